Context: an optimization exercise on an open-source flow, tuned for small area, a short achievable clock period and few clock cycles per item. The choices shown serve that exercise and are no tape-out recipe. Where RTL was checked, it was by simulation tests only, not by an equivalence proof against the original. Runs are listed by start time; runs that overlapped did not see each other's results, and the first one shown may already differ from the original design. Some runs may be left out. An edit can pass the tests and still lose a function that they never use. Only the layout flow was run in runs 3 to 9, 14, 16 to 19, 29 and 34; the RTL was not checked for function there.

==> flow/design.v <==
`default_nettype none
package rob_pkg;
    localparam int ROB_DEPTH = 8;
    localparam int ROB_TAG_W = $clog2(ROB_DEPTH);
    localparam int DATA_W    = 32;
    localparam int REG_IDX_W = 5;
    localparam int OP_W      = 3;
    typedef logic [DATA_W-1:0]    data_t;
    typedef logic [REG_IDX_W-1:0] reg_idx_t;
    typedef logic [ROB_TAG_W-1:0] rob_tag_t;
    typedef logic [OP_W-1:0]      op_t;
    localparam op_t OP_ADD = 3'd0;
    localparam op_t OP_SUB = 3'd1;
    localparam op_t OP_AND = 3'd2;
    localparam op_t OP_OR  = 3'd3;
    localparam op_t OP_XOR = 3'd4;
    localparam op_t OP_SLL = 3'd5;
    localparam op_t OP_SRL = 3'd6;
    localparam op_t OP_MUL = 3'd7;
    typedef struct packed {
        op_t      op;
        reg_idx_t rdst;
        data_t    a;
        data_t    b;
    } dispatch_req_t;
    typedef struct packed {
        logic     valid;
        op_t      op;
        rob_tag_t tag;
        data_t    a;
        data_t    b;
    } issue_req_t;
    typedef struct packed {
        logic     valid;
        rob_tag_t tag;
        data_t    data;
    } cdb_t;
    typedef struct packed {
        reg_idx_t rdst;
        rob_tag_t tag;
        data_t    data;
    } retire_t;
endpackage
`default_nettype wire
`timescale 1ns/1ps
`default_nettype none
module op_decode (
    input  wire logic                   clk,
    input  wire logic                   i_arst_n,
    input  wire logic                   i_disp_valid,
    input  wire rob_pkg::dispatch_req_t i_disp,
    output logic                        o_disp_ready,
    input  wire logic                   i_rob_full,
    input  wire rob_pkg::rob_tag_t      i_alloc_tag,
    output logic                        o_alloc_valid,
    output rob_pkg::reg_idx_t           o_alloc_rdst,
    output rob_pkg::issue_req_t         o_alu_issue,
    output rob_pkg::issue_req_t         o_mul_issue
);
    logic              disp_xfer;
    logic              is_mul;
    logic              alu_valid_q;
    logic              mul_valid_q;
    rob_pkg::op_t      op_q;
    rob_pkg::rob_tag_t tag_q;
    rob_pkg::data_t    a_q;
    rob_pkg::data_t    b_q;
    assign o_disp_ready  = ~i_rob_full;
    assign disp_xfer     = i_disp_valid & o_disp_ready;
    assign is_mul        = (i_disp.op == rob_pkg::OP_MUL);
    assign o_alloc_valid = disp_xfer;
    assign o_alloc_rdst  = i_disp.rdst;
    always_ff @(posedge clk or negedge i_arst_n) begin
        if (!i_arst_n) begin
            alu_valid_q <= 1'b0;
            mul_valid_q <= 1'b0;
        end else begin
            alu_valid_q <= disp_xfer & ~is_mul;
            mul_valid_q <= disp_xfer & is_mul;
        end
    end
    always_ff @(posedge clk) begin
        if (disp_xfer) begin
            op_q  <= i_disp.op;
            tag_q <= i_alloc_tag;
            a_q   <= i_disp.a;
            b_q   <= i_disp.b;
        end
    end
    always_comb begin
        o_alu_issue.valid = alu_valid_q;
        o_alu_issue.op    = op_q;
        o_alu_issue.tag   = tag_q;
        o_alu_issue.a     = a_q;
        o_alu_issue.b     = b_q;
        o_mul_issue.valid = mul_valid_q;
        o_mul_issue.op    = op_q;
        o_mul_issue.tag   = tag_q;
        o_mul_issue.a     = a_q;
        o_mul_issue.b     = b_q;
    end
endmodule
`default_nettype wire
`timescale 1ns/1ps
`default_nettype none
module alu_unit (
    input  wire logic                clk,
    input  wire logic                i_arst_n,
    input  wire rob_pkg::issue_req_t i_issue,
    output rob_pkg::cdb_t            o_cdb
);
    logic [4:0]        shamt;
    rob_pkg::data_t    result;
    logic              valid_q;
    rob_pkg::rob_tag_t tag_q;
    rob_pkg::data_t    data_q;
    assign shamt = i_issue.b[4:0];
    always_comb begin
        case (i_issue.op)
            rob_pkg::OP_ADD: result = i_issue.a + i_issue.b;
            rob_pkg::OP_SUB: result = i_issue.a - i_issue.b;
            rob_pkg::OP_AND: result = i_issue.a & i_issue.b;
            rob_pkg::OP_OR:  result = i_issue.a | i_issue.b;
            rob_pkg::OP_XOR: result = i_issue.a ^ i_issue.b;
            rob_pkg::OP_SLL: result = i_issue.a << shamt;
            rob_pkg::OP_SRL: result = i_issue.a >> shamt;
            default:         result = '0;
        endcase
    end
    always_ff @(posedge clk or negedge i_arst_n) begin
        if (!i_arst_n) begin
            valid_q <= 1'b0;
        end else begin
            valid_q <= i_issue.valid;
        end
    end
    always_ff @(posedge clk) begin
        if (i_issue.valid) begin
            tag_q  <= i_issue.tag;
            data_q <= result;
        end
    end
    assign o_cdb.valid = valid_q;
    assign o_cdb.tag   = tag_q;
    assign o_cdb.data  = data_q;
endmodule
`default_nettype wire
`timescale 1ns/1ps
`default_nettype none
module mul_unit #(
    parameter int P_MUL_STAGES = 3
) (
    input  wire logic                clk,
    input  wire logic                i_arst_n,
    input  wire rob_pkg::issue_req_t i_issue,
    output rob_pkg::cdb_t            o_cdb
);
    rob_pkg::data_t    pp_d [4];
    rob_pkg::data_t    pp_q [4];
    logic              valid_q [1:P_MUL_STAGES];
    rob_pkg::rob_tag_t tag_q [1:P_MUL_STAGES];
    rob_pkg::data_t    data_q [2:P_MUL_STAGES];
    always_comb begin
        logic [39:0] part;
        for (int k = 0; k < 4; k++) begin
            part    = 40'(i_issue.a) * 40'(i_issue.b[8*k +: 8]);
            pp_d[k] = rob_pkg::data_t'(part << (8 * k));
        end
    end
    always_ff @(posedge clk or negedge i_arst_n) begin
        if (!i_arst_n) begin
            for (int s = 1; s <= P_MUL_STAGES; s++) begin
                valid_q[s] <= 1'b0;
            end
        end else begin
            valid_q[1] <= i_issue.valid;
            for (int s = 2; s <= P_MUL_STAGES; s++) begin
                valid_q[s] <= valid_q[s-1];
            end
        end
    end
    always_ff @(posedge clk) begin
        for (int k = 0; k < 4; k++) begin
            pp_q[k] <= pp_d[k];
        end
        tag_q[1] <= i_issue.tag;
        data_q[2] <= pp_q[0] + pp_q[1] + pp_q[2] + pp_q[3];
        tag_q[2]  <= tag_q[1];
        for (int s = 3; s <= P_MUL_STAGES; s++) begin
            data_q[s] <= data_q[s-1];
            tag_q[s]  <= tag_q[s-1];
        end
    end
    assign o_cdb.valid = valid_q[P_MUL_STAGES];
    assign o_cdb.tag   = tag_q[P_MUL_STAGES];
    assign o_cdb.data  = data_q[P_MUL_STAGES];
endmodule
`default_nettype wire
`timescale 1ns/1ps
`default_nettype none
module reorder_buffer (
    input  wire logic              clk,
    input  wire logic              i_arst_n,
    input  wire logic              i_alloc_valid,
    input  wire rob_pkg::reg_idx_t i_alloc_rdst,
    output rob_pkg::rob_tag_t      o_alloc_tag,
    output logic                   o_full,
    input  wire rob_pkg::cdb_t     i_cdb_alu,
    input  wire rob_pkg::cdb_t     i_cdb_mul,
    output logic                   o_ret_valid,
    output rob_pkg::retire_t       o_ret,
    input  wire logic              i_ret_ready
);
    localparam int CNT_W = $clog2(rob_pkg::ROB_DEPTH + 1);
    logic [rob_pkg::ROB_DEPTH-1:0] ent_valid;
    logic [rob_pkg::ROB_DEPTH-1:0] ent_done;
    rob_pkg::reg_idx_t             ent_rdst [rob_pkg::ROB_DEPTH];
    rob_pkg::data_t                ent_data [rob_pkg::ROB_DEPTH];
    rob_pkg::rob_tag_t head_q;
    rob_pkg::rob_tag_t tail_q;
    logic [CNT_W-1:0]  count_q;
    logic              alloc;
    logic              retire;
    assign o_full      = (count_q == CNT_W'(rob_pkg::ROB_DEPTH));
    assign o_alloc_tag = tail_q;
    assign alloc  = i_alloc_valid & ~o_full;
    assign retire = o_ret_valid & i_ret_ready;
    assign o_ret_valid = ent_valid[head_q] & ent_done[head_q];
    assign o_ret.rdst  = ent_rdst[head_q];
    assign o_ret.tag   = head_q;
    assign o_ret.data  = ent_data[head_q];
    always_ff @(posedge clk or negedge i_arst_n) begin
        if (!i_arst_n) begin
            head_q  <= '0;
            tail_q  <= '0;
            count_q <= '0;
        end else begin
            if (alloc) begin
                tail_q <= tail_q + 1'b1;
            end
            if (retire) begin
                head_q <= head_q + 1'b1;
            end
            case ({alloc, retire})
                2'b10:   count_q <= count_q + 1'b1;
                2'b01:   count_q <= count_q - 1'b1;
                default: count_q <= count_q;
            endcase
        end
    end
    always_ff @(posedge clk or negedge i_arst_n) begin
        if (!i_arst_n) begin
            ent_valid <= '0;
            ent_done  <= '0;
        end else begin
            for (int i = 0; i < rob_pkg::ROB_DEPTH; i++) begin
                if (retire && head_q == rob_pkg::rob_tag_t'(i)) begin
                    ent_valid[i] <= 1'b0;
                    ent_done[i]  <= 1'b0;
                end else if (alloc && tail_q == rob_pkg::rob_tag_t'(i)) begin
                    ent_valid[i] <= 1'b1;
                    ent_done[i]  <= 1'b0;
                end else if ((i_cdb_alu.valid && i_cdb_alu.tag == rob_pkg::rob_tag_t'(i)) ||
                             (i_cdb_mul.valid && i_cdb_mul.tag == rob_pkg::rob_tag_t'(i))) begin
                    ent_done[i] <= 1'b1;
                end
            end
        end
    end
    always_ff @(posedge clk) begin
        for (int i = 0; i < rob_pkg::ROB_DEPTH; i++) begin
            if (alloc && tail_q == rob_pkg::rob_tag_t'(i)) begin
                ent_rdst[i] <= i_alloc_rdst;
            end
            if (i_cdb_alu.valid && i_cdb_alu.tag == rob_pkg::rob_tag_t'(i)) begin
                ent_data[i] <= i_cdb_alu.data;
            end else if (i_cdb_mul.valid && i_cdb_mul.tag == rob_pkg::rob_tag_t'(i)) begin
                ent_data[i] <= i_cdb_mul.data;
            end
        end
    end
endmodule
`default_nettype wire
`timescale 1ns/1ps
`default_nettype none
module ooo_core_top #(
    parameter int P_MUL_STAGES = 3
) (
    input  wire logic                   clk,
    input  wire logic                   i_arst_n,
    input  wire logic                   i_disp_valid,
    input  wire rob_pkg::dispatch_req_t i_disp,
    output logic                        o_disp_ready,
    output logic                        o_ret_valid,
    output rob_pkg::retire_t            o_ret,
    input  wire logic                   i_ret_ready
);
    logic                rob_full;
    rob_pkg::rob_tag_t   alloc_tag;
    logic                alloc_valid;
    rob_pkg::reg_idx_t   alloc_rdst;
    rob_pkg::issue_req_t alu_issue;
    rob_pkg::issue_req_t mul_issue;
    rob_pkg::cdb_t       cdb_alu;
    rob_pkg::cdb_t       cdb_mul;
    op_decode u_op_decode (
        .clk           (clk),
        .i_arst_n      (i_arst_n),
        .i_disp_valid  (i_disp_valid),
        .i_disp        (i_disp),
        .o_disp_ready  (o_disp_ready),
        .i_rob_full    (rob_full),
        .i_alloc_tag   (alloc_tag),
        .o_alloc_valid (alloc_valid),
        .o_alloc_rdst  (alloc_rdst),
        .o_alu_issue   (alu_issue),
        .o_mul_issue   (mul_issue)
    );
    alu_unit u_alu_unit (
        .clk      (clk),
        .i_arst_n (i_arst_n),
        .i_issue  (alu_issue),
        .o_cdb    (cdb_alu)
    );
    mul_unit #(
        .P_MUL_STAGES (P_MUL_STAGES)
    ) u_mul_unit (
        .clk      (clk),
        .i_arst_n (i_arst_n),
        .i_issue  (mul_issue),
        .o_cdb    (cdb_mul)
    );
    reorder_buffer u_reorder_buffer (
        .clk           (clk),
        .i_arst_n      (i_arst_n),
        .i_alloc_valid (alloc_valid),
        .i_alloc_rdst  (alloc_rdst),
        .o_alloc_tag   (alloc_tag),
        .o_full        (rob_full),
        .i_cdb_alu     (cdb_alu),
        .i_cdb_mul     (cdb_mul),
        .o_ret_valid   (o_ret_valid),
        .o_ret         (o_ret),
        .i_ret_ready   (i_ret_ready)
    );
endmodule
`default_nettype wire
`timescale 1ns/1ps
`default_nettype none
module ooo_core (
    input  wire logic        clk,
    input  wire logic        i_arst_n,
    input  wire logic        i_disp_valid,
    input  wire logic [2:0]  i_disp_op,
    input  wire logic [4:0]  i_disp_rdst,
    input  wire logic [31:0] i_disp_a,
    input  wire logic [31:0] i_disp_b,
    output logic             o_disp_ready,
    output logic             o_ret_valid,
    output logic [4:0]       o_ret_rdst,
    output logic [2:0]       o_ret_tag,
    output logic [31:0]      o_ret_data,
    input  wire logic        i_ret_ready
);
    rob_pkg::dispatch_req_t disp;
    rob_pkg::retire_t       ret;
    assign disp.op   = i_disp_op;
    assign disp.rdst = i_disp_rdst;
    assign disp.a    = i_disp_a;
    assign disp.b    = i_disp_b;
    assign o_ret_rdst = ret.rdst;
    assign o_ret_tag  = ret.tag;
    assign o_ret_data = ret.data;
    ooo_core_top #(
        .P_MUL_STAGES (3)
    ) u_core (
        .clk          (clk),
        .i_arst_n     (i_arst_n),
        .i_disp_valid (i_disp_valid),
        .i_disp       (disp),
        .o_disp_ready (o_disp_ready),
        .o_ret_valid  (o_ret_valid),
        .o_ret        (ret),
        .i_ret_ready  (i_ret_ready)
    );
endmodule
`default_nettype wire
==> flow/run.sh <==
#!/bin/bash
# synth_recipe.tcl (not shown) runs the flow's synth.tcl, then flattens the netlist and writes it again
# the make line also repeats each setting of config.mk as NAME=value (left out here)
make -C /OpenROAD-flow-scripts/flow DESIGN_CONFIG=/design/flow/config.mk WORK_HOME=/design/flow/orfs CLKGATE_MAP_FILE= SYNTH_SCRIPT=/design/flow/synth_recipe.tcl finish
==> flow/config.mk <==
export PLATFORM = sky130hd
export DESIGN_NAME = ooo_core
export DESIGN_NICKNAME = ooo_core
export VERILOG_FILES = /design/flow/design.v
export SDC_FILE = /design/flow/constraint.sdc
export NUM_CORES = 4
export LEC_CHECK = 0
export CAP_MARGIN = 20
export CORE_MARGIN = 2
export CORE_UTILIZATION = 40
export SLEW_MARGIN = 20
==> flow/constraint.sdc <==
create_clock -name core_clock -period 6.5 [get_ports {clk}]
set_input_delay 1.3000 -clock core_clock [delete_from_list [all_inputs] [get_ports {clk}]]
set_output_delay 1.3000 -clock core_clock [all_outputs]
set_load 0.01 [all_outputs]
==> results of run 1 <==
-- state kept, by name (all words and copies together), names as in the netlist, 4 cells and up --
register,cells
u_core.u_op_decode.b_q,32
u_core.u_mul_unit.tag_q,9
u_core.u_op_decode.a_q,32
u_core.u_reorder_buffer.ent_done,8
u_core.u_reorder_buffer.ent_valid,8
u_core.u_mul_unit.pp_q,80
u_core.u_reorder_buffer.ent_rdst,40
u_core.u_reorder_buffer.ent_data,256
u_core.u_alu_unit.data_q,32
u_core.u_mul_unit.data_q,64
u_core.u_reorder_buffer.count_q,4
-- final cells by class --
type	instances	area, um2
fill	10454	60480
multi-input combinational	2921	26220
sequential	586	15910
timing repair buffer	246	2140
tap	1488	1862
clock buffer	84	1823
inverter	429	1613
clock inverter	39	466.7
antenna	2	5.005
-- metrics by stage --
stage / instances / utilization, %
6_report: 5795 / 45.27
5_1_grt: 5793 / 45.27
4_1_cts: 5793 / 45.27
3_5_place_dp: 5670 / 43.20
3_3_place_gp: 5670 / 43.20
2_1_floorplan: 4171 / -
-- how the worst max path moves through the flow --
stage,slack (ps),endpoint,start
floorplan,230,u_core.u_mul_unit.pp_q[0][21],u_core.u_op_decode.b_q[2]
global placement,650,u_core.u_mul_unit.pp_q[0][31],u_core.u_op_decode.b_q[7]
detailed placement,640,u_core.u_mul_unit.pp_q[0][31],u_core.u_op_decode.b_q[6]
CTS,550,u_core.u_mul_unit.pp_q[0][31],u_core.u_op_decode.b_q[7]
global route,210,u_core.u_mul_unit.pp_q[0][31],u_core.u_op_decode.b_q[7]
finish,510,u_core.u_mul_unit.pp_q[0][31],u_core.u_op_decode.b_q[7]
-- worst max-delay path: stages (launching register included) --
cell                       delay (ps)
sky130_fd_sc_hd__edfxtp_1         590
sky130_fd_sc_hd__inv_1            280
sky130_fd_sc_hd__buf_4            290
sky130_fd_sc_hd__nor2_1            90
sky130_fd_sc_hd__fa_1             530
sky130_fd_sc_hd__fa_1             440
sky130_fd_sc_hd__fa_1             530
sky130_fd_sc_hd__fa_1             470
sky130_fd_sc_hd__ha_1             400
sky130_fd_sc_hd__nand2_1          140
sky130_fd_sc_hd__nor3_1           280
sky130_fd_sc_hd__nand3_1          140
sky130_fd_sc_hd__a211oi_1         680
sky130_fd_sc_hd__o311ai_1         210
sky130_fd_sc_hd__a21oi_1          370
sky130_fd_sc_hd__a211o_1          180
sky130_fd_sc_hd__a21oi_1           80
sky130_fd_sc_hd__xnor2_1          130
-- placed cells by master (no fill, tap or decap), drive strengths merged, types with 114 or more instances in the layout --
cell | netlist | layout
a21oi | 114 | 114
buf | 64 | 129
clkdlybuf4s50 | 0 | 117
dfxtp | 153 | 153
edfxtp | 401 | 401
fa | 361 | 361
ha | 268 | 268
inv | 414 | 420
mux2 | 334 | 334
nand2 | 337 | 337
nor2 | 541 | 541
o21ai | 123 | 123
xnor2 | 149 | 149
-- per-layer routing --
layer	track usage, %	part of all wire [%]
met5	0	0.028
met4	12.06	5.4
met3	4.835	8.1
met2	40.09	45
met1	33.79	41
-- logic make-up (layout without fill, tap and decap cells) --
kind of cell               count (synthesis)  count (layout)  share of synthesized area [%]
and+or+nand+nor                         1058            1058                          9.882
muxes                                    436             436                          11.61
DFF                                      586             586                          35.71
adders and majority gates                629             629                          23.75
other                                      0               2                              0
AOI/OAI and AO/OA                        613             613                          9.725
xor gates and xnor gates                 185             185                          3.655
buffers and inverters                    664             798                          5.669
==> metrics.json, run 1 <==
{
  "run_status": {"value": "finished clean"},
  "synthesis.area_per_instance": {"value": 10.68, "unit": "um2"},
  "grt_pass1_vias": {"value": 32809},
  "dpl_cell_area": {"value": 47740, "unit": "um2"},
  "synth_cell_type_count": {"value": 87},
  "min_period": {"value": 5990, "unit": "ps"},
  "holdCritStartpoint": {"value": "u_core.u_mul_unit.data_q[2][6]"},
  "cts_buffer_depth": {"value": 3},
  "fin_worst_hold_slack": {"value": 319.2, "unit": "ps"},
  "ys.flop_type": {"value": "sky130_fd_sc_hd__edfxtp_1"},
  "grt_first_pass_wirelength": {"value": 214.5, "unit": "mm"},
  "route.detailed.wl_per_inst": {"value": 24.97, "unit": "um"},
  "post_synth_main_area_contributors": {"value": "sky130_fd_sc_hd__edfxtp_1 (27%), sky130_fd_sc_hd__fa_1 (16%), sky130_fd_sc_hd__mux2_2 (8.4%)"},
  "post_detailed_route_via_to_cell_ratio": {"value": 5.661},
  "synth.most_common_cell": {"value": "sky130_fd_sc_hd__nor2_1"},
  "cts_repair_resizes": {"value": 0},
  "groute.usage.overall": {"value": 25.45, "unit": "%"},
  "cts_buffers": {"value": 67},
  "drt-pass1-iter-count": {"value": 9},
  "die_height": {"value": 337.7, "unit": "um"},
  "grt_remaining_overflow": {"value": 0},
  "worstReg2RegStart": {"value": "u_core.u_op_decode.b_q[7]"},
  "grt_setup_unrepaired": {"value": "false"},
  "synth-seq-cells": {"value": 586},
  "postCtsSetupBuffers": {"value": 0},
  "die_x": {"value": 337.7, "unit": "um"},
  "antenna_found_initial": {"value": 12},
  "maxCapViolations": {"value": 0},
  "layout_cell_share_with_drive_strength_beyond_1": {"value": 15.17, "unit": "%"},
  "fin_worst_skew": {"value": 43.20, "unit": "ps"},
  "worst_slew_margin_rel": {"value": 29.36, "unit": "%"},
  "dp_hpwl": {"value": 102.9, "unit": "mm"},
  "ctsRootBufferMaster": {"value": "sky130_fd_sc_hd__clkbuf_16"},
  "setup_slack": {"value": 509.6, "unit": "ps"},
  "critPathMaxFanout": {"value": 15},
  "synth_top_area_cell": {"value": "sky130_fd_sc_hd__edfxtp_1"},
  "grt_max_degree": {"value": 60},
  "pin_count": {"value": 118},
  "synth.yosys.warnings": {"value": 11},
  "hold_depth": {"value": 0},
  "cts-htree-levels": {"value": 3},
  "post-route-drc-count": {"value": 0},
  "drt_iter0_drc": {"value": 3283},
  "cp_data_required_time": {"value": 7010, "unit": "ps"},
  "detailedPlace.worstSlack": {"value": 639.2, "unit": "ps"},
  "timing.rr.end": {"value": "u_core.u_mul_unit.pp_q[0][31]"},
  "rr_worst_depth": {"value": 17},
  "final_setup_viols": {"value": 0},
  "worstSetupPathType": {"value": "reg2reg"},
  "placement_rows": {"value": 122},
  "cts_sinks": {"value": 586},
  "final_nets": {"value": 4956},
  "drtAntennaViolNets": {"value": 0},
  "synth_fp_nets": {"value": 4876},
  "synth.top_cells.by_count": {"value": "sky130_fd_sc_hd__nor2_1 (541), sky130_fd_sc_hd__inv_1 (408), sky130_fd_sc_hd__edfxtp_1 (401)"},
  "crit_path_end_kind": {"value": "register"},
  "sequential_share_of_the_synthesized_area": {"value": 35.71, "unit": "%"},
  "tritoncts_clock_tree": {"value": "built"},
  "postLayoutCellArea": {"value": 50040, "unit": "um2"},
  "report.final.hold_viol_count": {"value": 0},
  "tightestPinTransition": {"value": 1060, "unit": "ps"},
  "design.die.area": {"value": 114000, "unit": "um2"},
  "cts.reportedPaths.clkPinSlew": {"value": 70, "unit": "ps"},
  "synth_top_cell_area_share": {"value": 27.03, "unit": "%"},
  "synth-edff-count": {"value": 401},
  "area_growth_syn_to_layout": {"value": 12.33, "unit": "%"},
  "timing.final.max_slew_violations": {"value": 0},
  "portBuffers": {"value": 117},
  "cts.hold.buffers_added": {"value": 0},
  "vias": {"value": 32806},
  "postSynth.asyncResetShare": {"value": 5.461, "unit": "%"},
  "area_of_the_placeable_core": {"value": 110500, "unit": "um2"},
  "insertion_delay": {"value": 660, "unit": "ps"},
  "routability_cong": {"value": 0.9692},
  "final.period_utilization": {"value": 92.16, "unit": "%"},
  "crit_path_arrival_time": {"value": 6500, "unit": "ps"},
  "clock.fmax": {"value": 166.9, "unit": "MHz"},
  "setup_tns_after_final_layout": {"value": 0, "unit": "ps"},
  "min_to": {"value": "u_core.u_mul_unit.data_q[3][6]"},
  "floorplan.initialDensity": {"value": 40.30, "unit": "%"},
  "timing.hold.worst.class": {"value": "reg2reg"},
  "totalWireLength": {"value": 144.7, "unit": "mm"},
  "netlist_instances": {"value": 4171},
  "reg2reg_setup_slack": {"value": 510, "unit": "ps"},
  "cp-start-kind": {"value": "register"},
  "synth.cell_area": {"value": 44540, "unit": "um2"}
}
Testbench counts, summed over its fixed seeds: cycles 9,171, items 8,000.
Power of run 1 is not shown: the default activity estimate is doubtful for this run.
==> run 2: changes to the inputs <==
==> flow/design.v (replaced) <==
`default_nettype none
module mul_unit (
    input  wire logic [31:0] a,
    input  wire logic [31:0] b,
    output logic      [31:0] o_x,
    output logic      [31:0] o_y
);
    wire s1;
    wire c2;
    wire s3;
    wire c4;
    wire s5;
    wire c6;
    wire s7;
    wire c8;
    wire s9;
    wire c10;
    wire s11;
    wire c12;
    wire s13;
    wire c14;
    wire s15;
    wire c16;
    wire s17;
    wire c18;
    wire s19;
    wire c20;
    wire s21;
    wire c22;
    wire s23;
    wire c24;
    wire s25;
    wire c26;
    wire s27;
    wire c28;
    wire s29;
    wire c30;
    wire s31;
    wire c32;
    wire s33;
    wire c34;
    wire s35;
    wire c36;
    wire s37;
    wire c38;
    wire s39;
    wire c40;
    wire s41;
    wire c42;
    wire s43;
    wire c44;
    wire s45;
    wire c46;
    wire s47;
    wire c48;
    wire s49;
    wire c50;
    wire s51;
    wire c52;
    wire s53;
    wire c54;
    wire s55;
    wire c56;
    wire s57;
    wire c58;
    wire s59;
    wire c60;
    wire s61;
    wire c62;
    wire s63;
    wire c64;
    wire s65;
    wire c66;
    wire s67;
    wire c68;
    wire s69;
    wire c70;
    wire s71;
    wire c72;
    wire s73;
    wire c74;
    wire s75;
    wire c76;
    wire s77;
    wire c78;
    wire s79;
    wire c80;
    wire s81;
    wire c82;
    wire s83;
    wire c84;
    wire s85;
    wire c86;
    wire s87;
    wire c88;
    wire s89;
    wire c90;
    wire s91;
    wire c92;
    wire s93;
    wire c94;
    wire s95;
    wire c96;
    wire s97;
    wire c98;
    wire s99;
    wire c100;
    wire s101;
    wire c102;
    wire s103;
    wire c104;
    wire s105;
    wire c106;
    wire s107;
    wire c108;
    wire s109;
    wire c110;
    wire s111;
    wire c112;
    wire s113;
    wire c114;
    wire s115;
    wire c116;
    wire s117;
    wire c118;
    wire s119;
    wire c120;
    wire s121;
    wire c122;
    wire s123;
    wire c124;
    wire s125;
    wire c126;
    wire s127;
    wire c128;
    wire s129;
    wire c130;
    wire s131;
    wire c132;
    wire s133;
    wire c134;
    wire s135;
    wire c136;
    wire s137;
    wire c138;
    wire s139;
    wire c140;
    wire s141;
    wire c142;
    wire s143;
    wire c144;
    wire s145;
    wire c146;
    wire s147;
    wire c148;
    wire s149;
    wire c150;
    wire s151;
    wire c152;
    wire s153;
    wire c154;
    wire s155;
    wire c156;
    wire s157;
    wire c158;
    wire s159;
    wire c160;
    wire s161;
    wire c162;
    wire s163;
    wire c164;
    wire s165;
    wire c166;
    wire s167;
    wire c168;
    wire s169;
    wire c170;
    wire s171;
    wire c172;
    wire s173;
    wire c174;
    wire s175;
    wire c176;
    wire s177;
    wire c178;
    wire s179;
    wire c180;
    wire s181;
    wire c182;
    wire s183;
    wire c184;
    wire s185;
    wire c186;
    wire s187;
    wire c188;
    wire s189;
    wire c190;
    wire s191;
    wire c192;
    wire s193;
    wire c194;
    wire s195;
    wire c196;
    wire s197;
    wire c198;
    wire s199;
    wire c200;
    wire s201;
    wire c202;
    wire s203;
    wire c204;
    wire s205;
    wire c206;
    wire s207;
    wire c208;
    wire s209;
    wire c210;
    wire s211;
    wire c212;
    wire s213;
    wire c214;
    wire s215;
    wire c216;
    wire s217;
    wire c218;
    wire s219;
    wire c220;
    wire s221;
    wire c222;
    wire s223;
    wire c224;
    wire s225;
    wire c226;
    wire s227;
    wire c228;
    wire s229;
    wire c230;
    wire s231;
    wire c232;
    wire s233;
    wire c234;
    wire s235;
    wire c236;
    wire s237;
    wire c238;
    wire s239;
    wire c240;
    wire s241;
    wire c242;
    wire s243;
    wire c244;
    wire s245;
    wire c246;
    wire s247;
    wire c248;
    wire s249;
    wire c250;
    wire s251;
    wire c252;
    wire s253;
    wire c254;
    wire s255;
    wire c256;
    wire s257;
    wire c258;
    wire s259;
    wire c260;
    wire s261;
    wire c262;
    wire s263;
    wire c264;
    wire s265;
    wire c266;
    wire s267;
    wire c268;
    wire s269;
    wire c270;
    wire s271;
    wire c272;
    wire s273;
    wire c274;
    wire s275;
    wire c276;
    wire s277;
    wire c278;
    wire s279;
    wire c280;
    wire s281;
    wire c282;
    wire s283;
    wire c284;
    wire s285;
    wire c286;
    wire s287;
    wire c288;
    wire s289;
    wire c290;
    wire s291;
    wire c292;
    wire s293;
    wire c294;
    wire s295;
    wire c296;
    wire s297;
    wire c298;
    wire s299;
    wire c300;
    wire s301;
    wire c302;
    wire s303;
    wire c304;
    wire s305;
    wire c306;
    wire s307;
    wire c308;
    wire s309;
    wire c310;
    wire s311;
    wire c312;
    wire s313;
    wire c314;
    wire s315;
    wire c316;
    wire s317;
    wire c318;
    wire s319;
    wire c320;
    wire s321;
    wire c322;
    wire s323;
    wire c324;
    wire s325;
    wire c326;
    wire s327;
    wire c328;
    wire s329;
    wire c330;
    wire s331;
    wire c332;
    wire s333;
    wire c334;
    wire s335;
    wire c336;
    wire s337;
    wire c338;
    wire s339;
    wire c340;
    wire s341;
    wire c342;
    wire s343;
    wire c344;
    wire s345;
    wire c346;
    wire s347;
    wire c348;
    wire s349;
    wire c350;
    wire s351;
    wire c352;
    wire s353;
    wire c354;
    wire s355;
    wire c356;
    wire s357;
    wire c358;
    wire s359;
    wire c360;
    wire s361;
    wire c362;
    wire s363;
    wire c364;
    wire s365;
    wire c366;
    wire s367;
    wire c368;
    wire s369;
    wire c370;
    wire s371;
    wire c372;
    wire s373;
    wire c374;
    wire s375;
    wire c376;
    wire s377;
    wire c378;
    wire s379;
    wire c380;
    wire s381;
    wire c382;
    wire s383;
    wire c384;
    wire s385;
    wire c386;
    wire s387;
    wire c388;
    wire s389;
    wire c390;
    wire s391;
    wire c392;
    wire s393;
    wire c394;
    wire s395;
    wire c396;
    wire s397;
    wire c398;
    wire s399;
    wire c400;
    wire s401;
    wire c402;
    wire s403;
    wire c404;
    wire s405;
    wire c406;
    wire s407;
    wire c408;
    wire s409;
    wire c410;
    wire s411;
    wire c412;
    wire s413;
    wire c414;
    wire s415;
    wire c416;
    wire s417;
    wire c418;
    wire s419;
    wire c420;
    wire s421;
    wire c422;
    wire s423;
    wire c424;
    wire s425;
    wire c426;
    wire s427;
    wire c428;
    wire s429;
    wire c430;
    wire s431;
    wire c432;
    wire s433;
    wire c434;
    wire s435;
    wire c436;
    wire s437;
    wire c438;
    wire s439;
    wire c440;
    wire s441;
    wire c442;
    wire s443;
    wire c444;
    wire s445;
    wire c446;
    wire s447;
    wire c448;
    wire s449;
    wire c450;
    wire s451;
    wire c452;
    wire s453;
    wire c454;
    wire s455;
    wire c456;
    wire s457;
    wire c458;
    wire s459;
    wire c460;
    wire s461;
    wire c462;
    wire s463;
    wire c464;
    wire s465;
    wire c466;
    wire s467;
    wire c468;
    wire s469;
    wire c470;
    wire s471;
    wire c472;
    wire s473;
    wire c474;
    wire s475;
    wire c476;
    wire s477;
    wire c478;
    wire s479;
    wire c480;
    wire one0 = b[0] ^ 1'b0;
    wire two0 = (b[1] & ~b[0] & ~1'b0) | (~b[1] & b[0] & 1'b0);
    wire neg0 = b[1];
    wire pp0_0 = (one0 & a[0]) ^ neg0;
    wire pp0_1 = ((one0 & a[1]) | (two0 & a[0])) ^ neg0;
    wire pp0_2 = ((one0 & a[2]) | (two0 & a[1])) ^ neg0;
    wire pp0_3 = ((one0 & a[3]) | (two0 & a[2])) ^ neg0;
    wire pp0_4 = ((one0 & a[4]) | (two0 & a[3])) ^ neg0;
    wire pp0_5 = ((one0 & a[5]) | (two0 & a[4])) ^ neg0;
    wire pp0_6 = ((one0 & a[6]) | (two0 & a[5])) ^ neg0;
    wire pp0_7 = ((one0 & a[7]) | (two0 & a[6])) ^ neg0;
    wire pp0_8 = ((one0 & a[8]) | (two0 & a[7])) ^ neg0;
    wire pp0_9 = ((one0 & a[9]) | (two0 & a[8])) ^ neg0;
    wire pp0_10 = ((one0 & a[10]) | (two0 & a[9])) ^ neg0;
    wire pp0_11 = ((one0 & a[11]) | (two0 & a[10])) ^ neg0;
    wire pp0_12 = ((one0 & a[12]) | (two0 & a[11])) ^ neg0;
    wire pp0_13 = ((one0 & a[13]) | (two0 & a[12])) ^ neg0;
    wire pp0_14 = ((one0 & a[14]) | (two0 & a[13])) ^ neg0;
    wire pp0_15 = ((one0 & a[15]) | (two0 & a[14])) ^ neg0;
    wire pp0_16 = ((one0 & a[16]) | (two0 & a[15])) ^ neg0;
    wire pp0_17 = ((one0 & a[17]) | (two0 & a[16])) ^ neg0;
    wire pp0_18 = ((one0 & a[18]) | (two0 & a[17])) ^ neg0;
    wire pp0_19 = ((one0 & a[19]) | (two0 & a[18])) ^ neg0;
    wire pp0_20 = ((one0 & a[20]) | (two0 & a[19])) ^ neg0;
    wire pp0_21 = ((one0 & a[21]) | (two0 & a[20])) ^ neg0;
    wire pp0_22 = ((one0 & a[22]) | (two0 & a[21])) ^ neg0;
    wire pp0_23 = ((one0 & a[23]) | (two0 & a[22])) ^ neg0;
    wire pp0_24 = ((one0 & a[24]) | (two0 & a[23])) ^ neg0;
    wire pp0_25 = ((one0 & a[25]) | (two0 & a[24])) ^ neg0;
    wire pp0_26 = ((one0 & a[26]) | (two0 & a[25])) ^ neg0;
    wire pp0_27 = ((one0 & a[27]) | (two0 & a[26])) ^ neg0;
    wire pp0_28 = ((one0 & a[28]) | (two0 & a[27])) ^ neg0;
    wire pp0_29 = ((one0 & a[29]) | (two0 & a[28])) ^ neg0;
    wire pp0_30 = ((one0 & a[30]) | (two0 & a[29])) ^ neg0;
    wire pp0_31 = ((one0 & a[31]) | (two0 & a[30])) ^ neg0;
    wire one1 = b[2] ^ b[1];
    wire two1 = (b[3] & ~b[2] & ~b[1]) | (~b[3] & b[2] & b[1]);
    wire neg1 = b[3];
    wire pp1_2 = (one1 & a[0]) ^ neg1;
    wire pp1_3 = ((one1 & a[1]) | (two1 & a[0])) ^ neg1;
    wire pp1_4 = ((one1 & a[2]) | (two1 & a[1])) ^ neg1;
    wire pp1_5 = ((one1 & a[3]) | (two1 & a[2])) ^ neg1;
    wire pp1_6 = ((one1 & a[4]) | (two1 & a[3])) ^ neg1;
    wire pp1_7 = ((one1 & a[5]) | (two1 & a[4])) ^ neg1;
    wire pp1_8 = ((one1 & a[6]) | (two1 & a[5])) ^ neg1;
    wire pp1_9 = ((one1 & a[7]) | (two1 & a[6])) ^ neg1;
    wire pp1_10 = ((one1 & a[8]) | (two1 & a[7])) ^ neg1;
    wire pp1_11 = ((one1 & a[9]) | (two1 & a[8])) ^ neg1;
    wire pp1_12 = ((one1 & a[10]) | (two1 & a[9])) ^ neg1;
    wire pp1_13 = ((one1 & a[11]) | (two1 & a[10])) ^ neg1;
    wire pp1_14 = ((one1 & a[12]) | (two1 & a[11])) ^ neg1;
    wire pp1_15 = ((one1 & a[13]) | (two1 & a[12])) ^ neg1;
    wire pp1_16 = ((one1 & a[14]) | (two1 & a[13])) ^ neg1;
    wire pp1_17 = ((one1 & a[15]) | (two1 & a[14])) ^ neg1;
    wire pp1_18 = ((one1 & a[16]) | (two1 & a[15])) ^ neg1;
    wire pp1_19 = ((one1 & a[17]) | (two1 & a[16])) ^ neg1;
    wire pp1_20 = ((one1 & a[18]) | (two1 & a[17])) ^ neg1;
    wire pp1_21 = ((one1 & a[19]) | (two1 & a[18])) ^ neg1;
    wire pp1_22 = ((one1 & a[20]) | (two1 & a[19])) ^ neg1;
    wire pp1_23 = ((one1 & a[21]) | (two1 & a[20])) ^ neg1;
    wire pp1_24 = ((one1 & a[22]) | (two1 & a[21])) ^ neg1;
    wire pp1_25 = ((one1 & a[23]) | (two1 & a[22])) ^ neg1;
    wire pp1_26 = ((one1 & a[24]) | (two1 & a[23])) ^ neg1;
    wire pp1_27 = ((one1 & a[25]) | (two1 & a[24])) ^ neg1;
    wire pp1_28 = ((one1 & a[26]) | (two1 & a[25])) ^ neg1;
    wire pp1_29 = ((one1 & a[27]) | (two1 & a[26])) ^ neg1;
    wire pp1_30 = ((one1 & a[28]) | (two1 & a[27])) ^ neg1;
    wire pp1_31 = ((one1 & a[29]) | (two1 & a[28])) ^ neg1;
    wire one2 = b[4] ^ b[3];
    wire two2 = (b[5] & ~b[4] & ~b[3]) | (~b[5] & b[4] & b[3]);
    wire neg2 = b[5];
    wire pp2_4 = (one2 & a[0]) ^ neg2;
    wire pp2_5 = ((one2 & a[1]) | (two2 & a[0])) ^ neg2;
    wire pp2_6 = ((one2 & a[2]) | (two2 & a[1])) ^ neg2;
    wire pp2_7 = ((one2 & a[3]) | (two2 & a[2])) ^ neg2;
    wire pp2_8 = ((one2 & a[4]) | (two2 & a[3])) ^ neg2;
    wire pp2_9 = ((one2 & a[5]) | (two2 & a[4])) ^ neg2;
    wire pp2_10 = ((one2 & a[6]) | (two2 & a[5])) ^ neg2;
    wire pp2_11 = ((one2 & a[7]) | (two2 & a[6])) ^ neg2;
    wire pp2_12 = ((one2 & a[8]) | (two2 & a[7])) ^ neg2;
    wire pp2_13 = ((one2 & a[9]) | (two2 & a[8])) ^ neg2;
    wire pp2_14 = ((one2 & a[10]) | (two2 & a[9])) ^ neg2;
    wire pp2_15 = ((one2 & a[11]) | (two2 & a[10])) ^ neg2;
    wire pp2_16 = ((one2 & a[12]) | (two2 & a[11])) ^ neg2;
    wire pp2_17 = ((one2 & a[13]) | (two2 & a[12])) ^ neg2;
    wire pp2_18 = ((one2 & a[14]) | (two2 & a[13])) ^ neg2;
    wire pp2_19 = ((one2 & a[15]) | (two2 & a[14])) ^ neg2;
    wire pp2_20 = ((one2 & a[16]) | (two2 & a[15])) ^ neg2;
    wire pp2_21 = ((one2 & a[17]) | (two2 & a[16])) ^ neg2;
    wire pp2_22 = ((one2 & a[18]) | (two2 & a[17])) ^ neg2;
    wire pp2_23 = ((one2 & a[19]) | (two2 & a[18])) ^ neg2;
    wire pp2_24 = ((one2 & a[20]) | (two2 & a[19])) ^ neg2;
    wire pp2_25 = ((one2 & a[21]) | (two2 & a[20])) ^ neg2;
    wire pp2_26 = ((one2 & a[22]) | (two2 & a[21])) ^ neg2;
    wire pp2_27 = ((one2 & a[23]) | (two2 & a[22])) ^ neg2;
    wire pp2_28 = ((one2 & a[24]) | (two2 & a[23])) ^ neg2;
    wire pp2_29 = ((one2 & a[25]) | (two2 & a[24])) ^ neg2;
    wire pp2_30 = ((one2 & a[26]) | (two2 & a[25])) ^ neg2;
    wire pp2_31 = ((one2 & a[27]) | (two2 & a[26])) ^ neg2;
    wire one3 = b[6] ^ b[5];
    wire two3 = (b[7] & ~b[6] & ~b[5]) | (~b[7] & b[6] & b[5]);
    wire neg3 = b[7];
    wire pp3_6 = (one3 & a[0]) ^ neg3;
    wire pp3_7 = ((one3 & a[1]) | (two3 & a[0])) ^ neg3;
    wire pp3_8 = ((one3 & a[2]) | (two3 & a[1])) ^ neg3;
    wire pp3_9 = ((one3 & a[3]) | (two3 & a[2])) ^ neg3;
    wire pp3_10 = ((one3 & a[4]) | (two3 & a[3])) ^ neg3;
    wire pp3_11 = ((one3 & a[5]) | (two3 & a[4])) ^ neg3;
    wire pp3_12 = ((one3 & a[6]) | (two3 & a[5])) ^ neg3;
    wire pp3_13 = ((one3 & a[7]) | (two3 & a[6])) ^ neg3;
    wire pp3_14 = ((one3 & a[8]) | (two3 & a[7])) ^ neg3;
    wire pp3_15 = ((one3 & a[9]) | (two3 & a[8])) ^ neg3;
    wire pp3_16 = ((one3 & a[10]) | (two3 & a[9])) ^ neg3;
    wire pp3_17 = ((one3 & a[11]) | (two3 & a[10])) ^ neg3;
    wire pp3_18 = ((one3 & a[12]) | (two3 & a[11])) ^ neg3;
    wire pp3_19 = ((one3 & a[13]) | (two3 & a[12])) ^ neg3;
    wire pp3_20 = ((one3 & a[14]) | (two3 & a[13])) ^ neg3;
    wire pp3_21 = ((one3 & a[15]) | (two3 & a[14])) ^ neg3;
    wire pp3_22 = ((one3 & a[16]) | (two3 & a[15])) ^ neg3;
    wire pp3_23 = ((one3 & a[17]) | (two3 & a[16])) ^ neg3;
    wire pp3_24 = ((one3 & a[18]) | (two3 & a[17])) ^ neg3;
    wire pp3_25 = ((one3 & a[19]) | (two3 & a[18])) ^ neg3;
    wire pp3_26 = ((one3 & a[20]) | (two3 & a[19])) ^ neg3;
    wire pp3_27 = ((one3 & a[21]) | (two3 & a[20])) ^ neg3;
    wire pp3_28 = ((one3 & a[22]) | (two3 & a[21])) ^ neg3;
    wire pp3_29 = ((one3 & a[23]) | (two3 & a[22])) ^ neg3;
    wire pp3_30 = ((one3 & a[24]) | (two3 & a[23])) ^ neg3;
    wire pp3_31 = ((one3 & a[25]) | (two3 & a[24])) ^ neg3;
    wire one4 = b[8] ^ b[7];
    wire two4 = (b[9] & ~b[8] & ~b[7]) | (~b[9] & b[8] & b[7]);
    wire neg4 = b[9];
    wire pp4_8 = (one4 & a[0]) ^ neg4;
    wire pp4_9 = ((one4 & a[1]) | (two4 & a[0])) ^ neg4;
    wire pp4_10 = ((one4 & a[2]) | (two4 & a[1])) ^ neg4;
    wire pp4_11 = ((one4 & a[3]) | (two4 & a[2])) ^ neg4;
    wire pp4_12 = ((one4 & a[4]) | (two4 & a[3])) ^ neg4;
    wire pp4_13 = ((one4 & a[5]) | (two4 & a[4])) ^ neg4;
    wire pp4_14 = ((one4 & a[6]) | (two4 & a[5])) ^ neg4;
    wire pp4_15 = ((one4 & a[7]) | (two4 & a[6])) ^ neg4;
    wire pp4_16 = ((one4 & a[8]) | (two4 & a[7])) ^ neg4;
    wire pp4_17 = ((one4 & a[9]) | (two4 & a[8])) ^ neg4;
    wire pp4_18 = ((one4 & a[10]) | (two4 & a[9])) ^ neg4;
    wire pp4_19 = ((one4 & a[11]) | (two4 & a[10])) ^ neg4;
    wire pp4_20 = ((one4 & a[12]) | (two4 & a[11])) ^ neg4;
    wire pp4_21 = ((one4 & a[13]) | (two4 & a[12])) ^ neg4;
    wire pp4_22 = ((one4 & a[14]) | (two4 & a[13])) ^ neg4;
    wire pp4_23 = ((one4 & a[15]) | (two4 & a[14])) ^ neg4;
    wire pp4_24 = ((one4 & a[16]) | (two4 & a[15])) ^ neg4;
    wire pp4_25 = ((one4 & a[17]) | (two4 & a[16])) ^ neg4;
    wire pp4_26 = ((one4 & a[18]) | (two4 & a[17])) ^ neg4;
    wire pp4_27 = ((one4 & a[19]) | (two4 & a[18])) ^ neg4;
    wire pp4_28 = ((one4 & a[20]) | (two4 & a[19])) ^ neg4;
    wire pp4_29 = ((one4 & a[21]) | (two4 & a[20])) ^ neg4;
    wire pp4_30 = ((one4 & a[22]) | (two4 & a[21])) ^ neg4;
    wire pp4_31 = ((one4 & a[23]) | (two4 & a[22])) ^ neg4;
    wire one5 = b[10] ^ b[9];
    wire two5 = (b[11] & ~b[10] & ~b[9]) | (~b[11] & b[10] & b[9]);
    wire neg5 = b[11];
    wire pp5_10 = (one5 & a[0]) ^ neg5;
    wire pp5_11 = ((one5 & a[1]) | (two5 & a[0])) ^ neg5;
    wire pp5_12 = ((one5 & a[2]) | (two5 & a[1])) ^ neg5;
    wire pp5_13 = ((one5 & a[3]) | (two5 & a[2])) ^ neg5;
    wire pp5_14 = ((one5 & a[4]) | (two5 & a[3])) ^ neg5;
    wire pp5_15 = ((one5 & a[5]) | (two5 & a[4])) ^ neg5;
    wire pp5_16 = ((one5 & a[6]) | (two5 & a[5])) ^ neg5;
    wire pp5_17 = ((one5 & a[7]) | (two5 & a[6])) ^ neg5;
    wire pp5_18 = ((one5 & a[8]) | (two5 & a[7])) ^ neg5;
    wire pp5_19 = ((one5 & a[9]) | (two5 & a[8])) ^ neg5;
    wire pp5_20 = ((one5 & a[10]) | (two5 & a[9])) ^ neg5;
    wire pp5_21 = ((one5 & a[11]) | (two5 & a[10])) ^ neg5;
    wire pp5_22 = ((one5 & a[12]) | (two5 & a[11])) ^ neg5;
    wire pp5_23 = ((one5 & a[13]) | (two5 & a[12])) ^ neg5;
    wire pp5_24 = ((one5 & a[14]) | (two5 & a[13])) ^ neg5;
    wire pp5_25 = ((one5 & a[15]) | (two5 & a[14])) ^ neg5;
    wire pp5_26 = ((one5 & a[16]) | (two5 & a[15])) ^ neg5;
    wire pp5_27 = ((one5 & a[17]) | (two5 & a[16])) ^ neg5;
    wire pp5_28 = ((one5 & a[18]) | (two5 & a[17])) ^ neg5;
    wire pp5_29 = ((one5 & a[19]) | (two5 & a[18])) ^ neg5;
    wire pp5_30 = ((one5 & a[20]) | (two5 & a[19])) ^ neg5;
    wire pp5_31 = ((one5 & a[21]) | (two5 & a[20])) ^ neg5;
    wire one6 = b[12] ^ b[11];
    wire two6 = (b[13] & ~b[12] & ~b[11]) | (~b[13] & b[12] & b[11]);
    wire neg6 = b[13];
    wire pp6_12 = (one6 & a[0]) ^ neg6;
    wire pp6_13 = ((one6 & a[1]) | (two6 & a[0])) ^ neg6;
    wire pp6_14 = ((one6 & a[2]) | (two6 & a[1])) ^ neg6;
    wire pp6_15 = ((one6 & a[3]) | (two6 & a[2])) ^ neg6;
    wire pp6_16 = ((one6 & a[4]) | (two6 & a[3])) ^ neg6;
    wire pp6_17 = ((one6 & a[5]) | (two6 & a[4])) ^ neg6;
    wire pp6_18 = ((one6 & a[6]) | (two6 & a[5])) ^ neg6;
    wire pp6_19 = ((one6 & a[7]) | (two6 & a[6])) ^ neg6;
    wire pp6_20 = ((one6 & a[8]) | (two6 & a[7])) ^ neg6;
    wire pp6_21 = ((one6 & a[9]) | (two6 & a[8])) ^ neg6;
    wire pp6_22 = ((one6 & a[10]) | (two6 & a[9])) ^ neg6;
    wire pp6_23 = ((one6 & a[11]) | (two6 & a[10])) ^ neg6;
    wire pp6_24 = ((one6 & a[12]) | (two6 & a[11])) ^ neg6;
    wire pp6_25 = ((one6 & a[13]) | (two6 & a[12])) ^ neg6;
    wire pp6_26 = ((one6 & a[14]) | (two6 & a[13])) ^ neg6;
    wire pp6_27 = ((one6 & a[15]) | (two6 & a[14])) ^ neg6;
    wire pp6_28 = ((one6 & a[16]) | (two6 & a[15])) ^ neg6;
    wire pp6_29 = ((one6 & a[17]) | (two6 & a[16])) ^ neg6;
    wire pp6_30 = ((one6 & a[18]) | (two6 & a[17])) ^ neg6;
    wire pp6_31 = ((one6 & a[19]) | (two6 & a[18])) ^ neg6;
    wire one7 = b[14] ^ b[13];
    wire two7 = (b[15] & ~b[14] & ~b[13]) | (~b[15] & b[14] & b[13]);
    wire neg7 = b[15];
    wire pp7_14 = (one7 & a[0]) ^ neg7;
    wire pp7_15 = ((one7 & a[1]) | (two7 & a[0])) ^ neg7;
    wire pp7_16 = ((one7 & a[2]) | (two7 & a[1])) ^ neg7;
    wire pp7_17 = ((one7 & a[3]) | (two7 & a[2])) ^ neg7;
    wire pp7_18 = ((one7 & a[4]) | (two7 & a[3])) ^ neg7;
    wire pp7_19 = ((one7 & a[5]) | (two7 & a[4])) ^ neg7;
    wire pp7_20 = ((one7 & a[6]) | (two7 & a[5])) ^ neg7;
    wire pp7_21 = ((one7 & a[7]) | (two7 & a[6])) ^ neg7;
    wire pp7_22 = ((one7 & a[8]) | (two7 & a[7])) ^ neg7;
    wire pp7_23 = ((one7 & a[9]) | (two7 & a[8])) ^ neg7;
    wire pp7_24 = ((one7 & a[10]) | (two7 & a[9])) ^ neg7;
    wire pp7_25 = ((one7 & a[11]) | (two7 & a[10])) ^ neg7;
    wire pp7_26 = ((one7 & a[12]) | (two7 & a[11])) ^ neg7;
    wire pp7_27 = ((one7 & a[13]) | (two7 & a[12])) ^ neg7;
    wire pp7_28 = ((one7 & a[14]) | (two7 & a[13])) ^ neg7;
    wire pp7_29 = ((one7 & a[15]) | (two7 & a[14])) ^ neg7;
    wire pp7_30 = ((one7 & a[16]) | (two7 & a[15])) ^ neg7;
    wire pp7_31 = ((one7 & a[17]) | (two7 & a[16])) ^ neg7;
    wire one8 = b[16] ^ b[15];
    wire two8 = (b[17] & ~b[16] & ~b[15]) | (~b[17] & b[16] & b[15]);
    wire neg8 = b[17];
    wire pp8_16 = (one8 & a[0]) ^ neg8;
    wire pp8_17 = ((one8 & a[1]) | (two8 & a[0])) ^ neg8;
    wire pp8_18 = ((one8 & a[2]) | (two8 & a[1])) ^ neg8;
    wire pp8_19 = ((one8 & a[3]) | (two8 & a[2])) ^ neg8;
    wire pp8_20 = ((one8 & a[4]) | (two8 & a[3])) ^ neg8;
    wire pp8_21 = ((one8 & a[5]) | (two8 & a[4])) ^ neg8;
    wire pp8_22 = ((one8 & a[6]) | (two8 & a[5])) ^ neg8;
    wire pp8_23 = ((one8 & a[7]) | (two8 & a[6])) ^ neg8;
    wire pp8_24 = ((one8 & a[8]) | (two8 & a[7])) ^ neg8;
    wire pp8_25 = ((one8 & a[9]) | (two8 & a[8])) ^ neg8;
    wire pp8_26 = ((one8 & a[10]) | (two8 & a[9])) ^ neg8;
    wire pp8_27 = ((one8 & a[11]) | (two8 & a[10])) ^ neg8;
    wire pp8_28 = ((one8 & a[12]) | (two8 & a[11])) ^ neg8;
    wire pp8_29 = ((one8 & a[13]) | (two8 & a[12])) ^ neg8;
    wire pp8_30 = ((one8 & a[14]) | (two8 & a[13])) ^ neg8;
    wire pp8_31 = ((one8 & a[15]) | (two8 & a[14])) ^ neg8;
    wire one9 = b[18] ^ b[17];
    wire two9 = (b[19] & ~b[18] & ~b[17]) | (~b[19] & b[18] & b[17]);
    wire neg9 = b[19];
    wire pp9_18 = (one9 & a[0]) ^ neg9;
    wire pp9_19 = ((one9 & a[1]) | (two9 & a[0])) ^ neg9;
    wire pp9_20 = ((one9 & a[2]) | (two9 & a[1])) ^ neg9;
    wire pp9_21 = ((one9 & a[3]) | (two9 & a[2])) ^ neg9;
    wire pp9_22 = ((one9 & a[4]) | (two9 & a[3])) ^ neg9;
    wire pp9_23 = ((one9 & a[5]) | (two9 & a[4])) ^ neg9;
    wire pp9_24 = ((one9 & a[6]) | (two9 & a[5])) ^ neg9;
    wire pp9_25 = ((one9 & a[7]) | (two9 & a[6])) ^ neg9;
    wire pp9_26 = ((one9 & a[8]) | (two9 & a[7])) ^ neg9;
    wire pp9_27 = ((one9 & a[9]) | (two9 & a[8])) ^ neg9;
    wire pp9_28 = ((one9 & a[10]) | (two9 & a[9])) ^ neg9;
    wire pp9_29 = ((one9 & a[11]) | (two9 & a[10])) ^ neg9;
    wire pp9_30 = ((one9 & a[12]) | (two9 & a[11])) ^ neg9;
    wire pp9_31 = ((one9 & a[13]) | (two9 & a[12])) ^ neg9;
    wire one10 = b[20] ^ b[19];
    wire two10 = (b[21] & ~b[20] & ~b[19]) | (~b[21] & b[20] & b[19]);
    wire neg10 = b[21];
    wire pp10_20 = (one10 & a[0]) ^ neg10;
    wire pp10_21 = ((one10 & a[1]) | (two10 & a[0])) ^ neg10;
    wire pp10_22 = ((one10 & a[2]) | (two10 & a[1])) ^ neg10;
    wire pp10_23 = ((one10 & a[3]) | (two10 & a[2])) ^ neg10;
    wire pp10_24 = ((one10 & a[4]) | (two10 & a[3])) ^ neg10;
    wire pp10_25 = ((one10 & a[5]) | (two10 & a[4])) ^ neg10;
    wire pp10_26 = ((one10 & a[6]) | (two10 & a[5])) ^ neg10;
    wire pp10_27 = ((one10 & a[7]) | (two10 & a[6])) ^ neg10;
    wire pp10_28 = ((one10 & a[8]) | (two10 & a[7])) ^ neg10;
    wire pp10_29 = ((one10 & a[9]) | (two10 & a[8])) ^ neg10;
    wire pp10_30 = ((one10 & a[10]) | (two10 & a[9])) ^ neg10;
    wire pp10_31 = ((one10 & a[11]) | (two10 & a[10])) ^ neg10;
    wire one11 = b[22] ^ b[21];
    wire two11 = (b[23] & ~b[22] & ~b[21]) | (~b[23] & b[22] & b[21]);
    wire neg11 = b[23];
    wire pp11_22 = (one11 & a[0]) ^ neg11;
    wire pp11_23 = ((one11 & a[1]) | (two11 & a[0])) ^ neg11;
    wire pp11_24 = ((one11 & a[2]) | (two11 & a[1])) ^ neg11;
    wire pp11_25 = ((one11 & a[3]) | (two11 & a[2])) ^ neg11;
    wire pp11_26 = ((one11 & a[4]) | (two11 & a[3])) ^ neg11;
    wire pp11_27 = ((one11 & a[5]) | (two11 & a[4])) ^ neg11;
    wire pp11_28 = ((one11 & a[6]) | (two11 & a[5])) ^ neg11;
    wire pp11_29 = ((one11 & a[7]) | (two11 & a[6])) ^ neg11;
    wire pp11_30 = ((one11 & a[8]) | (two11 & a[7])) ^ neg11;
    wire pp11_31 = ((one11 & a[9]) | (two11 & a[8])) ^ neg11;
    wire one12 = b[24] ^ b[23];
    wire two12 = (b[25] & ~b[24] & ~b[23]) | (~b[25] & b[24] & b[23]);
    wire neg12 = b[25];
    wire pp12_24 = (one12 & a[0]) ^ neg12;
    wire pp12_25 = ((one12 & a[1]) | (two12 & a[0])) ^ neg12;
    wire pp12_26 = ((one12 & a[2]) | (two12 & a[1])) ^ neg12;
    wire pp12_27 = ((one12 & a[3]) | (two12 & a[2])) ^ neg12;
    wire pp12_28 = ((one12 & a[4]) | (two12 & a[3])) ^ neg12;
    wire pp12_29 = ((one12 & a[5]) | (two12 & a[4])) ^ neg12;
    wire pp12_30 = ((one12 & a[6]) | (two12 & a[5])) ^ neg12;
    wire pp12_31 = ((one12 & a[7]) | (two12 & a[6])) ^ neg12;
    wire one13 = b[26] ^ b[25];
    wire two13 = (b[27] & ~b[26] & ~b[25]) | (~b[27] & b[26] & b[25]);
    wire neg13 = b[27];
    wire pp13_26 = (one13 & a[0]) ^ neg13;
    wire pp13_27 = ((one13 & a[1]) | (two13 & a[0])) ^ neg13;
    wire pp13_28 = ((one13 & a[2]) | (two13 & a[1])) ^ neg13;
    wire pp13_29 = ((one13 & a[3]) | (two13 & a[2])) ^ neg13;
    wire pp13_30 = ((one13 & a[4]) | (two13 & a[3])) ^ neg13;
    wire pp13_31 = ((one13 & a[5]) | (two13 & a[4])) ^ neg13;
    wire one14 = b[28] ^ b[27];
    wire two14 = (b[29] & ~b[28] & ~b[27]) | (~b[29] & b[28] & b[27]);
    wire neg14 = b[29];
    wire pp14_28 = (one14 & a[0]) ^ neg14;
    wire pp14_29 = ((one14 & a[1]) | (two14 & a[0])) ^ neg14;
    wire pp14_30 = ((one14 & a[2]) | (two14 & a[1])) ^ neg14;
    wire pp14_31 = ((one14 & a[3]) | (two14 & a[2])) ^ neg14;
    wire one15 = b[30] ^ b[29];
    wire two15 = (b[31] & ~b[30] & ~b[29]) | (~b[31] & b[30] & b[29]);
    wire neg15 = b[31];
    wire pp15_30 = (one15 & a[0]) ^ neg15;
    wire pp15_31 = ((one15 & a[1]) | (two15 & a[0])) ^ neg15;
    assign s1 = pp0_24 ^ pp1_24;
    assign c2 = pp0_24 & pp1_24;
    assign s3 = pp0_25 ^ pp1_25;
    assign c4 = pp0_25 & pp1_25;
    assign s5 = pp0_26 ^ pp1_26 ^ pp2_26;
    assign c6 = (pp0_26 & pp1_26) | (pp0_26 & pp2_26) | (pp1_26 & pp2_26);
    assign s7 = pp3_26 ^ pp4_26;
    assign c8 = pp3_26 & pp4_26;
    assign s9 = pp0_27 ^ pp1_27 ^ pp2_27;
    assign c10 = (pp0_27 & pp1_27) | (pp0_27 & pp2_27) | (pp1_27 & pp2_27);
    assign s11 = pp3_27 ^ pp4_27;
    assign c12 = pp3_27 & pp4_27;
    assign s13 = pp0_28 ^ pp1_28 ^ pp2_28;
    assign c14 = (pp0_28 & pp1_28) | (pp0_28 & pp2_28) | (pp1_28 & pp2_28);
    assign s15 = pp3_28 ^ pp4_28 ^ pp5_28;
    assign c16 = (pp3_28 & pp4_28) | (pp3_28 & pp5_28) | (pp4_28 & pp5_28);
    assign s17 = pp6_28 ^ pp7_28;
    assign c18 = pp6_28 & pp7_28;
    assign s19 = pp0_29 ^ pp1_29 ^ pp2_29;
    assign c20 = (pp0_29 & pp1_29) | (pp0_29 & pp2_29) | (pp1_29 & pp2_29);
    assign s21 = pp3_29 ^ pp4_29 ^ pp5_29;
    assign c22 = (pp3_29 & pp4_29) | (pp3_29 & pp5_29) | (pp4_29 & pp5_29);
    assign s23 = pp6_29 ^ pp7_29;
    assign c24 = pp6_29 & pp7_29;
    assign s25 = pp0_30 ^ pp1_30 ^ pp2_30;
    assign c26 = (pp0_30 & pp1_30) | (pp0_30 & pp2_30) | (pp1_30 & pp2_30);
    assign s27 = pp3_30 ^ pp4_30 ^ pp5_30;
    assign c28 = (pp3_30 & pp4_30) | (pp3_30 & pp5_30) | (pp4_30 & pp5_30);
    assign s29 = pp6_30 ^ pp7_30 ^ pp8_30;
    assign c30 = (pp6_30 & pp7_30) | (pp6_30 & pp8_30) | (pp7_30 & pp8_30);
    assign s31 = pp9_30 ^ pp10_30;
    assign c32 = pp9_30 & pp10_30;
    assign s33 = pp0_31 ^ pp1_31 ^ pp2_31;
    assign c34 = (pp0_31 & pp1_31) | (pp0_31 & pp2_31) | (pp1_31 & pp2_31);
    assign s35 = pp3_31 ^ pp4_31 ^ pp5_31;
    assign c36 = (pp3_31 & pp4_31) | (pp3_31 & pp5_31) | (pp4_31 & pp5_31);
    assign s37 = pp6_31 ^ pp7_31 ^ pp8_31;
    assign c38 = (pp6_31 & pp7_31) | (pp6_31 & pp8_31) | (pp7_31 & pp8_31);
    assign s39 = pp9_31 ^ pp10_31;
    assign c40 = pp9_31 & pp10_31;
    assign s41 = pp0_16 ^ pp1_16;
    assign c42 = pp0_16 & pp1_16;
    assign s43 = pp0_17 ^ pp1_17;
    assign c44 = pp0_17 & pp1_17;
    assign s45 = pp0_18 ^ pp1_18 ^ pp2_18;
    assign c46 = (pp0_18 & pp1_18) | (pp0_18 & pp2_18) | (pp1_18 & pp2_18);
    assign s47 = pp3_18 ^ pp4_18;
    assign c48 = pp3_18 & pp4_18;
    assign s49 = pp0_19 ^ pp1_19 ^ pp2_19;
    assign c50 = (pp0_19 & pp1_19) | (pp0_19 & pp2_19) | (pp1_19 & pp2_19);
    assign s51 = pp3_19 ^ pp4_19;
    assign c52 = pp3_19 & pp4_19;
    assign s53 = pp0_20 ^ pp1_20 ^ pp2_20;
    assign c54 = (pp0_20 & pp1_20) | (pp0_20 & pp2_20) | (pp1_20 & pp2_20);
    assign s55 = pp3_20 ^ pp4_20 ^ pp5_20;
    assign c56 = (pp3_20 & pp4_20) | (pp3_20 & pp5_20) | (pp4_20 & pp5_20);
    assign s57 = pp6_20 ^ pp7_20;
    assign c58 = pp6_20 & pp7_20;
    assign s59 = pp0_21 ^ pp1_21 ^ pp2_21;
    assign c60 = (pp0_21 & pp1_21) | (pp0_21 & pp2_21) | (pp1_21 & pp2_21);
    assign s61 = pp3_21 ^ pp4_21 ^ pp5_21;
    assign c62 = (pp3_21 & pp4_21) | (pp3_21 & pp5_21) | (pp4_21 & pp5_21);
    assign s63 = pp6_21 ^ pp7_21;
    assign c64 = pp6_21 & pp7_21;
    assign s65 = pp0_22 ^ pp1_22 ^ pp2_22;
    assign c66 = (pp0_22 & pp1_22) | (pp0_22 & pp2_22) | (pp1_22 & pp2_22);
    assign s67 = pp3_22 ^ pp4_22 ^ pp5_22;
    assign c68 = (pp3_22 & pp4_22) | (pp3_22 & pp5_22) | (pp4_22 & pp5_22);
    assign s69 = pp6_22 ^ pp7_22 ^ pp8_22;
    assign c70 = (pp6_22 & pp7_22) | (pp6_22 & pp8_22) | (pp7_22 & pp8_22);
    assign s71 = pp9_22 ^ pp10_22;
    assign c72 = pp9_22 & pp10_22;
    assign s73 = pp0_23 ^ pp1_23 ^ pp2_23;
    assign c74 = (pp0_23 & pp1_23) | (pp0_23 & pp2_23) | (pp1_23 & pp2_23);
    assign s75 = pp3_23 ^ pp4_23 ^ pp5_23;
    assign c76 = (pp3_23 & pp4_23) | (pp3_23 & pp5_23) | (pp4_23 & pp5_23);
    assign s77 = pp6_23 ^ pp7_23 ^ pp8_23;
    assign c78 = (pp6_23 & pp7_23) | (pp6_23 & pp8_23) | (pp7_23 & pp8_23);
    assign s79 = pp9_23 ^ pp10_23;
    assign c80 = pp9_23 & pp10_23;
    assign s81 = s1 ^ pp2_24 ^ pp3_24;
    assign c82 = (s1 & pp2_24) | (s1 & pp3_24) | (pp2_24 & pp3_24);
    assign s83 = pp4_24 ^ pp5_24 ^ pp6_24;
    assign c84 = (pp4_24 & pp5_24) | (pp4_24 & pp6_24) | (pp5_24 & pp6_24);
    assign s85 = pp7_24 ^ pp8_24 ^ pp9_24;
    assign c86 = (pp7_24 & pp8_24) | (pp7_24 & pp9_24) | (pp8_24 & pp9_24);
    assign s87 = pp10_24 ^ pp11_24 ^ pp12_24;
    assign c88 = (pp10_24 & pp11_24) | (pp10_24 & pp12_24) | (pp11_24 & pp12_24);
    assign s89 = c2 ^ s3 ^ pp2_25;
    assign c90 = (c2 & s3) | (c2 & pp2_25) | (s3 & pp2_25);
    assign s91 = pp3_25 ^ pp4_25 ^ pp5_25;
    assign c92 = (pp3_25 & pp4_25) | (pp3_25 & pp5_25) | (pp4_25 & pp5_25);
    assign s93 = pp6_25 ^ pp7_25 ^ pp8_25;
    assign c94 = (pp6_25 & pp7_25) | (pp6_25 & pp8_25) | (pp7_25 & pp8_25);
    assign s95 = pp9_25 ^ pp10_25 ^ pp11_25;
    assign c96 = (pp9_25 & pp10_25) | (pp9_25 & pp11_25) | (pp10_25 & pp11_25);
    assign s97 = c4 ^ s5 ^ s7;
    assign c98 = (c4 & s5) | (c4 & s7) | (s5 & s7);
    assign s99 = pp5_26 ^ pp6_26 ^ pp7_26;
    assign c100 = (pp5_26 & pp6_26) | (pp5_26 & pp7_26) | (pp6_26 & pp7_26);
    assign s101 = pp8_26 ^ pp9_26 ^ pp10_26;
    assign c102 = (pp8_26 & pp9_26) | (pp8_26 & pp10_26) | (pp9_26 & pp10_26);
    assign s103 = pp11_26 ^ pp12_26 ^ pp13_26;
    assign c104 = (pp11_26 & pp12_26) | (pp11_26 & pp13_26) | (pp12_26 & pp13_26);
    assign s105 = c6 ^ c8 ^ s9;
    assign c106 = (c6 & c8) | (c6 & s9) | (c8 & s9);
    assign s107 = s11 ^ pp5_27 ^ pp6_27;
    assign c108 = (s11 & pp5_27) | (s11 & pp6_27) | (pp5_27 & pp6_27);
    assign s109 = pp7_27 ^ pp8_27 ^ pp9_27;
    assign c110 = (pp7_27 & pp8_27) | (pp7_27 & pp9_27) | (pp8_27 & pp9_27);
    assign s111 = pp10_27 ^ pp11_27 ^ pp12_27;
    assign c112 = (pp10_27 & pp11_27) | (pp10_27 & pp12_27) | (pp11_27 & pp12_27);
    assign s113 = c10 ^ c12 ^ s13;
    assign c114 = (c10 & c12) | (c10 & s13) | (c12 & s13);
    assign s115 = s15 ^ s17 ^ pp8_28;
    assign c116 = (s15 & s17) | (s15 & pp8_28) | (s17 & pp8_28);
    assign s117 = pp9_28 ^ pp10_28 ^ pp11_28;
    assign c118 = (pp9_28 & pp10_28) | (pp9_28 & pp11_28) | (pp10_28 & pp11_28);
    assign s119 = pp12_28 ^ pp13_28 ^ pp14_28;
    assign c120 = (pp12_28 & pp13_28) | (pp12_28 & pp14_28) | (pp13_28 & pp14_28);
    assign s121 = c14 ^ c16 ^ c18;
    assign c122 = (c14 & c16) | (c14 & c18) | (c16 & c18);
    assign s123 = s19 ^ s21 ^ s23;
    assign c124 = (s19 & s21) | (s19 & s23) | (s21 & s23);
    assign s125 = pp8_29 ^ pp9_29 ^ pp10_29;
    assign c126 = (pp8_29 & pp9_29) | (pp8_29 & pp10_29) | (pp9_29 & pp10_29);
    assign s127 = pp11_29 ^ pp12_29 ^ pp13_29;
    assign c128 = (pp11_29 & pp12_29) | (pp11_29 & pp13_29) | (pp12_29 & pp13_29);
    assign s129 = c20 ^ c22 ^ c24;
    assign c130 = (c20 & c22) | (c20 & c24) | (c22 & c24);
    assign s131 = s25 ^ s27 ^ s29;
    assign c132 = (s25 & s27) | (s25 & s29) | (s27 & s29);
    assign s133 = s31 ^ pp11_30 ^ pp12_30;
    assign c134 = (s31 & pp11_30) | (s31 & pp12_30) | (pp11_30 & pp12_30);
    assign s135 = pp13_30 ^ pp14_30 ^ pp15_30;
    assign c136 = (pp13_30 & pp14_30) | (pp13_30 & pp15_30) | (pp14_30 & pp15_30);
    assign s137 = c26 ^ c28 ^ c30;
    assign c138 = (c26 & c28) | (c26 & c30) | (c28 & c30);
    assign s139 = c32 ^ s33 ^ s35;
    assign c140 = (c32 & s33) | (c32 & s35) | (s33 & s35);
    assign s141 = s37 ^ s39 ^ pp11_31;
    assign c142 = (s37 & s39) | (s37 & pp11_31) | (s39 & pp11_31);
    assign s143 = pp12_31 ^ pp13_31 ^ pp14_31;
    assign c144 = (pp12_31 & pp13_31) | (pp12_31 & pp14_31) | (pp13_31 & pp14_31);
    assign s145 = pp0_10 ^ pp1_10;
    assign c146 = pp0_10 & pp1_10;
    assign s147 = pp0_11 ^ pp1_11;
    assign c148 = pp0_11 & pp1_11;
    assign s149 = pp0_12 ^ pp1_12 ^ pp2_12;
    assign c150 = (pp0_12 & pp1_12) | (pp0_12 & pp2_12) | (pp1_12 & pp2_12);
    assign s151 = pp3_12 ^ pp4_12;
    assign c152 = pp3_12 & pp4_12;
    assign s153 = pp0_13 ^ pp1_13 ^ pp2_13;
    assign c154 = (pp0_13 & pp1_13) | (pp0_13 & pp2_13) | (pp1_13 & pp2_13);
    assign s155 = pp3_13 ^ pp4_13;
    assign c156 = pp3_13 & pp4_13;
    assign s157 = pp0_14 ^ pp1_14 ^ pp2_14;
    assign c158 = (pp0_14 & pp1_14) | (pp0_14 & pp2_14) | (pp1_14 & pp2_14);
    assign s159 = pp3_14 ^ pp4_14 ^ pp5_14;
    assign c160 = (pp3_14 & pp4_14) | (pp3_14 & pp5_14) | (pp4_14 & pp5_14);
    assign s161 = pp6_14 ^ pp7_14;
    assign c162 = pp6_14 & pp7_14;
    assign s163 = pp0_15 ^ pp1_15 ^ pp2_15;
    assign c164 = (pp0_15 & pp1_15) | (pp0_15 & pp2_15) | (pp1_15 & pp2_15);
    assign s165 = pp3_15 ^ pp4_15 ^ pp5_15;
    assign c166 = (pp3_15 & pp4_15) | (pp3_15 & pp5_15) | (pp4_15 & pp5_15);
    assign s167 = pp6_15 ^ pp7_15;
    assign c168 = pp6_15 & pp7_15;
    assign s169 = s41 ^ pp2_16 ^ pp3_16;
    assign c170 = (s41 & pp2_16) | (s41 & pp3_16) | (pp2_16 & pp3_16);
    assign s171 = pp4_16 ^ pp5_16 ^ pp6_16;
    assign c172 = (pp4_16 & pp5_16) | (pp4_16 & pp6_16) | (pp5_16 & pp6_16);
    assign s173 = pp7_16 ^ pp8_16 ^ neg8;
    assign c174 = (pp7_16 & pp8_16) | (pp7_16 & neg8) | (pp8_16 & neg8);
    assign s175 = c42 ^ s43 ^ pp2_17;
    assign c176 = (c42 & s43) | (c42 & pp2_17) | (s43 & pp2_17);
    assign s177 = pp3_17 ^ pp4_17 ^ pp5_17;
    assign c178 = (pp3_17 & pp4_17) | (pp3_17 & pp5_17) | (pp4_17 & pp5_17);
    assign s179 = pp6_17 ^ pp7_17 ^ pp8_17;
    assign c180 = (pp6_17 & pp7_17) | (pp6_17 & pp8_17) | (pp7_17 & pp8_17);
    assign s181 = c44 ^ s45 ^ s47;
    assign c182 = (c44 & s45) | (c44 & s47) | (s45 & s47);
    assign s183 = pp5_18 ^ pp6_18 ^ pp7_18;
    assign c184 = (pp5_18 & pp6_18) | (pp5_18 & pp7_18) | (pp6_18 & pp7_18);
    assign s185 = pp8_18 ^ pp9_18 ^ neg9;
    assign c186 = (pp8_18 & pp9_18) | (pp8_18 & neg9) | (pp9_18 & neg9);
    assign s187 = c46 ^ c48 ^ s49;
    assign c188 = (c46 & c48) | (c46 & s49) | (c48 & s49);
    assign s189 = s51 ^ pp5_19 ^ pp6_19;
    assign c190 = (s51 & pp5_19) | (s51 & pp6_19) | (pp5_19 & pp6_19);
    assign s191 = pp7_19 ^ pp8_19 ^ pp9_19;
    assign c192 = (pp7_19 & pp8_19) | (pp7_19 & pp9_19) | (pp8_19 & pp9_19);
    assign s193 = c50 ^ c52 ^ s53;
    assign c194 = (c50 & c52) | (c50 & s53) | (c52 & s53);
    assign s195 = s55 ^ s57 ^ pp8_20;
    assign c196 = (s55 & s57) | (s55 & pp8_20) | (s57 & pp8_20);
    assign s197 = pp9_20 ^ pp10_20 ^ neg10;
    assign c198 = (pp9_20 & pp10_20) | (pp9_20 & neg10) | (pp10_20 & neg10);
    assign s199 = c54 ^ c56 ^ c58;
    assign c200 = (c54 & c56) | (c54 & c58) | (c56 & c58);
    assign s201 = s59 ^ s61 ^ s63;
    assign c202 = (s59 & s61) | (s59 & s63) | (s61 & s63);
    assign s203 = pp8_21 ^ pp9_21 ^ pp10_21;
    assign c204 = (pp8_21 & pp9_21) | (pp8_21 & pp10_21) | (pp9_21 & pp10_21);
    assign s205 = c60 ^ c62 ^ c64;
    assign c206 = (c60 & c62) | (c60 & c64) | (c62 & c64);
    assign s207 = s65 ^ s67 ^ s69;
    assign c208 = (s65 & s67) | (s65 & s69) | (s67 & s69);
    assign s209 = s71 ^ pp11_22 ^ neg11;
    assign c210 = (s71 & pp11_22) | (s71 & neg11) | (pp11_22 & neg11);
    assign s211 = c66 ^ c68 ^ c70;
    assign c212 = (c66 & c68) | (c66 & c70) | (c68 & c70);
    assign s213 = c72 ^ s73 ^ s75;
    assign c214 = (c72 & s73) | (c72 & s75) | (s73 & s75);
    assign s215 = s77 ^ s79 ^ pp11_23;
    assign c216 = (s77 & s79) | (s77 & pp11_23) | (s79 & pp11_23);
    assign s217 = c74 ^ c76 ^ c78;
    assign c218 = (c74 & c76) | (c74 & c78) | (c76 & c78);
    assign s219 = c80 ^ s81 ^ s83;
    assign c220 = (c80 & s81) | (c80 & s83) | (s81 & s83);
    assign s221 = s85 ^ s87 ^ neg12;
    assign c222 = (s85 & s87) | (s85 & neg12) | (s87 & neg12);
    assign s223 = c82 ^ c84 ^ c86;
    assign c224 = (c82 & c84) | (c82 & c86) | (c84 & c86);
    assign s225 = c88 ^ s89 ^ s91;
    assign c226 = (c88 & s89) | (c88 & s91) | (s89 & s91);
    assign s227 = s93 ^ s95 ^ pp12_25;
    assign c228 = (s93 & s95) | (s93 & pp12_25) | (s95 & pp12_25);
    assign s229 = c90 ^ c92 ^ c94;
    assign c230 = (c90 & c92) | (c90 & c94) | (c92 & c94);
    assign s231 = c96 ^ s97 ^ s99;
    assign c232 = (c96 & s97) | (c96 & s99) | (s97 & s99);
    assign s233 = s101 ^ s103 ^ neg13;
    assign c234 = (s101 & s103) | (s101 & neg13) | (s103 & neg13);
    assign s235 = c98 ^ c100 ^ c102;
    assign c236 = (c98 & c100) | (c98 & c102) | (c100 & c102);
    assign s237 = c104 ^ s105 ^ s107;
    assign c238 = (c104 & s105) | (c104 & s107) | (s105 & s107);
    assign s239 = s109 ^ s111 ^ pp13_27;
    assign c240 = (s109 & s111) | (s109 & pp13_27) | (s111 & pp13_27);
    assign s241 = c106 ^ c108 ^ c110;
    assign c242 = (c106 & c108) | (c106 & c110) | (c108 & c110);
    assign s243 = c112 ^ s113 ^ s115;
    assign c244 = (c112 & s113) | (c112 & s115) | (s113 & s115);
    assign s245 = s117 ^ s119 ^ neg14;
    assign c246 = (s117 & s119) | (s117 & neg14) | (s119 & neg14);
    assign s247 = c114 ^ c116 ^ c118;
    assign c248 = (c114 & c116) | (c114 & c118) | (c116 & c118);
    assign s249 = c120 ^ s121 ^ s123;
    assign c250 = (c120 & s121) | (c120 & s123) | (s121 & s123);
    assign s251 = s125 ^ s127 ^ pp14_29;
    assign c252 = (s125 & s127) | (s125 & pp14_29) | (s127 & pp14_29);
    assign s253 = c122 ^ c124 ^ c126;
    assign c254 = (c122 & c124) | (c122 & c126) | (c124 & c126);
    assign s255 = c128 ^ s129 ^ s131;
    assign c256 = (c128 & s129) | (c128 & s131) | (s129 & s131);
    assign s257 = s133 ^ s135 ^ neg15;
    assign c258 = (s133 & s135) | (s133 & neg15) | (s135 & neg15);
    assign s259 = c130 ^ c132 ^ c134;
    assign c260 = (c130 & c132) | (c130 & c134) | (c132 & c134);
    assign s261 = c136 ^ s137 ^ s139;
    assign c262 = (c136 & s137) | (c136 & s139) | (s137 & s139);
    assign s263 = s141 ^ s143 ^ pp15_31;
    assign c264 = (s141 & s143) | (s141 & pp15_31) | (s143 & pp15_31);
    assign s265 = pp0_6 ^ pp1_6;
    assign c266 = pp0_6 & pp1_6;
    assign s267 = pp0_7 ^ pp1_7;
    assign c268 = pp0_7 & pp1_7;
    assign s269 = pp0_8 ^ pp1_8 ^ pp2_8;
    assign c270 = (pp0_8 & pp1_8) | (pp0_8 & pp2_8) | (pp1_8 & pp2_8);
    assign s271 = pp3_8 ^ pp4_8;
    assign c272 = pp3_8 & pp4_8;
    assign s273 = pp0_9 ^ pp1_9 ^ pp2_9;
    assign c274 = (pp0_9 & pp1_9) | (pp0_9 & pp2_9) | (pp1_9 & pp2_9);
    assign s275 = pp3_9 ^ pp4_9;
    assign c276 = pp3_9 & pp4_9;
    assign s277 = s145 ^ pp2_10 ^ pp3_10;
    assign c278 = (s145 & pp2_10) | (s145 & pp3_10) | (pp2_10 & pp3_10);
    assign s279 = pp4_10 ^ pp5_10 ^ neg5;
    assign c280 = (pp4_10 & pp5_10) | (pp4_10 & neg5) | (pp5_10 & neg5);
    assign s281 = c146 ^ s147 ^ pp2_11;
    assign c282 = (c146 & s147) | (c146 & pp2_11) | (s147 & pp2_11);
    assign s283 = pp3_11 ^ pp4_11 ^ pp5_11;
    assign c284 = (pp3_11 & pp4_11) | (pp3_11 & pp5_11) | (pp4_11 & pp5_11);
    assign s285 = c148 ^ s149 ^ s151;
    assign c286 = (c148 & s149) | (c148 & s151) | (s149 & s151);
    assign s287 = pp5_12 ^ pp6_12 ^ neg6;
    assign c288 = (pp5_12 & pp6_12) | (pp5_12 & neg6) | (pp6_12 & neg6);
    assign s289 = c150 ^ c152 ^ s153;
    assign c290 = (c150 & c152) | (c150 & s153) | (c152 & s153);
    assign s291 = s155 ^ pp5_13 ^ pp6_13;
    assign c292 = (s155 & pp5_13) | (s155 & pp6_13) | (pp5_13 & pp6_13);
    assign s293 = c154 ^ c156 ^ s157;
    assign c294 = (c154 & c156) | (c154 & s157) | (c156 & s157);
    assign s295 = s159 ^ s161 ^ neg7;
    assign c296 = (s159 & s161) | (s159 & neg7) | (s161 & neg7);
    assign s297 = c158 ^ c160 ^ c162;
    assign c298 = (c158 & c160) | (c158 & c162) | (c160 & c162);
    assign s299 = s163 ^ s165 ^ s167;
    assign c300 = (s163 & s165) | (s163 & s167) | (s165 & s167);
    assign s301 = c164 ^ c166 ^ c168;
    assign c302 = (c164 & c166) | (c164 & c168) | (c166 & c168);
    assign s303 = s169 ^ s171 ^ s173;
    assign c304 = (s169 & s171) | (s169 & s173) | (s171 & s173);
    assign s305 = c170 ^ c172 ^ c174;
    assign c306 = (c170 & c172) | (c170 & c174) | (c172 & c174);
    assign s307 = s175 ^ s177 ^ s179;
    assign c308 = (s175 & s177) | (s175 & s179) | (s177 & s179);
    assign s309 = c176 ^ c178 ^ c180;
    assign c310 = (c176 & c178) | (c176 & c180) | (c178 & c180);
    assign s311 = s181 ^ s183 ^ s185;
    assign c312 = (s181 & s183) | (s181 & s185) | (s183 & s185);
    assign s313 = c182 ^ c184 ^ c186;
    assign c314 = (c182 & c184) | (c182 & c186) | (c184 & c186);
    assign s315 = s187 ^ s189 ^ s191;
    assign c316 = (s187 & s189) | (s187 & s191) | (s189 & s191);
    assign s317 = c188 ^ c190 ^ c192;
    assign c318 = (c188 & c190) | (c188 & c192) | (c190 & c192);
    assign s319 = s193 ^ s195 ^ s197;
    assign c320 = (s193 & s195) | (s193 & s197) | (s195 & s197);
    assign s321 = c194 ^ c196 ^ c198;
    assign c322 = (c194 & c196) | (c194 & c198) | (c196 & c198);
    assign s323 = s199 ^ s201 ^ s203;
    assign c324 = (s199 & s201) | (s199 & s203) | (s201 & s203);
    assign s325 = c200 ^ c202 ^ c204;
    assign c326 = (c200 & c202) | (c200 & c204) | (c202 & c204);
    assign s327 = s205 ^ s207 ^ s209;
    assign c328 = (s205 & s207) | (s205 & s209) | (s207 & s209);
    assign s329 = c206 ^ c208 ^ c210;
    assign c330 = (c206 & c208) | (c206 & c210) | (c208 & c210);
    assign s331 = s211 ^ s213 ^ s215;
    assign c332 = (s211 & s213) | (s211 & s215) | (s213 & s215);
    assign s333 = c212 ^ c214 ^ c216;
    assign c334 = (c212 & c214) | (c212 & c216) | (c214 & c216);
    assign s335 = s217 ^ s219 ^ s221;
    assign c336 = (s217 & s219) | (s217 & s221) | (s219 & s221);
    assign s337 = c218 ^ c220 ^ c222;
    assign c338 = (c218 & c220) | (c218 & c222) | (c220 & c222);
    assign s339 = s223 ^ s225 ^ s227;
    assign c340 = (s223 & s225) | (s223 & s227) | (s225 & s227);
    assign s341 = c224 ^ c226 ^ c228;
    assign c342 = (c224 & c226) | (c224 & c228) | (c226 & c228);
    assign s343 = s229 ^ s231 ^ s233;
    assign c344 = (s229 & s231) | (s229 & s233) | (s231 & s233);
    assign s345 = c230 ^ c232 ^ c234;
    assign c346 = (c230 & c232) | (c230 & c234) | (c232 & c234);
    assign s347 = s235 ^ s237 ^ s239;
    assign c348 = (s235 & s237) | (s235 & s239) | (s237 & s239);
    assign s349 = c236 ^ c238 ^ c240;
    assign c350 = (c236 & c238) | (c236 & c240) | (c238 & c240);
    assign s351 = s241 ^ s243 ^ s245;
    assign c352 = (s241 & s243) | (s241 & s245) | (s243 & s245);
    assign s353 = c242 ^ c244 ^ c246;
    assign c354 = (c242 & c244) | (c242 & c246) | (c244 & c246);
    assign s355 = s247 ^ s249 ^ s251;
    assign c356 = (s247 & s249) | (s247 & s251) | (s249 & s251);
    assign s357 = c248 ^ c250 ^ c252;
    assign c358 = (c248 & c250) | (c248 & c252) | (c250 & c252);
    assign s359 = s253 ^ s255 ^ s257;
    assign c360 = (s253 & s255) | (s253 & s257) | (s255 & s257);
    assign s361 = c254 ^ c256 ^ c258;
    assign c362 = (c254 & c256) | (c254 & c258) | (c256 & c258);
    assign s363 = s259 ^ s261 ^ s263;
    assign c364 = (s259 & s261) | (s259 & s263) | (s261 & s263);
    assign s365 = pp0_4 ^ pp1_4;
    assign c366 = pp0_4 & pp1_4;
    assign s367 = pp0_5 ^ pp1_5;
    assign c368 = pp0_5 & pp1_5;
    assign s369 = s265 ^ pp2_6 ^ pp3_6;
    assign c370 = (s265 & pp2_6) | (s265 & pp3_6) | (pp2_6 & pp3_6);
    assign s371 = c266 ^ s267 ^ pp2_7;
    assign c372 = (c266 & s267) | (c266 & pp2_7) | (s267 & pp2_7);
    assign s373 = c268 ^ s269 ^ s271;
    assign c374 = (c268 & s269) | (c268 & s271) | (s269 & s271);
    assign s375 = c270 ^ c272 ^ s273;
    assign c376 = (c270 & c272) | (c270 & s273) | (c272 & s273);
    assign s377 = c274 ^ c276 ^ s277;
    assign c378 = (c274 & c276) | (c274 & s277) | (c276 & s277);
    assign s379 = c278 ^ c280 ^ s281;
    assign c380 = (c278 & c280) | (c278 & s281) | (c280 & s281);
    assign s381 = c282 ^ c284 ^ s285;
    assign c382 = (c282 & c284) | (c282 & s285) | (c284 & s285);
    assign s383 = c286 ^ c288 ^ s289;
    assign c384 = (c286 & c288) | (c286 & s289) | (c288 & s289);
    assign s385 = c290 ^ c292 ^ s293;
    assign c386 = (c290 & c292) | (c290 & s293) | (c292 & s293);
    assign s387 = c294 ^ c296 ^ s297;
    assign c388 = (c294 & c296) | (c294 & s297) | (c296 & s297);
    assign s389 = c298 ^ c300 ^ s301;
    assign c390 = (c298 & c300) | (c298 & s301) | (c300 & s301);
    assign s391 = c302 ^ c304 ^ s305;
    assign c392 = (c302 & c304) | (c302 & s305) | (c304 & s305);
    assign s393 = c306 ^ c308 ^ s309;
    assign c394 = (c306 & c308) | (c306 & s309) | (c308 & s309);
    assign s395 = c310 ^ c312 ^ s313;
    assign c396 = (c310 & c312) | (c310 & s313) | (c312 & s313);
    assign s397 = c314 ^ c316 ^ s317;
    assign c398 = (c314 & c316) | (c314 & s317) | (c316 & s317);
    assign s399 = c318 ^ c320 ^ s321;
    assign c400 = (c318 & c320) | (c318 & s321) | (c320 & s321);
    assign s401 = c322 ^ c324 ^ s325;
    assign c402 = (c322 & c324) | (c322 & s325) | (c324 & s325);
    assign s403 = c326 ^ c328 ^ s329;
    assign c404 = (c326 & c328) | (c326 & s329) | (c328 & s329);
    assign s405 = c330 ^ c332 ^ s333;
    assign c406 = (c330 & c332) | (c330 & s333) | (c332 & s333);
    assign s407 = c334 ^ c336 ^ s337;
    assign c408 = (c334 & c336) | (c334 & s337) | (c336 & s337);
    assign s409 = c338 ^ c340 ^ s341;
    assign c410 = (c338 & c340) | (c338 & s341) | (c340 & s341);
    assign s411 = c342 ^ c344 ^ s345;
    assign c412 = (c342 & c344) | (c342 & s345) | (c344 & s345);
    assign s413 = c346 ^ c348 ^ s349;
    assign c414 = (c346 & c348) | (c346 & s349) | (c348 & s349);
    assign s415 = c350 ^ c352 ^ s353;
    assign c416 = (c350 & c352) | (c350 & s353) | (c352 & s353);
    assign s417 = c354 ^ c356 ^ s357;
    assign c418 = (c354 & c356) | (c354 & s357) | (c356 & s357);
    assign s419 = c358 ^ c360 ^ s361;
    assign c420 = (c358 & c360) | (c358 & s361) | (c360 & s361);
    assign s421 = pp0_2 ^ pp1_2;
    assign c422 = pp0_2 & pp1_2;
    assign s423 = pp0_3 ^ pp1_3;
    assign c424 = pp0_3 & pp1_3;
    assign s425 = s365 ^ pp2_4 ^ neg2;
    assign c426 = (s365 & pp2_4) | (s365 & neg2) | (pp2_4 & neg2);
    assign s427 = c366 ^ s367 ^ pp2_5;
    assign c428 = (c366 & s367) | (c366 & pp2_5) | (s367 & pp2_5);
    assign s429 = c368 ^ s369 ^ neg3;
    assign c430 = (c368 & s369) | (c368 & neg3) | (s369 & neg3);
    assign s431 = c370 ^ s371 ^ pp3_7;
    assign c432 = (c370 & s371) | (c370 & pp3_7) | (s371 & pp3_7);
    assign s433 = c372 ^ s373 ^ neg4;
    assign c434 = (c372 & s373) | (c372 & neg4) | (s373 & neg4);
    assign s435 = c374 ^ s375 ^ s275;
    assign c436 = (c374 & s375) | (c374 & s275) | (s375 & s275);
    assign s437 = c376 ^ s377 ^ s279;
    assign c438 = (c376 & s377) | (c376 & s279) | (s377 & s279);
    assign s439 = c378 ^ s379 ^ s283;
    assign c440 = (c378 & s379) | (c378 & s283) | (s379 & s283);
    assign s441 = c380 ^ s381 ^ s287;
    assign c442 = (c380 & s381) | (c380 & s287) | (s381 & s287);
    assign s443 = c382 ^ s383 ^ s291;
    assign c444 = (c382 & s383) | (c382 & s291) | (s383 & s291);
    assign s445 = c384 ^ s385 ^ s295;
    assign c446 = (c384 & s385) | (c384 & s295) | (s385 & s295);
    assign s447 = c386 ^ s387 ^ s299;
    assign c448 = (c386 & s387) | (c386 & s299) | (s387 & s299);
    assign s449 = c388 ^ s389 ^ s303;
    assign c450 = (c388 & s389) | (c388 & s303) | (s389 & s303);
    assign s451 = c390 ^ s391 ^ s307;
    assign c452 = (c390 & s391) | (c390 & s307) | (s391 & s307);
    assign s453 = c392 ^ s393 ^ s311;
    assign c454 = (c392 & s393) | (c392 & s311) | (s393 & s311);
    assign s455 = c394 ^ s395 ^ s315;
    assign c456 = (c394 & s395) | (c394 & s315) | (s395 & s315);
    assign s457 = c396 ^ s397 ^ s319;
    assign c458 = (c396 & s397) | (c396 & s319) | (s397 & s319);
    assign s459 = c398 ^ s399 ^ s323;
    assign c460 = (c398 & s399) | (c398 & s323) | (s399 & s323);
    assign s461 = c400 ^ s401 ^ s327;
    assign c462 = (c400 & s401) | (c400 & s327) | (s401 & s327);
    assign s463 = c402 ^ s403 ^ s331;
    assign c464 = (c402 & s403) | (c402 & s331) | (s403 & s331);
    assign s465 = c404 ^ s405 ^ s335;
    assign c466 = (c404 & s405) | (c404 & s335) | (s405 & s335);
    assign s467 = c406 ^ s407 ^ s339;
    assign c468 = (c406 & s407) | (c406 & s339) | (s407 & s339);
    assign s469 = c408 ^ s409 ^ s343;
    assign c470 = (c408 & s409) | (c408 & s343) | (s409 & s343);
    assign s471 = c410 ^ s411 ^ s347;
    assign c472 = (c410 & s411) | (c410 & s347) | (s411 & s347);
    assign s473 = c412 ^ s413 ^ s351;
    assign c474 = (c412 & s413) | (c412 & s351) | (s413 & s351);
    assign s475 = c414 ^ s415 ^ s355;
    assign c476 = (c414 & s415) | (c414 & s355) | (s415 & s355);
    assign s477 = c416 ^ s417 ^ s359;
    assign c478 = (c416 & s417) | (c416 & s359) | (s417 & s359);
    assign s479 = c418 ^ s419 ^ s363;
    assign c480 = (c418 & s419) | (c418 & s363) | (s419 & s363);
    assign o_x = {c478, c476, c474, c472, c470, c468, c466, c464, c462, c460, c458, c456, c454, c452, c450, c448, c446, c444, c442, c440, c438, c436, c434, c432, c430, c428, c426, c424, c422, s421, pp0_1, pp0_0};
    assign o_y = {s479, s477, s475, s473, s471, s469, s467, s465, s463, s461, s459, s457, s455, s453, s451, s449, s447, s445, s443, s441, s439, s437, s435, s433, s431, s429, s427, s425, s423, neg1, 1'b0, neg0};
endmodule
`default_nettype wire
`timescale 1ns/1ps
`default_nettype none
module ooo_core (
    input  wire logic        clk,
    input  wire logic        i_arst_n,
    input  wire logic        i_disp_valid,
    input  wire logic [2:0]  i_disp_op,
    input  wire logic [4:0]  i_disp_rdst,
    input  wire logic [31:0] i_disp_a,
    input  wire logic [31:0] i_disp_b,
    output logic             o_disp_ready,
    output logic             o_ret_valid,
    output logic [4:0]       o_ret_rdst,
    output logic [2:0]       o_ret_tag,
    output logic [31:0]      o_ret_data,
    input  wire logic        i_ret_ready
);
    function automatic logic [31:0] rev32(logic [31:0] v);
        for (int i = 0; i < 32; i++) rev32[i] = v[31-i];
    endfunction
    logic        en;
    logic        take;
    logic [31:0] a0, b0;
    logic        rev0;
    logic [31:0] onehot;
    always_comb begin
        onehot = 32'd1 << i_disp_b[4:0];
        rev0   = (i_disp_op == 3'd6);
        b0     = 32'd1;
        case (i_disp_op)
            3'd0: a0 = i_disp_a + i_disp_b;
            3'd1: a0 = i_disp_a - i_disp_b;
            3'd2: a0 = i_disp_a & i_disp_b;
            3'd3: a0 = i_disp_a | i_disp_b;
            3'd4: a0 = i_disp_a ^ i_disp_b;
            3'd5: begin a0 = i_disp_a;        b0 = onehot;   end
            3'd6: begin a0 = rev32(i_disp_a); b0 = onehot;   end
            default: begin a0 = i_disp_a;     b0 = i_disp_b; end
        endcase
    end
    logic        v1;
    logic [31:0] a1, b1;
    logic [4:0]  rdst1;
    logic        rev1;
    always_ff @(posedge clk or negedge i_arst_n) begin
        if (!i_arst_n) v1 <= 1'b0;
        else if (en)   v1 <= i_disp_valid;
    end
    always_ff @(posedge clk) begin
        if (en) begin
            a1    <= a0;
            b1    <= b0;
            rdst1 <= i_disp_rdst;
            rev1  <= rev0;
        end
    end
    logic [31:0] x1, y1;
    mul_unit u_mul (
        .a   (a1),
        .b   (b1),
        .o_x (x1),
        .o_y (y1)
    );
    logic        v2;
    logic [31:0] x2, y2;
    logic [4:0]  rdst2;
    logic        rev2;
    always_ff @(posedge clk or negedge i_arst_n) begin
        if (!i_arst_n) v2 <= 1'b0;
        else if (en)   v2 <= v1;
    end
    always_ff @(posedge clk) begin
        if (en) begin
            x2    <= x1;
            y2    <= y1;
            rdst2 <= rdst1;
            rev2  <= rev1;
        end
    end
    logic [31:0] sum2, res2;
    assign sum2 = x2 + y2;
    assign res2 = rev2 ? rev32(sum2) : sum2;
    logic        out_v, skid_v;
    logic [36:0] out_q, skid_q;
    logic [2:0]  tag_q;
    logic        push;
    assign en   = ~skid_v;
    assign push = en & v2;
    assign take = out_v & i_ret_ready;
    always_ff @(posedge clk or negedge i_arst_n) begin
        if (!i_arst_n) begin
            out_v  <= 1'b0;
            skid_v <= 1'b0;
            tag_q  <= 3'd0;
        end else begin
            if (take) tag_q <= tag_q + 3'd1;
            if (take || !out_v) begin
                out_v  <= skid_v | push;
                skid_v <= 1'b0;
            end else if (push) begin
                skid_v <= 1'b1;
            end
        end
    end
    always_ff @(posedge clk) begin
        if (take || !out_v) begin
            out_q <= skid_v ? skid_q : {rdst2, res2};
        end
        if (!skid_v) begin
            skid_q <= {rdst2, res2};
        end
    end
    assign o_disp_ready = en;
    assign o_ret_valid  = out_v;
    assign o_ret_rdst   = out_q[36:32];
    assign o_ret_data   = out_q[31:0];
    assign o_ret_tag    = tag_q;
endmodule
`default_nettype wire
==> run 2 against run 1 <==
Still clean on timing, DRC and antenna. Non-clock buffer count shrank 43. Worst hold slack improved by 100 ps. Via count decreased by 19%. Critical endpoint is now y2[31].
==> metrics.json, run 2 <==
{
  "layout_top_registers": {"value": "out_q: 37 flops, skid_q: 37 flops", "change": "was u_core.u_reorder_buffer.ent_data: 256 flops, u_core.u_mul_unit.pp_q: 80 flops, u_core.u_mul_unit.data_q: 64 flops"},
  "grt_setup_unrepaired": {"value": "false", "change": "unchanged"},
  "final.period_utilization": {"value": 83.80, "unit": "%", "change": "was 92.16%"},
  "route.detailed.wl_per_inst": {"value": 20.95, "unit": "um", "change": "was 24.97 um"},
  "die_x": {"value": 272.4, "unit": "um", "change": "was 337.7 um"},
  "ys.flop_type": {"value": "sky130_fd_sc_hd__edfxtp_1", "change": "unchanged"},
  "combined_area_of_the_multi_input_logic_cells": {"value": 20160, "unit": "um2", "change": "was 26220 um2"},
  "groute.usage.overall": {"value": 25.11, "unit": "%", "change": "was 25.45%"},
  "regArea": {"value": 6202, "unit": "um2", "change": "was 15910 um2"},
  "min_to": {"value": "rdst2[1]", "change": "was u_core.u_mul_unit.data_q[3][6]"},
  "sequential_share_of_the_synthesized_area": {"value": 21.52, "unit": "%", "change": "was 35.71%"},
  "cts_buffer_depth": {"value": 3, "change": "unchanged"},
  "postSynth.asyncResetShare": {"value": 3.182, "unit": "%", "change": "was 5.461%"},
  "rr_worst_depth": {"value": 19, "change": "was 17"},
  "cts.hold.buffers_added": {"value": 0, "change": "unchanged"},
  "post-route-drc-count": {"value": 0, "change": "unchanged"},
  "critPathMaxFanout": {"value": 17, "change": "was 15"},
  "cts-htree-levels": {"value": 1, "change": "was 3"},
  "synth-seq-cells": {"value": 220, "change": "was 586"},
  "drtAntennaViolNets": {"value": 0, "change": "unchanged"},
  "area_growth_syn_to_layout": {"value": 8.897, "unit": "%", "change": "was 12.33%"},
  "die_height": {"value": 272.4, "unit": "um", "change": "was 337.7 um"},
  "synth_fp_nets": {"value": 4099, "change": "was 4876"},
  "tightestPinTransition": {"value": 1098, "unit": "ps", "change": "was 1060 ps"},
  "grt_remaining_overflow": {"value": 0, "change": "unchanged"},
  "hold_depth": {"value": 0, "change": "unchanged"},
  "run_status": {"value": "finished clean", "change": "unchanged"},
  "worstReg2RegStart": {"value": "a1[21]", "change": "was u_core.u_op_decode.b_q[7]"},
  "setup_tns_after_final_layout": {"value": 0, "unit": "ps", "change": "unchanged"},
  "synth-edff-count": {"value": 176, "change": "was 401"},
  "cp-start-kind": {"value": "register", "change": "unchanged"},
  "timing.hold.worst.class": {"value": "reg2reg", "change": "unchanged"},
  "holdCritStartpoint": {"value": "rdst1[1]", "change": "was u_core.u_mul_unit.data_q[2][6]"},
  "vias": {"value": 26600, "change": "was 32806"},
  "critical_path.max_stage_delay": {"value": 740, "unit": "ps", "change": "was 680 ps"},
  "cp_data_required_time": {"value": 6840, "unit": "ps", "change": "was 7010 ps"},
  "clock.fmax": {"value": 183.6, "unit": "MHz", "change": "was 166.9 MHz"},
  "cp.buffers_inverters": {"value": 3, "change": "was 2"},
  "routability_cong": {"value": 0.9584, "change": "was 0.9692"},
  "placement_rows": {"value": 98, "change": "was 122"},
  "synthesis.area_per_instance": {"value": 7.849, "unit": "um2", "change": "was 10.68 um2"},
  "timing.critical_path.slowest_stage_cell": {"value": "sky130_fd_sc_hd__edfxtp_1", "change": "was sky130_fd_sc_hd__a211oi_1"},
  "drt_iter0_drc": {"value": 2569, "change": "was 3283"},
  "worstSetupPathType": {"value": "reg2reg", "change": "unchanged"},
  "post_detailed_route_via_to_cell_ratio": {"value": 5.889, "change": "was 5.661"},
  "dp.cells": {"value": 4469, "change": "was 5670"},
  "synth.yosys.warnings": {"value": 1, "change": "was 11"},
  "path_cells": {"value": "inv_1 -> nor2_1 -> nand2_1 -> o311a_1 -> o22ai_1 -> fa_1 -> fa_1 -> inv_1 -> fa_1 -> inv_1 -> fa_1 -> fa_1 -> xnor2_1 -> xnor2_1 -> xnor2_1 -> xnor2_1 -> xnor2_1 -> xnor2_1 -> xnor2_1", "change": "was inv_1 -> buf_4 -> nor2_1 -> fa_1 -> fa_1 -> fa_1 -> fa_1 -> ha_1 -> nand2_1 -> nor3_1 -> nand3_1 -> a211oi_1 -> o311ai_1 -> a21oi_1 -> a211o_1 -> a21oi_1 -> xnor2_1"},
  "portBuffers": {"value": 117, "change": "unchanged"},
  "cts_repair_resizes": {"value": 0, "change": "unchanged"},
  "post_layout_nonfiller_instances": {"value": 4517, "change": "was 5795"},
  "final_nets": {"value": 3975, "change": "was 4956"},
  "antenna_found_initial": {"value": 0, "change": "was 12"},
  "layout.filler_cells": {"value": 7170, "change": "was 10454"},
  "worst_slew_margin_rel": {"value": 26.56, "unit": "%", "change": "was 29.36%"},
  "ctsRootBufferMaster": {"value": "sky130_fd_sc_hd__clkbuf_16", "change": "unchanged"},
  "synth_cell_type_count": {"value": 87, "change": "unchanged"},
  "area_of_the_placeable_core": {"value": 71360, "unit": "um2", "change": "was 110500 um2"},
  "grt_max_degree": {"value": 127, "change": "was 60"},
  "final_setup_viols": {"value": 0, "change": "unchanged"},
  "insertion_delay": {"value": 590, "unit": "ps", "change": "was 660 ps"},
  "mostFrequentLayoutCells": {"value": "sky130_fd_sc_hd__a21oi_1 (426), sky130_fd_sc_hd__nand2_1 (370), sky130_fd_sc_hd__nor2_1 (311)", "change": "was sky130_fd_sc_hd__nor2_1 (540), sky130_fd_sc_hd__inv_1 (405), sky130_fd_sc_hd__edfxtp_1 (401)"},
  "synth.top_cells.by_count": {"value": "sky130_fd_sc_hd__a21oi_1 (426), sky130_fd_sc_hd__nand2_1 (370), sky130_fd_sc_hd__nor2_1 (311)", "change": "was sky130_fd_sc_hd__nor2_1 (541), sky130_fd_sc_hd__inv_1 (408), sky130_fd_sc_hd__edfxtp_1 (401)"},
  "synth.most_common_cell": {"value": "sky130_fd_sc_hd__a21oi_1", "change": "was sky130_fd_sc_hd__nor2_1"},
  "reg2reg_setup_slack": {"value": 1050, "unit": "ps", "change": "was 510 ps"},
  "synth_top_cell_area_share": {"value": 18.34, "unit": "%", "change": "was 27.03%"},
  "timing.final.max_slew_violations": {"value": 0, "change": "unchanged"},
  "design.die.area": {"value": 74200, "unit": "um2", "change": "was 114000 um2"},
  "totalWireLength": {"value": 94.65, "unit": "mm", "change": "was 144.7 mm"},
  "synth.cell_area": {"value": 28820, "unit": "um2", "change": "was 44540 um2"},
  "floorplan.initialDensity": {"value": 40.38, "unit": "%", "change": "was 40.30%"},
  "cts_sinks": {"value": 220, "change": "was 586"},
  "post_synth_main_area_contributors": {"value": "sky130_fd_sc_hd__edfxtp_1 (18%), sky130_fd_sc_hd__fa_1 (13%), sky130_fd_sc_hd__a21oi_1 (7.4%)", "change": "was sky130_fd_sc_hd__edfxtp_1 (27%), sky130_fd_sc_hd__fa_1 (16%), sky130_fd_sc_hd__mux2_2 (8.4%)"},
  "layout_cell_share_with_drive_strength_beyond_1": {"value": 4.879, "unit": "%", "change": "was 15.17%"},
  "report.final.hold_viol_count": {"value": 0, "change": "unchanged"},
  "pin_count": {"value": 118, "change": "unchanged"},
  "mostFrequentLayoutCell": {"value": "sky130_fd_sc_hd__a21oi_1", "change": "was sky130_fd_sc_hd__nor2_1"},
  "tritoncts_clock_tree": {"value": "built", "change": "unchanged"},
  "grt_pass1_vias": {"value": 24651, "change": "was 32809"},
  "grt_first_pass_wirelength": {"value": 145.9, "unit": "mm", "change": "was 214.5 mm"},
  "postCtsSetupBuffers": {"value": 0, "change": "unchanged"},
  "maxCapViolations": {"value": 0, "change": "unchanged"},
  "crit_path_frequent_cell": {"value": "sky130_fd_sc_hd__xnor2_1", "change": "was sky130_fd_sc_hd__fa_1"},
  "timing.critical_path.max_delay_family": {"value": "adder cells", "change": "unchanged"},
  "cts.reportedPaths.clkPinSlew": {"value": 70, "unit": "ps", "change": "about the same"},
  "fin_worst_skew": {"value": 27.54, "unit": "ps", "change": "was 43.20 ps"},
  "synth_top_area_cell": {"value": "sky130_fd_sc_hd__edfxtp_1", "change": "unchanged"},
  "crit_path_arrival_time": {"value": 5790, "unit": "ps", "change": "was 6500 ps"},
  "crit_path_end_kind": {"value": "register", "change": "unchanged"},
  "cts_buffers": {"value": 26, "change": "was 67"},
  "dp_hpwl": {"value": 70.47, "unit": "mm", "change": "was 102.9 mm"},
  "timing.rr.end": {"value": "y2[31]", "change": "was u_core.u_mul_unit.pp_q[0][31]"},
  "min_period": {"value": 5447, "unit": "ps", "change": "was 5990 ps"},
  "drt-pass1-iter-count": {"value": 6, "change": "was 9"},
  "netlist_instances": {"value": 3671, "change": "was 4171"}
}
run 2: worst max path at each step:
stage / start / endpoint / slack (ps) / depth (start not counted)
detailed placement: i_disp_b[2] / a1[31] / 660 / 17
CTS: a1[21] / y2[31] / 1090 / 19
finish: a1[21] / y2[31] / 1050 / 19
floorplan: b1[5] / y2[31] / 1140 / 21
global route: b1[5] / y2[31] / 760 / 18
global placement: i_disp_b[2] / a1[31] / 640 / 17
run 2: area by class of cell:
class | count | share of cell area (%)
clock inverters | 19 | 0.7417
flip-flops and latches | 220 | 19.77
inverters | 296 | 3.557
multi-input cells | 2800 | 64.26
diodes | 1 | 0.007975
clock buffers | 28 | 2.097
well taps | 950 | 3.788
repair buffers | 203 | 5.782
run 2: metal layers:
layer | share of wire [%] | up-vias | routed length (um) | GRT usage (%)
met3 | 6.2 | 255 | 5873 | 2.557
met5 | 0 | - | 0 | 0
met2 | 46 | 1088 | 43750 | 41.36
li1 | - | 12675 | - | -
met1 | 41 | 12582 | 38810 | 32.27
met4 | 6.6 | 0 | 6222 | 14.05
run 2: cells by family (layout without fill, tap and decap cells):
kind of cell / count (synthesis) / in the layout / synth area share [%]
other: 0 / 1 / 0
muxes: 50 / 50 / 1.785
xor gates and xnor gates: 192 / 192 / 5.836
adders and majority gates: 390 / 390 / 21.55
and+or+nand+nor: 858 / 858 / 12.71
AOI/OAI and AO/OA: 1310 / 1310 / 28.09
DFF: 220 / 220 / 21.52
buffers and inverters: 651 / 546 / 8.511
run 2: through the flow:
stage / utilization, % / area, um2 / hold WS (ps) / worst slack [ps]
after floorplan: - / 28820 / 400.3 / 1144
after global placement: 42.72 / 30490 / 403.9 / 638.6
after detailed placement: 42.72 / 30490 / 407.0 / 657.1
after CTS: 43.97 / 31380 / 421.1 / 1094
after global routing: 43.97 / 31380 / 428.2 / 760.2
final: 43.97 / 31380 / 419.2 / 1053
Testbench counts for the RTL of run 2, summed over its fixed seeds: cycles 9,171, items 8,000.
Power of run 2 is left out: the tool's default activity adds up to more than one toggle a clock period on the data nets, which glitch-free logic cannot reach.
==> run 3: too many edits to list; what changed since run 2 <==
flow/design.v: 1410 -> 1374 lines; modules unchanged: 0
  mul_unit: edited, 1289 -> 1093 lines, shown in part
  mul_final: new, 134 lines, not shown
  ooo_core: edited, 116 -> 142 lines, not shown
==> module mul_unit, changes in run 3, first 94 of 2378 lines <==
@@ -2,1288 +2,1092 @@
     input  wire logic [31:0] a,
-    input  wire logic [31:0] b,
-    output logic      [31:0] o_x,
-    output logic      [31:0] o_y
+    input  wire logic [15:0] i_one,
+    input  wire logic [15:0] i_two,
+    input  wire logic [15:0] i_neg,
+    output logic      [95:0] o_rows
 );
-    wire s1;
-    wire c2;
-    wire s3;
-    wire c4;
-    wire s5;
-    wire c6;
-    wire s7;
-    wire c8;
-    wire s9;
-    wire c10;
-    wire s11;
-    wire c12;
-    wire s13;
-    wire c14;
-    wire s15;
-    wire c16;
-    wire s17;
-    wire c18;
-    wire s19;
-    wire c20;
-    wire s21;
-    wire c22;
-    wire s23;
-    wire c24;
-    wire s25;
-    wire c26;
-    wire s27;
-    wire c28;
-    wire s29;
-    wire c30;
-    wire s31;
-    wire c32;
-    wire s33;
-    wire c34;
-    wire s35;
-    wire c36;
-    wire s37;
-    wire c38;
-    wire s39;
-    wire c40;
-    wire s41;
-    wire c42;
-    wire s43;
-    wire c44;
-    wire s45;
-    wire c46;
-    wire s47;
-    wire c48;
-    wire s49;
-    wire c50;
-    wire s51;
-    wire c52;
-    wire s53;
-    wire c54;
-    wire s55;
-    wire c56;
-    wire s57;
-    wire c58;
-    wire s59;
-    wire c60;
-    wire s61;
-    wire c62;
-    wire s63;
-    wire c64;
-    wire s65;
-    wire c66;
-    wire s67;
-    wire c68;
-    wire s69;
-    wire c70;
-    wire s71;
-    wire c72;
-    wire s73;
-    wire c74;
-    wire s75;
-    wire c76;
-    wire s77;
-    wire c78;
-    wire s79;
-    wire c80;
-    wire s81;
-    wire c82;
-    wire s83;
-    wire c84;
--- a/flow/config.mk
+++ b/flow/config.mk
@@ -7,2 +7,3 @@
 export LEC_CHECK = 0
+export ABC_CLOCK_PERIOD_IN_PS = 3600
 export CAP_MARGIN = 20
@@ -10,2 +11,3 @@
 export CORE_UTILIZATION = 40
+export SETUP_SLACK_MARGIN = 2.9
 export SLEW_MARGIN = 20
==> run 3 against run 2 <==
Maximum frequency rose by 36%. Critical path type unchanged. Non-clock buffer count rose by 166. Flip-flop and latch count rose by 45. Worst hold slack improved by 1.7 ps.
==> metrics.json, run 3 <==
{
  "critPathMaxFanout": {"value": 3, "change": "was 17"},
  "totalWireLength": {"value": 84.96, "unit": "mm", "change": "was 94.65 mm"},
  "report.final.hold_viol_count": {"value": 0, "change": "unchanged"},
  "placement_rows": {"value": 92, "change": "was 98"},
  "rr_worst_depth": {"value": 12, "change": "was 19"},
  "mostFrequentLayoutCell": {"value": "sky130_fd_sc_hd__inv_1", "change": "was sky130_fd_sc_hd__a21oi_1"},
  "drt_iter0_drc": {"value": 1915, "change": "was 2569"},
  "tightestPinTransition": {"value": 1008, "unit": "ps", "change": "was 1098 ps"},
  "post_synth_main_area_contributors": {"value": "sky130_fd_sc_hd__edfxtp_1 (26%), sky130_fd_sc_hd__fa_1 (15%), sky130_fd_sc_hd__xnor2_1 (9.0%)", "change": "was sky130_fd_sc_hd__edfxtp_1 (18%), sky130_fd_sc_hd__fa_1 (13%), sky130_fd_sc_hd__a21oi_1 (7.4%)"},
  "design.die.area": {"value": 65410, "unit": "um2", "change": "was 74200 um2"},
  "grt_first_pass_wirelength": {"value": 128.8, "unit": "mm", "change": "was 145.9 mm"},
  "insertion_delay": {"value": 600, "unit": "ps", "change": "was 590 ps"},
  "fin_worst_skew": {"value": 31.27, "unit": "ps", "change": "was 27.54 ps"},
  "final_setup_viols": {"value": 0, "change": "unchanged"},
  "drtAntennaViolNets": {"value": 0, "change": "unchanged"},
  "post-route-drc-count": {"value": 0, "change": "unchanged"},
  "min_to": {"value": "rdst2[0]", "change": "was rdst2[1]"},
  "cts.reportedPaths.clkPinSlew": {"value": 60, "unit": "ps", "change": "was 70 ps"},
  "sequential_share_of_the_synthesized_area": {"value": 29.79, "unit": "%", "change": "was 21.52%"},
  "synthesis.area_per_instance": {"value": 9.934, "unit": "um2", "change": "was 7.849 um2"},
  "drt-met1-wl": {"value": 33.26, "unit": "mm", "change": "was 38.81 mm"},
  "met2_wirelength_from_detailed_routing": {"value": 40.11, "unit": "mm", "change": "was 43.75 mm"},
  "cp-start-kind": {"value": "register", "change": "unchanged"},
  "timing.final.max_slew_violations": {"value": 0, "change": "unchanged"},
  "ys.flop_type": {"value": "sky130_fd_sc_hd__edfxtp_1", "change": "unchanged"},
  "grt_pass1_vias": {"value": 21015, "change": "was 24651"},
  "layout_top_registers": {"value": "rows2: 92 flops, out_q: 37 flops, skid_q: 37 flops", "change": "was out_q: 37 flops, skid_q: 37 flops"},
  "synth-edff-count": {"value": 221, "change": "was 176"},
  "die_x": {"value": 255.8, "unit": "um", "change": "was 272.4 um"},
  "ctsRootBufferMaster": {"value": "sky130_fd_sc_hd__clkbuf_16", "change": "unchanged"},
  "portBuffers": {"value": 117, "change": "unchanged"},
  "hold_depth": {"value": 0, "change": "unchanged"},
  "netlist_instances": {"value": 2552, "change": "was 3671"},
  "post_detailed_route_via_to_cell_ratio": {"value": 5.681, "change": "was 5.889"},
  "final_nets": {"value": 3180, "change": "was 3975"},
  "die_height": {"value": 255.8, "unit": "um", "change": "was 272.4 um"},
  "antenna_cells_inserted": {"value": 0, "change": "was 1"},
  "clock.fmax": {"value": 249.6, "unit": "MHz", "change": "was 183.6 MHz"},
  "timing.critical_path.slowest_stage_cell": {"value": "sky130_fd_sc_hd__edfxtp_1", "change": "unchanged"},
  "number_of_flip_flops_in_the_largest_register": {"value": 92},
  "synth.top_cells.by_count": {"value": "sky130_fd_sc_hd__a22oi_1 (267), sky130_fd_sc_hd__inv_1 (265), sky130_fd_sc_hd__xnor2_1 (260)", "change": "was sky130_fd_sc_hd__a21oi_1 (426), sky130_fd_sc_hd__nand2_1 (370), sky130_fd_sc_hd__nor2_1 (311)"},
  "final.period_utilization": {"value": 61.64, "unit": "%", "change": "was 83.80%"},
  "grt_max_degree": {"value": 82, "change": "was 127"},
  "pin_count": {"value": 118, "change": "unchanged"},
  "critical_path.max_stage_delay": {"value": 510, "unit": "ps", "change": "was 740 ps"},
  "regArea": {"value": 7553, "unit": "um2", "change": "was 6202 um2"},
  "largest-register": {"value": "rows2"},
  "routed.top_layer": {"value": "met4", "change": "unchanged"},
  "cts-htree-levels": {"value": 1, "change": "unchanged"},
  "groute.usage.overall": {"value": 25.57, "unit": "%", "change": "was 25.11%"},
  "synth_top_area_cell": {"value": "sky130_fd_sc_hd__edfxtp_1", "change": "unchanged"},
  "run_status": {"value": "finished clean", "change": "unchanged"},
  "timing.rr.end": {"value": "rows2[95]", "change": "was y2[31]"},
  "area_of_the_placeable_core": {"value": 62850, "unit": "um2", "change": "was 71360 um2"},
  "worstSetupPathType": {"value": "reg2reg", "change": "unchanged"},
  "drt-pass1-iter-count": {"value": 6, "change": "unchanged"},
  "synth.cell_area": {"value": 25350, "unit": "um2", "change": "was 28820 um2"},
  "min_period": {"value": 4006, "unit": "ps", "change": "was 5447 ps"},
  "worstReg2RegStart": {"value": "a1[25]", "change": "was a1[21]"},
  "synth_fp_nets": {"value": 2987, "change": "was 4099"},
  "critPathLaunch": {"value": "a1[25]", "change": "was a1[21]"},
  "cts_buffer_depth": {"value": 3, "change": "unchanged"},
  "holdCritStartpoint": {"value": "rdst1[0]", "change": "was rdst1[1]"},
  "maxCapViolations": {"value": 0, "change": "unchanged"},
  "cp_data_required_time": {"value": 6830, "unit": "ps", "change": "was 6840 ps"},
  "cts_sinks": {"value": 265, "change": "was 220"},
  "reg2reg_setup_slack": {"value": 2490, "unit": "ps", "change": "was 1050 ps"},
  "mostFrequentLayoutCells": {"value": "sky130_fd_sc_hd__inv_1 (244), sky130_fd_sc_hd__xnor2_1 (228), sky130_fd_sc_hd__edfxtp_1 (221)", "change": "was sky130_fd_sc_hd__a21oi_1 (426), sky130_fd_sc_hd__nand2_1 (370), sky130_fd_sc_hd__nor2_1 (311)"},
  "antenna_found_initial": {"value": 0, "change": "unchanged"},
  "cp.buffers_inverters": {"value": 1, "change": "was 3"},
  "setup_tns_after_final_layout": {"value": 0, "unit": "ps", "change": "unchanged"},
  "layout.filler_cells": {"value": 5620, "change": "was 7170"},
  "routability_cong": {"value": 0.9552, "change": "was 0.9584"},
  "route.detailed.wl_per_inst": {"value": 23.51, "unit": "um", "change": "was 20.95 um"},
  "crit_path_arrival_time": {"value": 4340, "unit": "ps", "change": "was 5790 ps"},
  "floorplan.initialDensity": {"value": 40.34, "unit": "%", "change": "was 40.38%"},
  "synth.yosys.warnings": {"value": 1, "change": "unchanged"},
  "grt_remaining_overflow": {"value": 0, "change": "unchanged"},
  "route.met3.wl": {"value": 5.632, "unit": "mm", "change": "was 5.873 mm"},
  "path_cells": {"value": "buf_6 -> a22oi_1 -> xor2_1 -> fa_1 -> fa_1 -> fa_1 -> fa_2 -> xnor2_2 -> xnor2_2 -> xnor2_1 -> xnor2_1 -> xnor2_1", "change": "was inv_1 -> nor2_1 -> nand2_1 -> o311a_1 -> o22ai_1 -> fa_1 -> fa_1 -> inv_1 -> fa_1 -> inv_1 -> fa_1 -> fa_1 -> xnor2_1 -> xnor2_1 -> xnor2_1 -> xnor2_1 -> xnor2_1 -> xnor2_1 -> xnor2_1"},
  "area_growth_syn_to_layout": {"value": 25.64, "unit": "%", "change": "was 8.897%"},
  "layout_cell_share_with_drive_strength_beyond_1": {"value": 22.87, "unit": "%", "change": "was 4.879%"},
  "synth-seq-cells": {"value": 265, "change": "was 220"},
  "tritoncts_clock_tree": {"value": "built", "change": "unchanged"},
  "dp_hpwl": {"value": 59.79, "unit": "mm", "change": "was 70.47 mm"},
  "cts_buffers": {"value": 29, "change": "was 26"},
  "timing.hold.worst.class": {"value": "reg2reg", "change": "unchanged"},
  "synth.most_common_cell": {"value": "sky130_fd_sc_hd__a22oi_1", "change": "was sky130_fd_sc_hd__a21oi_1"},
  "grt_setup_unrepaired": {"value": "true", "change": "was false"},
  "synth_cell_type_count": {"value": 82, "change": "was 87"},
  "timing.critical_path.max_delay_family": {"value": "adder cells", "change": "unchanged"},
  "crit_path_end_kind": {"value": "register", "change": "unchanged"},
  "worst_slew_margin_rel": {"value": 32.82, "unit": "%", "change": "was 26.56%"},
  "cts.hold.buffers_added": {"value": 0, "change": "unchanged"},
  "synth_top_cell_area_share": {"value": 26.18, "unit": "%", "change": "was 18.34%"},
  "combined_area_of_the_multi_input_logic_cells": {"value": 17690, "unit": "um2", "change": "was 20160 um2"},
  "vias": {"value": 20530, "change": "was 26600"},
  "postSynth.asyncResetShare": {"value": 2.642, "unit": "%", "change": "was 3.182%"}
}
-- run 3: cell families (layout without fill, tap and decap cells) --
| family | after synthesis | after routing | synth area share [%] |
|---|---|---|---|
| xor gates and xnor gates | 406 | 406 | 14.03 |
| AOI/OAI and AO/OA | 653 | 653 | 17.72 |
| adders and majority gates | 359 | 359 | 23.52 |
| and+or+nand+nor | 348 | 349 | 6.006 |
| muxes | 44 | 44 | 1.806 |
| DFF | 265 | 265 | 29.79 |
| buffers and inverters | 477 | 692 | 7.127 |
-- run 3: cell type report --
type | count | area share [%]
Multi-Input combinational cell | 1811 | 55.53
Sequential cell | 265 | 23.71
Timing Repair Buffer | 369 | 11.10
Tap cell | 846 | 3.323
Inverter | 268 | 3.217
Clock buffer | 37 | 2.498
Clock inverter | 17 | 0.5892
Timing Repair inverter | 1 | 0.02750
-- run 3: metrics by stage --
stage               std cells  hold WS [ps]  cell area [um2]  util, %  worst slack, ps
global route             3614         427.7            31850    50.68             2359
detailed placement       3357         407.0            27370    43.54             1240
finish                   3614         420.9            31850    50.68             2494
global placement         3357         403.7            27370    43.54             1292
floorplan                2552         400.3            25860        -             1967
CTS                      3567         421.4            30530    48.58             2518
-- run 3: routing by layer --
| layer | track usage (%) | vias to the layer above |
|---|---|---|
| li1 | - | 9193 |
| met1 | 31.82 | 10135 |
| met2 | 43.02 | 942 |
| met3 | 3.199 | 260 |
| met4 | 14.49 | 0 |
| met5 | 0 | - |
-- run 3: worst max-delay path by stage --
stage / to / cells after the start
after global placement: a1[25] / 13
final: rows2[95] / 12
after CTS: rows2[95] / 17
after detailed placement: a1[25] / 13
after floorplan: a1[25] / 16
after global routing: rows2[95] / 16
-- run 3: repair_timing --
item | CTS | global route
gates resized for setup | 188 | 222
setup endpoints to repair | 83 | 71
gates cloned | 3 | 0
pin swaps | 92 | 147
setup buffers | 153 | 47
Power of run 3 is left out for the same reason.
--- run 4: outline of the changes from run 3 ---
flow/design.v: 1374 -> 1386 lines; modules unchanged: 0
  mul_unit: edited, 1093 -> 983 lines, shown in part
  mul_final: edited, 134 -> 256 lines, not shown
  ooo_core: edited, 142 -> 142 lines
==> module mul_unit, changes in run 4, first 77 of 843 lines <==
@@ -5,3 +5,3 @@
     input  wire logic [15:0] i_neg,
-    output logic      [95:0] o_rows
+    output logic      [127:0] o_rows
 );
@@ -346,69 +346,14 @@
     wire ms339;
-    wire mc340;
+    wire ms340;
     wire ms341;
-    wire mc342;
+    wire ms342;
     wire ms343;
-    wire mc344;
+    wire ms344;
     wire ms345;
-    wire mc346;
+    wire ms346;
     wire ms347;
-    wire mc348;
+    wire ms348;
     wire ms349;
-    wire mc350;
+    wire ms350;
     wire ms351;
-    wire mc352;
-    wire ms353;
-    wire mc354;
-    wire ms355;
-    wire mc356;
-    wire ms357;
-    wire mc358;
-    wire ms359;
-    wire mc360;
-    wire ms361;
-    wire mc362;
-    wire ms363;
-    wire mc364;
-    wire ms365;
-    wire mc366;
-    wire ms367;
-    wire mc368;
-    wire ms369;
-    wire mc370;
-    wire ms371;
-    wire mc372;
-    wire ms373;
-    wire mc374;
-    wire ms375;
-    wire mc376;
-    wire ms377;
-    wire mc378;
-    wire ms379;
-    wire mc380;
-    wire ms381;
-    wire mc382;
-    wire ms383;
-    wire mc384;
-    wire ms385;
-    wire mc386;
-    wire ms387;
-    wire mc388;
-    wire ms389;
-    wire mc390;
-    wire ms391;
-    wire mc392;
-    wire ms393;
-    wire ms394;
-    wire ms395;
-    wire ms396;
-    wire ms397;
-    wire ms398;
-    wire ms399;
-    wire ms400;
-    wire ms401;
-    wire ms402;
-    wire ms403;
==> module ooo_core, changes in run 4 <==
@@ -18,3 +18,3 @@
     endfunction
-    localparam int ROWS = 3;
+    localparam int ROWS = 4;
     logic        en;
--- a/flow/config.mk
+++ b/flow/config.mk
@@ -7,3 +7,3 @@
 export LEC_CHECK = 0
-export ABC_CLOCK_PERIOD_IN_PS = 3600
+export ABC_CLOCK_PERIOD_IN_PS = 3300
 export CAP_MARGIN = 20
@@ -11,3 +11,3 @@
 export CORE_UTILIZATION = 40
-export SETUP_SLACK_MARGIN = 2.9
+export SETUP_SLACK_MARGIN = 3.2
 export SLEW_MARGIN = 20
==> run 4 against run 3 <==
Worst hold slack better by 2.7 ps. Synthesized cell count is 5.1% higher. Design area is 3.6% higher. Die area is 4.5% higher. Utilization is 0.39 points lower. Worst setup slack worse by 87 ps. Via count is 2.3% higher.
==> metrics.json, run 4 <==
{
  "drtAntennaViolNets": {"value": 0, "change": "unchanged"},
  "path_cells": {"value": "buf_12 -> or3b_4 -> buf_12 -> xnor2_2 -> ha_1 -> nor4bb_4 -> o2111a_2 -> o21ai_4 -> a32oi_4 -> a2111oi_4 -> nor4b_2 -> or3_1 -> a31oi_1 -> a31oi_1", "change": "was buf_6 -> a22oi_1 -> xor2_1 -> fa_1 -> fa_1 -> fa_1 -> fa_2 -> xnor2_2 -> xnor2_2 -> xnor2_1 -> xnor2_1 -> xnor2_1"},
  "placement_rows": {"value": 94, "change": "was 92"},
  "groute.usage.overall": {"value": 24.93, "unit": "%", "change": "was 25.57%"},
  "area_of_the_placeable_core": {"value": 65630, "unit": "um2", "change": "was 62850 um2"},
  "cts.hold.buffers_added": {"value": 0, "change": "unchanged"},
  "synth.top_cells.by_count": {"value": "sky130_fd_sc_hd__inv_1 (368), sky130_fd_sc_hd__a22oi_1 (264), sky130_fd_sc_hd__xnor2_1 (264)", "change": "was sky130_fd_sc_hd__a22oi_1 (267), sky130_fd_sc_hd__inv_1 (265), sky130_fd_sc_hd__xnor2_1 (260)"},
  "worstReg2RegStart": {"value": "rows2[22]", "change": "was a1[25]"},
  "cp_data_required_time": {"value": 6840, "unit": "ps", "change": "was 6830 ps"},
  "cts_buffer_depth": {"value": 3, "change": "unchanged"},
  "largest-register": {"value": "rows2", "change": "unchanged"},
  "synthesis.area_per_instance": {"value": 9.877, "unit": "um2", "change": "was 9.934 um2"},
  "floorplan.initialDensity": {"value": 40.38, "unit": "%", "change": "was 40.34%"},
  "cts_sinks": {"value": 292, "change": "was 265"},
  "maxCapViolations": {"value": 0, "change": "unchanged"},
  "totalWireLength": {"value": 86.00, "unit": "mm", "change": "was 84.96 mm"},
  "layout_top_registers": {"value": "rows2: 119 flops, out_q: 37 flops, skid_q: 37 flops", "change": "was rows2: 92 flops, out_q: 37 flops, skid_q: 37 flops"},
  "insertion_delay": {"value": 610, "unit": "ps", "change": "was 600 ps"},
  "pin_count": {"value": 118, "change": "unchanged"},
  "crit_path_end_kind": {"value": "register", "change": "unchanged"},
  "routability_cong": {"value": 0.9551, "change": "was 0.9552"},
  "crit_path_arrival_time": {"value": 4430, "unit": "ps", "change": "was 4340 ps"},
  "dpl_cell_area": {"value": 28580, "unit": "um2", "change": "was 27370 um2"},
  "timing.critical_path.max_delay_family": {"value": "compound AO/OA/AOI/OAI gates", "change": "was adder cells"},
  "cts.reportedPaths.clkPinSlew": {"value": 70, "unit": "ps", "change": "was 60 ps"},
  "synth.yosys.warnings": {"value": 1, "change": "unchanged"},
  "reg2reg_setup_slack": {"value": 2590, "unit": "ps", "change": "was 2490 ps"},
  "tritoncts_clock_tree": {"value": "built", "change": "unchanged"},
  "timing.critical_path.slowest_stage_cell": {"value": "sky130_fd_sc_hd__or3b_4", "change": "was sky130_fd_sc_hd__edfxtp_1"},
  "critical_path.max_stage_delay": {"value": 510, "unit": "ps", "change": "about the same"},
  "synth_fp_nets": {"value": 3118, "change": "was 2987"},
  "synth_cell_type_count": {"value": 79, "change": "was 82"},
  "post_synth_main_area_contributors": {"value": "sky130_fd_sc_hd__edfxtp_1 (28%), sky130_fd_sc_hd__fa_1 (15%), sky130_fd_sc_hd__xnor2_1 (8.7%)", "change": "was sky130_fd_sc_hd__edfxtp_1 (26%), sky130_fd_sc_hd__fa_1 (15%), sky130_fd_sc_hd__xnor2_1 (9.0%)"},
  "cp-start-kind": {"value": "input port", "change": "was register"},
  "final.period_utilization": {"value": 62.97, "unit": "%", "change": "was 61.64%"},
  "run_status": {"value": "finished clean", "change": "unchanged"},
  "antenna_found_initial": {"value": 0, "change": "unchanged"},
  "synth_top_cell_area_share": {"value": 28.10, "unit": "%", "change": "was 26.18%"},
  "final_setup_viols": {"value": 0, "change": "unchanged"},
  "area_growth_syn_to_layout": {"value": 24.55, "unit": "%", "change": "was 25.64%"},
  "portBuffers": {"value": 117, "change": "unchanged"},
  "mostFrequentLayoutCells": {"value": "sky130_fd_sc_hd__inv_1 (348), sky130_fd_sc_hd__edfxtp_1 (248), sky130_fd_sc_hd__xnor2_1 (230)", "change": "was sky130_fd_sc_hd__inv_1 (244), sky130_fd_sc_hd__xnor2_1 (228), sky130_fd_sc_hd__edfxtp_1 (221)"},
  "final_nets": {"value": 3276, "change": "was 3180"},
  "setup_tns_after_final_layout": {"value": 0, "unit": "ps", "change": "unchanged"},
  "layout.core_utilization": {"value": 50.29, "unit": "%", "change": "was 50.68%"},
  "synth-seq-cells": {"value": 292, "change": "was 265"},
  "vias": {"value": 20995, "change": "was 20530"},
  "number_of_flip_flops_in_the_largest_register": {"value": 119, "change": "was 92"},
  "layout_cell_share_with_drive_strength_beyond_1": {"value": 19.06, "unit": "%", "change": "was 22.87%"},
  "synth_top_area_cell": {"value": "sky130_fd_sc_hd__edfxtp_1", "change": "unchanged"},
  "timing.final.max_slew_violations": {"value": 0, "change": "unchanged"},
  "worst_slew_margin_rel": {"value": 29.44, "unit": "%", "change": "was 32.82%"},
  "synth-edff-count": {"value": 248, "change": "was 221"},
  "ctsRootBufferMaster": {"value": "sky130_fd_sc_hd__clkbuf_16", "change": "unchanged"},
  "grt_setup_unrepaired": {"value": "true", "change": "unchanged"},
  "rr_worst_depth": {"value": 16, "change": "was 12"},
  "sequential_share_of_the_synthesized_area": {"value": 31.56, "unit": "%", "change": "was 29.79%"},
  "critPathMaxFanout": {"value": 6, "change": "was 3"},
  "synth.most_common_cell": {"value": "sky130_fd_sc_hd__inv_1", "change": "was sky130_fd_sc_hd__a22oi_1"},
  "die_x": {"value": 261.4, "unit": "um", "change": "was 255.8 um"},
  "cts-htree-levels": {"value": 1, "change": "unchanged"},
  "timing.hold.worst.class": {"value": "reg2reg", "change": "unchanged"},
  "drt-pass1-iter-count": {"value": 6, "change": "unchanged"},
  "drt_iter0_drc": {"value": 1873, "change": "was 1915"},
  "grt_pass1_vias": {"value": 21576, "change": "was 21015"},
  "cp.buffers_inverters": {"value": 2, "change": "was 1"},
  "synth.cell_area": {"value": 26500, "unit": "um2", "change": "was 25350 um2"},
  "critPathLaunch": {"value": "i_disp_op[2]", "change": "was a1[25]"},
  "postLayoutCellArea": {"value": 33010, "unit": "um2", "change": "was 31850 um2"},
  "timing.critical_path.to": {"value": "a1[26]", "change": "was rows2[95]"},
  "grt_max_degree": {"value": 78, "change": "was 82"},
  "netlist_instances": {"value": 2683, "change": "was 2552"},
  "fin_worst_skew": {"value": 20.37, "unit": "ps", "change": "was 31.27 ps"},
  "ys.flop_type": {"value": "sky130_fd_sc_hd__edfxtp_1", "change": "unchanged"},
  "grt_remaining_overflow": {"value": 0, "change": "unchanged"},
  "route.detailed.wl_per_inst": {"value": 23.07, "unit": "um", "change": "was 23.51 um"},
  "die_height": {"value": 261.4, "unit": "um", "change": "was 255.8 um"},
  "cts_buffers": {"value": 31, "change": "was 29"},
  "min_period": {"value": 4093, "unit": "ps", "change": "was 4006 ps"},
  "worstSetupPathType": {"value": "in2reg", "change": "was reg2reg"},
  "tightestPinTransition": {"value": 1055, "unit": "ps", "change": "was 1008 ps"},
  "mostFrequentLayoutCell": {"value": "sky130_fd_sc_hd__inv_1", "change": "unchanged"},
  "antenna_cells_inserted": {"value": 0, "change": "unchanged"},
  "grt_first_pass_wirelength": {"value": 130.0, "unit": "mm", "change": "was 128.8 mm"},
  "crit_cells": {"value": 14, "change": "was 12"},
  "design.die.area": {"value": 68320, "unit": "um2", "change": "was 65410 um2"},
  "clock.fmax": {"value": 244.3, "unit": "MHz", "change": "was 249.6 MHz"},
  "postSynth.asyncResetShare": {"value": 2.397, "unit": "%", "change": "was 2.642%"},
  "post-route-drc-count": {"value": 0, "change": "unchanged"},
  "post_detailed_route_via_to_cell_ratio": {"value": 5.632, "change": "was 5.681"},
  "report.final.hold_viol_count": {"value": 0, "change": "unchanged"},
  "dp_hpwl": {"value": 58.53, "unit": "mm", "change": "was 59.79 mm"},
  "timing.rr.end": {"value": "out_q[0]", "change": "was rows2[95]"}
}
-- run 4: cell count changes in the layout (fill, tap and decap cells not counted), sizes merged, moves of 6 or more --
cell / change
dlymetal6s2s: -12
buf: -48
o221ai: -11
a21oi: +20
clkdlybuf4s50: +12
a31oi: +12
nor2: -11
inv: +106
xor2: -9
nand3: -6
edfxtp: +27
nand2: -14
-- run 4: area by class of cell --
type	instances	area (um2)
Fill cell	5938	32620
Multi-Input combinational cell	1817	17700
Sequential cell	292	8364
Timing Repair Buffer	327	3352
Inverter	371	1416
Tap cell	864	1081
Clock buffer	36	857.1
Clock inverter	20	230.2
Timing Repair inverter	1	8.758
-- run 4: what timing repair did --
action | in CTS | in global routing
pin swaps | 99 | 111
endpoints found under the setup margin | 116 | 104
resized for setup | 267 | 144
cloned | 5 | 4
setup buffers | 110 | 38
-- run 4: worst min path at each step --
stage	start	endpoint	cells after the start
2_1_floorplan	rdst1[0]	rdst2[0]	0
3_3_place_gp	rdst1[0]	rdst2[0]	0
3_5_place_dp	rdst1[1]	rdst2[1]	0
4_1_cts	rev1	rev2	0
5_1_grt	rdst1[1]	rdst2[1]	0
6_report	rdst1[1]	rdst2[1]	0
-- run 4: layer usage --
| layer | GRT usage [%] | vias to the layer above | routed length [um] |
|---|---|---|---|
| met4 | 12.03 | 0 | 5014 |
| met3 | 3.542 | 216 | 6011 |
| met2 | 41.47 | 982 | 40540 |
| met5 | 0 | - | 0 |
| li1 | - | 9466 | - |
| met1 | 31.98 | 10331 | 34440 |
-- run 4: worst register-to-register path, delay by kind of cell, from the launching register on --
kind	cells	cell delay [ps]
AND/OR/NAND/NOR	1	320
multiplexers	1	140
AO/OA/AOI/OAI	6	1030
buffers and inverters	4	410
adder cells (fa/ha/maj)	3	1230
flip-flops	1	340
XOR/XNOR	1	140
-- run 4: logic make-up (layout without fill, tap and decap cells) --
| kind of cell | count (synthesis) | count (layout) | synth area share, % |
|---|---|---|---|
| adder cells (fa/ha/maj) | 359 | 359 | 22.53 |
| XOR/XNOR | 401 | 401 | 13.25 |
| flip-flops | 292 | 292 | 31.56 |
| AND/OR/NAND/NOR | 336 | 337 | 5.704 |
| multiplexers | 45 | 45 | 1.747 |
| AO/OA/AOI/OAI | 675 | 675 | 17.01 |
| buffers and inverters | 575 | 755 | 8.201 |
-- run 4: through the flow --
step | cells | worst slack, ps | hold slack (ps)
floorplan | 2683 | 2080 | 400.3
global placement | 3515 | 1370 | 402.1
detailed placement | 3515 | 1345 | 407.1
CTS | 3686 | 2498 | 422.2
global route | 3728 | 2341 | 426.5
finish | 3728 | 2407 | 423.6
Power of run 4 is left out for the same reason.
--- run 5: outline of the changes from run 4 ---
flow/design.v: 1386 -> 1330 lines; modules unchanged: 0
  mul_unit: edited, 983 -> 1067 lines, shown in part
  mul_final: edited, 256 -> 125 lines, not shown
  ooo_core: edited, 142 -> 128 lines, not shown
  code outside the modules changed too, not shown
==> module mul_unit, changes in run 5, first 75 of 817 lines <==
@@ -5,3 +5,3 @@
     input  wire logic [15:0] i_neg,
-    output logic      [127:0] o_rows
+    output logic      [103:0] o_cs
 );
@@ -346,14 +346,56 @@
     wire ms339;
-    wire ms340;
+    wire mc340;
     wire ms341;
-    wire ms342;
+    wire mc342;
     wire ms343;
-    wire ms344;
+    wire mc344;
     wire ms345;
-    wire ms346;
+    wire mc346;
     wire ms347;
-    wire ms348;
+    wire mc348;
     wire ms349;
-    wire ms350;
+    wire mc350;
     wire ms351;
+    wire mc352;
+    wire ms353;
+    wire mc354;
+    wire ms355;
+    wire mc356;
+    wire ms357;
+    wire mc358;
+    wire ms359;
+    wire mc360;
+    wire ms361;
+    wire mc362;
+    wire ms363;
+    wire mc364;
+    wire ms365;
+    wire mc366;
+    wire ms367;
+    wire mc368;
+    wire ms369;
+    wire mc370;
+    wire ms371;
+    wire mc372;
+    wire ms373;
+    wire mc374;
+    wire ms375;
+    wire mc376;
+    wire ms377;
+    wire mc378;
+    wire ms379;
+    wire mc380;
+    wire ms381;
+    wire mc382;
+    wire ms383;
+    wire mc384;
+    wire ms385;
+    wire mc386;
+    wire ms387;
+    wire mc388;
+    wire ms389;
+    wire mc390;
+    wire ms391;
+    wire mc392;
+    wire top_pp;
     wire pp0_0 = (i_one[0] & a[0]) ^ i_neg[0];
@@ -630,354 +672,396 @@
     wire pp15_31 = ((i_one[15] & a[1]) | (i_two[15] & a[0])) ^ i_neg[15];
-    assign ms1 = i_neg[3] ^ pp0_6;
-    assign mc2 = i_neg[3] & pp0_6;
-    assign ms3 = pp0_7 ^ pp1_7;
-    assign mc4 = pp0_7 & pp1_7;
-    assign ms5 = i_neg[4] ^ pp0_8 ^ pp1_8;
--- a/flow/config.mk
+++ b/flow/config.mk
@@ -7,3 +7,2 @@
 export LEC_CHECK = 0
-export ABC_CLOCK_PERIOD_IN_PS = 3300
 export CAP_MARGIN = 20
@@ -11,3 +10,2 @@
 export CORE_UTILIZATION = 40
-export SETUP_SLACK_MARGIN = 3.2
 export SLEW_MARGIN = 20
==> run 5 against run 4 <==
Still clean. Global-route usage decreased by 0.82 points. Wire length decreased by 12%. Register-to-register slack got worse by 440 ps. Design area decreased by 17%. Flip-flop and latch count decreased by 53. Via count decreased by 11%. Sequential share of layout area increased by 0.87 points. First-iteration DRC count decreased by 4.0%. Critical endpoint is now a1[25].
==> metrics.json, run 5 <==
{
  "final.period_utilization": {"value": 73.17, "unit": "%", "change": "was 62.97%"},
  "cts_repair_resizes": {"value": 0, "change": "was 267"},
  "route.detailed.wl_per_inst": {"value": 23.29, "unit": "um", "change": "was 23.07 um"},
  "synth-edff-count": {"value": 233, "change": "was 248"},
  "maxCapViolations": {"value": 0, "change": "unchanged"},
  "area_of_the_placeable_core": {"value": 60250, "unit": "um2", "change": "was 65630 um2"},
  "run_status": {"value": "finished clean", "change": "unchanged"},
  "drt-pass1-iter-count": {"value": 6, "change": "unchanged"},
  "report.final.hold_viol_count": {"value": 0, "change": "unchanged"},
  "ys.flop_type": {"value": "sky130_fd_sc_hd__edfxtp_1", "change": "unchanged"},
  "tritoncts_clock_tree": {"value": "built", "change": "unchanged"},
  "vias": {"value": 18638, "change": "was 20995"},
  "pin_count": {"value": 118, "change": "unchanged"},
  "critPathMaxFanout": {"value": 19, "change": "was 6"},
  "post-route-drc-count": {"value": 0, "change": "unchanged"},
  "grt_pass1_vias": {"value": 18857, "change": "was 21576"},
  "design.die.area": {"value": 62720, "unit": "um2", "change": "was 68320 um2"},
  "largest-register": {"value": "cs2", "change": "was rows2"},
  "floorplan.initialDensity": {"value": 40.33, "unit": "%", "change": "was 40.38%"},
  "grt_setup_unrepaired": {"value": "false", "change": "was true"},
  "crit_path_arrival_time": {"value": 5070, "unit": "ps", "change": "was 4430 ps"},
  "min_period": {"value": 4756, "unit": "ps", "change": "was 4093 ps"},
  "antenna_found_initial": {"value": 1, "change": "was 0"},
  "number_of_flip_flops_in_the_largest_register": {"value": 104, "change": "was 119"},
  "groute.usage.overall": {"value": 24.12, "unit": "%", "change": "was 24.93%"},
  "postSynth.asyncResetShare": {"value": 2.510, "unit": "%", "change": "was 2.397%"},
  "sequential_share_of_the_synthesized_area": {"value": 29.42, "unit": "%", "change": "was 31.56%"},
  "grt_first_pass_wirelength": {"value": 116.0, "unit": "mm", "change": "was 130.0 mm"},
  "cp-start-kind": {"value": "input port", "change": "unchanged"},
  "synth.yosys.warnings": {"value": 1, "change": "unchanged"},
  "dp_hpwl": {"value": 55.30, "unit": "mm", "change": "was 58.53 mm"},
  "synth.cell_area": {"value": 24290, "unit": "um2", "change": "was 26500 um2"},
  "postCtsSetupBuffers": {"value": 0, "change": "was 110"},
  "worstSetupPathType": {"value": "in2reg", "change": "unchanged"},
  "ctsRootBufferMaster": {"value": "sky130_fd_sc_hd__clkbuf_16", "change": "unchanged"},
  "cts.reportedPaths.clkPinSlew": {"value": 70, "unit": "ps", "change": "about the same"},
  "insertion_delay": {"value": 580, "unit": "ps", "change": "was 610 ps"},
  "die_x": {"value": 250.4, "unit": "um", "change": "was 261.4 um"},
  "routability_cong": {"value": 0.9215, "change": "was 0.9551"},
  "final_setup_viols": {"value": 0, "change": "unchanged"},
  "post_detailed_route_via_to_cell_ratio": {"value": 5.747, "change": "was 5.632"},
  "tightestPinTransition": {"value": 1195, "unit": "ps", "change": "was 1055 ps"},
  "timing.final.max_slew_violations": {"value": 0, "change": "unchanged"},
  "placement_rows": {"value": 90, "change": "was 94"},
  "layout_cell_share_with_drive_strength_beyond_1": {"value": 5.569, "unit": "%", "change": "was 19.06%"},
  "synth_top_cell_area_share": {"value": 28.80, "unit": "%", "change": "was 28.10%"},
  "cts_sinks": {"value": 239, "change": "was 292"},
  "synth_fp_nets": {"value": 2854, "change": "was 3118"},
  "area_growth_syn_to_layout": {"value": 12.22, "unit": "%", "change": "was 24.55%"},
  "fin_worst_skew": {"value": 20.73, "unit": "ps", "change": "was 20.37 ps"},
  "cts_buffers": {"value": 30, "change": "was 31"},
  "setup_tns_after_final_layout": {"value": 0, "unit": "ps", "change": "unchanged"},
  "synth_cell_type_count": {"value": 73, "change": "was 79"},
  "cts.hold.buffers_added": {"value": 0, "change": "unchanged"},
  "synth_top_area_cell": {"value": "sky130_fd_sc_hd__edfxtp_1", "change": "unchanged"},
  "portBuffers": {"value": 117, "change": "unchanged"},
  "crit_path_end_kind": {"value": "register", "change": "unchanged"},
  "drt_iter0_drc": {"value": 1799, "change": "was 1873"},
  "synth.top_cells.by_count": {"value": "sky130_fd_sc_hd__a22oi_1 (264), sky130_fd_sc_hd__xnor2_1 (264), sky130_fd_sc_hd__inv_1 (257)", "change": "was sky130_fd_sc_hd__inv_1 (368), sky130_fd_sc_hd__a22oi_1 (264), sky130_fd_sc_hd__xnor2_1 (264)"},
  "timing.hold.worst.class": {"value": "reg2reg", "change": "unchanged"},
  "cts_buffer_depth": {"value": 3, "change": "unchanged"},
  "totalWireLength": {"value": 75.53, "unit": "mm", "change": "was 86.00 mm"},
  "drtAntennaViolNets": {"value": 0, "change": "unchanged"},
  "synthesis.area_per_instance": {"value": 10.04, "unit": "um2", "change": "was 9.877 um2"},
  "clock.fmax": {"value": 210.3, "unit": "MHz", "change": "was 244.3 MHz"},
  "netlist_instances": {"value": 2419, "change": "was 2683"},
  "layout.filler_cells": {"value": 5720, "change": "was 5938"},
  "cts-htree-levels": {"value": 1, "change": "unchanged"},
  "worst_slew_margin_rel": {"value": 20.32, "unit": "%", "change": "was 29.44%"},
  "final_nets": {"value": 2871, "change": "was 3276"},
  "grt_max_degree": {"value": 177, "change": "was 78"},
  "die_height": {"value": 250.4, "unit": "um", "change": "was 261.4 um"},
  "synth-seq-cells": {"value": 239, "change": "was 292"},
  "grt_remaining_overflow": {"value": 0, "change": "unchanged"},
  "post_synth_main_area_contributors": {"value": "sky130_fd_sc_hd__edfxtp_1 (29%), sky130_fd_sc_hd__fa_1 (16%), sky130_fd_sc_hd__xnor2_1 (9.5%)", "change": "was sky130_fd_sc_hd__edfxtp_1 (28%), sky130_fd_sc_hd__fa_1 (15%), sky130_fd_sc_hd__xnor2_1 (8.7%)"},
  "cp_data_required_time": {"value": 6810, "unit": "ps", "change": "was 6840 ps"},
  "mostFrequentLayoutCells": {"value": "sky130_fd_sc_hd__xnor2_1 (264), sky130_fd_sc_hd__a22oi_1 (264), sky130_fd_sc_hd__inv_1 (257)", "change": "was sky130_fd_sc_hd__inv_1 (348), sky130_fd_sc_hd__edfxtp_1 (248), sky130_fd_sc_hd__xnor2_1 (230)"},
  "layout_top_registers": {"value": "cs2: 104 flops, out_q: 37 flops, a1: 32 flops", "change": "was rows2: 119 flops, out_q: 37 flops, skid_q: 37 flops"}
}
run 5: per-stage QoR:
| stage | hold slack (ps) | std cells | setup WS, ps | util [%] | cell area [um2] |
|---|---|---|---|---|---|
| finish | 418.3 | 3243 | 1744 | 45.25 | 27260 |
| CTS | 419.5 | 3242 | 1835 | 45.25 | 27260 |
| detailed placement | 404.5 | 3186 | 1218 | 43.37 | 26130 |
| global placement | 402.2 | 3186 | 1228 | 43.37 | 26130 |
| floorplan | 400.3 | 2419 | 890.2 | - | 24300 |
| global route | 426.3 | 3243 | 1515 | 45.25 | 27260 |
run 5: final timing paths:
kind                              startpoint       end  slack [ps]  cells after the start
worst min-delay path                rdst1[1]  rdst2[1]         420                      0
max in group asynchronous           i_arst_n        v2        5320                      1
worst max register to register       neg1[5]   cs2[88]        2150                      9
min in group asynchronous           i_arst_n  tag_q[2]         960                      1
worst min register to register      rdst1[1]  rdst2[1]         420                      0
worst max-delay path            i_disp_op[1]    a1[25]        1740                     14
run 5: logic make-up (layout without fill, tap and decap cells):
group / after synthesis / after routing / synth area share (%)
XOR/XNOR: 406 / 406 / 14.64
adder cells (fa/ha/maj): 359 / 359 / 24.51
buffers and inverters: 438 / 479 / 6.788
other: 0 / 1 / 0
AND/OR/NAND/NOR: 311 / 311 / 5.598
AO/OA/AOI/OAI: 635 / 635 / 17.70
multiplexers: 31 / 31 / 1.349
flip-flops: 239 / 239 / 29.42
run 5: critical path, cell delays in order:
cell	delay, ps
sky130_fd_sc_hd__buf_2	200
sky130_fd_sc_hd__or2_2	340
sky130_fd_sc_hd__nor2_4	620
sky130_fd_sc_hd__xnor2_1	170
sky130_fd_sc_hd__ha_1	380
sky130_fd_sc_hd__a211o_1	290
sky130_fd_sc_hd__a311o_1	330
sky130_fd_sc_hd__o21ai_0	200
sky130_fd_sc_hd__nand2_1	210
sky130_fd_sc_hd__a311oi_1	430
sky130_fd_sc_hd__o21bai_1	120
sky130_fd_sc_hd__a21oi_1	200
sky130_fd_sc_hd__xor2_1	160
sky130_fd_sc_hd__o21ai_0	90
run 5: area by class of cell:
class,count,area [um2],area share (%)
antenna,1,2.502,0.009179
inverter,260,975.9,3.580
clock inverter,25,355.3,1.303
sequential,239,7147,26.22
clock buffer,31,775.7,2.845
timing repair buffer,163,1514,5.553
tap,782,978.4,3.589
multi-input combinational,1742,15510,56.90
run 5: layer usage:
layer / global-route usage [%] / wire length, um / vias up
met5: 0 / 0 / -
li1: - / - / 8410
met3: 3.190 / 5720 / 155
met2: 39.90 / 35660 / 882
met1: 32.29 / 31410 / 9191
met4: 8.999 / 2727 / 0
Power of run 5 is not shown: the default activity estimate is doubtful for this run.
==> run 6: changes to the inputs <==
--- a/flow/config.mk
+++ b/flow/config.mk
@@ -10,2 +10,3 @@
 export CORE_UTILIZATION = 40
+export SETUP_SLACK_MARGIN = 3.0
 export SLEW_MARGIN = 20
==> run 6 against run 5 <==
Clock skew down 5.3 ps. Global-route usage up 1.3 points. Clock-buffer cell count up 5. Largest cell class unchanged. Synthesized cell count unchanged. Utilization up 5.4 points. Worst setup slack better by 870 ps. Die area unchanged. Critical endpoint is now a1[22]. Critical path type unchanged. Cell count up 7.1%.
==> metrics.json, run 6 <==
{
  "run_status": {"value": "finished clean", "change": "unchanged"},
  "tritoncts_clock_tree": {"value": "built", "change": "unchanged"},
  "critPathMaxFanout": {"value": 4, "change": "was 19"},
  "portBuffers": {"value": 117, "change": "unchanged"},
  "design.die.area": {"value": 62720, "unit": "um2", "change": "unchanged"},
  "final_nets": {"value": 3101, "change": "was 2871"},
  "area_of_the_placeable_core": {"value": 60250, "unit": "um2", "change": "unchanged"},
  "setup_tns_after_final_layout": {"value": 0, "unit": "ps", "change": "unchanged"},
  "grt_remaining_overflow": {"value": 0, "change": "unchanged"},
  "synth.top_cells.by_count": {"value": "sky130_fd_sc_hd__a22oi_1 (264), sky130_fd_sc_hd__xnor2_1 (264), sky130_fd_sc_hd__inv_1 (257)", "change": "unchanged"},
  "cts_buffer_depth": {"value": 3, "change": "unchanged"},
  "cp_data_required_time": {"value": 6850, "unit": "ps", "change": "was 6810 ps"},
  "vias": {"value": 19786, "change": "was 18638"},
  "layout.core_utilization": {"value": 50.64, "unit": "%", "change": "was 45.25%"},
  "worstSetupPathType": {"value": "in2reg", "change": "unchanged"},
  "synth.yosys.warnings": {"value": 1, "change": "unchanged"},
  "drtAntennaViolNets": {"value": 0, "change": "unchanged"},
  "largest-register": {"value": "cs2", "change": "unchanged"},
  "cp-start-kind": {"value": "input port", "change": "unchanged"},
  "crit_path_arrival_time": {"value": 4240, "unit": "ps", "change": "was 5070 ps"},
  "min_period": {"value": 3891, "unit": "ps", "change": "was 4756 ps"},
  "groute.usage.overall": {"value": 25.43, "unit": "%", "change": "was 24.12%"},
  "dpl_cell_area": {"value": 26280, "unit": "um2", "change": "was 26130 um2"},
  "floorplan.initialDensity": {"value": 40.33, "unit": "%", "change": "unchanged"},
  "post-route-drc-count": {"value": 0, "change": "unchanged"},
  "die_x": {"value": 250.4, "unit": "um", "change": "unchanged"},
  "synthesis.area_per_instance": {"value": 10.04, "unit": "um2", "change": "unchanged"},
  "layout_top_registers": {"value": "cs2: 104 flops, out_q: 37 flops, a1: 32 flops", "change": "unchanged"},
  "placement_rows": {"value": 90, "change": "unchanged"},
  "tightestPinTransition": {"value": 1048, "unit": "ps", "change": "was 1195 ps"},
  "antenna_found_initial": {"value": 1, "change": "unchanged"},
  "maxCapViolations": {"value": 0, "change": "unchanged"},
  "reg2reg_setup_slack": {"value": 2900, "unit": "ps", "change": "was 2150 ps"},
  "route.detailed.wl_per_inst": {"value": 23.24, "unit": "um", "change": "was 23.29 um"},
  "post_detailed_route_via_to_cell_ratio": {"value": 5.699, "change": "was 5.747"},
  "synth_fp_nets": {"value": 2854, "change": "unchanged"},
  "worst_slew_margin_rel": {"value": 30.16, "unit": "%", "change": "was 20.32%"},
  "cts_buffers": {"value": 30, "change": "unchanged"},
  "final_setup_viols": {"value": 0, "change": "unchanged"},
  "drt_iter0_drc": {"value": 1775, "change": "was 1799"},
  "synth-seq-cells": {"value": 239, "change": "unchanged"},
  "layout.filler_cells": {"value": 5354, "change": "was 5720"},
  "dp_hpwl": {"value": 56.06, "unit": "mm", "change": "was 55.30 mm"},
  "grt_pass1_vias": {"value": 20195, "change": "was 18857"},
  "mostFrequentLayoutCells": {"value": "sky130_fd_sc_hd__xnor2_1 (248), sky130_fd_sc_hd__inv_1 (246), sky130_fd_sc_hd__edfxtp_1 (233)", "change": "was sky130_fd_sc_hd__xnor2_1 (264), sky130_fd_sc_hd__a22oi_1 (264), sky130_fd_sc_hd__inv_1 (257)"},
  "die_height": {"value": 250.4, "unit": "um", "change": "unchanged"},
  "synth-edff-count": {"value": 233, "change": "unchanged"},
  "report.final.hold_viol_count": {"value": 0, "change": "unchanged"},
  "cts_sinks": {"value": 239, "change": "unchanged"},
  "antenna_cells_inserted": {"value": 0, "change": "was 1"},
  "layout_cell_share_with_drive_strength_beyond_1": {"value": 21.12, "unit": "%", "change": "was 5.569%"},
  "timing.final.max_slew_violations": {"value": 0, "change": "unchanged"},
  "routability_cong": {"value": 0.9504, "change": "was 0.9215"},
  "grt_first_pass_wirelength": {"value": 122.4, "unit": "mm", "change": "was 116.0 mm"},
  "pin_count": {"value": 118, "change": "unchanged"},
  "insertion_delay": {"value": 600, "unit": "ps", "change": "was 580 ps"},
  "synth.cell_area": {"value": 24290, "unit": "um2", "change": "unchanged"},
  "timing.hold.worst.class": {"value": "reg2reg", "change": "unchanged"},
  "synth_top_cell_area_share": {"value": 28.80, "unit": "%", "change": "unchanged"},
  "post_synth_main_area_contributors": {"value": "sky130_fd_sc_hd__edfxtp_1 (29%), sky130_fd_sc_hd__fa_1 (16%), sky130_fd_sc_hd__xnor2_1 (9.5%)", "change": "unchanged"},
  "drt-pass1-iter-count": {"value": 7, "change": "was 6"},
  "mostFrequentLayoutCell": {"value": "sky130_fd_sc_hd__xnor2_1"},
  "final.period_utilization": {"value": 59.85, "unit": "%", "change": "was 73.17%"},
  "ys.flop_type": {"value": "sky130_fd_sc_hd__edfxtp_1", "change": "unchanged"},
  "ctsRootBufferMaster": {"value": "sky130_fd_sc_hd__clkbuf_16", "change": "unchanged"},
  "crit_path_end_kind": {"value": "register", "change": "unchanged"},
  "number_of_flip_flops_in_the_largest_register": {"value": 104, "change": "unchanged"},
  "cts.reportedPaths.clkPinSlew": {"value": 60, "unit": "ps", "change": "was 70 ps"},
  "clock.fmax": {"value": 257.0, "unit": "MHz", "change": "was 210.3 MHz"},
  "sequential_share_of_the_synthesized_area": {"value": 29.42, "unit": "%", "change": "unchanged"},
  "synth_cell_type_count": {"value": 73, "change": "unchanged"},
  "synth_top_area_cell": {"value": "sky130_fd_sc_hd__edfxtp_1", "change": "unchanged"},
  "totalWireLength": {"value": 80.70, "unit": "mm", "change": "was 75.53 mm"},
  "postLayoutCellArea": {"value": 30510, "unit": "um2", "change": "was 27260 um2"},
  "postSynth.asyncResetShare": {"value": 2.510, "unit": "%", "change": "unchanged"},
  "fin_worst_skew": {"value": 15.42, "unit": "ps", "change": "was 20.73 ps"},
  "grt_max_degree": {"value": 165, "change": "was 177"},
  "netlist_instances": {"value": 2419, "change": "unchanged"},
  "cts.hold.buffers_added": {"value": 0, "change": "unchanged"},
  "cts-htree-levels": {"value": 1, "change": "unchanged"},
  "grt_setup_unrepaired": {"value": "true", "change": "was false"},
  "fin_worst_hold_slack": {"value": 420.1, "unit": "ps", "change": "was 418.3 ps"},
  "area_growth_syn_to_layout": {"value": 25.58, "unit": "%", "change": "was 12.22%"}
}
[run 6: what timing repair did]
action	4_1_cts	5_1_grt
pin swaps	83	108
endpoints found under the setup margin	88	59
cloned	1	0
setup buffers	191	33
gates resized for setup	153	155
[run 6: path summary, 6_finish.rpt]
kind / startpoint / depth (start not counted) / to
worst min register to register: rdst2[0] / 0 / out_q[32]
worst min-delay path: rdst2[0] / 0 / out_q[32]
worst max-delay path: i_disp_op[2] / 13 / a1[22]
min in group asynchronous: i_arst_n / 1 / v1
max in group asynchronous: i_arst_n / 1 / tag_q[1]
worst max register to register: cs2[27] / 11 / out_q[0]
[run 6: metal layers]
metal	GRT usage (%)	routed length (um)	vias to the layer above
met5	0	0	-
met4	15.52	5191	0
met3	3.492	5724	240
met2	41.14	37510	983
met1	32.39	32280	9690
li1	-	-	8873
[run 6: worst max-delay path: stages]
cell and delay (ps):
sky130_fd_sc_hd__buf_12 100, sky130_fd_sc_hd__or4b_4 560, sky130_fd_sc_hd__nand2_4 90, sky130_fd_sc_hd__ha_4 190, sky130_fd_sc_hd__and4bb_1 220, sky130_fd_sc_hd__o311a_4 340, sky130_fd_sc_hd__o311ai_4 280, sky130_fd_sc_hd__a211oi_2 160
sky130_fd_sc_hd__nand4b_4 230, sky130_fd_sc_hd__a221oi_4 330, sky130_fd_sc_hd__xor2_1 170, sky130_fd_sc_hd__o21ai_1 70, sky130_fd_sc_hd__o21a_1 210
[run 6: final cells by class]
| type | instances | area (um2) | area share, % |
|---|---|---|---|
| multi-input combinational | 1743 | 16650 | 54.56 |
| sequential | 239 | 7147 | 23.43 |
| timing repair buffer | 392 | 3750 | 12.29 |
| inverter | 260 | 985.9 | 3.232 |
| tap | 782 | 978.4 | 3.207 |
| clock buffer | 36 | 783.3 | 2.567 |
| clock inverter | 20 | 217.7 | 0.7136 |
[run 6: metrics by stage]
stage                     worst slack (ps)  cells
after floorplan                       2054   2419
after global placement                1168   3191
after detailed placement              1046   3191
after CTS                             2680   3439
after global routing                  2435   3472
final                                 2609   3472
[run 6: cells by family after synthesis]
logic type               after synthesis  share of synthesized area [%]
buffers and inverters                438                          6.788
multiplexers                          31                          1.349
XOR/XNOR                             406                          14.64
adder cells (fa/ha/maj)              359                          24.51
flip-flops                           239                          29.42
AND/OR/NAND/NOR                      311                          5.598
AO/OA/AOI/OAI                        635                          17.70
Power of run 6 is not shown: the default activity estimate is doubtful for this run.
==> run 7: changes to the inputs <==
--- a/flow/design.v
+++ b/flow/design.v
@@ -1221,4 +1221,4 @@
     logic        take;
-    logic        is_mul, is_shift, is_sub;
-    logic [32:0] addsub;
+    logic        is_mul, is_shift;
+    logic [31:0] sum0, dif0;
     logic [31:0] a0;
@@ -1228,7 +1228,8 @@
     assign is_shift = (i_disp_op == 3'd5) | (i_disp_op == 3'd6);
-    assign is_sub   = (i_disp_op == 3'd1);
-    assign addsub   = {i_disp_a, 1'b1} + {i_disp_b ^ {32{is_sub}}, is_sub};
+    assign sum0     = i_disp_a + i_disp_b;
+    assign dif0     = i_disp_a - i_disp_b;
     always_comb begin
         case (i_disp_op)
-            3'd0, 3'd1: a0 = addsub[32:1];
+            3'd0:       a0 = sum0;
+            3'd1:       a0 = dif0;
             3'd2:       a0 = i_disp_a & i_disp_b;
--- a/flow/config.mk
+++ b/flow/config.mk
@@ -10,3 +10,3 @@
 export CORE_UTILIZATION = 40
-export SETUP_SLACK_MARGIN = 3.0
+export SETUP_SLACK_MARGIN = 3.2
 export SLEW_MARGIN = 20
==> run 7 against run 6 <==
Synthesized cell count increased by 2.2%. Clock-buffer cell count down 1. Synthesized area grew 2.2%. Register-to-register slack improved by 50 ps. Still clean. Worst setup slack worse by 430 ps. Global-route usage rose by 1.1 points. Design area rose by 6.4%. Die area increased by 2.1%. Cell count rose by 3.4%. Via count up 6.3%.
==> metrics.json, run 7 <==
{
  "drt_iter0_drc": {"value": 1909, "change": "was 1775"},
  "number_of_flip_flops_in_the_largest_register": {"value": 104, "change": "unchanged"},
  "timing.hold.worst.class": {"value": "reg2reg", "change": "unchanged"},
  "mostFrequentLayoutCell": {"value": "sky130_fd_sc_hd__buf_4", "change": "was sky130_fd_sc_hd__xnor2_1"},
  "tightestPinTransition": {"value": 924.3, "unit": "ps", "change": "was 1048 ps"},
  "path_cells": {"value": "buf_12 -> clkinvlp_4 -> buf_4 -> ha_4 -> and4b_2 -> buf_4 -> a31oi_4 -> xnor2_1 -> ha_1 -> a21o_1 -> o21bai_1 -> or3_1 -> o211ai_4 -> o31ai_4 -> a22oi_2 -> mux2i_1 -> a22o_1 -> a22oi_2", "change": "was buf_12 -> or4b_4 -> nand2_4 -> ha_4 -> and4bb_1 -> o311a_4 -> o311ai_4 -> a211oi_2 -> nand4b_4 -> a221oi_4 -> xor2_1 -> o21ai_1 -> o21a_1"},
  "timing.final.max_slew_violations": {"value": 0, "change": "unchanged"},
  "timing.critical_path.slowest_stage_cell": {"value": "sky130_fd_sc_hd__or3_1", "change": "was sky130_fd_sc_hd__or4b_4"},
  "report.final.hold_viol_count": {"value": 0, "change": "unchanged"},
  "post_synth_main_area_contributors": {"value": "sky130_fd_sc_hd__edfxtp_1 (28%), sky130_fd_sc_hd__fa_1 (16%), sky130_fd_sc_hd__xnor2_1 (9.3%)", "change": "was sky130_fd_sc_hd__edfxtp_1 (29%), sky130_fd_sc_hd__fa_1 (16%), sky130_fd_sc_hd__xnor2_1 (9.5%)"},
  "final_setup_viols": {"value": 0, "change": "unchanged"},
  "vias": {"value": 21040, "change": "was 19786"},
  "die_height": {"value": 253.1, "unit": "um", "change": "was 250.4 um"},
  "routability_cong": {"value": 0.9448, "change": "was 0.9504"},
  "cts.hold.buffers_added": {"value": 0, "change": "unchanged"},
  "min_period": {"value": 4318, "unit": "ps", "change": "was 3891 ps"},
  "route.met3.wl": {"value": 6.856, "unit": "mm", "change": "was 5.724 mm"},
  "crit_path_end_kind": {"value": "register", "change": "unchanged"},
  "timing.rr.end": {"value": "out_q[4]", "change": "was out_q[0]"},
  "cts_buffers": {"value": 29, "change": "was 30"},
  "area_of_the_placeable_core": {"value": 61480, "unit": "um2", "change": "was 60250 um2"},
  "grt_setup_unrepaired": {"value": "true", "change": "unchanged"},
  "drt-met1-wl": {"value": 34.17, "unit": "mm", "change": "was 32.28 mm"},
  "synthesis.area_per_instance": {"value": 10.04, "unit": "um2", "change": "about the same"},
  "cts_sinks": {"value": 239, "change": "unchanged"},
  "mostFrequentLayoutCells": {"value": "sky130_fd_sc_hd__buf_4 (253), sky130_fd_sc_hd__xnor2_1 (238), sky130_fd_sc_hd__edfxtp_1 (233)", "change": "was sky130_fd_sc_hd__xnor2_1 (248), sky130_fd_sc_hd__inv_1 (246), sky130_fd_sc_hd__edfxtp_1 (233)"},
  "cts_buffer_depth": {"value": 3, "change": "unchanged"},
  "timing.critical_path.to": {"value": "a1[24]", "change": "was a1[22]"},
  "totalWireLength": {"value": 87.96, "unit": "mm", "change": "was 80.70 mm"},
  "antenna_cells_inserted": {"value": 0, "change": "unchanged"},
  "synth.top_cells.by_count": {"value": "sky130_fd_sc_hd__a22oi_1 (264), sky130_fd_sc_hd__xnor2_1 (264), sky130_fd_sc_hd__inv_1 (252)", "change": "was sky130_fd_sc_hd__a22oi_1 (264), sky130_fd_sc_hd__xnor2_1 (264), sky130_fd_sc_hd__inv_1 (257)"},
  "crit_cells": {"value": 18, "change": "was 13"},
  "worstSetupPathType": {"value": "in2reg", "change": "unchanged"},
  "insertion_delay": {"value": 590, "unit": "ps", "change": "was 600 ps"},
  "setup_tns_after_final_layout": {"value": 0, "unit": "ps", "change": "unchanged"},
  "reg2reg_setup_slack": {"value": 2950, "unit": "ps", "change": "was 2900 ps"},
  "postSynth.asyncResetShare": {"value": 2.510, "unit": "%", "change": "unchanged"},
  "post_detailed_route_via_to_cell_ratio": {"value": 5.861, "change": "was 5.699"},
  "groute.usage.overall": {"value": 26.55, "unit": "%", "change": "was 25.43%"},
  "synth_cell_type_count": {"value": 78, "change": "was 73"},
  "cp.buffers_inverters": {"value": 4, "change": "was 1"},
  "cp_data_required_time": {"value": 6830, "unit": "ps", "change": "was 6850 ps"},
  "layout_top_registers": {"value": "cs2: 104 flops, out_q: 37 flops, a1: 32 flops", "change": "unchanged"},
  "area_growth_syn_to_layout": {"value": 30.84, "unit": "%", "change": "was 25.58%"},
  "drtAntennaViolNets": {"value": 0, "change": "unchanged"},
  "drt-pass1-iter-count": {"value": 8, "change": "was 7"},
  "grt_first_pass_wirelength": {"value": 128.7, "unit": "mm", "change": "was 122.4 mm"},
  "antenna_found_initial": {"value": 0, "change": "was 1"},
  "synth_top_cell_area_share": {"value": 28.19, "unit": "%", "change": "was 28.80%"},
  "floorplan.initialDensity": {"value": 40.37, "unit": "%", "change": "was 40.33%"},
  "synth-edff-count": {"value": 233, "change": "unchanged"},
  "synth.yosys.warnings": {"value": 1, "change": "unchanged"},
  "final_nets": {"value": 3229, "change": "was 3101"},
  "combined_area_of_the_multi_input_logic_cells": {"value": 17780, "unit": "um2", "change": "was 16650 um2"},
  "layout.filler_cells": {"value": 5324, "change": "was 5354"},
  "critPathMaxFanout": {"value": 5, "change": "was 4"},
  "grt_remaining_overflow": {"value": 0, "change": "unchanged"},
  "maxCapViolations": {"value": 0, "change": "unchanged"},
  "final.period_utilization": {"value": 66.44, "unit": "%", "change": "was 59.85%"},
  "route.detailed.wl_per_inst": {"value": 24.50, "unit": "um", "change": "was 23.24 um"},
  "ys.flop_type": {"value": "sky130_fd_sc_hd__edfxtp_1", "change": "unchanged"},
  "portBuffers": {"value": 117, "change": "unchanged"},
  "dp_hpwl": {"value": 59.89, "unit": "mm", "change": "was 56.06 mm"},
  "critPathLaunch": {"value": "i_disp_b[1]", "change": "was i_disp_op[2]"},
  "regArea": {"value": 7147, "unit": "um2", "change": "unchanged"},
  "tritoncts_clock_tree": {"value": "built", "change": "unchanged"},
  "clock.fmax": {"value": 231.6, "unit": "MHz", "change": "was 257.0 MHz"},
  "crit_path_arrival_time": {"value": 4650, "unit": "ps", "change": "was 4240 ps"},
  "grt_pass1_vias": {"value": 21082, "change": "was 20195"},
  "cp-start-kind": {"value": "input port", "change": "unchanged"},
  "die_x": {"value": 253.1, "unit": "um", "change": "was 250.4 um"},
  "routed.top_layer": {"value": "met4", "change": "unchanged"},
  "timing.critical_path.max_delay_family": {"value": "compound AO/OA/AOI/OAI gates", "change": "unchanged"},
  "cts.reportedPaths.clkPinSlew": {"value": 60, "unit": "ps", "change": "about the same"},
  "largest-register": {"value": "cs2", "change": "unchanged"},
  "met2_wirelength_from_detailed_routing": {"value": 41.43, "unit": "mm", "change": "was 37.51 mm"},
  "synth_top_area_cell": {"value": "sky130_fd_sc_hd__edfxtp_1", "change": "unchanged"},
  "fin_worst_skew": {"value": 11.34, "unit": "ps", "change": "was 15.42 ps"},
  "ctsRootBufferMaster": {"value": "sky130_fd_sc_hd__clkbuf_16", "change": "unchanged"},
  "synth_fp_nets": {"value": 2924, "change": "was 2854"},
  "rr_worst_depth": {"value": 12, "change": "was 11"},
  "post-route-drc-count": {"value": 0, "change": "unchanged"},
  "cts-htree-levels": {"value": 1, "change": "unchanged"},
  "synth-seq-cells": {"value": 239, "change": "unchanged"},
  "layout_cell_share_with_drive_strength_beyond_1": {"value": 28.89, "unit": "%", "change": "was 21.12%"},
  "sequential_share_of_the_synthesized_area": {"value": 28.80, "unit": "%", "change": "was 29.42%"},
  "placement_rows": {"value": 91, "change": "was 90"},
  "synth.cell_area": {"value": 24820, "unit": "um2", "change": "was 24290 um2"},
  "netlist_instances": {"value": 2473, "change": "was 2419"},
  "pin_count": {"value": 118, "change": "unchanged"},
  "grt_max_degree": {"value": 72, "change": "was 165"},
  "worstReg2RegStart": {"value": "cs2[13]", "change": "was cs2[27]"},
  "design.die.area": {"value": 64050, "unit": "um2", "change": "was 62720 um2"},
  "run_status": {"value": "finished clean", "change": "unchanged"},
  "critical_path.max_stage_delay": {"value": 360, "unit": "ps", "change": "was 560 ps"},
  "detailedPlace.worstSlack": {"value": 637.9, "unit": "ps", "change": "was 1046 ps"},
  "worst_slew_margin_rel": {"value": 38.26, "unit": "%", "change": "was 30.16%"},
  "setup_slack": {"value": 2182, "unit": "ps", "change": "was 2609 ps"}
}
==> run 7: cell count changes in the layout (fill, tap and decap cells not counted), sizes merged, moves of 10 or more <==
cell   before  now
o21ai     112   98
nor3       22   10
a31oi      14   24
buf       280  347
o22ai      27   14
xor2      142  118
a32o        3   31
ha        164  179
==> run 7: per-layer routing <==
layer	GRT usage, %	vias up
met5	0	-
met4	14.74	0
met3	3.906	297
met2	44.04	1121
met1	33.25	10382
li1	-	9240
==> run 7: metrics by stage <==
| step | hold WS [ps] | instances | util [%] | instance area [um2] |
|---|---|---|---|---|
| 3_3_place_gp | 402.1 | 3239 | 43.71 | 26880 |
| 3_5_place_dp | 406.5 | 3240 | 43.73 | 26890 |
| 6_report | 418.5 | 3590 | 52.82 | 32470 |
| 4_1_cts | 421.1 | 3512 | 50.17 | 30850 |
| 2_1_floorplan | 400.3 | 2473 | - | 25560 |
| 5_1_grt | 423.3 | 3590 | 52.82 | 32470 |
==> run 7: layout make-up <==
cell class              instances  share of cell area [%]
flip-flops and latches        239                   22.01
inverters                     255                   3.005
repair buffers                462                   14.21
clock buffers                  35                   2.304
multi-input cells            1791                   54.75
well taps                     790                   3.044
clock inverters                18                  0.6704
==> run 7: logic make-up after synthesis <==
| kind of cell | share of synthesized area, % |
|---|---|
| flip-flops | 28.80 |
| AND/OR/NAND/NOR | 6.392 |
| XOR/XNOR | 13.55 |
| adder cells (fa/ha/maj) | 24.83 |
| buffers and inverters | 6.866 |
| AO/OA/AOI/OAI | 18.04 |
| multiplexers | 1.522 |
==> run 7: how the worst min path moves through the flow <==
stage	from	to	slack (ps)	cells past startpoint
after detailed placement	rdst2[2]	out_q[34]	410	0
after floorplan	rdst2[0]	out_q[32]	400	0
after global routing	rdst1[0]	rdst2[0]	420	0
after global placement	rdst2[2]	out_q[34]	400	0
final	rdst1[4]	rdst2[4]	420	0
after CTS	rdst1[4]	rdst2[4]	420	0
==> run 7: worst reg2reg max path, cell delays in order (launching register included) <==
cell and delay [ps]:
sky130_fd_sc_hd__edfxtp_1 410, sky130_fd_sc_hd__fa_1 610, sky130_fd_sc_hd__ha_4 220, sky130_fd_sc_hd__a21o_1 190, sky130_fd_sc_hd__a2111o_1 390, sky130_fd_sc_hd__o211ai_1 320, sky130_fd_sc_hd__a2bb2oi_4 250, sky130_fd_sc_hd__buf_6 140
sky130_fd_sc_hd__a211oi_4 50, sky130_fd_sc_hd__o21a_1 230, sky130_fd_sc_hd__nor2_2 130, sky130_fd_sc_hd__xnor2_2 90, sky130_fd_sc_hd__mux2_4 270
==> run 7: what timing repair did <==
item                                    in CTS  in global routing
setup buffers                              215                 72
endpoints found under the setup margin     274                194
pin swaps                                  147                161
gates cloned                                 4                  6
resized for setup                          291                223
Power of run 7 is not shown: the default activity estimate is doubtful for this run.
==> run 8: too many edits to list; what changed since run 7 <==
flow/design.v: 1331 -> 1536 lines; modules unchanged: 0
  mul_unit: edited, 1067 -> 1253 lines, shown in part
  mul_final: edited, 125 -> 133 lines, not shown
  ooo_core: edited, 129 -> 140 lines, not shown
  code outside the modules changed too, not shown
==> module mul_unit, changes in run 8, first 75 of 1527 lines <==
@@ -5,3 +5,5 @@
     input  wire logic [15:0] i_neg,
-    output logic      [103:0] o_cs
+    input  wire logic        i_xrow,
+    input  wire logic        i_xinc,
+    output logic      [108:0] o_cs
 );
@@ -399,669 +401,853 @@
     wire mc392;
+    wire ms393;
+    wire mc394;
+    wire ms395;
+    wire mc396;
+    wire ms397;
+    wire mc398;
+    wire ms399;
+    wire mc400;
+    wire ms401;
+    wire mc402;
+    wire ms403;
+    wire mc404;
+    wire ms405;
+    wire mc406;
+    wire ms407;
+    wire mc408;
+    wire ms409;
+    wire mc410;
+    wire ms411;
+    wire mc412;
+    wire ms413;
+    wire mc414;
+    wire ms415;
+    wire mc416;
+    wire ms417;
+    wire mc418;
+    wire ms419;
+    wire mc420;
+    wire ms421;
+    wire mc422;
+    wire ms423;
+    wire mc424;
+    wire ms425;
+    wire mc426;
+    wire ms427;
+    wire mc428;
+    wire ms429;
+    wire mc430;
+    wire ms431;
+    wire mc432;
+    wire ms433;
+    wire mc434;
+    wire ms435;
+    wire mc436;
+    wire ms437;
+    wire mc438;
+    wire ms439;
+    wire mc440;
+    wire ms441;
+    wire mc442;
+    wire ms443;
+    wire mc444;
+    wire ms445;
+    wire mc446;
+    wire ms447;
+    wire mc448;
+    wire ms449;
+    wire mc450;
+    wire ms451;
+    wire mc452;
     wire top_pp;
-    wire pp0_0 = (i_one[0] & a[0]) ^ i_neg[0];
-    wire pp0_1 = ((i_one[0] & a[1]) | (i_two[0] & a[0])) ^ i_neg[0];
-    wire pp0_2 = ((i_one[0] & a[2]) | (i_two[0] & a[1])) ^ i_neg[0];
-    wire pp0_3 = ((i_one[0] & a[3]) | (i_two[0] & a[2])) ^ i_neg[0];
-    wire pp0_4 = ((i_one[0] & a[4]) | (i_two[0] & a[3])) ^ i_neg[0];
--- a/flow/config.mk
+++ b/flow/config.mk
@@ -10,3 +10,3 @@
 export CORE_UTILIZATION = 40
-export SETUP_SLACK_MARGIN = 3.2
+export SETUP_SLACK_MARGIN = 3.0
 export SLEW_MARGIN = 20
==> run 8 against run 7 <==
Worst setup slack improved by 440 ps. Wire length fell by 1.6%. Design area decreased by 3.5%. Maximum frequency rose by 11%. Utilization decreased by 2.1 points. Non-clock buffer count fell by 98.
==> metrics.json, run 8 <==
{
  "design.die.area": {"value": 64700, "unit": "um2", "change": "was 64050 um2"},
  "portBuffers": {"value": 117, "change": "unchanged"},
  "combined_area_of_the_multi_input_logic_cells": {"value": 17210, "unit": "um2", "change": "was 17780 um2"},
  "sequential_share_of_the_synthesized_area": {"value": 29.46, "unit": "%", "change": "was 28.80%"},
  "synth_cell_type_count": {"value": 65, "change": "was 78"},
  "regArea": {"value": 7387, "unit": "um2", "change": "was 7147 um2"},
  "ys.flop_type": {"value": "sky130_fd_sc_hd__edfxtp_1", "change": "unchanged"},
  "synth.cell_area": {"value": 25070, "unit": "um2", "change": "was 24820 um2"},
  "final.period_utilization": {"value": 59.60, "unit": "%", "change": "was 66.44%"},
  "groute.usage.overall": {"value": 26.53, "unit": "%", "change": "was 26.55%"},
  "route.detailed.wl_per_inst": {"value": 24.53, "unit": "um", "change": "was 24.50 um"},
  "critPathMaxFanout": {"value": 6, "change": "was 5"},
  "dp_hpwl": {"value": 58.62, "unit": "mm", "change": "was 59.89 mm"},
  "layout.filler_cells": {"value": 5447, "change": "was 5324"},
  "final_nets": {"value": 3091, "change": "was 3229"},
  "setup_tns_after_final_layout": {"value": 0, "unit": "ps", "change": "unchanged"},
  "synth.yosys.warnings": {"value": 1, "change": "unchanged"},
  "cts.reportedPaths.clkPinSlew": {"value": 60, "unit": "ps", "change": "about the same"},
  "crit_path_frequent_cell": {"value": "sky130_fd_sc_hd__buf_6"},
  "grt_remaining_overflow": {"value": 0, "change": "unchanged"},
  "worstReg2RegStart": {"value": "xrow1", "change": "was cs2[13]"},
  "grt_max_degree": {"value": 84, "change": "was 72"},
  "min_period": {"value": 3874, "unit": "ps", "change": "was 4318 ps"},
  "cts_sinks": {"value": 247, "change": "was 239"},
  "post-route-drc-count": {"value": 0, "change": "unchanged"},
  "timing.critical_path.slowest_stage_cell": {"value": "sky130_fd_sc_hd__fa_2", "change": "was sky130_fd_sc_hd__or3_1"},
  "maxCapViolations": {"value": 0, "change": "unchanged"},
  "timing.hold.worst.class": {"value": "reg2reg", "change": "unchanged"},
  "ctsRootBufferMaster": {"value": "sky130_fd_sc_hd__clkbuf_16", "change": "unchanged"},
  "pin_count": {"value": 118, "change": "unchanged"},
  "post_synth_main_area_contributors": {"value": "sky130_fd_sc_hd__edfxtp_1 (29%), sky130_fd_sc_hd__fa_1 (17%), sky130_fd_sc_hd__a22oi_1 (8.5%)", "change": "was sky130_fd_sc_hd__edfxtp_1 (28%), sky130_fd_sc_hd__fa_1 (16%), sky130_fd_sc_hd__xnor2_1 (9.3%)"},
  "run_status": {"value": "finished clean", "change": "unchanged"},
  "timing.final.max_slew_violations": {"value": 0, "change": "unchanged"},
  "drtAntennaViolNets": {"value": 0, "change": "unchanged"},
  "netlist_instances": {"value": 2509, "change": "was 2473"},
  "area_growth_syn_to_layout": {"value": 25.05, "unit": "%", "change": "was 30.84%"},
  "mostFrequentLayoutCells": {"value": "sky130_fd_sc_hd__a22oi_1 (247), sky130_fd_sc_hd__edfxtp_1 (241), sky130_fd_sc_hd__inv_1 (194)", "change": "was sky130_fd_sc_hd__buf_4 (253), sky130_fd_sc_hd__xnor2_1 (238), sky130_fd_sc_hd__edfxtp_1 (233)"},
  "antenna_cells_inserted": {"value": 0, "change": "unchanged"},
  "synth_top_cell_area_share": {"value": 28.86, "unit": "%", "change": "was 28.19%"},
  "post_detailed_route_via_to_cell_ratio": {"value": 5.919, "change": "was 5.861"},
  "timing.critical_path.max_delay_family": {"value": "adder cells", "change": "was compound AO/OA/AOI/OAI gates"},
  "placement_rows": {"value": 91, "change": "unchanged"},
  "grt_pass1_vias": {"value": 20873, "change": "was 21082"},
  "worst_slew_margin_rel": {"value": 41.60, "unit": "%", "change": "was 38.26%"},
  "grt_first_pass_wirelength": {"value": 130.1, "unit": "mm", "change": "was 128.7 mm"},
  "synth.top_cells.by_count": {"value": "sky130_fd_sc_hd__a22oi_1 (284), sky130_fd_sc_hd__inv_1 (259), sky130_fd_sc_hd__edfxtp_1 (241)", "change": "was sky130_fd_sc_hd__a22oi_1 (264), sky130_fd_sc_hd__xnor2_1 (264), sky130_fd_sc_hd__inv_1 (252)"},
  "layout.core_utilization": {"value": 50.71, "unit": "%", "change": "was 52.82%"},
  "cts-htree-levels": {"value": 1, "change": "unchanged"},
  "synth_top_area_cell": {"value": "sky130_fd_sc_hd__edfxtp_1", "change": "unchanged"},
  "die_x": {"value": 254.4, "unit": "um", "change": "was 253.1 um"},
  "synth_fp_nets": {"value": 2932, "change": "was 2924"},
  "routability_cong": {"value": 0.9374, "change": "was 0.9448"},
  "antenna_found_initial": {"value": 0, "change": "unchanged"},
  "cts_buffer_depth": {"value": 3, "change": "unchanged"},
  "vias": {"value": 20882, "change": "was 21040"},
  "cts_buffers": {"value": 29, "change": "unchanged"},
  "report.final.hold_viol_count": {"value": 0, "change": "unchanged"},
  "cp-start-kind": {"value": "register", "change": "was input port"},
  "synth.most_common_cell": {"value": "sky130_fd_sc_hd__a22oi_1"},
  "clock.fmax": {"value": 258.1, "unit": "MHz", "change": "was 231.6 MHz"},
  "worstSetupPathType": {"value": "reg2reg", "change": "was in2reg"},
  "drt_iter0_drc": {"value": 2526, "change": "was 1909"},
  "final_setup_viols": {"value": 0, "change": "unchanged"},
  "area_of_the_placeable_core": {"value": 61830, "unit": "um2", "change": "was 61480 um2"},
  "fin_worst_skew": {"value": 23.96, "unit": "ps", "change": "was 11.34 ps"},
  "crit_path_end_kind": {"value": "register", "change": "unchanged"},
  "grt_setup_unrepaired": {"value": "true", "change": "unchanged"},
  "layout_top_registers": {"value": "cs2: 109 flops, out_q: 37 flops, a1: 32 flops", "change": "was cs2: 104 flops, out_q: 37 flops, a1: 32 flops"},
  "tightestPinTransition": {"value": 876.0, "unit": "ps", "change": "was 924.3 ps"},
  "critPathLaunch": {"value": "xrow1", "change": "was i_disp_b[1]"},
  "totalWireLength": {"value": 86.56, "unit": "mm", "change": "was 87.96 mm"},
  "cts.hold.buffers_added": {"value": 0, "change": "unchanged"},
  "tritoncts_clock_tree": {"value": "built", "change": "unchanged"},
  "mostFrequentLayoutCell": {"value": "sky130_fd_sc_hd__a22oi_1", "change": "was sky130_fd_sc_hd__buf_4"},
  "critical_path.max_stage_delay": {"value": 580, "unit": "ps", "change": "was 360 ps"},
  "synth-seq-cells": {"value": 247, "change": "was 239"},
  "cp.buffers_inverters": {"value": 10, "change": "was 4"},
  "drt-pass1-iter-count": {"value": 6, "change": "was 8"},
  "layout_cell_share_with_drive_strength_beyond_1": {"value": 25.42, "unit": "%", "change": "was 28.89%"},
  "largest-register": {"value": "cs2", "change": "unchanged"},
  "die_height": {"value": 254.4, "unit": "um", "change": "was 253.1 um"},
  "path_cells": {"value": "buf_6 -> buf_6 -> buf_6 -> nor2b_4 -> buf_12 -> buf_6 -> buf_6 -> a22oi_2 -> xnor2_2 -> fa_2 -> inv_2 -> fa_2 -> inv_2 -> fa_2 -> inv_2 -> fa_2 -> inv_2 -> ha_4", "change": "was buf_12 -> clkinvlp_4 -> buf_4 -> ha_4 -> and4b_2 -> buf_4 -> a31oi_4 -> xnor2_1 -> ha_1 -> a21o_1 -> o21bai_1 -> or3_1 -> o211ai_4 -> o31ai_4 -> a22oi_2 -> mux2i_1 -> a22o_1 -> a22oi_2"},
  "insertion_delay": {"value": 590, "unit": "ps", "change": "about the same"},
  "number_of_flip_flops_in_the_largest_register": {"value": 109, "change": "was 104"},
  "synth-edff-count": {"value": 241, "change": "was 233"},
  "synthesis.area_per_instance": {"value": 9.993, "unit": "um2", "change": "was 10.04 um2"},
  "postSynth.asyncResetShare": {"value": 2.429, "unit": "%", "change": "was 2.510%"},
  "cp_data_required_time": {"value": 6830, "unit": "ps", "change": "about the same"},
  "holdCritStartpoint": {"value": "rdst2[0]", "change": "was rdst1[4]"},
  "floorplan.initialDensity": {"value": 40.55, "unit": "%", "change": "was 40.37%"},
  "crit_path_arrival_time": {"value": 4200, "unit": "ps", "change": "was 4650 ps"}
}
run 8: cell types whose count changed in the layout (fill, tap and decap cells not counted), moves of 23 or more:
cell and change:
sky130_fd_sc_hd__a21oi_1 +31, sky130_fd_sc_hd__a221oi_1 +23, sky130_fd_sc_hd__a22oi_1 +55, sky130_fd_sc_hd__a22oi_2 -37, sky130_fd_sc_hd__a32o_1 -29, sky130_fd_sc_hd__buf_4 -89, sky130_fd_sc_hd__fa_2 +36, sky130_fd_sc_hd__ha_1 -29
sky130_fd_sc_hd__inv_2 +23, sky130_fd_sc_hd__mux2_2 +46, sky130_fd_sc_hd__o21ai_0 +37, sky130_fd_sc_hd__o22ai_1 +38, sky130_fd_sc_hd__xnor2_1 -52
run 8: layout make-up:
type                            instances  share of cell area, %
Multi-Input combinational cell       1766                  54.88
Sequential cell                       247                  23.56
Timing Repair Buffer                  364                  12.06
Tap cell                              837                  3.340
Inverter                              260                  3.165
Clock buffer                           38                  2.422
Clock inverter                         16                 0.5667
run 8: repair_timing:
action | 4_1_cts | 5_1_grt
pin swaps | 51 | 102
setup endpoints to repair | 223 | 241
gates resized for setup | 201 | 164
setup buffers | 152 | 25
gates cloned | 10 | 3
run 8: layer usage:
| metal | GRT usage, % | routed length, um |
|---|---|---|
| met1 | 34.26 | 33850 |
| met2 | 41.72 | 38530 |
| met3 | 4.736 | 8007 |
| met4 | 15.82 | 6170 |
| met5 | 0 | 0 |
run 8: cells by family after synthesis:
logic type / count (synthesis) / synth area share (%)
other: 1 / 0.01496
adders and majority gates: 347 / 23.69
buffers and inverters: 497 / 7.665
AOI/OAI and AO/OA: 686 / 18.39
DFF: 247 / 29.46
muxes: 59 / 2.650
xor gates and xnor gates: 343 / 12.04
and+or+nand+nor: 329 / 6.083
run 8: worst paths after layout:
path                             end  cells past startpoint  slack (ps)
min in group asynchronous   tag_q[2]                      1         960
setup / recovery             cs2[71]                     18        2630
setup reg to reg             cs2[71]                     18        2630
max in group asynchronous         v1                      1        5330
hold / removal             out_q[32]                      0         420
hold reg to reg            out_q[32]                      0         420
run 8: per-stage QoR:
stage / setup WS, ps / cell area (um2) / hold WS (ps) / cells
after floorplan: 2167 / 25660 / 400.3 / 2509
after global placement: 1729 / 27150 / 400.6 / 3283
after detailed placement: 1649 / 27170 / 406.1 / 3284
after CTS: 2676 / 30470 / 419.5 / 3500
after global routing: 2564 / 31350 / 422.9 / 3528
final: 2626 / 31350 / 418.6 / 3528
run 8: worst register-to-register path, cell delays in order (launching register included):
cell and delay (ps):
sky130_fd_sc_hd__edfxtp_1 400, sky130_fd_sc_hd__buf_6 160, sky130_fd_sc_hd__buf_6 120, sky130_fd_sc_hd__buf_6 120, sky130_fd_sc_hd__nor2b_4 200, sky130_fd_sc_hd__buf_12 170, sky130_fd_sc_hd__buf_6 90, sky130_fd_sc_hd__buf_6 120
sky130_fd_sc_hd__a22oi_2 70, sky130_fd_sc_hd__xnor2_2 190, sky130_fd_sc_hd__fa_2 580, sky130_fd_sc_hd__inv_2 40, sky130_fd_sc_hd__fa_2 520, sky130_fd_sc_hd__inv_2 40, sky130_fd_sc_hd__fa_2 330, sky130_fd_sc_hd__inv_2 60
sky130_fd_sc_hd__fa_2 180, sky130_fd_sc_hd__inv_2 40, sky130_fd_sc_hd__ha_4 200
Power of run 8 is not shown: the default activity estimate is doubtful for this run.
==> run 9: changes to the inputs <==
--- a/flow/config.mk
+++ b/flow/config.mk
@@ -10,3 +10,3 @@
 export CORE_UTILIZATION = 40
-export SETUP_SLACK_MARGIN = 3.0
+export SETUP_SLACK_MARGIN = 3.4
 export SLEW_MARGIN = 20
==> run 9 against run 8 <==
Wire length is 12% higher. Sequential share of layout area is 0.94 points lower. Synthesized area unchanged. Design area rose by 4.2%. Largest cell class unchanged. Maximum frequency shrank 1.6%. First-iteration DRC count shrank 4.7%. Clock-buffer cell count down 2. Worst hold slack gained 0.87 ps. Worst setup slack worse by 62 ps. Die area is the same.
==> metrics.json, run 9 <==
{
  "run_status": {"value": "finished clean", "change": "unchanged"},
  "final_setup_viols": {"value": 0, "change": "unchanged"},
  "drtAntennaViolNets": {"value": 0, "change": "unchanged"},
  "timing.hold.worst.class": {"value": "reg2reg", "change": "unchanged"},
  "die_x": {"value": 254.4, "unit": "um", "change": "unchanged"},
  "cts_buffer_depth": {"value": 3, "change": "unchanged"},
  "groute.usage.overall": {"value": 29.43, "unit": "%", "change": "was 26.53%"},
  "synthesis.area_per_instance": {"value": 9.993, "unit": "um2", "change": "unchanged"},
  "layout_top_registers": {"value": "cs2: 109 flops, out_q: 37 flops, a1: 32 flops", "change": "unchanged"},
  "postSynth.asyncResetShare": {"value": 2.429, "unit": "%", "change": "unchanged"},
  "synth.most_common_cell": {"value": "sky130_fd_sc_hd__a22oi_1", "change": "unchanged"},
  "maxCapViolations": {"value": 0, "change": "unchanged"},
  "crit_path_arrival_time": {"value": 4320, "unit": "ps", "change": "was 4200 ps"},
  "grt_remaining_overflow": {"value": 0, "change": "unchanged"},
  "area_of_the_placeable_core": {"value": 61830, "unit": "um2", "change": "unchanged"},
  "worstReg2RegStart": {"value": "xrow1", "change": "unchanged"},
  "vias": {"value": 21578, "change": "was 20882"},
  "min_period": {"value": 3936, "unit": "ps", "change": "was 3874 ps"},
  "die_height": {"value": 254.4, "unit": "um", "change": "unchanged"},
  "dp_hpwl": {"value": 62.40, "unit": "mm", "change": "was 58.62 mm"},
  "pin_count": {"value": 118, "change": "unchanged"},
  "grt_max_degree": {"value": 80, "change": "was 84"},
  "portBuffers": {"value": 117, "change": "unchanged"},
  "floorplan.initialDensity": {"value": 40.55, "unit": "%", "change": "unchanged"},
  "timing.final.max_slew_violations": {"value": 0, "change": "unchanged"},
  "layout.filler_cells": {"value": 5355, "change": "was 5447"},
  "post_detailed_route_via_to_cell_ratio": {"value": 6.009, "change": "was 5.919"},
  "routability_cong": {"value": 0.9633, "change": "was 0.9374"},
  "path_cells": {"value": "buf_6 -> buf_16 -> nand2b_2 -> nand3_1 -> o21ai_0 -> fa_2 -> fa_1 -> inv_1 -> fa_2 -> fa_2 -> fa_2 -> inv_2 -> ha_1", "change": "was buf_6 -> buf_6 -> buf_6 -> nor2b_4 -> buf_12 -> buf_6 -> buf_6 -> a22oi_2 -> xnor2_2 -> fa_2 -> inv_2 -> fa_2 -> inv_2 -> fa_2 -> inv_2 -> fa_2 -> inv_2 -> ha_4"},
  "area_growth_syn_to_layout": {"value": 30.27, "unit": "%", "change": "was 25.05%"},
  "holdCritStartpoint": {"value": "rdst2[1]", "change": "was rdst2[0]"},
  "critPathMaxFanout": {"value": 8, "change": "was 6"},
  "cts_buffers": {"value": 30, "change": "was 29"},
  "cp_data_required_time": {"value": 6890, "unit": "ps", "change": "was 6830 ps"},
  "route.detailed.wl_per_inst": {"value": 27.09, "unit": "um", "change": "was 24.53 um"},
  "netlist_instances": {"value": 2509, "change": "unchanged"},
  "fin_worst_skew": {"value": 50.69, "unit": "ps", "change": "was 23.96 ps"},
  "cts.reportedPaths.clkPinSlew": {"value": 70, "unit": "ps", "change": "was 60 ps"},
  "grt_first_pass_wirelength": {"value": 141.1, "unit": "mm", "change": "was 130.1 mm"},
  "placement_rows": {"value": 91, "change": "unchanged"},
  "number_of_flip_flops_in_the_largest_register": {"value": 109, "change": "unchanged"},
  "synth_top_cell_area_share": {"value": 28.86, "unit": "%", "change": "unchanged"},
  "cts_sinks": {"value": 247, "change": "unchanged"},
  "grt_setup_unrepaired": {"value": "true", "change": "unchanged"},
  "global_route.usage.met3": {"value": 5.981, "unit": "%", "change": "was 4.736%"},
  "clock.fmax": {"value": 254.1, "unit": "MHz", "change": "was 258.1 MHz"},
  "setup_tns_after_final_layout": {"value": 0, "unit": "ps", "change": "unchanged"},
  "mostFrequentLayoutCells": {"value": "sky130_fd_sc_hd__edfxtp_1 (241), sky130_fd_sc_hd__a22oi_1 (225), sky130_fd_sc_hd__inv_1 (201)", "change": "was sky130_fd_sc_hd__a22oi_1 (247), sky130_fd_sc_hd__edfxtp_1 (241), sky130_fd_sc_hd__inv_1 (194)"},
  "globalRoute.busiestLayer": {"value": "met2", "change": "unchanged"},
  "insertion_delay": {"value": 640, "unit": "ps", "change": "was 590 ps"},
  "sequential_share_of_the_synthesized_area": {"value": 29.46, "unit": "%", "change": "unchanged"},
  "mostFrequentLayoutCell": {"value": "sky130_fd_sc_hd__edfxtp_1", "change": "was sky130_fd_sc_hd__a22oi_1"},
  "gr-usage-met2": {"value": 48.14, "unit": "%", "change": "was 41.72%"},
  "synth_fp_nets": {"value": 2932, "change": "unchanged"},
  "largest-register": {"value": "cs2", "change": "unchanged"},
  "synth_top_area_cell": {"value": "sky130_fd_sc_hd__edfxtp_1", "change": "unchanged"},
  "synth.yosys.warnings": {"value": 1, "change": "unchanged"},
  "worstSetupPathType": {"value": "reg2reg", "change": "unchanged"},
  "critPathLaunch": {"value": "xrow1", "change": "unchanged"},
  "design.die.area": {"value": 64700, "unit": "um2", "change": "unchanged"},
  "timing.critical_path.max_delay_family": {"value": "adder cells", "change": "unchanged"},
  "final.period_utilization": {"value": 60.55, "unit": "%", "change": "was 59.60%"},
  "cts-htree-levels": {"value": 1, "change": "unchanged"},
  "synth-seq-cells": {"value": 247, "change": "unchanged"},
  "cp.buffers_inverters": {"value": 4, "change": "was 10"},
  "tightestPinTransition": {"value": 1035, "unit": "ps", "change": "was 876.0 ps"},
  "synth-edff-count": {"value": 241, "change": "unchanged"},
  "crit_path_frequent_cell": {"value": "sky130_fd_sc_hd__fa_2", "change": "was sky130_fd_sc_hd__buf_6"},
  "timing.critical_path.slowest_stage_cell": {"value": "sky130_fd_sc_hd__fa_1", "change": "was sky130_fd_sc_hd__fa_2"},
  "synth.cell_area": {"value": 25070, "unit": "um2", "change": "unchanged"},
  "synth.top_cells.by_count": {"value": "sky130_fd_sc_hd__a22oi_1 (284), sky130_fd_sc_hd__inv_1 (259), sky130_fd_sc_hd__edfxtp_1 (241)", "change": "unchanged"},
  "worst_slew_margin_rel": {"value": 30.64, "unit": "%", "change": "was 41.60%"},
  "gr-usage-met1": {"value": 36.22, "unit": "%", "change": "was 34.26%"},
  "layout_cell_share_with_drive_strength_beyond_1": {"value": 30.33, "unit": "%", "change": "was 25.42%"},
  "crit_path_end_kind": {"value": "register", "change": "unchanged"},
  "totalWireLength": {"value": 97.29, "unit": "mm", "change": "was 86.56 mm"},
  "antenna_found_initial": {"value": 1, "change": "was 0"},
  "cp-start-kind": {"value": "register", "change": "unchanged"},
  "tritoncts_clock_tree": {"value": "built", "change": "unchanged"},
  "synth_cell_type_count": {"value": 65, "change": "unchanged"},
  "grt_pass1_vias": {"value": 21690, "change": "was 20873"},
  "critical_path.max_stage_delay": {"value": 540, "unit": "ps", "change": "was 580 ps"},
  "cts.hold.buffers_added": {"value": 0, "change": "unchanged"},
  "final_nets": {"value": 3154, "change": "was 3091"},
  "report.final.hold_viol_count": {"value": 0, "change": "unchanged"},
  "post-route-drc-count": {"value": 0, "change": "unchanged"},
  "drt_iter0_drc": {"value": 2408, "change": "was 2526"},
  "ctsRootBufferMaster": {"value": "sky130_fd_sc_hd__clkbuf_16", "change": "unchanged"},
  "drt-pass1-iter-count": {"value": 8, "change": "was 6"},
  "post_synth_main_area_contributors": {"value": "sky130_fd_sc_hd__edfxtp_1 (29%), sky130_fd_sc_hd__fa_1 (17%), sky130_fd_sc_hd__a22oi_1 (8.5%)", "change": "unchanged"},
  "ys.flop_type": {"value": "sky130_fd_sc_hd__edfxtp_1", "change": "unchanged"}
}
[run 9: repair_timing]
| action | CTS | global route |
|---|---|---|
| resized for setup | 401 | 200 |
| setup buffers | 184 | 53 |
| setup endpoints to repair | 311 | 133 |
| pin swaps | 78 | 117 |
| cloned | 18 | 5 |
[run 9: final cells by class]
type | count | area [um2] | area share, %
multi-input cells | 1768 | 17570 | 53.80
flip-flops and latches | 247 | 7388 | 22.62
repair buffers | 423 | 4657 | 14.26
well taps | 837 | 1047 | 3.206
inverters | 260 | 999.7 | 3.061
clock buffers | 36 | 803.3 | 2.459
clock inverters | 18 | 186.4 | 0.5708
repair inverters | 1 | 5.005 | 0.01532
diodes | 1 | 2.502 | 0.007662
[run 9: routing by layer]
metal | routed length [um] | part of all wire (%) | up-vias
li1 | - | - | 9169
met1 | 36280 | 37 | 10708
met2 | 45480 | 47 | 1288
met3 | 8934 | 9.2 | 411
met4 | 6581 | 6.8 | 2
met5 | 14 | 0.014 | -
[run 9: metrics by stage]
stage	util (%)	worst slack, ps	cell area, um2	hold WS [ps]	instances
floorplan	-	2167	25860	400.3	2509
global placement	44.09	2017	27260	400.7	3275
detailed placement	44.11	1997	27270	405.7	3276
CTS	50.79	2604	31400	417.8	3532
global route	52.82	2507	32660	426.5	3590
finish	52.83	2564	32660	419.5	3591
[run 9: cell families after synthesis]
group,after synthesis,synth area share [%]
xor gates and xnor gates,343,12.04
and+or+nand+nor,329,6.083
DFF,247,29.46
muxes,59,2.650
buffers and inverters,497,7.665
AOI/OAI and AO/OA,686,18.39
adders and majority gates,347,23.69
other,1,0.01496
[run 9: path summary, 6_finish.rpt]
kind	to	depth (start not counted)	slack (ps)
min in group asynchronous	v2	1	910
max reg2reg	cs2[92]	13	2560
min reg2reg	out_q[33]	0	420
min	out_q[33]	0	420
max in group asynchronous	out_v	1	5350
max	cs2[92]	13	2560
Power of run 9 is not shown: the default activity estimate is doubtful for this run.
==> run 10: too many edits to list; what changed since run 9 <==
flow/design.v: 1536 -> 1469 lines; modules unchanged: 1
  mul_unit: edited, 1253 -> 1189 lines, shown in part
  ooo_core: edited, 140 -> 137 lines
==> module mul_unit as of run 10, first 66 of 1189 lines <==
module mul_unit (
    input  wire logic [31:0] a,
    input  wire logic [15:0] i_one,
    input  wire logic [15:0] i_two,
    input  wire logic [15:0] i_neg,
    input  wire logic [31:0] i_x,
    input  wire logic        i_xinc,
    output logic      [108:0] o_cs
);
    wire ms1;
    wire mc2;
    wire ms3;
    wire mc4;
    wire ms5;
    wire mc6;
    wire ms7;
    wire mc8;
    wire ms9;
    wire mc10;
    wire ms11;
    wire mc12;
    wire ms13;
    wire mc14;
    wire ms15;
    wire mc16;
    wire ms17;
    wire mc18;
    wire ms19;
    wire mc20;
    wire ms21;
    wire mc22;
    wire ms23;
    wire mc24;
    wire ms25;
    wire mc26;
    wire ms27;
    wire mc28;
    wire ms29;
    wire mc30;
    wire ms31;
    wire mc32;
    wire ms33;
    wire mc34;
    wire ms35;
    wire mc36;
    wire ms37;
    wire mc38;
    wire ms39;
    wire mc40;
    wire ms41;
    wire mc42;
    wire ms43;
    wire mc44;
    wire ms45;
    wire mc46;
    wire ms47;
    wire mc48;
    wire ms49;
    wire mc50;
    wire ms51;
    wire mc52;
    wire ms53;
    wire mc54;
    wire ms55;
    wire mc56;
    wire ms57;
==> module ooo_core, changes in run 10 <==
@@ -50,6 +50,2 @@
                 neg0[j] = 1'b0;
-            end else if (is_addsub) begin
-                one0[j] = (j == 0);
-                two0[j] = bs[j];
-                neg0[j] = bs[j+16];
             end else begin
@@ -66,3 +62,4 @@
     logic        rev1;
-    logic        xrow1, xinc1;
+    logic [31:0] x1;
+    logic        xinc1;
     always_ff @(posedge clk or negedge i_arst_n) begin
@@ -79,3 +76,3 @@
             rev1  <= (i_disp_op == 3'd6);
-            xrow1 <= is_addsub;
+            x1    <= bs & {32{is_addsub}};
             xinc1 <= is_sub;
@@ -89,3 +86,3 @@
         .i_neg  (neg1),
-        .i_xrow (xrow1),
+        .i_x    (x1),
         .i_xinc (xinc1),
--- a/flow/config.mk
+++ b/flow/config.mk
@@ -10,3 +10,3 @@
 export CORE_UTILIZATION = 40
-export SETUP_SLACK_MARGIN = 3.4
+export SETUP_SLACK_MARGIN = 3.2
 export SLEW_MARGIN = 20
==> run 10 against run 9 <==
Worst hold slack got worse by 0.72 ps. Global-route usage shrank 3.2 points. Non-clock buffer count fell by 62. Maximum frequency rose by 7.9%. Design area shrank 4.3%. Register-to-register slack improved by 290 ps. Critical path depth shrank 1. Wire length decreased by 14%. Synthesized cell count is 7.0% lower. Clock skew down 3.1 ps. Utilization shrank 2.2 points. Critical path type unchanged.
==> metrics.json, run 10 <==
{
  "ys.flop_type": {"value": "sky130_fd_sc_hd__edfxtp_1", "change": "unchanged"},
  "post-route-drc-count": {"value": 0, "change": "unchanged"},
  "sequential_share_of_the_synthesized_area": {"value": 33.18, "unit": "%", "change": "was 29.46%"},
  "mostFrequentLayoutCell": {"value": "sky130_fd_sc_hd__xnor2_1", "change": "was sky130_fd_sc_hd__edfxtp_1"},
  "route.detailed.wl_per_inst": {"value": 24.68, "unit": "um", "change": "was 27.09 um"},
  "netlist_instances": {"value": 2334, "change": "was 2509"},
  "grt_pass1_vias": {"value": 19843, "change": "was 21690"},
  "drt_iter0_drc": {"value": 2146, "change": "was 2408"},
  "groute.usage.overall": {"value": 26.19, "unit": "%", "change": "was 29.43%"},
  "layout.core_utilization": {"value": 50.58, "unit": "%", "change": "was 52.83%"},
  "number_of_flip_flops_in_the_largest_register": {"value": 109, "change": "unchanged"},
  "vias": {"value": 19212, "change": "was 21578"},
  "timing.hold.worst.class": {"value": "reg2reg", "change": "unchanged"},
  "routability_cong": {"value": 0.9315, "change": "was 0.9633"},
  "floorplan.initialDensity": {"value": 40.54, "unit": "%", "change": "was 40.55%"},
  "synth_top_area_cell": {"value": "sky130_fd_sc_hd__edfxtp_1", "change": "unchanged"},
  "layout_top_registers": {"value": "cs2: 109 flops, out_q: 37 flops", "change": "was cs2: 109 flops, out_q: 37 flops, a1: 32 flops"},
  "mostFrequentLayoutCells": {"value": "sky130_fd_sc_hd__xnor2_1 (296), sky130_fd_sc_hd__edfxtp_1 (272), sky130_fd_sc_hd__inv_1 (244)", "change": "was sky130_fd_sc_hd__edfxtp_1 (241), sky130_fd_sc_hd__a22oi_1 (225), sky130_fd_sc_hd__inv_1 (201)"},
  "run_status": {"value": "finished clean", "change": "unchanged"},
  "crit_path_end_kind": {"value": "register", "change": "unchanged"},
  "drt-pass1-iter-count": {"value": 6, "change": "was 8"},
  "totalWireLength": {"value": 83.99, "unit": "mm", "change": "was 97.29 mm"},
  "synthesis.area_per_instance": {"value": 10.74, "unit": "um2", "change": "was 9.993 um2"},
  "synth_cell_type_count": {"value": 66, "change": "was 65"},
  "synth.yosys.warnings": {"value": 1, "change": "unchanged"},
  "antenna_found_initial": {"value": 1, "change": "unchanged"},
  "timing.final.max_slew_violations": {"value": 0, "change": "unchanged"},
  "cp_data_required_time": {"value": 6820, "unit": "ps", "change": "was 6890 ps"},
  "worstSetupPathType": {"value": "reg2reg", "change": "unchanged"},
  "synth.cell_area": {"value": 25070, "unit": "um2", "change": "about the same"},
  "postSynth.asyncResetShare": {"value": 2.158, "unit": "%", "change": "was 2.429%"},
  "post_detailed_route_via_to_cell_ratio": {"value": 5.646, "change": "was 6.009"},
  "die_x": {"value": 254.3, "unit": "um", "change": "was 254.4 um"},
  "grt_remaining_overflow": {"value": 0, "change": "unchanged"},
  "maxCapViolations": {"value": 0, "change": "unchanged"},
  "synth_top_cell_area_share": {"value": 32.58, "unit": "%", "change": "was 28.86%"},
  "final_nets": {"value": 2979, "change": "was 3154"},
  "design.die.area": {"value": 64680, "unit": "um2", "change": "was 64700 um2"},
  "ctsRootBufferMaster": {"value": "sky130_fd_sc_hd__clkbuf_16", "change": "unchanged"},
  "pin_count": {"value": 118, "change": "unchanged"},
  "post_synth_main_area_contributors": {"value": "sky130_fd_sc_hd__edfxtp_1 (33%), sky130_fd_sc_hd__fa_1 (18%), sky130_fd_sc_hd__xnor2_1 (11%)", "change": "was sky130_fd_sc_hd__edfxtp_1 (29%), sky130_fd_sc_hd__fa_1 (17%), sky130_fd_sc_hd__a22oi_1 (8.5%)"},
  "dp_hpwl": {"value": 57.77, "unit": "mm", "change": "was 62.40 mm"},
  "detailedPlace.worstSlack": {"value": 1952, "unit": "ps", "change": "was 1997 ps"},
  "cts.reportedPaths.clkPinSlew": {"value": 60, "unit": "ps", "change": "was 70 ps"},
  "largest-register": {"value": "cs2", "change": "unchanged"},
  "area_of_the_placeable_core": {"value": 61830, "unit": "um2", "change": "unchanged"},
  "tightestPinTransition": {"value": 1054, "unit": "ps", "change": "was 1035 ps"},
  "final_setup_viols": {"value": 0, "change": "unchanged"},
  "cp-start-kind": {"value": "register", "change": "unchanged"},
  "antenna_cells_inserted": {"value": 0, "change": "was 1"},
  "portBuffers": {"value": 117, "change": "unchanged"},
  "critPathMaxFanout": {"value": 4, "change": "was 8"},
  "grt_setup_unrepaired": {"value": "true", "change": "unchanged"},
  "area_growth_syn_to_layout": {"value": 24.75, "unit": "%", "change": "was 30.27%"},
  "placement_rows": {"value": 91, "change": "unchanged"},
  "cts_buffers": {"value": 34, "change": "was 30"},
  "grt_first_pass_wirelength": {"value": 125.9, "unit": "mm", "change": "was 141.1 mm"},
  "tritoncts_clock_tree": {"value": "built", "change": "unchanged"},
  "worst_slew_margin_rel": {"value": 29.74, "unit": "%", "change": "was 30.64%"},
  "cts-htree-levels": {"value": 2, "change": "was 1"},
  "synth_fp_nets": {"value": 2772, "change": "was 2932"},
  "synth.most_common_cell": {"value": "sky130_fd_sc_hd__xnor2_1", "change": "was sky130_fd_sc_hd__a22oi_1"},
  "grt_max_degree": {"value": 148, "change": "was 80"},
  "die_height": {"value": 254.3, "unit": "um", "change": "was 254.4 um"},
  "setup_tns_after_final_layout": {"value": 0, "unit": "ps", "change": "unchanged"},
  "insertion_delay": {"value": 580, "unit": "ps", "change": "was 640 ps"},
  "cts_buffer_depth": {"value": 3, "change": "unchanged"},
  "synth-edff-count": {"value": 272, "change": "was 241"},
  "synth-seq-cells": {"value": 278, "change": "was 247"},
  "final.period_utilization": {"value": 56.12, "unit": "%", "change": "was 60.55%"},
  "synth.top_cells.by_count": {"value": "sky130_fd_sc_hd__xnor2_1 (311), sky130_fd_sc_hd__inv_1 (293), sky130_fd_sc_hd__edfxtp_1 (272)", "change": "was sky130_fd_sc_hd__a22oi_1 (284), sky130_fd_sc_hd__inv_1 (259), sky130_fd_sc_hd__edfxtp_1 (241)"},
  "cts.hold.buffers_added": {"value": 0, "change": "unchanged"},
  "layout_cell_share_with_drive_strength_beyond_1": {"value": 24.05, "unit": "%", "change": "was 30.33%"},
  "min_period": {"value": 3648, "unit": "ps", "change": "was 3936 ps"},
  "cts_sinks": {"value": 278, "change": "was 247"},
  "drtAntennaViolNets": {"value": 0, "change": "unchanged"},
  "report.final.hold_viol_count": {"value": 0, "change": "unchanged"},
  "clock.fmax": {"value": 274.2, "unit": "MHz", "change": "was 254.1 MHz"},
  "crit_path_arrival_time": {"value": 3970, "unit": "ps", "change": "was 4320 ps"},
  "setup_slack": {"value": 2852, "unit": "ps", "change": "was 2564 ps"},
  "fin_worst_skew": {"value": 47.58, "unit": "ps", "change": "was 50.69 ps"}
}
-- run 10: changes by cell type after synthesis, sizes merged, moves of 27 or more --
cell,change
edfxtp,+31
nand2,-54
inv,+39
xnor2,+97
mux2i,+28
xor2,-64
clkbuf,-31
a21o,-27
a21oi,-41
-- run 10: cell type report --
cell class	count	area, um2
Clock buffer	43	904.6
Clock inverter	18	225.2
Fill cell	5426	30550
Inverter	303	1162
Multi-Input combinational cell	1563	15920
Sequential cell	278	8318
Tap cell	837	1047
Timing Repair Buffer	361	3690
-- run 10: critical path, stage by stage (launching register included) --
cell and delay, ps:
sky130_fd_sc_hd__edfxtp_1 380, sky130_fd_sc_hd__buf_6 160, sky130_fd_sc_hd__buf_12 130, sky130_fd_sc_hd__a22oi_2 240
sky130_fd_sc_hd__xnor2_2 160, sky130_fd_sc_hd__fa_2 460, sky130_fd_sc_hd__fa_2 540, sky130_fd_sc_hd__inv_2 40
sky130_fd_sc_hd__fa_2 330, sky130_fd_sc_hd__fa_2 360, sky130_fd_sc_hd__fa_2 340, sky130_fd_sc_hd__inv_2 70
sky130_fd_sc_hd__ha_4 190
-- run 10: repair_timing --
item | CTS | global route
setup endpoints to repair | 118 | 76
resized for setup | 270 | 48
pin swaps | 98 | 33
setup buffers | 186 | 14
gates cloned | 5 | 1
-- run 10: metrics by stage --
stage | cells | hold slack [ps] | instance area (um2)
6_report | 3403 | 418.8 | 31270
5_1_grt | 3403 | 428.3 | 31270
4_1_cts | 3388 | 419.5 | 30920
3_5_place_dp | 3136 | 405.7 | 27110
3_3_place_gp | 3135 | 401.6 | 27090
2_1_floorplan | 2334 | 400.3 | 25760
-- run 10: worst paths after layout --
check                      startpoint        to  slack (ps)  cells after the start
min reg2reg                  rdst1[3]  rdst2[3]         420                      0
max                           two1[0]   cs2[92]        2850                     12
min in group asynchronous    i_arst_n        v1         980                      1
max in group asynchronous    i_arst_n  tag_q[2]        5300                      1
min                          rdst1[3]  rdst2[3]         420                      0
max reg2reg                   two1[0]   cs2[92]        2850                     12
-- run 10: layer usage --
metal / GRT usage [%] / wire (um) / vias up
met5: 0 / 10 / -
met4: 11.08 / 4161 / 2
met3: 6.409 / 7880 / 283
met2: 42.45 / 38940 / 1038
met1: 33.43 / 33000 / 9507
li1: - / - / 8382
-- run 10: cell families after synthesis --
group	share of synthesized area (%)
xor+xnor	13.10
flops	33.18
buf+inv	7.512
fa+ha+maj	24.87
compound gates	14.54
simple gates	4.108
mux	2.690
Testbench counts for the RTL of run 10, summed over its fixed seeds: cycles 9,148, items 8,000.
Power of run 10 is not shown: the default activity estimate is doubtful for this run.
==> run 11: changes to the inputs <==
--- a/flow/config.mk
+++ b/flow/config.mk
@@ -10,3 +10,3 @@
 export CORE_UTILIZATION = 40
-export SETUP_SLACK_MARGIN = 3.2
+export SETUP_SLACK_MARGIN = 2.8
 export SLEW_MARGIN = 20
==> run 11 against run 10 <==
Critical path depth grew 1. Synthesized cell count is the same. Wire length shrank 2.2%. Synthesized area is the same. Register-to-register slack is essentially flat. Utilization shrank 1.6 points. Clock-buffer cell count is the same. Critical endpoint is now cs2[89]. Maximum frequency shrank 0.29%. Worst hold slack is essentially flat.
==> metrics.json, run 11 <==
{
  "worst_slew_margin_rel": {"value": 31.09, "unit": "%", "change": "was 29.74%"},
  "post_synth_main_area_contributors": {"value": "sky130_fd_sc_hd__edfxtp_1 (33%), sky130_fd_sc_hd__fa_1 (18%), sky130_fd_sc_hd__xnor2_1 (11%)", "change": "unchanged"},
  "timing.final.max_slew_violations": {"value": 0, "change": "unchanged"},
  "final.period_utilization": {"value": 56.28, "unit": "%", "change": "was 56.12%"},
  "mostFrequentLayoutCell": {"value": "sky130_fd_sc_hd__xnor2_1", "change": "unchanged"},
  "critPathMaxFanout": {"value": 5, "change": "was 4"},
  "cp_data_required_time": {"value": 6810, "unit": "ps", "change": "was 6820 ps"},
  "antenna_cells_inserted": {"value": 0, "change": "unchanged"},
  "synth.most_common_cell": {"value": "sky130_fd_sc_hd__xnor2_1", "change": "unchanged"},
  "clock.fmax": {"value": 273.3, "unit": "MHz", "change": "was 274.2 MHz"},
  "final_setup_viols": {"value": 0, "change": "unchanged"},
  "number_of_flip_flops_in_the_largest_register": {"value": 109, "change": "unchanged"},
  "synth-edff-count": {"value": 272, "change": "unchanged"},
  "dp_hpwl": {"value": 58.17, "unit": "mm", "change": "was 57.77 mm"},
  "layout_cell_share_with_drive_strength_beyond_1": {"value": 16.95, "unit": "%", "change": "was 24.05%"},
  "min_period": {"value": 3658, "unit": "ps", "change": "was 3648 ps"},
  "drt-met1-wl": {"value": 33.73, "unit": "mm", "change": "was 33.00 mm"},
  "cts-htree-levels": {"value": 2, "change": "unchanged"},
  "post_layout_nonfiller_instances": {"value": 3385, "change": "was 3403"},
  "route.met3.wl": {"value": 6.536, "unit": "mm", "change": "was 7.880 mm"},
  "layout_top_registers": {"value": "cs2: 109 flops, out_q: 37 flops", "change": "unchanged"},
  "placement_rows": {"value": 91, "change": "unchanged"},
  "synth-seq-cells": {"value": 278, "change": "unchanged"},
  "worstSetupPathType": {"value": "reg2reg", "change": "unchanged"},
  "synth_top_cell_area_share": {"value": 32.58, "unit": "%", "change": "unchanged"},
  "tritoncts_clock_tree": {"value": "built", "change": "unchanged"},
  "ys.flop_type": {"value": "sky130_fd_sc_hd__edfxtp_1", "change": "unchanged"},
  "post-route-drc-count": {"value": 0, "change": "unchanged"},
  "synth.cell_area": {"value": 25070, "unit": "um2", "change": "unchanged"},
  "crit_path_arrival_time": {"value": 3970, "unit": "ps", "change": "about the same"},
  "synth_compound_area_share": {"value": 14.54, "unit": "%", "change": "unchanged"},
  "netlist_instances": {"value": 2334, "change": "unchanged"},
  "timing.hold.worst.class": {"value": "reg2reg", "change": "unchanged"},
  "layout.filler_cells": {"value": 5614, "change": "was 5426"},
  "drtAntennaViolNets": {"value": 0, "change": "unchanged"},
  "synthXorXnorAreaFrac": {"value": 13.10, "unit": "%", "change": "unchanged"},
  "post_detailed_route_via_to_cell_ratio": {"value": 5.639, "change": "was 5.646"},
  "pin_count": {"value": 118, "change": "unchanged"},
  "floorplan.initialDensity": {"value": 40.54, "unit": "%", "change": "unchanged"},
  "area_growth_syn_to_layout": {"value": 20.78, "unit": "%", "change": "was 24.75%"},
  "cts_sinks": {"value": 278, "change": "unchanged"},
  "cp-start-kind": {"value": "register", "change": "unchanged"},
  "mostFrequentLayoutCells": {"value": "sky130_fd_sc_hd__xnor2_1 (303), sky130_fd_sc_hd__inv_1 (288), sky130_fd_sc_hd__edfxtp_1 (272)", "change": "was sky130_fd_sc_hd__xnor2_1 (296), sky130_fd_sc_hd__edfxtp_1 (272), sky130_fd_sc_hd__inv_1 (244)"},
  "route.detailed.wl_per_inst": {"value": 24.26, "unit": "um", "change": "was 24.68 um"},
  "area_of_the_placeable_core": {"value": 61830, "unit": "um2", "change": "unchanged"},
  "die_height": {"value": 254.3, "unit": "um", "change": "unchanged"},
  "critPathLaunch": {"value": "two1[0]", "change": "unchanged"},
  "ctsRootBufferMaster": {"value": "sky130_fd_sc_hd__clkbuf_16", "change": "unchanged"},
  "synth_cell_type_count": {"value": 66, "change": "unchanged"},
  "reg2reg_setup_slack": {"value": 2840, "unit": "ps", "change": "was 2850 ps"},
  "layout.core_utilization": {"value": 48.97, "unit": "%", "change": "was 50.58%"},
  "cts.hold.buffers_added": {"value": 0, "change": "unchanged"},
  "met2_wirelength_from_detailed_routing": {"value": 37.80, "unit": "mm", "change": "was 38.94 mm"},
  "combined_area_of_the_multi_input_logic_cells": {"value": 15240, "unit": "um2", "change": "was 15920 um2"},
  "synthesis.area_per_instance": {"value": 10.74, "unit": "um2", "change": "unchanged"},
  "cts_buffers": {"value": 35, "change": "was 34"},
  "synth.top_cells.by_count": {"value": "sky130_fd_sc_hd__xnor2_1 (311), sky130_fd_sc_hd__inv_1 (293), sky130_fd_sc_hd__edfxtp_1 (272)", "change": "unchanged"},
  "synth.yosys.warnings": {"value": 1, "change": "unchanged"},
  "vias": {"value": 19089, "change": "was 19212"},
  "drt-pass1-iter-count": {"value": 6, "change": "unchanged"},
  "setup_tns_after_final_layout": {"value": 0, "unit": "ps", "change": "unchanged"},
  "portBuffers": {"value": 117, "change": "unchanged"},
  "synth_top_area_cell": {"value": "sky130_fd_sc_hd__edfxtp_1", "change": "unchanged"},
  "tightestPinTransition": {"value": 1034, "unit": "ps", "change": "was 1054 ps"},
  "insertion_delay": {"value": 560, "unit": "ps", "change": "was 580 ps"},
  "routed.top_layer": {"value": "met4", "change": "was met5"},
  "die_x": {"value": 254.3, "unit": "um", "change": "unchanged"},
  "run_status": {"value": "finished clean", "change": "unchanged"},
  "grt_setup_unrepaired": {"value": "true", "change": "unchanged"},
  "grt_first_pass_wirelength": {"value": 122.0, "unit": "mm", "change": "was 125.9 mm"},
  "groute.usage.overall": {"value": 25.38, "unit": "%", "change": "was 26.19%"},
  "synthSimpleGateAreaFrac": {"value": 4.108, "unit": "%", "change": "unchanged"},
  "crit_path_end_kind": {"value": "register", "change": "unchanged"},
  "dp.cells": {"value": 3139, "change": "was 3136"},
  "worstReg2RegStart": {"value": "two1[0]", "change": "unchanged"},
  "report.final.hold_viol_count": {"value": 0, "change": "unchanged"},
  "grt_max_degree": {"value": 149, "change": "was 148"},
  "fin_worst_skew": {"value": 30.86, "unit": "ps", "change": "was 47.58 ps"},
  "antenna_found_initial": {"value": 2, "change": "was 1"},
  "regArea": {"value": 8318, "unit": "um2", "change": "unchanged"},
  "yosys.area_share.adder": {"value": 24.87, "unit": "%", "change": "unchanged"},
  "synthMuxAreaShare": {"value": 2.690, "unit": "%", "change": "unchanged"},
  "routability_cong": {"value": 0.9295, "change": "was 0.9315"},
  "synth_comb_area_leader": {"value": "adder cells", "change": "unchanged"},
  "postSynth.asyncResetShare": {"value": 2.158, "unit": "%", "change": "unchanged"},
  "design.die.area": {"value": 64680, "unit": "um2", "change": "unchanged"},
  "final_nets": {"value": 2962, "change": "was 2979"},
  "maxCapViolations": {"value": 0, "change": "unchanged"},
  "grt_remaining_overflow": {"value": 0, "change": "unchanged"},
  "totalWireLength": {"value": 82.12, "unit": "mm", "change": "was 83.99 mm"},
  "cts_buffer_depth": {"value": 3, "change": "unchanged"},
  "grt_pass1_vias": {"value": 19457, "change": "was 19843"},
  "drt_iter0_drc": {"value": 2168, "change": "was 2146"},
  "holdCritStartpoint": {"value": "rdst2[1]", "change": "was rdst1[3]"},
  "synth_fp_nets": {"value": 2772, "change": "unchanged"},
  "sequential_share_of_the_synthesized_area": {"value": 33.18, "unit": "%", "change": "unchanged"},
  "largest-register": {"value": "cs2", "change": "unchanged"},
  "cts.reportedPaths.clkPinSlew": {"value": 70, "unit": "ps", "change": "was 60 ps"}
}
-- run 11: cell counts after synthesis --
No cell type changed its count.
-- run 11: cell families after synthesis --
group	count (synthesis)
muxes	63
and+or+nand+nor	237
buffers and inverters	493
DFF	278
xor gates and xnor gates	375
adders and majority gates	362
AOI/OAI and AO/OA	526
-- run 11: final timing paths --
check | to | cells after the start
worst max-delay path | cs2[89] | 13
worst min-delay path | out_q[33] | 0
worst max register to register | cs2[89] | 13
worst min register to register | out_q[33] | 0
max in group asynchronous | v2 | 1
min in group asynchronous | tag_q[1] | 1
-- run 11: per-layer routing --
metal / global-route usage (%) / up-vias
li1: - / 8358
met1: 33.39 / 9516
met2: 40.86 / 988
met3: 4.572 / 227
met4: 11.48 / 0
met5: 0 / -
-- run 11: through the flow --
stage          setup slack (ps)  hold slack, ps  area [um2]
4_1_cts                    2788           418.5       29620
3_3_place_gp               2143           401.3       26850
6_report                   2842           418.6       30280
3_5_place_dp               2112           404.5       26850
5_1_grt                    2750           426.4       30280
2_1_floorplan              1960           400.3       25110
-- run 11: timing repair --
item	CTS	global route
resized for setup	40	97
hold endpoints to repair	0	0
pin swaps	8	54
setup buffers	148	33
setup endpoints to repair	44	20
cloned	4	0
-- run 11: cell type report --
type	count	share of cell area, %
well taps	837	3.459
clock buffers	43	3.199
repair buffers	341	10.98
multi-input cells	1565	50.34
flip-flops and latches	278	27.47
clock inverters	18	0.6695
inverters	303	3.885
-- run 11: worst max-delay path, cell delays in order, from the launching register on --
cell	delay, ps
sky130_fd_sc_hd__edfxtp_1	570
sky130_fd_sc_hd__buf_6	210
sky130_fd_sc_hd__a22oi_2	160
sky130_fd_sc_hd__xnor2_1	150
sky130_fd_sc_hd__fa_2	500
sky130_fd_sc_hd__fa_1	550
sky130_fd_sc_hd__inv_1	60
sky130_fd_sc_hd__fa_2	340
sky130_fd_sc_hd__inv_2	70
sky130_fd_sc_hd__fa_2	180
sky130_fd_sc_hd__inv_1	50
sky130_fd_sc_hd__fa_2	320
sky130_fd_sc_hd__inv_1	60
sky130_fd_sc_hd__ha_1	210
Power of run 11 is not shown: the default activity estimate is doubtful for this run.
==> run 12: changes to the inputs <==
--- a/flow/config.mk
+++ b/flow/config.mk
@@ -12 +12,2 @@
 export SLEW_MARGIN = 20
+export TNS_END_PERCENT = 0
==> run 12 against run 11 <==
Still clean on timing, DRC and antenna. Design area shrank 1.8%. Sequential share of layout area increased by 0.49 points. Synthesized area unchanged. Via count shrank 1.4%. Maximum frequency shrank 1.5%. Non-clock buffer count is 26 lower. Global-route usage shrank 0.79 points. Wire length shrank 3.2%. First-iteration DRC count decreased by 3.5%. Flip-flop and latch count is the same. Critical path type unchanged. Largest cell class unchanged.
==> metrics.json, run 12 <==
{
  "synthSimpleGateAreaFrac": {"value": 4.108, "unit": "%", "change": "unchanged"},
  "cts.hold.buffers_added": {"value": 0, "change": "unchanged"},
  "drtAntennaViolNets": {"value": 0, "change": "unchanged"},
  "route.detailed.wl_per_inst": {"value": 23.64, "unit": "um", "change": "was 24.26 um"},
  "cp-start-kind": {"value": "register", "change": "unchanged"},
  "synth_fp_nets": {"value": 2772, "change": "unchanged"},
  "regArea": {"value": 8318, "unit": "um2", "change": "unchanged"},
  "post_synth_main_area_contributors": {"value": "sky130_fd_sc_hd__edfxtp_1 (33%), sky130_fd_sc_hd__fa_1 (18%), sky130_fd_sc_hd__xnor2_1 (11%)", "change": "unchanged"},
  "grt_first_pass_wirelength": {"value": 118.9, "unit": "mm", "change": "was 122.0 mm"},
  "routability_cong": {"value": 0.9361, "change": "was 0.9295"},
  "crit_path_arrival_time": {"value": 4030, "unit": "ps", "change": "was 3970 ps"},
  "fin_worst_skew": {"value": 28.36, "unit": "ps", "change": "was 30.86 ps"},
  "number_of_flip_flops_in_the_largest_register": {"value": 109, "change": "unchanged"},
  "crit_path_end_kind": {"value": "register", "change": "unchanged"},
  "tritoncts_clock_tree": {"value": "built", "change": "unchanged"},
  "grt_max_degree": {"value": 160, "change": "was 149"},
  "area_of_the_placeable_core": {"value": 61830, "unit": "um2", "change": "unchanged"},
  "drt_iter0_drc": {"value": 2093, "change": "was 2168"},
  "cts_buffer_depth": {"value": 3, "change": "unchanged"},
  "synth.top_cells.by_count": {"value": "sky130_fd_sc_hd__xnor2_1 (311), sky130_fd_sc_hd__inv_1 (293), sky130_fd_sc_hd__edfxtp_1 (272)", "change": "unchanged"},
  "cts.reportedPaths.clkPinSlew": {"value": 60, "unit": "ps", "change": "was 70 ps"},
  "netlist_instances": {"value": 2334, "change": "unchanged"},
  "synth_top_cell_area_share": {"value": 32.58, "unit": "%", "change": "unchanged"},
  "postSynth.asyncResetShare": {"value": 2.158, "unit": "%", "change": "unchanged"},
  "grt_remaining_overflow": {"value": 0, "change": "unchanged"},
  "synth_cell_type_count": {"value": 66, "change": "unchanged"},
  "grt_pass1_vias": {"value": 19043, "change": "was 19457"},
  "synth-edff-count": {"value": 272, "change": "unchanged"},
  "totalWireLength": {"value": 79.47, "unit": "mm", "change": "was 82.12 mm"},
  "setup_tns_after_final_layout": {"value": 0, "unit": "ps", "change": "unchanged"},
  "final_nets": {"value": 2936, "change": "was 2962"},
  "floorplan.initialDensity": {"value": 40.54, "unit": "%", "change": "unchanged"},
  "antenna_cells_inserted": {"value": 0, "change": "unchanged"},
  "worstSetupPathType": {"value": "reg2reg", "change": "unchanged"},
  "die_x": {"value": 254.3, "unit": "um", "change": "unchanged"},
  "grt_setup_unrepaired": {"value": "true", "change": "unchanged"},
  "layout_cell_share_with_drive_strength_beyond_1": {"value": 14.22, "unit": "%", "change": "was 16.95%"},
  "vias": {"value": 18820, "change": "was 19089"},
  "setup_slack": {"value": 2784, "unit": "ps", "change": "was 2842 ps"},
  "synth.yosys.warnings": {"value": 1, "change": "unchanged"},
  "combined_area_of_the_multi_input_logic_cells": {"value": 15070, "unit": "um2", "change": "was 15240 um2"},
  "antenna_found_initial": {"value": 1, "change": "was 2"},
  "cts_buffers": {"value": 35, "change": "unchanged"},
  "cp_data_required_time": {"value": 6810, "unit": "ps", "change": "about the same"},
  "placement_rows": {"value": 91, "change": "unchanged"},
  "tightestPinTransition": {"value": 1067, "unit": "ps", "change": "was 1034 ps"},
  "synthMuxAreaShare": {"value": 2.690, "unit": "%", "change": "unchanged"},
  "critPathMaxFanout": {"value": 7, "change": "was 5"},
  "post_layout_nonfiller_instances": {"value": 3361, "change": "was 3385"},
  "crit_path_frequent_cell": {"value": "sky130_fd_sc_hd__fa_1", "change": "was sky130_fd_sc_hd__fa_2"},
  "area_growth_syn_to_layout": {"value": 18.65, "unit": "%", "change": "was 20.78%"},
  "final_setup_viols": {"value": 0, "change": "unchanged"},
  "die_height": {"value": 254.3, "unit": "um", "change": "unchanged"},
  "synthesis.area_per_instance": {"value": 10.74, "unit": "um2", "change": "unchanged"},
  "report.final.hold_viol_count": {"value": 0, "change": "unchanged"},
  "dp.cells": {"value": 3140, "change": "was 3139"},
  "synth_comb_area_leader": {"value": "adder cells", "change": "unchanged"},
  "post-route-drc-count": {"value": 0, "change": "unchanged"},
  "dp_hpwl": {"value": 57.17, "unit": "mm", "change": "was 58.17 mm"},
  "yosys.area_share.adder": {"value": 24.87, "unit": "%", "change": "unchanged"},
  "path_cells": {"value": "buf_6 -> a22oi_2 -> xnor2_2 -> fa_1 -> fa_1 -> inv_1 -> fa_2 -> fa_2 -> fa_1 -> inv_1 -> ha_1", "change": "was buf_6 -> a22oi_2 -> xnor2_1 -> fa_2 -> fa_1 -> inv_1 -> fa_2 -> inv_2 -> fa_2 -> inv_1 -> fa_2 -> inv_1 -> ha_1"},
  "timing.hold.worst.class": {"value": "reg2reg", "change": "unchanged"},
  "design.die.area": {"value": 64680, "unit": "um2", "change": "unchanged"},
  "drt-pass1-iter-count": {"value": 7, "change": "was 6"},
  "synthXorXnorAreaFrac": {"value": 13.10, "unit": "%", "change": "unchanged"},
  "worst_slew_margin_rel": {"value": 28.84, "unit": "%", "change": "was 31.09%"},
  "cts_sinks": {"value": 278, "change": "unchanged"},
  "timing.final.max_slew_violations": {"value": 0, "change": "unchanged"},
  "maxCapViolations": {"value": 0, "change": "unchanged"},
  "critical_path.max_stage_delay": {"value": 540, "unit": "ps", "change": "was 570 ps"},
  "timing.critical_path.slowest_stage_cell": {"value": "sky130_fd_sc_hd__edfxtp_1", "change": "unchanged"},
  "mostFrequentLayoutCell": {"value": "sky130_fd_sc_hd__xnor2_1", "change": "unchanged"},
  "min_period": {"value": 3716, "unit": "ps", "change": "was 3658 ps"},
  "synth.cell_area": {"value": 25070, "unit": "um2", "change": "unchanged"},
  "largest-register": {"value": "cs2", "change": "unchanged"},
  "portBuffers": {"value": 117, "change": "unchanged"},
  "synth_compound_area_share": {"value": 14.54, "unit": "%", "change": "unchanged"},
  "ctsRootBufferMaster": {"value": "sky130_fd_sc_hd__clkbuf_16", "change": "unchanged"},
  "synth_top_area_cell": {"value": "sky130_fd_sc_hd__edfxtp_1", "change": "unchanged"},
  "groute.usage.overall": {"value": 24.59, "unit": "%", "change": "was 25.38%"},
  "run_status": {"value": "finished clean", "change": "unchanged"},
  "insertion_delay": {"value": 560, "unit": "ps", "change": "about the same"},
  "clock.fmax": {"value": 269.1, "unit": "MHz", "change": "was 273.3 MHz"},
  "synth.most_common_cell": {"value": "sky130_fd_sc_hd__xnor2_1", "change": "unchanged"},
  "final.period_utilization": {"value": 57.17, "unit": "%", "change": "was 56.28%"},
  "layout.filler_cells": {"value": 5610, "change": "was 5614"},
  "layout_top_registers": {"value": "cs2: 109 flops, out_q: 37 flops", "change": "unchanged"},
  "mostFrequentLayoutCells": {"value": "sky130_fd_sc_hd__xnor2_1 (307), sky130_fd_sc_hd__inv_1 (293), sky130_fd_sc_hd__edfxtp_1 (272)", "change": "was sky130_fd_sc_hd__xnor2_1 (303), sky130_fd_sc_hd__inv_1 (288), sky130_fd_sc_hd__edfxtp_1 (272)"},
  "sequential_share_of_the_synthesized_area": {"value": 33.18, "unit": "%", "change": "unchanged"},
  "pin_count": {"value": 118, "change": "unchanged"},
  "cts-htree-levels": {"value": 2, "change": "unchanged"},
  "detailedPlace.worstSlack": {"value": 2164, "unit": "ps", "change": "was 2112 ps"},
  "ys.flop_type": {"value": "sky130_fd_sc_hd__edfxtp_1", "change": "unchanged"},
  "synth-seq-cells": {"value": 278, "change": "unchanged"},
  "post_detailed_route_via_to_cell_ratio": {"value": 5.600, "change": "was 5.639"}
}
## run 12: per-stage QoR
stage / hold slack (ps) / utilization [%] / cell area (um2)
finish: 417.4 / 48.11 / 29740
global route: 427.8 / 48.11 / 29740
CTS: 417.9 / 47.28 / 29230
detailed placement: 404.5 / 43.44 / 26860
global placement: 402.1 / 43.44 / 26860
floorplan: 400.3 / - / 25070
## run 12: metal layers
layer  global-route usage (%)  up-vias  wire (um)
met2                    40.26     1024      37240
met3                    4.470      222       7095
met4                    8.874        0       3094
li1                         -     8297          -
met1                    32.67     9277      32040
met5                        0        -          0
## run 12: cell type report
| class | count | area share (%) |
|---|---|---|
| sequential | 278 | 27.97 |
| timing repair buffer | 315 | 9.983 |
| tap | 837 | 3.521 |
| multi-input combinational | 1565 | 50.68 |
| clock inverter | 24 | 0.9844 |
| inverter | 303 | 3.870 |
| clock buffer | 39 | 2.995 |
## run 12: final timing paths
| kind | start | depth (start not counted) | slack, ps | end |
|---|---|---|---|---|
| setup / recovery | one1[10] | 11 | 2780 | cs2[92] |
| hold / removal | rdst2[1] | 0 | 420 | out_q[33] |
| setup reg to reg | one1[10] | 11 | 2780 | cs2[92] |
| hold reg to reg | rdst2[1] | 0 | 420 | out_q[33] |
| max in group asynchronous | i_arst_n | 1 | 5300 | tag_q[0] |
| min in group asynchronous | i_arst_n | 1 | 980 | tag_q[1] |
## run 12: timing repair
item                                    CTS  global route
endpoints found under the setup margin   38            16
endpoints found under the hold margin     0             0
resized for setup                        23            50
cloned                                    3             0
pin swaps                                 2            19
setup buffers                           116            39
## run 12: kinds of logic after synthesis
family,count (synthesis)
AOI/OAI and AO/OA,526
xor gates and xnor gates,375
adders and majority gates,362
buffers and inverters,493
DFF,278
muxes,63
and+or+nand+nor,237
## run 12: worst max-delay path: cells and delay by family, from the launching register on
kind	cells	cell delay [ps]
AOI/OAI and AO/OA	1	230
xor gates and xnor gates	1	150
adders and majority gates	6	2240
buffers and inverters	3	310
DFF	1	540
Power of run 12 is not shown: the default activity estimate is doubtful for this run.
==> run 13: changes to the inputs <==
--- a/flow/design.v
+++ b/flow/design.v
@@ -1372,2 +1372,5 @@
     always_comb begin
+        for (int j = 0; j < 16; j++) neg0[j] = bx[2*j+2] & is_mul;
+    end
+    always_comb begin
         for (int j = 0; j < 16; j++) begin
@@ -1376,3 +1379,2 @@
                 two0[j] = (bx[2*j+2] & ~bx[2*j+1] & ~bx[2*j]) | (~bx[2*j+2] & bx[2*j+1] & bx[2*j]);
-                neg0[j] = bx[2*j+2];
             end else if (is_shift) begin
@@ -1380,3 +1382,2 @@
                 two0[j] = (i_disp_b[4:1] == 4'(j)) & i_disp_b[0];
-                neg0[j] = 1'b0;
             end else begin
@@ -1384,3 +1385,2 @@
                 two0[j] = 1'b0;
-                neg0[j] = 1'b0;
             end
==> flow/flow/run.sh (new file) <==
#!/bin/bash
# The standard layout (standard.sh, unchanged ORFS steps), with one synthesis option:
# SYNTH_ARGS=-noabc skips the quick "abc -fast" inside Yosys's generic synth, so that
# extract_fa meets the carry-save adder tree as the RTL writes it and maps it onto
# full-adder cells without inverters between them. The main ABC mapping still runs.
# Registers and their names are the same as the standard synthesis's.
set -euo pipefail
cd "$(dirname "${BASH_SOURCE[0]}")/.."
export SYNTH_ARGS="-noabc"
bash standard.sh > flow_standard.log 2>&1
==> flow/standard.sh (new file) <==
#!/bin/bash
# synth_recipe.tcl (not shown) runs the flow's synth.tcl, then flattens the netlist and writes it again
# the make line also repeats each setting of config.mk as NAME=value (left out here)
make -C /OpenROAD-flow-scripts/flow DESIGN_CONFIG=/design/flow/config.mk WORK_HOME=/design/flow/orfs CLKGATE_MAP_FILE= SYNTH_SCRIPT=/design/flow/synth_recipe.tcl "${@:-finish}"
--- a/flow/config.mk
+++ b/flow/config.mk
@@ -12,2 +12 @@
 export SLEW_MARGIN = 20
-export TNS_END_PERCENT = 0
removed: flow/run.sh
==> run 13 against run 12 <==
Still clean on timing, DRC and antenna. Synthesized area decreased by 2.5%. Register-to-register slack improved by 40 ps. Die area decreased by 2.5%. Non-clock buffer count increased by 14. Wire length decreased by 3.2%. Cell count decreased by 8.9%. Utilization increased by 0.59 points. Synthesized cell count decreased by 10%. Global-route usage decreased by 0.38 points. Design area decreased by 1.2%. Clock-buffer cell count increased by 3. Largest cell class unchanged.
==> metrics.json, run 13 <==
{
  "synth_top_cell_area_share": {"value": 33.42, "unit": "%", "change": "was 32.58%"},
  "cts_buffer_depth": {"value": 3, "change": "unchanged"},
  "crit_path_arrival_time": {"value": 3970, "unit": "ps", "change": "was 4030 ps"},
  "layout.filler_cells": {"value": 5323, "change": "was 5610"},
  "fin_worst_hold_slack": {"value": 419.0, "unit": "ps", "change": "was 417.4 ps"},
  "grt_pass1_vias": {"value": 18932, "change": "was 19043"},
  "netlist_instances": {"value": 2089, "change": "was 2334"},
  "maxCapViolations": {"value": 0, "change": "unchanged"},
  "holdCritStartpoint": {"value": "rdst1[1]", "change": "was rdst2[1]"},
  "worstReg2RegStart": {"value": "one1[5]", "change": "was one1[10]"},
  "antenna_found_initial": {"value": 2, "change": "was 1"},
  "post_synth_main_area_contributors": {"value": "sky130_fd_sc_hd__edfxtp_1 (33%), sky130_fd_sc_hd__fa_1 (19%), sky130_fd_sc_hd__xnor2_1 (13%)", "change": "was sky130_fd_sc_hd__edfxtp_1 (33%), sky130_fd_sc_hd__fa_1 (18%), sky130_fd_sc_hd__xnor2_1 (11%)"},
  "pin_count": {"value": 118, "change": "unchanged"},
  "cts-htree-levels": {"value": 2, "change": "unchanged"},
  "setup_tns_after_final_layout": {"value": 0, "unit": "ps", "change": "unchanged"},
  "grt_max_degree": {"value": 143, "change": "was 160"},
  "floorplan.initialDensity": {"value": 40.49, "unit": "%", "change": "was 40.54%"},
  "crit_path_end_kind": {"value": "register", "change": "unchanged"},
  "synth.most_common_cell": {"value": "sky130_fd_sc_hd__xnor2_1", "change": "unchanged"},
  "largest-register": {"value": "cs2", "change": "unchanged"},
  "synth-seq-cells": {"value": 278, "change": "unchanged"},
  "worstSetupPathType": {"value": "reg2reg", "change": "unchanged"},
  "insertion_delay": {"value": 570, "unit": "ps", "change": "was 560 ps"},
  "grt_setup_unrepaired": {"value": "true", "change": "unchanged"},
  "sequential_share_of_the_synthesized_area": {"value": 34.04, "unit": "%", "change": "was 33.18%"},
  "synth_cell_type_count": {"value": 57, "change": "was 66"},
  "route.detailed.wl_per_inst": {"value": 25.12, "unit": "um", "change": "was 23.64 um"},
  "drt_iter0_drc": {"value": 2561, "change": "was 2093"},
  "layout_cell_share_with_drive_strength_beyond_1": {"value": 19.89, "unit": "%", "change": "was 14.22%"},
  "ys.flop_type": {"value": "sky130_fd_sc_hd__edfxtp_1", "change": "unchanged"},
  "final_setup_viols": {"value": 0, "change": "unchanged"},
  "cp_data_required_time": {"value": 6800, "unit": "ps", "change": "was 6810 ps"},
  "path_cells": {"value": "buf_4 -> buf_4 -> a22oi_1 -> xnor2_1 -> fa_1 -> fa_1 -> fa_1 -> fa_1 -> ha_1", "change": "was buf_6 -> a22oi_2 -> xnor2_2 -> fa_1 -> fa_1 -> inv_1 -> fa_2 -> fa_2 -> fa_1 -> inv_1 -> ha_1"},
  "gr-usage-met2": {"value": 37.39, "unit": "%", "change": "was 40.26%"},
  "crit_path_frequent_cell": {"value": "sky130_fd_sc_hd__fa_1", "change": "unchanged"},
  "mostFrequentLayoutCells": {"value": "sky130_fd_sc_hd__xnor2_1 (351), sky130_fd_sc_hd__edfxtp_1 (272), sky130_fd_sc_hd__a22oi_1 (223)", "change": "was sky130_fd_sc_hd__xnor2_1 (307), sky130_fd_sc_hd__inv_1 (293), sky130_fd_sc_hd__edfxtp_1 (272)"},
  "crit_cells": {"value": 9, "change": "was 11"},
  "postSynth.asyncResetShare": {"value": 2.158, "unit": "%", "change": "unchanged"},
  "critical_path.max_stage_delay": {"value": 530, "unit": "ps", "change": "was 540 ps"},
  "post-route-drc-count": {"value": 0, "change": "unchanged"},
  "portBuffers": {"value": 117, "change": "unchanged"},
  "timing.critical_path.slowest_stage_cell": {"value": "sky130_fd_sc_hd__edfxtp_1", "change": "unchanged"},
  "cts_sinks": {"value": 278, "change": "unchanged"},
  "post_detailed_route_via_to_cell_ratio": {"value": 6.018, "change": "was 5.600"},
  "report.final.hold_viol_count": {"value": 0, "change": "unchanged"},
  "globalRoute.busiestLayer": {"value": "met2", "change": "unchanged"},
  "synth_top_area_cell": {"value": "sky130_fd_sc_hd__edfxtp_1", "change": "unchanged"},
  "die_x": {"value": 251.2, "unit": "um", "change": "was 254.3 um"},
  "timing.critical_path.max_delay_family": {"value": "adder cells", "change": "unchanged"},
  "grt_remaining_overflow": {"value": 0, "change": "unchanged"},
  "regArea": {"value": 8318, "unit": "um2", "change": "unchanged"},
  "ctsRootBufferMaster": {"value": "sky130_fd_sc_hd__clkbuf_16", "change": "unchanged"},
  "gr-usage-met1": {"value": 31.73, "unit": "%", "change": "was 32.67%"},
  "groute.usage.overall": {"value": 24.21, "unit": "%", "change": "was 24.59%"},
  "area_of_the_placeable_core": {"value": 60360, "unit": "um2", "change": "was 61830 um2"},
  "timing.critical_path.to": {"value": "cs2[77]", "change": "was cs2[92]"},
  "rr_worst_depth": {"value": 9, "change": "was 11"},
  "die_height": {"value": 251.2, "unit": "um", "change": "was 254.3 um"},
  "synthesis.area_per_instance": {"value": 11.70, "unit": "um2", "change": "was 10.74 um2"},
  "grt_first_pass_wirelength": {"value": 116.1, "unit": "mm", "change": "was 118.9 mm"},
  "cts_buffers": {"value": 34, "change": "was 35"},
  "placement_rows": {"value": 90, "change": "was 91"},
  "final.period_utilization": {"value": 56.55, "unit": "%", "change": "was 57.17%"},
  "timing.final.max_slew_violations": {"value": 0, "change": "unchanged"},
  "totalWireLength": {"value": 76.92, "unit": "mm", "change": "was 79.47 mm"},
  "design.die.area": {"value": 63090, "unit": "um2", "change": "was 64680 um2"},
  "vias": {"value": 18428, "change": "was 18820"},
  "min_period": {"value": 3676, "unit": "ps", "change": "was 3716 ps"},
  "routability_cong": {"value": 0.9239, "change": "was 0.9361"},
  "layout_top_registers": {"value": "cs2: 109 flops, out_q: 37 flops", "change": "unchanged"},
  "number_of_flip_flops_in_the_largest_register": {"value": 109, "change": "unchanged"},
  "synth.cell_area": {"value": 24440, "unit": "um2", "change": "was 25070 um2"},
  "cts.hold.buffers_added": {"value": 0, "change": "unchanged"},
  "dp_hpwl": {"value": 50.71, "unit": "mm", "change": "was 57.17 mm"},
  "synth.yosys.warnings": {"value": 1, "change": "unchanged"},
  "tightestPinTransition": {"value": 1031, "unit": "ps", "change": "was 1067 ps"},
  "cp-start-kind": {"value": "register", "change": "unchanged"},
  "cp.buffers_inverters": {"value": 2, "change": "was 3"},
  "combined_area_of_the_multi_input_logic_cells": {"value": 15400, "unit": "um2", "change": "was 15070 um2"},
  "final_nets": {"value": 2690, "change": "was 2936"},
  "timing.hold.worst.class": {"value": "reg2reg", "change": "unchanged"},
  "cts.reportedPaths.clkPinSlew": {"value": 60, "unit": "ps", "change": "about the same"},
  "area_growth_syn_to_layout": {"value": 20.28, "unit": "%", "change": "was 18.65%"},
  "worst_slew_margin_rel": {"value": 31.26, "unit": "%", "change": "was 28.84%"},
  "global_route.usage.met3": {"value": 6.813, "unit": "%", "change": "was 4.470%"},
  "run_status": {"value": "finished clean", "change": "unchanged"},
  "timing.rr.end": {"value": "cs2[77]", "change": "was cs2[92]"},
  "reg2reg_setup_slack": {"value": 2820, "unit": "ps", "change": "was 2780 ps"},
  "tritoncts_clock_tree": {"value": "built", "change": "unchanged"},
  "clock.fmax": {"value": 272.1, "unit": "MHz", "change": "was 269.1 MHz"},
  "mostFrequentLayoutCell": {"value": "sky130_fd_sc_hd__xnor2_1", "change": "unchanged"},
  "drtAntennaViolNets": {"value": 0, "change": "unchanged"},
  "fin_worst_skew": {"value": 32.28, "unit": "ps", "change": "was 28.36 ps"},
  "drt-pass1-iter-count": {"value": 10, "change": "was 7"},
  "synth.top_cells.by_count": {"value": "sky130_fd_sc_hd__xnor2_1 (358), sky130_fd_sc_hd__edfxtp_1 (272), sky130_fd_sc_hd__a22oi_1 (256)", "change": "was sky130_fd_sc_hd__xnor2_1 (311), sky130_fd_sc_hd__inv_1 (293), sky130_fd_sc_hd__edfxtp_1 (272)"},
  "synth-edff-count": {"value": 272, "change": "unchanged"},
  "critPathLaunch": {"value": "one1[5]", "change": "was one1[10]"},
  "critPathMaxFanout": {"value": 6, "change": "was 7"},
  "synth_fp_nets": {"value": 2527, "change": "was 2772"}
}
## run 13: changes by cell type in the layout (fill, tap and decap cells not counted), moves of 31 or more
cell / previous run / this run
sky130_fd_sc_hd__and3_1: 1 / 37
sky130_fd_sc_hd__a221oi_1: 0 / 33
sky130_fd_sc_hd__xor2_1: 63 / 22
sky130_fd_sc_hd__xnor2_1: 307 / 351
sky130_fd_sc_hd__inv_1: 293 / 74
sky130_fd_sc_hd__o221a_2: 0 / 31
sky130_fd_sc_hd__mux2_2: 35 / 67
sky130_fd_sc_hd__o21ai_0: 90 / 48
## run 13: through the flow
| stage | utilization, % | std cells | worst slack (ps) | instance area (um2) |
|---|---|---|---|---|
| finish | 48.70 | 3062 | 2824 | 29390 |
| floorplan | - | 2089 | 1960 | 24490 |
| global placement | 43.32 | 2830 | 2139 | 26150 |
| CTS | 48.00 | 3045 | 2728 | 28970 |
| global route | 48.69 | 3060 | 2762 | 29390 |
| detailed placement | 43.32 | 2830 | 2095 | 26150 |
## run 13: layout make-up
| class | count | share of cell area, % |
|---|---|---|
| clock buffer | 42 | 3.069 |
| timing repair buffer | 329 | 11.30 |
| sequential | 278 | 28.30 |
| inverter | 74 | 0.9450 |
| multi-input combinational | 1535 | 52.40 |
| antenna | 2 | 0.01703 |
| clock inverter | 20 | 0.6385 |
| tap | 782 | 3.329 |
## run 13: cells by family (layout without fill, tap and decap cells)
logic type,count (synthesis),count (layout),share of synthesized area (%)
compound gates,514,514,15.32
xor+xnor,380,380,13.62
fa+ha+maj,362,362,25.51
flops,278,278,34.04
buf+inv,278,465,4.398
simple gates,209,211,3.983
mux,68,68,3.128
other cells,0,2,0
## run 13: timing repair
action | in CTS | in global routing
setup buffers | 148 | 15
gates cloned | 5 | 0
setup endpoints to repair | 41 | 23
resized for setup | 32 | 71
pin swaps | 11 | 45
## run 13: how the worst min path moves through the flow
stage,cells past startpoint,to
3_5_place_dp,0,out_q[32]
3_3_place_gp,0,rdst2[4]
5_1_grt,0,rdst2[1]
6_report,0,rdst2[1]
2_1_floorplan,0,cs2[0]
4_1_cts,0,rdst2[2]
## run 13: per-layer routing
| layer | vias to the layer above | share of wire [%] |
|---|---|---|
| met5 | - | 0.013 |
| met2 | 1139 | 44 |
| li1 | 7873 | - |
| met4 | 2 | 5.3 |
| met1 | 9122 | 40 |
| met3 | 292 | 10 |
## run 13: worst reg2reg max path, delay by kind of cell, from the launching register on
family / cells / cell delay [ps]
XOR/XNOR: 1 / 130
buffers and inverters: 2 / 360
AO/OA/AOI/OAI: 1 / 270
adder cells (fa/ha/maj): 5 / 2150
flip-flops: 1 / 530
Testbench counts for the RTL of run 13, summed over its fixed seeds: cycles 9,148, items 8,000.
Power of run 13 is not shown: the default activity estimate is doubtful for this run.
## Run 14: large edit since run 13, in outline
flow/design.v: 1469 -> 1465 lines; modules unchanged: 1
  mul_unit: edited, 1189 -> 1309 lines, shown in part
  mul_final: edited, 133 -> 9 lines, not shown
  code outside the modules changed too, not shown
==> module mul_unit, changes in run 14, first 75 of 1038 lines <==
@@ -7,3 +7,3 @@
     input  wire logic        i_xinc,
-    output logic      [108:0] o_cs
+    output logic      [78:0] o_cs
 );
@@ -461,2 +461,62 @@
     wire mc452;
+    wire ms453;
+    wire mc454;
+    wire ms455;
+    wire mc456;
+    wire ms457;
+    wire mc458;
+    wire ms459;
+    wire mc460;
+    wire ms461;
+    wire mc462;
+    wire ms463;
+    wire mc464;
+    wire ms465;
+    wire mc466;
+    wire ms467;
+    wire mc468;
+    wire ms469;
+    wire mc470;
+    wire ms471;
+    wire mc472;
+    wire ms473;
+    wire mc474;
+    wire ms475;
+    wire mc476;
+    wire ms477;
+    wire mc478;
+    wire ms479;
+    wire mc480;
+    wire ms481;
+    wire mc482;
+    wire ms483;
+    wire mc484;
+    wire ms485;
+    wire mc486;
+    wire ms487;
+    wire mc488;
+    wire ms489;
+    wire mc490;
+    wire ms491;
+    wire mc492;
+    wire ms493;
+    wire mc494;
+    wire ms495;
+    wire mc496;
+    wire ms497;
+    wire mc498;
+    wire ms499;
+    wire mc500;
+    wire ms501;
+    wire mc502;
+    wire ms503;
+    wire mc504;
+    wire ms505;
+    wire mc506;
+    wire ms507;
+    wire mc508;
+    wire ms509;
+    wire mc510;
+    wire ms511;
+    wire mc512;
     wire top_pp;
@@ -734,456 +794,516 @@
     wire pp15_31 = ((i_one[15] & a[1]) | (i_two[15] & a[0])) ^ i_neg[15];
-    assign ms1 = i_neg[0] ^ i_x[0];
-    assign mc2 = i_neg[0] & i_x[0];
-    assign ms3 = i_neg[1] ^ i_x[2];
-    assign mc4 = i_neg[1] & i_x[2];
-    assign ms5 = i_x[3] ^ mc4;
--- a/flow/flow/run.sh
+++ b/flow/flow/run.sh
@@ -6,2 +6,4 @@
 # Registers and their names are the same as the standard synthesis's.
+# Port buffers: every input and output port still gets its own buffer, but the smallest
+# plain buffer rather than a delay buffer; the resizer upsizes the ones that need it.
 set -euo pipefail
@@ -9,2 +11,3 @@
 export SYNTH_ARGS="-noabc"
+export BUFFER_PORTS_ARGS="-buffer_cell sky130_fd_sc_hd__buf_1"
 bash standard.sh > flow_standard.log 2>&1
==> run 14 against run 13 <==
Synthesized cell count decreased by 3.4%. Synthesized area decreased by 6.9%. Non-clock buffer count decreased by 9. Cell count decreased by 3.3%. Still clean. Maximum frequency decreased by 14%. Register-to-register slack got worse by 580 ps. Design area decreased by 5.3%. Largest cell class unchanged. Clock-buffer cell count decreased by 7. Flip-flop and latch count decreased by 30.
==> metrics.json, run 14 <==
{
  "run_status": {"value": "finished clean", "change": "unchanged"},
  "critPathLaunch": {"value": "two1[0]", "change": "was one1[5]"},
  "grt_first_pass_wirelength": {"value": 110.8, "unit": "mm", "change": "was 116.1 mm"},
  "synth.top_cells.by_count": {"value": "sky130_fd_sc_hd__xnor2_1 (359), sky130_fd_sc_hd__a22oi_1 (256), sky130_fd_sc_hd__edfxtp_1 (242)", "change": "was sky130_fd_sc_hd__xnor2_1 (358), sky130_fd_sc_hd__edfxtp_1 (272), sky130_fd_sc_hd__a22oi_1 (256)"},
  "grt_remaining_overflow": {"value": 0, "change": "unchanged"},
  "placement_rows": {"value": 87, "change": "was 90"},
  "pin_count": {"value": 118, "change": "unchanged"},
  "route.met3.wl": {"value": 7.053, "unit": "mm", "change": "was 7.848 mm"},
  "cp_data_required_time": {"value": 6830, "unit": "ps", "change": "was 6800 ps"},
  "synth_fp_nets": {"value": 2455, "change": "was 2527"},
  "design.die.area": {"value": 58800, "unit": "um2", "change": "was 63090 um2"},
  "floorplan.initialDensity": {"value": 40.43, "unit": "%", "change": "was 40.49%"},
  "grt_pass1_vias": {"value": 17755, "change": "was 18932"},
  "postSynth.asyncResetShare": {"value": 2.419, "unit": "%", "change": "was 2.158%"},
  "drt-met1-wl": {"value": 30.34, "unit": "mm", "change": "was 31.08 mm"},
  "routed.top_layer": {"value": "met4", "change": "was met5"},
  "synthesis.area_per_instance": {"value": 11.27, "unit": "um2", "change": "was 11.70 um2"},
  "timing.rr.end": {"value": "cs2[45]", "change": "was cs2[77]"},
  "setup_tns_after_final_layout": {"value": 0, "unit": "ps", "change": "unchanged"},
  "antenna_found_initial": {"value": 0, "change": "was 2"},
  "insertion_delay": {"value": 600, "unit": "ps", "change": "was 570 ps"},
  "grt_max_degree": {"value": 142, "change": "was 143"},
  "netlist_instances": {"value": 2018, "change": "was 2089"},
  "portBuffers": {"value": 117, "change": "unchanged"},
  "synth.most_common_cell": {"value": "sky130_fd_sc_hd__xnor2_1", "change": "unchanged"},
  "mostFrequentLayoutCell": {"value": "sky130_fd_sc_hd__xnor2_1", "change": "unchanged"},
  "rr_worst_depth": {"value": 11, "change": "was 9"},
  "clock.fmax": {"value": 235.0, "unit": "MHz", "change": "was 272.1 MHz"},
  "tritoncts_clock_tree": {"value": "built", "change": "unchanged"},
  "layout_top_registers": {"value": "cs2: 79 flops, out_q: 37 flops", "change": "was cs2: 109 flops, out_q: 37 flops"},
  "final.period_utilization": {"value": 65.46, "unit": "%", "change": "was 56.55%"},
  "post-route-drc-count": {"value": 0, "change": "unchanged"},
  "timing.final.max_slew_violations": {"value": 0, "change": "unchanged"},
  "mostFrequentLayoutCells": {"value": "sky130_fd_sc_hd__xnor2_1 (329), sky130_fd_sc_hd__edfxtp_1 (242), sky130_fd_sc_hd__a22oi_1 (158)", "change": "was sky130_fd_sc_hd__xnor2_1 (351), sky130_fd_sc_hd__edfxtp_1 (272), sky130_fd_sc_hd__a22oi_1 (223)"},
  "cts_buffers": {"value": 30, "change": "was 34"},
  "cts_buffer_depth": {"value": 3, "change": "unchanged"},
  "final_nets": {"value": 2617, "change": "was 2690"},
  "post_detailed_route_via_to_cell_ratio": {"value": 5.848, "change": "was 6.018"},
  "die_height": {"value": 242.5, "unit": "um", "change": "was 251.2 um"},
  "critPathMaxFanout": {"value": 8, "change": "was 6"},
  "cts_sinks": {"value": 248, "change": "was 278"},
  "tightestPinTransition": {"value": 1119, "unit": "ps", "change": "was 1031 ps"},
  "drt-pass1-iter-count": {"value": 6, "change": "was 10"},
  "ctsRootBufferMaster": {"value": "sky130_fd_sc_hd__clkbuf_16", "change": "unchanged"},
  "grt_setup_unrepaired": {"value": "true", "change": "unchanged"},
  "cp-start-kind": {"value": "register", "change": "unchanged"},
  "groute.usage.overall": {"value": 24.72, "unit": "%", "change": "was 24.21%"},
  "synth_top_cell_area_share": {"value": 31.94, "unit": "%", "change": "was 33.42%"},
  "crit_path_arrival_time": {"value": 4580, "unit": "ps", "change": "was 3970 ps"},
  "dp_hpwl": {"value": 52.90, "unit": "mm", "change": "was 50.71 mm"},
  "met2_wirelength_from_detailed_routing": {"value": 33.40, "unit": "mm", "change": "was 33.89 mm"},
  "synth.yosys.warnings": {"value": 1, "change": "unchanged"},
  "worst_slew_margin_rel": {"value": 25.30, "unit": "%", "change": "was 31.26%"},
  "timing.hold.worst.class": {"value": "reg2reg", "change": "unchanged"},
  "layout_cell_share_with_drive_strength_beyond_1": {"value": 25.01, "unit": "%", "change": "was 19.89%"},
  "reg2reg_setup_slack": {"value": 2240, "unit": "ps", "change": "was 2820 ps"},
  "worstReg2RegStart": {"value": "two1[0]", "change": "was one1[5]"},
  "synth_cell_type_count": {"value": 49, "change": "was 57"},
  "synth_top_area_cell": {"value": "sky130_fd_sc_hd__edfxtp_1", "change": "unchanged"},
  "post_synth_main_area_contributors": {"value": "sky130_fd_sc_hd__edfxtp_1 (32%), sky130_fd_sc_hd__fa_1 (20%), sky130_fd_sc_hd__xnor2_1 (14%)", "change": "was sky130_fd_sc_hd__edfxtp_1 (33%), sky130_fd_sc_hd__fa_1 (19%), sky130_fd_sc_hd__xnor2_1 (13%)"},
  "number_of_flip_flops_in_the_largest_register": {"value": 79, "change": "was 109"},
  "drt_iter0_drc": {"value": 1906, "change": "was 2561"},
  "largest-register": {"value": "cs2", "change": "unchanged"},
  "cts.hold.buffers_added": {"value": 0, "change": "unchanged"},
  "cts.reportedPaths.clkPinSlew": {"value": 60, "unit": "ps", "change": "about the same"},
  "totalWireLength": {"value": 73.84, "unit": "mm", "change": "was 76.92 mm"},
  "vias": {"value": 17311, "change": "was 18428"},
  "drtAntennaViolNets": {"value": 0, "change": "unchanged"},
  "worstSetupPathType": {"value": "reg2reg", "change": "unchanged"},
  "routability_cong": {"value": 0.9129, "change": "was 0.9239"},
  "die_x": {"value": 242.5, "unit": "um", "change": "was 251.2 um"},
  "min_period": {"value": 4255, "unit": "ps", "change": "was 3676 ps"},
  "maxCapViolations": {"value": 0, "change": "unchanged"},
  "route.detailed.wl_per_inst": {"value": 24.95, "unit": "um", "change": "was 25.12 um"},
  "synth.cell_area": {"value": 22750, "unit": "um2", "change": "was 24440 um2"},
  "final_setup_viols": {"value": 0, "change": "unchanged"},
  "sequential_share_of_the_synthesized_area": {"value": 32.60, "unit": "%", "change": "was 34.04%"},
  "area_growth_syn_to_layout": {"value": 22.40, "unit": "%", "change": "was 20.28%"},
  "crit_path_end_kind": {"value": "register", "change": "unchanged"},
  "fin_worst_skew": {"value": 36.12, "unit": "ps", "change": "was 32.28 ps"},
  "timing.critical_path.to": {"value": "cs2[45]", "change": "was cs2[77]"},
  "ys.flop_type": {"value": "sky130_fd_sc_hd__edfxtp_1", "change": "unchanged"},
  "synth-edff-count": {"value": 242, "change": "was 272"},
  "report.final.hold_viol_count": {"value": 0, "change": "unchanged"},
  "cts-htree-levels": {"value": 1, "change": "was 2"},
  "area_of_the_placeable_core": {"value": 56280, "unit": "um2", "change": "was 60360 um2"},
  "synth-seq-cells": {"value": 248, "change": "was 278"}
}
==> run 14: cell count changes after synthesis, sizes merged, moves of 5 or more <==
cell / change
nand2: +37
and3: -33
nor2: +33
mux2: -32
o221a: -31
edfxtp: -30
a21o: -14
clkbuf: -12
o21ai: +10
a21oi: +9
a31oi: -5
==> run 14: layer usage <==
| metal | GRT usage, % | vias up |
|---|---|---|
| met5 | 0 | - |
| met4 | 8.769 | 0 |
| met3 | 5.295 | 200 |
| met2 | 39.09 | 1014 |
| met1 | 33.54 | 8641 |
| li1 | - | 7456 |
==> run 14: logic make-up after synthesis <==
group | synth area share, %
AOI/OAI and AO/OA | 14.66
xor gates and xnor gates | 14.63
adders and majority gates | 27.34
buffers and inverters | 4.438
and+or+nand+nor | 4.597
DFF | 32.60
muxes | 1.732
==> run 14: what timing repair did <==
action                     4_1_cts  5_1_grt
setup endpoints to repair       49       40
resized for setup               90       64
pin swaps                       68       90
cloned                           0        1
setup buffers                  132       13
==> run 14: worst min-delay path by stage <==
stage,slack [ps],to,cells after the start,from
after detailed placement,410,out_q[35],0,rdst2[3]
final,420,out_q[35],0,rdst2[3]
after CTS,420,out_q[35],0,rdst2[3]
after global placement,400,rdst2[1],0,rdst1[1]
after global routing,420,rdst2[1],0,rdst1[1]
after floorplan,400,out_q[32],0,rdst2[0]
==> run 14: area by class of cell <==
cell class | instances | area, um2
Timing Repair Buffer | 320 | 2671
Antenna cell | 1 | 2.502
Fill cell | 4888 | 28430
Clock inverter | 20 | 302.8
Inverter | 72 | 270.3
Clock buffer | 35 | 769.5
Tap cell | 756 | 945.9
Multi-Input combinational cell | 1508 | 15470
Sequential cell | 248 | 7417
==> run 14: metrics by stage <==
| step | instances | cell area [um2] | util [%] | worst slack, ps | hold slack, ps |
|---|---|---|---|---|---|
| finish | 2960 | 27850 | 49.48 | 2245 | 418.5 |
| global route | 2959 | 27850 | 49.48 | 2182 | 421.7 |
| CTS | 2944 | 27380 | 48.64 | 2275 | 419.3 |
| global placement | 2756 | 24420 | 43.39 | 1553 | 400.4 |
| floorplan | 2018 | 23920 | - | 2160 | 400.3 |
| detailed placement | 2757 | 24440 | 43.43 | 1778 | 405.2 |
==> run 14: critical path, stage by stage (launching register included) <==
cell and delay [ps]:
sky130_fd_sc_hd__edfxtp_1 440, sky130_fd_sc_hd__buf_6 190, sky130_fd_sc_hd__buf_6 130, sky130_fd_sc_hd__buf_8 130
sky130_fd_sc_hd__a22oi_2 250, sky130_fd_sc_hd__xnor2_2 160, sky130_fd_sc_hd__fa_2 510, sky130_fd_sc_hd__fa_2 390
sky130_fd_sc_hd__fa_2 550, sky130_fd_sc_hd__fa_2 440, sky130_fd_sc_hd__fa_2 570, sky130_fd_sc_hd__ha_1 220
Power of run 14 is not shown: the default activity estimate is doubtful for this run.
==> run 15: changes to the inputs <==
==> flow/design.v: back to that of run 13 <==
==> run 15 against run 14 <==
Sequential share of layout area increased by 2.3 points. Worst setup slack improved by 570 ps. Die area increased by 7.3%. Clock-buffer cell count increased by 5. Critical path depth decreased by 3. Flip-flop and latch count increased by 30. Via count increased by 5.3%. Clock skew decreased by 12 ps. Critical path type unchanged. Largest cell class unchanged.
==> metrics.json, run 15 <==
{
  "timing.final.max_slew_violations": {"value": 0, "change": "unchanged"},
  "synth_top_cell_area_share": {"value": 33.42, "unit": "%", "change": "was 31.94%"},
  "fin_worst_skew": {"value": 24.36, "unit": "ps", "change": "was 36.12 ps"},
  "totalWireLength": {"value": 76.91, "unit": "mm", "change": "was 73.84 mm"},
  "tightestPinTransition": {"value": 1120, "unit": "ps", "change": "was 1119 ps"},
  "design.die.area": {"value": 63090, "unit": "um2", "change": "was 58800 um2"},
  "layout.filler_cells": {"value": 5420, "change": "was 4888"},
  "route.detailed.wl_per_inst": {"value": 25.03, "unit": "um", "change": "was 24.95 um"},
  "vias": {"value": 18223, "change": "was 17311"},
  "dp_hpwl": {"value": 51.74, "unit": "mm", "change": "was 52.90 mm"},
  "drt-pass1-iter-count": {"value": 7, "change": "was 6"},
  "worstSetupPathType": {"value": "reg2reg", "change": "unchanged"},
  "run_status": {"value": "finished clean", "change": "unchanged"},
  "cts_sinks": {"value": 278, "change": "was 248"},
  "final_nets": {"value": 2703, "change": "was 2617"},
  "synth-edff-count": {"value": 272, "change": "was 242"},
  "post-route-drc-count": {"value": 0, "change": "unchanged"},
  "grt_pass1_vias": {"value": 18964, "change": "was 17755"},
  "drt_iter0_drc": {"value": 2237, "change": "was 1906"},
  "layout_top_registers": {"value": "cs2: 109 flops, out_q: 37 flops", "change": "was cs2: 79 flops, out_q: 37 flops"},
  "post_detailed_route_via_to_cell_ratio": {"value": 5.930, "change": "was 5.848"},
  "synthesis.area_per_instance": {"value": 11.70, "unit": "um2", "change": "was 11.27 um2"},
  "antenna_cells_inserted": {"value": 0, "change": "was 1"},
  "cts.hold.buffers_added": {"value": 0, "change": "unchanged"},
  "placement_rows": {"value": 90, "change": "was 87"},
  "antenna_found_initial": {"value": 1, "change": "was 0"},
  "postLayoutCellArea": {"value": 28780, "unit": "um2", "change": "was 27850 um2"},
  "worst_slew_margin_rel": {"value": 25.32, "unit": "%", "change": "was 25.30%"},
  "mostFrequentLayoutCells": {"value": "sky130_fd_sc_hd__xnor2_1 (351), sky130_fd_sc_hd__edfxtp_1 (272), sky130_fd_sc_hd__a22oi_1 (224)", "change": "was sky130_fd_sc_hd__xnor2_1 (329), sky130_fd_sc_hd__edfxtp_1 (242), sky130_fd_sc_hd__a22oi_1 (158)"},
  "synth.top_cells.by_count": {"value": "sky130_fd_sc_hd__xnor2_1 (358), sky130_fd_sc_hd__edfxtp_1 (272), sky130_fd_sc_hd__a22oi_1 (256)", "change": "was sky130_fd_sc_hd__xnor2_1 (359), sky130_fd_sc_hd__a22oi_1 (256), sky130_fd_sc_hd__edfxtp_1 (242)"},
  "postSynth.asyncResetShare": {"value": 2.158, "unit": "%", "change": "was 2.419%"},
  "critPathMaxFanout": {"value": 11, "change": "was 8"},
  "fin_worst_hold_slack": {"value": 417.4, "unit": "ps", "change": "was 418.5 ps"},
  "detailedPlace.worstSlack": {"value": 2285, "unit": "ps", "change": "was 1778 ps"},
  "synth.cell_area": {"value": 24440, "unit": "um2", "change": "was 22750 um2"},
  "cp-start-kind": {"value": "register", "change": "unchanged"},
  "sequential_share_of_the_synthesized_area": {"value": 34.04, "unit": "%", "change": "was 32.60%"},
  "synth.yosys.warnings": {"value": 1, "change": "unchanged"},
  "largest-register": {"value": "cs2", "change": "unchanged"},
  "setup_tns_after_final_layout": {"value": 0, "unit": "ps", "change": "unchanged"},
  "grt_first_pass_wirelength": {"value": 116.7, "unit": "mm", "change": "was 110.8 mm"},
  "cts_buffers": {"value": 35, "change": "was 30"},
  "groute.usage.overall": {"value": 24.24, "unit": "%", "change": "was 24.72%"},
  "dpl_cell_area": {"value": 25470, "unit": "um2", "change": "was 24440 um2"},
  "portBuffers": {"value": 117, "change": "unchanged"},
  "final_setup_viols": {"value": 0, "change": "unchanged"},
  "routability_cong": {"value": 0.9629, "change": "was 0.9129"},
  "timing.hold.worst.class": {"value": "reg2reg", "change": "unchanged"},
  "area_growth_syn_to_layout": {"value": 17.77, "unit": "%", "change": "was 22.40%"},
  "ys.flop_type": {"value": "sky130_fd_sc_hd__edfxtp_1", "change": "unchanged"},
  "synth_cell_type_count": {"value": 57, "change": "was 49"},
  "synth.most_common_cell": {"value": "sky130_fd_sc_hd__xnor2_1", "change": "unchanged"},
  "synth_fp_nets": {"value": 2527, "change": "was 2455"},
  "tritoncts_clock_tree": {"value": "built", "change": "unchanged"},
  "die_height": {"value": 251.2, "unit": "um", "change": "was 242.5 um"},
  "insertion_delay": {"value": 550, "unit": "ps", "change": "was 600 ps"},
  "maxCapViolations": {"value": 0, "change": "unchanged"},
  "cts.reportedPaths.clkPinSlew": {"value": 60, "unit": "ps", "change": "about the same"},
  "ctsRootBufferMaster": {"value": "sky130_fd_sc_hd__clkbuf_16", "change": "unchanged"},
  "cts-htree-levels": {"value": 2, "change": "was 1"},
  "post_synth_main_area_contributors": {"value": "sky130_fd_sc_hd__edfxtp_1 (33%), sky130_fd_sc_hd__fa_1 (19%), sky130_fd_sc_hd__xnor2_1 (13%)", "change": "was sky130_fd_sc_hd__edfxtp_1 (32%), sky130_fd_sc_hd__fa_1 (20%), sky130_fd_sc_hd__xnor2_1 (14%)"},
  "grt_setup_unrepaired": {"value": "true", "change": "unchanged"},
  "setup_slack": {"value": 2811, "unit": "ps", "change": "was 2245 ps"},
  "final.period_utilization": {"value": 56.75, "unit": "%", "change": "was 65.46%"},
  "floorplan.initialDensity": {"value": 40.49, "unit": "%", "change": "was 40.43%"},
  "layout_cell_share_with_drive_strength_beyond_1": {"value": 20.03, "unit": "%", "change": "was 25.01%"},
  "drtAntennaViolNets": {"value": 0, "change": "unchanged"},
  "area_of_the_placeable_core": {"value": 60360, "unit": "um2", "change": "was 56280 um2"},
  "grt_remaining_overflow": {"value": 0, "change": "unchanged"},
  "number_of_flip_flops_in_the_largest_register": {"value": 109, "change": "was 79"},
  "clock.fmax": {"value": 271.1, "unit": "MHz", "change": "was 235.0 MHz"},
  "cp_data_required_time": {"value": 6790, "unit": "ps", "change": "was 6830 ps"},
  "crit_path_arrival_time": {"value": 3980, "unit": "ps", "change": "was 4580 ps"},
  "mostFrequentLayoutCell": {"value": "sky130_fd_sc_hd__xnor2_1", "change": "unchanged"},
  "netlist_instances": {"value": 2089, "change": "was 2018"},
  "die_x": {"value": 251.2, "unit": "um", "change": "was 242.5 um"},
  "synth-seq-cells": {"value": 278, "change": "was 248"},
  "report.final.hold_viol_count": {"value": 0, "change": "unchanged"},
  "grt_max_degree": {"value": 138, "change": "was 142"},
  "cts_buffer_depth": {"value": 3, "change": "unchanged"},
  "min_period": {"value": 3689, "unit": "ps", "change": "was 4255 ps"},
  "synth_top_area_cell": {"value": "sky130_fd_sc_hd__edfxtp_1", "change": "unchanged"},
  "pin_count": {"value": 118, "change": "unchanged"},
  "crit_path_end_kind": {"value": "register", "change": "unchanged"}
}
run 15: changes by cell type in the layout (fill, tap and decap cells not counted), moves of 35 or more:
cell / previous run / this run
sky130_fd_sc_hd__a22oi_1: 158 / 224
sky130_fd_sc_hd__a22oi_2: 98 / 32
sky130_fd_sc_hd__buf_4: 132 / 173
sky130_fd_sc_hd__fa_1: 119 / 199
sky130_fd_sc_hd__fa_2: 108 / 28
sky130_fd_sc_hd__nand2_1: 73 / 38
run 15: per-stage QoR:
| stage | utilization [%] | std cells |
|---|---|---|
| global route | 47.68 | 3073 |
| CTS | 46.92 | 3053 |
| detailed placement | 42.20 | 2835 |
| global placement | 42.20 | 2835 |
| finish | 47.68 | 3073 |
| floorplan | - | 2089 |
run 15: worst paths after layout:
| path | to | startpoint | slack (ps) | cells past startpoint |
|---|---|---|---|---|
| max | cs2[92] | two1[7] | 2810 | 8 |
| min | out_q[36] | rdst2[4] | 420 | 0 |
| max reg2reg | cs2[92] | two1[7] | 2810 | 8 |
| min reg2reg | out_q[36] | rdst2[4] | 420 | 0 |
| max in group asynchronous | out_v | i_arst_n | 5640 | 1 |
| min in group asynchronous | tag_q[0] | i_arst_n | 620 | 1 |
run 15: per-layer routing:
layer  wire, um  track usage (%)  up-vias
met5          0                0        -
met4       3441            10.99        0
met3       7314            6.264      261
met2      34130            37.06     1047
met1      32020            32.37     9033
li1           -                -     7882
run 15: logic make-up after synthesis:
family	synth area share, %
and+or+nand+nor	3.983
buffers and inverters	4.398
adders and majority gates	25.51
muxes	3.128
DFF	34.04
xor gates and xnor gates	13.62
AOI/OAI and AO/OA	15.32
run 15: final cells by class:
type / instances / area [um2] / area share, %
repair buffers: 342 / 2695 / 9.364
clock buffers: 40 / 937.1 / 3.256
multi-input cells: 1534 / 15370 / 53.40
flip-flops and latches: 278 / 8318 / 28.90
well taps: 782 / 978.4 / 3.400
clock inverters: 23 / 203.9 / 0.7086
inverters: 74 / 277.8 / 0.9651
run 15: critical path: stages, from the launching register on:
cell,delay (ps)
sky130_fd_sc_hd__edfxtp_1,590
sky130_fd_sc_hd__buf_4,300
sky130_fd_sc_hd__a22oi_1,100
sky130_fd_sc_hd__xnor2_1,170
sky130_fd_sc_hd__fa_1,510
sky130_fd_sc_hd__fa_1,590
sky130_fd_sc_hd__fa_1,450
sky130_fd_sc_hd__fa_1,430
sky130_fd_sc_hd__ha_1,280
run 15: repair_timing:
item | CTS | global route
cloned | 3 | 0
endpoints found under the setup margin | 41 | 22
gates resized for setup | 25 | 70
pin swaps | 8 | 47
endpoints found under the hold margin | 0 | 0
setup buffers | 152 | 20
Testbench counts for the RTL of run 15, summed over its fixed seeds: cycles 9,148, items 8,000.
Power of run 15 is not shown: the default activity estimate is doubtful for this run.
--- run 16: outline of the changes from run 15 ---
flow/design.v: 1469 -> 1465 lines; modules unchanged: 1
  mul_unit: edited, 1189 -> 1069 lines, shown in part
  mul_final: edited, 133 -> 249 lines, not shown
  code outside the modules changed too, not shown
==> module mul_unit as of run 16, first 111 of 1069 lines <==
module mul_unit (
    input  wire logic [31:0] a,
    input  wire logic [15:0] i_one,
    input  wire logic [15:0] i_two,
    input  wire logic [15:0] i_neg,
    input  wire logic [31:0] i_x,
    input  wire logic        i_xinc,
    output logic      [135:0] o_cs
);
    wire ms1;
    wire mc2;
    wire ms3;
    wire mc4;
    wire ms5;
    wire mc6;
    wire ms7;
    wire mc8;
    wire ms9;
    wire mc10;
    wire ms11;
    wire mc12;
    wire ms13;
    wire mc14;
    wire ms15;
    wire mc16;
    wire ms17;
    wire mc18;
    wire ms19;
    wire mc20;
    wire ms21;
    wire mc22;
    wire ms23;
    wire mc24;
    wire ms25;
    wire mc26;
    wire ms27;
    wire mc28;
    wire ms29;
    wire mc30;
    wire ms31;
    wire mc32;
    wire ms33;
    wire mc34;
    wire ms35;
    wire mc36;
    wire ms37;
    wire mc38;
    wire ms39;
    wire mc40;
    wire ms41;
    wire mc42;
    wire ms43;
    wire mc44;
    wire ms45;
    wire mc46;
    wire ms47;
    wire mc48;
    wire ms49;
    wire mc50;
    wire ms51;
    wire mc52;
    wire ms53;
    wire mc54;
    wire ms55;
    wire mc56;
    wire ms57;
    wire mc58;
    wire ms59;
    wire mc60;
    wire ms61;
    wire mc62;
    wire ms63;
    wire mc64;
    wire ms65;
    wire mc66;
    wire ms67;
    wire mc68;
    wire ms69;
    wire mc70;
    wire ms71;
    wire mc72;
    wire ms73;
    wire mc74;
    wire ms75;
    wire mc76;
    wire ms77;
    wire mc78;
    wire ms79;
    wire mc80;
    wire ms81;
    wire mc82;
    wire ms83;
    wire mc84;
    wire ms85;
    wire mc86;
    wire ms87;
    wire mc88;
    wire ms89;
    wire mc90;
    wire ms91;
    wire mc92;
    wire ms93;
    wire mc94;
    wire ms95;
    wire mc96;
    wire ms97;
    wire mc98;
    wire ms99;
    wire mc100;
    wire ms101;
    wire mc102;
==> run 16 against run 15 <==
Still clean on timing, DRC and antenna. Sequential share of layout area rose by 4.8 points. Worst hold slack better by 1.4 ps. Global-route usage shrank 0.62 points. Flip-flop and latch count is 27 higher. First-iteration DRC count up 3.2%. Design area is 5.9% lower. Clock skew down 2.7 ps. Wire length fell by 2.4%. Worst setup slack worse by 110 ps. Cell count down 5.1%. Critical path depth is 5 higher.
==> metrics.json, run 16 <==
{
  "cts_buffer_depth": {"value": 3, "change": "unchanged"},
  "grt_remaining_overflow": {"value": 0, "change": "unchanged"},
  "post_synth_main_area_contributors": {"value": "sky130_fd_sc_hd__edfxtp_1 (37%), sky130_fd_sc_hd__fa_1 (19%), sky130_fd_sc_hd__xnor2_1 (13%)", "change": "was sky130_fd_sc_hd__edfxtp_1 (33%), sky130_fd_sc_hd__fa_1 (19%), sky130_fd_sc_hd__xnor2_1 (13%)"},
  "grt_max_degree": {"value": 127, "change": "was 138"},
  "drtAntennaViolNets": {"value": 0, "change": "unchanged"},
  "synth.top_cells.by_count": {"value": "sky130_fd_sc_hd__xnor2_1 (362), sky130_fd_sc_hd__edfxtp_1 (299), sky130_fd_sc_hd__a22oi_1 (256)", "change": "was sky130_fd_sc_hd__xnor2_1 (358), sky130_fd_sc_hd__edfxtp_1 (272), sky130_fd_sc_hd__a22oi_1 (256)"},
  "layout_top_registers": {"value": "cs2: 136 flops, out_q: 37 flops", "change": "was cs2: 109 flops, out_q: 37 flops"},
  "cts_buffers": {"value": 36, "change": "was 35"},
  "path_cells": {"value": "fa_1 -> fa_1 -> ha_2 -> buf_4 -> a2111oi_1 -> o21ai_2 -> nand4_1 -> a21oi_2 -> a31oi_4 -> a31oi_4 -> nor4_4 -> or4b_4 -> nand3_2", "change": "was buf_4 -> a22oi_1 -> xnor2_1 -> fa_1 -> fa_1 -> fa_1 -> fa_1 -> ha_1"},
  "placement_rows": {"value": 90, "change": "unchanged"},
  "pin_count": {"value": 118, "change": "unchanged"},
  "synth.yosys.warnings": {"value": 1, "change": "unchanged"},
  "post-route-drc-count": {"value": 0, "change": "unchanged"},
  "cp_data_required_time": {"value": 6810, "unit": "ps", "change": "was 6790 ps"},
  "synth_top_area_cell": {"value": "sky130_fd_sc_hd__edfxtp_1", "change": "unchanged"},
  "synth_fp_nets": {"value": 2510, "change": "was 2527"},
  "design.die.area": {"value": 63150, "unit": "um2", "change": "was 63090 um2"},
  "synth_top_cell_area_share": {"value": 36.70, "unit": "%", "change": "was 33.42%"},
  "antenna_found_initial": {"value": 2, "change": "was 1"},
  "die_height": {"value": 251.3, "unit": "um", "change": "was 251.2 um"},
  "clock.fmax": {"value": 262.9, "unit": "MHz", "change": "was 271.1 MHz"},
  "synth.cell_area": {"value": 24460, "unit": "um2", "change": "was 24440 um2"},
  "cp-start-kind": {"value": "register", "change": "unchanged"},
  "final_nets": {"value": 2545, "change": "was 2703"},
  "grt_setup_unrepaired": {"value": "true", "change": "unchanged"},
  "drt_iter0_drc": {"value": 2309, "change": "was 2237"},
  "totalWireLength": {"value": 75.08, "unit": "mm", "change": "was 76.91 mm"},
  "ys.flop_type": {"value": "sky130_fd_sc_hd__edfxtp_1", "change": "unchanged"},
  "final_setup_viols": {"value": 0, "change": "unchanged"},
  "cp.buffers_inverters": {"value": 1, "change": "unchanged"},
  "rr_worst_depth": {"value": 13, "change": "was 8"},
  "number_of_flip_flops_in_the_largest_register": {"value": 136, "change": "was 109"},
  "portBuffers": {"value": 117, "change": "unchanged"},
  "synthesis.area_per_instance": {"value": 11.80, "unit": "um2", "change": "was 11.70 um2"},
  "reg2reg_setup_slack": {"value": 2700, "unit": "ps", "change": "was 2810 ps"},
  "tritoncts_clock_tree": {"value": "built", "change": "unchanged"},
  "crit_path_end_kind": {"value": "register", "change": "unchanged"},
  "cts.hold.buffers_added": {"value": 0, "change": "unchanged"},
  "combined_area_of_the_multi_input_logic_cells": {"value": 14560, "unit": "um2", "change": "was 15370 um2"},
  "die_x": {"value": 251.3, "unit": "um", "change": "was 251.2 um"},
  "report.final.hold_viol_count": {"value": 0, "change": "unchanged"},
  "hold_depth": {"value": 0, "change": "unchanged"},
  "insertion_delay": {"value": 570, "unit": "ps", "change": "was 550 ps"},
  "regArea": {"value": 9129, "unit": "um2", "change": "was 8318 um2"},
  "grt_pass1_vias": {"value": 17703, "change": "was 18964"},
  "timing.rr.end": {"value": "out_q[30]", "change": "was cs2[92]"},
  "area_growth_syn_to_layout": {"value": 10.71, "unit": "%", "change": "was 17.77%"},
  "min_to": {"value": "rdst2[0]", "change": "was out_q[36]"},
  "worstReg2RegStart": {"value": "cs2[23]", "change": "was two1[7]"},
  "synth-edff-count": {"value": 299, "change": "was 272"},
  "detailedPlace.worstSlack": {"value": 2411, "unit": "ps", "change": "was 2285 ps"},
  "synth_cell_type_count": {"value": 53, "change": "was 57"},
  "layout.filler_cells": {"value": 5546, "change": "was 5420"},
  "holdCritStartpoint": {"value": "rdst1[0]", "change": "was rdst2[4]"},
  "timing.critical_path.slowest_stage_cell": {"value": "sky130_fd_sc_hd__fa_1", "change": "was sky130_fd_sc_hd__edfxtp_1"},
  "vias": {"value": 17309, "change": "was 18223"},
  "floorplan.initialDensity": {"value": 40.53, "unit": "%", "change": "was 40.49%"},
  "fin_worst_skew": {"value": 21.70, "unit": "ps", "change": "was 24.36 ps"},
  "mostFrequentLayoutCell": {"value": "sky130_fd_sc_hd__xnor2_1", "change": "unchanged"},
  "synth.most_common_cell": {"value": "sky130_fd_sc_hd__xnor2_1", "change": "unchanged"},
  "dp_hpwl": {"value": 52.34, "unit": "mm", "change": "was 51.74 mm"},
  "grt_first_pass_wirelength": {"value": 112.6, "unit": "mm", "change": "was 116.7 mm"},
  "crit_cells": {"value": 13, "change": "was 8"},
  "critical_path.max_stage_delay": {"value": 560, "unit": "ps", "change": "was 590 ps"},
  "route.detailed.wl_per_inst": {"value": 25.74, "unit": "um", "change": "was 25.03 um"},
  "routability_cong": {"value": 0.8921, "change": "was 0.9629"},
  "maxCapViolations": {"value": 0, "change": "unchanged"},
  "synth-seq-cells": {"value": 305, "change": "was 278"},
  "worst_slew_margin_rel": {"value": 30.56, "unit": "%", "change": "was 25.32%"},
  "worstSetupPathType": {"value": "reg2reg", "change": "unchanged"},
  "timing.final.max_slew_violations": {"value": 0, "change": "unchanged"},
  "critPathMaxFanout": {"value": 4, "change": "was 11"},
  "timing.hold.worst.class": {"value": "reg2reg", "change": "unchanged"},
  "ctsRootBufferMaster": {"value": "sky130_fd_sc_hd__clkbuf_16", "change": "unchanged"},
  "cts_sinks": {"value": 305, "change": "was 278"},
  "netlist_instances": {"value": 2073, "change": "was 2089"},
  "layout_cell_share_with_drive_strength_beyond_1": {"value": 9.278, "unit": "%", "change": "was 20.03%"},
  "timing.critical_path.max_delay_family": {"value": "adder cells", "change": "unchanged"},
  "mostFrequentLayoutCells": {"value": "sky130_fd_sc_hd__xnor2_1 (362), sky130_fd_sc_hd__edfxtp_1 (299), sky130_fd_sc_hd__a22oi_1 (256)", "change": "was sky130_fd_sc_hd__xnor2_1 (351), sky130_fd_sc_hd__edfxtp_1 (272), sky130_fd_sc_hd__a22oi_1 (224)"},
  "final.period_utilization": {"value": 58.52, "unit": "%", "change": "was 56.75%"},
  "post_detailed_route_via_to_cell_ratio": {"value": 5.934, "change": "was 5.930"},
  "layout.core_utilization": {"value": 44.87, "unit": "%", "change": "was 47.68%"},
  "postSynth.asyncResetShare": {"value": 1.967, "unit": "%", "change": "was 2.158%"},
  "area_of_the_placeable_core": {"value": 60360, "unit": "um2", "change": "unchanged"},
  "largest-register": {"value": "cs2", "change": "unchanged"},
  "setup_tns_after_final_layout": {"value": 0, "unit": "ps", "change": "unchanged"},
  "cts-htree-levels": {"value": 2, "change": "unchanged"},
  "setup_slack": {"value": 2696, "unit": "ps", "change": "was 2811 ps"},
  "cts.reportedPaths.clkPinSlew": {"value": 60, "unit": "ps", "change": "about the same"},
  "min_period": {"value": 3804, "unit": "ps", "change": "was 3689 ps"},
  "drt-pass1-iter-count": {"value": 6, "change": "was 7"},
  "crit_path_arrival_time": {"value": 4120, "unit": "ps", "change": "was 3980 ps"},
  "tightestPinTransition": {"value": 1042, "unit": "ps", "change": "was 1120 ps"},
  "groute.usage.overall": {"value": 23.62, "unit": "%", "change": "was 24.24%"},
  "run_status": {"value": "finished clean", "change": "unchanged"},
  "sequential_share_of_the_synthesized_area": {"value": 37.32, "unit": "%", "change": "was 34.04%"}
}
[run 16: cell count changes after synthesis, moves of 9 or more]
cell | before | now
sky130_fd_sc_hd__nor2_1 | 79 | 111
sky130_fd_sc_hd__mux2_2 | 67 | 35
sky130_fd_sc_hd__o221a_2 | 31 | 0
sky130_fd_sc_hd__edfxtp_1 | 272 | 299
sky130_fd_sc_hd__a21o_1 | 27 | 13
sky130_fd_sc_hd__buf_2 | 9 | 0
sky130_fd_sc_hd__and3_1 | 37 | 5
sky130_fd_sc_hd__nand2_1 | 38 | 77
sky130_fd_sc_hd__o21ai_0 | 48 | 58
[run 16: routing by layer]
layer	share of wire [%]	vias to the layer above	GRT usage, %
met2	47	1002	37.52
met4	3.2	2	8.044
met5	0.016	-	0
met1	42	8699	32.95
li1	-	7434	-
met3	8.6	172	3.800
[run 16: worst max path at each step]
stage               slack [ps]      endpoint        start
detailed placement        2410     out_q[30]      cs2[49]
finish                    2700     out_q[30]      cs2[23]
global placement          2500     out_q[30]      cs2[49]
CTS                       2730     out_q[30]      cs2[13]
global route              2530     out_q[30]      cs2[23]
floorplan                 1780  o_disp_ready  i_ret_ready
[run 16: stage by stage]
stage / area [um2] / hold slack (ps) / cells
detailed placement: 25560 / 407.1 / 2834
floorplan: 24470 / 400.3 / 2073
global route: 27080 / 422.5 / 2917
global placement: 25560 / 401.3 / 2834
finish: 27080 / 418.8 / 2917
CTS: 26870 / 420.4 / 2905
[run 16: cell families after synthesis]
family	Yosys count	share of synthesized area [%]
buf+inv	265	4.143
mux	35	1.611
fa+ha+maj	361	25.43
simple gates	241	4.102
flops	305	37.32
compound gates	489	13.90
xor+xnor	377	13.50
[run 16: repair_timing]
action / CTS / global route
resized for setup: 18 / 22
endpoints found under the setup margin: 13 / 16
pin swaps: 18 / 16
setup buffers: 7 / 10
hold endpoints to repair: 0 / 0
[run 16: layout make-up]
cell class / instances / share of cell area, %
tap: 782 / 3.613
antenna: 1 / 0.009240
sequential: 305 / 33.71
clock inverter: 20 / 0.7854
inverter: 78 / 1.081
clock buffer: 44 / 3.437
timing repair buffer: 184 / 3.604
multi-input combinational: 1503 / 53.76
Power of run 16 is not shown: the default activity estimate is doubtful for this run.
==> run 17: changes to the inputs <==
--- a/flow/config.mk
+++ b/flow/config.mk
@@ -10,2 +10,3 @@
 export CORE_UTILIZATION = 40
+export CTS_BUF_LIST = sky130_fd_sc_hd__clkbuf_4 sky130_fd_sc_hd__clkbuf_8
 export SETUP_SLACK_MARGIN = 2.8
==> run 17 against run 16 <==
Cell count grew 1.6%. Wire length rose by 0.66%. First-iteration DRC count down 9.5%. Critical path depth decreased by 1. Clock skew down 3.3 ps. Sequential share of layout area down 0.12 points. Worst hold slack worse by 2.9 ps. Synthesized area unchanged. Non-clock buffer count increased by 8. Flip-flop and latch count stayed put. Highest routed layer is now met4.
==> metrics.json, run 17 <==
{
  "crit_path_arrival_time": {"value": 4210, "unit": "ps", "change": "was 4120 ps"},
  "drt_iter0_drc": {"value": 2089, "change": "was 2309"},
  "grt_pass1_vias": {"value": 17963, "change": "was 17703"},
  "drtAntennaViolNets": {"value": 0, "change": "unchanged"},
  "totalWireLength": {"value": 75.57, "unit": "mm", "change": "was 75.08 mm"},
  "largest-register": {"value": "cs2", "change": "unchanged"},
  "final_nets": {"value": 2572, "change": "was 2545"},
  "synth_fp_nets": {"value": 2510, "change": "unchanged"},
  "timing.rr.end": {"value": "out_q[13]", "change": "was out_q[30]"},
  "grt_max_degree": {"value": 127, "change": "unchanged"},
  "dp_hpwl": {"value": 52.34, "unit": "mm", "change": "unchanged"},
  "post_synth_main_area_contributors": {"value": "sky130_fd_sc_hd__edfxtp_1 (37%), sky130_fd_sc_hd__fa_1 (19%), sky130_fd_sc_hd__xnor2_1 (13%)", "change": "unchanged"},
  "area_of_the_placeable_core": {"value": 60360, "unit": "um2", "change": "unchanged"},
  "insertion_delay": {"value": 670, "unit": "ps", "change": "was 570 ps"},
  "cts-htree-levels": {"value": 2, "change": "unchanged"},
  "cts_buffers": {"value": 55, "change": "was 36"},
  "crit_path_frequent_cell": {"value": "sky130_fd_sc_hd__fa_1"},
  "setup_tns_after_final_layout": {"value": 0, "unit": "ps", "change": "unchanged"},
  "layout.filler_cells": {"value": 5565, "change": "was 5546"},
  "crit_path_end_kind": {"value": "register", "change": "unchanged"},
  "ctsRootBufferMaster": {"value": "sky130_fd_sc_hd__clkbuf_8", "change": "was sky130_fd_sc_hd__clkbuf_16"},
  "cp_data_required_time": {"value": 6890, "unit": "ps", "change": "was 6810 ps"},
  "routability_cong": {"value": 0.8921, "change": "unchanged"},
  "cts.hold.buffers_added": {"value": 0, "change": "unchanged"},
  "post_detailed_route_via_to_cell_ratio": {"value": 5.891, "change": "was 5.934"},
  "rr_worst_depth": {"value": 12, "change": "was 13"},
  "hold_depth": {"value": 0, "change": "unchanged"},
  "synth.top_cells.by_count": {"value": "sky130_fd_sc_hd__xnor2_1 (362), sky130_fd_sc_hd__edfxtp_1 (299), sky130_fd_sc_hd__a22oi_1 (256)", "change": "unchanged"},
  "timing.critical_path.max_delay_family": {"value": "compound AO/OA/AOI/OAI gates", "change": "was adder cells"},
  "number_of_flip_flops_in_the_largest_register": {"value": 136, "change": "unchanged"},
  "route.detailed.wl_per_inst": {"value": 25.51, "unit": "um", "change": "was 25.74 um"},
  "groute.usage.overall": {"value": 23.74, "unit": "%", "change": "was 23.62%"},
  "min_to": {"value": "cs2[1]", "change": "was rdst2[0]"},
  "run_status": {"value": "finished clean", "change": "unchanged"},
  "worstReg2RegStart": {"value": "cs2[30]", "change": "was cs2[23]"},
  "postSynth.asyncResetShare": {"value": 1.967, "unit": "%", "change": "unchanged"},
  "fin_worst_hold_slack": {"value": 415.9, "unit": "ps", "change": "was 418.8 ps"},
  "netlist_instances": {"value": 2073, "change": "unchanged"},
  "pin_count": {"value": 118, "change": "unchanged"},
  "path_cells": {"value": "fa_1 -> fa_1 -> ha_4 -> or4_4 -> o32a_1 -> o21ai_2 -> o21ba_2 -> a21o_1 -> a21oi_2 -> o21bai_1 -> a21oi_1 -> xnor2_1", "change": "was fa_1 -> fa_1 -> ha_2 -> buf_4 -> a2111oi_1 -> o21ai_2 -> nand4_1 -> a21oi_2 -> a31oi_4 -> a31oi_4 -> nor4_4 -> or4b_4 -> nand3_2"},
  "layout_cell_share_with_drive_strength_beyond_1": {"value": 11.52, "unit": "%", "change": "was 9.278%"},
  "worstSetupPathType": {"value": "reg2reg", "change": "unchanged"},
  "vias": {"value": 17456, "change": "was 17309"},
  "cp.buffers_inverters": {"value": 0, "change": "was 1"},
  "tritoncts_clock_tree": {"value": "built", "change": "unchanged"},
  "floorplan.initialDensity": {"value": 40.53, "unit": "%", "change": "unchanged"},
  "synth-seq-cells": {"value": 305, "change": "unchanged"},
  "grt_setup_unrepaired": {"value": "true", "change": "unchanged"},
  "timing.final.max_slew_violations": {"value": 0, "change": "unchanged"},
  "grt_first_pass_wirelength": {"value": 113.1, "unit": "mm", "change": "was 112.6 mm"},
  "cts.reportedPaths.clkPinSlew": {"value": 60, "unit": "ps", "change": "about the same"},
  "grt_remaining_overflow": {"value": 0, "change": "unchanged"},
  "synth.cell_area": {"value": 24460, "unit": "um2", "change": "unchanged"},
  "antenna_found_initial": {"value": 3, "change": "was 2"},
  "mostFrequentLayoutCell": {"value": "sky130_fd_sc_hd__xnor2_1", "change": "unchanged"},
  "final_setup_viols": {"value": 0, "change": "unchanged"},
  "layout_top_registers": {"value": "cs2: 136 flops, out_q: 37 flops", "change": "unchanged"},
  "drt-pass1-iter-count": {"value": 8, "change": "was 6"},
  "tightestPinTransition": {"value": 1022, "unit": "ps", "change": "was 1042 ps"},
  "cts_buffer_depth": {"value": 3, "change": "unchanged"},
  "synth_top_cell_area_share": {"value": 36.70, "unit": "%", "change": "unchanged"},
  "sequential_share_of_the_synthesized_area": {"value": 37.32, "unit": "%", "change": "unchanged"},
  "regArea": {"value": 9129, "unit": "um2", "change": "unchanged"},
  "synthesis.area_per_instance": {"value": 11.80, "unit": "um2", "change": "unchanged"},
  "maxCapViolations": {"value": 0, "change": "unchanged"},
  "final.period_utilization": {"value": 58.66, "unit": "%", "change": "was 58.52%"},
  "synth.most_common_cell": {"value": "sky130_fd_sc_hd__xnor2_1", "change": "unchanged"},
  "synth_cell_type_count": {"value": 53, "change": "unchanged"},
  "cp-start-kind": {"value": "register", "change": "unchanged"},
  "holdCritStartpoint": {"value": "x1[0]", "change": "was rdst1[0]"},
  "worst_slew_margin_rel": {"value": 31.86, "unit": "%", "change": "was 30.56%"},
  "synth-edff-count": {"value": 299, "change": "unchanged"},
  "placement_rows": {"value": 90, "change": "unchanged"},
  "critical_path.max_stage_delay": {"value": 570, "unit": "ps", "change": "was 560 ps"},
  "timing.critical_path.slowest_stage_cell": {"value": "sky130_fd_sc_hd__fa_1", "change": "unchanged"},
  "timing.hold.worst.class": {"value": "reg2reg", "change": "unchanged"},
  "report.final.hold_viol_count": {"value": 0, "change": "unchanged"},
  "die_x": {"value": 251.3, "unit": "um", "change": "unchanged"},
  "synth.yosys.warnings": {"value": 1, "change": "unchanged"},
  "area_growth_syn_to_layout": {"value": 11.09, "unit": "%", "change": "was 10.71%"},
  "portBuffers": {"value": 117, "change": "unchanged"},
  "ys.flop_type": {"value": "sky130_fd_sc_hd__edfxtp_1", "change": "unchanged"},
  "clock.fmax": {"value": 262.3, "unit": "MHz", "change": "was 262.9 MHz"},
  "cts_sinks": {"value": 305, "change": "unchanged"},
  "mostFrequentLayoutCells": {"value": "sky130_fd_sc_hd__xnor2_1 (362), sky130_fd_sc_hd__edfxtp_1 (299), sky130_fd_sc_hd__a22oi_1 (256)", "change": "unchanged"},
  "critPathMaxFanout": {"value": 3, "change": "was 4"},
  "post-route-drc-count": {"value": 0, "change": "unchanged"},
  "synth_top_area_cell": {"value": "sky130_fd_sc_hd__edfxtp_1", "change": "unchanged"},
  "reg2reg_setup_slack": {"value": 2690, "unit": "ps", "change": "was 2700 ps"},
  "fin_worst_skew": {"value": 18.36, "unit": "ps", "change": "was 21.70 ps"},
  "combined_area_of_the_multi_input_logic_cells": {"value": 14630, "unit": "um2", "change": "was 14560 um2"},
  "min_period": {"value": 3813, "unit": "ps", "change": "was 3804 ps"},
  "design.die.area": {"value": 63150, "unit": "um2", "change": "unchanged"},
  "die_height": {"value": 251.3, "unit": "um", "change": "unchanged"}
}
-- run 17: metal layers --
metal	up-vias	GRT usage (%)	share of wire, %
met5	-	0	0
met4	0	8.929	3.6
met3	185	4.297	8.9
met2	1072	37.36	46
met1	8704	32.78	41
li1	7495	-	-
-- run 17: cells by family after synthesis --
| family | count (synthesis) | synth area share (%) |
|---|---|---|
| XOR/XNOR | 377 | 13.50 |
| AO/OA/AOI/OAI | 489 | 13.90 |
| buffers and inverters | 265 | 4.143 |
| adder cells (fa/ha/maj) | 361 | 25.43 |
| multiplexers | 35 | 1.611 |
| AND/OR/NAND/NOR | 241 | 4.102 |
| flip-flops | 305 | 37.32 |
-- run 17: metrics by stage --
step | util, % | area [um2] | setup WS, ps | std cells
2_1_floorplan | - | 24470 | 1780 | 2073
3_3_place_gp | 42.34 | 25560 | 2499 | 2834
3_5_place_dp | 42.34 | 25560 | 2411 | 2834
4_1_cts | 44.41 | 26800 | 2731 | 2943
5_1_grt | 45.02 | 27170 | 2558 | 2963
6_report | 45.02 | 27170 | 2687 | 2963
-- run 17: worst reg2reg max path, delay by kind of cell, from the launching register on --
family	cells	cell delay, ps
compound gates	7	1270
xor+xnor	1	110
fa+ha+maj	3	1240
flops	1	400
simple gates	1	510
-- run 17: cell type report --
cell class,instances,area share [%]
diodes,2,0.01842
clock buffers,74,3.310
clock inverters,27,0.6768
inverters,78,1.077
multi-input cells,1503,53.85
flip-flops and latches,305,33.59
well taps,782,3.601
repair buffers,192,3.872
-- run 17: repair_timing --
action | CTS | global route
pin swaps | 19 | 35
endpoints found under the setup margin | 39 | 20
resized for setup | 17 | 36
setup buffers | 8 | 18
-- run 17: worst max path at each step --
stage	cells past startpoint	startpoint	to	slack (ps)
after detailed placement	12	cs2[49]	out_q[30]	2410
after floorplan	1	i_ret_ready	o_disp_ready	1780
after global routing	12	cs2[14]	out_q[30]	2560
after CTS	12	cs2[23]	out_q[31]	2730
final	12	cs2[30]	out_q[13]	2690
after global placement	12	cs2[49]	out_q[30]	2500
Power of run 17 is not shown: the default activity estimate is doubtful for this run.
==> run 18: changes to the inputs <==
--- a/flow/config.mk
+++ b/flow/config.mk
@@ -9,4 +9,3 @@
 export CORE_MARGIN = 2
-export CORE_UTILIZATION = 40
-export CTS_BUF_LIST = sky130_fd_sc_hd__clkbuf_4 sky130_fd_sc_hd__clkbuf_8
+export CORE_UTILIZATION = 55
 export SETUP_SLACK_MARGIN = 2.8
==> run 18 against run 17 <==
Still clean on timing, DRC and antenna. Wire length fell by 5.6%. Clock skew rose by 6.9 ps. Critical path depth did not move. Synthesized area did not move. Largest cell class unchanged.
==> metrics.json, run 18 <==
{
  "drtAntennaViolNets": {"value": 0, "change": "unchanged"},
  "vias": {"value": 16946, "change": "was 17456"},
  "holdCritStartpoint": {"value": "x1[2]", "change": "was x1[0]"},
  "dp_hpwl": {"value": 50.46, "unit": "mm", "change": "was 52.34 mm"},
  "synth_cell_type_count": {"value": 53, "change": "unchanged"},
  "groute.usage.overall": {"value": 31.18, "unit": "%", "change": "was 23.74%"},
  "largest-register": {"value": "cs2", "change": "unchanged"},
  "synth_compound_area_share": {"value": 13.90, "unit": "%", "change": "unchanged"},
  "layout.filler_cells": {"value": 3569, "change": "was 5565"},
  "sequential_share_of_the_synthesized_area": {"value": 37.32, "unit": "%", "change": "unchanged"},
  "ys.flop_type": {"value": "sky130_fd_sc_hd__edfxtp_1", "change": "unchanged"},
  "global_route.usage.met3": {"value": 5.605, "unit": "%", "change": "was 4.297%"},
  "setup_slack": {"value": 2743, "unit": "ps", "change": "was 2687 ps"},
  "die_height": {"value": 214.9, "unit": "um", "change": "was 251.3 um"},
  "area_growth_syn_to_layout": {"value": 11.14, "unit": "%", "change": "was 11.09%"},
  "worstReg2RegStart": {"value": "cs2[31]", "change": "was cs2[30]"},
  "tritoncts_clock_tree": {"value": "built", "change": "unchanged"},
  "synthesis.area_per_instance": {"value": 11.80, "unit": "um2", "change": "unchanged"},
  "post_synth_main_area_contributors": {"value": "sky130_fd_sc_hd__edfxtp_1 (37%), sky130_fd_sc_hd__fa_1 (19%), sky130_fd_sc_hd__xnor2_1 (13%)", "change": "unchanged"},
  "crit_path_end_kind": {"value": "register", "change": "unchanged"},
  "placement_rows": {"value": 77, "change": "was 90"},
  "mostFrequentLayoutCell": {"value": "sky130_fd_sc_hd__xnor2_1", "change": "unchanged"},
  "crit_path_arrival_time": {"value": 4030, "unit": "ps", "change": "was 4210 ps"},
  "synth_top_cell_area_share": {"value": 36.70, "unit": "%", "change": "unchanged"},
  "area_of_the_placeable_core": {"value": 44030, "unit": "um2", "change": "was 60360 um2"},
  "run_status": {"value": "finished clean", "change": "unchanged"},
  "maxCapViolations": {"value": 0, "change": "unchanged"},
  "mostFrequentLayoutCells": {"value": "sky130_fd_sc_hd__xnor2_1 (362), sky130_fd_sc_hd__edfxtp_1 (299), sky130_fd_sc_hd__a22oi_1 (256)", "change": "unchanged"},
  "worstSetupPathType": {"value": "reg2reg", "change": "unchanged"},
  "layout_top_registers": {"value": "cs2: 136 flops, out_q: 37 flops", "change": "unchanged"},
  "gr-usage-met1": {"value": 42.94, "unit": "%", "change": "was 32.78%"},
  "reg2reg_setup_slack": {"value": 2740, "unit": "ps", "change": "was 2690 ps"},
  "yosys.area_share.adder": {"value": 25.43, "unit": "%", "change": "unchanged"},
  "crit_path_frequent_cell": {"value": "sky130_fd_sc_hd__fa_1", "change": "unchanged"},
  "drt-pass1-iter-count": {"value": 7, "change": "was 8"},
  "pin_count": {"value": 118, "change": "unchanged"},
  "synthXorXnorAreaFrac": {"value": 13.50, "unit": "%", "change": "unchanged"},
  "min_period": {"value": 3757, "unit": "ps", "change": "was 3813 ps"},
  "gr-usage-met2": {"value": 48.34, "unit": "%", "change": "was 37.36%"},
  "path_cells": {"value": "fa_1 -> fa_1 -> ha_4 -> or4_4 -> a211o_1 -> o21bai_2 -> o21ai_2 -> a21oi_4 -> o2111ai_2 -> a31o_1 -> a21oi_2 -> xnor2_1", "change": "was fa_1 -> fa_1 -> ha_4 -> or4_4 -> o32a_1 -> o21ai_2 -> o21ba_2 -> a21o_1 -> a21oi_2 -> o21bai_1 -> a21oi_1 -> xnor2_1"},
  "synth-seq-cells": {"value": 305, "change": "unchanged"},
  "insertion_delay": {"value": 560, "unit": "ps", "change": "was 670 ps"},
  "final_nets": {"value": 2558, "change": "was 2572"},
  "post-route-drc-count": {"value": 0, "change": "unchanged"},
  "timing.final.max_slew_violations": {"value": 0, "change": "unchanged"},
  "setup_tns_after_final_layout": {"value": 0, "unit": "ps", "change": "unchanged"},
  "synthSimpleGateAreaFrac": {"value": 4.102, "unit": "%", "change": "unchanged"},
  "timing.critical_path.slowest_stage_cell": {"value": "sky130_fd_sc_hd__fa_1", "change": "unchanged"},
  "worst_slew_margin_rel": {"value": 26.82, "unit": "%", "change": "was 31.86%"},
  "portBuffers": {"value": 117, "change": "unchanged"},
  "cts_buffers": {"value": 37, "change": "was 55"},
  "cp-start-kind": {"value": "register", "change": "unchanged"},
  "synth_comb_area_leader": {"value": "adder cells", "change": "unchanged"},
  "routability_cong": {"value": 0.9081, "change": "was 0.8921"},
  "synth.most_common_cell": {"value": "sky130_fd_sc_hd__xnor2_1", "change": "unchanged"},
  "final_setup_viols": {"value": 0, "change": "unchanged"},
  "grt_first_pass_wirelength": {"value": 107.7, "unit": "mm", "change": "was 113.1 mm"},
  "design.die.area": {"value": 46180, "unit": "um2", "change": "was 63150 um2"},
  "synth.cell_area": {"value": 24460, "unit": "um2", "change": "unchanged"},
  "cts.reportedPaths.clkPinSlew": {"value": 60, "unit": "ps", "change": "about the same"},
  "route.detailed.wl_per_inst": {"value": 26.02, "unit": "um", "change": "was 25.51 um"},
  "totalWireLength": {"value": 71.34, "unit": "mm", "change": "was 75.57 mm"},
  "netlist_instances": {"value": 2073, "change": "unchanged"},
  "grt_pass1_vias": {"value": 17150, "change": "was 17963"},
  "grt_remaining_overflow": {"value": 0, "change": "unchanged"},
  "hold_depth": {"value": 0, "change": "unchanged"},
  "critical_path.max_stage_delay": {"value": 570, "unit": "ps", "change": "about the same"},
  "tightestPinTransition": {"value": 1098, "unit": "ps", "change": "was 1022 ps"},
  "synth_fp_nets": {"value": 2510, "change": "unchanged"},
  "timing.critical_path.max_delay_family": {"value": "compound AO/OA/AOI/OAI gates", "change": "unchanged"},
  "post_detailed_route_via_to_cell_ratio": {"value": 6.180, "change": "was 5.891"},
  "synth.yosys.warnings": {"value": 1, "change": "unchanged"},
  "grt_setup_unrepaired": {"value": "true", "change": "unchanged"},
  "synth_top_area_cell": {"value": "sky130_fd_sc_hd__edfxtp_1", "change": "unchanged"},
  "fin_worst_hold_slack": {"value": 418.5, "unit": "ps", "change": "was 415.9 ps"},
  "die_x": {"value": 214.9, "unit": "um", "change": "was 251.3 um"},
  "cp.buffers_inverters": {"value": 0, "change": "unchanged"},
  "globalRoute.busiestLayer": {"value": "met2", "change": "unchanged"},
  "timing.rr.end": {"value": "out_q[31]", "change": "was out_q[13]"},
  "final.period_utilization": {"value": 57.80, "unit": "%", "change": "was 58.66%"},
  "rr_worst_depth": {"value": 12, "change": "unchanged"},
  "grt_max_degree": {"value": 154, "change": "was 127"},
  "cts_buffer_depth": {"value": 3, "change": "unchanged"},
  "ctsRootBufferMaster": {"value": "sky130_fd_sc_hd__clkbuf_16", "change": "was sky130_fd_sc_hd__clkbuf_8"},
  "detailedPlace.worstSlack": {"value": 2385, "unit": "ps", "change": "was 2411 ps"},
  "fin_worst_skew": {"value": 25.21, "unit": "ps", "change": "was 18.36 ps"},
  "synthMuxAreaShare": {"value": 1.611, "unit": "%", "change": "unchanged"},
  "floorplan.initialDensity": {"value": 55.56, "unit": "%", "change": "was 40.53%"},
  "cp_data_required_time": {"value": 6780, "unit": "ps", "change": "was 6890 ps"},
  "layout_cell_share_with_drive_strength_beyond_1": {"value": 10.00, "unit": "%", "change": "was 11.52%"},
  "cts-htree-levels": {"value": 2, "change": "unchanged"},
  "report.final.hold_viol_count": {"value": 0, "change": "unchanged"},
  "min_to": {"value": "cs2[7]", "change": "was cs2[1]"},
  "clock.fmax": {"value": 266.2, "unit": "MHz", "change": "was 262.3 MHz"},
  "number_of_flip_flops_in_the_largest_register": {"value": 136, "change": "unchanged"},
  "synth.top_cells.by_count": {"value": "sky130_fd_sc_hd__xnor2_1 (362), sky130_fd_sc_hd__edfxtp_1 (299), sky130_fd_sc_hd__a22oi_1 (256)", "change": "unchanged"},
  "postSynth.asyncResetShare": {"value": 1.967, "unit": "%", "change": "unchanged"},
  "timing.hold.worst.class": {"value": "reg2reg", "change": "unchanged"},
  "antenna_found_initial": {"value": 2, "change": "was 3"},
  "cts_sinks": {"value": 305, "change": "unchanged"},
  "drt_iter0_drc": {"value": 1864, "change": "was 2089"},
  "synth-edff-count": {"value": 299, "change": "unchanged"},
  "critPathMaxFanout": {"value": 2, "change": "was 3"}
}
## run 18: cell counts after synthesis
Identical to the previous run, type by type.
## run 18: logic make-up after synthesis
logic type,Yosys count
compound gates,489
xor+xnor,377
fa+ha+maj,361
buf+inv,265
flops,305
mux,35
simple gates,241
## run 18: timing repair
item / 4_1_cts / 5_1_grt
endpoints found under the hold margin: 0 / 0
setup buffers: 12 / 17
hold buffers: 0 / 0
setup endpoints to repair: 12 / 24
resized for setup: 28 / 15
pin swaps: 30 / 11
## run 18: worst reg2reg max path, cell delays in order (launching register included)
cell and delay, ps:
sky130_fd_sc_hd__edfxtp_1 390, sky130_fd_sc_hd__fa_1 570, sky130_fd_sc_hd__fa_1 460, sky130_fd_sc_hd__ha_4 180
sky130_fd_sc_hd__or4_4 530, sky130_fd_sc_hd__a211o_1 280, sky130_fd_sc_hd__o21bai_2 170, sky130_fd_sc_hd__o21ai_2 130
sky130_fd_sc_hd__a21oi_4 200, sky130_fd_sc_hd__o2111ai_2 140, sky130_fd_sc_hd__a31o_1 220, sky130_fd_sc_hd__a21oi_2 130
sky130_fd_sc_hd__xnor2_1 70
## run 18: layer usage
metal | vias to the layer above | part of all wire, %
li1 | 7463 | -
met1 | 8475 | 42
met2 | 846 | 46
met3 | 160 | 7.8
met4 | 2 | 4.8
met5 | - | 0.017
## run 18: cell type report
class	instances	area, um2	share of cell area (%)
inverter	78	292.8	1.077
multi-input combinational	1503	14580	53.63
clock buffer	43	969.7	3.567
timing repair buffer	196	1161	4.271
antenna	1	2.502	0.009204
tap	592	740.7	2.724
sequential	305	9129	33.58
clock inverter	24	311.5	1.146
## run 18: how the worst max path moves through the flow
stage / start / cells after the start / slack [ps] / endpoint
2_1_floorplan: i_ret_ready / 1 / 1780 / o_disp_ready
3_5_place_dp: cs2[29] / 12 / 2390 / out_q[31]
3_3_place_gp: cs2[29] / 12 / 2380 / out_q[31]
4_1_cts: cs2[31] / 12 / 2680 / out_q[31]
5_1_grt: cs2[19] / 12 / 2610 / out_q[30]
6_report: cs2[31] / 12 / 2740 / out_q[31]
## run 18: per-stage QoR
step	cells	utilization (%)	area (um2)
after floorplan	2073	-	24470
after global placement	2644	57.50	25320
after detailed placement	2644	57.50	25320
after CTS	2723	61.02	26870
after global routing	2741	61.74	27180
final	2742	61.75	27190
Power of run 18 is not shown: the default activity estimate is doubtful for this run.
--- run 19: outline of the changes from run 18 ---
flow/design.v: 1465 -> 1471 lines; modules unchanged: 1
  mul_unit: edited, 1069 -> 1187 lines, shown in part
  mul_final: edited, 249 -> 137 lines, not shown
  code outside the modules changed too, not shown
==> module mul_unit, changes in run 19, first 78 of 917 lines <==
@@ -7,3 +7,3 @@
     input  wire logic        i_xinc,
-    output logic      [135:0] o_cs
+    output logic      [96:0] o_cs
 );
@@ -401,3 +401,62 @@
     wire mc392;
+    wire ms393;
+    wire mc394;
+    wire ms395;
+    wire mc396;
+    wire ms397;
+    wire mc398;
+    wire ms399;
+    wire mc400;
+    wire ms401;
+    wire mc402;
+    wire ms403;
+    wire mc404;
+    wire ms405;
+    wire mc406;
+    wire ms407;
+    wire mc408;
+    wire ms409;
+    wire mc410;
+    wire ms411;
+    wire mc412;
+    wire ms413;
+    wire mc414;
+    wire ms415;
+    wire mc416;
+    wire ms417;
+    wire mc418;
+    wire ms419;
+    wire mc420;
+    wire ms421;
+    wire mc422;
+    wire ms423;
+    wire mc424;
+    wire ms425;
+    wire mc426;
+    wire ms427;
+    wire mc428;
+    wire ms429;
+    wire mc430;
+    wire ms431;
+    wire mc432;
+    wire ms433;
+    wire mc434;
+    wire ms435;
+    wire mc436;
+    wire ms437;
+    wire mc438;
+    wire ms439;
+    wire mc440;
+    wire ms441;
+    wire mc442;
+    wire ms443;
+    wire mc444;
+    wire ms445;
+    wire mc446;
+    wire ms447;
+    wire mc448;
     wire top_pp;
+    wire mx449;
+    wire mx450;
+    wire mx451;
     wire pp0_0 = (i_one[0] & a[0]) ^ i_neg[0];
@@ -674,396 +733,455 @@
     wire pp15_31 = ((i_one[15] & a[1]) | (i_two[15] & a[0])) ^ i_neg[15];
-    assign ms1 = i_neg[2] ^ i_x[4];
-    assign mc2 = i_neg[2] & i_x[4];
-    assign ms3 = i_x[5] ^ mc2;
-    assign mc4 = i_x[5] & mc2;
-    assign ms5 = i_neg[3] ^ i_x[6] ^ pp0_6;
-    assign mc6 = (i_neg[3] & i_x[6]) | (i_neg[3] & pp0_6) | (i_x[6] & pp0_6);
-    assign ms7 = pp1_6 ^ pp2_6;
-    assign mc8 = pp1_6 & pp2_6;
--- a/flow/config.mk
+++ b/flow/config.mk
@@ -9,3 +9,3 @@
 export CORE_MARGIN = 2
-export CORE_UTILIZATION = 55
+export CORE_UTILIZATION = 40
 export SETUP_SLACK_MARGIN = 2.8
==> run 19 against run 18 <==
Worst hold slack worse by 0.96 ps. Non-clock buffer count is 8 lower. Cell count increased by 5.0%. Design area down 4.8%. Die area up 31%. Clock-buffer cell count decreased by 7. Via count fell by 0.24%. Synthesized area is 4.2% lower. Critical path depth fell by 5. Clock skew up 13 ps. Largest cell class unchanged.
==> metrics.json, run 19 <==
{
  "run_status": {"value": "finished clean", "change": "unchanged"},
  "grt_setup_unrepaired": {"value": "true", "change": "unchanged"},
  "antenna_found_initial": {"value": 0, "change": "was 2"},
  "synth.most_common_cell": {"value": "sky130_fd_sc_hd__xnor2_1", "change": "unchanged"},
  "synth-seq-cells": {"value": 266, "change": "was 305"},
  "postSynth.asyncResetShare": {"value": 2.256, "unit": "%", "change": "was 1.967%"},
  "layout.filler_cells": {"value": 5340, "change": "was 3569"},
  "ys.flop_type": {"value": "sky130_fd_sc_hd__edfxtp_1", "change": "unchanged"},
  "clock.fmax": {"value": 276.6, "unit": "MHz", "change": "was 266.2 MHz"},
  "insertion_delay": {"value": 610, "unit": "ps", "change": "was 560 ps"},
  "cp-start-kind": {"value": "register", "change": "unchanged"},
  "groute.usage.overall": {"value": 23.36, "unit": "%", "change": "was 31.18%"},
  "setup_tns_after_final_layout": {"value": 0, "unit": "ps", "change": "unchanged"},
  "critical_path.max_stage_delay": {"value": 640, "unit": "ps", "change": "was 570 ps"},
  "number_of_flip_flops_in_the_largest_register": {"value": 97, "change": "was 136"},
  "cts.hold.buffers_added": {"value": 0, "change": "unchanged"},
  "worstReg2RegStart": {"value": "a1[2]", "change": "was cs2[31]"},
  "timing.critical_path.slowest_stage_cell": {"value": "sky130_fd_sc_hd__edfxtp_1", "change": "was sky130_fd_sc_hd__fa_1"},
  "cts_buffers": {"value": 31, "change": "was 37"},
  "mostFrequentLayoutCells": {"value": "sky130_fd_sc_hd__xnor2_1 (361), sky130_fd_sc_hd__edfxtp_1 (260), sky130_fd_sc_hd__a22oi_1 (257)", "change": "was sky130_fd_sc_hd__xnor2_1 (362), sky130_fd_sc_hd__edfxtp_1 (299), sky130_fd_sc_hd__a22oi_1 (256)"},
  "post_detailed_route_via_to_cell_ratio": {"value": 5.870, "change": "was 6.180"},
  "placement_rows": {"value": 88, "change": "was 77"},
  "cts_sinks": {"value": 266, "change": "was 305"},
  "post-route-drc-count": {"value": 0, "change": "unchanged"},
  "mostFrequentLayoutCell": {"value": "sky130_fd_sc_hd__xnor2_1", "change": "unchanged"},
  "cp.buffers_inverters": {"value": 1, "change": "was 0"},
  "synth_top_area_cell": {"value": "sky130_fd_sc_hd__edfxtp_1", "change": "unchanged"},
  "critPathLaunch": {"value": "a1[2]", "change": "was cs2[31]"},
  "final_setup_viols": {"value": 0, "change": "unchanged"},
  "tritoncts_clock_tree": {"value": "built", "change": "unchanged"},
  "fin_worst_skew": {"value": 37.95, "unit": "ps", "change": "was 25.21 ps"},
  "synth.top_cells.by_count": {"value": "sky130_fd_sc_hd__xnor2_1 (361), sky130_fd_sc_hd__edfxtp_1 (260), sky130_fd_sc_hd__a22oi_1 (257)", "change": "was sky130_fd_sc_hd__xnor2_1 (362), sky130_fd_sc_hd__edfxtp_1 (299), sky130_fd_sc_hd__a22oi_1 (256)"},
  "cts-htree-levels": {"value": 1, "change": "was 2"},
  "route.met3.wl": {"value": 6.549, "unit": "mm", "change": "was 5.547 mm"},
  "min_period": {"value": 3615, "unit": "ps", "change": "was 3757 ps"},
  "area_of_the_placeable_core": {"value": 57810, "unit": "um2", "change": "was 44030 um2"},
  "design.die.area": {"value": 60550, "unit": "um2", "change": "was 46180 um2"},
  "timing.final.max_slew_violations": {"value": 0, "change": "unchanged"},
  "maxCapViolations": {"value": 0, "change": "unchanged"},
  "tightestPinTransition": {"value": 948.5, "unit": "ps", "change": "was 1098 ps"},
  "floorplan.initialDensity": {"value": 40.55, "unit": "%", "change": "was 55.56%"},
  "drt_iter0_drc": {"value": 2181, "change": "was 1864"},
  "layout_cell_share_with_drive_strength_beyond_1": {"value": 8.274, "unit": "%", "change": "was 10.00%"},
  "timing.hold.worst.class": {"value": "reg2reg", "change": "unchanged"},
  "drt-pass1-iter-count": {"value": 6, "change": "was 7"},
  "largest-register": {"value": "cs2", "change": "unchanged"},
  "layout_top_registers": {"value": "cs2: 97 flops, out_q: 37 flops", "change": "was cs2: 136 flops, out_q: 37 flops"},
  "routed.top_layer": {"value": "met4", "change": "was met5"},
  "die_x": {"value": 246.1, "unit": "um", "change": "was 214.9 um"},
  "met2_wirelength_from_detailed_routing": {"value": 31.92, "unit": "mm", "change": "was 32.62 mm"},
  "timing.critical_path.max_delay_family": {"value": "adder cells", "change": "was compound AO/OA/AOI/OAI gates"},
  "antenna_cells_inserted": {"value": 0, "change": "was 1"},
  "synth_cell_type_count": {"value": 56, "change": "was 53"},
  "sequential_share_of_the_synthesized_area": {"value": 33.95, "unit": "%", "change": "was 37.32%"},
  "synth_top_cell_area_share": {"value": 33.31, "unit": "%", "change": "was 36.70%"},
  "area_growth_syn_to_layout": {"value": 10.39, "unit": "%", "change": "was 11.14%"},
  "crit_path_end_kind": {"value": "register", "change": "unchanged"},
  "grt_pass1_vias": {"value": 17389, "change": "was 17150"},
  "report.final.hold_viol_count": {"value": 0, "change": "unchanged"},
  "worst_slew_margin_rel": {"value": 36.53, "unit": "%", "change": "was 26.82%"},
  "drt-met1-wl": {"value": 29.94, "unit": "mm", "change": "was 29.76 mm"},
  "totalWireLength": {"value": 71.44, "unit": "mm", "change": "was 71.34 mm"},
  "critPathMaxFanout": {"value": 22, "change": "was 2"},
  "cts.reportedPaths.clkPinSlew": {"value": 60, "unit": "ps", "change": "about the same"},
  "die_height": {"value": 246.1, "unit": "um", "change": "was 214.9 um"},
  "crit_path_arrival_time": {"value": 3950, "unit": "ps", "change": "was 4030 ps"},
  "grt_remaining_overflow": {"value": 0, "change": "unchanged"},
  "cp_data_required_time": {"value": 6840, "unit": "ps", "change": "was 6780 ps"},
  "post_synth_main_area_contributors": {"value": "sky130_fd_sc_hd__edfxtp_1 (33%), sky130_fd_sc_hd__fa_1 (19%), sky130_fd_sc_hd__xnor2_1 (13%)", "change": "was sky130_fd_sc_hd__edfxtp_1 (37%), sky130_fd_sc_hd__fa_1 (19%), sky130_fd_sc_hd__xnor2_1 (13%)"},
  "routability_cong": {"value": 0.8928, "change": "was 0.9081"},
  "ctsRootBufferMaster": {"value": "sky130_fd_sc_hd__clkbuf_16", "change": "unchanged"},
  "dp_hpwl": {"value": 49.79, "unit": "mm", "change": "was 50.46 mm"},
  "final_nets": {"value": 2527, "change": "was 2558"},
  "holdCritStartpoint": {"value": "rev1", "change": "was x1[2]"},
  "path_cells": {"value": "buf_6 -> a22oi_1 -> xnor2_1 -> fa_1 -> fa_1 -> fa_1 -> fa_1", "change": "was fa_1 -> fa_1 -> ha_4 -> or4_4 -> a211o_1 -> o21bai_2 -> o21ai_2 -> a21oi_4 -> o2111ai_2 -> a31o_1 -> a21oi_2 -> xnor2_1"},
  "grt_max_degree": {"value": 152, "change": "was 154"},
  "netlist_instances": {"value": 2057, "change": "was 2073"},
  "synth.yosys.warnings": {"value": 1, "change": "unchanged"},
  "crit_path_frequent_cell": {"value": "sky130_fd_sc_hd__fa_1", "change": "unchanged"},
  "vias": {"value": 16905, "change": "was 16946"},
  "portBuffers": {"value": 117, "change": "unchanged"},
  "synth_fp_nets": {"value": 2494, "change": "was 2510"},
  "route.detailed.wl_per_inst": {"value": 24.81, "unit": "um", "change": "was 26.02 um"},
  "pin_count": {"value": 118, "change": "unchanged"},
  "synth-edff-count": {"value": 260, "change": "was 299"},
  "cts_buffer_depth": {"value": 3, "change": "unchanged"},
  "worstSetupPathType": {"value": "reg2reg", "change": "unchanged"},
  "drtAntennaViolNets": {"value": 0, "change": "unchanged"},
  "final.period_utilization": {"value": 55.62, "unit": "%", "change": "was 57.80%"},
  "synthesis.area_per_instance": {"value": 11.39, "unit": "um2", "change": "was 11.80 um2"},
  "synth.cell_area": {"value": 23440, "unit": "um2", "change": "was 24460 um2"},
  "grt_first_pass_wirelength": {"value": 107.4, "unit": "mm", "change": "was 107.7 mm"}
}
[run 19: cell types whose count changed in the layout (fill, tap and decap cells not counted), moves of 8 or more]
cell | previous run | this run
sky130_fd_sc_hd__buf_4 | 67 | 56
sky130_fd_sc_hd__edfxtp_1 | 299 | 260
sky130_fd_sc_hd__ha_4 | 8 | 0
sky130_fd_sc_hd__nor2_1 | 108 | 116
sky130_fd_sc_hd__a21oi_1 | 66 | 76
sky130_fd_sc_hd__ha_1 | 124 | 134
[run 19: what timing repair did]
item | in CTS | in global routing
setup buffers | 8 | 21
hold endpoints to repair | 0 | 0
pin swaps | 0 | 0
resized for setup | 0 | 2
endpoints found under the setup margin | 8 | 16
[run 19: per-layer routing]
| layer | track usage (%) | up-vias |
|---|---|---|
| met4 | 9.394 | 0 |
| met3 | 5.044 | 200 |
| li1 | - | 7366 |
| met1 | 31.69 | 8342 |
| met5 | 0 | - |
| met2 | 36.34 | 997 |
[run 19: worst paths after layout]
kind,endpoint,slack (ps),depth (start not counted)
worst min register to register,rev2,420,0
min in group asynchronous,tag_q[2],550,1
worst max register to register,cs2[33],2880,7
max in group asynchronous,tag_q[1],5720,1
worst min-delay path,rev2,420,0
worst max-delay path,cs2[33],2880,7
[run 19: through the flow]
stage	hold WS [ps]	util (%)	setup slack, ps	area [um2]	instances
global placement	402.1	42.30	2629	24450	2793
global route	421.7	44.76	2800	25870	2880
floorplan	400.3	-	2040	23450	2057
finish	417.6	44.76	2885	25870	2880
CTS	419.1	44.30	2793	25610	2859
detailed placement	404.5	42.30	2578	24450	2793
[run 19: cell families after synthesis]
group,count (synthesis),synth area share [%]
xor+xnor,377,14.09
fa+ha+maj,361,26.54
mux,35,1.682
buf+inv,263,4.362
compound gates,498,14.78
flops,266,33.95
simple gates,257,4.591
[run 19: cell type report]
type,count,area (um2),share of cell area (%)
clock inverters,22,287.8,1.112
well taps,765,957.2,3.700
repair buffers,188,1102,4.261
inverters,75,281.5,1.088
clock buffers,36,804.5,3.110
multi-input cells,1528,14480,55.97
flip-flops and latches,266,7958,30.76
[run 19: worst register-to-register path: cells and delay by family, from the launching register on]
kind | cells | cell delay, ps
adders and majority gates | 4 | 2030
DFF | 1 | 640
buffers and inverters | 1 | 330
xor gates and xnor gates | 1 | 180
AOI/OAI and AO/OA | 1 | 170
Power of run 19 is not shown: the default activity estimate is doubtful for this run.
==> run 20: changes to the inputs <==
--- a/flow/design.v
+++ b/flow/design.v
@@ -2,3 +2,3 @@
 package rob_pkg;
-    localparam int CS_BITS = 97;
+    localparam int CS_BITS = 105;
 endpackage
@@ -13,3 +13,3 @@
     input  wire logic        i_xinc,
-    output logic      [96:0] o_cs
+    output logic      [104:0] o_cs
 );
@@ -464,5 +464,2 @@
     wire top_pp;
-    wire mx449;
-    wire mx450;
-    wire mx451;
     wire pp0_0 = (i_one[0] & a[0]) ^ i_neg[0];
@@ -1188,9 +1185,6 @@
     assign top_pp = pp0_31 ^ pp1_31 ^ pp2_31 ^ pp3_31 ^ pp4_31 ^ pp5_31 ^ pp6_31 ^ pp7_31 ^ pp8_31 ^ pp9_31 ^ pp10_31 ^ pp11_31 ^ pp12_31 ^ pp13_31 ^ pp14_31 ^ pp15_31 ^ i_x[31];
-    assign mx449 = mc422 ^ mc424 ^ mc426 ^ mc428;
-    assign mx450 = mc430 ^ mc432 ^ mc434 ^ mc436;
-    assign mx451 = mc438 ^ mc440 ^ mc442;
-    assign o_cs = {top_pp, mc448, mc446, mc444, mx451, mx450, mx449, ms447, ms445, ms443, mc418, ms417, mc392, ms419, mc394, ms391, mc366, ms393, mc368, ms365, mc342, ms367, mc344, ms341, mc318, ms343, mc320, ms317, ms319, mc298, ms315, ms297, mc276, ms295, ms293, ms275, mc256, ms273, ms271, ms255, mc236, ms253, ms251, ms235, mc218, ms233, ms231, ms217, mc200, ms215, ms213, mc184, ms199, ms197, mc180, ms183, mc166, ms165, mc152, ms163, mc150, ms151, mc136, ms135, mc122, ms121, mc108, ms107, mc96, mc84, ms95, ms93, mc80, ms83, mc72, ms71, mc60, ms59, mc50, ms49, mc40, ms39, mc32, ms31, mc24, ms23, mc18, ms17, mc12, ms11, mc8, ms7, mc4, ms3, pp0_1, pp0_0, ms1};
+    assign o_cs = {top_pp, mc448, mc446, mc444, mc442, mc440, mc438, mc436, mc434, mc432, mc430, mc428, mc426, mc424, mc422, ms447, ms445, ms443, mc418, ms417, mc392, ms419, mc394, ms391, mc366, ms393, mc368, ms365, mc342, ms367, mc344, ms341, mc318, ms343, mc320, ms317, ms319, mc298, ms315, ms297, mc276, ms295, ms293, ms275, mc256, ms273, ms271, ms255, mc236, ms253, ms251, ms235, mc218, ms233, ms231, ms217, mc200, ms215, ms213, mc184, ms199, ms197, mc180, ms183, mc166, ms165, mc152, ms163, mc150, ms151, mc136, ms135, mc122, ms121, mc108, ms107, mc96, mc84, ms95, ms93, mc80, ms83, mc72, ms71, mc60, ms59, mc50, ms49, mc40, ms39, mc32, ms31, mc24, ms23, mc18, ms17, mc12, ms11, mc8, ms7, mc4, ms3, pp0_1, pp0_0, ms1};
 endmodule
 module mul_final (
-    input  wire logic [96:0] i_cs,
+    input  wire logic [104:0] i_cs,
     output logic      [31:0] o_sum
@@ -1326,3 +1320,3 @@
     wire [31:0] fx, fy;
-    assign fx = {i_cs[90] ^ i_cs[91] ^ i_cs[92] ^ i_cs[93] ^ i_cs[94] ^ i_cs[95] ^ i_cs[96] ^ fc62 ^ fc64, fc60, fc56, fc52, fc48, fc44, fc40, fc36, fc32, fc28, fc24, fc20, fs19, fc14, fs11, fc8, fc6, fc4, fs3, i_cs[27], i_cs[22], i_cs[20], i_cs[18], i_cs[16], i_cs[14], i_cs[12], i_cs[10], i_cs[8], i_cs[6], i_cs[4], i_cs[2], i_cs[0]};
+    assign fx = {i_cs[90] ^ i_cs[91] ^ i_cs[92] ^ i_cs[93] ^ i_cs[94] ^ i_cs[95] ^ i_cs[96] ^ i_cs[97] ^ i_cs[98] ^ i_cs[99] ^ i_cs[100] ^ i_cs[101] ^ i_cs[102] ^ i_cs[103] ^ i_cs[104] ^ fc62 ^ fc64, fc60, fc56, fc52, fc48, fc44, fc40, fc36, fc32, fc28, fc24, fc20, fs19, fc14, fs11, fc8, fc6, fc4, fs3, i_cs[27], i_cs[22], i_cs[20], i_cs[18], i_cs[16], i_cs[14], i_cs[12], i_cs[10], i_cs[8], i_cs[6], i_cs[4], i_cs[2], i_cs[0]};
     assign fy = {1'b0, fs63, fs59, fs55, fs51, fs47, fs43, fs39, fs35, fs31, fs27, fs23, fc16, fs15, fs13, fs9, fs7, fs5, fc2, fs1, i_cs[23], i_cs[21], i_cs[19], i_cs[17], i_cs[15], i_cs[13], i_cs[11], i_cs[9], i_cs[7], i_cs[5], i_cs[3], i_cs[1]};
==> run 20 against run 19 <==
Still clean. Worst setup slack got worse by 12 ps. First-iteration DRC count decreased by 1.0%. Worst hold slack got worse by 0.69 ps. Critical path depth unchanged. Cell count increased by 1.9%. Synthesized area increased by 1.7%. Global-route usage increased by 0.57 points. Via count increased by 2.8%.
==> metrics.json, run 20 <==
{
  "sequential_share_of_the_synthesized_area": {"value": 34.41, "unit": "%", "change": "was 33.95%"},
  "largest-register": {"value": "cs2", "change": "unchanged"},
  "synth-edff-count": {"value": 268, "change": "was 260"},
  "dp_hpwl": {"value": 52.44, "unit": "mm", "change": "was 49.79 mm"},
  "synth.most_common_cell": {"value": "sky130_fd_sc_hd__xnor2_1", "change": "unchanged"},
  "grt_first_pass_wirelength": {"value": 109.6, "unit": "mm", "change": "was 107.4 mm"},
  "mostFrequentLayoutCells": {"value": "sky130_fd_sc_hd__xnor2_1 (362), sky130_fd_sc_hd__edfxtp_1 (268), sky130_fd_sc_hd__a22oi_1 (256)", "change": "was sky130_fd_sc_hd__xnor2_1 (361), sky130_fd_sc_hd__edfxtp_1 (260), sky130_fd_sc_hd__a22oi_1 (257)"},
  "tritoncts_clock_tree": {"value": "built", "change": "unchanged"},
  "mostFrequentLayoutCell": {"value": "sky130_fd_sc_hd__xnor2_1", "change": "unchanged"},
  "synthesis.area_per_instance": {"value": 11.40, "unit": "um2", "change": "was 11.39 um2"},
  "cp-start-kind": {"value": "register", "change": "unchanged"},
  "synth.yosys.warnings": {"value": 1, "change": "unchanged"},
  "timing.critical_path.max_delay_family": {"value": "adder cells", "change": "unchanged"},
  "setup_slack": {"value": 2873, "unit": "ps", "change": "was 2885 ps"},
  "detailedPlace.worstSlack": {"value": 2550, "unit": "ps", "change": "was 2578 ps"},
  "run_status": {"value": "finished clean", "change": "unchanged"},
  "crit_path_frequent_cell": {"value": "sky130_fd_sc_hd__fa_1", "change": "unchanged"},
  "synth-seq-cells": {"value": 274, "change": "was 266"},
  "cp.buffers_inverters": {"value": 1, "change": "unchanged"},
  "drt-pass1-iter-count": {"value": 7, "change": "was 6"},
  "post_synth_main_area_contributors": {"value": "sky130_fd_sc_hd__edfxtp_1 (34%), sky130_fd_sc_hd__fa_1 (19%), sky130_fd_sc_hd__xnor2_1 (13%)", "change": "was sky130_fd_sc_hd__edfxtp_1 (33%), sky130_fd_sc_hd__fa_1 (19%), sky130_fd_sc_hd__xnor2_1 (13%)"},
  "critical_path.max_stage_delay": {"value": 860, "unit": "ps", "change": "was 640 ps"},
  "floorplan.initialDensity": {"value": 40.45, "unit": "%", "change": "was 40.55%"},
  "placement_rows": {"value": 89, "change": "was 88"},
  "cts_buffer_depth": {"value": 3, "change": "unchanged"},
  "cts-htree-levels": {"value": 2, "change": "was 1"},
  "groute.usage.overall": {"value": 23.94, "unit": "%", "change": "was 23.36%"},
  "grt_max_degree": {"value": 139, "change": "was 152"},
  "design.die.area": {"value": 61530, "unit": "um2", "change": "was 60550 um2"},
  "synth_cell_type_count": {"value": 63, "change": "was 56"},
  "min_period": {"value": 3627, "unit": "ps", "change": "was 3615 ps"},
  "cts_sinks": {"value": 274, "change": "was 266"},
  "vias": {"value": 17375, "change": "was 16905"},
  "antenna_found_initial": {"value": 0, "change": "unchanged"},
  "die_x": {"value": 248.1, "unit": "um", "change": "was 246.1 um"},
  "antenna_cells_inserted": {"value": 0, "change": "unchanged"},
  "timing.final.max_slew_violations": {"value": 0, "change": "unchanged"},
  "synth_fp_nets": {"value": 2527, "change": "was 2494"},
  "synth.top_cells.by_count": {"value": "sky130_fd_sc_hd__xnor2_1 (362), sky130_fd_sc_hd__edfxtp_1 (268), sky130_fd_sc_hd__a22oi_1 (256)", "change": "was sky130_fd_sc_hd__xnor2_1 (361), sky130_fd_sc_hd__edfxtp_1 (260), sky130_fd_sc_hd__a22oi_1 (257)"},
  "critPathMaxFanout": {"value": 19, "change": "was 22"},
  "layout_top_registers": {"value": "cs2: 105 flops, out_q: 37 flops", "change": "was cs2: 97 flops, out_q: 37 flops"},
  "drtAntennaViolNets": {"value": 0, "change": "unchanged"},
  "final.period_utilization": {"value": 55.80, "unit": "%", "change": "was 55.62%"},
  "area_growth_syn_to_layout": {"value": 11.41, "unit": "%", "change": "was 10.39%"},
  "die_height": {"value": 248.1, "unit": "um", "change": "was 246.1 um"},
  "ys.flop_type": {"value": "sky130_fd_sc_hd__edfxtp_1", "change": "unchanged"},
  "timing.critical_path.slowest_stage_cell": {"value": "sky130_fd_sc_hd__edfxtp_1", "change": "unchanged"},
  "post-route-drc-count": {"value": 0, "change": "unchanged"},
  "setup_tns_after_final_layout": {"value": 0, "unit": "ps", "change": "unchanged"},
  "worstSetupPathType": {"value": "reg2reg", "change": "unchanged"},
  "insertion_delay": {"value": 570, "unit": "ps", "change": "was 610 ps"},
  "synth_top_cell_area_share": {"value": 33.78, "unit": "%", "change": "was 33.31%"},
  "crit_path_arrival_time": {"value": 3910, "unit": "ps", "change": "was 3950 ps"},
  "fin_worst_skew": {"value": 33.77, "unit": "ps", "change": "was 37.95 ps"},
  "final_nets": {"value": 2574, "change": "was 2527"},
  "layout_cell_share_with_drive_strength_beyond_1": {"value": 9.112, "unit": "%", "change": "was 8.274%"},
  "timing.hold.worst.class": {"value": "reg2reg", "change": "unchanged"},
  "totalWireLength": {"value": 74.44, "unit": "mm", "change": "was 71.44 mm"},
  "report.final.hold_viol_count": {"value": 0, "change": "unchanged"},
  "synth.cell_area": {"value": 23830, "unit": "um2", "change": "was 23440 um2"},
  "postSynth.asyncResetShare": {"value": 2.190, "unit": "%", "change": "was 2.256%"},
  "tightestPinTransition": {"value": 974.4, "unit": "ps", "change": "was 948.5 ps"},
  "path_cells": {"value": "buf_4 -> a22oi_1 -> xnor2_1 -> fa_1 -> fa_1 -> fa_1 -> fa_1", "change": "was buf_6 -> a22oi_1 -> xnor2_1 -> fa_1 -> fa_1 -> fa_1 -> fa_1"},
  "area_of_the_placeable_core": {"value": 58910, "unit": "um2", "change": "was 57810 um2"},
  "drt_iter0_drc": {"value": 2159, "change": "was 2181"},
  "cp_data_required_time": {"value": 6790, "unit": "ps", "change": "was 6840 ps"},
  "worst_slew_margin_rel": {"value": 35.04, "unit": "%", "change": "was 36.53%"},
  "grt_remaining_overflow": {"value": 0, "change": "unchanged"},
  "number_of_flip_flops_in_the_largest_register": {"value": 105, "change": "was 97"},
  "route.detailed.wl_per_inst": {"value": 25.36, "unit": "um", "change": "was 24.81 um"},
  "cts.reportedPaths.clkPinSlew": {"value": 60, "unit": "ps", "change": "about the same"},
  "cts.hold.buffers_added": {"value": 0, "change": "unchanged"},
  "post_detailed_route_via_to_cell_ratio": {"value": 5.920, "change": "was 5.870"},
  "grt_setup_unrepaired": {"value": "false", "change": "was true"},
  "grt_pass1_vias": {"value": 17354, "change": "was 17389"},
  "pin_count": {"value": 118, "change": "unchanged"},
  "final_setup_viols": {"value": 0, "change": "unchanged"},
  "portBuffers": {"value": 117, "change": "unchanged"},
  "clock.fmax": {"value": 275.7, "unit": "MHz", "change": "was 276.6 MHz"},
  "crit_path_end_kind": {"value": "register", "change": "unchanged"},
  "maxCapViolations": {"value": 0, "change": "unchanged"},
  "netlist_instances": {"value": 2090, "change": "was 2057"},
  "synth_top_area_cell": {"value": "sky130_fd_sc_hd__edfxtp_1", "change": "unchanged"},
  "routability_cong": {"value": 0.9284, "change": "was 0.8928"},
  "ctsRootBufferMaster": {"value": "sky130_fd_sc_hd__clkbuf_16", "change": "unchanged"},
  "cts_buffers": {"value": 35, "change": "was 31"}
}
-- run 20: cell types whose count changed after synthesis, moves of 4 or more --
| cell | before | now |
|---|---|---|
| sky130_fd_sc_hd__clkbuf_1 | 132 | 146 |
| sky130_fd_sc_hd__edfxtp_1 | 260 | 268 |
| sky130_fd_sc_hd__nand3_1 | 21 | 27 |
| sky130_fd_sc_hd__a21o_1 | 11 | 6 |
| sky130_fd_sc_hd__a21oi_1 | 77 | 73 |
| sky130_fd_sc_hd__buf_1 | 38 | 34 |
| sky130_fd_sc_hd__buf_2 | 12 | 8 |
| sky130_fd_sc_hd__nand2_1 | 76 | 80 |
| sky130_fd_sc_hd__nand2b_1 | 4 | 8 |
| sky130_fd_sc_hd__o21ai_1 | 6 | 2 |
-- run 20: per-layer routing --
metal	vias to the layer above	GRT usage (%)	share of wire, %
met5	-	0	0
met4	0	10.51	4.4
met3	218	4.019	8.8
met2	1027	37.55	45
met1	8626	32.69	41
li1	7504	-	-
-- run 20: final timing paths --
kind	startpoint	endpoint	slack (ps)	cells past startpoint
setup / recovery	a1[2]	cs2[29]	2870	7
hold / removal	rdst2[4]	out_q[36]	420	0
setup reg to reg	a1[2]	cs2[29]	2870	7
min in group asynchronous	i_arst_n	v1	600	1
hold reg to reg	rdst2[4]	out_q[36]	420	0
max in group asynchronous	i_arst_n	tag_q[2]	5660	1
-- run 20: kinds of logic after synthesis --
logic type      after synthesis  share of synthesized area [%]
xor+xnor                    378                          13.90
simple gates                280                          5.047
compound gates              491                          14.49
mux                          35                          1.654
flops                       274                          34.41
buf+inv                     271                          4.396
fa+ha+maj                   361                          26.11
-- run 20: layout make-up --
type / count / area, um2
clock buffers: 40 / 894.6
multi-input cells: 1545 / 14620
well taps: 773 / 967.2
inverters: 77 / 289.0
fillers: 5360 / 32360
repair buffers: 204 / 1313
clock inverters: 22 / 266.5
flip-flops and latches: 274 / 8198
-- run 20: worst register-to-register path, delay by kind of cell (launching register included) --
family / cells / cell delay [ps]
AO/OA/AOI/OAI: 1 / 100
XOR/XNOR: 1 / 200
adder cells (fa/ha/maj): 4 / 1890
buffers and inverters: 1 / 320
flip-flops: 1 / 860
-- run 20: what timing repair did --
action / 4_1_cts / 5_1_grt
setup endpoints to repair: 9 / 17
setup buffers: 11 / 34
resized for setup: 0 / 3
pin swaps: 0 / 1
-- run 20: through the flow --
| step | cells | instance area [um2] | hold WS (ps) | util (%) |
|---|---|---|---|---|
| floorplan | 2090 | 23830 | 400.3 | - |
| global placement | 2827 | 24820 | 400.3 | 42.14 |
| detailed placement | 2827 | 24820 | 405.2 | 42.14 |
| CTS | 2900 | 26100 | 419.3 | 44.30 |
| global route | 2935 | 26540 | 425.6 | 45.06 |
| finish | 2935 | 26540 | 416.9 | 45.06 |
Testbench counts for the RTL of run 20, summed over its fixed seeds: cycles 9,148, items 8,000.
Power of run 20 is not shown: the default activity estimate is doubtful for this run.
==> run 21: changes to the inputs <==
--- a/flow/design.v
+++ b/flow/design.v
@@ -2,3 +2,3 @@
 package rob_pkg;
-    localparam int CS_BITS = 105;
+    localparam int CS_BITS = 97;
 endpackage
@@ -13,3 +13,3 @@
     input  wire logic        i_xinc,
-    output logic      [104:0] o_cs
+    output logic      [96:0] o_cs
 );
@@ -464,2 +464,5 @@
     wire top_pp;
+    wire mx449;
+    wire mx450;
+    wire mx451;
     wire pp0_0 = (i_one[0] & a[0]) ^ i_neg[0];
@@ -1185,6 +1188,9 @@
     assign top_pp = pp0_31 ^ pp1_31 ^ pp2_31 ^ pp3_31 ^ pp4_31 ^ pp5_31 ^ pp6_31 ^ pp7_31 ^ pp8_31 ^ pp9_31 ^ pp10_31 ^ pp11_31 ^ pp12_31 ^ pp13_31 ^ pp14_31 ^ pp15_31 ^ i_x[31];
-    assign o_cs = {top_pp, mc448, mc446, mc444, mc442, mc440, mc438, mc436, mc434, mc432, mc430, mc428, mc426, mc424, mc422, ms447, ms445, ms443, mc418, ms417, mc392, ms419, mc394, ms391, mc366, ms393, mc368, ms365, mc342, ms367, mc344, ms341, mc318, ms343, mc320, ms317, ms319, mc298, ms315, ms297, mc276, ms295, ms293, ms275, mc256, ms273, ms271, ms255, mc236, ms253, ms251, ms235, mc218, ms233, ms231, ms217, mc200, ms215, ms213, mc184, ms199, ms197, mc180, ms183, mc166, ms165, mc152, ms163, mc150, ms151, mc136, ms135, mc122, ms121, mc108, ms107, mc96, mc84, ms95, ms93, mc80, ms83, mc72, ms71, mc60, ms59, mc50, ms49, mc40, ms39, mc32, ms31, mc24, ms23, mc18, ms17, mc12, ms11, mc8, ms7, mc4, ms3, pp0_1, pp0_0, ms1};
+    assign mx449 = mc422 ^ mc424 ^ mc426 ^ mc428;
+    assign mx450 = mc430 ^ mc432 ^ mc434 ^ mc436;
+    assign mx451 = mc438 ^ mc440 ^ mc442;
+    assign o_cs = {top_pp, mc448, mc446, mc444, mx451, mx450, mx449, ms447, ms445, ms443, mc418, ms417, mc392, ms419, mc394, ms391, mc366, ms393, mc368, ms365, mc342, ms367, mc344, ms341, mc318, ms343, mc320, ms317, ms319, mc298, ms315, ms297, mc276, ms295, ms293, ms275, mc256, ms273, ms271, ms255, mc236, ms253, ms251, ms235, mc218, ms233, ms231, ms217, mc200, ms215, ms213, mc184, ms199, ms197, mc180, ms183, mc166, ms165, mc152, ms163, mc150, ms151, mc136, ms135, mc122, ms121, mc108, ms107, mc96, mc84, ms95, ms93, mc80, ms83, mc72, ms71, mc60, ms59, mc50, ms49, mc40, ms39, mc32, ms31, mc24, ms23, mc18, ms17, mc12, ms11, mc8, ms7, mc4, ms3, pp0_1, pp0_0, ms1};
 endmodule
 module mul_final (
-    input  wire logic [104:0] i_cs,
+    input  wire logic [96:0] i_cs,
     output logic      [31:0] o_sum
@@ -1320,3 +1326,3 @@
     wire [31:0] fx, fy;
-    assign fx = {i_cs[90] ^ i_cs[91] ^ i_cs[92] ^ i_cs[93] ^ i_cs[94] ^ i_cs[95] ^ i_cs[96] ^ i_cs[97] ^ i_cs[98] ^ i_cs[99] ^ i_cs[100] ^ i_cs[101] ^ i_cs[102] ^ i_cs[103] ^ i_cs[104] ^ fc62 ^ fc64, fc60, fc56, fc52, fc48, fc44, fc40, fc36, fc32, fc28, fc24, fc20, fs19, fc14, fs11, fc8, fc6, fc4, fs3, i_cs[27], i_cs[22], i_cs[20], i_cs[18], i_cs[16], i_cs[14], i_cs[12], i_cs[10], i_cs[8], i_cs[6], i_cs[4], i_cs[2], i_cs[0]};
+    assign fx = {i_cs[90] ^ i_cs[91] ^ i_cs[92] ^ i_cs[93] ^ i_cs[94] ^ i_cs[95] ^ i_cs[96] ^ fc62 ^ fc64, fc60, fc56, fc52, fc48, fc44, fc40, fc36, fc32, fc28, fc24, fc20, fs19, fc14, fs11, fc8, fc6, fc4, fs3, i_cs[27], i_cs[22], i_cs[20], i_cs[18], i_cs[16], i_cs[14], i_cs[12], i_cs[10], i_cs[8], i_cs[6], i_cs[4], i_cs[2], i_cs[0]};
     assign fy = {1'b0, fs63, fs59, fs55, fs51, fs47, fs43, fs39, fs35, fs31, fs27, fs23, fc16, fs15, fs13, fs9, fs7, fs5, fc2, fs1, i_cs[23], i_cs[21], i_cs[19], i_cs[17], i_cs[15], i_cs[13], i_cs[11], i_cs[9], i_cs[7], i_cs[5], i_cs[3], i_cs[1]};
@@ -1368,3 +1374,4 @@
     always_comb begin
-        for (int j = 0; j < 16; j++) neg0[j] = bx[2*j+2] & is_mul;
+        neg0[0] = bx[2] & is_mul;
+        for (int j = 1; j < 16; j++) neg0[j] = (bx[2*j+2] & is_mul) | (bs[16+j] & is_addsub);
     end
@@ -1389,4 +1396,4 @@
     logic        rev1;
-    logic [31:0] x1;
-    logic        xinc1;
+    logic [16:0] x1;
+    logic        xrow1, xinc1;
     always_ff @(posedge clk or negedge i_arst_n) begin
@@ -1403,3 +1410,4 @@
             rev1  <= (i_disp_op == 3'd6);
-            x1    <= bs & {32{is_addsub}};
+            x1    <= bs[16:0] & {17{is_addsub}};
+            xrow1 <= is_addsub;
             xinc1 <= is_sub;
@@ -1413,3 +1421,3 @@
         .i_neg  (neg1),
-        .i_x    (x1),
+        .i_x    ({neg1[15:1] & {15{xrow1}}, x1}),
         .i_xinc (xinc1),
==> run 21 against run 20 <==
Still clean. Global-route usage shrank 0.59 points. Register-to-register slack lost 20 ps. Utilization shrank 0.49 points. Synthesized area shrank 3.0%. Maximum frequency shrank 0.49%. Design area shrank 3.5%. Critical path type unchanged.
==> metrics.json, run 21 <==
{
  "final.period_utilization": {"value": 56.07, "unit": "%", "change": "was 55.80%"},
  "drtAntennaViolNets": {"value": 0, "change": "unchanged"},
  "postSynth.asyncResetShare": {"value": 2.381, "unit": "%", "change": "was 2.190%"},
  "synth-edff-count": {"value": 246, "change": "was 268"},
  "cp-start-kind": {"value": "register", "change": "unchanged"},
  "setup_tns_after_final_layout": {"value": 0, "unit": "ps", "change": "unchanged"},
  "cts_buffers": {"value": 30, "change": "was 35"},
  "routability_cong": {"value": 0.9071, "change": "was 0.9284"},
  "grt_max_degree": {"value": 76, "change": "was 139"},
  "post_synth_main_area_contributors": {"value": "sky130_fd_sc_hd__edfxtp_1 (32%), sky130_fd_sc_hd__fa_1 (20%), sky130_fd_sc_hd__xnor2_1 (14%)", "change": "was sky130_fd_sc_hd__edfxtp_1 (34%), sky130_fd_sc_hd__fa_1 (19%), sky130_fd_sc_hd__xnor2_1 (13%)"},
  "synth_top_area_cell": {"value": "sky130_fd_sc_hd__edfxtp_1", "change": "unchanged"},
  "vias": {"value": 16959, "change": "was 17375"},
  "area_of_the_placeable_core": {"value": 57480, "unit": "um2", "change": "was 58910 um2"},
  "critPathLaunch": {"value": "two1[7]", "change": "was a1[2]"},
  "mostFrequentLayoutCell": {"value": "sky130_fd_sc_hd__xnor2_1", "change": "unchanged"},
  "final_setup_viols": {"value": 0, "change": "unchanged"},
  "number_of_flip_flops_in_the_largest_register": {"value": 97, "change": "was 105"},
  "netlist_instances": {"value": 2050, "change": "was 2090"},
  "min_period": {"value": 3645, "unit": "ps", "change": "was 3627 ps"},
  "ys.flop_type": {"value": "sky130_fd_sc_hd__edfxtp_1", "change": "unchanged"},
  "route.detailed.wl_per_inst": {"value": 24.81, "unit": "um", "change": "was 25.36 um"},
  "tritoncts_clock_tree": {"value": "built", "change": "unchanged"},
  "dp_hpwl": {"value": 49.33, "unit": "mm", "change": "was 52.44 mm"},
  "sequential_share_of_the_synthesized_area": {"value": 32.60, "unit": "%", "change": "was 34.41%"},
  "largest-register": {"value": "cs2", "change": "unchanged"},
  "crit_path_frequent_cell": {"value": "sky130_fd_sc_hd__fa_1", "change": "unchanged"},
  "tightestPinTransition": {"value": 1002, "unit": "ps", "change": "was 974.4 ps"},
  "crit_path_end_kind": {"value": "register", "change": "unchanged"},
  "critPathMaxFanout": {"value": 17, "change": "was 19"},
  "drt_iter0_drc": {"value": 2057, "change": "was 2159"},
  "crit_path_arrival_time": {"value": 3960, "unit": "ps", "change": "was 3910 ps"},
  "insertion_delay": {"value": 600, "unit": "ps", "change": "was 570 ps"},
  "cts-htree-levels": {"value": 1, "change": "was 2"},
  "floorplan.initialDensity": {"value": 40.23, "unit": "%", "change": "was 40.45%"},
  "placement_rows": {"value": 88, "change": "was 89"},
  "antenna_cells_inserted": {"value": 0, "change": "unchanged"},
  "timing.critical_path.slowest_stage_cell": {"value": "sky130_fd_sc_hd__edfxtp_1", "change": "unchanged"},
  "clock.fmax": {"value": 274.4, "unit": "MHz", "change": "was 275.7 MHz"},
  "run_status": {"value": "finished clean", "change": "unchanged"},
  "design.die.area": {"value": 59740, "unit": "um2", "change": "was 61530 um2"},
  "groute.usage.overall": {"value": 23.34, "unit": "%", "change": "was 23.94%"},
  "grt_setup_unrepaired": {"value": "true", "change": "was false"},
  "worstSetupPathType": {"value": "reg2reg", "change": "unchanged"},
  "portBuffers": {"value": 117, "change": "unchanged"},
  "synth.most_common_cell": {"value": "sky130_fd_sc_hd__xnor2_1", "change": "unchanged"},
  "synth_cell_type_count": {"value": 58, "change": "was 63"},
  "pin_count": {"value": 118, "change": "unchanged"},
  "drt-pass1-iter-count": {"value": 6, "change": "was 7"},
  "synth.yosys.warnings": {"value": 1, "change": "unchanged"},
  "mostFrequentLayoutCells": {"value": "sky130_fd_sc_hd__xnor2_1 (357), sky130_fd_sc_hd__a22oi_1 (257), sky130_fd_sc_hd__edfxtp_1 (246)", "change": "was sky130_fd_sc_hd__xnor2_1 (362), sky130_fd_sc_hd__edfxtp_1 (268), sky130_fd_sc_hd__a22oi_1 (256)"},
  "cts.hold.buffers_added": {"value": 0, "change": "unchanged"},
  "synth.cell_area": {"value": 23120, "unit": "um2", "change": "was 23830 um2"},
  "die_x": {"value": 244.4, "unit": "um", "change": "was 248.1 um"},
  "synthesis.area_per_instance": {"value": 11.28, "unit": "um2", "change": "was 11.40 um2"},
  "timing.hold.worst.class": {"value": "reg2reg", "change": "unchanged"},
  "report.final.hold_viol_count": {"value": 0, "change": "unchanged"},
  "grt_pass1_vias": {"value": 17304, "change": "was 17354"},
  "ctsRootBufferMaster": {"value": "sky130_fd_sc_hd__clkbuf_16", "change": "unchanged"},
  "grt_remaining_overflow": {"value": 0, "change": "unchanged"},
  "totalWireLength": {"value": 71.23, "unit": "mm", "change": "was 74.44 mm"},
  "critical_path.max_stage_delay": {"value": 920, "unit": "ps", "change": "was 860 ps"},
  "antenna_found_initial": {"value": 0, "change": "unchanged"},
  "post_detailed_route_via_to_cell_ratio": {"value": 5.907, "change": "was 5.920"},
  "synth.top_cells.by_count": {"value": "sky130_fd_sc_hd__xnor2_1 (357), sky130_fd_sc_hd__a22oi_1 (257), sky130_fd_sc_hd__edfxtp_1 (246)", "change": "was sky130_fd_sc_hd__xnor2_1 (362), sky130_fd_sc_hd__edfxtp_1 (268), sky130_fd_sc_hd__a22oi_1 (256)"},
  "final_nets": {"value": 2520, "change": "was 2574"},
  "layout_cell_share_with_drive_strength_beyond_1": {"value": 8.405, "unit": "%", "change": "was 9.112%"},
  "die_height": {"value": 244.4, "unit": "um", "change": "was 248.1 um"},
  "maxCapViolations": {"value": 0, "change": "unchanged"},
  "synth-seq-cells": {"value": 252, "change": "was 274"},
  "fin_worst_skew": {"value": 39.23, "unit": "ps", "change": "was 33.77 ps"},
  "worstReg2RegStart": {"value": "two1[7]", "change": "was a1[2]"},
  "layout_top_registers": {"value": "cs2: 97 flops, out_q: 37 flops, a1: 32 flops", "change": "was cs2: 105 flops, out_q: 37 flops"},
  "cts_buffer_depth": {"value": 3, "change": "unchanged"},
  "synth_top_cell_area_share": {"value": 31.95, "unit": "%", "change": "was 33.78%"},
  "cts.reportedPaths.clkPinSlew": {"value": 60, "unit": "ps", "change": "about the same"},
  "path_cells": {"value": "a22oi_1 -> xnor2_1 -> fa_1 -> fa_1 -> fa_1 -> ha_1 -> ha_1", "change": "was buf_4 -> a22oi_1 -> xnor2_1 -> fa_1 -> fa_1 -> fa_1 -> fa_1"},
  "post-route-drc-count": {"value": 0, "change": "unchanged"},
  "timing.final.max_slew_violations": {"value": 0, "change": "unchanged"},
  "cp_data_required_time": {"value": 6810, "unit": "ps", "change": "was 6790 ps"},
  "holdCritStartpoint": {"value": "rdst1[4]", "change": "was rdst2[4]"},
  "grt_first_pass_wirelength": {"value": 106.6, "unit": "mm", "change": "was 109.6 mm"},
  "synth_fp_nets": {"value": 2487, "change": "was 2527"},
  "cts_sinks": {"value": 252, "change": "was 274"},
  "area_growth_syn_to_layout": {"value": 10.79, "unit": "%", "change": "was 11.41%"},
  "worst_slew_margin_rel": {"value": 33.17, "unit": "%", "change": "was 35.04%"}
}
## run 21: metal layers
metal | wire length [um] | track usage, % | up-vias
met5 | 0 | 0 | -
li1 | - | - | 7356
met2 | 32210 | 36.52 | 1040
met3 | 6532 | 4.050 | 207
met1 | 29300 | 32.00 | 8356
met4 | 3186 | 9.864 | 0
## run 21: final cells by class
type	count	area (um2)
fill	5349	31860
multi-input combinational	1530	14630
sequential	252	7537
timing repair buffer	192	1150
tap	765	957.2
clock buffer	32	758.2
clock inverter	23	295.3
inverter	77	289.0
## run 21: kinds of logic (layout without fill, tap and decap cells)
| kind of cell | count (synthesis) | after routing | synth area share, % |
|---|---|---|---|
| flops | 252 | 252 | 32.60 |
| fa+ha+maj | 361 | 361 | 26.90 |
| mux | 35 | 35 | 1.705 |
| simple gates | 253 | 253 | 4.849 |
| xor+xnor | 373 | 373 | 14.13 |
| compound gates | 508 | 508 | 15.37 |
| buf+inv | 268 | 324 | 4.443 |
## run 21: timing repair
| action | 4_1_cts | 5_1_grt |
|---|---|---|
| hold endpoints to repair | 0 | 0 |
| setup buffers | 10 | 25 |
| pin swaps | 1 | 4 |
| setup endpoints to repair | 28 | 23 |
| resized for setup | 2 | 9 |
| cloned | 0 | 0 |
## run 21: stage by stage
step | instance area, um2 | worst slack [ps] | hold WS [ps] | std cells | util [%]
after floorplan | 23130 | 2134 | 400.3 | 2050 | -
after global routing | 25620 | 2736 | 427.0 | 2871 | 44.57
after detailed placement | 24090 | 2561 | 404.5 | 2780 | 41.92
after global placement | 24090 | 2680 | 402.6 | 2780 | 41.92
final | 25620 | 2855 | 414.8 | 2871 | 44.57
after CTS | 25240 | 2764 | 409.3 | 2845 | 43.91
## run 21: path summary, 6_finish.rpt
| kind | slack, ps | to | cells past startpoint |
|---|---|---|---|
| setup reg to reg | 2860 | cs2[89] | 7 |
| setup / recovery | 2860 | cs2[89] | 7 |
| hold / removal | 410 | rdst2[4] | 0 |
| max in group asynchronous | 5690 | tag_q[2] | 1 |
| hold reg to reg | 410 | rdst2[4] | 0 |
| min in group asynchronous | 570 | tag_q[1] | 1 |
## run 21: critical path, delay by kind of cell, from the launching register on
family | cells | cell delay (ps)
XOR/XNOR | 1 | 210
adder cells (fa/ha/maj) | 5 | 2050
flip-flops | 1 | 920
AO/OA/AOI/OAI | 1 | 180
Testbench counts for the RTL of run 21, summed over its fixed seeds: cycles 9,148, items 8,000.
Power of run 21 is not shown: the default activity estimate is doubtful for this run.
==> run 22: changes to the inputs <==
--- a/flow/config.mk
+++ b/flow/config.mk
@@ -10,3 +10,3 @@
 export CORE_UTILIZATION = 40
-export SETUP_SLACK_MARGIN = 2.8
+export SETUP_SLACK_MARGIN = 3.6
 export SLEW_MARGIN = 20
==> run 22 against run 21 <==
Still clean. Worst hold slack improved by 1.5 ps. Utilization up 7.5 points. Clock-buffer cell count up 3. Sequential share of layout area fell by 4.2 points. Critical path type unchanged. Highest routed layer unchanged.
==> metrics.json, run 22 <==
{
  "vias": {"value": 18284, "change": "was 16959"},
  "synth_top_cell_area_share": {"value": 31.95, "unit": "%", "change": "unchanged"},
  "synth-seq-cells": {"value": 252, "change": "unchanged"},
  "routability_cong": {"value": 0.8863, "change": "was 0.9071"},
  "die_height": {"value": 244.4, "unit": "um", "change": "unchanged"},
  "postSynth.asyncResetShare": {"value": 2.381, "unit": "%", "change": "unchanged"},
  "reg2reg_setup_slack": {"value": 2940, "unit": "ps", "change": "was 2860 ps"},
  "synth-edff-count": {"value": 246, "change": "unchanged"},
  "crit_cells": {"value": 10, "change": "was 7"},
  "number_of_flip_flops_in_the_largest_register": {"value": 97, "change": "unchanged"},
  "fin_worst_skew": {"value": 13.77, "unit": "ps", "change": "was 39.23 ps"},
  "timing.critical_path.slowest_stage_cell": {"value": "sky130_fd_sc_hd__fa_2", "change": "was sky130_fd_sc_hd__edfxtp_1"},
  "floorplan.initialDensity": {"value": 40.23, "unit": "%", "change": "unchanged"},
  "timing.rr.end": {"value": "out_q[29]", "change": "was cs2[89]"},
  "grt_max_degree": {"value": 68, "change": "was 76"},
  "tritoncts_clock_tree": {"value": "built", "change": "unchanged"},
  "layout_top_registers": {"value": "cs2: 97 flops, out_q: 37 flops, a1: 32 flops", "change": "unchanged"},
  "cts-htree-levels": {"value": 1, "change": "unchanged"},
  "synth.yosys.warnings": {"value": 1, "change": "unchanged"},
  "combined_area_of_the_multi_input_logic_cells": {"value": 16560, "unit": "um2", "change": "was 14630 um2"},
  "critPathLaunch": {"value": "cs2[48]", "change": "was two1[7]"},
  "critPathMaxFanout": {"value": 6, "change": "was 17"},
  "cts_buffer_depth": {"value": 3, "change": "unchanged"},
  "cts.hold.buffers_added": {"value": 0, "change": "unchanged"},
  "post_synth_main_area_contributors": {"value": "sky130_fd_sc_hd__edfxtp_1 (32%), sky130_fd_sc_hd__fa_1 (20%), sky130_fd_sc_hd__xnor2_1 (14%)", "change": "unchanged"},
  "die_x": {"value": 244.4, "unit": "um", "change": "unchanged"},
  "setup_tns_after_final_layout": {"value": 0, "unit": "ps", "change": "unchanged"},
  "crit_path_arrival_time": {"value": 3890, "unit": "ps", "change": "was 3960 ps"},
  "placement_rows": {"value": 88, "change": "unchanged"},
  "cp.buffers_inverters": {"value": 0, "change": "unchanged"},
  "final_setup_viols": {"value": 0, "change": "unchanged"},
  "grt_pass1_vias": {"value": 18882, "change": "was 17304"},
  "tightestPinTransition": {"value": 923.4, "unit": "ps", "change": "was 1002 ps"},
  "cts_sinks": {"value": 252, "change": "unchanged"},
  "worstSetupPathType": {"value": "reg2reg", "change": "unchanged"},
  "report.final.hold_viol_count": {"value": 0, "change": "unchanged"},
  "grt_first_pass_wirelength": {"value": 118.8, "unit": "mm", "change": "was 106.6 mm"},
  "mostFrequentLayoutCell": {"value": "sky130_fd_sc_hd__xnor2_1", "change": "unchanged"},
  "synth.most_common_cell": {"value": "sky130_fd_sc_hd__xnor2_1", "change": "unchanged"},
  "critical_path.max_stage_delay": {"value": 590, "unit": "ps", "change": "was 920 ps"},
  "synth_fp_nets": {"value": 2487, "change": "unchanged"},
  "insertion_delay": {"value": 610, "unit": "ps", "change": "was 600 ps"},
  "min_period": {"value": 3560, "unit": "ps", "change": "was 3645 ps"},
  "maxCapViolations": {"value": 0, "change": "unchanged"},
  "cp_data_required_time": {"value": 6830, "unit": "ps", "change": "was 6810 ps"},
  "timing.critical_path.to": {"value": "out_q[29]", "change": "was cs2[89]"},
  "cts.reportedPaths.clkPinSlew": {"value": 60, "unit": "ps", "change": "about the same"},
  "groute.usage.overall": {"value": 26.42, "unit": "%", "change": "was 23.34%"},
  "sequential_share_of_the_synthesized_area": {"value": 32.60, "unit": "%", "change": "unchanged"},
  "area_of_the_placeable_core": {"value": 57480, "unit": "um2", "change": "unchanged"},
  "worstReg2RegStart": {"value": "cs2[48]", "change": "was two1[7]"},
  "post_detailed_route_via_to_cell_ratio": {"value": 5.997, "change": "was 5.907"},
  "grt_remaining_overflow": {"value": 0, "change": "unchanged"},
  "mostFrequentLayoutCells": {"value": "sky130_fd_sc_hd__xnor2_1 (295), sky130_fd_sc_hd__edfxtp_1 (246), sky130_fd_sc_hd__fa_2 (146)", "change": "was sky130_fd_sc_hd__xnor2_1 (357), sky130_fd_sc_hd__a22oi_1 (257), sky130_fd_sc_hd__edfxtp_1 (246)"},
  "crit_path_frequent_cell": {"value": "sky130_fd_sc_hd__o21ai_1", "change": "was sky130_fd_sc_hd__fa_1"},
  "drt-pass1-iter-count": {"value": 9, "change": "was 6"},
  "route.detailed.wl_per_inst": {"value": 26.19, "unit": "um", "change": "was 24.81 um"},
  "drtAntennaViolNets": {"value": 0, "change": "unchanged"},
  "synth_cell_type_count": {"value": 58, "change": "unchanged"},
  "dp_hpwl": {"value": 49.65, "unit": "mm", "change": "was 49.33 mm"},
  "largest-register": {"value": "cs2", "change": "unchanged"},
  "grt_setup_unrepaired": {"value": "true", "change": "unchanged"},
  "path_cells": {"value": "fa_2 -> fa_1 -> ha_4 -> a21oi_2 -> o21ai_1 -> o21ai_1 -> a311o_1 -> nand3_4 -> and3_1 -> or4b_4", "change": "was a22oi_1 -> xnor2_1 -> fa_1 -> fa_1 -> fa_1 -> ha_1 -> ha_1"},
  "drt_iter0_drc": {"value": 1976, "change": "was 2057"},
  "cp-start-kind": {"value": "register", "change": "unchanged"},
  "layout_cell_share_with_drive_strength_beyond_1": {"value": 33.46, "unit": "%", "change": "was 8.405%"},
  "netlist_instances": {"value": 2050, "change": "unchanged"},
  "rr_worst_depth": {"value": 10, "change": "was 7"},
  "antenna_found_initial": {"value": 0, "change": "unchanged"},
  "ctsRootBufferMaster": {"value": "sky130_fd_sc_hd__clkbuf_16", "change": "unchanged"},
  "run_status": {"value": "finished clean", "change": "unchanged"},
  "synthesis.area_per_instance": {"value": 11.28, "unit": "um2", "change": "unchanged"},
  "regArea": {"value": 7537, "unit": "um2", "change": "unchanged"},
  "design.die.area": {"value": 59740, "unit": "um2", "change": "unchanged"},
  "timing.critical_path.max_delay_family": {"value": "adder cells", "change": "unchanged"},
  "final.period_utilization": {"value": 54.76, "unit": "%", "change": "was 56.07%"},
  "pin_count": {"value": 118, "change": "unchanged"},
  "totalWireLength": {"value": 79.85, "unit": "mm", "change": "was 71.23 mm"},
  "ys.flop_type": {"value": "sky130_fd_sc_hd__edfxtp_1", "change": "unchanged"},
  "area_growth_syn_to_layout": {"value": 29.40, "unit": "%", "change": "was 10.79%"},
  "crit_path_end_kind": {"value": "register", "change": "unchanged"},
  "post-route-drc-count": {"value": 0, "change": "unchanged"},
  "portBuffers": {"value": 117, "change": "unchanged"},
  "timing.hold.worst.class": {"value": "reg2reg", "change": "unchanged"},
  "final_nets": {"value": 2697, "change": "was 2520"},
  "layout.filler_cells": {"value": 4805, "change": "was 5349"},
  "synth.top_cells.by_count": {"value": "sky130_fd_sc_hd__xnor2_1 (357), sky130_fd_sc_hd__a22oi_1 (257), sky130_fd_sc_hd__edfxtp_1 (246)", "change": "unchanged"},
  "clock.fmax": {"value": 280.9, "unit": "MHz", "change": "was 274.4 MHz"},
  "timing.final.max_slew_violations": {"value": 0, "change": "unchanged"},
  "worst_slew_margin_rel": {"value": 38.44, "unit": "%", "change": "was 33.17%"},
  "cts_buffers": {"value": 29, "change": "was 30"},
  "synth.cell_area": {"value": 23120, "unit": "um2", "change": "unchanged"},
  "synth_top_area_cell": {"value": "sky130_fd_sc_hd__edfxtp_1", "change": "unchanged"}
}
run 22: what timing repair did:
action                     in CTS  in global routing
gates cloned                   13                  2
pin swaps                     172                114
setup buffers                 164                 24
setup endpoints to repair     126                167
resized for setup             296                134
run 22: cell families after synthesis:
family,synth area share [%]
multiplexers,1.705
flip-flops,32.60
XOR/XNOR,14.13
adder cells (fa/ha/maj),26.90
buffers and inverters,4.443
AO/OA/AOI/OAI,15.37
AND/OR/NAND/NOR,4.849
run 22: worst min-delay path by stage:
stage | start | to | slack (ps) | cells after the start
after floorplan | rdst2[0] | out_q[32] | 400 | 0
after global placement | rdst2[3] | out_q[35] | 400 | 0
after detailed placement | rdst2[3] | out_q[35] | 410 | 0
after CTS | rdst2[3] | out_q[35] | 420 | 0
after global routing | rdst2[3] | out_q[35] | 420 | 0
final | rdst2[3] | out_q[35] | 420 | 0
run 22: cell type report:
cell class	instances	share of cell area, %
multi-input combinational	1531	55.35
sequential	252	25.19
timing repair buffer	369	12.18
tap	765	3.199
inverter	77	0.9660
clock inverter	19	0.6064
antenna	1	0.008364
clock buffer	35	2.501
run 22: through the flow:
step	cells	hold slack (ps)	worst slack (ps)	area [um2]	util (%)
after floorplan	2050	400.3	2134	24540	-
after global placement	2789	401.1	2585	24900	43.33
after detailed placement	2791	405.4	2700	24930	43.37
after CTS	3022	417.4	2985	29140	50.71
after global routing	3048	422.0	2831	29920	52.05
final	3049	416.3	2940	29920	52.06
run 22: metal layers:
layer,routed length [um],vias up,global-route usage [%]
met3,8062,285,5.773
met5,0,-,0
met2,35500,1150,40.83
met1,31550,9123,34.53
li1,-,7726,-
met4,4738,0,14.58
Power of run 22 is not shown: the default activity estimate is doubtful for this run.
==> run 23: changes to the inputs <==
--- a/flow/config.mk
+++ b/flow/config.mk
@@ -10,3 +10,3 @@
 export CORE_UTILIZATION = 40
-export SETUP_SLACK_MARGIN = 3.6
+export SETUP_SLACK_MARGIN = 3.3
 export SLEW_MARGIN = 20
==> run 23 against run 22 <==
Maximum frequency barely moved. Cell count decreased by 1.4%. Register-to-register slack about the same. Flip-flop and latch count stayed put. First-iteration DRC count is 9.5% higher. Via count is 1.5% lower. Critical path type unchanged.
==> metrics.json, run 23 <==
{
  "die_x": {"value": 244.4, "unit": "um", "change": "unchanged"},
  "netlist_instances": {"value": 2050, "change": "unchanged"},
  "synthSimpleGateAreaFrac": {"value": 4.848, "unit": "%", "change": "unchanged"},
  "timing.final.max_slew_violations": {"value": 0, "change": "unchanged"},
  "design.die.area": {"value": 59740, "unit": "um2", "change": "unchanged"},
  "cts.reportedPaths.clkPinSlew": {"value": 60, "unit": "ps", "change": "about the same"},
  "run_status": {"value": "finished clean", "change": "unchanged"},
  "dp.cells": {"value": 2780, "change": "was 2791"},
  "final_setup_viols": {"value": 0, "change": "unchanged"},
  "fin_worst_skew": {"value": 15.66, "unit": "ps", "change": "was 13.77 ps"},
  "crit_path_end_kind": {"value": "register", "change": "unchanged"},
  "tritoncts_clock_tree": {"value": "built", "change": "unchanged"},
  "grt_remaining_overflow": {"value": 0, "change": "unchanged"},
  "dp_hpwl": {"value": 49.63, "unit": "mm", "change": "was 49.65 mm"},
  "timing.hold.worst.class": {"value": "reg2reg", "change": "unchanged"},
  "synth.cell_area": {"value": 23120, "unit": "um2", "change": "unchanged"},
  "grt_pass1_vias": {"value": 18443, "change": "was 18882"},
  "path_cells": {"value": "fa_1 -> fa_1 -> ha_4 -> a21o_1 -> a21o_1 -> a221oi_2 -> o21ai_1 -> a311o_2 -> buf_4 -> o31ai_4 -> xnor2_2", "change": "was fa_2 -> fa_1 -> ha_4 -> a21oi_2 -> o21ai_1 -> o21ai_1 -> a311o_1 -> nand3_4 -> and3_1 -> or4b_4"},
  "worst_slew_margin_rel": {"value": 32.59, "unit": "%", "change": "was 38.44%"},
  "route.detailed.wl_per_inst": {"value": 25.25, "unit": "um", "change": "was 26.19 um"},
  "floorplan.initialDensity": {"value": 40.23, "unit": "%", "change": "unchanged"},
  "worstSetupPathType": {"value": "reg2reg", "change": "unchanged"},
  "final.period_utilization": {"value": 54.71, "unit": "%", "change": "was 54.76%"},
  "timing.critical_path.slowest_stage_cell": {"value": "sky130_fd_sc_hd__fa_1", "change": "was sky130_fd_sc_hd__fa_2"},
  "min_to": {"value": "rdst2[2]", "change": "was out_q[35]"},
  "cp-start-kind": {"value": "register", "change": "unchanged"},
  "report.final.hold_viol_count": {"value": 0, "change": "unchanged"},
  "critPathMaxFanout": {"value": 4, "change": "was 6"},
  "cts_buffer_depth": {"value": 3, "change": "unchanged"},
  "synth_cell_type_count": {"value": 58, "change": "unchanged"},
  "area_growth_syn_to_layout": {"value": 21.92, "unit": "%", "change": "was 29.40%"},
  "synthXorXnorAreaFrac": {"value": 14.13, "unit": "%", "change": "unchanged"},
  "postSynth.asyncResetShare": {"value": 2.381, "unit": "%", "change": "unchanged"},
  "cp.buffers_inverters": {"value": 1, "change": "was 0"},
  "grt_max_degree": {"value": 125, "change": "was 68"},
  "post_layout_nonfiller_instances": {"value": 3006, "change": "was 3049"},
  "hold_depth": {"value": 0, "change": "unchanged"},
  "portBuffers": {"value": 117, "change": "unchanged"},
  "min_period": {"value": 3556, "unit": "ps", "change": "was 3560 ps"},
  "grt_setup_unrepaired": {"value": "true", "change": "unchanged"},
  "area_of_the_placeable_core": {"value": 57480, "unit": "um2", "change": "unchanged"},
  "routability_cong": {"value": 0.9078, "change": "was 0.8863"},
  "layout_top_registers": {"value": "cs2: 97 flops, out_q: 37 flops, a1: 32 flops", "change": "unchanged"},
  "maxCapViolations": {"value": 0, "change": "unchanged"},
  "final_nets": {"value": 2654, "change": "was 2697"},
  "synth.most_common_cell": {"value": "sky130_fd_sc_hd__xnor2_1", "change": "unchanged"},
  "timing.critical_path.max_delay_family": {"value": "adder cells", "change": "unchanged"},
  "sequential_share_of_the_synthesized_area": {"value": 32.60, "unit": "%", "change": "unchanged"},
  "post-route-drc-count": {"value": 0, "change": "unchanged"},
  "crit_path_arrival_time": {"value": 3880, "unit": "ps", "change": "was 3890 ps"},
  "largest-register": {"value": "cs2", "change": "unchanged"},
  "synth.yosys.warnings": {"value": 1, "change": "unchanged"},
  "clock.fmax": {"value": 281.2, "unit": "MHz", "change": "was 280.9 MHz"},
  "antenna_found_initial": {"value": 0, "change": "unchanged"},
  "ctsRootBufferMaster": {"value": "sky130_fd_sc_hd__clkbuf_16", "change": "unchanged"},
  "mostFrequentLayoutCell": {"value": "sky130_fd_sc_hd__xnor2_1", "change": "unchanged"},
  "synth.top_cells.by_count": {"value": "sky130_fd_sc_hd__xnor2_1 (357), sky130_fd_sc_hd__a22oi_1 (257), sky130_fd_sc_hd__edfxtp_1 (246)", "change": "unchanged"},
  "placement_rows": {"value": 88, "change": "unchanged"},
  "holdCritStartpoint": {"value": "rdst1[2]", "change": "was rdst2[3]"},
  "drt-pass1-iter-count": {"value": 6, "change": "was 9"},
  "setup_tns_after_final_layout": {"value": 0, "unit": "ps", "change": "unchanged"},
  "reg2reg_setup_slack": {"value": 2940, "unit": "ps", "change": "about the same"},
  "synth_top_cell_area_share": {"value": 31.95, "unit": "%", "change": "unchanged"},
  "synth-edff-count": {"value": 246, "change": "unchanged"},
  "tightestPinTransition": {"value": 1011, "unit": "ps", "change": "was 923.4 ps"},
  "rr_worst_depth": {"value": 11, "change": "was 10"},
  "synth_comb_area_leader": {"value": "adder cells", "change": "unchanged"},
  "critical_path.max_stage_delay": {"value": 560, "unit": "ps", "change": "was 590 ps"},
  "cts_sinks": {"value": 252, "change": "unchanged"},
  "synth_top_area_cell": {"value": "sky130_fd_sc_hd__edfxtp_1", "change": "unchanged"},
  "vias": {"value": 18007, "change": "was 18284"},
  "yosys.area_share.adder": {"value": 26.90, "unit": "%", "change": "unchanged"},
  "number_of_flip_flops_in_the_largest_register": {"value": 97, "change": "unchanged"},
  "cp_data_required_time": {"value": 6820, "unit": "ps", "change": "was 6830 ps"},
  "pin_count": {"value": 118, "change": "unchanged"},
  "post_synth_main_area_contributors": {"value": "sky130_fd_sc_hd__edfxtp_1 (32%), sky130_fd_sc_hd__fa_1 (20%), sky130_fd_sc_hd__xnor2_1 (14%)", "change": "unchanged"},
  "synth_fp_nets": {"value": 2487, "change": "unchanged"},
  "post_detailed_route_via_to_cell_ratio": {"value": 5.990, "change": "was 5.997"},
  "groute.usage.overall": {"value": 24.92, "unit": "%", "change": "was 26.42%"},
  "cts.hold.buffers_added": {"value": 0, "change": "unchanged"},
  "synth-seq-cells": {"value": 252, "change": "unchanged"},
  "timing.rr.end": {"value": "out_q[28]", "change": "was out_q[29]"},
  "grt_first_pass_wirelength": {"value": 113.3, "unit": "mm", "change": "was 118.8 mm"},
  "die_height": {"value": 244.4, "unit": "um", "change": "unchanged"},
  "mostFrequentLayoutCells": {"value": "sky130_fd_sc_hd__xnor2_1 (337), sky130_fd_sc_hd__edfxtp_1 (246), sky130_fd_sc_hd__a22oi_1 (176)", "change": "was sky130_fd_sc_hd__xnor2_1 (295), sky130_fd_sc_hd__edfxtp_1 (246), sky130_fd_sc_hd__fa_2 (146)"},
  "drt_iter0_drc": {"value": 2163, "change": "was 1976"},
  "synthesis.area_per_instance": {"value": 11.28, "unit": "um2", "change": "unchanged"},
  "totalWireLength": {"value": 75.89, "unit": "mm", "change": "was 79.85 mm"},
  "ys.flop_type": {"value": "sky130_fd_sc_hd__edfxtp_1", "change": "unchanged"},
  "drtAntennaViolNets": {"value": 0, "change": "unchanged"},
  "synth_compound_area_share": {"value": 15.37, "unit": "%", "change": "unchanged"},
  "synthMuxAreaShare": {"value": 1.705, "unit": "%", "change": "unchanged"},
  "insertion_delay": {"value": 610, "unit": "ps", "change": "about the same"},
  "worstReg2RegStart": {"value": "cs2[52]", "change": "was cs2[48]"},
  "cts_buffers": {"value": 29, "change": "unchanged"},
  "layout_cell_share_with_drive_strength_beyond_1": {"value": 22.50, "unit": "%", "change": "was 33.46%"},
  "cts-htree-levels": {"value": 1, "change": "unchanged"}
}
[run 23: cell types whose count changed in the layout (fill, tap and decap cells not counted), moves of 9 or more]
cell,previous run,this run
sky130_fd_sc_hd__fa_1,81,164
sky130_fd_sc_hd__fa_2,146,63
sky130_fd_sc_hd__a22oi_1,130,176
sky130_fd_sc_hd__a22oi_2,127,81
sky130_fd_sc_hd__xnor2_2,62,19
sky130_fd_sc_hd__xnor2_1,295,337
sky130_fd_sc_hd__buf_6,62,21
sky130_fd_sc_hd__buf_1,84,116
sky130_fd_sc_hd__clkbuf_2,21,0
sky130_fd_sc_hd__buf_4,127,139
sky130_fd_sc_hd__ha_1,107,119
sky130_fd_sc_hd__ha_4,26,14
sky130_fd_sc_hd__buf_12,51,42
[run 23: repair_timing]
action                     4_1_cts  5_1_grt
gates cloned                     5        0
pin swaps                       71       95
setup endpoints to repair      131       49
setup buffers                  148       18
resized for setup              120      119
[run 23: kinds of logic (layout without fill, tap and decap cells)]
logic type                 after synthesis  in the layout
muxes                                   35             35
other                                    0              1
DFF                                    252            252
buffers and inverters                  268            458
and+or+nand+nor                        253            253
adders and majority gates              361            361
AOI/OAI and AO/OA                      508            508
xor gates and xnor gates               373            373
[run 23: final cells by class]
class	count	area [um2]
fillers	5051	29290
diodes	1	2.502
flip-flops and latches	252	7537
well taps	765	957.2
inverters	77	289.0
multi-input cells	1530	15580
clock buffers	31	733.2
clock inverters	23	331.6
repair buffers	327	2761
[run 23: worst max-delay path by stage]
stage                 start           end  slack (ps)  cells after the start
2_1_floorplan   i_ret_ready  o_disp_ready        2130                      1
3_3_place_gp   i_disp_op[0]        a1[28]        2200                      5
3_5_place_dp   i_disp_op[0]         a1[3]        2450                      8
4_1_cts             cs2[52]     out_q[28]        2950                     11
5_1_grt             cs2[52]     out_q[28]        2850                     11
6_report            cs2[52]     out_q[28]        2940                     11
[run 23: worst reg2reg max path: cells and delay by family, from the launching register on]
kind,cells,cell delay (ps)
AOI/OAI and AO/OA,6,1290
adders and majority gates,3,1290
DFF,1,400
xor gates and xnor gates,1,140
buffers and inverters,1,170
[run 23: per-layer routing]
layer  part of all wire, %  wire length (um)  track usage [%]
met3                    10              7742            5.663
met5                     0                 0           0.4902
met4                   4.9              3692            10.69
met2                    46             34730            39.81
met1                    39             29720            32.47
[run 23: metrics by stage]
stage	hold slack (ps)	setup slack [ps]	util [%]	area, um2
after floorplan	400.3	2134	-	23280
after CTS	419.0	2946	47.75	27450
after global placement	401.2	2198	42.00	24140
final	420.1	2944	49.05	28190
after detailed placement	405.4	2446	42.06	24170
after global routing	431.8	2849	49.04	28190
Power of run 23 is not shown: the default activity estimate is doubtful for this run.
==> run 24: changes to the inputs <==
--- a/flow/config.mk
+++ b/flow/config.mk
@@ -10,3 +10,3 @@
 export CORE_UTILIZATION = 40
-export SETUP_SLACK_MARGIN = 3.3
+export SETUP_SLACK_MARGIN = 3.1
 export SLEW_MARGIN = 20
==> run 24 against run 23 <==
Clock skew is 2.3 ps higher. Maximum frequency up 2.9%. Utilization shrank 2.8 points. Synthesized cell count stayed put. Non-clock buffer count down 55. Highest routed layer is now met5. Sequential share of layout area rose by 1.6 points. Critical endpoint unchanged.
==> metrics.json, run 24 <==
{
  "post-route-drc-count": {"value": 0, "change": "unchanged"},
  "cp-start-kind": {"value": "register", "change": "unchanged"},
  "drt_iter0_drc": {"value": 2121, "change": "was 2163"},
  "grt_remaining_overflow": {"value": 0, "change": "unchanged"},
  "die_x": {"value": 244.4, "unit": "um", "change": "unchanged"},
  "synth-edff-count": {"value": 246, "change": "unchanged"},
  "insertion_delay": {"value": 600, "unit": "ps", "change": "was 610 ps"},
  "die_height": {"value": 244.4, "unit": "um", "change": "unchanged"},
  "synth.most_common_cell": {"value": "sky130_fd_sc_hd__xnor2_1", "change": "unchanged"},
  "post_synth_main_area_contributors": {"value": "sky130_fd_sc_hd__edfxtp_1 (32%), sky130_fd_sc_hd__fa_1 (20%), sky130_fd_sc_hd__xnor2_1 (14%)", "change": "unchanged"},
  "run_status": {"value": "finished clean", "change": "unchanged"},
  "grt_max_degree": {"value": 76, "change": "was 125"},
  "drtAntennaViolNets": {"value": 0, "change": "unchanged"},
  "tritoncts_clock_tree": {"value": "built", "change": "unchanged"},
  "portBuffers": {"value": 117, "change": "unchanged"},
  "postLayoutCellArea": {"value": 26610, "unit": "um2", "change": "was 28190 um2"},
  "path_cells": {"value": "fa_1 -> fa_1 -> ha_4 -> a21o_1 -> a21o_1 -> a221oi_2 -> o21ai_1 -> a311o_2 -> o31ai_4 -> xnor2_2", "change": "was fa_1 -> fa_1 -> ha_4 -> a21o_1 -> a21o_1 -> a221oi_2 -> o21ai_1 -> a311o_2 -> buf_4 -> o31ai_4 -> xnor2_2"},
  "largest-register": {"value": "cs2", "change": "unchanged"},
  "route.detailed.wl_per_inst": {"value": 24.61, "unit": "um", "change": "was 25.25 um"},
  "pin_count": {"value": 118, "change": "unchanged"},
  "hold_depth": {"value": 0, "change": "unchanged"},
  "postSynth.asyncResetShare": {"value": 2.381, "unit": "%", "change": "unchanged"},
  "crit_path_end_kind": {"value": "register", "change": "unchanged"},
  "vias": {"value": 17628, "change": "was 18007"},
  "grt_first_pass_wirelength": {"value": 109.3, "unit": "mm", "change": "was 113.3 mm"},
  "cts.reportedPaths.clkPinSlew": {"value": 60, "unit": "ps", "change": "about the same"},
  "placement_rows": {"value": 88, "change": "unchanged"},
  "ctsRootBufferMaster": {"value": "sky130_fd_sc_hd__clkbuf_16", "change": "unchanged"},
  "report.final.hold_viol_count": {"value": 0, "change": "unchanged"},
  "min_period": {"value": 3456, "unit": "ps", "change": "was 3556 ps"},
  "rr_worst_depth": {"value": 10, "change": "was 11"},
  "cts-htree-levels": {"value": 1, "change": "unchanged"},
  "area_of_the_placeable_core": {"value": 57480, "unit": "um2", "change": "unchanged"},
  "netlist_instances": {"value": 2050, "change": "unchanged"},
  "cts_buffer_depth": {"value": 3, "change": "unchanged"},
  "cp_data_required_time": {"value": 6820, "unit": "ps", "change": "about the same"},
  "dpl_cell_area": {"value": 24150, "unit": "um2", "change": "was 24170 um2"},
  "layout_top_registers": {"value": "cs2: 97 flops, out_q: 37 flops, a1: 32 flops", "change": "unchanged"},
  "synth_top_cell_area_share": {"value": 31.95, "unit": "%", "change": "unchanged"},
  "synth-seq-cells": {"value": 252, "change": "unchanged"},
  "floorplan.initialDensity": {"value": 40.23, "unit": "%", "change": "unchanged"},
  "final_setup_viols": {"value": 0, "change": "unchanged"},
  "clock.fmax": {"value": 289.3, "unit": "MHz", "change": "was 281.2 MHz"},
  "timing.final.max_slew_violations": {"value": 0, "change": "unchanged"},
  "cts_buffers": {"value": 29, "change": "unchanged"},
  "antenna_found_initial": {"value": 0, "change": "unchanged"},
  "dp_hpwl": {"value": 49.69, "unit": "mm", "change": "was 49.63 mm"},
  "synth_top_area_cell": {"value": "sky130_fd_sc_hd__edfxtp_1", "change": "unchanged"},
  "worstSetupPathType": {"value": "reg2reg", "change": "unchanged"},
  "setup_tns_after_final_layout": {"value": 0, "unit": "ps", "change": "unchanged"},
  "synth_cell_type_count": {"value": 58, "change": "unchanged"},
  "groute.usage.overall": {"value": 23.91, "unit": "%", "change": "was 24.92%"},
  "critical_path.max_stage_delay": {"value": 560, "unit": "ps", "change": "about the same"},
  "synth.top_cells.by_count": {"value": "sky130_fd_sc_hd__xnor2_1 (357), sky130_fd_sc_hd__a22oi_1 (257), sky130_fd_sc_hd__edfxtp_1 (246)", "change": "unchanged"},
  "critPathMaxFanout": {"value": 3, "change": "was 4"},
  "grt_setup_unrepaired": {"value": "true", "change": "unchanged"},
  "fin_worst_skew": {"value": 17.92, "unit": "ps", "change": "was 15.66 ps"},
  "mostFrequentLayoutCells": {"value": "sky130_fd_sc_hd__xnor2_1 (355), sky130_fd_sc_hd__a22oi_1 (256), sky130_fd_sc_hd__edfxtp_1 (246)", "change": "was sky130_fd_sc_hd__xnor2_1 (337), sky130_fd_sc_hd__edfxtp_1 (246), sky130_fd_sc_hd__a22oi_1 (176)"},
  "maxCapViolations": {"value": 0, "change": "unchanged"},
  "fin_worst_hold_slack": {"value": 419.1, "unit": "ps", "change": "was 420.1 ps"},
  "crit_path_arrival_time": {"value": 3780, "unit": "ps", "change": "was 3880 ps"},
  "post_detailed_route_via_to_cell_ratio": {"value": 5.972, "change": "was 5.990"},
  "layout_cell_share_with_drive_strength_beyond_1": {"value": 12.49, "unit": "%", "change": "was 22.50%"},
  "cts_sinks": {"value": 252, "change": "unchanged"},
  "ys.flop_type": {"value": "sky130_fd_sc_hd__edfxtp_1", "change": "unchanged"},
  "mostFrequentLayoutCell": {"value": "sky130_fd_sc_hd__xnor2_1", "change": "unchanged"},
  "drt-pass1-iter-count": {"value": 6, "change": "unchanged"},
  "number_of_flip_flops_in_the_largest_register": {"value": 97, "change": "unchanged"},
  "tightestPinTransition": {"value": 941.7, "unit": "ps", "change": "was 1011 ps"},
  "synthesis.area_per_instance": {"value": 11.28, "unit": "um2", "change": "unchanged"},
  "totalWireLength": {"value": 72.66, "unit": "mm", "change": "was 75.89 mm"},
  "synth_fp_nets": {"value": 2487, "change": "unchanged"},
  "synth.cell_area": {"value": 23120, "unit": "um2", "change": "unchanged"},
  "timing.critical_path.slowest_stage_cell": {"value": "sky130_fd_sc_hd__fa_1", "change": "unchanged"},
  "worst_slew_margin_rel": {"value": 36.99, "unit": "%", "change": "was 32.59%"},
  "routability_cong": {"value": 0.9223, "change": "was 0.9078"},
  "final.period_utilization": {"value": 53.17, "unit": "%", "change": "was 54.71%"},
  "sequential_share_of_the_synthesized_area": {"value": 32.60, "unit": "%", "change": "unchanged"},
  "timing.hold.worst.class": {"value": "reg2reg", "change": "unchanged"},
  "design.die.area": {"value": 59740, "unit": "um2", "change": "unchanged"},
  "grt_pass1_vias": {"value": 17950, "change": "was 18443"},
  "area_growth_syn_to_layout": {"value": 15.06, "unit": "%", "change": "was 21.92%"},
  "final_nets": {"value": 2600, "change": "was 2654"},
  "synth.yosys.warnings": {"value": 1, "change": "unchanged"}
}
[run 24: final timing paths]
| check | slack, ps | from | to |
|---|---|---|---|
| setup / recovery | 3040 | cs2[52] | out_q[28] |
| hold / removal | 420 | rev2 | out_rev |
| setup reg to reg | 3040 | cs2[52] | out_q[28] |
| hold reg to reg | 420 | rev2 | out_rev |
| max in group asynchronous | 5660 | i_arst_n | out_v |
| min in group asynchronous | 590 | i_arst_n | tag_q[2] |
[run 24: layout make-up]
cell class / count / area (um2)
inverters: 77 / 289.0
clock buffers: 31 / 733.2
well taps: 765 / 957.2
flip-flops and latches: 252 / 7537
diodes: 1 / 2.502
repair buffers: 272 / 2041
multi-input cells: 1531 / 14730
clock inverters: 23 / 319.1
fillers: 5273 / 30870
[run 24: through the flow]
step           utilization, %  setup WS (ps)  instances
2_1_floorplan               -           2134       2050
3_3_place_gp            41.98           2392       2783
4_1_cts                 45.58           3058       2923
5_1_grt                 46.29           2902       2951
3_5_place_dp            42.02           2638       2785
6_report                46.29           3044       2952
[run 24: cell families (layout without fill, tap and decap cells)]
kind of cell / count (synthesis) / count (layout) / share of synthesized area, %
mux: 35 / 35 / 1.705
simple gates: 253 / 254 / 4.849
flops: 252 / 252 / 32.60
compound gates: 508 / 508 / 15.37
xor+xnor: 373 / 373 / 14.13
other cells: 0 / 1 / 0
buf+inv: 268 / 403 / 4.443
fa+ha+maj: 361 / 361 / 26.90
[run 24: worst max-delay path, delay by kind of cell (launching register included)]
kind                     cells  cell delay, ps
flip-flops                   1             400
AO/OA/AOI/OAI                6            1390
XOR/XNOR                     1             150
adder cells (fa/ha/maj)      3            1260
[run 24: timing repair]
item / in CTS / in global routing
hold buffers: 0 / 0
setup buffers: 84 / 27
setup endpoints to repair: 95 / 31
gates resized for setup: 15 / 25
pin swaps: 17 / 4
hold endpoints to repair: 0 / 0
gates cloned: 0 / 1
[run 24: layer usage]
metal  track usage (%)  wire length (um)  vias up
met5            0.7353                57        -
met4             8.841              3042        2
met3             4.982              7289      245
met2             38.28             33180     1161
met1             31.94             29090     8701
li1                  -                 -     7519
Power of run 24 is not shown: the default activity estimate is doubtful for this run.
==> run 25: changes to the inputs <==
--- a/flow/config.mk
+++ b/flow/config.mk
@@ -12 +12,2 @@
 export SLEW_MARGIN = 20
+export TNS_END_PERCENT = 0
==> run 25 against run 24 <==
Still clean on timing, DRC and antenna. Cell count decreased by 2.2%. Global-route usage decreased by 0.33 points. Utilization decreased by 1.4 points. Die area unchanged. Worst setup slack got worse by 120 ps. First-iteration DRC count decreased by 9.5%. Via count decreased by 3.1%. Sequential share of layout area increased by 0.90 points. Non-clock buffer count decreased by 65. Wire length decreased by 1.7%. Register-to-register slack got worse by 120 ps. Largest cell class unchanged.
==> metrics.json, run 25 <==
{
  "critPathMaxFanout": {"value": 15, "change": "was 3"},
  "floorplan.initialDensity": {"value": 40.23, "unit": "%", "change": "unchanged"},
  "layout.filler_cells": {"value": 5340, "change": "was 5273"},
  "pin_count": {"value": 118, "change": "unchanged"},
  "final.period_utilization": {"value": 54.99, "unit": "%", "change": "was 53.17%"},
  "hold_depth": {"value": 0, "change": "unchanged"},
  "fin_worst_skew": {"value": 38.22, "unit": "ps", "change": "was 17.92 ps"},
  "final_nets": {"value": 2535, "change": "was 2600"},
  "report.final.hold_viol_count": {"value": 0, "change": "unchanged"},
  "routability_cong": {"value": 0.9071, "change": "was 0.9223"},
  "grt_max_degree": {"value": 76, "change": "unchanged"},
  "crit_path_arrival_time": {"value": 3880, "unit": "ps", "change": "was 3780 ps"},
  "cts_buffers": {"value": 30, "change": "was 29"},
  "clock.fmax": {"value": 279.8, "unit": "MHz", "change": "was 289.3 MHz"},
  "crit_path_end_kind": {"value": "register", "change": "unchanged"},
  "synth.top_cells.by_count": {"value": "sky130_fd_sc_hd__xnor2_1 (357), sky130_fd_sc_hd__a22oi_1 (257), sky130_fd_sc_hd__edfxtp_1 (246)", "change": "unchanged"},
  "route.detailed.wl_per_inst": {"value": 24.75, "unit": "um", "change": "was 24.61 um"},
  "synth_top_cell_area_share": {"value": 31.95, "unit": "%", "change": "unchanged"},
  "worst_slew_margin_rel": {"value": 35.10, "unit": "%", "change": "was 36.99%"},
  "grt_first_pass_wirelength": {"value": 107.4, "unit": "mm", "change": "was 109.3 mm"},
  "min_period": {"value": 3574, "unit": "ps", "change": "was 3456 ps"},
  "rr_worst_depth": {"value": 6, "change": "was 10"},
  "grt_pass1_vias": {"value": 17361, "change": "was 17950"},
  "cts.reportedPaths.clkPinSlew": {"value": 60, "unit": "ps", "change": "about the same"},
  "post_detailed_route_via_to_cell_ratio": {"value": 5.920, "change": "was 5.972"},
  "worstSetupPathType": {"value": "reg2reg", "change": "unchanged"},
  "critPathLaunch": {"value": "two1[8]", "change": "was cs2[52]"},
  "drt_iter0_drc": {"value": 1919, "change": "was 2121"},
  "placement_rows": {"value": 88, "change": "unchanged"},
  "worstReg2RegStart": {"value": "two1[8]", "change": "was cs2[52]"},
  "antenna_found_initial": {"value": 0, "change": "unchanged"},
  "die_x": {"value": 244.4, "unit": "um", "change": "unchanged"},
  "synth_top_area_cell": {"value": "sky130_fd_sc_hd__edfxtp_1", "change": "unchanged"},
  "tightestPinTransition": {"value": 973.5, "unit": "ps", "change": "was 941.7 ps"},
  "post-route-drc-count": {"value": 0, "change": "unchanged"},
  "die_height": {"value": 244.4, "unit": "um", "change": "unchanged"},
  "setup_tns_after_final_layout": {"value": 0, "unit": "ps", "change": "unchanged"},
  "synth.cell_area": {"value": 23120, "unit": "um2", "change": "unchanged"},
  "vias": {"value": 17084, "change": "was 17628"},
  "grt_remaining_overflow": {"value": 0, "change": "unchanged"},
  "maxCapViolations": {"value": 0, "change": "unchanged"},
  "holdCritStartpoint": {"value": "rdst1[4]", "change": "was rev2"},
  "drtAntennaViolNets": {"value": 0, "change": "unchanged"},
  "mostFrequentLayoutCell": {"value": "sky130_fd_sc_hd__xnor2_1", "change": "unchanged"},
  "synth-edff-count": {"value": 246, "change": "unchanged"},
  "design.die.area": {"value": 59740, "unit": "um2", "change": "unchanged"},
  "drt-pass1-iter-count": {"value": 6, "change": "unchanged"},
  "totalWireLength": {"value": 71.43, "unit": "mm", "change": "was 72.66 mm"},
  "timing.hold.worst.class": {"value": "reg2reg", "change": "unchanged"},
  "cts_buffer_depth": {"value": 3, "change": "unchanged"},
  "layout_top_registers": {"value": "cs2: 97 flops, out_q: 37 flops, a1: 32 flops", "change": "unchanged"},
  "area_of_the_placeable_core": {"value": 57480, "unit": "um2", "change": "unchanged"},
  "synth_fp_nets": {"value": 2487, "change": "unchanged"},
  "cp-start-kind": {"value": "register", "change": "unchanged"},
  "timing.final.max_slew_violations": {"value": 0, "change": "unchanged"},
  "groute.usage.overall": {"value": 23.58, "unit": "%", "change": "was 23.91%"},
  "cts-htree-levels": {"value": 1, "change": "unchanged"},
  "largest-register": {"value": "cs2", "change": "unchanged"},
  "sequential_share_of_the_synthesized_area": {"value": 32.60, "unit": "%", "change": "unchanged"},
  "cp_data_required_time": {"value": 6810, "unit": "ps", "change": "was 6820 ps"},
  "antenna_cells_inserted": {"value": 0, "change": "was 1"},
  "ys.flop_type": {"value": "sky130_fd_sc_hd__edfxtp_1", "change": "unchanged"},
  "cts.hold.buffers_added": {"value": 0, "change": "unchanged"},
  "synth.most_common_cell": {"value": "sky130_fd_sc_hd__xnor2_1", "change": "unchanged"},
  "run_status": {"value": "finished clean", "change": "unchanged"},
  "synth_cell_type_count": {"value": 58, "change": "unchanged"},
  "mostFrequentLayoutCells": {"value": "sky130_fd_sc_hd__xnor2_1 (357), sky130_fd_sc_hd__a22oi_1 (257), sky130_fd_sc_hd__edfxtp_1 (246)", "change": "was sky130_fd_sc_hd__xnor2_1 (355), sky130_fd_sc_hd__a22oi_1 (256), sky130_fd_sc_hd__edfxtp_1 (246)"},
  "final_setup_viols": {"value": 0, "change": "unchanged"},
  "post_synth_main_area_contributors": {"value": "sky130_fd_sc_hd__edfxtp_1 (32%), sky130_fd_sc_hd__fa_1 (20%), sky130_fd_sc_hd__xnor2_1 (14%)", "change": "unchanged"},
  "area_growth_syn_to_layout": {"value": 11.53, "unit": "%", "change": "was 15.06%"},
  "cts_sinks": {"value": 252, "change": "unchanged"},
  "layout_cell_share_with_drive_strength_beyond_1": {"value": 9.288, "unit": "%", "change": "was 12.49%"},
  "synthesis.area_per_instance": {"value": 11.28, "unit": "um2", "change": "unchanged"},
  "dp_hpwl": {"value": 49.33, "unit": "mm", "change": "was 49.69 mm"},
  "insertion_delay": {"value": 600, "unit": "ps", "change": "about the same"},
  "grt_setup_unrepaired": {"value": "true", "change": "unchanged"},
  "synth.yosys.warnings": {"value": 1, "change": "unchanged"},
  "tritoncts_clock_tree": {"value": "built", "change": "unchanged"},
  "number_of_flip_flops_in_the_largest_register": {"value": 97, "change": "unchanged"},
  "postSynth.asyncResetShare": {"value": 2.381, "unit": "%", "change": "unchanged"},
  "ctsRootBufferMaster": {"value": "sky130_fd_sc_hd__clkbuf_16", "change": "unchanged"},
  "synth-seq-cells": {"value": 252, "change": "unchanged"},
  "portBuffers": {"value": 117, "change": "unchanged"},
  "netlist_instances": {"value": 2050, "change": "unchanged"}
}
[run 25: cell counts after synthesis]
No cell type changed its count.
[run 25: final timing paths]
check | to | slack, ps
setup / recovery | cs2[73] | 2930
hold / removal | rdst2[4] | 410
setup reg to reg | cs2[73] | 2930
hold reg to reg | rdst2[4] | 410
max in group asynchronous | tag_q[2] | 5700
min in group asynchronous | tag_q[1] | 560
[run 25: cells by family (layout without fill, tap and decap cells)]
group	after synthesis	in the layout	share of synthesized area, %
compound gates	508	508	15.37
xor+xnor	373	373	14.13
fa+ha+maj	361	361	26.90
buf+inv	268	339	4.443
simple gates	253	253	4.849
flops	252	252	32.60
mux	35	35	1.705
[run 25: what timing repair did]
action                                  in CTS  in global routing
pin swaps                                    1                 15
setup buffers                               14                 37
endpoints found under the setup margin      97                 79
gates resized for setup                      4                 12
[run 25: layout make-up]
type	count	area, um2	area share, %
inverter	77	289.0	1.121
tap	765	957.2	3.712
multi-input combinational	1530	14660	56.83
clock buffer	32	758.2	2.940
clock inverter	23	295.3	1.145
sequential	252	7537	29.23
timing repair buffer	207	1296	5.026
[run 25: critical path: stages, from the launching register on]
cell	delay [ps]
sky130_fd_sc_hd__edfxtp_1	970
sky130_fd_sc_hd__a22oi_1	220
sky130_fd_sc_hd__xnor2_1	270
sky130_fd_sc_hd__fa_1	480
sky130_fd_sc_hd__fa_1	460
sky130_fd_sc_hd__fa_1	420
sky130_fd_sc_hd__fa_1	460
[run 25: stage by stage]
step	setup slack, ps	std cells	area (um2)	utilization [%]	hold WS [ps]
3_3_place_gp	2680	2780	24090	41.92	402.6
2_1_floorplan	2134	2050	23130	-	400.3
6_report	2926	2886	25790	44.87	411.1
5_1_grt	2835	2886	25790	44.87	427.0
3_5_place_dp	2561	2780	24090	41.92	404.5
4_1_cts	2818	2849	25300	44.03	409.3
[run 25: metal layers]
metal	share of wire (%)	global-route usage (%)	up-vias	routed length [um]
li1	-	-	7390	-
met5	0	0	-	0
met3	8.8	4.434	213	6300
met2	45	36.89	1035	32390
met1	41	32.08	8446	29460
met4	4.6	9.989	0	3275
Power of run 25 is not shown: the default activity estimate is doubtful for this run.
==> run 26: changes to the inputs <==
--- a/flow/config.mk
+++ b/flow/config.mk
@@ -9,5 +9,4 @@
 export CORE_MARGIN = 2
-export CORE_UTILIZATION = 40
+export CORE_UTILIZATION = 55
 export SETUP_SLACK_MARGIN = 3.1
 export SLEW_MARGIN = 20
-export TNS_END_PERCENT = 0
==> run 26 against run 25 <==
Cell count shrank 5.6%. Worst hold slack gained 4.0 ps. Via count grew 0.50%. Utilization grew 18 points. Clock-buffer cell count grew 2. First-iteration DRC count grew 2.8%. Worst setup slack gained 100 ps. Global-route usage grew 9.3 points. Flip-flop and latch count is the same. Critical path depth grew 4. Sequential share of layout area shrank 0.50 points. Clock skew shrank 25 ps. Critical endpoint is now out_q[30].
==> metrics.json, run 26 <==
{
  "worstReg2RegStart": {"value": "cs2[50]", "change": "was two1[8]"},
  "hold_depth": {"value": 0, "change": "unchanged"},
  "report.final.hold_viol_count": {"value": 0, "change": "unchanged"},
  "route.detailed.wl_per_inst": {"value": 26.41, "unit": "um", "change": "was 24.75 um"},
  "worstSetupPathType": {"value": "reg2reg", "change": "unchanged"},
  "tritoncts_clock_tree": {"value": "built", "change": "unchanged"},
  "postSynth.asyncResetShare": {"value": 2.381, "unit": "%", "change": "unchanged"},
  "portBuffers": {"value": 117, "change": "unchanged"},
  "design.die.area": {"value": 43700, "unit": "um2", "change": "was 59740 um2"},
  "synth_cell_type_count": {"value": 58, "change": "unchanged"},
  "cts_buffer_depth": {"value": 3, "change": "unchanged"},
  "vias": {"value": 17170, "change": "was 17084"},
  "die_x": {"value": 209.0, "unit": "um", "change": "was 244.4 um"},
  "floorplan.initialDensity": {"value": 55.37, "unit": "%", "change": "was 40.23%"},
  "rr_worst_depth": {"value": 10, "change": "was 6"},
  "cts-htree-levels": {"value": 1, "change": "unchanged"},
  "synth_top_area_cell": {"value": "sky130_fd_sc_hd__edfxtp_1", "change": "unchanged"},
  "cts_sinks": {"value": 252, "change": "unchanged"},
  "routability_cong": {"value": 0.9292, "change": "was 0.9071"},
  "final.period_utilization": {"value": 53.42, "unit": "%", "change": "was 54.99%"},
  "groute.usage.overall": {"value": 32.88, "unit": "%", "change": "was 23.58%"},
  "die_height": {"value": 209.0, "unit": "um", "change": "was 244.4 um"},
  "totalWireLength": {"value": 71.98, "unit": "mm", "change": "was 71.43 mm"},
  "grt_first_pass_wirelength": {"value": 107.5, "unit": "mm", "change": "was 107.4 mm"},
  "ys.flop_type": {"value": "sky130_fd_sc_hd__edfxtp_1", "change": "unchanged"},
  "synth.most_common_cell": {"value": "sky130_fd_sc_hd__xnor2_1", "change": "unchanged"},
  "pin_count": {"value": 118, "change": "unchanged"},
  "area_of_the_placeable_core": {"value": 41760, "unit": "um2", "change": "was 57480 um2"},
  "clock.fmax": {"value": 288.0, "unit": "MHz", "change": "was 279.8 MHz"},
  "final_setup_viols": {"value": 0, "change": "unchanged"},
  "grt_pass1_vias": {"value": 17157, "change": "was 17361"},
  "antenna_found_initial": {"value": 3, "change": "was 0"},
  "timing.rr.end": {"value": "out_q[30]", "change": "was cs2[73]"},
  "post_detailed_route_via_to_cell_ratio": {"value": 6.301, "change": "was 5.920"},
  "reg2reg_setup_slack": {"value": 3030, "unit": "ps", "change": "was 2930 ps"},
  "synth.yosys.warnings": {"value": 1, "change": "unchanged"},
  "final_nets": {"value": 2602, "change": "was 2535"},
  "synth-edff-count": {"value": 246, "change": "unchanged"},
  "drtAntennaViolNets": {"value": 0, "change": "unchanged"},
  "synth.top_cells.by_count": {"value": "sky130_fd_sc_hd__xnor2_1 (357), sky130_fd_sc_hd__a22oi_1 (257), sky130_fd_sc_hd__edfxtp_1 (246)", "change": "unchanged"},
  "worst_slew_margin_rel": {"value": 34.28, "unit": "%", "change": "was 35.10%"},
  "crit_path_end_kind": {"value": "register", "change": "unchanged"},
  "cts.hold.buffers_added": {"value": 0, "change": "unchanged"},
  "min_to": {"value": "out_q[34]", "change": "was rdst2[4]"},
  "mostFrequentLayoutCell": {"value": "sky130_fd_sc_hd__xnor2_1", "change": "unchanged"},
  "critPathLaunch": {"value": "cs2[50]", "change": "was two1[8]"},
  "tightestPinTransition": {"value": 985.7, "unit": "ps", "change": "was 973.5 ps"},
  "post-route-drc-count": {"value": 0, "change": "unchanged"},
  "timing.final.max_slew_violations": {"value": 0, "change": "unchanged"},
  "layout_top_registers": {"value": "cs2: 97 flops, out_q: 37 flops, a1: 32 flops", "change": "unchanged"},
  "cp-start-kind": {"value": "register", "change": "unchanged"},
  "grt_remaining_overflow": {"value": 0, "change": "unchanged"},
  "holdCritStartpoint": {"value": "rdst2[2]", "change": "was rdst1[4]"},
  "critPathMaxFanout": {"value": 4, "change": "was 15"},
  "largest-register": {"value": "cs2", "change": "unchanged"},
  "grt_max_degree": {"value": 127, "change": "was 76"},
  "cts.reportedPaths.clkPinSlew": {"value": 60, "unit": "ps", "change": "about the same"},
  "timing.hold.worst.class": {"value": "reg2reg", "change": "unchanged"},
  "synth_top_cell_area_share": {"value": 31.95, "unit": "%", "change": "unchanged"},
  "cts_buffers": {"value": 29, "change": "was 30"},
  "ctsRootBufferMaster": {"value": "sky130_fd_sc_hd__clkbuf_16", "change": "unchanged"},
  "min_period": {"value": 3472, "unit": "ps", "change": "was 3574 ps"},
  "drt-pass1-iter-count": {"value": 7, "change": "was 6"},
  "dp_hpwl": {"value": 48.99, "unit": "mm", "change": "was 49.33 mm"},
  "run_status": {"value": "finished clean", "change": "unchanged"},
  "post_synth_main_area_contributors": {"value": "sky130_fd_sc_hd__edfxtp_1 (32%), sky130_fd_sc_hd__fa_1 (20%), sky130_fd_sc_hd__xnor2_1 (14%)", "change": "unchanged"},
  "synth.cell_area": {"value": 23120, "unit": "um2", "change": "unchanged"},
  "cp_data_required_time": {"value": 6830, "unit": "ps", "change": "was 6810 ps"},
  "layout_cell_share_with_drive_strength_beyond_1": {"value": 12.77, "unit": "%", "change": "was 9.288%"},
  "crit_path_arrival_time": {"value": 3800, "unit": "ps", "change": "was 3880 ps"},
  "synth-seq-cells": {"value": 252, "change": "unchanged"},
  "sequential_share_of_the_synthesized_area": {"value": 32.60, "unit": "%", "change": "unchanged"},
  "insertion_delay": {"value": 600, "unit": "ps", "change": "about the same"},
  "synthesis.area_per_instance": {"value": 11.28, "unit": "um2", "change": "unchanged"},
  "number_of_flip_flops_in_the_largest_register": {"value": 97, "change": "unchanged"},
  "synth_fp_nets": {"value": 2487, "change": "unchanged"},
  "grt_setup_unrepaired": {"value": "true", "change": "unchanged"},
  "setup_tns_after_final_layout": {"value": 0, "unit": "ps", "change": "unchanged"},
  "maxCapViolations": {"value": 0, "change": "unchanged"},
  "area_growth_syn_to_layout": {"value": 13.47, "unit": "%", "change": "was 11.53%"},
  "placement_rows": {"value": 75, "change": "was 88"},
  "drt_iter0_drc": {"value": 1973, "change": "was 1919"},
  "mostFrequentLayoutCells": {"value": "sky130_fd_sc_hd__xnor2_1 (349), sky130_fd_sc_hd__a22oi_1 (247), sky130_fd_sc_hd__edfxtp_1 (246)", "change": "was sky130_fd_sc_hd__xnor2_1 (357), sky130_fd_sc_hd__a22oi_1 (257), sky130_fd_sc_hd__edfxtp_1 (246)"},
  "netlist_instances": {"value": 2050, "change": "unchanged"},
  "fin_worst_skew": {"value": 13.58, "unit": "ps", "change": "was 38.22 ps"}
}
## run 26: changes by cell type in the layout (fill, tap and decap cells not counted), sizes merged
cell	before	now
nand2b	6	7
buf	206	273
clkbuf	33	35
bufinv	6	2
diode	0	2
clkinv	13	10
## run 26: critical path, stage by stage, from the launching register on
cell and delay (ps):
sky130_fd_sc_hd__edfxtp_1 400, sky130_fd_sc_hd__fa_1 520, sky130_fd_sc_hd__fa_1 580, sky130_fd_sc_hd__ha_4 230, sky130_fd_sc_hd__a21o_1 150, sky130_fd_sc_hd__a21o_1 200, sky130_fd_sc_hd__a221oi_2 270, sky130_fd_sc_hd__o21ai_1 80
sky130_fd_sc_hd__a311o_1 320, sky130_fd_sc_hd__a311oi_2 330, sky130_fd_sc_hd__xnor2_2 130
## run 26: worst max path at each step
stage / end / cells after the start / slack (ps)
floorplan: o_disp_ready / 1 / 2130
global placement: cs2[31] / 6 / 2680
detailed placement: cs2[35] / 7 / 2670
CTS: out_q[29] / 10 / 2930
global route: out_q[29] / 10 / 2850
finish: out_q[30] / 10 / 3030
## run 26: area by class of cell
type | count | area [um2]
Inverter | 77 | 289.0
Clock inverter | 16 | 152.6
Multi-Input combinational cell | 1531 | 14780
Sequential cell | 252 | 7537
Fill cell | 3374 | 15520
Timing Repair Buffer | 274 | 2052
Clock buffer | 34 | 744.5
Tap cell | 539 | 674.4
Antenna cell | 2 | 5.005
## run 26: cells by family after synthesis
kind of cell               count (synthesis)  synth area share (%)
muxes                                     35                 1.705
xor gates and xnor gates                 373                 14.13
adders and majority gates                361                 26.90
and+or+nand+nor                          253                 4.849
buffers and inverters                    268                 4.443
AOI/OAI and AO/OA                        508                 15.37
DFF                                      252                 32.60
## run 26: routing by layer
| layer | share of wire (%) | vias up | global-route usage (%) | routed length (um) |
|---|---|---|---|---|
| li1 | - | 7521 | - | - |
| met1 | 41 | 8440 | 44.95 | 29330 |
| met2 | 45 | 997 | 51.02 | 32070 |
| met3 | 9.6 | 210 | 6.162 | 6927 |
| met4 | 5.1 | 2 | 15.52 | 3635 |
| met5 | 0.018 | - | 0 | 13 |
## run 26: through the flow
| step | cell area [um2] | setup slack, ps | hold WS, ps | util, % | instances |
|---|---|---|---|---|---|
| after floorplan | 23150 | 2134 | 400.3 | - | 2050 |
| after global placement | 23840 | 2680 | 400.5 | 57.09 | 2555 |
| after detailed placement | 23860 | 2666 | 405.4 | 57.14 | 2556 |
| after CTS | 25630 | 2931 | 413.1 | 61.37 | 2685 |
| after global routing | 26230 | 2850 | 418.3 | 62.82 | 2723 |
| final | 26240 | 3028 | 415.1 | 62.83 | 2725 |
## run 26: timing repair
| action | in CTS | in global routing |
|---|---|---|
| setup buffers | 78 | 37 |
| setup endpoints to repair | 87 | 33 |
| hold endpoints to repair | 0 | 0 |
| resized for setup | 9 | 50 |
| pin swaps | 5 | 13 |
| gates cloned | 1 | 1 |
Power of run 26 is not shown: the default activity estimate is doubtful for this run.
==> run 27: changes to the inputs <==
--- a/flow/flow/run.sh
+++ b/flow/flow/run.sh
@@ -8,2 +8,3 @@
 # plain buffer rather than a delay buffer; the resizer upsizes the ones that need it.
+# Clock tree: no dummy loads (and, here, larger sink clusters), for fewer clock cells.
 set -euo pipefail
@@ -12,2 +13,3 @@
 export BUFFER_PORTS_ARGS="-buffer_cell sky130_fd_sc_hd__buf_1"
+export CTS_ARGS="-sink_clustering_enable -repair_clock_nets -dont_use_dummy_load -sink_clustering_size 30 -sink_clustering_max_diameter 150"
 bash standard.sh > flow_standard.log 2>&1
--- a/flow/config.mk
+++ b/flow/config.mk
@@ -9,3 +9,3 @@
 export CORE_MARGIN = 2
-export CORE_UTILIZATION = 55
+export CORE_UTILIZATION = 40
 export SETUP_SLACK_MARGIN = 3.1
==> run 27 against run 26 <==
Still clean. Sequential share of layout area is 0.44 points higher. Synthesized cell count is the same. Design area shrank 1.5%. Worst setup slack got worse by 17 ps. Cell count rose by 6.7%. Global-route usage shrank 9.3 points. Flip-flop and latch count stayed put. Via count is 1.1% higher. Non-clock buffer count shrank 3. Die area up 37%. Wire length increased by 0.25%. Critical endpoint unchanged.
==> metrics.json, run 27 <==
{
  "setup_tns_after_final_layout": {"value": 0, "unit": "ps", "change": "unchanged"},
  "totalWireLength": {"value": 72.16, "unit": "mm", "change": "was 71.98 mm"},
  "grt_first_pass_wirelength": {"value": 107.9, "unit": "mm", "change": "was 107.5 mm"},
  "die_height": {"value": 244.4, "unit": "um", "change": "was 209.0 um"},
  "cts_sinks": {"value": 252, "change": "unchanged"},
  "maxCapViolations": {"value": 0, "change": "unchanged"},
  "critPathMaxFanout": {"value": 4, "change": "unchanged"},
  "ys.flop_type": {"value": "sky130_fd_sc_hd__edfxtp_1", "change": "unchanged"},
  "post-route-drc-count": {"value": 0, "change": "unchanged"},
  "vias": {"value": 17366, "change": "was 17170"},
  "min_period": {"value": 3489, "unit": "ps", "change": "was 3472 ps"},
  "hold_depth": {"value": 0, "change": "unchanged"},
  "grt_remaining_overflow": {"value": 0, "change": "unchanged"},
  "cp.buffers_inverters": {"value": 0, "change": "unchanged"},
  "ctsRootBufferMaster": {"value": "sky130_fd_sc_hd__clkbuf_16", "change": "unchanged"},
  "cts.reportedPaths.clkPinSlew": {"value": 100, "unit": "ps", "change": "was 60 ps"},
  "postLayoutCellArea": {"value": 25840, "unit": "um2", "change": "was 26240 um2"},
  "cts_buffers": {"value": 12, "change": "was 29"},
  "tritoncts_clock_tree": {"value": "built", "change": "unchanged"},
  "crit_path_arrival_time": {"value": 3720, "unit": "ps", "change": "was 3800 ps"},
  "crit_cells": {"value": 10, "change": "unchanged"},
  "synth_fp_nets": {"value": 2487, "change": "unchanged"},
  "reg2reg_setup_slack": {"value": 3010, "unit": "ps", "change": "was 3030 ps"},
  "tightestPinTransition": {"value": 977.9, "unit": "ps", "change": "was 985.7 ps"},
  "dpl_cell_area": {"value": 24150, "unit": "um2", "change": "was 23860 um2"},
  "cts-htree-levels": {"value": 1, "change": "unchanged"},
  "worst_slew_margin_rel": {"value": 34.56, "unit": "%", "change": "was 34.28%"},
  "portBuffers": {"value": 117, "change": "unchanged"},
  "antenna_found_initial": {"value": 2, "change": "was 3"},
  "area_of_the_placeable_core": {"value": 57480, "unit": "um2", "change": "was 41760 um2"},
  "largest-register": {"value": "cs2", "change": "unchanged"},
  "synthMuxAreaShare": {"value": 1.705, "unit": "%", "change": "unchanged"},
  "final_nets": {"value": 2582, "change": "was 2602"},
  "placement_rows": {"value": 88, "change": "was 75"},
  "synth.top_cells.by_count": {"value": "sky130_fd_sc_hd__xnor2_1 (357), sky130_fd_sc_hd__a22oi_1 (257), sky130_fd_sc_hd__edfxtp_1 (246)", "change": "unchanged"},
  "die_x": {"value": 244.4, "unit": "um", "change": "was 209.0 um"},
  "synthSimpleGateAreaFrac": {"value": 4.848, "unit": "%", "change": "unchanged"},
  "number_of_flip_flops_in_the_largest_register": {"value": 97, "change": "unchanged"},
  "synth-seq-cells": {"value": 252, "change": "unchanged"},
  "layout.filler_cells": {"value": 5353, "change": "was 3374"},
  "crit_path_end_kind": {"value": "register", "change": "unchanged"},
  "route.detailed.wl_per_inst": {"value": 24.81, "unit": "um", "change": "was 26.41 um"},
  "synth_compound_area_share": {"value": 15.37, "unit": "%", "change": "unchanged"},
  "cts.hold.buffers_added": {"value": 0, "change": "unchanged"},
  "timing.critical_path.slowest_stage_cell": {"value": "sky130_fd_sc_hd__fa_1", "change": "unchanged"},
  "report.final.hold_viol_count": {"value": 0, "change": "unchanged"},
  "sequential_share_of_the_synthesized_area": {"value": 32.60, "unit": "%", "change": "unchanged"},
  "synth_comb_area_leader": {"value": "adder cells", "change": "unchanged"},
  "synth.cell_area": {"value": 23120, "unit": "um2", "change": "unchanged"},
  "post_detailed_route_via_to_cell_ratio": {"value": 5.972, "change": "was 6.301"},
  "path_cells": {"value": "fa_1 -> fa_1 -> ha_4 -> a21o_1 -> a21o_1 -> a221oi_4 -> o21ai_1 -> a311o_2 -> a311oi_2 -> xnor2_1", "change": "was fa_1 -> fa_1 -> ha_4 -> a21o_1 -> a21o_1 -> a221oi_2 -> o21ai_1 -> a311o_1 -> a311oi_2 -> xnor2_2"},
  "synthesis.area_per_instance": {"value": 11.28, "unit": "um2", "change": "unchanged"},
  "area_growth_syn_to_layout": {"value": 11.74, "unit": "%", "change": "was 13.47%"},
  "synth.yosys.warnings": {"value": 1, "change": "unchanged"},
  "layout_top_registers": {"value": "cs2: 97 flops, out_q: 37 flops, a1: 32 flops", "change": "unchanged"},
  "pin_count": {"value": 118, "change": "unchanged"},
  "insertion_delay": {"value": 500, "unit": "ps", "change": "was 600 ps"},
  "groute.usage.overall": {"value": 23.57, "unit": "%", "change": "was 32.88%"},
  "synth-edff-count": {"value": 246, "change": "unchanged"},
  "mostFrequentLayoutCells": {"value": "sky130_fd_sc_hd__xnor2_1 (356), sky130_fd_sc_hd__a22oi_1 (251), sky130_fd_sc_hd__edfxtp_1 (246)", "change": "was sky130_fd_sc_hd__xnor2_1 (349), sky130_fd_sc_hd__a22oi_1 (247), sky130_fd_sc_hd__edfxtp_1 (246)"},
  "design.die.area": {"value": 59740, "unit": "um2", "change": "was 43700 um2"},
  "grt_max_degree": {"value": 76, "change": "was 127"},
  "critical_path.max_stage_delay": {"value": 560, "unit": "ps", "change": "was 580 ps"},
  "dp_hpwl": {"value": 49.69, "unit": "mm", "change": "was 48.99 mm"},
  "timing.hold.worst.class": {"value": "reg2reg", "change": "unchanged"},
  "synthXorXnorAreaFrac": {"value": 14.13, "unit": "%", "change": "unchanged"},
  "netlist_instances": {"value": 2050, "change": "unchanged"},
  "routability_cong": {"value": 0.9223, "change": "was 0.9292"},
  "synth_cell_type_count": {"value": 58, "change": "unchanged"},
  "mostFrequentLayoutCell": {"value": "sky130_fd_sc_hd__xnor2_1", "change": "unchanged"},
  "cp-start-kind": {"value": "register", "change": "unchanged"},
  "fin_worst_skew": {"value": 40.67, "unit": "ps", "change": "was 13.58 ps"},
  "antenna_cells_inserted": {"value": 0, "change": "was 2"},
  "synth.most_common_cell": {"value": "sky130_fd_sc_hd__xnor2_1", "change": "unchanged"},
  "clock.fmax": {"value": 286.6, "unit": "MHz", "change": "was 288.0 MHz"},
  "timing.final.max_slew_violations": {"value": 0, "change": "unchanged"},
  "timing.critical_path.max_delay_family": {"value": "compound AO/OA/AOI/OAI gates", "change": "unchanged"},
  "cts_buffer_depth": {"value": 3, "change": "unchanged"},
  "floorplan.initialDensity": {"value": 40.23, "unit": "%", "change": "was 55.37%"},
  "final_setup_viols": {"value": 0, "change": "unchanged"},
  "worstSetupPathType": {"value": "reg2reg", "change": "unchanged"},
  "cp_data_required_time": {"value": 6730, "unit": "ps", "change": "was 6830 ps"},
  "drt_iter0_drc": {"value": 2081, "change": "was 1973"},
  "grt_pass1_vias": {"value": 17743, "change": "was 17157"},
  "run_status": {"value": "finished clean", "change": "unchanged"},
  "final.period_utilization": {"value": 53.68, "unit": "%", "change": "was 53.42%"},
  "post_synth_main_area_contributors": {"value": "sky130_fd_sc_hd__edfxtp_1 (32%), sky130_fd_sc_hd__fa_1 (20%), sky130_fd_sc_hd__xnor2_1 (14%)", "change": "unchanged"},
  "drt-pass1-iter-count": {"value": 7, "change": "unchanged"},
  "synth_top_cell_area_share": {"value": 31.95, "unit": "%", "change": "unchanged"},
  "postSynth.asyncResetShare": {"value": 2.381, "unit": "%", "change": "unchanged"},
  "drtAntennaViolNets": {"value": 0, "change": "unchanged"},
  "layout_cell_share_with_drive_strength_beyond_1": {"value": 11.25, "unit": "%", "change": "was 12.77%"},
  "synth_top_area_cell": {"value": "sky130_fd_sc_hd__edfxtp_1", "change": "unchanged"},
  "yosys.area_share.adder": {"value": 26.90, "unit": "%", "change": "unchanged"},
  "grt_setup_unrepaired": {"value": "true", "change": "unchanged"},
  "rr_worst_depth": {"value": 10, "change": "unchanged"}
}
[run 27: cell counts after synthesis]
Identical to the previous run, type by type.
[run 27: cell type report]
| cell class | count | area, um2 | share of cell area [%] |
|---|---|---|---|
| well taps | 765 | 957.2 | 3.705 |
| clock buffers | 12 | 300.3 | 1.162 |
| flip-flops and latches | 252 | 7537 | 29.17 |
| multi-input cells | 1531 | 14730 | 57.03 |
| repair buffers | 271 | 2019 | 7.816 |
| inverters | 77 | 289.0 | 1.119 |
[run 27: logic make-up (layout without fill, tap and decap cells)]
group | Yosys count | in the layout
adder cells (fa/ha/maj) | 361 | 361
AND/OR/NAND/NOR | 253 | 254
multiplexers | 35 | 35
XOR/XNOR | 373 | 373
buffers and inverters | 268 | 360
AO/OA/AOI/OAI | 508 | 508
flip-flops | 252 | 252
[run 27: what timing repair did]
action                                  4_1_cts  5_1_grt
endpoints found under the setup margin       98       37
pin swaps                                    14       16
resized for setup                            14       34
setup buffers                                85       25
cloned                                        0        1
[run 27: metrics by stage]
step,hold WS (ps),std cells,worst slack (ps),utilization (%)
2_1_floorplan,400.3,2050,2134,-
3_5_place_dp,404.5,2785,2638,42.02
4_1_cts,428.3,2882,3078,44.26
3_3_place_gp,401.8,2783,2392,41.98
5_1_grt,438.8,2908,2886,44.95
6_report,427.2,2908,3011,44.95
[run 27: routing by layer]
metal / track usage (%) / part of all wire [%] / routed length (um)
met2: 37.62 / 46 / 32890
met1: 32.04 / 41 / 29470
met4: 8.142 / 3.7 / 2639
met5: 0 / 0.044 / 32
met3: 4.664 / 9.9 / 7128
[run 27: path summary, 6_finish.rpt]
path / to / startpoint
worst min-delay path: rdst2[3] / rdst1[3]
worst max-delay path: out_q[30] / cs2[52]
worst max register to register: out_q[30] / cs2[52]
max in group asynchronous: out_v / i_arst_n
worst min register to register: rdst2[3] / rdst1[3]
min in group asynchronous: v1 / i_arst_n
Power of run 27 is not shown: the default activity estimate is doubtful for this run.
==> run 28: changes to the inputs <==
--- a/flow/flow/run.sh
+++ b/flow/flow/run.sh
@@ -13,3 +13,3 @@
 export BUFFER_PORTS_ARGS="-buffer_cell sky130_fd_sc_hd__buf_1"
-export CTS_ARGS="-sink_clustering_enable -repair_clock_nets -dont_use_dummy_load -sink_clustering_size 30 -sink_clustering_max_diameter 150"
+export CTS_ARGS="-sink_clustering_enable -repair_clock_nets -dont_use_dummy_load"
 bash standard.sh > flow_standard.log 2>&1
==> run 28 against run 27 <==
Critical path depth is 1 higher. Flip-flop and latch count did not move. Worst hold slack lost 12 ps. First-iteration DRC count rose by 9.0%. Global-route usage rose by 0.31 points. Wire length increased by 0.21%. Sequential share of layout area down 0.40 points. Cell count grew 0.38%. Utilization rose by 0.62 points. Synthesized area did not move. Non-clock buffer count is 6 lower. Worst setup slack got worse by 5.2 ps. Largest cell class unchanged.
==> metrics.json, run 28 <==
{
  "worst_slew_margin_rel": {"value": 35.33, "unit": "%", "change": "was 34.56%"},
  "dpl_cell_area": {"value": 24150, "unit": "um2", "change": "unchanged"},
  "post_synth_main_area_contributors": {"value": "sky130_fd_sc_hd__edfxtp_1 (32%), sky130_fd_sc_hd__fa_1 (20%), sky130_fd_sc_hd__xnor2_1 (14%)", "change": "unchanged"},
  "cts.reportedPaths.clkPinSlew": {"value": 60, "unit": "ps", "change": "was 100 ps"},
  "largest-register": {"value": "cs2", "change": "unchanged"},
  "timing.critical_path.max_delay_family": {"value": "adder cells", "change": "was compound AO/OA/AOI/OAI gates"},
  "critPathLaunch": {"value": "cs2[46]", "change": "was cs2[52]"},
  "synth_cell_type_count": {"value": 58, "change": "unchanged"},
  "cp.buffers_inverters": {"value": 2, "change": "was 0"},
  "synthesis.area_per_instance": {"value": 11.28, "unit": "um2", "change": "unchanged"},
  "layout_top_registers": {"value": "cs2: 97 flops, out_q: 37 flops, a1: 32 flops", "change": "unchanged"},
  "mostFrequentLayoutCell": {"value": "sky130_fd_sc_hd__xnor2_1", "change": "unchanged"},
  "synth-seq-cells": {"value": 252, "change": "unchanged"},
  "synth_top_cell_area_share": {"value": 31.95, "unit": "%", "change": "unchanged"},
  "post-route-drc-count": {"value": 0, "change": "unchanged"},
  "timing.hold.worst.class": {"value": "reg2reg", "change": "unchanged"},
  "tightestPinTransition": {"value": 966.4, "unit": "ps", "change": "was 977.9 ps"},
  "mostFrequentLayoutCells": {"value": "sky130_fd_sc_hd__xnor2_1 (356), sky130_fd_sc_hd__a22oi_1 (253), sky130_fd_sc_hd__edfxtp_1 (246)", "change": "was sky130_fd_sc_hd__xnor2_1 (356), sky130_fd_sc_hd__a22oi_1 (251), sky130_fd_sc_hd__edfxtp_1 (246)"},
  "timing.rr.end": {"value": "out_q[30]", "change": "unchanged"},
  "holdCritStartpoint": {"value": "rev2", "change": "was rdst1[3]"},
  "placement_rows": {"value": 88, "change": "unchanged"},
  "final.period_utilization": {"value": 53.76, "unit": "%", "change": "was 53.68%"},
  "route.detailed.wl_per_inst": {"value": 24.77, "unit": "um", "change": "was 24.81 um"},
  "postSynth.asyncResetShare": {"value": 2.381, "unit": "%", "change": "unchanged"},
  "crit_path_end_kind": {"value": "register", "change": "unchanged"},
  "setup_slack": {"value": 3006, "unit": "ps", "change": "was 3011 ps"},
  "groute.usage.overall": {"value": 23.88, "unit": "%", "change": "was 23.57%"},
  "timing.critical_path.to": {"value": "out_q[30]", "change": "unchanged"},
  "drt_iter0_drc": {"value": 2269, "change": "was 2081"},
  "postLayoutCellArea": {"value": 26200, "unit": "um2", "change": "was 25840 um2"},
  "report.final.hold_viol_count": {"value": 0, "change": "unchanged"},
  "cts.hold.buffers_added": {"value": 0, "change": "unchanged"},
  "worstReg2RegStart": {"value": "cs2[46]", "change": "was cs2[52]"},
  "layout.filler_cells": {"value": 5307, "change": "was 5353"},
  "synth.yosys.warnings": {"value": 1, "change": "unchanged"},
  "path_cells": {"value": "fa_1 -> fa_1 -> ha_4 -> buf_6 -> nand4_1 -> inv_2 -> a221oi_4 -> o21ai_1 -> a311o_2 -> a311oi_2 -> xnor2_1", "change": "was fa_1 -> fa_1 -> ha_4 -> a21o_1 -> a21o_1 -> a221oi_4 -> o21ai_1 -> a311o_2 -> a311oi_2 -> xnor2_1"},
  "run_status": {"value": "finished clean", "change": "unchanged"},
  "crit_cells": {"value": 11, "change": "was 10"},
  "crit_path_frequent_cell": {"value": "sky130_fd_sc_hd__fa_1"},
  "maxCapViolations": {"value": 0, "change": "unchanged"},
  "antenna_cells_inserted": {"value": 0, "change": "unchanged"},
  "synth_fp_nets": {"value": 2487, "change": "unchanged"},
  "synth.top_cells.by_count": {"value": "sky130_fd_sc_hd__xnor2_1 (357), sky130_fd_sc_hd__a22oi_1 (257), sky130_fd_sc_hd__edfxtp_1 (246)", "change": "unchanged"},
  "final_nets": {"value": 2593, "change": "was 2582"},
  "timing.critical_path.slowest_stage_cell": {"value": "sky130_fd_sc_hd__fa_1", "change": "unchanged"},
  "floorplan.initialDensity": {"value": 40.23, "unit": "%", "change": "unchanged"},
  "clock.fmax": {"value": 286.2, "unit": "MHz", "change": "was 286.6 MHz"},
  "worstSetupPathType": {"value": "reg2reg", "change": "unchanged"},
  "insertion_delay": {"value": 580, "unit": "ps", "change": "was 500 ps"},
  "ys.flop_type": {"value": "sky130_fd_sc_hd__edfxtp_1", "change": "unchanged"},
  "ctsRootBufferMaster": {"value": "sky130_fd_sc_hd__clkbuf_16", "change": "unchanged"},
  "grt_pass1_vias": {"value": 17926, "change": "was 17743"},
  "crit_path_arrival_time": {"value": 3830, "unit": "ps", "change": "was 3720 ps"},
  "layout.core_utilization": {"value": 45.58, "unit": "%", "change": "was 44.95%"},
  "final_setup_viols": {"value": 0, "change": "unchanged"},
  "netlist_instances": {"value": 2050, "change": "unchanged"},
  "grt_setup_unrepaired": {"value": "true", "change": "unchanged"},
  "grt_max_degree": {"value": 76, "change": "unchanged"},
  "area_growth_syn_to_layout": {"value": 13.30, "unit": "%", "change": "was 11.74%"},
  "cts_buffer_depth": {"value": 3, "change": "unchanged"},
  "rr_worst_depth": {"value": 11, "change": "was 10"},
  "area_of_the_placeable_core": {"value": 57480, "unit": "um2", "change": "unchanged"},
  "synth.cell_area": {"value": 23120, "unit": "um2", "change": "unchanged"},
  "totalWireLength": {"value": 72.31, "unit": "mm", "change": "was 72.16 mm"},
  "vias": {"value": 17464, "change": "was 17366"},
  "synth_top_area_cell": {"value": "sky130_fd_sc_hd__edfxtp_1", "change": "unchanged"},
  "reg2reg_setup_slack": {"value": 3010, "unit": "ps", "change": "about the same"},
  "critical_path.max_stage_delay": {"value": 560, "unit": "ps", "change": "about the same"},
  "drt-pass1-iter-count": {"value": 6, "change": "was 7"},
  "cts-htree-levels": {"value": 1, "change": "unchanged"},
  "min_period": {"value": 3494, "unit": "ps", "change": "was 3489 ps"},
  "number_of_flip_flops_in_the_largest_register": {"value": 97, "change": "unchanged"},
  "timing.final.max_slew_violations": {"value": 0, "change": "unchanged"},
  "drtAntennaViolNets": {"value": 0, "change": "unchanged"},
  "layout_cell_share_with_drive_strength_beyond_1": {"value": 11.51, "unit": "%", "change": "was 11.25%"},
  "synth-edff-count": {"value": 246, "change": "unchanged"},
  "post_detailed_route_via_to_cell_ratio": {"value": 5.983, "change": "was 5.972"},
  "antenna_found_initial": {"value": 0, "change": "was 2"},
  "cp-start-kind": {"value": "register", "change": "unchanged"},
  "sequential_share_of_the_synthesized_area": {"value": 32.60, "unit": "%", "change": "unchanged"},
  "setup_tns_after_final_layout": {"value": 0, "unit": "ps", "change": "unchanged"},
  "critPathMaxFanout": {"value": 4, "change": "unchanged"},
  "cts_buffers": {"value": 29, "change": "was 12"},
  "cp_data_required_time": {"value": 6830, "unit": "ps", "change": "was 6730 ps"},
  "design.die.area": {"value": 59740, "unit": "um2", "change": "unchanged"},
  "detailedPlace.worstSlack": {"value": 2638, "unit": "ps", "change": "unchanged"},
  "routability_cong": {"value": 0.9223, "change": "unchanged"},
  "dp_hpwl": {"value": 49.69, "unit": "mm", "change": "unchanged"},
  "grt_remaining_overflow": {"value": 0, "change": "unchanged"},
  "portBuffers": {"value": 117, "change": "unchanged"},
  "die_height": {"value": 244.4, "unit": "um", "change": "unchanged"},
  "pin_count": {"value": 118, "change": "unchanged"},
  "tritoncts_clock_tree": {"value": "built", "change": "unchanged"},
  "die_x": {"value": 244.4, "unit": "um", "change": "unchanged"},
  "fin_worst_skew": {"value": 41.00, "unit": "ps", "change": "was 40.67 ps"},
  "grt_first_pass_wirelength": {"value": 109.1, "unit": "mm", "change": "was 107.9 mm"},
  "synth.most_common_cell": {"value": "sky130_fd_sc_hd__xnor2_1", "change": "unchanged"},
  "cts_sinks": {"value": 252, "change": "unchanged"}
}
-- run 28: cell count changes in the layout (fill, tap and decap cells not counted), moves of 2 or more --
cell / previous run / this run
sky130_fd_sc_hd__a22oi_2: 6 / 4
sky130_fd_sc_hd__clkbuf_16: 12 / 29
sky130_fd_sc_hd__a22oi_1: 251 / 253
sky130_fd_sc_hd__buf_4: 104 / 99
-- run 28: per-stage QoR --
| step | std cells | hold slack (ps) |
|---|---|---|
| after floorplan | 2050 | 400.3 |
| after global placement | 2783 | 401.8 |
| after detailed placement | 2785 | 404.5 |
| after CTS | 2893 | 408.1 |
| after global routing | 2919 | 422.3 |
| final | 2919 | 415.4 |
-- run 28: cells by family (layout without fill, tap and decap cells) --
family                     after synthesis  after routing  share of synthesized area, %
AOI/OAI and AO/OA                      508            508                         15.37
xor gates and xnor gates               373            373                         14.13
adders and majority gates              361            361                         26.90
buffers and inverters                  268            371                         4.443
DFF                                    252            252                         32.60
muxes                                   35             35                         1.705
and+or+nand+nor                        253            254                         4.849
-- run 28: cell type report --
cell class / count / area (um2) / share of cell area [%]
Multi-Input combinational cell: 1531 / 14720 / 56.19
Inverter: 77 / 289.0 / 1.103
Sequential cell: 252 / 7537 / 28.77
Timing Repair Buffer: 265 / 1967 / 7.508
Clock buffer: 29 / 725.7 / 2.770
Tap cell: 765 / 957.2 / 3.654
-- run 28: timing repair --
item / in CTS / in global routing
cloned: 0 / 1
pin swaps: 14 / 12
endpoints found under the hold margin: 0 / 0
setup buffers: 79 / 25
setup endpoints to repair: 92 / 29
resized for setup: 11 / 32
-- run 28: layer usage --
layer  track usage (%)  share of wire, %
met3             4.653               9.2
met4             9.362               4.3
met1             32.19                41
met5                 0                 0
met2             37.96                46
-- run 28: worst min path at each step --
stage,slack (ps),cells after the start,to
after floorplan,400,0,out_q[32]
after global placement,400,0,out_q[32]
after detailed placement,400,0,rdst2[2]
after CTS,410,0,out_rev
after global routing,420,0,out_q[34]
final,420,0,out_rev
Power of run 28 is not shown: the default activity estimate is doubtful for this run.
==> run 29: changes to the inputs <==
--- a/flow/design.v
+++ b/flow/design.v
@@ -1328,3 +1328,6 @@
     assign fy = {1'b0, fs63, fs59, fs55, fs51, fs47, fs43, fs39, fs35, fs31, fs27, fs23, fc16, fs15, fs13, fs9, fs7, fs5, fc2, fs1, i_cs[23], i_cs[21], i_cs[19], i_cs[17], i_cs[15], i_cs[13], i_cs[11], i_cs[9], i_cs[7], i_cs[5], i_cs[3], i_cs[1]};
-    assign o_sum = fx + fy;
+    wire [19:0] lo = fx[18:0] + fy[18:0];
+    wire [12:0] hi0 = fx[31:19] + fy[31:19];
+    wire [12:0] hi1 = fx[31:19] + fy[31:19] + 1'b1;
+    assign o_sum = {lo[19] ? hi1 : hi0, lo[18:0]};
 endmodule
--- a/flow/flow/run.sh
+++ b/flow/flow/run.sh
@@ -8,3 +8,3 @@
 # plain buffer rather than a delay buffer; the resizer upsizes the ones that need it.
-# Clock tree: no dummy loads (and, here, larger sink clusters), for fewer clock cells.
+# Clock tree: no dummy loads, for fewer clock cells.
 set -euo pipefail
==> run 29 against run 28 <==
Clock-buffer cell count unchanged. Global-route usage up 0.097 points. Clock skew down 14 ps. Worst hold slack better by 1.8 ps. Cell count down 0.34%. Critical path depth down 1. Flip-flop and latch count unchanged. Via count down 0.50%. Highest routed layer unchanged.
==> metrics.json, run 29 <==
{
  "run_status": {"value": "finished clean", "change": "unchanged"},
  "synth-seq-cells": {"value": 252, "change": "unchanged"},
  "floorplan.initialDensity": {"value": 40.43, "unit": "%", "change": "was 40.23%"},
  "min_to": {"value": "out_q[32]", "change": "was out_rev"},
  "routability_cong": {"value": 0.9061, "change": "was 0.9223"},
  "synth.top_cells.by_count": {"value": "sky130_fd_sc_hd__xnor2_1 (373), sky130_fd_sc_hd__a22oi_1 (321), sky130_fd_sc_hd__edfxtp_1 (246)", "change": "was sky130_fd_sc_hd__xnor2_1 (357), sky130_fd_sc_hd__a22oi_1 (257), sky130_fd_sc_hd__edfxtp_1 (246)"},
  "critPathMaxFanout": {"value": 3, "change": "was 4"},
  "ys.flop_type": {"value": "sky130_fd_sc_hd__edfxtp_1", "change": "unchanged"},
  "die_height": {"value": 245.3, "unit": "um", "change": "was 244.4 um"},
  "setup_tns_after_final_layout": {"value": 0, "unit": "ps", "change": "unchanged"},
  "number_of_flip_flops_in_the_largest_register": {"value": 97, "change": "unchanged"},
  "layout_cell_share_with_drive_strength_beyond_1": {"value": 12.69, "unit": "%", "change": "was 11.51%"},
  "synth.most_common_cell": {"value": "sky130_fd_sc_hd__xnor2_1", "change": "unchanged"},
  "drt_iter0_drc": {"value": 1996, "change": "was 2269"},
  "post_synth_main_area_contributors": {"value": "sky130_fd_sc_hd__edfxtp_1 (32%), sky130_fd_sc_hd__fa_1 (20%), sky130_fd_sc_hd__xnor2_1 (14%)", "change": "unchanged"},
  "grt_max_degree": {"value": 124, "change": "was 76"},
  "synth-edff-count": {"value": 246, "change": "unchanged"},
  "cp.buffers_inverters": {"value": 0, "change": "was 2"},
  "placement_rows": {"value": 88, "change": "unchanged"},
  "area_of_the_placeable_core": {"value": 57590, "unit": "um2", "change": "was 57480 um2"},
  "synth.cell_area": {"value": 23280, "unit": "um2", "change": "was 23120 um2"},
  "cts-htree-levels": {"value": 1, "change": "unchanged"},
  "drt-pass1-iter-count": {"value": 8, "change": "was 6"},
  "antenna_found_initial": {"value": 1, "change": "was 0"},
  "worstReg2RegStart": {"value": "cs2[46]", "change": "unchanged"},
  "totalWireLength": {"value": 72.77, "unit": "mm", "change": "was 72.31 mm"},
  "die_x": {"value": 245.3, "unit": "um", "change": "was 244.4 um"},
  "crit_path_end_kind": {"value": "register", "change": "unchanged"},
  "largest-register": {"value": "cs2", "change": "unchanged"},
  "cp_data_required_time": {"value": 6790, "unit": "ps", "change": "was 6830 ps"},
  "timing.final.max_slew_violations": {"value": 0, "change": "unchanged"},
  "mostFrequentLayoutCell": {"value": "sky130_fd_sc_hd__xnor2_1", "change": "unchanged"},
  "critPathLaunch": {"value": "cs2[46]", "change": "unchanged"},
  "critical_path.max_stage_delay": {"value": 570, "unit": "ps", "change": "was 560 ps"},
  "insertion_delay": {"value": 570, "unit": "ps", "change": "was 580 ps"},
  "crit_path_frequent_cell": {"value": "sky130_fd_sc_hd__fa_1", "change": "unchanged"},
  "post_detailed_route_via_to_cell_ratio": {"value": 5.973, "change": "was 5.983"},
  "netlist_instances": {"value": 2039, "change": "was 2050"},
  "grt_setup_unrepaired": {"value": "true", "change": "unchanged"},
  "reg2reg_setup_slack": {"value": 2960, "unit": "ps", "change": "was 3010 ps"},
  "timing.hold.worst.class": {"value": "reg2reg", "change": "unchanged"},
  "layout_top_registers": {"value": "cs2: 97 flops, out_q: 37 flops, a1: 32 flops", "change": "unchanged"},
  "holdCritStartpoint": {"value": "rdst2[0]", "change": "was rev2"},
  "final.period_utilization": {"value": 54.52, "unit": "%", "change": "was 53.76%"},
  "timing.rr.end": {"value": "out_q[31]", "change": "was out_q[30]"},
  "synth_fp_nets": {"value": 2478, "change": "was 2487"},
  "pin_count": {"value": 118, "change": "unchanged"},
  "area_growth_syn_to_layout": {"value": 13.91, "unit": "%", "change": "was 13.30%"},
  "synth_top_area_cell": {"value": "sky130_fd_sc_hd__edfxtp_1", "change": "unchanged"},
  "grt_remaining_overflow": {"value": 0, "change": "unchanged"},
  "rr_worst_depth": {"value": 10, "change": "was 11"},
  "sequential_share_of_the_synthesized_area": {"value": 32.37, "unit": "%", "change": "was 32.60%"},
  "design.die.area": {"value": 60150, "unit": "um2", "change": "was 59740 um2"},
  "ctsRootBufferMaster": {"value": "sky130_fd_sc_hd__clkbuf_16", "change": "unchanged"},
  "post-route-drc-count": {"value": 0, "change": "unchanged"},
  "path_cells": {"value": "fa_1 -> fa_1 -> fa_2 -> a21o_1 -> a221o_1 -> a22o_1 -> nand4b_4 -> nand4bb_4 -> nor4_4 -> xnor2_1", "change": "was fa_1 -> fa_1 -> ha_4 -> buf_6 -> nand4_1 -> inv_2 -> a221oi_4 -> o21ai_1 -> a311o_2 -> a311oi_2 -> xnor2_1"},
  "dp_hpwl": {"value": 48.67, "unit": "mm", "change": "was 49.69 mm"},
  "crit_path_arrival_time": {"value": 3830, "unit": "ps", "change": "about the same"},
  "cts_buffer_depth": {"value": 3, "change": "unchanged"},
  "vias": {"value": 17376, "change": "was 17464"},
  "synth.yosys.warnings": {"value": 1, "change": "unchanged"},
  "antenna_cells_inserted": {"value": 0, "change": "unchanged"},
  "mostFrequentLayoutCells": {"value": "sky130_fd_sc_hd__xnor2_1 (369), sky130_fd_sc_hd__a22oi_1 (312), sky130_fd_sc_hd__edfxtp_1 (246)", "change": "was sky130_fd_sc_hd__xnor2_1 (356), sky130_fd_sc_hd__a22oi_1 (253), sky130_fd_sc_hd__edfxtp_1 (246)"},
  "timing.critical_path.max_delay_family": {"value": "adder cells", "change": "unchanged"},
  "worst_slew_margin_rel": {"value": 33.61, "unit": "%", "change": "was 35.33%"},
  "tritoncts_clock_tree": {"value": "built", "change": "unchanged"},
  "groute.usage.overall": {"value": 23.97, "unit": "%", "change": "was 23.88%"},
  "postSynth.asyncResetShare": {"value": 2.381, "unit": "%", "change": "unchanged"},
  "cts_sinks": {"value": 252, "change": "unchanged"},
  "final_nets": {"value": 2585, "change": "was 2593"},
  "worstSetupPathType": {"value": "reg2reg", "change": "unchanged"},
  "tightestPinTransition": {"value": 992.2, "unit": "ps", "change": "was 966.4 ps"},
  "clock.fmax": {"value": 282.2, "unit": "MHz", "change": "was 286.2 MHz"},
  "cp-start-kind": {"value": "register", "change": "unchanged"},
  "synth_cell_type_count": {"value": 65, "change": "was 58"},
  "route.detailed.wl_per_inst": {"value": 25.02, "unit": "um", "change": "was 24.77 um"},
  "portBuffers": {"value": 117, "change": "unchanged"},
  "fin_worst_skew": {"value": 27.28, "unit": "ps", "change": "was 41.00 ps"},
  "cts.hold.buffers_added": {"value": 0, "change": "unchanged"},
  "maxCapViolations": {"value": 0, "change": "unchanged"},
  "layout.filler_cells": {"value": 5221, "change": "was 5307"},
  "synthesis.area_per_instance": {"value": 11.42, "unit": "um2", "change": "was 11.28 um2"},
  "synth_top_cell_area_share": {"value": 31.73, "unit": "%", "change": "was 31.95%"},
  "grt_pass1_vias": {"value": 17687, "change": "was 17926"},
  "grt_first_pass_wirelength": {"value": 109.8, "unit": "mm", "change": "was 109.1 mm"},
  "drtAntennaViolNets": {"value": 0, "change": "unchanged"},
  "hold_depth": {"value": 0, "change": "unchanged"},
  "report.final.hold_viol_count": {"value": 0, "change": "unchanged"},
  "timing.critical_path.slowest_stage_cell": {"value": "sky130_fd_sc_hd__fa_1", "change": "unchanged"},
  "min_period": {"value": 3544, "unit": "ps", "change": "was 3494 ps"},
  "cts_buffers": {"value": 29, "change": "unchanged"},
  "final_setup_viols": {"value": 0, "change": "unchanged"},
  "cts.reportedPaths.clkPinSlew": {"value": 50, "unit": "ps", "change": "was 60 ps"}
}
-- run 29: cell count changes after synthesis, moves of 4 or more --
cell	change
sky130_fd_sc_hd__a21oi_1	-22
sky130_fd_sc_hd__a221oi_1	-31
sky130_fd_sc_hd__a22oi_1	+64
sky130_fd_sc_hd__buf_1	+6
sky130_fd_sc_hd__clkbuf_1	-7
sky130_fd_sc_hd__inv_1	+10
sky130_fd_sc_hd__mux2i_1	+12
sky130_fd_sc_hd__nand2_1	-4
sky130_fd_sc_hd__nor2_1	-23
sky130_fd_sc_hd__o21ai_0	-29
sky130_fd_sc_hd__xnor2_1	+16
-- run 29: how the worst max path moves through the flow --
| stage | endpoint | cells after the start | slack [ps] |
|---|---|---|---|
| detailed placement | out_q[31] | 10 | 2600 |
| floorplan | o_disp_ready | 1 | 2130 |
| CTS | out_q[31] | 10 | 2880 |
| global route | out_q[29] | 10 | 2820 |
| finish | out_q[31] | 10 | 2960 |
| global placement | a1[10] | 5 | 2580 |
-- run 29: per-stage QoR --
step | area (um2) | utilization, % | instances | hold WS (ps) | worst slack, ps
after global placement | 24270 | 42.15 | 2768 | 400.5 | 2582
final | 26520 | 46.05 | 2909 | 417.2 | 2956
after CTS | 26090 | 45.30 | 2890 | 417.2 | 2884
after detailed placement | 24270 | 42.15 | 2768 | 404.5 | 2602
after global routing | 26520 | 46.05 | 2909 | 423.6 | 2824
after floorplan | 23320 | - | 2039 | 400.3 | 2134
-- run 29: final cells by class --
class                           instances  area [um2]  area share, %
Timing Repair Buffer                  266        2006          7.563
Inverter                               87       326.6          1.231
Sequential cell                       252        7537          28.42
Clock buffer                           29       725.7          2.736
Multi-Input combinational cell       1510       14970          56.44
Tap cell                              765       957.2          3.609
-- run 29: timing repair --
item / 4_1_cts / 5_1_grt
pin swaps: 8 / 11
cloned: 1 / 0
setup buffers: 92 / 19
endpoints found under the setup margin: 91 / 30
resized for setup: 26 / 39
-- run 29: per-layer routing --
| metal | share of wire [%] | track usage, % |
|---|---|---|
| met5 | 0 | 0 |
| met4 | 4.4 | 9.433 |
| met3 | 9.4 | 4.516 |
| met2 | 45 | 37.33 |
| met1 | 41 | 32.99 |
-- run 29: kinds of logic after synthesis --
kind of cell | Yosys count | synth area share [%]
buffers and inverters | 278 | 4.606
adders and majority gates | 363 | 26.86
AOI/OAI and AO/OA | 478 | 14.52
xor gates and xnor gates | 388 | 14.60
DFF | 252 | 32.37
and+or+nand+nor | 232 | 4.788
muxes | 48 | 2.257
Power of run 29 is not shown: the default activity estimate is doubtful for this run.
==> run 30: changes to the inputs <==
--- a/flow/design.v
+++ b/flow/design.v
@@ -1328,6 +1328,3 @@
     assign fy = {1'b0, fs63, fs59, fs55, fs51, fs47, fs43, fs39, fs35, fs31, fs27, fs23, fc16, fs15, fs13, fs9, fs7, fs5, fc2, fs1, i_cs[23], i_cs[21], i_cs[19], i_cs[17], i_cs[15], i_cs[13], i_cs[11], i_cs[9], i_cs[7], i_cs[5], i_cs[3], i_cs[1]};
-    wire [19:0] lo = fx[18:0] + fy[18:0];
-    wire [12:0] hi0 = fx[31:19] + fy[31:19];
-    wire [12:0] hi1 = fx[31:19] + fy[31:19] + 1'b1;
-    assign o_sum = {lo[19] ? hi1 : hi0, lo[18:0]};
+    assign o_sum = fx + fy;
 endmodule
--- a/flow/flow/run.sh
+++ b/flow/flow/run.sh
@@ -8,3 +8,3 @@
 # plain buffer rather than a delay buffer; the resizer upsizes the ones that need it.
-# Clock tree: no dummy loads, for fewer clock cells.
+# Clock tree: no dummy loads (and, here, larger sink clusters), for fewer clock cells.
 set -euo pipefail
@@ -13,3 +13,3 @@
 export BUFFER_PORTS_ARGS="-buffer_cell sky130_fd_sc_hd__buf_1"
-export CTS_ARGS="-sink_clustering_enable -repair_clock_nets -dont_use_dummy_load"
+export CTS_ARGS="-sink_clustering_enable -repair_clock_nets -dont_use_dummy_load -sink_clustering_size 20 -sink_clustering_max_diameter 100"
 bash standard.sh > flow_standard.log 2>&1
==> run 30 against run 29 <==
Critical path depth stayed put. Maximum frequency is 2.7% higher. Global-route usage is 0.19 points lower. Synthesized cell count is 0.54% higher. Via count hardly changed. Design area is 2.3% lower. Register-to-register slack better by 90 ps. Utilization is 0.99 points lower. First-iteration DRC count is 0.60% higher. Critical path type unchanged.
==> metrics.json, run 30 <==
{
  "cts_buffers": {"value": 17, "change": "was 29"},
  "synth.most_common_cell": {"value": "sky130_fd_sc_hd__xnor2_1", "change": "unchanged"},
  "floorplan.initialDensity": {"value": 40.23, "unit": "%", "change": "was 40.43%"},
  "drtAntennaViolNets": {"value": 0, "change": "unchanged"},
  "groute.usage.overall": {"value": 23.79, "unit": "%", "change": "was 23.97%"},
  "report.final.hold_viol_count": {"value": 0, "change": "unchanged"},
  "cp_data_required_time": {"value": 6760, "unit": "ps", "change": "was 6790 ps"},
  "cts.reportedPaths.clkPinSlew": {"value": 80, "unit": "ps", "change": "was 50 ps"},
  "clock.fmax": {"value": 289.8, "unit": "MHz", "change": "was 282.2 MHz"},
  "synth_top_cell_area_share": {"value": 31.95, "unit": "%", "change": "was 31.73%"},
  "portBuffers": {"value": 117, "change": "unchanged"},
  "final_setup_viols": {"value": 0, "change": "unchanged"},
  "cp.buffers_inverters": {"value": 0, "change": "unchanged"},
  "reg2reg_setup_slack": {"value": 3050, "unit": "ps", "change": "was 2960 ps"},
  "sequential_share_of_the_synthesized_area": {"value": 32.60, "unit": "%", "change": "was 32.37%"},
  "die_x": {"value": 244.4, "unit": "um", "change": "was 245.3 um"},
  "antenna_found_initial": {"value": 2, "change": "was 1"},
  "synth_fp_nets": {"value": 2487, "change": "was 2478"},
  "cts_buffer_depth": {"value": 3, "change": "unchanged"},
  "die_height": {"value": 244.4, "unit": "um", "change": "was 245.3 um"},
  "timing.hold.worst.class": {"value": "reg2reg", "change": "unchanged"},
  "grt_pass1_vias": {"value": 17723, "change": "was 17687"},
  "cp-start-kind": {"value": "register", "change": "unchanged"},
  "fin_worst_skew": {"value": 33.33, "unit": "ps", "change": "was 27.28 ps"},
  "tritoncts_clock_tree": {"value": "built", "change": "unchanged"},
  "route.detailed.wl_per_inst": {"value": 24.85, "unit": "um", "change": "was 25.02 um"},
  "setup_tns_after_final_layout": {"value": 0, "unit": "ps", "change": "unchanged"},
  "post_detailed_route_via_to_cell_ratio": {"value": 5.974, "change": "was 5.973"},
  "drt_iter0_drc": {"value": 2008, "change": "was 1996"},
  "drt-pass1-iter-count": {"value": 7, "change": "was 8"},
  "crit_cells": {"value": 10, "change": "unchanged"},
  "rr_worst_depth": {"value": 10, "change": "unchanged"},
  "postSynth.asyncResetShare": {"value": 2.381, "unit": "%", "change": "unchanged"},
  "cts_sinks": {"value": 252, "change": "unchanged"},
  "grt_max_degree": {"value": 76, "change": "was 124"},
  "vias": {"value": 17365, "change": "was 17376"},
  "tightestPinTransition": {"value": 984.2, "unit": "ps", "change": "was 992.2 ps"},
  "grt_remaining_overflow": {"value": 0, "change": "unchanged"},
  "insertion_delay": {"value": 530, "unit": "ps", "change": "was 570 ps"},
  "largest-register": {"value": "cs2", "change": "unchanged"},
  "antenna_cells_inserted": {"value": 0, "change": "unchanged"},
  "critical_path.max_stage_delay": {"value": 560, "unit": "ps", "change": "was 570 ps"},
  "placement_rows": {"value": 88, "change": "unchanged"},
  "design.die.area": {"value": 59740, "unit": "um2", "change": "was 60150 um2"},
  "number_of_flip_flops_in_the_largest_register": {"value": 97, "change": "unchanged"},
  "totalWireLength": {"value": 72.23, "unit": "mm", "change": "was 72.77 mm"},
  "min_period": {"value": 3451, "unit": "ps", "change": "was 3544 ps"},
  "holdCritStartpoint": {"value": "rdst1[2]", "change": "was rdst2[0]"},
  "synth_top_area_cell": {"value": "sky130_fd_sc_hd__edfxtp_1", "change": "unchanged"},
  "layout.core_utilization": {"value": 45.07, "unit": "%", "change": "was 46.05%"},
  "timing.critical_path.max_delay_family": {"value": "compound AO/OA/AOI/OAI gates", "change": "was adder cells"},
  "timing.rr.end": {"value": "out_q[28]", "change": "was out_q[31]"},
  "area_of_the_placeable_core": {"value": 57480, "unit": "um2", "change": "was 57590 um2"},
  "worstReg2RegStart": {"value": "cs2[52]", "change": "was cs2[46]"},
  "path_cells": {"value": "fa_1 -> fa_1 -> ha_4 -> a21o_1 -> a21o_1 -> a221oi_2 -> o21ai_1 -> a311o_2 -> o31ai_4 -> xnor2_2", "change": "was fa_1 -> fa_1 -> fa_2 -> a21o_1 -> a221o_1 -> a22o_1 -> nand4b_4 -> nand4bb_4 -> nor4_4 -> xnor2_1"},
  "crit_path_end_kind": {"value": "register", "change": "unchanged"},
  "timing.critical_path.slowest_stage_cell": {"value": "sky130_fd_sc_hd__fa_1", "change": "unchanged"},
  "critPathLaunch": {"value": "cs2[52]", "change": "was cs2[46]"},
  "cts.hold.buffers_added": {"value": 0, "change": "unchanged"},
  "mostFrequentLayoutCells": {"value": "sky130_fd_sc_hd__xnor2_1 (355), sky130_fd_sc_hd__a22oi_1 (254), sky130_fd_sc_hd__edfxtp_1 (246)", "change": "was sky130_fd_sc_hd__xnor2_1 (369), sky130_fd_sc_hd__a22oi_1 (312), sky130_fd_sc_hd__edfxtp_1 (246)"},
  "final.period_utilization": {"value": 53.09, "unit": "%", "change": "was 54.52%"},
  "post_synth_main_area_contributors": {"value": "sky130_fd_sc_hd__edfxtp_1 (32%), sky130_fd_sc_hd__fa_1 (20%), sky130_fd_sc_hd__xnor2_1 (14%)", "change": "unchanged"},
  "crit_path_arrival_time": {"value": 3710, "unit": "ps", "change": "was 3830 ps"},
  "synth.cell_area": {"value": 23120, "unit": "um2", "change": "was 23280 um2"},
  "synth-edff-count": {"value": 246, "change": "unchanged"},
  "pin_count": {"value": 118, "change": "unchanged"},
  "area_growth_syn_to_layout": {"value": 12.03, "unit": "%", "change": "was 13.91%"},
  "synth.top_cells.by_count": {"value": "sky130_fd_sc_hd__xnor2_1 (357), sky130_fd_sc_hd__a22oi_1 (257), sky130_fd_sc_hd__edfxtp_1 (246)", "change": "was sky130_fd_sc_hd__xnor2_1 (373), sky130_fd_sc_hd__a22oi_1 (321), sky130_fd_sc_hd__edfxtp_1 (246)"},
  "timing.critical_path.to": {"value": "out_q[28]", "change": "was out_q[31]"},
  "dp_hpwl": {"value": 49.69, "unit": "mm", "change": "was 48.67 mm"},
  "ctsRootBufferMaster": {"value": "sky130_fd_sc_hd__clkbuf_16", "change": "unchanged"},
  "final_nets": {"value": 2581, "change": "was 2585"},
  "worstSetupPathType": {"value": "reg2reg", "change": "unchanged"},
  "grt_first_pass_wirelength": {"value": 108.6, "unit": "mm", "change": "was 109.8 mm"},
  "post-route-drc-count": {"value": 0, "change": "unchanged"},
  "cts-htree-levels": {"value": 1, "change": "unchanged"},
  "routability_cong": {"value": 0.9223, "change": "was 0.9061"},
  "run_status": {"value": "finished clean", "change": "unchanged"},
  "synth-seq-cells": {"value": 252, "change": "unchanged"},
  "maxCapViolations": {"value": 0, "change": "unchanged"},
  "layout_top_registers": {"value": "cs2: 97 flops, out_q: 37 flops, a1: 32 flops", "change": "unchanged"},
  "synth.yosys.warnings": {"value": 1, "change": "unchanged"},
  "grt_setup_unrepaired": {"value": "true", "change": "unchanged"},
  "timing.final.max_slew_violations": {"value": 0, "change": "unchanged"},
  "synthesis.area_per_instance": {"value": 11.28, "unit": "um2", "change": "was 11.42 um2"},
  "critPathMaxFanout": {"value": 4, "change": "was 3"},
  "mostFrequentLayoutCell": {"value": "sky130_fd_sc_hd__xnor2_1", "change": "unchanged"},
  "worst_slew_margin_rel": {"value": 34.14, "unit": "%", "change": "was 33.61%"},
  "ys.flop_type": {"value": "sky130_fd_sc_hd__edfxtp_1", "change": "unchanged"},
  "synth_cell_type_count": {"value": 58, "change": "was 65"},
  "netlist_instances": {"value": 2050, "change": "was 2039"},
  "layout_cell_share_with_drive_strength_beyond_1": {"value": 10.97, "unit": "%", "change": "was 12.69%"}
}
[run 30: layer usage]
metal	part of all wire (%)	track usage, %
met1	41	32.08
met4	4.2	9.164
met5	0.015	0
met3	9.7	4.642
met2	46	37.86
[run 30: how the worst min path moves through the flow]
stage	to	cells past startpoint
2_1_floorplan	out_q[32]	0
6_report	rdst2[2]	0
5_1_grt	out_q[34]	0
4_1_cts	rdst2[2]	0
3_5_place_dp	rdst2[2]	0
3_3_place_gp	out_q[32]	0
[run 30: timing repair]
action | CTS | global route
cloned | 0 | 1
setup endpoints to repair | 94 | 28
pin swaps | 12 | 13
setup buffers | 81 | 23
gates resized for setup | 13 | 26
[run 30: cell families (layout without fill, tap and decap cells)]
kind of cell	Yosys count	count (layout)	share of synthesized area, %
compound gates	508	508	15.37
fa+ha+maj	361	361	26.90
buf+inv	268	359	4.443
xor+xnor	373	373	14.13
mux	35	35	1.705
simple gates	253	254	4.849
flops	252	252	32.60
[run 30: cell type report]
cell class	count	area [um2]
clock buffer	17	425.4
fill	5349	31570
tap	765	957.2
inverter	77	289.0
timing repair buffer	265	1976
sequential	252	7537
multi-input combinational	1531	14720
[run 30: stage by stage]
stage                     std cells  cell area, um2  setup WS, ps  hold WS (ps)
after CTS                      2883           25540          3063         424.1
after global routing           2907           25900          2928         430.4
after global placement         2783           24130          2392         401.8
final                          2907           25900          3049         422.6
after detailed placement       2785           24150          2638         404.5
after floorplan                2050           23150          2134         400.3
Testbench counts for the RTL of run 30, summed over its fixed seeds: cycles 9,148, items 8,000.
Power of run 30 is not shown: the default activity estimate is doubtful for this run.
==> run 31: changes to the inputs <==
--- a/flow/flow/run.sh
+++ b/flow/flow/run.sh
@@ -8,3 +8,3 @@
 # plain buffer rather than a delay buffer; the resizer upsizes the ones that need it.
-# Clock tree: no dummy loads (and, here, larger sink clusters), for fewer clock cells.
+# Clock tree: no dummy loads and larger sink clusters, for fewer clock cells.
 set -euo pipefail
==> run 31 against run 30 <==
Worst hold slack unchanged. Clock-buffer cell count unchanged. Highest routed layer unchanged. Die area unchanged. Wire length unchanged. Critical path depth unchanged. Synthesized area unchanged. Global-route usage unchanged.
==> metrics.json, run 31 <==
{
  "run_status": {"value": "finished clean", "change": "unchanged"},
  "cts.hold.buffers_added": {"value": 0, "change": "unchanged"},
  "layout_cell_share_with_drive_strength_beyond_1": {"value": 10.97, "unit": "%", "change": "unchanged"},
  "tritoncts_clock_tree": {"value": "built", "change": "unchanged"},
  "area_of_the_placeable_core": {"value": 57480, "unit": "um2", "change": "unchanged"},
  "die_height": {"value": 244.4, "unit": "um", "change": "unchanged"},
  "cp-start-kind": {"value": "register", "change": "unchanged"},
  "grt_pass1_vias": {"value": 17723, "change": "unchanged"},
  "drtAntennaViolNets": {"value": 0, "change": "unchanged"},
  "insertion_delay": {"value": 530, "unit": "ps", "change": "about the same"},
  "timing.hold.worst.class": {"value": "reg2reg", "change": "unchanged"},
  "synth_top_area_cell": {"value": "sky130_fd_sc_hd__edfxtp_1", "change": "unchanged"},
  "synth.cell_area": {"value": 23120, "unit": "um2", "change": "unchanged"},
  "cts-htree-levels": {"value": 1, "change": "unchanged"},
  "setup_tns_after_final_layout": {"value": 0, "unit": "ps", "change": "unchanged"},
  "layout_top_registers": {"value": "cs2: 97 flops, out_q: 37 flops, a1: 32 flops", "change": "unchanged"},
  "post_layout_nonfiller_instances": {"value": 2907, "change": "unchanged"},
  "min_period": {"value": 3451, "unit": "ps", "change": "unchanged"},
  "antenna_cells_inserted": {"value": 0, "change": "unchanged"},
  "floorplan.initialDensity": {"value": 40.23, "unit": "%", "change": "unchanged"},
  "fin_worst_hold_slack": {"value": 422.6, "unit": "ps", "change": "unchanged"},
  "worstSetupPathType": {"value": "reg2reg", "change": "unchanged"},
  "antenna_found_initial": {"value": 2, "change": "unchanged"},
  "ys.flop_type": {"value": "sky130_fd_sc_hd__edfxtp_1", "change": "unchanged"},
  "totalWireLength": {"value": 72.23, "unit": "mm", "change": "unchanged"},
  "placement_rows": {"value": 88, "change": "unchanged"},
  "synth.top_cells.by_count": {"value": "sky130_fd_sc_hd__xnor2_1 (357), sky130_fd_sc_hd__a22oi_1 (257), sky130_fd_sc_hd__edfxtp_1 (246)", "change": "unchanged"},
  "mostFrequentLayoutCell": {"value": "sky130_fd_sc_hd__xnor2_1", "change": "unchanged"},
  "synthesis.area_per_instance": {"value": 11.28, "unit": "um2", "change": "unchanged"},
  "critPathMaxFanout": {"value": 4, "change": "unchanged"},
  "cts_buffer_depth": {"value": 3, "change": "unchanged"},
  "crit_path_arrival_time": {"value": 3710, "unit": "ps", "change": "about the same"},
  "grt_setup_unrepaired": {"value": "true", "change": "unchanged"},
  "timing.final.max_slew_violations": {"value": 0, "change": "unchanged"},
  "fin_worst_skew": {"value": 33.33, "unit": "ps", "change": "unchanged"},
  "cts_buffers": {"value": 17, "change": "unchanged"},
  "final.period_utilization": {"value": 53.09, "unit": "%", "change": "unchanged"},
  "dp.cells": {"value": 2785, "change": "unchanged"},
  "synth-seq-cells": {"value": 252, "change": "unchanged"},
  "sequential_share_of_the_synthesized_area": {"value": 32.60, "unit": "%", "change": "unchanged"},
  "crit_path_end_kind": {"value": "register", "change": "unchanged"},
  "synth_fp_nets": {"value": 2487, "change": "unchanged"},
  "timing.critical_path.slowest_stage_cell": {"value": "sky130_fd_sc_hd__fa_1", "change": "unchanged"},
  "synth-edff-count": {"value": 246, "change": "unchanged"},
  "netlist_instances": {"value": 2050, "change": "unchanged"},
  "postSynth.asyncResetShare": {"value": 2.381, "unit": "%", "change": "unchanged"},
  "ctsRootBufferMaster": {"value": "sky130_fd_sc_hd__clkbuf_16", "change": "unchanged"},
  "largest-register": {"value": "cs2", "change": "unchanged"},
  "cts_sinks": {"value": 252, "change": "unchanged"},
  "post-route-drc-count": {"value": 0, "change": "unchanged"},
  "synth.yosys.warnings": {"value": 1, "change": "unchanged"},
  "post_detailed_route_via_to_cell_ratio": {"value": 5.974, "change": "unchanged"},
  "post_synth_main_area_contributors": {"value": "sky130_fd_sc_hd__edfxtp_1 (32%), sky130_fd_sc_hd__fa_1 (20%), sky130_fd_sc_hd__xnor2_1 (14%)", "change": "unchanged"},
  "final_nets": {"value": 2581, "change": "unchanged"},
  "path_cells": {"value": "fa_1 -> fa_1 -> ha_4 -> a21o_1 -> a21o_1 -> a221oi_2 -> o21ai_1 -> a311o_2 -> o31ai_4 -> xnor2_2", "change": "unchanged"},
  "cts.reportedPaths.clkPinSlew": {"value": 80, "unit": "ps", "change": "about the same"},
  "critical_path.max_stage_delay": {"value": 560, "unit": "ps", "change": "about the same"},
  "number_of_flip_flops_in_the_largest_register": {"value": 97, "change": "unchanged"},
  "die_x": {"value": 244.4, "unit": "um", "change": "unchanged"},
  "portBuffers": {"value": 117, "change": "unchanged"},
  "route.detailed.wl_per_inst": {"value": 24.85, "unit": "um", "change": "unchanged"},
  "report.final.hold_viol_count": {"value": 0, "change": "unchanged"},
  "mostFrequentLayoutCells": {"value": "sky130_fd_sc_hd__xnor2_1 (355), sky130_fd_sc_hd__a22oi_1 (254), sky130_fd_sc_hd__edfxtp_1 (246)", "change": "unchanged"},
  "drt_iter0_drc": {"value": 2008, "change": "unchanged"},
  "grt_max_degree": {"value": 76, "change": "unchanged"},
  "vias": {"value": 17365, "change": "unchanged"},
  "maxCapViolations": {"value": 0, "change": "unchanged"},
  "tightestPinTransition": {"value": 984.2, "unit": "ps", "change": "unchanged"},
  "clock.fmax": {"value": 289.8, "unit": "MHz", "change": "unchanged"},
  "design.die.area": {"value": 59740, "unit": "um2", "change": "unchanged"},
  "dp_hpwl": {"value": 49.69, "unit": "mm", "change": "unchanged"},
  "final_setup_viols": {"value": 0, "change": "unchanged"},
  "pin_count": {"value": 118, "change": "unchanged"},
  "holdCritStartpoint": {"value": "rdst1[2]", "change": "unchanged"},
  "worst_slew_margin_rel": {"value": 34.14, "unit": "%", "change": "unchanged"},
  "groute.usage.overall": {"value": 23.79, "unit": "%", "change": "unchanged"},
  "area_growth_syn_to_layout": {"value": 12.03, "unit": "%", "change": "unchanged"},
  "routability_cong": {"value": 0.9223, "change": "unchanged"},
  "critPathLaunch": {"value": "cs2[52]", "change": "unchanged"},
  "synth_top_cell_area_share": {"value": 31.95, "unit": "%", "change": "unchanged"},
  "drt-pass1-iter-count": {"value": 7, "change": "unchanged"},
  "grt_remaining_overflow": {"value": 0, "change": "unchanged"},
  "cp_data_required_time": {"value": 6760, "unit": "ps", "change": "about the same"},
  "synth.most_common_cell": {"value": "sky130_fd_sc_hd__xnor2_1", "change": "unchanged"},
  "worstReg2RegStart": {"value": "cs2[52]", "change": "unchanged"},
  "synth_cell_type_count": {"value": 58, "change": "unchanged"},
  "grt_first_pass_wirelength": {"value": 108.6, "unit": "mm", "change": "unchanged"}
}
-- run 31: cell counts after synthesis --
No cell type changed its count.
-- run 31: cell type report --
| cell class | instances | area, um2 |
|---|---|---|
| Clock buffer | 17 | 425.4 |
| Sequential cell | 252 | 7537 |
| Multi-Input combinational cell | 1531 | 14720 |
| Inverter | 77 | 289.0 |
| Timing Repair Buffer | 265 | 1976 |
| Fill cell | 5349 | 31570 |
| Tap cell | 765 | 957.2 |
-- run 31: worst paths after layout --
path,end,slack [ps],cells past startpoint
worst max-delay path,out_q[28],3050,10
worst min-delay path,rdst2[2],420,0
worst max register to register,out_q[28],3050,10
worst min register to register,rdst2[2],420,0
max in group asynchronous,tag_q[2],5620,1
min in group asynchronous,v1,630,1
-- run 31: kinds of logic after synthesis --
| logic type | share of synthesized area, % |
|---|---|
| muxes | 1.705 |
| DFF | 32.60 |
| and+or+nand+nor | 4.849 |
| xor gates and xnor gates | 14.13 |
| adders and majority gates | 26.90 |
| AOI/OAI and AO/OA | 15.37 |
| buffers and inverters | 4.443 |
-- run 31: per-layer routing --
| layer | vias up | track usage (%) | share of wire (%) |
|---|---|---|---|
| li1 | 7445 | - | - |
| met1 | 8684 | 32.08 | 41 |
| met2 | 1041 | 37.86 | 46 |
| met3 | 193 | 4.642 | 9.7 |
| met4 | 2 | 9.164 | 4.2 |
| met5 | - | 0 | 0.015 |
-- run 31: worst max-delay path, delay by kind of cell, from the launching register on --
family,cells,cell delay [ps]
adder cells (fa/ha/maj),3,1270
AO/OA/AOI/OAI,6,1360
XOR/XNOR,1,140
flip-flops,1,410
-- run 31: per-stage QoR --
step	util, %	area [um2]	worst slack (ps)
2_1_floorplan	-	23150	2134
3_3_place_gp	41.98	24130	2392
3_5_place_dp	42.02	24150	2638
4_1_cts	44.43	25540	3063
5_1_grt	45.07	25900	2928
6_report	45.07	25900	3049
-- run 31: repair_timing --
action / in CTS / in global routing
pin swaps: 12 / 13
cloned: 0 / 1
setup endpoints to repair: 94 / 28
setup buffers: 81 / 23
gates resized for setup: 13 / 26
Power of run 31 is not shown: the default activity estimate is doubtful for this run.
==> run 32: changes to the inputs <==
--- a/flow/config.mk
+++ b/flow/config.mk
@@ -10,3 +10,3 @@
 export CORE_UTILIZATION = 40
-export SETUP_SLACK_MARGIN = 3.1
+export SETUP_SLACK_MARGIN = 3.2
 export SLEW_MARGIN = 20
==> run 32 against run 31 <==
Synthesized area unchanged. Synthesized cell count did not move. Worst setup slack better by 3.3 ps. Design area increased by 2.8%. Die area is the same. First-iteration DRC count increased by 6.8%. Critical endpoint is now out_q[29].
==> metrics.json, run 32 <==
{
  "routability_cong": {"value": 0.9109, "change": "was 0.9223"},
  "groute.usage.overall": {"value": 23.83, "unit": "%", "change": "was 23.79%"},
  "fin_worst_hold_slack": {"value": 419.4, "unit": "ps", "change": "was 422.6 ps"},
  "portBuffers": {"value": 117, "change": "unchanged"},
  "globalRoute.busiestLayer": {"value": "met2", "change": "unchanged"},
  "dp.cells": {"value": 2779, "change": "was 2785"},
  "synth.top_cells.by_count": {"value": "sky130_fd_sc_hd__xnor2_1 (357), sky130_fd_sc_hd__a22oi_1 (257), sky130_fd_sc_hd__edfxtp_1 (246)", "change": "unchanged"},
  "grt_first_pass_wirelength": {"value": 108.6, "unit": "mm", "change": "about the same"},
  "global_route.usage.met3": {"value": 3.841, "unit": "%", "change": "was 4.642%"},
  "die_x": {"value": 244.4, "unit": "um", "change": "unchanged"},
  "mostFrequentLayoutCells": {"value": "sky130_fd_sc_hd__xnor2_1 (350), sky130_fd_sc_hd__edfxtp_1 (246), sky130_fd_sc_hd__a22oi_1 (224)", "change": "was sky130_fd_sc_hd__xnor2_1 (355), sky130_fd_sc_hd__a22oi_1 (254), sky130_fd_sc_hd__edfxtp_1 (246)"},
  "placement_rows": {"value": 88, "change": "unchanged"},
  "grt_setup_unrepaired": {"value": "true", "change": "unchanged"},
  "ctsRootBufferMaster": {"value": "sky130_fd_sc_hd__clkbuf_16", "change": "unchanged"},
  "antenna_found_initial": {"value": 3, "change": "was 2"},
  "totalWireLength": {"value": 73.11, "unit": "mm", "change": "was 72.23 mm"},
  "netlist_instances": {"value": 2050, "change": "unchanged"},
  "post_layout_nonfiller_instances": {"value": 2943, "change": "was 2907"},
  "detailedPlace.worstSlack": {"value": 2679, "unit": "ps", "change": "was 2638 ps"},
  "vias": {"value": 17526, "change": "was 17365"},
  "cp_data_required_time": {"value": 6760, "unit": "ps", "change": "about the same"},
  "die_height": {"value": 244.4, "unit": "um", "change": "unchanged"},
  "layout_top_registers": {"value": "cs2: 97 flops, out_q: 37 flops, a1: 32 flops", "change": "unchanged"},
  "final_setup_viols": {"value": 0, "change": "unchanged"},
  "synth.most_common_cell": {"value": "sky130_fd_sc_hd__xnor2_1", "change": "unchanged"},
  "gr-usage-met1": {"value": 33.25, "unit": "%", "change": "was 32.08%"},
  "post_synth_main_area_contributors": {"value": "sky130_fd_sc_hd__edfxtp_1 (32%), sky130_fd_sc_hd__fa_1 (20%), sky130_fd_sc_hd__xnor2_1 (14%)", "change": "unchanged"},
  "timing.hold.worst.class": {"value": "reg2reg", "change": "unchanged"},
  "number_of_flip_flops_in_the_largest_register": {"value": 97, "change": "unchanged"},
  "path_cells": {"value": "fa_1 -> fa_2 -> ha_4 -> a21oi_4 -> o21ai_2 -> o21ai_1 -> a311o_1 -> nand3_2 -> and3_1 -> or4b_1", "change": "was fa_1 -> fa_1 -> ha_4 -> a21o_1 -> a21o_1 -> a221oi_2 -> o21ai_1 -> a311o_2 -> o31ai_4 -> xnor2_2"},
  "postSynth.asyncResetShare": {"value": 2.381, "unit": "%", "change": "unchanged"},
  "drt_iter0_drc": {"value": 2145, "change": "was 2008"},
  "grt_max_degree": {"value": 145, "change": "was 76"},
  "post_detailed_route_via_to_cell_ratio": {"value": 5.955, "change": "was 5.974"},
  "synth_fp_nets": {"value": 2487, "change": "unchanged"},
  "synth_cell_type_count": {"value": 58, "change": "unchanged"},
  "crit_path_arrival_time": {"value": 3710, "unit": "ps", "change": "about the same"},
  "synth-edff-count": {"value": 246, "change": "unchanged"},
  "regArea": {"value": 7537, "unit": "um2", "change": "unchanged"},
  "grt_remaining_overflow": {"value": 0, "change": "unchanged"},
  "cts_buffer_depth": {"value": 3, "change": "unchanged"},
  "synth.yosys.warnings": {"value": 1, "change": "unchanged"},
  "route.detailed.wl_per_inst": {"value": 24.84, "unit": "um", "change": "was 24.85 um"},
  "grt_pass1_vias": {"value": 17458, "change": "was 17723"},
  "gr-usage-met2": {"value": 37.42, "unit": "%", "change": "was 37.86%"},
  "mostFrequentLayoutCell": {"value": "sky130_fd_sc_hd__xnor2_1", "change": "unchanged"},
  "tritoncts_clock_tree": {"value": "built", "change": "unchanged"},
  "layout_cell_share_with_drive_strength_beyond_1": {"value": 15.29, "unit": "%", "change": "was 10.97%"},
  "setup_slack": {"value": 3053, "unit": "ps", "change": "was 3049 ps"},
  "synth_top_area_cell": {"value": "sky130_fd_sc_hd__edfxtp_1", "change": "unchanged"},
  "final.period_utilization": {"value": 53.04, "unit": "%", "change": "was 53.09%"},
  "drt-pass1-iter-count": {"value": 6, "change": "was 7"},
  "synth_top_cell_area_share": {"value": 31.95, "unit": "%", "change": "unchanged"},
  "min_period": {"value": 3447, "unit": "ps", "change": "was 3451 ps"},
  "fin_worst_skew": {"value": 42.99, "unit": "ps", "change": "was 33.33 ps"},
  "cts_buffers": {"value": 17, "change": "unchanged"},
  "cts.reportedPaths.clkPinSlew": {"value": 80, "unit": "ps", "change": "about the same"},
  "antenna_cells_inserted": {"value": 0, "change": "unchanged"},
  "sequential_share_of_the_synthesized_area": {"value": 32.60, "unit": "%", "change": "unchanged"},
  "largest-register": {"value": "cs2", "change": "unchanged"},
  "floorplan.initialDensity": {"value": 40.23, "unit": "%", "change": "unchanged"},
  "worstSetupPathType": {"value": "reg2reg", "change": "unchanged"},
  "drtAntennaViolNets": {"value": 0, "change": "unchanged"},
  "area_growth_syn_to_layout": {"value": 15.18, "unit": "%", "change": "was 12.03%"},
  "clock.fmax": {"value": 290.1, "unit": "MHz", "change": "was 289.8 MHz"},
  "setup_tns_after_final_layout": {"value": 0, "unit": "ps", "change": "unchanged"},
  "critical_path.max_stage_delay": {"value": 570, "unit": "ps", "change": "was 560 ps"},
  "tightestPinTransition": {"value": 916.0, "unit": "ps", "change": "was 984.2 ps"},
  "post-route-drc-count": {"value": 0, "change": "unchanged"},
  "dp_hpwl": {"value": 50.01, "unit": "mm", "change": "was 49.69 mm"},
  "insertion_delay": {"value": 530, "unit": "ps", "change": "about the same"},
  "maxCapViolations": {"value": 0, "change": "unchanged"},
  "pin_count": {"value": 118, "change": "unchanged"},
  "area_of_the_placeable_core": {"value": 57480, "unit": "um2", "change": "unchanged"},
  "critPathMaxFanout": {"value": 4, "change": "unchanged"},
  "final_nets": {"value": 2617, "change": "was 2581"},
  "timing.critical_path.slowest_stage_cell": {"value": "sky130_fd_sc_hd__fa_2", "change": "was sky130_fd_sc_hd__fa_1"},
  "combined_area_of_the_multi_input_logic_cells": {"value": 14980, "unit": "um2", "change": "was 14720 um2"},
  "run_status": {"value": "finished clean", "change": "unchanged"},
  "layout.filler_cells": {"value": 5237, "change": "was 5349"},
  "report.final.hold_viol_count": {"value": 0, "change": "unchanged"},
  "cts-htree-levels": {"value": 1, "change": "unchanged"},
  "cts_sinks": {"value": 252, "change": "unchanged"},
  "ys.flop_type": {"value": "sky130_fd_sc_hd__edfxtp_1", "change": "unchanged"},
  "design.die.area": {"value": 59740, "unit": "um2", "change": "unchanged"},
  "synthesis.area_per_instance": {"value": 11.28, "unit": "um2", "change": "unchanged"},
  "reg2reg_setup_slack": {"value": 3050, "unit": "ps", "change": "about the same"},
  "worst_slew_margin_rel": {"value": 38.71, "unit": "%", "change": "was 34.14%"},
  "cp-start-kind": {"value": "register", "change": "unchanged"},
  "synth.cell_area": {"value": 23120, "unit": "um2", "change": "unchanged"},
  "synth-seq-cells": {"value": 252, "change": "unchanged"},
  "timing.final.max_slew_violations": {"value": 0, "change": "unchanged"},
  "crit_path_end_kind": {"value": "register", "change": "unchanged"}
}
==> run 32: cell count changes in the layout (fill, tap and decap cells not counted), moves of 10 or more <==
| cell | change |
|---|---|
| sky130_fd_sc_hd__fa_2 | +16 |
| sky130_fd_sc_hd__fa_1 | -16 |
| sky130_fd_sc_hd__buf_4 | +19 |
| sky130_fd_sc_hd__a22oi_1 | -30 |
| sky130_fd_sc_hd__a22oi_2 | +30 |
| sky130_fd_sc_hd__buf_12 | +10 |
==> run 32: through the flow <==
step	utilization [%]	cell area (um2)
floorplan	-	23190
global placement	41.94	24110
detailed placement	41.97	24120
CTS	45.10	25920
global route	46.34	26630
finish	46.34	26630
==> run 32: area by class of cell <==
type,instances,share of cell area [%]
Multi-Input combinational cell,1530,56.27
Sequential cell,252,28.30
Inverter,77,1.085
Clock buffer,17,1.597
Tap cell,765,3.594
Timing Repair Buffer,302,9.157
==> run 32: path summary, 6_finish.rpt <==
kind	from	end	depth (start not counted)
worst max-delay path	cs2[48]	out_q[29]	10
worst min-delay path	rdst1[1]	rdst2[1]	0
worst max register to register	cs2[48]	out_q[29]	10
worst min register to register	rdst1[1]	rdst2[1]	0
max in group asynchronous	i_arst_n	tag_q[2]	1
min in group asynchronous	i_arst_n	out_v	1
==> run 32: cell families after synthesis <==
| group | count (synthesis) | share of synthesized area (%) |
|---|---|---|
| AOI/OAI and AO/OA | 508 | 15.37 |
| xor gates and xnor gates | 373 | 14.13 |
| adders and majority gates | 361 | 26.90 |
| buffers and inverters | 268 | 4.443 |
| and+or+nand+nor | 253 | 4.849 |
| DFF | 252 | 32.60 |
| muxes | 35 | 1.705 |
==> run 32: critical path: cells and delay by family (launching register included) <==
family,cells,cell delay (ps)
simple gates,3,840
compound gates,4,620
fa+ha+maj,3,1310
flops,1,410
==> run 32: repair_timing <==
item	4_1_cts	5_1_grt
setup buffers	120	23
pin swaps	17	48
cloned	0	4
endpoints found under the setup margin	98	35
hold buffers	0	0
resized for setup	27	95
==> run 32: layer usage <==
metal / vias up / wire length, um
met5: - / 0
met4: 0 / 3182
met3: 198 / 6754
met2: 1121 / 33020
met1: 8686 / 30150
li1: 7521 / -
Power of run 32 is not shown: the default activity estimate is doubtful for this run.
==> run 33: changes to the inputs <==
--- a/flow/config.mk
+++ b/flow/config.mk
@@ -10,3 +10,3 @@
 export CORE_UTILIZATION = 40
-export SETUP_SLACK_MARGIN = 3.2
+export SETUP_SLACK_MARGIN = 3.0
 export SLEW_MARGIN = 20
==> run 33 against run 32 <==
Worst setup slack lost 130 ps. Largest cell class unchanged. Critical path depth is the same. Non-clock buffer count shrank 38. Register-to-register slack lost 130 ps. Critical endpoint is now out_q[30]. Via count shrank 1.0%. Synthesized area is the same. Die area is the same. Still clean on timing, DRC and antenna. Synthesized cell count is the same. Global-route usage is essentially flat.
==> metrics.json, run 33 <==
{
  "post-route-drc-count": {"value": 0, "change": "unchanged"},
  "post_detailed_route_via_to_cell_ratio": {"value": 5.972, "change": "was 5.955"},
  "grt_first_pass_wirelength": {"value": 108.3, "unit": "mm", "change": "was 108.6 mm"},
  "mostFrequentLayoutCells": {"value": "sky130_fd_sc_hd__xnor2_1 (354), sky130_fd_sc_hd__a22oi_1 (256), sky130_fd_sc_hd__edfxtp_1 (246)", "change": "was sky130_fd_sc_hd__xnor2_1 (350), sky130_fd_sc_hd__edfxtp_1 (246), sky130_fd_sc_hd__a22oi_1 (224)"},
  "drt_iter0_drc": {"value": 1997, "change": "was 2145"},
  "run_status": {"value": "finished clean", "change": "unchanged"},
  "ctsRootBufferMaster": {"value": "sky130_fd_sc_hd__clkbuf_16", "change": "unchanged"},
  "tightestPinTransition": {"value": 1089, "unit": "ps", "change": "was 916.0 ps"},
  "grt_setup_unrepaired": {"value": "true", "change": "unchanged"},
  "tritoncts_clock_tree": {"value": "built", "change": "unchanged"},
  "totalWireLength": {"value": 71.74, "unit": "mm", "change": "was 73.11 mm"},
  "critPathMaxFanout": {"value": 4, "change": "unchanged"},
  "die_x": {"value": 244.4, "unit": "um", "change": "unchanged"},
  "holdCritStartpoint": {"value": "rdst1[2]", "change": "was rdst1[1]"},
  "cts_buffers": {"value": 17, "change": "unchanged"},
  "grt_pass1_vias": {"value": 17498, "change": "was 17458"},
  "cp.buffers_inverters": {"value": 0, "change": "unchanged"},
  "cts.hold.buffers_added": {"value": 0, "change": "unchanged"},
  "sequential_share_of_the_synthesized_area": {"value": 32.60, "unit": "%", "change": "unchanged"},
  "timing.hold.worst.class": {"value": "reg2reg", "change": "unchanged"},
  "timing.critical_path.max_delay_family": {"value": "compound AO/OA/AOI/OAI gates", "change": "was adder cells"},
  "post_synth_main_area_contributors": {"value": "sky130_fd_sc_hd__edfxtp_1 (32%), sky130_fd_sc_hd__fa_1 (20%), sky130_fd_sc_hd__xnor2_1 (14%)", "change": "unchanged"},
  "reg2reg_setup_slack": {"value": 2930, "unit": "ps", "change": "was 3050 ps"},
  "postSynth.asyncResetShare": {"value": 2.381, "unit": "%", "change": "unchanged"},
  "vias": {"value": 17348, "change": "was 17526"},
  "clock.fmax": {"value": 279.9, "unit": "MHz", "change": "was 290.1 MHz"},
  "maxCapViolations": {"value": 0, "change": "unchanged"},
  "synth-seq-cells": {"value": 252, "change": "unchanged"},
  "synth-edff-count": {"value": 246, "change": "unchanged"},
  "floorplan.initialDensity": {"value": 40.23, "unit": "%", "change": "unchanged"},
  "cts.reportedPaths.clkPinSlew": {"value": 80, "unit": "ps", "change": "about the same"},
  "number_of_flip_flops_in_the_largest_register": {"value": 97, "change": "unchanged"},
  "timing.rr.end": {"value": "out_q[30]", "change": "was out_q[29]"},
  "groute.usage.overall": {"value": 23.81, "unit": "%", "change": "was 23.83%"},
  "drtAntennaViolNets": {"value": 0, "change": "unchanged"},
  "synth.yosys.warnings": {"value": 1, "change": "unchanged"},
  "synth.cell_area": {"value": 23120, "unit": "um2", "change": "unchanged"},
  "worstSetupPathType": {"value": "reg2reg", "change": "unchanged"},
  "rr_worst_depth": {"value": 10, "change": "unchanged"},
  "crit_path_end_kind": {"value": "register", "change": "unchanged"},
  "synth_cell_type_count": {"value": 58, "change": "unchanged"},
  "regArea": {"value": 7537, "unit": "um2", "change": "unchanged"},
  "synthesis.area_per_instance": {"value": 11.28, "unit": "um2", "change": "unchanged"},
  "hold_depth": {"value": 0, "change": "unchanged"},
  "layout_top_registers": {"value": "cs2: 97 flops, out_q: 37 flops, a1: 32 flops", "change": "unchanged"},
  "largest-register": {"value": "cs2", "change": "unchanged"},
  "layout_cell_share_with_drive_strength_beyond_1": {"value": 10.89, "unit": "%", "change": "was 15.29%"},
  "grt_max_degree": {"value": 124, "change": "was 145"},
  "portBuffers": {"value": 117, "change": "unchanged"},
  "grt_remaining_overflow": {"value": 0, "change": "unchanged"},
  "setup_slack": {"value": 2927, "unit": "ps", "change": "was 3053 ps"},
  "worst_slew_margin_rel": {"value": 27.43, "unit": "%", "change": "was 38.71%"},
  "final.period_utilization": {"value": 54.97, "unit": "%", "change": "was 53.04%"},
  "insertion_delay": {"value": 540, "unit": "ps", "change": "was 530 ps"},
  "drt-pass1-iter-count": {"value": 6, "change": "unchanged"},
  "antenna_cells_inserted": {"value": 0, "change": "unchanged"},
  "cp_data_required_time": {"value": 6760, "unit": "ps", "change": "about the same"},
  "fin_worst_skew": {"value": 46.38, "unit": "ps", "change": "was 42.99 ps"},
  "synth_top_cell_area_share": {"value": 31.95, "unit": "%", "change": "unchanged"},
  "min_period": {"value": 3573, "unit": "ps", "change": "was 3447 ps"},
  "timing.final.max_slew_violations": {"value": 0, "change": "unchanged"},
  "path_cells": {"value": "fa_1 -> fa_1 -> ha_4 -> a21o_1 -> a21o_1 -> a221oi_2 -> o21ai_1 -> a311o_2 -> a311oi_2 -> xnor2_2", "change": "was fa_1 -> fa_2 -> ha_4 -> a21oi_4 -> o21ai_2 -> o21ai_1 -> a311o_1 -> nand3_2 -> and3_1 -> or4b_1"},
  "report.final.hold_viol_count": {"value": 0, "change": "unchanged"},
  "fin_worst_hold_slack": {"value": 423.4, "unit": "ps", "change": "was 419.4 ps"},
  "routability_cong": {"value": 0.9196, "change": "was 0.9109"},
  "detailedPlace.worstSlack": {"value": 2521, "unit": "ps", "change": "was 2679 ps"},
  "mostFrequentLayoutCell": {"value": "sky130_fd_sc_hd__xnor2_1", "change": "unchanged"},
  "cts-htree-levels": {"value": 1, "change": "unchanged"},
  "synth_top_area_cell": {"value": "sky130_fd_sc_hd__edfxtp_1", "change": "unchanged"},
  "worstReg2RegStart": {"value": "cs2[52]", "change": "was cs2[48]"},
  "synth.most_common_cell": {"value": "sky130_fd_sc_hd__xnor2_1", "change": "unchanged"},
  "combined_area_of_the_multi_input_logic_cells": {"value": 14690, "unit": "um2", "change": "was 14980 um2"},
  "design.die.area": {"value": 59740, "unit": "um2", "change": "unchanged"},
  "pin_count": {"value": 118, "change": "unchanged"},
  "netlist_instances": {"value": 2050, "change": "unchanged"},
  "cts_buffer_depth": {"value": 3, "change": "unchanged"},
  "crit_path_arrival_time": {"value": 3830, "unit": "ps", "change": "was 3710 ps"},
  "placement_rows": {"value": 88, "change": "unchanged"},
  "route.detailed.wl_per_inst": {"value": 24.69, "unit": "um", "change": "was 24.84 um"},
  "area_growth_syn_to_layout": {"value": 11.86, "unit": "%", "change": "was 15.18%"},
  "setup_tns_after_final_layout": {"value": 0, "unit": "ps", "change": "unchanged"},
  "ys.flop_type": {"value": "sky130_fd_sc_hd__edfxtp_1", "change": "unchanged"},
  "layout.filler_cells": {"value": 5321, "change": "was 5237"},
  "min_to": {"value": "rdst2[2]", "change": "was rdst2[1]"},
  "synth_fp_nets": {"value": 2487, "change": "unchanged"},
  "area_of_the_placeable_core": {"value": 57480, "unit": "um2", "change": "unchanged"},
  "final_setup_viols": {"value": 0, "change": "unchanged"},
  "synth.top_cells.by_count": {"value": "sky130_fd_sc_hd__xnor2_1 (357), sky130_fd_sc_hd__a22oi_1 (257), sky130_fd_sc_hd__edfxtp_1 (246)", "change": "unchanged"},
  "cp-start-kind": {"value": "register", "change": "unchanged"},
  "final_nets": {"value": 2579, "change": "was 2617"},
  "critical_path.max_stage_delay": {"value": 560, "unit": "ps", "change": "was 570 ps"},
  "antenna_found_initial": {"value": 0, "change": "was 3"},
  "dp_hpwl": {"value": 49.08, "unit": "mm", "change": "was 50.01 mm"},
  "cts_sinks": {"value": 252, "change": "unchanged"},
  "timing.critical_path.slowest_stage_cell": {"value": "sky130_fd_sc_hd__fa_1", "change": "was sky130_fd_sc_hd__fa_2"},
  "die_height": {"value": 244.4, "unit": "um", "change": "unchanged"}
}
[run 33: stage by stage]
stage	cells	utilization [%]	instance area, um2
floorplan	2050	-	23130
CTS	2872	44.26	25440
global route	2905	45.00	25860
global placement	2777	41.90	24080
finish	2905	45.00	25860
detailed placement	2779	41.95	24110
[run 33: per-layer routing]
metal | vias to the layer above | global-route usage [%] | part of all wire [%]
met3 | 215 | 3.534 | 9.9
met5 | - | 0 | 0
li1 | 7443 | - | -
met4 | 0 | 10.03 | 4.6
met1 | 8639 | 32.84 | 41
met2 | 1051 | 37.47 | 45
[run 33: final cells by class]
| class | instances | area share, % |
|---|---|---|
| Multi-Input combinational cell | 1530 | 56.81 |
| Sequential cell | 252 | 29.14 |
| Tap cell | 765 | 3.701 |
| Inverter | 77 | 1.117 |
| Clock buffer | 17 | 1.645 |
| Timing Repair Buffer | 264 | 7.585 |
[run 33: worst max-delay path by stage]
stage	end	start	cells after the start	slack, ps
CTS	out_q[30]	cs2[52]	10	2900
detailed placement	cs2[35]	neg1[0]	6	2520
floorplan	o_disp_ready	i_ret_ready	1	2130
global route	out_q[30]	cs2[52]	10	2840
finish	out_q[30]	cs2[52]	10	2930
global placement	a1[24]	i_disp_op[0]	5	2200
[run 33: timing repair]
item,in CTS,in global routing
setup buffers,76,33
endpoints found under the setup margin,97,47
resized for setup,21,6
pin swaps,19,5
[run 33: logic make-up after synthesis]
family                   count (synthesis)  share of synthesized area [%]
XOR/XNOR                               373                          14.13
AO/OA/AOI/OAI                          508                          15.37
AND/OR/NAND/NOR                        253                          4.849
multiplexers                            35                          1.705
buffers and inverters                  268                          4.443
flip-flops                             252                          32.60
adder cells (fa/ha/maj)                361                          26.90
Power of run 33 is not shown: the default activity estimate is doubtful for this run.
## Run 34: large edit since run 33, in outline
flow/design.v: 1473 -> 1473 lines; modules unchanged: 1
  mul_unit: edited, 1187 -> 1187 lines, not shown
  mul_final: edited, 137 -> 137 lines, not shown
--- a/flow/config.mk
+++ b/flow/config.mk
@@ -10,3 +10,3 @@
 export CORE_UTILIZATION = 40
-export SETUP_SLACK_MARGIN = 3.0
+export SETUP_SLACK_MARGIN = 3.1
 export SLEW_MARGIN = 20
==> run 34 against run 33 <==
Still clean on timing, DRC and antenna. Non-clock buffer count shrank 76. Via count grew 16%. First-iteration DRC count grew 16%. Clock skew grew 35 ps. Clock-buffer cell count grew 3. Global-route usage grew 0.27 points. Cell count grew 19%. Worst setup slack gained 210 ps. Flip-flop and latch count is the same. Worst hold slack gained 4.9 ps. Sequential share of layout area shrank 1.4 points. Maximum frequency grew 6.2%. Highest routed layer unchanged.
==> metrics.json, run 34 <==
{
  "met2_wirelength_from_detailed_routing": {"value": 35.57, "unit": "mm", "change": "was 32.21 mm"},
  "totalWireLength": {"value": 81.42, "unit": "mm", "change": "was 71.74 mm"},
  "drt-pass1-iter-count": {"value": 6, "change": "unchanged"},
  "design.die.area": {"value": 65790, "unit": "um2", "change": "was 59740 um2"},
  "min_period": {"value": 3363, "unit": "ps", "change": "was 3573 ps"},
  "critical_path.max_stage_delay": {"value": 1040, "unit": "ps", "change": "was 560 ps"},
  "area_growth_syn_to_layout": {"value": 6.437, "unit": "%", "change": "was 11.86%"},
  "timing.critical_path.to": {"value": "cs2[89]", "change": "was out_q[30]"},
  "portBuffers": {"value": 117, "change": "unchanged"},
  "synth_top_cell_area_share": {"value": 28.97, "unit": "%", "change": "was 31.95%"},
  "ctsRootBufferMaster": {"value": "sky130_fd_sc_hd__clkbuf_16", "change": "unchanged"},
  "postSynth.asyncResetShare": {"value": 2.381, "unit": "%", "change": "unchanged"},
  "drtAntennaViolNets": {"value": 0, "change": "unchanged"},
  "setup_slack": {"value": 3137, "unit": "ps", "change": "was 2927 ps"},
  "post_synth_main_area_contributors": {"value": "sky130_fd_sc_hd__edfxtp_1 (29%), sky130_fd_sc_hd__xnor2_1 (23%), sky130_fd_sc_hd__a22oi_1 (6.9%)", "change": "was sky130_fd_sc_hd__edfxtp_1 (32%), sky130_fd_sc_hd__fa_1 (20%), sky130_fd_sc_hd__xnor2_1 (14%)"},
  "timing.hold.worst.class": {"value": "reg2reg", "change": "unchanged"},
  "worstReg2RegStart": {"value": "one1[8]", "change": "was cs2[52]"},
  "number_of_flip_flops_in_the_largest_register": {"value": 97, "change": "unchanged"},
  "cts.reportedPaths.clkPinSlew": {"value": 90, "unit": "ps", "change": "was 80 ps"},
  "path_cells": {"value": "a22oi_1 -> xnor2_1 -> maj3_1 -> maj3_1 -> xnor2_1 -> xnor2_1 -> ha_1 -> ha_1", "change": "was fa_1 -> fa_1 -> ha_4 -> a21o_1 -> a21o_1 -> a221oi_2 -> o21ai_1 -> a311o_2 -> a311oi_2 -> xnor2_2"},
  "tritoncts_clock_tree": {"value": "built", "change": "unchanged"},
  "cp-start-kind": {"value": "register", "change": "unchanged"},
  "cp_data_required_time": {"value": 6750, "unit": "ps", "change": "was 6760 ps"},
  "grt_remaining_overflow": {"value": 0, "change": "unchanged"},
  "detailedPlace.worstSlack": {"value": 2814, "unit": "ps", "change": "was 2521 ps"},
  "synth_top_area_cell": {"value": "sky130_fd_sc_hd__edfxtp_1", "change": "unchanged"},
  "final_nets": {"value": 2816, "change": "was 2579"},
  "run_status": {"value": "finished clean", "change": "unchanged"},
  "fin_worst_hold_slack": {"value": 428.3, "unit": "ps", "change": "was 423.4 ps"},
  "layout.core_utilization": {"value": 43.03, "unit": "%", "change": "was 45.00%"},
  "grt_pass1_vias": {"value": 19887, "change": "was 17498"},
  "synth-edff-count": {"value": 246, "change": "unchanged"},
  "rr_worst_depth": {"value": 8, "change": "was 10"},
  "synthesis.area_per_instance": {"value": 9.838, "unit": "um2", "change": "was 11.28 um2"},
  "pin_count": {"value": 118, "change": "unchanged"},
  "placement_rows": {"value": 92, "change": "was 88"},
  "maxCapViolations": {"value": 0, "change": "unchanged"},
  "drt_iter0_drc": {"value": 2313, "change": "was 1997"},
  "timing.final.max_slew_violations": {"value": 0, "change": "unchanged"},
  "crit_cells": {"value": 8, "change": "was 10"},
  "final.period_utilization": {"value": 51.75, "unit": "%", "change": "was 54.97%"},
  "cts-htree-levels": {"value": 1, "change": "unchanged"},
  "synth.top_cells.by_count": {"value": "sky130_fd_sc_hd__xnor2_1 (659), sky130_fd_sc_hd__edfxtp_1 (246), sky130_fd_sc_hd__a22oi_1 (234)", "change": "was sky130_fd_sc_hd__xnor2_1 (357), sky130_fd_sc_hd__a22oi_1 (257), sky130_fd_sc_hd__edfxtp_1 (246)"},
  "cp.buffers_inverters": {"value": 0, "change": "unchanged"},
  "groute.usage.overall": {"value": 24.08, "unit": "%", "change": "was 23.81%"},
  "routed.top_layer": {"value": "met4", "change": "unchanged"},
  "floorplan.initialDensity": {"value": 40.43, "unit": "%", "change": "was 40.23%"},
  "synth_fp_nets": {"value": 2803, "change": "was 2487"},
  "cts_sinks": {"value": 252, "change": "unchanged"},
  "route.detailed.wl_per_inst": {"value": 23.61, "unit": "um", "change": "was 24.69 um"},
  "synth.most_common_cell": {"value": "sky130_fd_sc_hd__xnor2_1", "change": "unchanged"},
  "route.met3.wl": {"value": 7.831, "unit": "mm", "change": "was 7.070 mm"},
  "cts_buffers": {"value": 20, "change": "was 17"},
  "layout_top_registers": {"value": "cs2: 97 flops, out_q: 37 flops, a1: 32 flops", "change": "unchanged"},
  "crit_path_arrival_time": {"value": 3610, "unit": "ps", "change": "was 3830 ps"},
  "reg2reg_setup_slack": {"value": 3140, "unit": "ps", "change": "was 2930 ps"},
  "area_of_the_placeable_core": {"value": 63080, "unit": "um2", "change": "was 57480 um2"},
  "antenna_found_initial": {"value": 0, "change": "unchanged"},
  "layout_cell_share_with_drive_strength_beyond_1": {"value": 8.260, "unit": "%", "change": "was 10.89%"},
  "largest-register": {"value": "cs2", "change": "unchanged"},
  "fin_worst_skew": {"value": 81.34, "unit": "ps", "change": "was 46.38 ps"},
  "routability_cong": {"value": 0.8787, "change": "was 0.9196"},
  "grt_first_pass_wirelength": {"value": 122.2, "unit": "mm", "change": "was 108.3 mm"},
  "ys.flop_type": {"value": "sky130_fd_sc_hd__edfxtp_1", "change": "unchanged"},
  "post_detailed_route_via_to_cell_ratio": {"value": 5.833, "change": "was 5.972"},
  "synth_cell_type_count": {"value": 62, "change": "was 58"},
  "crit_path_frequent_cell": {"value": "sky130_fd_sc_hd__xnor2_1"},
  "critPathMaxFanout": {"value": 16, "change": "was 4"},
  "netlist_instances": {"value": 2592, "change": "was 2050"},
  "cts.hold.buffers_added": {"value": 0, "change": "unchanged"},
  "critPathLaunch": {"value": "one1[8]", "change": "was cs2[52]"},
  "synth.yosys.warnings": {"value": 1, "change": "unchanged"},
  "antenna_cells_inserted": {"value": 0, "change": "unchanged"},
  "sequential_share_of_the_synthesized_area": {"value": 29.56, "unit": "%", "change": "was 32.60%"},
  "drt-met1-wl": {"value": 34.49, "unit": "mm", "change": "was 29.13 mm"},
  "crit_path_end_kind": {"value": "register", "change": "unchanged"},
  "grt_max_degree": {"value": 159, "change": "was 124"},
  "dp_hpwl": {"value": 54.44, "unit": "mm", "change": "was 49.08 mm"},
  "synth-seq-cells": {"value": 252, "change": "unchanged"},
  "cts_buffer_depth": {"value": 3, "change": "unchanged"},
  "worst_slew_margin_rel": {"value": 24.02, "unit": "%", "change": "was 27.43%"},
  "mostFrequentLayoutCells": {"value": "sky130_fd_sc_hd__xnor2_1 (659), sky130_fd_sc_hd__edfxtp_1 (246), sky130_fd_sc_hd__a22oi_1 (234)", "change": "was sky130_fd_sc_hd__xnor2_1 (354), sky130_fd_sc_hd__a22oi_1 (256), sky130_fd_sc_hd__edfxtp_1 (246)"},
  "die_height": {"value": 256.5, "unit": "um", "change": "was 244.4 um"},
  "die_x": {"value": 256.5, "unit": "um", "change": "was 244.4 um"},
  "mostFrequentLayoutCell": {"value": "sky130_fd_sc_hd__xnor2_1", "change": "unchanged"},
  "tightestPinTransition": {"value": 1140, "unit": "ps", "change": "was 1089 ps"},
  "final_setup_viols": {"value": 0, "change": "unchanged"},
  "grt_setup_unrepaired": {"value": "true", "change": "unchanged"},
  "worstSetupPathType": {"value": "reg2reg", "change": "unchanged"},
  "timing.critical_path.max_delay_family": {"value": "adder cells", "change": "was compound AO/OA/AOI/OAI gates"},
  "insertion_delay": {"value": 580, "unit": "ps", "change": "was 540 ps"},
  "clock.fmax": {"value": 297.3, "unit": "MHz", "change": "was 279.9 MHz"},
  "vias": {"value": 20119, "change": "was 17348"},
  "timing.rr.end": {"value": "cs2[89]", "change": "was out_q[30]"},
  "timing.critical_path.slowest_stage_cell": {"value": "sky130_fd_sc_hd__edfxtp_1", "change": "was sky130_fd_sc_hd__fa_1"},
  "setup_tns_after_final_layout": {"value": 0, "unit": "ps", "change": "unchanged"},
  "post-route-drc-count": {"value": 0, "change": "unchanged"},
  "report.final.hold_viol_count": {"value": 0, "change": "unchanged"},
  "synth.cell_area": {"value": 25500, "unit": "um2", "change": "was 23120 um2"}
}
## run 34: changes by cell type in the layout (fill, tap and decap cells not counted), sizes merged, moves of 15 or more
cell   previous run  this run
a21oi            75        99
a22o              0        15
buf             264       187
fa              227         1
maj3              0       170
nand2            72       133
nor2             96       129
o21ai            65        86
o22ai            30        15
xnor2           357       663
xor2             16       117
## run 34: metal layers
metal,global-route usage (%),up-vias
met2,37.77,1015
met4,9.318,0
li1,-,9158
met1,32.76,9714
met5,0,-
met3,4.567,232
## run 34: how the worst min path moves through the flow
stage                end  slack (ps)  cells past startpoint      from
2_1_floorplan  out_q[32]         400                      0  rdst2[0]
3_3_place_gp    rdst2[3]         400                      0  rdst1[3]
3_5_place_dp    rdst2[3]         410                      0  rdst1[3]
4_1_cts         rdst2[3]         430                      0  rdst1[3]
5_1_grt         rdst2[1]         430                      0  rdst1[1]
6_report        rdst2[1]         430                      0  rdst1[1]
## run 34: what timing repair did
action,in CTS,in global routing
gates resized for setup,3,2
setup buffers,10,14
endpoints found under the hold margin,0,0
cloned,2,0
endpoints found under the setup margin,23,36
## run 34: through the flow
stage	instances	cell area [um2]
after detailed placement	3403	26310
after floorplan	2592	25510
after global placement	3402	26290
after global routing	3449	27140
final	3449	27140
after CTS	3435	26960
## run 34: cell type report
type / instances / area (um2)
fill: 6178 / 35940
multi-input combinational: 2059 / 16610
sequential: 252 / 7537
timing repair buffer: 188 / 1120
tap: 846 / 1059
clock buffer: 20 / 500.5
inverter: 84 / 315.3
## run 34: kinds of logic after synthesis
family,Yosys count,synth area share (%)
buffers and inverters,283,5.525
AO/OA/AOI/OAI,565,15.48
XOR/XNOR,794,28.22
AND/OR/NAND/NOR,352,5.878
adder cells (fa/ha/maj),305,13.54
flip-flops,252,29.56
multiplexers,41,1.791
Power of run 34 is not shown: the default activity estimate is doubtful for this run.
--- run 35: outline of the changes from run 34 ---
flow/design.v: 1473 -> 1473 lines; modules unchanged: 2
  mul_unit: edited, 1187 -> 1187 lines, not shown
--- a/flow/config.mk
+++ b/flow/config.mk
@@ -10,3 +10,3 @@
 export CORE_UTILIZATION = 40
-export SETUP_SLACK_MARGIN = 3.1
+export SETUP_SLACK_MARGIN = 3.25
 export SLEW_MARGIN = 20
==> run 35 against run 34 <==
Cell count fell by 14%. Flip-flop and latch count did not move. Design area rose by 0.17%. Global-route usage rose by 0.79 points. First-iteration DRC count rose by 0.99%. Wire length fell by 7.0%. Critical path depth fell by 1. Worst setup slack improved by 100 ps.
==> metrics.json, run 35 <==
{
  "run_status": {"value": "finished clean", "change": "unchanged"},
  "hold_depth": {"value": 0, "change": "unchanged"},
  "maxCapViolations": {"value": 0, "change": "unchanged"},
  "antenna_found_initial": {"value": 1, "change": "was 0"},
  "route.detailed.wl_per_inst": {"value": 25.58, "unit": "um", "change": "was 23.61 um"},
  "crit_path_end_kind": {"value": "register", "change": "unchanged"},
  "grt_max_degree": {"value": 146, "change": "was 159"},
  "design.die.area": {"value": 60890, "unit": "um2", "change": "was 65790 um2"},
  "holdCritStartpoint": {"value": "rdst2[1]", "change": "was rdst1[1]"},
  "synth-seq-cells": {"value": 252, "change": "unchanged"},
  "grt_pass1_vias": {"value": 18462, "change": "was 19887"},
  "worst_slew_margin_rel": {"value": 33.62, "unit": "%", "change": "was 24.02%"},
  "final_setup_viols": {"value": 0, "change": "unchanged"},
  "grt_first_pass_wirelength": {"value": 113.7, "unit": "mm", "change": "was 122.2 mm"},
  "drt-pass1-iter-count": {"value": 6, "change": "unchanged"},
  "area_of_the_placeable_core": {"value": 58030, "unit": "um2", "change": "was 63080 um2"},
  "min_period": {"value": 3261, "unit": "ps", "change": "was 3363 ps"},
  "worstSetupPathType": {"value": "reg2reg", "change": "unchanged"},
  "cp-start-kind": {"value": "register", "change": "unchanged"},
  "layout_cell_share_with_drive_strength_beyond_1": {"value": 18.29, "unit": "%", "change": "was 8.260%"},
  "synth-edff-count": {"value": 246, "change": "unchanged"},
  "synth_cell_type_count": {"value": 63, "change": "was 62"},
  "cts_buffer_depth": {"value": 3, "change": "unchanged"},
  "cts_sinks": {"value": 252, "change": "unchanged"},
  "ys.flop_type": {"value": "sky130_fd_sc_hd__edfxtp_1", "change": "unchanged"},
  "dp_hpwl": {"value": 49.33, "unit": "mm", "change": "was 54.44 mm"},
  "die_x": {"value": 246.8, "unit": "um", "change": "was 256.5 um"},
  "post_detailed_route_via_to_cell_ratio": {"value": 6.081, "change": "was 5.833"},
  "timing.rr.end": {"value": "cs2[85]", "change": "was cs2[89]"},
  "cts-htree-levels": {"value": 1, "change": "unchanged"},
  "critical_path.max_stage_delay": {"value": 560, "unit": "ps", "change": "was 1040 ps"},
  "grt_setup_unrepaired": {"value": "true", "change": "unchanged"},
  "largest-register": {"value": "cs2", "change": "unchanged"},
  "netlist_instances": {"value": 2088, "change": "was 2592"},
  "timing.final.max_slew_violations": {"value": 0, "change": "unchanged"},
  "synth.cell_area": {"value": 23570, "unit": "um2", "change": "was 25500 um2"},
  "synth_top_cell_area_share": {"value": 31.34, "unit": "%", "change": "was 28.97%"},
  "synth.top_cells.by_count": {"value": "sky130_fd_sc_hd__xnor2_1 (392), sky130_fd_sc_hd__a22oi_1 (256), sky130_fd_sc_hd__edfxtp_1 (246)", "change": "was sky130_fd_sc_hd__xnor2_1 (659), sky130_fd_sc_hd__edfxtp_1 (246), sky130_fd_sc_hd__a22oi_1 (234)"},
  "final_nets": {"value": 2606, "change": "was 2816"},
  "layout.core_utilization": {"value": 46.85, "unit": "%", "change": "was 43.03%"},
  "mostFrequentLayoutCell": {"value": "sky130_fd_sc_hd__xnor2_1", "change": "unchanged"},
  "route.met3.wl": {"value": 8.808, "unit": "mm", "change": "was 7.831 mm"},
  "reg2reg_setup_slack": {"value": 3240, "unit": "ps", "change": "was 3140 ps"},
  "crit_path_arrival_time": {"value": 3510, "unit": "ps", "change": "was 3610 ps"},
  "ctsRootBufferMaster": {"value": "sky130_fd_sc_hd__clkbuf_16", "change": "unchanged"},
  "number_of_flip_flops_in_the_largest_register": {"value": 97, "change": "unchanged"},
  "min_to": {"value": "out_q[33]", "change": "was rdst2[1]"},
  "layout_top_registers": {"value": "cs2: 97 flops, out_q: 37 flops, a1: 32 flops", "change": "unchanged"},
  "insertion_delay": {"value": 530, "unit": "ps", "change": "was 580 ps"},
  "synth_fp_nets": {"value": 2499, "change": "was 2803"},
  "report.final.hold_viol_count": {"value": 0, "change": "unchanged"},
  "rr_worst_depth": {"value": 7, "change": "was 8"},
  "cp_data_required_time": {"value": 6750, "unit": "ps", "change": "about the same"},
  "path_cells": {"value": "buf_6 -> a22oi_1 -> xnor2_2 -> fa_2 -> fa_1 -> fa_1 -> fa_1", "change": "was a22oi_1 -> xnor2_1 -> maj3_1 -> maj3_1 -> xnor2_1 -> xnor2_1 -> ha_1 -> ha_1"},
  "synth.yosys.warnings": {"value": 1, "change": "unchanged"},
  "routability_cong": {"value": 0.8961, "change": "was 0.8787"},
  "drt_iter0_drc": {"value": 2336, "change": "was 2313"},
  "critPathMaxFanout": {"value": 7, "change": "was 16"},
  "cts.reportedPaths.clkPinSlew": {"value": 90, "unit": "ps", "change": "about the same"},
  "tightestPinTransition": {"value": 992.0, "unit": "ps", "change": "was 1140 ps"},
  "totalWireLength": {"value": 75.70, "unit": "mm", "change": "was 81.42 mm"},
  "grt_remaining_overflow": {"value": 0, "change": "unchanged"},
  "drtAntennaViolNets": {"value": 0, "change": "unchanged"},
  "portBuffers": {"value": 117, "change": "unchanged"},
  "area_growth_syn_to_layout": {"value": 15.33, "unit": "%", "change": "was 6.437%"},
  "fin_worst_skew": {"value": 48.89, "unit": "ps", "change": "was 81.34 ps"},
  "post-route-drc-count": {"value": 0, "change": "unchanged"},
  "crit_path_frequent_cell": {"value": "sky130_fd_sc_hd__fa_1", "change": "was sky130_fd_sc_hd__xnor2_1"},
  "cts_buffers": {"value": 16, "change": "was 20"},
  "layout.filler_cells": {"value": 5250, "change": "was 6178"},
  "pin_count": {"value": 118, "change": "unchanged"},
  "placement_rows": {"value": 88, "change": "was 92"},
  "synth.most_common_cell": {"value": "sky130_fd_sc_hd__xnor2_1", "change": "unchanged"},
  "setup_tns_after_final_layout": {"value": 0, "unit": "ps", "change": "unchanged"},
  "floorplan.initialDensity": {"value": 40.62, "unit": "%", "change": "was 40.43%"},
  "combined_area_of_the_multi_input_logic_cells": {"value": 15590, "unit": "um2", "change": "was 16610 um2"},
  "die_height": {"value": 246.8, "unit": "um", "change": "was 256.5 um"},
  "groute.usage.overall": {"value": 24.87, "unit": "%", "change": "was 24.08%"},
  "vias": {"value": 17995, "change": "was 20119"},
  "tritoncts_clock_tree": {"value": "built", "change": "unchanged"},
  "worstReg2RegStart": {"value": "a1[1]", "change": "was one1[8]"},
  "mostFrequentLayoutCells": {"value": "sky130_fd_sc_hd__xnor2_1 (374), sky130_fd_sc_hd__edfxtp_1 (246), sky130_fd_sc_hd__a22oi_1 (206)", "change": "was sky130_fd_sc_hd__xnor2_1 (659), sky130_fd_sc_hd__edfxtp_1 (246), sky130_fd_sc_hd__a22oi_1 (234)"},
  "final.period_utilization": {"value": 50.17, "unit": "%", "change": "was 51.75%"},
  "met2_wirelength_from_detailed_routing": {"value": 33.57, "unit": "mm", "change": "was 35.57 mm"},
  "drt-met1-wl": {"value": 29.74, "unit": "mm", "change": "was 34.49 mm"},
  "timing.critical_path.slowest_stage_cell": {"value": "sky130_fd_sc_hd__edfxtp_1", "change": "unchanged"},
  "post_synth_main_area_contributors": {"value": "sky130_fd_sc_hd__edfxtp_1 (31%), sky130_fd_sc_hd__fa_1 (17%), sky130_fd_sc_hd__xnor2_1 (15%)", "change": "was sky130_fd_sc_hd__edfxtp_1 (29%), sky130_fd_sc_hd__xnor2_1 (23%), sky130_fd_sc_hd__a22oi_1 (6.9%)"},
  "routed.top_layer": {"value": "met4", "change": "unchanged"},
  "sequential_share_of_the_synthesized_area": {"value": 31.97, "unit": "%", "change": "was 29.56%"},
  "clock.fmax": {"value": 306.6, "unit": "MHz", "change": "was 297.3 MHz"},
  "synthesis.area_per_instance": {"value": 11.29, "unit": "um2", "change": "was 9.838 um2"},
  "timing.hold.worst.class": {"value": "reg2reg", "change": "unchanged"},
  "postSynth.asyncResetShare": {"value": 2.381, "unit": "%", "change": "unchanged"},
  "regArea": {"value": 7537, "unit": "um2", "change": "unchanged"},
  "synth_top_area_cell": {"value": "sky130_fd_sc_hd__edfxtp_1", "change": "unchanged"}
}
-- run 35: timing repair --
item	CTS	global route
endpoints found under the setup margin	108	142
setup buffers	111	11
hold buffers	0	0
resized for setup	99	99
pin swaps	40	62
gates cloned	3	0
-- run 35: worst max path at each step --
stage | from | to | cells past startpoint
2_1_floorplan | i_ret_ready | o_disp_ready | 1
3_3_place_gp | a1[2] | cs2[81] | 7
3_5_place_dp | one1[4] | cs2[31] | 6
4_1_cts | a1[8] | cs2[41] | 8
5_1_grt | a1[7] | cs2[85] | 7
6_report | a1[1] | cs2[85] | 7
-- run 35: layout make-up --
class,count,area share (%)
sequential,252,27.72
clock buffer,16,1.473
antenna,1,0.009204
inverter,81,1.118
tap,765,3.521
multi-input combinational,1559,57.36
timing repair buffer,285,8.799
-- run 35: kinds of logic (layout without fill, tap and decap cells) --
logic type / after synthesis / after routing / synth area share, %
XOR/XNOR: 429 / 429 / 15.94
flip-flops: 252 / 252 / 31.97
multiplexers: 68 / 68 / 3.238
buffers and inverters: 277 / 382 / 4.528
AND/OR/NAND/NOR: 203 / 203 / 4.098
adder cells (fa/ha/maj): 350 / 350 / 24.82
AO/OA/AOI/OAI: 509 / 509 / 15.40
other: 0 / 1 / 0
-- run 35: per-layer routing --
layer	track usage, %	vias to the layer above
met1	32.78	8838
met2	38.16	1211
met3	6.935	281
li1	-	7665
met4	10.95	0
met5	0	-
-- run 35: stage by stage --
stage | hold slack, ps | cells | cell area (um2) | setup slack (ps)
after global routing | 432.5 | 2958 | 27180 | 3166
after CTS | 424.1 | 2947 | 26650 | 3191
final | 423.1 | 2959 | 27190 | 3239
after global placement | 400.6 | 2817 | 24560 | 2764
after floorplan | 400.3 | 2088 | 23640 | 2134
after detailed placement | 404.5 | 2817 | 24560 | 2716
-- run 35: worst max-delay path: cells and delay by family, from the launching register on --
kind / cells / cell delay [ps]
buffers and inverters: 1 / 210
adder cells (fa/ha/maj): 4 / 1750
AO/OA/AOI/OAI: 1 / 270
flip-flops: 1 / 560
XOR/XNOR: 1 / 190
Testbench counts for the RTL of run 35, summed over its fixed seeds: cycles 9,148, items 8,000.
Power of run 35 is not shown: the default activity estimate is doubtful for this run.
==> run 36: changes to the inputs <==
--- a/flow/config.mk
+++ b/flow/config.mk
@@ -10,3 +10,3 @@
 export CORE_UTILIZATION = 40
-export SETUP_SLACK_MARGIN = 3.25
+export SETUP_SLACK_MARGIN = 3.1
 export SLEW_MARGIN = 20
==> run 36 against run 35 <==
Still clean. Worst hold slack got worse by 10 ps. Via count shrank 2.4%. Utilization shrank 1.4 points. Sequential share of layout area increased by 0.83 points. Wire length decreased by 5.2%. Flip-flop and latch count unchanged. Synthesized cell count did not move. Register-to-register slack got worse by 110 ps. Non-clock buffer count fell by 18.
==> metrics.json, run 36 <==
{
  "final_nets": {"value": 2589, "change": "was 2606"},
  "insertion_delay": {"value": 530, "unit": "ps", "change": "about the same"},
  "vias": {"value": 17560, "change": "was 17995"},
  "grt_setup_unrepaired": {"value": "true", "change": "unchanged"},
  "synth_fp_nets": {"value": 2499, "change": "unchanged"},
  "post_detailed_route_via_to_cell_ratio": {"value": 5.971, "change": "was 6.081"},
  "worst_slew_margin_rel": {"value": 34.47, "unit": "%", "change": "was 33.62%"},
  "hold_depth": {"value": 0, "change": "unchanged"},
  "setup_tns_after_final_layout": {"value": 0, "unit": "ps", "change": "unchanged"},
  "netlist_instances": {"value": 2088, "change": "unchanged"},
  "final_setup_viols": {"value": 0, "change": "unchanged"},
  "mostFrequentLayoutCells": {"value": "sky130_fd_sc_hd__xnor2_1 (388), sky130_fd_sc_hd__edfxtp_1 (246), sky130_fd_sc_hd__a22oi_1 (240)", "change": "was sky130_fd_sc_hd__xnor2_1 (374), sky130_fd_sc_hd__edfxtp_1 (246), sky130_fd_sc_hd__a22oi_1 (206)"},
  "drt-pass1-iter-count": {"value": 6, "change": "unchanged"},
  "synth-seq-cells": {"value": 252, "change": "unchanged"},
  "design.die.area": {"value": 60890, "unit": "um2", "change": "unchanged"},
  "setup_slack": {"value": 3127, "unit": "ps", "change": "was 3239 ps"},
  "die_height": {"value": 246.8, "unit": "um", "change": "unchanged"},
  "cts_sinks": {"value": 252, "change": "unchanged"},
  "cts_buffer_depth": {"value": 3, "change": "unchanged"},
  "number_of_flip_flops_in_the_largest_register": {"value": 97, "change": "unchanged"},
  "groute.usage.overall": {"value": 23.21, "unit": "%", "change": "was 24.87%"},
  "clock.fmax": {"value": 296.4, "unit": "MHz", "change": "was 306.6 MHz"},
  "postSynth.asyncResetShare": {"value": 2.381, "unit": "%", "change": "unchanged"},
  "timing.rr.end": {"value": "cs2[77]", "change": "was cs2[85]"},
  "route.detailed.wl_per_inst": {"value": 24.41, "unit": "um", "change": "was 25.58 um"},
  "grt_pass1_vias": {"value": 17760, "change": "was 18462"},
  "synth.yosys.warnings": {"value": 1, "change": "unchanged"},
  "largest-register": {"value": "cs2", "change": "unchanged"},
  "totalWireLength": {"value": 71.79, "unit": "mm", "change": "was 75.70 mm"},
  "worstReg2RegStart": {"value": "a1[10]", "change": "was a1[1]"},
  "maxCapViolations": {"value": 0, "change": "unchanged"},
  "crit_path_end_kind": {"value": "register", "change": "unchanged"},
  "holdCritStartpoint": {"value": "rev1", "change": "was rdst2[1]"},
  "timing.hold.worst.class": {"value": "reg2reg", "change": "unchanged"},
  "sequential_share_of_the_synthesized_area": {"value": 31.97, "unit": "%", "change": "unchanged"},
  "placement_rows": {"value": 88, "change": "unchanged"},
  "area_growth_syn_to_layout": {"value": 11.99, "unit": "%", "change": "was 15.33%"},
  "cts-htree-levels": {"value": 1, "change": "unchanged"},
  "die_x": {"value": 246.8, "unit": "um", "change": "unchanged"},
  "min_to": {"value": "rev2", "change": "was out_q[33]"},
  "cts_buffers": {"value": 17, "change": "was 16"},
  "mostFrequentLayoutCell": {"value": "sky130_fd_sc_hd__xnor2_1", "change": "unchanged"},
  "detailedPlace.worstSlack": {"value": 2585, "unit": "ps", "change": "was 2716 ps"},
  "run_status": {"value": "finished clean", "change": "unchanged"},
  "cp-start-kind": {"value": "register", "change": "unchanged"},
  "rr_worst_depth": {"value": 8, "change": "was 7"},
  "worstSetupPathType": {"value": "reg2reg", "change": "unchanged"},
  "post_synth_main_area_contributors": {"value": "sky130_fd_sc_hd__edfxtp_1 (31%), sky130_fd_sc_hd__fa_1 (17%), sky130_fd_sc_hd__xnor2_1 (15%)", "change": "unchanged"},
  "ys.flop_type": {"value": "sky130_fd_sc_hd__edfxtp_1", "change": "unchanged"},
  "routability_cong": {"value": 0.8947, "change": "was 0.8961"},
  "postLayoutCellArea": {"value": 26400, "unit": "um2", "change": "was 27190 um2"},
  "reg2reg_setup_slack": {"value": 3130, "unit": "ps", "change": "was 3240 ps"},
  "fin_worst_skew": {"value": 46.28, "unit": "ps", "change": "was 48.89 ps"},
  "synth_top_area_cell": {"value": "sky130_fd_sc_hd__edfxtp_1", "change": "unchanged"},
  "min_period": {"value": 3373, "unit": "ps", "change": "was 3261 ps"},
  "grt_remaining_overflow": {"value": 0, "change": "unchanged"},
  "synth.cell_area": {"value": 23570, "unit": "um2", "change": "unchanged"},
  "timing.final.max_slew_violations": {"value": 0, "change": "unchanged"},
  "final.period_utilization": {"value": 51.90, "unit": "%", "change": "was 50.17%"},
  "tightestPinTransition": {"value": 979.3, "unit": "ps", "change": "was 992.0 ps"},
  "dpl_cell_area": {"value": 24550, "unit": "um2", "change": "was 24560 um2"},
  "synth-edff-count": {"value": 246, "change": "unchanged"},
  "synth_cell_type_count": {"value": 63, "change": "unchanged"},
  "ctsRootBufferMaster": {"value": "sky130_fd_sc_hd__clkbuf_16", "change": "unchanged"},
  "synth.most_common_cell": {"value": "sky130_fd_sc_hd__xnor2_1", "change": "unchanged"},
  "layout.filler_cells": {"value": 5273, "change": "was 5250"},
  "critPathMaxFanout": {"value": 9, "change": "was 7"},
  "tritoncts_clock_tree": {"value": "built", "change": "unchanged"},
  "area_of_the_placeable_core": {"value": 58030, "unit": "um2", "change": "unchanged"},
  "layout_top_registers": {"value": "cs2: 97 flops, out_q: 37 flops, a1: 32 flops", "change": "unchanged"},
  "drt_iter0_drc": {"value": 2166, "change": "was 2336"},
  "cts.hold.buffers_added": {"value": 0, "change": "unchanged"},
  "grt_first_pass_wirelength": {"value": 107.5, "unit": "mm", "change": "was 113.7 mm"},
  "layout_cell_share_with_drive_strength_beyond_1": {"value": 13.28, "unit": "%", "change": "was 18.29%"},
  "crit_path_arrival_time": {"value": 3620, "unit": "ps", "change": "was 3510 ps"},
  "portBuffers": {"value": 117, "change": "unchanged"},
  "cts.reportedPaths.clkPinSlew": {"value": 80, "unit": "ps", "change": "was 90 ps"},
  "floorplan.initialDensity": {"value": 40.62, "unit": "%", "change": "unchanged"},
  "synth.top_cells.by_count": {"value": "sky130_fd_sc_hd__xnor2_1 (392), sky130_fd_sc_hd__a22oi_1 (256), sky130_fd_sc_hd__edfxtp_1 (246)", "change": "unchanged"},
  "pin_count": {"value": 118, "change": "unchanged"},
  "dp_hpwl": {"value": 48.84, "unit": "mm", "change": "was 49.33 mm"},
  "antenna_found_initial": {"value": 0, "change": "was 1"},
  "drtAntennaViolNets": {"value": 0, "change": "unchanged"},
  "report.final.hold_viol_count": {"value": 0, "change": "unchanged"},
  "synthesis.area_per_instance": {"value": 11.29, "unit": "um2", "change": "unchanged"},
  "post-route-drc-count": {"value": 0, "change": "unchanged"},
  "cp_data_required_time": {"value": 6750, "unit": "ps", "change": "about the same"},
  "antenna_cells_inserted": {"value": 0, "change": "was 1"},
  "synth_top_cell_area_share": {"value": 31.34, "unit": "%", "change": "unchanged"},
  "grt_max_degree": {"value": 135, "change": "was 146"}
}
run 36: cell counts after synthesis:
No cell type changed its count.
run 36: layout make-up:
class                      instances  area [um2]  area share [%]
tap                              765       957.2           3.626
clock buffer                      17       425.4           1.611
sequential                       252        7537           28.55
inverter                          81       304.0           1.152
timing repair buffer             267        2038           7.721
multi-input combinational       1559       15140           57.34
run 36: metal layers:
metal	global-route usage, %	share of wire, %
met2	36.82	45
met3	4.178	9.3
met1	31.72	42
met4	8.505	3.8
met5	0	0
run 36: critical path, cell delays in order, from the launching register on:
cell and delay, ps:
sky130_fd_sc_hd__edfxtp_1 410, sky130_fd_sc_hd__buf_4 220, sky130_fd_sc_hd__buf_4 150, sky130_fd_sc_hd__a22oi_1 210, sky130_fd_sc_hd__xnor2_1 150, sky130_fd_sc_hd__fa_1 510
sky130_fd_sc_hd__fa_1 540, sky130_fd_sc_hd__fa_1 460, sky130_fd_sc_hd__fa_1 460
run 36: logic make-up after synthesis:
group	share of synthesized area [%]
adder cells (fa/ha/maj)	24.82
buffers and inverters	4.528
multiplexers	3.238
XOR/XNOR	15.94
flip-flops	31.97
AO/OA/AOI/OAI	15.40
AND/OR/NAND/NOR	4.098
run 36: how the worst max path moves through the flow:
stage / from / to / slack, ps / cells after the start
after floorplan: i_ret_ready / o_disp_ready / 2130 / 1
after global routing: a1[2] / cs2[41] / 3070 / 8
after global placement: i_disp_op[1] / a1[12] / 2570 / 7
after CTS: i_disp_op[1] / a1[12] / 3100 / 7
final: a1[10] / cs2[77] / 3130 / 8
after detailed placement: i_disp_op[1] / a1[12] / 2590 / 7
run 36: repair_timing:
action                                  CTS  global route
resized for setup                        11            51
setup buffers                            81            29
endpoints found under the setup margin   63            60
hold endpoints to repair                  0             0
gates cloned                              0             0
pin swaps                                 0            20
run 36: stage by stage:
stage	hold slack (ps)	util (%)	instances
after floorplan	400.3	-	2088
after detailed placement	406.6	42.30	2814
final	413.1	45.50	2941
after global routing	420.6	45.50	2941
after CTS	416.3	44.64	2912
after global placement	400.2	42.28	2813
Power of run 36 is not shown: the default activity estimate is doubtful for this run.
==> run 37: changes to the inputs <==
--- a/flow/flow/run.sh
+++ b/flow/flow/run.sh
@@ -13,3 +13,3 @@
 export BUFFER_PORTS_ARGS="-buffer_cell sky130_fd_sc_hd__buf_1"
-export CTS_ARGS="-sink_clustering_enable -repair_clock_nets -dont_use_dummy_load -sink_clustering_size 20 -sink_clustering_max_diameter 100"
+export CTS_ARGS="-sink_clustering_enable -repair_clock_nets -dont_use_dummy_load -sink_clustering_size 25 -sink_clustering_max_diameter 100"
 bash standard.sh > flow_standard.log 2>&1
==> run 37 against run 36 <==
Worst setup slack worse by 19 ps. Die area unchanged. Design area fell by 1.4%. First-iteration DRC count grew 3.2%. Still clean. Sequential share of layout area rose by 0.41 points. Largest cell class unchanged. Register-to-register slack got worse by 20 ps. Synthesized area stayed put. Worst hold slack better by 15 ps. Critical path depth fell by 1. Synthesized cell count is the same.
==> metrics.json, run 37 <==
{
  "cts.reportedPaths.clkPinSlew": {"value": 100, "unit": "ps", "change": "was 80 ps"},
  "grt_max_degree": {"value": 135, "change": "unchanged"},
  "synth_cell_type_count": {"value": 63, "change": "unchanged"},
  "post_synth_main_area_contributors": {"value": "sky130_fd_sc_hd__edfxtp_1 (31%), sky130_fd_sc_hd__fa_1 (17%), sky130_fd_sc_hd__xnor2_1 (15%)", "change": "unchanged"},
  "critPathLaunch": {"value": "one1[11]", "change": "was a1[10]"},
  "layout_cell_share_with_drive_strength_beyond_1": {"value": 11.64, "unit": "%", "change": "was 13.28%"},
  "grt_remaining_overflow": {"value": 0, "change": "unchanged"},
  "antenna_found_initial": {"value": 1, "change": "was 0"},
  "critical_path.max_stage_delay": {"value": 630, "unit": "ps", "change": "was 540 ps"},
  "synth_top_area_cell": {"value": "sky130_fd_sc_hd__edfxtp_1", "change": "unchanged"},
  "post-route-drc-count": {"value": 0, "change": "unchanged"},
  "floorplan.initialDensity": {"value": 40.62, "unit": "%", "change": "unchanged"},
  "timing.final.max_slew_violations": {"value": 0, "change": "unchanged"},
  "worstSetupPathType": {"value": "reg2reg", "change": "unchanged"},
  "ys.flop_type": {"value": "sky130_fd_sc_hd__edfxtp_1", "change": "unchanged"},
  "dp.cells": {"value": 2814, "change": "unchanged"},
  "report.final.hold_viol_count": {"value": 0, "change": "unchanged"},
  "timing.hold.worst.class": {"value": "reg2reg", "change": "unchanged"},
  "critPathMaxFanout": {"value": 10, "change": "was 9"},
  "vias": {"value": 17373, "change": "was 17560"},
  "synth.cell_area": {"value": 23570, "unit": "um2", "change": "unchanged"},
  "totalWireLength": {"value": 71.54, "unit": "mm", "change": "was 71.79 mm"},
  "synth.top_cells.by_count": {"value": "sky130_fd_sc_hd__xnor2_1 (392), sky130_fd_sc_hd__a22oi_1 (256), sky130_fd_sc_hd__edfxtp_1 (246)", "change": "unchanged"},
  "grt_first_pass_wirelength": {"value": 107.4, "unit": "mm", "change": "was 107.5 mm"},
  "grt_setup_unrepaired": {"value": "true", "change": "unchanged"},
  "placement_rows": {"value": 88, "change": "unchanged"},
  "antenna_cells_inserted": {"value": 0, "change": "unchanged"},
  "worstReg2RegStart": {"value": "one1[11]", "change": "was a1[10]"},
  "tightestPinTransition": {"value": 997.4, "unit": "ps", "change": "was 979.3 ps"},
  "drt-pass1-iter-count": {"value": 6, "change": "unchanged"},
  "fin_worst_skew": {"value": 23.98, "unit": "ps", "change": "was 46.28 ps"},
  "portBuffers": {"value": 117, "change": "unchanged"},
  "post_detailed_route_via_to_cell_ratio": {"value": 5.946, "change": "was 5.971"},
  "drtAntennaViolNets": {"value": 0, "change": "unchanged"},
  "holdCritStartpoint": {"value": "rdst2[3]", "change": "was rev1"},
  "ctsRootBufferMaster": {"value": "sky130_fd_sc_hd__clkbuf_16", "change": "unchanged"},
  "netlist_instances": {"value": 2088, "change": "unchanged"},
  "post_layout_nonfiller_instances": {"value": 2922, "change": "was 2941"},
  "largest-register": {"value": "cs2", "change": "unchanged"},
  "synth.yosys.warnings": {"value": 1, "change": "unchanged"},
  "final_setup_viols": {"value": 0, "change": "unchanged"},
  "layout_top_registers": {"value": "cs2: 97 flops, out_q: 37 flops, a1: 32 flops", "change": "unchanged"},
  "run_status": {"value": "finished clean", "change": "unchanged"},
  "cts_buffer_depth": {"value": 3, "change": "unchanged"},
  "mostFrequentLayoutCells": {"value": "sky130_fd_sc_hd__xnor2_1 (391), sky130_fd_sc_hd__a22oi_1 (249), sky130_fd_sc_hd__edfxtp_1 (246)", "change": "was sky130_fd_sc_hd__xnor2_1 (388), sky130_fd_sc_hd__edfxtp_1 (246), sky130_fd_sc_hd__a22oi_1 (240)"},
  "synth-edff-count": {"value": 246, "change": "unchanged"},
  "grt_pass1_vias": {"value": 17636, "change": "was 17760"},
  "synth_fp_nets": {"value": 2499, "change": "unchanged"},
  "crit_path_arrival_time": {"value": 3660, "unit": "ps", "change": "was 3620 ps"},
  "crit_path_frequent_cell": {"value": "sky130_fd_sc_hd__fa_1", "change": "unchanged"},
  "insertion_delay": {"value": 520, "unit": "ps", "change": "was 530 ps"},
  "timing.critical_path.slowest_stage_cell": {"value": "sky130_fd_sc_hd__edfxtp_1", "change": "was sky130_fd_sc_hd__fa_1"},
  "dp_hpwl": {"value": 48.84, "unit": "mm", "change": "unchanged"},
  "final_nets": {"value": 2570, "change": "was 2589"},
  "cts_buffers": {"value": 14, "change": "was 17"},
  "cp_data_required_time": {"value": 6760, "unit": "ps", "change": "was 6750 ps"},
  "drt_iter0_drc": {"value": 2236, "change": "was 2166"},
  "routability_cong": {"value": 0.8947, "change": "unchanged"},
  "setup_tns_after_final_layout": {"value": 0, "unit": "ps", "change": "unchanged"},
  "number_of_flip_flops_in_the_largest_register": {"value": 97, "change": "unchanged"},
  "design.die.area": {"value": 60890, "unit": "um2", "change": "unchanged"},
  "synth.most_common_cell": {"value": "sky130_fd_sc_hd__xnor2_1", "change": "unchanged"},
  "worst_slew_margin_rel": {"value": 33.26, "unit": "%", "change": "was 34.47%"},
  "min_period": {"value": 3392, "unit": "ps", "change": "was 3373 ps"},
  "cts-htree-levels": {"value": 1, "change": "unchanged"},
  "synth_top_cell_area_share": {"value": 31.34, "unit": "%", "change": "unchanged"},
  "fin_worst_hold_slack": {"value": 428.5, "unit": "ps", "change": "was 413.1 ps"},
  "crit_path_end_kind": {"value": "register", "change": "unchanged"},
  "tritoncts_clock_tree": {"value": "built", "change": "unchanged"},
  "die_x": {"value": 246.8, "unit": "um", "change": "unchanged"},
  "cts_sinks": {"value": 252, "change": "unchanged"},
  "clock.fmax": {"value": 294.8, "unit": "MHz", "change": "was 296.4 MHz"},
  "die_height": {"value": 246.8, "unit": "um", "change": "unchanged"},
  "synth-seq-cells": {"value": 252, "change": "unchanged"},
  "cp-start-kind": {"value": "register", "change": "unchanged"},
  "route.detailed.wl_per_inst": {"value": 24.48, "unit": "um", "change": "was 24.41 um"},
  "groute.usage.overall": {"value": 23.22, "unit": "%", "change": "was 23.21%"},
  "area_growth_syn_to_layout": {"value": 10.40, "unit": "%", "change": "was 11.99%"},
  "mostFrequentLayoutCell": {"value": "sky130_fd_sc_hd__xnor2_1", "change": "unchanged"},
  "sequential_share_of_the_synthesized_area": {"value": 31.97, "unit": "%", "change": "unchanged"},
  "path_cells": {"value": "a22oi_1 -> xnor2_1 -> fa_1 -> fa_1 -> fa_1 -> ha_1 -> ha_1", "change": "was buf_4 -> buf_4 -> a22oi_1 -> xnor2_1 -> fa_1 -> fa_1 -> fa_1 -> fa_1"},
  "synthesis.area_per_instance": {"value": 11.29, "unit": "um2", "change": "unchanged"},
  "pin_count": {"value": 118, "change": "unchanged"},
  "area_of_the_placeable_core": {"value": 58030, "unit": "um2", "change": "unchanged"},
  "maxCapViolations": {"value": 0, "change": "unchanged"},
  "postSynth.asyncResetShare": {"value": 2.381, "unit": "%", "change": "unchanged"},
  "final.period_utilization": {"value": 52.18, "unit": "%", "change": "was 51.90%"}
}
-- run 37: logic make-up (layout without fill, tap and decap cells) --
| kind of cell | after synthesis | count (layout) | share of synthesized area, % |
|---|---|---|---|
| buffers and inverters | 277 | 346 | 4.528 |
| adders and majority gates | 350 | 350 | 24.82 |
| and+or+nand+nor | 203 | 203 | 4.098 |
| AOI/OAI and AO/OA | 509 | 509 | 15.40 |
| xor gates and xnor gates | 429 | 429 | 15.94 |
| muxes | 68 | 68 | 3.238 |
| DFF | 252 | 252 | 31.97 |
-- run 37: worst max-delay path: cells and delay by family, from the launching register on --
kind / cells / cell delay [ps]
compound gates: 1 / 330
flops: 1 / 630
xor+xnor: 1 / 190
fa+ha+maj: 5 / 2000
-- run 37: routing by layer --
layer | wire length (um) | up-vias | global-route usage [%]
met5 | 11 | - | 0
met4 | 3135 | 2 | 8.912
met3 | 6534 | 189 | 3.951
met2 | 32010 | 997 | 36.76
met1 | 29850 | 8604 | 31.78
li1 | - | 7581 | -
-- run 37: stage by stage --
stage | setup WS (ps) | cell area [um2] | util (%)
final | 3108 | 26020 | 44.85
after global routing | 3078 | 26020 | 44.85
after CTS | 3085 | 25770 | 44.41
after detailed placement | 2585 | 24550 | 42.30
after global placement | 2567 | 24530 | 42.28
after floorplan | 2134 | 23590 | -
-- run 37: cell type report --
cell class | count | area [um2]
Tap cell | 765 | 957.2
Timing Repair Buffer | 251 | 1828
Multi-Input combinational cell | 1559 | 15050
Clock buffer | 14 | 350.3
Sequential cell | 252 | 7537
Inverter | 81 | 304.0
Fill cell | 5310 | 32000
-- run 37: final timing paths --
kind                              to  slack [ps]  depth (start not counted)
setup / recovery             cs2[89]        3110                          7
hold / removal             out_q[35]         430                          0
setup reg to reg             cs2[89]        3110                          7
hold reg to reg            out_q[35]         430                          0
max in group asynchronous   tag_q[2]        5620                          1
min in group asynchronous   tag_q[0]         650                          1
-- run 37: what timing repair did --
item,CTS,global route
gates resized for setup,8,25
pin swaps,0,9
hold buffers,0,0
setup endpoints to repair,60,58
setup buffers,77,17
Power of run 37 is not shown: the default activity estimate is doubtful for this run.
==> run 38: changes to the inputs <==
--- a/flow/flow/run.sh
+++ b/flow/flow/run.sh
@@ -13,3 +13,3 @@
 export BUFFER_PORTS_ARGS="-buffer_cell sky130_fd_sc_hd__buf_1"
-export CTS_ARGS="-sink_clustering_enable -repair_clock_nets -dont_use_dummy_load -sink_clustering_size 25 -sink_clustering_max_diameter 100"
+export CTS_ARGS="-sink_clustering_enable -repair_clock_nets -dont_use_dummy_load -sink_clustering_size 20 -sink_clustering_max_diameter 100"
 bash standard.sh > flow_standard.log 2>&1
--- a/flow/config.mk
+++ b/flow/config.mk
@@ -7,3 +7,3 @@
 export LEC_CHECK = 0
-export CAP_MARGIN = 20
+export CAP_MARGIN = 5
 export CORE_MARGIN = 2
@@ -11,2 +11,2 @@
 export SETUP_SLACK_MARGIN = 3.1
-export SLEW_MARGIN = 20
+export SLEW_MARGIN = 5
==> run 38 against run 37 <==
Highest routed layer unchanged. Cell count increased by 0.79%. Clock skew increased by 31 ps. Design area increased by 1.7%. Largest cell class unchanged. Register-to-register slack about the same.
==> metrics.json, run 38 <==
{
  "run_status": {"value": "finished clean", "change": "unchanged"},
  "largest-register": {"value": "cs2", "change": "unchanged"},
  "pin_count": {"value": 118, "change": "unchanged"},
  "grt_max_degree": {"value": 135, "change": "unchanged"},
  "mostFrequentLayoutCells": {"value": "sky130_fd_sc_hd__xnor2_1 (389), sky130_fd_sc_hd__edfxtp_1 (246), sky130_fd_sc_hd__a22oi_1 (241)", "change": "was sky130_fd_sc_hd__xnor2_1 (391), sky130_fd_sc_hd__a22oi_1 (249), sky130_fd_sc_hd__edfxtp_1 (246)"},
  "synth-edff-count": {"value": 246, "change": "unchanged"},
  "grt_pass1_vias": {"value": 17639, "change": "was 17636"},
  "cp-start-kind": {"value": "register", "change": "unchanged"},
  "postLayoutCellArea": {"value": 26460, "unit": "um2", "change": "was 26020 um2"},
  "crit_path_arrival_time": {"value": 3660, "unit": "ps", "change": "about the same"},
  "gr-usage-met2": {"value": 36.93, "unit": "%", "change": "was 36.76%"},
  "timing.hold.worst.class": {"value": "reg2reg", "change": "unchanged"},
  "routability_cong": {"value": 0.8947, "change": "unchanged"},
  "final_setup_viols": {"value": 0, "change": "unchanged"},
  "synthXorXnorAreaFrac": {"value": 15.94, "unit": "%", "change": "unchanged"},
  "critical_path.max_stage_delay": {"value": 640, "unit": "ps", "change": "was 630 ps"},
  "cp_data_required_time": {"value": 6760, "unit": "ps", "change": "about the same"},
  "maxCapViolations": {"value": 0, "change": "unchanged"},
  "cts.hold.buffers_added": {"value": 0, "change": "unchanged"},
  "post_detailed_route_via_to_cell_ratio": {"value": 5.966, "change": "was 5.946"},
  "design.die.area": {"value": 60890, "unit": "um2", "change": "unchanged"},
  "critPathMaxFanout": {"value": 10, "change": "unchanged"},
  "global_route.usage.met3": {"value": 3.831, "unit": "%", "change": "was 3.951%"},
  "synth_top_area_cell": {"value": "sky130_fd_sc_hd__edfxtp_1", "change": "unchanged"},
  "synth.yosys.warnings": {"value": 1, "change": "unchanged"},
  "synthMuxAreaShare": {"value": 3.238, "unit": "%", "change": "unchanged"},
  "synth_comb_area_leader": {"value": "adder cells", "change": "unchanged"},
  "synthSimpleGateAreaFrac": {"value": 4.098, "unit": "%", "change": "unchanged"},
  "area_of_the_placeable_core": {"value": 58030, "unit": "um2", "change": "unchanged"},
  "insertion_delay": {"value": 540, "unit": "ps", "change": "was 520 ps"},
  "fin_worst_skew": {"value": 54.64, "unit": "ps", "change": "was 23.98 ps"},
  "grt_remaining_overflow": {"value": 0, "change": "unchanged"},
  "ctsRootBufferMaster": {"value": "sky130_fd_sc_hd__clkbuf_16", "change": "unchanged"},
  "synth.cell_area": {"value": 23570, "unit": "um2", "change": "unchanged"}
}
[run 38: metal layers]
layer	wire, um	share of wire, %
met1	29830	42
met2	32380	45
met3	6488	9.1
met4	2944	4.1
met5	34	0.047
[run 38: per-stage QoR]
step                      util, %  instances  setup WS [ps]
after global placement      42.28       2813           2567
after floorplan                 -       2088           2134
final                       45.59       2945           3094
after CTS                   44.61       2912           3077
after detailed placement    42.28       2813           2579
after global routing        45.59       2944           3010
[run 38: worst max-delay path, delay by kind of cell, from the launching register on]
family / cells / cell delay, ps
adder cells (fa/ha/maj): 4 / 1870
flip-flops: 1 / 460
buffers and inverters: 2 / 360
AO/OA/AOI/OAI: 1 / 290
XOR/XNOR: 1 / 150
[run 38: area by class of cell]
| class | instances | area, um2 | area share (%) |
|---|---|---|---|
| Multi-Input combinational cell | 1559 | 15120 | 57.16 |
| Sequential cell | 252 | 7537 | 28.49 |
| Timing Repair Buffer | 270 | 2107 | 7.964 |
| Tap cell | 765 | 957.2 | 3.618 |
| Clock buffer | 17 | 425.4 | 1.608 |
| Inverter | 81 | 304.0 | 1.149 |
| Antenna cell | 1 | 2.502 | 0.009459 |
[run 38: worst paths after layout]
kind,from,end,slack (ps),cells after the start
setup / recovery,one1[6],cs2[41],3090,8
hold / removal,rev1,rev2,410,0
setup reg to reg,one1[6],cs2[41],3090,8
hold reg to reg,rev1,rev2,410,0
max in group asynchronous,i_arst_n,tag_q[2],5640,1
min in group asynchronous,i_arst_n,v2,620,1
[run 38: kinds of logic (layout without fill, tap and decap cells)]
group / after synthesis / count (layout)
AOI/OAI and AO/OA: 509 / 509
xor gates and xnor gates: 429 / 429
adders and majority gates: 350 / 350
buffers and inverters: 277 / 368
DFF: 252 / 252
muxes: 68 / 68
other: 0 / 1
and+or+nand+nor: 203 / 203
[run 38: repair_timing]
action | CTS | global route
resized for setup | 11 | 51
endpoints found under the setup margin | 95 | 61
pin swaps | 2 | 15
setup buffers | 82 | 32
Power of run 38 is not shown: the default activity estimate is doubtful for this run.

==> port drivers added, routing unchanged <==
The flow's constraints put no driver on any port. The routed layouts listed below were extracted and timed again, unchanged, in two steps. Step 1 sets driving cells, clkbuf_16 on the clock port and buf_2 on the other inputs (assumed; they add their load-dependent delay and slew). Step 2, shift: input delay + t, output delay - t, t = (earliest + latest rising clock arrival at the registers) / 2. This alone moves slack from input paths to output paths. a / b / c = ideal / step 1 / step 2; a / b = the first two.
run | t, ns | slack for setup (ns) | worst hold slack (ns)
run 1 | 0.709 | 0.510 / 0.510 / 0.510 | 0.319 / 0.319 / 0.319
run 2 | 0.639 | 1.053 / 1.053 / 0.653 | 0.419 / 0.419 / 0.419
run 3 | 0.639 | 2.494 / 2.494 / 1.929 | 0.421 / 0.421 / 0.421
run 4 | 0.657 | 2.407 / 2.409 / 1.751 | 0.424 / 0.424 / 0.424
run 5 | 0.627 | 1.744 / 1.776 / 1.149 | 0.418 / 0.418 / 0.418
run 6 | 0.650 | 2.609 / 2.616 / 1.966 | 0.420 / 0.420 / 0.420
run 7 | 0.637 | 2.182 / 2.164 / 1.527 | 0.418 / 0.418 / 0.418
run 8 | 0.643 | 2.626 / 2.626 / 2.626 | 0.419 / 0.419 / 0.419
run 9 | 0.670 | 2.564 / 2.564 / 2.564 | 0.419 / 0.419 / 0.419
run 10 | 0.618 | 2.852 / 2.852 / 2.804 | 0.419 / 0.419 / 0.419
run 11 | 0.595 | 2.842 / 2.842 / 2.686 | 0.419 / 0.419 / 0.419
run 12 | 0.613 | 2.784 / 2.766 / 2.381 | 0.417 / 0.417 / 0.417
run 13 | 0.617 | 2.824 / 2.824 / 2.564 | 0.419 / 0.419 / 0.419
run 14 | 0.646 | 2.245 / 2.245 / 2.245 | 0.419 / 0.419 / 0.419
run 15 | 0.599 | 2.811 / 2.811 / 2.502 | 0.417 / 0.417 / 0.417
run 16 | 0.615 | 2.696 / 2.696 / 2.696 | 0.419 / 0.419 / 0.419
run 17 | 0.714 | 2.687 / 2.687 / 2.687 | 0.416 / 0.416 / 0.416
run 18 | 0.607 | 2.743 / 2.743 / 2.743 | 0.419 / 0.419 / 0.419
run 19 | 0.652 | 2.885 / 2.885 / 2.830 | 0.418 / 0.418 / 0.418
run 20 | 0.612 | 2.873 / 2.873 / 2.702 | 0.417 / 0.417 / 0.417
run 21 | 0.639 | 2.855 / 2.855 / 2.841 | 0.415 / 0.415 / 0.415
run 22 | 0.662 | 2.940 / 2.940 / 2.940 | 0.416 / 0.416 / 0.416
run 23 | 0.654 | 2.944 / 2.944 / 2.870 | 0.420 / 0.420 / 0.420
run 24 | 0.654 | 3.044 / 3.044 / 2.878 | 0.419 / 0.419 / 0.419
run 25 | 0.641 | 2.926 / 2.926 / 2.848 | 0.411 / 0.411 / 0.411
run 26 | 0.648 | 3.028 / 3.028 / 2.975 | 0.415 / 0.415 / 0.415
run 27 | 0.539 | 3.011 / 3.011 / 2.829 | 0.427 / 0.427 / 0.427
run 28 | 0.620 | 3.006 / 3.006 / 2.831 | 0.415 / 0.415 / 0.415
run 29 | 0.621 | 2.956 / 2.956 / 2.886 | 0.417 / 0.417 / 0.417
run 30 | 0.572 | 3.049 / 3.049 / 2.828 | 0.423 / 0.423 / 0.423
run 31 | 0.572 | 3.049 / 3.049 / 2.828 | 0.423 / 0.423 / 0.423
run 32 | 0.565 | 3.053 / 3.053 / 2.847 | 0.419 / 0.419 / 0.419
run 33 | 0.581 | 2.927 / 2.927 / 2.683 | 0.423 / 0.423 / 0.423
run 34 | 0.600 | 3.137 / 3.137 / 2.720 | 0.428 / 0.428 / 0.428
run 35 | 0.574 | 3.239 / 3.239 / 2.921 | 0.423 / 0.423 / 0.423
run 36 | 0.576 | 3.127 / 3.127 / 2.676 | 0.413 / 0.413 / 0.413
run 37 | 0.575 | 3.108 / 3.108 / 2.693 | 0.429 / 0.429 / 0.429
run 38 | 0.581 | 3.094 / 3.094 / 2.668 | 0.415 / 0.415 / 0.415
After both steps setup and hold are still met in every run listed. The setup slack of run 4, which loses most, moves by +0.002 ns with the drivers and by -0.656 ns with both steps.
